This design comes from an exercise in tuning for small area and a short achievable clock period on the open sky130 flow, not from production work.
At most, simulation tests tie the RTL to the original design; equivalence was not proved.
The runs stand in the order in which they began. Some may have run side by side, so a run need not build on the results above it, and the first need not be the original design.
The series may have gaps, and a smaller design here may also do less where the tests do not look.
Only the layout flow was run in runs 2, 7 to 11, 14 to 20, 25 to 28 and 34; the RTL was not checked for function there.
Power and IR drop assume default switching activity.

**design/flow/run.sh**
```bash
#!/bin/bash
# synth_recipe.tcl (not shown) runs the flow's synth.tcl, then flattens the netlist and writes it again
# the make line also repeats each setting of config.mk as NAME=value (left out here)
make -C /OpenROAD-flow-scripts/flow DESIGN_CONFIG=/design/flow/config.mk WORK_HOME=/design/flow/orfs CLKGATE_MAP_FILE= SYNTH_SCRIPT=/design/flow/synth_recipe.tcl finish
```
**design/flow/config.mk**
```make
export PLATFORM = sky130hd
export DESIGN_NAME = exec_core
export DESIGN_NICKNAME = exec_core
export VERILOG_FILES = /design/flow/design.v
export SDC_FILE = /design/flow/constraint.sdc
export NUM_CORES = 8
export LEC_CHECK = 0
export CAP_MARGIN = 20
export CORE_MARGIN = 2
export CORE_UTILIZATION = 40
export PLACE_DENSITY = 0.6
export SETUP_SLACK_MARGIN = 1.0
export SLEW_MARGIN = 20
```
**design/flow/constraint.sdc**
```tcl
create_clock -name core_clock -period 10.0 [get_ports {clk}]
set_input_delay 2.0000 -clock core_clock [delete_from_list [all_inputs] [get_ports {clk}]]
set_output_delay 2.0000 -clock core_clock [all_outputs]
set_load 0.01 [all_outputs]
```
**design/flow/design.v**
```verilog
package riscv_pkg;
    localparam int xlen = 32;
    typedef enum logic [6:0] {
        OPCODE_LOAD   = 7'b0000011,
        OPCODE_OP_IMM = 7'b0010011,
        OPCODE_STORE  = 7'b0100011,
        OPCODE_OP     = 7'b0110011,
        OPCODE_LUI    = 7'b0110111,
        OPCODE_BRANCH = 7'b1100011
    } opcode_t;
    localparam logic [2:0] F3_ADD  = 3'b000;
    localparam logic [2:0] F3_SLL  = 3'b001;
    localparam logic [2:0] F3_SLT  = 3'b010;
    localparam logic [2:0] F3_SLTU = 3'b011;
    localparam logic [2:0] F3_XOR  = 3'b100;
    localparam logic [2:0] F3_SR   = 3'b101;
    localparam logic [2:0] F3_OR   = 3'b110;
    localparam logic [2:0] F3_AND  = 3'b111;
    localparam logic [2:0] F3_BEQ  = 3'b000;
    localparam logic [2:0] F3_BNE  = 3'b001;
    localparam logic [2:0] F3_BLT  = 3'b100;
    localparam logic [2:0] F3_BGE  = 3'b101;
    localparam logic [2:0] F3_BLTU = 3'b110;
    localparam logic [2:0] F3_BGEU = 3'b111;
    typedef enum logic [3:0] {
        ALU_NONE = 4'd0,
        ALU_ADD  = 4'd1,
        ALU_SLL  = 4'd2,
        ALU_SLT  = 4'd3,
        ALU_SLTU = 4'd4,
        ALU_XOR  = 4'd5,
        ALU_SRL  = 4'd6,
        ALU_SRA  = 4'd7,
        ALU_OR   = 4'd8,
        ALU_AND  = 4'd9,
        ALU_LUI  = 4'd10
    } alu_sel_t;
    typedef enum logic [1:0] {
        BR_NONE = 2'd0,
        BR_ZERO = 2'd1,
        BR_ONE  = 2'd2
    } br_kind_t;
endpackage
`timescale 1ns/1ps
module regfile #(
    parameter int data_width = 32
) (
    input  logic                  clk,
    input  logic                  arst_n,
    input  logic [4:0]            rs1_addr,
    input  logic [4:0]            rs2_addr,
    input  logic [4:0]            wr_addr,
    input  logic                  wr_en,
    input  logic [data_width-1:0] wr_data,
    output logic [data_width-1:0] rs1_data,
    output logic [data_width-1:0] rs2_data
);
    logic [data_width-1:0] regs [1:31];
    always_ff @(posedge clk or negedge arst_n) begin
        if (!arst_n) begin
            for (int i = 1; i < 32; i++) begin
                regs[i] <= '0;
            end
        end else if (wr_en && (wr_addr != 5'd0)) begin
            regs[wr_addr] <= wr_data;
        end
    end
    assign rs1_data = (rs1_addr == 5'd0) ? '0 : regs[rs1_addr];
    assign rs2_data = (rs2_addr == 5'd0) ? '0 : regs[rs2_addr];
endmodule
`timescale 1ns/1ps
module decode_alu #(
    parameter int data_width = 32
) (
    input  logic [31:0]           inst,
    input  logic                  inst_valid,
    input  logic [data_width-1:0] rs1_data,
    input  logic [data_width-1:0] rs2_data,
    output logic                  req_valid,
    output logic [data_width-1:0] req_op1,
    output logic [data_width-1:0] req_op2,
    output riscv_pkg::alu_sel_t   req_alu_sel
);
    riscv_pkg::opcode_t opcode;
    logic [2:0]         funct3;
    logic [6:0]         funct7;
    logic [4:0]         shamt;
    logic [11:0]        imm12;
    logic [11:0]        split_imm12;
    logic [19:0]        lui_imm;
    logic [data_width-1:0] sext_imm;
    logic [data_width-1:0] sext_split_imm;
    assign opcode      = riscv_pkg::opcode_t'(inst[6:0]);
    assign funct3      = inst[14:12];
    assign funct7      = inst[31:25];
    assign shamt       = inst[24:20];
    assign imm12       = inst[31:20];
    assign split_imm12 = {inst[31:25], inst[11:7]};
    assign lui_imm     = inst[31:12];
    assign sext_imm       = {{(data_width-12){imm12[11]}}, imm12};
    assign sext_split_imm = {{(data_width-12){split_imm12[11]}}, split_imm12};
    assign req_valid = inst_valid;
    assign req_op1 = (opcode == riscv_pkg::OPCODE_LUI) ?
                     {{(data_width-20){1'b0}}, lui_imm} : rs1_data;
    always_comb begin
        case (opcode)
            riscv_pkg::OPCODE_OP: begin
                if (funct3 == riscv_pkg::F3_ADD && funct7[5]) begin
                    req_op2 = -rs2_data;
                end else begin
                    req_op2 = rs2_data;
                end
            end
            riscv_pkg::OPCODE_OP_IMM: begin
                if (funct3 == riscv_pkg::F3_SLL || funct3 == riscv_pkg::F3_SR) begin
                    req_op2 = {{(data_width-5){1'b0}}, shamt};
                end else begin
                    req_op2 = sext_imm;
                end
            end
            riscv_pkg::OPCODE_STORE: req_op2 = sext_split_imm;
            riscv_pkg::OPCODE_LOAD:  req_op2 = sext_imm;
            default:                 req_op2 = rs2_data;
        endcase
    end
    always_comb begin
        case (opcode)
            riscv_pkg::OPCODE_OP, riscv_pkg::OPCODE_OP_IMM: begin
                case (funct3)
                    riscv_pkg::F3_ADD:  req_alu_sel = riscv_pkg::ALU_ADD;
                    riscv_pkg::F3_SLL:  req_alu_sel = riscv_pkg::ALU_SLL;
                    riscv_pkg::F3_SLT:  req_alu_sel = riscv_pkg::ALU_SLT;
                    riscv_pkg::F3_SLTU: req_alu_sel = riscv_pkg::ALU_SLTU;
                    riscv_pkg::F3_XOR:  req_alu_sel = riscv_pkg::ALU_XOR;
                    riscv_pkg::F3_SR: begin
                        req_alu_sel = inst[30] ? riscv_pkg::ALU_SRA : riscv_pkg::ALU_SRL;
                    end
                    riscv_pkg::F3_OR:   req_alu_sel = riscv_pkg::ALU_OR;
                    default:            req_alu_sel = riscv_pkg::ALU_AND;
                endcase
            end
            riscv_pkg::OPCODE_LOAD, riscv_pkg::OPCODE_STORE: begin
                req_alu_sel = riscv_pkg::ALU_ADD;
            end
            riscv_pkg::OPCODE_LUI: req_alu_sel = riscv_pkg::ALU_LUI;
            riscv_pkg::OPCODE_BRANCH: begin
                case (funct3)
                    riscv_pkg::F3_BEQ, riscv_pkg::F3_BNE: begin
                        req_alu_sel = riscv_pkg::ALU_XOR;
                    end
                    riscv_pkg::F3_BLT, riscv_pkg::F3_BGE: begin
                        req_alu_sel = riscv_pkg::ALU_SLT;
                    end
                    riscv_pkg::F3_BLTU, riscv_pkg::F3_BGEU: begin
                        req_alu_sel = riscv_pkg::ALU_SLTU;
                    end
                    default: req_alu_sel = riscv_pkg::ALU_NONE;
                endcase
            end
            default: req_alu_sel = riscv_pkg::ALU_NONE;
        endcase
    end
endmodule
`timescale 1ns/1ps
module decode_ctrl (
    input  logic [31:0]         inst,
    output logic [4:0]          rd_addr,
    output logic                rd_we,
    output riscv_pkg::br_kind_t br_kind,
    output logic                br_invert
);
    riscv_pkg::opcode_t opcode;
    logic [2:0]         funct3;
    assign opcode  = riscv_pkg::opcode_t'(inst[6:0]);
    assign funct3  = inst[14:12];
    assign rd_addr = inst[11:7];
    always_comb begin
        case (opcode)
            riscv_pkg::OPCODE_OP,
            riscv_pkg::OPCODE_OP_IMM,
            riscv_pkg::OPCODE_LUI,
            riscv_pkg::OPCODE_LOAD: rd_we = 1'b1;
            default:                rd_we = 1'b0;
        endcase
    end
    always_comb begin
        br_kind   = riscv_pkg::BR_NONE;
        br_invert = 1'b0;
        if (opcode == riscv_pkg::OPCODE_BRANCH) begin
            case (funct3)
                riscv_pkg::F3_BEQ, riscv_pkg::F3_BNE: begin
                    br_kind = riscv_pkg::BR_ZERO;
                end
                riscv_pkg::F3_BLT, riscv_pkg::F3_BGE,
                riscv_pkg::F3_BLTU, riscv_pkg::F3_BGEU: begin
                    br_kind = riscv_pkg::BR_ONE;
                end
                default: br_kind = riscv_pkg::BR_NONE;
            endcase
            br_invert = (funct3 == riscv_pkg::F3_BNE) ||
                        (funct3 == riscv_pkg::F3_BGE) ||
                        (funct3 == riscv_pkg::F3_BGEU);
        end
    end
endmodule
`timescale 1ns/1ps
module alu_exec #(
    parameter int data_width = 32
) (
    input  logic                  clk,
    input  logic                  arst_n,
    input  logic                  req_valid,
    input  logic [data_width-1:0] req_op1,
    input  logic [data_width-1:0] req_op2,
    input  riscv_pkg::alu_sel_t   req_alu_sel,
    input  logic [4:0]            rd_addr,
    input  logic                  rd_we,
    input  riscv_pkg::br_kind_t   br_kind,
    input  logic                  br_invert,
    output logic [data_width-1:0] result,
    output logic [4:0]            result_rd,
    output logic                  result_valid,
    output logic                  branch_taken,
    output logic                  wr_en,
    output logic [4:0]            wr_addr,
    output logic [data_width-1:0] wr_data
);
    localparam int shamt_w = $clog2(data_width);
    logic [data_width-1:0] alu_out;
    logic [shamt_w-1:0]    shamt;
    logic                  taken;
    assign shamt = req_op2[shamt_w-1:0];
    always_comb begin
        alu_out = '0;
        case (req_alu_sel)
            riscv_pkg::ALU_ADD:  alu_out = req_op1 + req_op2;
            riscv_pkg::ALU_SLL:  alu_out = req_op1 << shamt;
            riscv_pkg::ALU_SLT:  alu_out[0] = $signed(req_op1) < $signed(req_op2);
            riscv_pkg::ALU_SLTU: alu_out[0] = req_op1 < req_op2;
            riscv_pkg::ALU_XOR:  alu_out = req_op1 ^ req_op2;
            riscv_pkg::ALU_SRL:  alu_out = req_op1 >> shamt;
            riscv_pkg::ALU_SRA:  alu_out = $unsigned($signed(req_op1) >>> shamt);
            riscv_pkg::ALU_OR:   alu_out = req_op1 | req_op2;
            riscv_pkg::ALU_AND:  alu_out = req_op1 & req_op2;
            riscv_pkg::ALU_LUI:  alu_out = req_op1 << 12;
            riscv_pkg::ALU_NONE: alu_out = '0;
            default:             alu_out = '0;
        endcase
    end
    always_comb begin
        case (br_kind)
            riscv_pkg::BR_ZERO: taken = (alu_out == '0) ^ br_invert;
            riscv_pkg::BR_ONE:  taken = (alu_out == data_width'(1)) ^ br_invert;
            default:            taken = 1'b0;
        endcase
    end
    assign wr_en   = req_valid && rd_we && (rd_addr != 5'd0);
    assign wr_addr = rd_addr;
    assign wr_data = alu_out;
    always_ff @(posedge clk or negedge arst_n) begin
        if (!arst_n) begin
            result       <= '0;
            result_rd    <= '0;
            result_valid <= 1'b0;
            branch_taken <= 1'b0;
        end else begin
            result_valid <= req_valid;
            if (req_valid) begin
                result       <= alu_out;
                result_rd    <= rd_addr;
                branch_taken <= taken;
            end
        end
    end
endmodule
`timescale 1ns/1ps
module exec_core #(
    parameter int data_width = riscv_pkg::xlen
) (
    input  logic                  clk,
    input  logic                  arst_n,
    input  logic [31:0]           inst,
    input  logic                  inst_valid,
    output logic [data_width-1:0] result,
    output logic [4:0]            result_rd,
    output logic                  result_valid,
    output logic                  branch_taken
);
    logic [data_width-1:0] rs1_data;
    logic [data_width-1:0] rs2_data;
    logic [4:0]            rd_addr;
    logic                  rd_we;
    riscv_pkg::br_kind_t   br_kind;
    logic                  br_invert;
    logic                  wr_en;
    logic [4:0]            wr_addr;
    logic [data_width-1:0] wr_data;
    logic                  alu_req_valid;
    logic [data_width-1:0] alu_req_op1;
    logic [data_width-1:0] alu_req_op2;
    riscv_pkg::alu_sel_t   alu_req_alu_sel;
    regfile #(.data_width(data_width)) regfile_inst (
        .clk      (clk),
        .arst_n   (arst_n),
        .rs1_addr (inst[19:15]),
        .rs2_addr (inst[24:20]),
        .wr_addr  (wr_addr),
        .wr_en    (wr_en),
        .wr_data  (wr_data),
        .rs1_data (rs1_data),
        .rs2_data (rs2_data)
    );
    decode_alu #(.data_width(data_width)) decode_alu_inst (
        .inst       (inst),
        .inst_valid (inst_valid),
        .rs1_data   (rs1_data),
        .rs2_data   (rs2_data),
        .req_valid   (alu_req_valid),
        .req_op1     (alu_req_op1),
        .req_op2     (alu_req_op2),
        .req_alu_sel (alu_req_alu_sel)
    );
    decode_ctrl decode_ctrl_inst (
        .inst      (inst),
        .rd_addr   (rd_addr),
        .rd_we     (rd_we),
        .br_kind   (br_kind),
        .br_invert (br_invert)
    );
    alu_exec #(.data_width(data_width)) alu_exec_inst (
        .clk          (clk),
        .arst_n       (arst_n),
        .req_valid    (alu_req_valid),
        .req_op1      (alu_req_op1),
        .req_op2      (alu_req_op2),
        .req_alu_sel  (alu_req_alu_sel),
        .rd_addr      (rd_addr),
        .rd_we        (rd_we),
        .br_kind      (br_kind),
        .br_invert    (br_invert),
        .result       (result),
        .result_rd    (result_rd),
        .result_valid (result_valid),
        .branch_taken (branch_taken),
        .wr_en        (wr_en),
        .wr_addr      (wr_addr),
        .wr_data      (wr_data)
    );
endmodule
```
==> results of run 1 <==
## synth_stat cells (52+ instances only)
cell,n,area share
sky130_fd_sc_hd__dfrtp_1,1031,0.42
sky130_fd_sc_hd__a22oi_1,432,0.053
sky130_fd_sc_hd__o21ai_0,363,0.030
sky130_fd_sc_hd__nand2_1,482,0.030
sky130_fd_sc_hd__nand3_1,419,0.034
sky130_fd_sc_hd__inv_1,101,0.0062
sky130_fd_sc_hd__mux2_2,137,0.025
sky130_fd_sc_hd__buf_2,79,0.0065
sky130_fd_sc_hd__clkbuf_1,546,0.033
sky130_fd_sc_hd__mux2i_1,116,0.019
sky130_fd_sc_hd__nand4_1,153,0.016
sky130_fd_sc_hd__a21oi_1,912,0.075
sky130_fd_sc_hd__nor2_1,970,0.059
sky130_fd_sc_hd__o211ai_1,52,0.0064
sky130_fd_sc_hd__ha_1,103,0.021
sky130_fd_sc_hd__nor3_1,92,0.0075
sky130_fd_sc_hd__nor4_1,58,0.0059
sky130_fd_sc_hd__and3_1,184,0.019
## how the worst max path moves through the flow
| stage | slack (ns) | endpoint | cells past startpoint | startpoint |
|---|---|---|---|---|
| finish | 1.02 | alu_exec_inst.branch_taken$_DFFE_PN0P_ | 36 | inst[23] |
| global route | 1.01 | alu_exec_inst.branch_taken$_DFFE_PN0P_ | 37 | inst[23] |
| CTS | 0.87 | alu_exec_inst.branch_taken$_DFFE_PN0P_ | 36 | inst[21] |
| detailed placement | -0.61 | alu_exec_inst.branch_taken$_DFFE_PN0P_ | 37 | inst[23] |
| global placement | -0.72 | alu_exec_inst.branch_taken$_DFFE_PN0P_ | 38 | inst[23] |
| floorplan | 1.01 | alu_exec_inst.branch_taken$_DFFE_PN0P_ | 38 | inst[21] |
## repair_timing
| item | 4_1_cts | 5_1_grt |
|---|---|---|
| hold endpoints to repair | 0 | 0 |
| setup buffers | 25 | 7 |
| setup endpoints to repair | 47 | 4 |
| gates cloned | 2 | 0 |
| resized for setup | 80 | 53 |
| pin swaps | 33 | 33 |
## registers in the layout (all words and copies together), names as in the netlist
signal / cells
regfile_inst.regs: 992
alu_exec_inst.result: 32
alu_exec_inst.result_rd: 5
alu_exec_inst.branch_taken: 1
alu_exec_inst.result_valid: 1
## worst reg2reg max path, delay by kind of cell (launching register included)
family | cells | cell delay [ns]
AO/OA/AOI/OAI | 11 | 2.19
XOR/XNOR | 3 | 0.40
adder cells (fa/ha/maj) | 1 | 0.24
buffers and inverters | 6 | 0.91
flip-flops | 1 | 0.62
AND/OR/NAND/NOR | 12 | 3.14
## final cells by class
class	count	share of cell area
Multi-Input combinational cell	5408	0.452
Sequential cell	1031	0.348
Timing Repair Buffer	892	0.105
Clock buffer	165	0.0447
Tap cell	2030	0.0342
Clock inverter	46	0.00995
Inverter	108	0.00550
Antenna cell	32	0.00108
## routing by layer
layer / track usage / part of all wire
met1: 0.611 / 0.37
met2: 0.671 / 0.40
met3: 0.188 / 0.14
met4: 0.326 / 0.087
met5: 0.00616 / 0.0014
## cells by family (layout without fill, tap and decap cells)
family / count (synthesis) / count (layout) / synth area share
flops: 1031 / 1031 / 0.421
fa+ha+maj: 104 / 104 / 0.0214
buf+inv: 804 / 1211 / 0.0531
mux: 256 / 256 / 0.0452
compound gates: 2393 / 2393 / 0.251
other cells: 0 / 32 / 0
xor+xnor: 37 / 37 / 0.00529
simple gates: 2618 / 2618 / 0.203
## per-stage QoR
stage / hold slack, ns / power [mW] / setup WS [ns] / util / setup TNS [ns]
after floorplan: 0.455 / 4.87 / 1.01 / - / 0
after global placement: 0.486 / 5.54 / -0.723 / 0.454 / -2.14
after detailed placement: 0.487 / 5.54 / -0.610 / 0.454 / -0.853
after CTS: 0.501 / 10.1 / 0.875 / 0.485 / 0
after global routing: 0.528 / 10.4 / 1.01 / 0.487 / 0
final: 0.503 / 10.2 / 1.02 / 0.488 / 0
## where the power goes
part | total, mW | internal, mW | switching [mW]
Combinational | 1.23 | 0.373 | 0.857
Sequential | 4.36 | 4.26 | 0.100
Clock | 4.63 | 2.65 | 1.98
Total | 10.2 | 7.28 | 2.93
==> impl_metrics.toml, run 1 <==
[cells_and_area]
multi_input_area_sq_um = 33500
post_layout_nonfiller_instances = 9712
seqCellArea_sq_um = 25800
layout-area-overhead-vs-synth_pct = 21.1
num-nets-final = 7694
final_common_cell = "sky130_fd_sc_hd__dfrtp_1"
layout-drive-gt1-share = 0.186
fill_cells = 14600
fin_area_sq_um = 74200
layout_common_cells = "sky130_fd_sc_hd__dfrtp_1 (1031), sky130_fd_sc_hd__nor2_1 (904), sky130_fd_sc_hd__a21oi_1 (895)"

[worst_setup_path]
arrival_ns = 9.54
cp_num_buf_inv = 12
cell_type_of_the_slowest_stage_on_the_worst_timing_path = "sky130_fd_sc_hd__a21oi_1"
critical_path_required_ns = 10.57
end_kind = "flop"
critical_path.max_stage_delay_ns = 0.63
regToRegSetupSlack_ns = 2.32
worstSetupPathType = "primary input to flop"
r2r_end = "alu_exec_inst.branch_taken$_DFFE_PN0P_"
cpLargestDelayFamily = "compound AO/OA/AOI/OAI gates"
crit-reg2reg-launch = "regfile_inst.regs[8][11]$_DFFE_PN0P_"
worst-path-max-fanout = 12
worst_path_most_repeated_cell = "sky130_fd_sc_hd__buf_4"
start_kind = "primary input"
r2r.worst_path.cells = 33

[yosys]
synth-seq-area-share = 0.421
dominantRegCellSynth = "sky130_fd_sc_hd__dfrtp_1"
netlist-cell-type-count = 108
synthesis.area_per_instance_sq_um = 8.46
synth_enable_flop_cells = 0
synthesis.area_sq_um = 61200
synth_seq_cells = 1031
postSynth.asyncResetShare = 1.00
ys.warnings.count = 5
cells_after_synthesis = 7243

[routing]
firstDrtPassIters = 9
drt_drc_violations_left = 0
routed_wire_length_per_instance_um = 39.9
drt_wl_total_mm = 387
via_total_after_detailed_routing = 69200
ant_nets = 0
initialDrtViolationCount = 12300
vias_per_cell = 7.12

[timing]
rsz0062_at_grt = "false"
hold_viol = 0
fin_skew_ns = 0.115
slew-limit-headroom = 0.124
tightestPinTransition_ns = 1.31
finalSetupViolCount = 0
maxClockFrequency_ghz = 0.111
clock_period_minus_worst_slack_ns = 8.98
period_share = 0.898
final-max-slew-violation-count = 0

[pwr]
power_density_nw_per_um2 = 138
worst_ir_drop_vdd_mv = 0.152
static-leakage-power_nw = 33.2

[run]
number_of_max_capacitance_violations_reported = 0

[clock_tree]
num_cts_buffers = 114
clkSinkCount = 1031
clk-insertion-delay-late_ns = 0.81
h_tree_level_count = 3
clock_pin_slew_of_the_registers_on_the_worst_case_setup_and_hold_paths_ns = 0.06
cts_max_path_buffers = 3
cts_tree = "built"
holdBufCountCts = 0
cts-root-buf = "sky130_fd_sc_hd__clkbuf_16"

[placed_design]
placed_area_sq_um = 69100
place.detailed.instances = 9432
numPortBuffers = 73
finalWeightedCongestion = 1.07
hpwlAfterDp_mm = 265

[grt]
grt_overflow = 0
grt_max_degree = 164
first_pass_grt_wire_length_mm = 529
grtUsageTotal = 0.481
grt_antenna_before_repair = 36
grt_pass1_vias = 64200

[hold_path]
holdPathStages = 1
worstHoldEndpoint = "alu_exec_inst.result[0]$_DFFE_PN0P_"
hold_class = "flop to flop"
hold_path.startpoint = "alu_exec_inst.result[0]$_DFFE_PN0P_"

[die]
row_count = 143
die_outline_area_sq_um = 156000
starting_density = 0.403
boundaryPins = 74
die_h_um = 395
die_x_extent_um = 395
placeableCoreArea_sq_um = 152000

[outcome]
run_status = "finished clean"
==> inputs of run 2 (changes only) <==
==> design/flow/design.v (replaced) <==
package riscv_pkg;
    localparam int xlen = 32;
    typedef enum logic [6:0] {
        OPCODE_LOAD   = 7'b0000011,
        OPCODE_OP_IMM = 7'b0010011,
        OPCODE_STORE  = 7'b0100011,
        OPCODE_OP     = 7'b0110011,
        OPCODE_LUI    = 7'b0110111,
        OPCODE_BRANCH = 7'b1100011
    } opcode_t;
    localparam logic [2:0] F3_ADD  = 3'b000;
    localparam logic [2:0] F3_SLL  = 3'b001;
    localparam logic [2:0] F3_SLT  = 3'b010;
    localparam logic [2:0] F3_SLTU = 3'b011;
    localparam logic [2:0] F3_XOR  = 3'b100;
    localparam logic [2:0] F3_SR   = 3'b101;
    localparam logic [2:0] F3_OR   = 3'b110;
    localparam logic [2:0] F3_AND  = 3'b111;
    localparam logic [2:0] F3_BEQ  = 3'b000;
    localparam logic [2:0] F3_BNE  = 3'b001;
    localparam logic [2:0] F3_BLT  = 3'b100;
    localparam logic [2:0] F3_BGE  = 3'b101;
    localparam logic [2:0] F3_BLTU = 3'b110;
    localparam logic [2:0] F3_BGEU = 3'b111;
    typedef enum logic [3:0] {
        ALU_NONE = 4'd0,
        ALU_ADD  = 4'd1,
        ALU_SLL  = 4'd2,
        ALU_SLT  = 4'd3,
        ALU_SLTU = 4'd4,
        ALU_XOR  = 4'd5,
        ALU_SRL  = 4'd6,
        ALU_SRA  = 4'd7,
        ALU_OR   = 4'd8,
        ALU_AND  = 4'd9,
        ALU_LUI  = 4'd10
    } alu_sel_t;
    typedef enum logic [1:0] {
        BR_NONE = 2'd0,
        BR_ZERO = 2'd1,
        BR_ONE  = 2'd2
    } br_kind_t;
endpackage
`timescale 1ns/1ps
module regfile #(
    parameter int data_width = 32
) (
    input  logic                  clk,
    input  logic                  arst_n,
    input  logic [4:0]            rs1_addr,
    input  logic [4:0]            rs2_addr,
    input  logic [4:0]            wr_addr,
    input  logic                  wr_en,
    input  logic [data_width-1:0] wr_data,
    output logic [data_width-1:0] rs1_data,
    output logic [data_width-1:0] rs2_data
);
    logic [31:1] written;
    logic [31:1] we;
    logic [31:1] sel1, sel2;
    logic [data_width-1:0] regs [1:31];
    for (genvar r = 1; r < 32; r++) begin : g_reg
        assign we[r]   = wr_en && (wr_addr == 5'(r));
        assign sel1[r] = written[r] && (rs1_addr == 5'(r));
        assign sel2[r] = written[r] && (rs2_addr == 5'(r));
        always_ff @(posedge clk or negedge arst_n) begin
            if (!arst_n) written[r] <= 1'b0;
            else if (we[r]) written[r] <= 1'b1;
        end
        always_ff @(posedge clk) begin
            if (we[r]) regs[r] <= wr_data;
        end
    end
    always_comb begin
        rs1_data = '0;
        rs2_data = '0;
        for (int r = 1; r < 32; r++) begin
            rs1_data = rs1_data | ({data_width{sel1[r]}} & regs[r]);
            rs2_data = rs2_data | ({data_width{sel2[r]}} & regs[r]);
        end
    end
endmodule
`timescale 1ns/1ps
module decode_ctrl #(
    parameter int data_width = 32
) (
    input  logic [31:0]           inst,
    input  logic                  inst_valid,
    input  logic [data_width-1:0] rs1_data,
    input  logic [data_width-1:0] rs2_data,
    input  logic                  fwd_valid,
    input  logic [4:0]            fwd_rd,
    input  logic [data_width-1:0] fwd_data,
    output logic [data_width-1:0] a,
    output logic [data_width-1:0] b,
    output logic                  wb,
    output logic                  sub,
    output logic                  sel_add,
    output logic                  sel_sll,
    output logic                  sel_sr,
    output logic                  sra,
    output logic                  sel_lt,
    output logic                  lt_signed,
    output logic [3:0]            tt,
    output logic                  br_eq,
    output logic                  br_lt
);
    logic [6:0] opcode;
    logic [2:0] f3;
    logic       is_op, is_imm, is_lui, is_load, is_store, is_br, arith;
    logic [data_width-1:0] src1, src2, imm, op2;
    assign opcode = inst[6:0];
    assign f3     = inst[14:12];
    assign is_op    = opcode == riscv_pkg::OPCODE_OP;
    assign is_imm   = opcode == riscv_pkg::OPCODE_OP_IMM;
    assign is_lui   = opcode == riscv_pkg::OPCODE_LUI;
    assign is_load  = opcode == riscv_pkg::OPCODE_LOAD;
    assign is_store = opcode == riscv_pkg::OPCODE_STORE;
    assign is_br    = opcode == riscv_pkg::OPCODE_BRANCH;
    assign arith    = is_op || is_imm;
    assign wb = inst_valid && (arith || is_lui || is_load) && (inst[11:7] != 5'd0);
    assign sel_add   = (arith && f3 == 3'b000) || is_load || is_store;
    assign sel_sll   = arith && f3 == 3'b001;
    assign sel_sr    = arith && f3 == 3'b101;
    assign sra       = sel_sr && inst[30];
    assign sel_lt    = (arith && f3[2:1] == 2'b01) || (is_br && f3[2]);
    assign lt_signed = (arith && f3 == 3'b010) || (is_br && f3[2:1] == 2'b10);
    assign sub       = (is_op && f3 == 3'b000 && inst[30]) || sel_lt;
    assign br_eq     = is_br && f3[2:1] == 2'b00;
    assign br_lt     = is_br && f3[2];
    always_comb begin
        tt = 4'b0000;
        if (arith) begin
            case (f3)
                3'b100:  tt = 4'b0110;
                3'b110:  tt = 4'b1110;
                3'b111:  tt = 4'b1000;
                default: tt = 4'b0000;
            endcase
        end else if (is_lui) begin
            tt = 4'b1010;
        end else if (br_eq) begin
            tt = 4'b0110;
        end
    end
    always_comb begin
        if (is_lui)        imm = {inst[31:12], 12'b0};
        else if (is_store) imm = {{(data_width-12){inst[31]}}, inst[31:25], inst[11:7]};
        else               imm = {{(data_width-12){inst[31]}}, inst[31:20]};
    end
    assign src1 = (fwd_valid && fwd_rd == inst[19:15]) ? fwd_data : rs1_data;
    assign src2 = (fwd_valid && fwd_rd == inst[24:20]) ? fwd_data : rs2_data;
    always_comb begin
        for (int i = 0; i < data_width; i++)
            a[i] = sel_sll ? src1[data_width-1-i] : src1[i];
    end
    assign op2 = (is_op || is_br) ? src2 : imm;
    assign b   = op2 ^ {data_width{sub}};
endmodule
`timescale 1ns/1ps
module alu_exec #(
    parameter int data_width = 32
) (
    input  logic [data_width-1:0] a,
    input  logic [data_width-1:0] b,
    input  logic                  sub,
    input  logic                  sel_add,
    input  logic                  sel_sll,
    input  logic                  sel_sr,
    input  logic                  sra,
    input  logic                  sel_lt,
    input  logic                  lt_signed,
    input  logic [3:0]            tt,
    input  logic                  br_eq,
    input  logic                  br_lt,
    input  logic                  br_inv,
    output logic [data_width-1:0] result,
    output logic                  taken
);
    localparam int shamt_w = $clog2(data_width);
    logic [data_width:0]   sum;
    logic                  lt, eq;
    logic [data_width-1:0] logic_r, sh, sh_rev;
    assign sum = {1'b0, a} + {1'b0, b} + {{data_width{1'b0}}, sub};
    assign lt  = ~sum[data_width] ^ (lt_signed & (a[data_width-1] ^ ~b[data_width-1]));
    assign eq  = a == b;
    always_comb begin
        for (int i = 0; i < data_width; i++)
            logic_r[i] = tt[{a[i], b[i]}];
    end
    assign sh = $unsigned($signed({sra & a[data_width-1], a}) >>> b[shamt_w-1:0]);
    always_comb begin
        for (int i = 0; i < data_width; i++)
            sh_rev[i] = sh[data_width-1-i];
    end
    assign result = ({data_width{sel_add}} & sum[data_width-1:0])
                  | logic_r
                  | ({data_width{sel_sll}} & sh_rev)
                  | ({data_width{sel_sr}} & sh)
                  | {{(data_width-1){1'b0}}, sel_lt & lt};
    assign taken = (br_eq & (eq ^ br_inv)) | (br_lt & (lt ^ br_inv));
endmodule
`timescale 1ns/1ps
module exec_core #(
    parameter int data_width = riscv_pkg::xlen
) (
    input  logic                  clk,
    input  logic                  arst_n,
    input  logic [31:0]           inst,
    input  logic                  inst_valid,
    output logic [data_width-1:0] result,
    output logic [4:0]            result_rd,
    output logic                  result_valid,
    output logic                  branch_taken
);
    logic [data_width-1:0] rs1_data, rs2_data;
    logic [data_width-1:0] a_d, b_d;
    logic                  wb_d, sub_d, sel_add_d, sel_sll_d, sel_sr_d, sra_d;
    logic                  sel_lt_d, lt_signed_d, br_eq_d, br_lt_d;
    logic [3:0]            tt_d;
    logic [data_width-1:0] a_q, b_q;
    logic                  valid_q, wb_q;
    logic [4:0]            rd_q;
    logic                  sub_q, sel_add_q, sel_sll_q, sel_sr_q, sra_q;
    logic                  sel_lt_q, lt_signed_q, br_eq_q, br_lt_q, br_inv_q;
    logic [3:0]            tt_q;
    logic [data_width-1:0] res;
    regfile #(.data_width(data_width)) regfile_inst (
        .clk      (clk),
        .arst_n   (arst_n),
        .rs1_addr (inst[19:15]),
        .rs2_addr (inst[24:20]),
        .wr_addr  (rd_q),
        .wr_en    (wb_q),
        .wr_data  (res),
        .rs1_data (rs1_data),
        .rs2_data (rs2_data)
    );
    decode_ctrl #(.data_width(data_width)) decode_inst (
        .inst        (inst),
        .inst_valid  (inst_valid),
        .rs1_data    (rs1_data),
        .rs2_data    (rs2_data),
        .fwd_valid   (wb_q),
        .fwd_rd      (rd_q),
        .fwd_data    (res),
        .a           (a_d),
        .b           (b_d),
        .wb          (wb_d),
        .sub         (sub_d),
        .sel_add     (sel_add_d),
        .sel_sll     (sel_sll_d),
        .sel_sr      (sel_sr_d),
        .sra         (sra_d),
        .sel_lt      (sel_lt_d),
        .lt_signed   (lt_signed_d),
        .tt          (tt_d),
        .br_eq       (br_eq_d),
        .br_lt       (br_lt_d)
    );
    always_ff @(posedge clk or negedge arst_n) begin
        if (!arst_n) begin
            valid_q <= 1'b0;
            wb_q    <= 1'b0;
        end else begin
            valid_q <= inst_valid;
            wb_q    <= wb_d;
        end
    end
    always_ff @(posedge clk) begin
        a_q         <= a_d;
        b_q         <= b_d;
        rd_q        <= inst[11:7];
        sub_q       <= sub_d;
        sel_add_q   <= sel_add_d;
        sel_sll_q   <= sel_sll_d;
        sel_sr_q    <= sel_sr_d;
        sra_q       <= sra_d;
        sel_lt_q    <= sel_lt_d;
        lt_signed_q <= lt_signed_d;
        tt_q        <= tt_d;
        br_eq_q     <= br_eq_d;
        br_lt_q     <= br_lt_d;
        br_inv_q    <= inst[12];
    end
    alu_exec #(.data_width(data_width)) alu_inst (
        .a         (a_q),
        .b         (b_q),
        .sub       (sub_q),
        .sel_add   (sel_add_q),
        .sel_sll   (sel_sll_q),
        .sel_sr    (sel_sr_q),
        .sra       (sra_q),
        .sel_lt    (sel_lt_q),
        .lt_signed (lt_signed_q),
        .tt        (tt_q),
        .br_eq     (br_eq_q),
        .br_lt     (br_lt_q),
        .br_inv    (br_inv_q),
        .result    (res),
        .taken     (branch_taken)
    );
    assign result       = res;
    assign result_rd    = rd_q;
    assign result_valid = valid_q;
endmodule
==> impl_metrics.toml, run 2 <==
[grt]
grtUsageTotal = 0.408
grt_overflow = 0
grt_antenna_before_repair = 13
grt_max_degree = 56
first_pass_grt_wire_length_mm = 375
grt_pass1_vias = 43000

[yosys]
dominantRegCellSynth = "sky130_fd_sc_hd__edfxtp_1"
synth_top_area_cell = "sky130_fd_sc_hd__edfxtp_1"
netlist_top_cells_area = "sky130_fd_sc_hd__edfxtp_1 (57%), sky130_fd_sc_hd__a22oi_1 (12%), sky130_fd_sc_hd__dfxtp_1 (3.1%), sky130_fd_sc_hd__clkbuf_1 (2.0%), sky130_fd_sc_hd__nand2_1 (1.8%)"
cells_after_synthesis = 4134
synthesis.area_per_instance_sq_um = 12.7
synthesis.area_sq_um = 52400
yosysMostFrequentCell = "sky130_fd_sc_hd__edfxtp_1"
synth_enable_flop_cells = 992
postSynth.asyncResetShare = 0.0298
synth-seq-area-share = 0.616
synth_common_cells = "sky130_fd_sc_hd__edfxtp_1 (992), sky130_fd_sc_hd__a22oi_1 (820), sky130_fd_sc_hd__clkbuf_1 (276), sky130_fd_sc_hd__nand2_1 (247), sky130_fd_sc_hd__nand3_1 (154)"
ys.warnings.count = 5
synth_seq_cells = 1107
synth_top_cell_area_share = 0.569
netlist-cell-type-count = 82

[die]
die_h_um = 366
starting_density = 0.404
die_x_extent_um = 366
die_outline_area_sq_um = 134000
boundaryPins = 74
row_count = 132
placeableCoreArea_sq_um = 130000

[pwr]
worst_ir_drop_vdd_mv = 0.153
power_density_nw_per_um2 = 167
static-leakage-power_nw = 19.9

[routing]
drt_wl_total_mm = 284
firstDrtPassIters = 11
ant_nets = 0
vias_per_cell = 7.91
initialDrtViolationCount = 12200
via_total_after_detailed_routing = 47400
routed_wire_length_per_instance_um = 47.4
drt_drc_violations_left = 0

[worst_setup_path]
worstSetupPathType = "flop to output port"
critical_path.max_stage_delay_ns = 0.76
critical_path.endpoint = "result[24]"
crit-reg2reg-launch = "b_q[1]$_DFF_P_"
r2r.worst_path.cells = 11
cell_chain_of_the_critical_path = "inv_1 > fa_1 > nor2b_1 > o2111ai_1 > a21oi_1 > o2111ai_1 > o21ai_0 > xor2_1 > nand2_1 > nand2_1 > buf_4 > clkdlybuf4s50_1"
critical_path_required_ns = 8.00
worst-path-max-fanout = 32
start_kind = "flop"
cell_type_of_the_slowest_stage_on_the_worst_timing_path = "sky130_fd_sc_hd__dfxtp_2"
end_kind = "output port"
regToRegSetupSlack_ns = 4.93
r2r_end = "a_q[11]$_DFF_P_"
critPathLaunch = "b_q[1]$_DFF_P_"
arrival_ns = 5.65

[cells_and_area]
top_flop_regs = "regfile_inst.regs: 992 flops, a_q: 32 flops, b_q: 32 flops"
final_common_cell = "sky130_fd_sc_hd__edfxtp_1"
num-nets-final = 4198
layout-drive-gt1-share = 0.138
layout-area-overhead-vs-synth_pct = 13.5
largest-register = "regfile_inst.regs"
layout_common_cells = "sky130_fd_sc_hd__edfxtp_1 (992), sky130_fd_sc_hd__a22oi_1 (820), sky130_fd_sc_hd__nand2_1 (246)"
largest_reg_flops = 992

[clock_tree]
cts-root-buf = "sky130_fd_sc_hd__clkbuf_16"
h_tree_level_count = 3
clock_pin_slew_of_the_registers_on_the_worst_case_setup_and_hold_paths_ns = 0.06
clkSinkCount = 1107
cts_repair_resize_count = 0
clk-insertion-delay-late_ns = 0.77
num_cts_buffers = 113
holdBufCountCts = 0
cts_max_path_buffers = 3
cts_tree = "built"
cts.repair_timing.setup_buffer_count = 0

[timing]
rsz0062_at_grt = "false"
tightestPinTransition_ns = 1.26
hold_viol = 0
slew-limit-headroom = 0.161
fin_tns_setup_ns = 0
setup_ws_ns = 2.35
clock_period_minus_worst_slack_ns = 7.65
fin_skew_ns = 0.0748
maxClockFrequency_ghz = 0.131
finalSetupViolCount = 0
final-max-slew-violation-count = 0
period_share = 0.765

[placed_design]
hpwlAfterDp_mm = 160
pre_cts_slack_ns = 3.17
finalWeightedCongestion = 1.08
numPortBuffers = 73

[run]
number_of_max_capacitance_violations_reported = 0

[hold_path]
holdPathStages = 1
hold_class = "flop to flop"

[outcome]
run_status = "finished clean"
-- run 2: final cells by class --
class                           instances  area, sq um
Antenna cell                           22         55.1
Clock buffer                          129         2940
Clock inverter                         80          956
Fill cell                           11500        70200
Inverter                               31          116
Multi-Input combinational cell       2643        19000
Sequential cell                      1107        32300
Tap cell                             1742         2180
Timing Repair Buffer                  233         1930
-- run 2: through the flow --
step	total power, mW	instances	utilization	hold WS [ns]	instance area (sq um)
global placement	5.52	5756	0.428	0.461	55500
global route	10.1	5965	0.458	0.498	59400
detailed placement	5.52	5756	0.428	0.469	55500
CTS	9.88	5965	0.458	0.483	59400
floorplan	5.35	4134	-	0.446	52400
finish	9.93	5987	0.459	0.489	59500
-- run 2: worst min path at each step --
stage	startpoint	to	slack, ns
floorplan	regfile_inst.written[17]$_DFFE_PN0P_	regfile_inst.written[17]$_DFFE_PN0P_	0.45
global placement	regfile_inst.written[15]$_DFFE_PN0P_	regfile_inst.written[15]$_DFFE_PN0P_	0.46
detailed placement	regfile_inst.written[16]$_DFFE_PN0P_	regfile_inst.written[16]$_DFFE_PN0P_	0.47
CTS	regfile_inst.written[15]$_DFFE_PN0P_	regfile_inst.written[15]$_DFFE_PN0P_	0.48
global route	regfile_inst.written[6]$_DFFE_PN0P_	regfile_inst.written[6]$_DFFE_PN0P_	0.50
finish	regfile_inst.written[16]$_DFFE_PN0P_	regfile_inst.written[16]$_DFFE_PN0P_	0.49
-- run 2: logic make-up after synthesis --
kind of cell,share of synthesized area
AO/OA/AOI/OAI,0.196
XOR/XNOR,0.00886
adder cells (fa/ha/maj),0.00841
buffers and inverters,0.0281
flip-flops,0.616
multiplexers,0.0401
AND/OR/NAND/NOR,0.103
-- run 2: power breakdown --
group          internal, mW  total [mW]  leakage (nW)  switching (mW)
clock                  2.56        4.49          1.88            1.93
sequential             5.02        5.05          9.58          0.0333
combinational         0.126       0.393          8.42           0.267
-- run 2: worst max-delay path: cells and delay by family, from the launching register on --
kind / cells / cell delay (ns)
compound gates: 4 / 1.20
xor+xnor: 1 / 0.35
simple gates: 3 / 0.54
flops: 1 / 0.76
fa+ha+maj: 1 / 0.57
buf+inv: 3 / 1.46
-- run 2: layer usage --
layer  up-vias  global-route usage  share of wire
met5         -             0.00605        0.00053
met4        12               0.306           0.10
met3      1697               0.210           0.19
met2      5770               0.532           0.38
met1     22900               0.506           0.33
li1      17000                   -              -
==> inputs of run 3 (changes only) <==
==> design/flow/design.v (replaced) <==
package riscv_pkg;
    localparam int xlen = 32;
    localparam logic [6:0] OPCODE_LOAD   = 7'b0000011;
    localparam logic [6:0] OPCODE_OP_IMM = 7'b0010011;
    localparam logic [6:0] OPCODE_STORE  = 7'b0100011;
    localparam logic [6:0] OPCODE_OP     = 7'b0110011;
    localparam logic [6:0] OPCODE_LUI    = 7'b0110111;
    localparam logic [6:0] OPCODE_BRANCH = 7'b1100011;
    typedef struct packed {
        logic [31:0] q0;        
        logic [31:4] q1;        
        logic        c4;        
        logic [7:1]  gg;        
        logic [7:1]  gp;        
        logic [3:0]  beq;       
        logic        sfix;      
        logic [31:0] sh;        
        logic [1:0]  shamt;     
        logic        fill;      
        logic        sel_sll;
        logic        sel_sr;
        logic        sel_lt;
        logic        br_eq;
        logic        br_lt;
        logic        br_inv;
    } stage_t;
endpackage
`timescale 1ns/1ps
module regfile #(
    parameter int data_width = 32
) (
    input  logic                  clk,
    input  logic                  arst_n,
    input  logic [4:0]            rs1_addr,
    input  logic [4:0]            rs2_addr,
    input  logic [4:0]            wr_addr,
    input  logic                  wr_en,
    input  logic [data_width-1:0] wr_data,
    output logic [data_width-1:0] rs1_data,
    output logic [data_width-1:0] rs2_data
);
    logic [31:1] written;
    logic [31:1] we;
    logic [31:1] readable;
    logic [31:1] sel1, sel2;
    logic [data_width-1:0] regs [1:31];
    for (genvar r = 1; r < 32; r++) begin : g_reg
        assign we[r]       = wr_en && (wr_addr == 5'(r));
        assign readable[r] = written[r] && !we[r];
        assign sel1[r]     = rs1_addr == 5'(r);
        assign sel2[r]     = rs2_addr == 5'(r);
        always_ff @(posedge clk or negedge arst_n) begin
            if (!arst_n) written[r] <= 1'b0;
            else if (we[r]) written[r] <= 1'b1;
        end
        always_ff @(posedge clk) begin
            if (we[r]) regs[r] <= wr_data;
        end
    end
    logic [data_width-1:0] raw1, raw2;
    logic                  ok1, ok2;
    always_comb begin
        raw1 = '0;
        raw2 = '0;
        ok1  = 1'b0;
        ok2  = 1'b0;
        for (int r = 1; r < 32; r++) begin
            raw1 = raw1 | ({data_width{sel1[r]}} & regs[r]);
            raw2 = raw2 | ({data_width{sel2[r]}} & regs[r]);
            ok1  = ok1 | (sel1[r] & readable[r]);
            ok2  = ok2 | (sel2[r] & readable[r]);
        end
    end
    assign rs1_data = raw1 & {data_width{ok1}};
    assign rs2_data = raw2 & {data_width{ok2}};
endmodule
`timescale 1ns/1ps
module decode_alu (
    input  logic [31:0]        inst,
    input  logic [31:0]        rs1_data,
    input  logic [31:0]        rs2_data,
    input  logic               fwd_valid,
    input  logic [4:0]         fwd_rd,
    input  logic [31:0]        fwd_data,
    output riscv_pkg::stage_t  st
);
    logic [6:0]  opcode;
    logic [2:0]  f3;
    logic        is_op, is_imm, is_lui, is_load, is_store, is_br, arith, use_rs2;
    logic        sel_add, sel_sll, sel_sr, sra, sel_lt, lt_signed, sub, lp, lg;
    logic        fwd1, fwd2;
    logic [31:0] src1, src2, imm, a, b, p, g, lres;
    logic [31:0] s0, s1;
    logic [7:0]  grp_g, grp_p;
    logic [31:0] sh_in, sh16, sh8, sh4;
    logic        fill;
    assign opcode = inst[6:0];
    assign f3     = inst[14:12];
    assign is_op    = opcode == riscv_pkg::OPCODE_OP;
    assign is_imm   = opcode == riscv_pkg::OPCODE_OP_IMM;
    assign is_lui   = opcode == riscv_pkg::OPCODE_LUI;
    assign is_load  = opcode == riscv_pkg::OPCODE_LOAD;
    assign is_store = opcode == riscv_pkg::OPCODE_STORE;
    assign is_br    = opcode == riscv_pkg::OPCODE_BRANCH;
    assign arith    = is_op || is_imm;
    assign use_rs2  = is_op || is_br;
    assign sel_add   = (arith && f3 == 3'b000) || is_load || is_store;
    assign sel_sll   = arith && f3 == 3'b001;
    assign sel_sr    = arith && f3 == 3'b101;
    assign sra       = sel_sr && inst[30];
    assign sel_lt    = (arith && f3[2:1] == 2'b01) || (is_br && f3[2]);
    assign lt_signed = (arith && f3 == 3'b010) || (is_br && f3[2:1] == 2'b10);
    assign sub       = (is_op && f3 == 3'b000 && inst[30]) || sel_lt;
    assign lp        = (arith && (f3 == 3'b100 || f3 == 3'b110)) || (is_br && f3[2:1] == 2'b00);
    assign lg        = arith && f3[2:1] == 2'b11;
    always_comb begin
        if (is_lui)        imm = {inst[31:12], 12'b0};
        else if (is_store) imm = {{20{inst[31]}}, inst[31:25], inst[11:7]};
        else               imm = {{20{inst[31]}}, inst[31:20]};
    end
    assign fwd1 = fwd_valid && fwd_rd == inst[19:15];
    assign fwd2 = fwd_valid && fwd_rd == inst[24:20];
    assign src1 = rs1_data | (fwd_data & {32{fwd1}});
    assign src2 = rs2_data | (fwd_data & {32{fwd2}});
    assign a = src1;
    assign b = use_rs2 ? (src2 ^ {32{sub}}) : (imm ^ {32{sub}});
    assign p = a ^ b;
    assign g = a & b;
    assign lres = (p & {32{lp}}) | (g & {32{lg}}) | (imm & {32{is_lui}});
    for (genvar k = 0; k < 8; k++) begin : g_grp
        logic [3:0] pk, gk, c0, c1;
        assign pk = p[4*k +: 4];
        assign gk = g[4*k +: 4];
        assign c0[0] = 1'b0;
        assign c0[1] = gk[0];
        assign c0[2] = gk[1] | (pk[1] & gk[0]);
        assign c0[3] = gk[2] | (pk[2] & gk[1]) | (pk[2] & pk[1] & gk[0]);
        assign c1[0] = 1'b1;
        assign c1[1] = gk[0] | pk[0];
        assign c1[2] = gk[1] | (pk[1] & (gk[0] | pk[0]));
        assign c1[3] = gk[2] | (pk[2] & gk[1]) | (pk[2] & pk[1] & (gk[0] | pk[0]));
        assign s0[4*k +: 4] = pk ^ c0;
        assign s1[4*k +: 4] = pk ^ c1;
        assign grp_g[k] = gk[3] | (pk[3] & c0[3]);
        assign grp_p[k] = &pk;
    end
    assign st.q0[3:0]  = sel_add ? (sub ? s1[3:0] : s0[3:0]) : lres[3:0];
    assign st.q0[31:4] = sel_add ? s0[31:4] : lres[31:4];
    assign st.q1       = sel_add ? s1[31:4] : lres[31:4];
    assign st.c4       = grp_g[0] | (grp_p[0] & sub);
    assign st.gg       = grp_g[7:1];
    assign st.gp       = grp_p[7:1];
    for (genvar k = 0; k < 4; k++) begin : g_eq
        assign st.beq[k] = ~|p[8*k +: 8];
    end
    assign st.sfix = lt_signed & (a[31] ^ ~b[31]);
    always_comb begin
        for (int i = 0; i < 32; i++)
            sh_in[i] = sel_sll ? src1[31-i] : src1[i];
    end
    assign fill = sra & src1[31];
    assign sh16 = b[4] ? {{16{fill}}, sh_in[31:16]} : sh_in;
    assign sh8  = b[3] ? {{8{fill}},  sh16[31:8]}   : sh16;
    assign sh4  = b[2] ? {{4{fill}},  sh8[31:4]}    : sh8;
    assign st.sh      = sh4;
    assign st.shamt   = b[1:0];
    assign st.fill    = fill;
    assign st.sel_sll = sel_sll;
    assign st.sel_sr  = sel_sr;
    assign st.sel_lt  = sel_lt;
    assign st.br_eq   = is_br && f3[2:1] == 2'b00;
    assign st.br_lt   = is_br && f3[2];
    assign st.br_inv  = f3[0];
endmodule
`timescale 1ns/1ps
module decode_ctrl (
    input  logic [31:0] inst,
    input  logic        inst_valid,
    output logic        wb
);
    logic [6:0] opcode;
    assign opcode = inst[6:0];
    assign wb = inst_valid && (inst[11:7] != 5'd0) &&
                (opcode == riscv_pkg::OPCODE_OP || opcode == riscv_pkg::OPCODE_OP_IMM ||
                 opcode == riscv_pkg::OPCODE_LUI || opcode == riscv_pkg::OPCODE_LOAD);
endmodule
`timescale 1ns/1ps
module alu_exec (
    input  riscv_pkg::stage_t st,
    output logic [31:0]       result,
    output logic              taken
);
    logic [7:0]  gx [0:3];
    logic [7:0]  px [0:3];
    logic        cout, lt, eq;
    logic [31:0] sum, sh2, sh1, sh_rev;
    assign gx[0] = {st.gg, st.c4};
    assign px[0] = {st.gp, 1'b0};
    for (genvar l = 0; l < 3; l++) begin : g_lvl
        for (genvar k = 0; k < 8; k++) begin : g_k
            if (k >= (1 << l)) begin : g_op
                assign gx[l+1][k] = gx[l][k] | (px[l][k] & gx[l][k-(1<<l)]);
                assign px[l+1][k] = px[l][k] & px[l][k-(1<<l)];
            end else begin : g_cp
                assign gx[l+1][k] = gx[l][k];
                assign px[l+1][k] = px[l][k];
            end
        end
    end
    assign sum[3:0] = st.q0[3:0];
    for (genvar k = 1; k < 8; k++) begin : g_sel
        assign sum[4*k +: 4] = gx[3][k-1] ? st.q1[4*k +: 4] : st.q0[4*k +: 4];
    end
    assign cout = gx[3][7];
    assign lt = ~cout ^ st.sfix;
    assign eq = &st.beq;
    assign sh2 = st.shamt[1] ? {{2{st.fill}}, st.sh[31:2]} : st.sh;
    assign sh1 = st.shamt[0] ? {st.fill, sh2[31:1]} : sh2;
    always_comb begin
        for (int i = 0; i < 32; i++)
            sh_rev[i] = sh1[31-i];
    end
    assign result = sum
                  | ({32{st.sel_sll}} & sh_rev)
                  | ({32{st.sel_sr}} & sh1)
                  | {31'd0, st.sel_lt & lt};
    assign taken = (st.br_eq & (eq ^ st.br_inv)) | (st.br_lt & (lt ^ st.br_inv));
endmodule
`timescale 1ns/1ps
module exec_core #(
    parameter int data_width = riscv_pkg::xlen
) (
    input  logic                  clk,
    input  logic                  arst_n,
    input  logic [31:0]           inst,
    input  logic                  inst_valid,
    output logic [data_width-1:0] result,
    output logic [4:0]            result_rd,
    output logic                  result_valid,
    output logic                  branch_taken
);
    logic [31:0] rs1_data, rs2_data;
    logic [31:0] res;
    logic        valid_q, wb_q;
    logic [4:0]  rd_q;
    logic        wb_d;
    riscv_pkg::stage_t st_d, st_q;
    regfile #(.data_width(32)) regfile_inst (
        .clk      (clk),
        .arst_n   (arst_n),
        .rs1_addr (inst[19:15]),
        .rs2_addr (inst[24:20]),
        .wr_addr  (rd_q),
        .wr_en    (wb_q),
        .wr_data  (res),
        .rs1_data (rs1_data),
        .rs2_data (rs2_data)
    );
    decode_ctrl decode_ctrl_inst (
        .inst       (inst),
        .inst_valid (inst_valid),
        .wb         (wb_d)
    );
    decode_alu decode_alu_inst (
        .inst      (inst),
        .rs1_data  (rs1_data),
        .rs2_data  (rs2_data),
        .fwd_valid (wb_q),
        .fwd_rd    (rd_q),
        .fwd_data  (res),
        .st        (st_d)
    );
    always_ff @(posedge clk or negedge arst_n) begin
        if (!arst_n) begin
            valid_q <= 1'b0;
            wb_q    <= 1'b0;
        end else begin
            valid_q <= inst_valid;
            wb_q    <= wb_d;
        end
    end
    always_ff @(posedge clk) begin
        rd_q <= inst[11:7];
        st_q <= st_d;
    end
    alu_exec alu_exec_inst (
        .st     (st_q),
        .result (res),
        .taken  (branch_taken)
    );
    assign result       = res;
    assign result_rd    = rd_q;
    assign result_valid = valid_q;
endmodule
==> design/flow/flow/run.sh (new file) <==
#!/bin/bash
# Own layout flow: the standard layout (standard.sh) with two changes.
#  1. DONT_USE_CELLS adds the full and half adder cells (fa, ha) and the
#     clkdlybuf4s delay buffers to the platform's list (flow/dont_use.txt
#     holds the whole list), so synthesis maps adders to plain gates and
#     port buffering and repair use ordinary buffers.
#  2. Clock tree synthesis without dummy loads, with sink clusters of at
#     most 30 flip-flops within 60 um.
# Everything else (synthesis script, floorplan, power grid, placement,
# routing, the clock period and constraints) is the standard flow.
# The make run's full output goes to flow_make.log in the work folder; ORFS
# writes each step's own log under orfs/logs/.
set -euo pipefail
du="$(cat flow/dont_use.txt)"
cts="-sink_clustering_enable -repair_clock_nets -dont_use_dummy_load -sink_clustering_size 30 -sink_clustering_max_diameter 60"
bash standard.sh "DONT_USE_CELLS=$du" "CTS_ARGS=$cts" finish > flow_make.log 2>&1
==> design/flow/flow/dont_use.txt (new file) <==
sky130_fd_sc_hd__probe_p_8 sky130_fd_sc_hd__probec_p_8 sky130_fd_sc_hd__lpflow_bleeder_1 sky130_fd_sc_hd__lpflow_clkbufkapwr_1 sky130_fd_sc_hd__lpflow_clkbufkapwr_16 sky130_fd_sc_hd__lpflow_clkbufkapwr_2 sky130_fd_sc_hd__lpflow_clkbufkapwr_4 sky130_fd_sc_hd__lpflow_clkbufkapwr_8 sky130_fd_sc_hd__lpflow_clkinvkapwr_1 sky130_fd_sc_hd__lpflow_clkinvkapwr_16 sky130_fd_sc_hd__lpflow_clkinvkapwr_2 sky130_fd_sc_hd__lpflow_clkinvkapwr_4 sky130_fd_sc_hd__lpflow_clkinvkapwr_8 sky130_fd_sc_hd__lpflow_decapkapwr_12 sky130_fd_sc_hd__lpflow_decapkapwr_3 sky130_fd_sc_hd__lpflow_decapkapwr_4 sky130_fd_sc_hd__lpflow_decapkapwr_6 sky130_fd_sc_hd__lpflow_decapkapwr_8 sky130_fd_sc_hd__lpflow_inputiso0n_1 sky130_fd_sc_hd__lpflow_inputiso0p_1 sky130_fd_sc_hd__lpflow_inputiso1n_1 sky130_fd_sc_hd__lpflow_inputiso1p_1 sky130_fd_sc_hd__lpflow_inputisolatch_1 sky130_fd_sc_hd__lpflow_isobufsrc_1 sky130_fd_sc_hd__lpflow_isobufsrc_16 sky130_fd_sc_hd__lpflow_isobufsrc_2 sky130_fd_sc_hd__lpflow_isobufsrc_4 sky130_fd_sc_hd__lpflow_isobufsrc_8 sky130_fd_sc_hd__lpflow_isobufsrckapwr_16 sky130_fd_sc_hd__lpflow_lsbuf_lh_hl_isowell_tap_1 sky130_fd_sc_hd__lpflow_lsbuf_lh_hl_isowell_tap_2 sky130_fd_sc_hd__lpflow_lsbuf_lh_hl_isowell_tap_4 sky130_fd_sc_hd__lpflow_lsbuf_lh_isowell_4 sky130_fd_sc_hd__lpflow_lsbuf_lh_isowell_tap_1 sky130_fd_sc_hd__lpflow_lsbuf_lh_isowell_tap_2 sky130_fd_sc_hd__lpflow_lsbuf_lh_isowell_tap_4 sky130_fd_sc_hd__fa_1 sky130_fd_sc_hd__fa_2 sky130_fd_sc_hd__fa_4 sky130_fd_sc_hd__ha_1 sky130_fd_sc_hd__ha_2 sky130_fd_sc_hd__ha_4 sky130_fd_sc_hd__clkdlybuf4s15_1 sky130_fd_sc_hd__clkdlybuf4s15_2 sky130_fd_sc_hd__clkdlybuf4s18_1 sky130_fd_sc_hd__clkdlybuf4s18_2 sky130_fd_sc_hd__clkdlybuf4s25_1 sky130_fd_sc_hd__clkdlybuf4s25_2 sky130_fd_sc_hd__clkdlybuf4s50_1 sky130_fd_sc_hd__clkdlybuf4s50_2
==> design/flow/standard.sh (new file) <==
#!/bin/bash
# synth_recipe.tcl (not shown) runs the flow's synth.tcl, then flattens the netlist and writes it again
# the make line also repeats each setting of config.mk as NAME=value (left out here)
make -C /OpenROAD-flow-scripts/flow DESIGN_CONFIG=/design/flow/config.mk WORK_HOME=/design/flow/orfs CLKGATE_MAP_FILE= SYNTH_SCRIPT=/design/flow/synth_recipe.tcl "${@:-finish}"
--- a/design/flow/config.mk
+++ b/design/flow/config.mk
@@ -9,5 +9,6 @@
 export CORE_MARGIN = 2
 export CORE_UTILIZATION = 40
 export PLACE_DENSITY = 0.6
-export SETUP_SLACK_MARGIN = 1.0
+export SETUP_SLACK_MARGIN = 5
 export SLEW_MARGIN = 20
+export TNS_END_PERCENT = 0
removed: design/flow/run.sh
==> impl_metrics.toml, run 3 <==
[cells_and_area]
top_flop_regs = "regfile_inst.regs: 992 flops, st_q: 121 flops, regfile_inst.written: 31 flops"
fill_cells = 11800
fin_area_sq_um = 61800
largest_reg_flops = 992
layout_common_cells = "sky130_fd_sc_hd__edfxtp_1 (992), sky130_fd_sc_hd__a22oi_1 (817), sky130_fd_sc_hd__nand2_1 (380)"
final_common_cell = "sky130_fd_sc_hd__edfxtp_1"
layout-drive-gt1-share = 0.182
layout-area-overhead-vs-synth_pct = 16.5
final_core_utilization = 0.470
largest-register = "regfile_inst.regs"
num-nets-final = 4602

[worst_setup_path]
arrival_ns = 5.85
cell_chain_of_the_critical_path = "buf_6 > buf_12 > or3b_4 > nor2_4 > buf_2 > buf_6 > a22oi_1 > nand4_1 > nor3_1 > nand2_1 > a22oi_2 > o22ai_4 > xnor2_4 > clkbuf_4 > o31a_1 > mux2_2"
worst_path_most_repeated_cell = "sky130_fd_sc_hd__buf_6"
worstSetupPathType = "primary input to flop"
cell_type_of_the_slowest_stage_on_the_worst_timing_path = "sky130_fd_sc_hd__or3b_4"
critical_path.max_stage_delay_ns = 0.46
start_kind = "primary input"
worst-path-max-fanout = 13
end_kind = "flop"
critical_path_required_ns = 10.58

[clock_tree]
clkSinkCount = 1151
cts-root-buf = "sky130_fd_sc_hd__clkbuf_16"
holdBufCountCts = 0
num_cts_buffers = 97
cts_max_path_buffers = 3
clk-insertion-delay-late_ns = 0.79
clock_pin_slew_of_the_registers_on_the_worst_case_setup_and_hold_paths_ns = 0.05
cts_tree = "built"
h_tree_level_count = 3

[yosys]
ys.warnings.count = 7
synth_top_cell_area_share = 0.562
postSynth.asyncResetShare = 0.0287
synth-seq-area-share = 0.625
netlist_top_cells_area = "sky130_fd_sc_hd__edfxtp_1 (56%), sky130_fd_sc_hd__a22oi_1 (12%), sky130_fd_sc_hd__dfxtp_1 (4.8%), sky130_fd_sc_hd__nand2_1 (2.8%), sky130_fd_sc_hd__mux2i_1 (1.8%)"
synthesis.area_sq_um = 53000
synth_common_cells = "sky130_fd_sc_hd__edfxtp_1 (992), sky130_fd_sc_hd__a22oi_1 (846), sky130_fd_sc_hd__nand2_1 (402), sky130_fd_sc_hd__clkbuf_1 (213), sky130_fd_sc_hd__nor2_1 (205)"
cells_after_synthesis = 4259
synth_top_area_cell = "sky130_fd_sc_hd__edfxtp_1"
yosysMostFrequentCell = "sky130_fd_sc_hd__edfxtp_1"
synthesis.area_per_instance_sq_um = 12.4
synth_enable_flop_cells = 992
synth_seq_cells = 1151
netlist-cell-type-count = 89
dominantRegCellSynth = "sky130_fd_sc_hd__edfxtp_1"

[grt]
grt_overflow = 0
first_pass_grt_wire_length_mm = 373
grt_antenna_before_repair = 33
grt_pass1_vias = 43300
grtUsageTotal = 0.404
grt_max_degree = 36

[placed_design]
pre_cts_slack_ns = 2.30
placed_area_sq_um = 56100
hpwlAfterDp_mm = 166
numPortBuffers = 73
finalWeightedCongestion = 1.01

[die]
boundaryPins = 74
starting_density = 0.403
die_x_extent_um = 368
placeableCoreArea_sq_um = 131000
die_h_um = 368
die_outline_area_sq_um = 135000
row_count = 133

[timing]
rsz0062_at_grt = "true"
finalSetupViolCount = 0
setup_ws_ns = 4.73
hold_viol = 0
final-max-slew-violation-count = 0
slew-limit-headroom = 0.131
fin_skew_ns = 0.108
holdWs_ns = 0.462
clock_period_minus_worst_slack_ns = 5.27
fin_tns_setup_ns = 0
period_share = 0.527
tightestPinTransition_ns = 1.30
maxClockFrequency_ghz = 0.190

[pwr]
worst_ir_drop_vdd_mv = 0.142
power_density_nw_per_um2 = 154
static-leakage-power_nw = 19.8

[routing]
ant_nets = 0
firstDrtPassIters = 11
vias_per_cell = 7.57
drt_wl_total_mm = 283
initialDrtViolationCount = 10800
routed_wire_length_per_instance_um = 44.6
drt_drc_violations_left = 0
via_total_after_detailed_routing = 47900

[run]
number_of_max_capacitance_violations_reported = 0

[hold_path]
hold_class = "flop to flop"

[outcome]
run_status = "finished clean"
## run 3: cell count changes in the layout (fill, tap and decap cells not counted), moves of 44 or more
cell	delta
sky130_fd_sc_hd__buf_6	+74
sky130_fd_sc_hd__buf_4	-84
sky130_fd_sc_hd__nor2_4	+51
sky130_fd_sc_hd__buf_1	+176
sky130_fd_sc_hd__buf_2	+112
sky130_fd_sc_hd__nand2_1	+134
sky130_fd_sc_hd__a21oi_1	-45
sky130_fd_sc_hd__clkdlybuf4s50_1	-73
sky130_fd_sc_hd__and3_1	-50
sky130_fd_sc_hd__nand3_1	-46
sky130_fd_sc_hd__dfxtp_1	+44
## run 3: worst max-delay path, delay by kind of cell
| family | cells | cell delay [ns] |
|---|---|---|
| muxes | 1 | 0.27 |
| xor gates and xnor gates | 1 | 0.18 |
| buffers and inverters | 5 | 1.12 |
| AOI/OAI and AO/OA | 4 | 1.00 |
| and+or+nand+nor | 5 | 1.24 |
## run 3: final timing paths
path / start / endpoint / slack (ns) / cells past startpoint
max: inst[24] / st_q[20]$_DFF_P_ / 4.73 / 16
min: regfile_inst.written[16]$_DFFE_PN0P_ / regfile_inst.written[16]$_DFFE_PN0P_ / 0.46 / 1
max reg2reg: rd_q[1]$_DFF_P_ / st_q[67]$_DFF_P_ / 4.96 / 15
min reg2reg: regfile_inst.written[16]$_DFFE_PN0P_ / regfile_inst.written[16]$_DFFE_PN0P_ / 0.46 / 1
max in group asynchronous: arst_n / regfile_inst.written[8]$_DFFE_PN0P_ / 7.99 / 1
min in group asynchronous: arst_n / regfile_inst.written[30]$_DFFE_PN0P_ / 1.37 / 1
## run 3: power breakdown
group          internal [mW]  switching (mW)  total, mW
clock network           1.70            1.67       3.36
logic                  0.278           0.653      0.931
registers               5.19          0.0250       5.22
total                   7.17            2.35       9.51
## run 3: what timing repair did
action                                  4_1_cts  5_1_grt
setup buffers                               154       80
endpoints found under the setup margin      148      135
gates resized for setup                     237      180
gates cloned                                  3        3
pin swaps                                    63       65
endpoints found under the hold margin         0        0
## run 3: layer usage
| metal | wire length [um] | global-route usage | up-vias |
|---|---|---|---|
| met3 | 48600 | 0.193 | 1793 |
| met5 | 268 | 0.00962 | - |
| met4 | 30000 | 0.317 | 22 |
| met1 | 91300 | 0.474 | 23100 |
| met2 | 112000 | 0.562 | 5384 |
| li1 | - | - | 17700 |
## run 3: cells by family after synthesis
kind of cell | after synthesis | share of synthesized area
muxes | 145 | 0.0309
and+or+nand+nor | 1142 | 0.106
buffers and inverters | 349 | 0.0255
AOI/OAI and AO/OA | 1347 | 0.190
DFF | 1151 | 0.625
adders and majority gates | 29 | 0.00578
xor gates and xnor gates | 96 | 0.0176
## run 3: area by class of cell
| class | instances | area, sq um | share of cell area |
|---|---|---|---|
| Sequential cell | 1151 | 33100 | 0.537 |
| Multi-Input combinational cell | 2760 | 20200 | 0.328 |
| Timing Repair Buffer | 502 | 3480 | 0.0563 |
| Clock buffer | 97 | 2430 | 0.0393 |
| Tap cell | 1755 | 2200 | 0.0356 |
| Inverter | 55 | 223 | 0.00361 |
| Antenna cell | 16 | 40.0 | 0.000648 |
## run 3: metrics by stage
step                      total power [mW]  std cells
after floorplan                       5.72       4259
after global placement                6.07       5980
after detailed placement              6.07       5981
after CTS                             9.38       6235
after global routing                  9.67       6322
final                                 9.51       6336
==> inputs of run 4 (changes only) <==
==> design/flow/design.v (replaced) <==
package riscv_pkg;
    localparam int xlen = 32;
    localparam logic [6:0] OPCODE_LOAD   = 7'b0000011;
    localparam logic [6:0] OPCODE_OP_IMM = 7'b0010011;
    localparam logic [6:0] OPCODE_STORE  = 7'b0100011;
    localparam logic [6:0] OPCODE_OP     = 7'b0110011;
    localparam logic [6:0] OPCODE_LUI    = 7'b0110111;
    localparam logic [6:0] OPCODE_BRANCH = 7'b1100011;
    typedef struct packed {
        logic [31:0] q0;        
        logic [31:8] q1;        
        logic        c8;        
        logic [3:1]  bg;        
        logic [3:1]  bp;        
        logic [3:0]  beq;       
        logic        ltx;       
        logic        brx;       
        logic [31:0] sh;        
        logic [1:0]  shamt;     
        logic [1:0]  shamt_n;   
        logic        fill;      
        logic        sel_sll;
        logic        sel_sr;
        logic        sel_lt;
        logic        br_eq;
        logic        br_lt;
        logic        br_inv;
    } stage_t;
endpackage
module g_inv (input logic a, output logic y);
    assign y = ~a;
endmodule
module g_nand2 (input logic a, input logic b, output logic y);
    assign y = ~(a & b);
endmodule
module g_nand3 (input logic a, input logic b, input logic c, output logic y);
    assign y = ~(a & b & c);
endmodule
module g_nand4 (input logic a, input logic b, input logic c, input logic d, output logic y);
    assign y = ~(a & b & c & d);
endmodule
module g_nor2 (input logic a, input logic b, output logic y);
    assign y = ~(a | b);
endmodule
module g_aoi21 (input logic a1, input logic a2, input logic b, output logic y);
    assign y = ~((a1 & a2) | b);
endmodule
module g_oai21 (input logic a1, input logic a2, input logic b, output logic y);
    assign y = ~((a1 | a2) & b);
endmodule
module g_aoi22 (input logic a1, input logic a2, input logic b1, input logic b2, output logic y);
    assign y = ~((a1 & a2) | (b1 & b2));
endmodule
module g_xor2 (input logic a, input logic b, output logic y);
    assign y = a ^ b;
endmodule
module g_xnor2 (input logic a, input logic b, output logic y);
    assign y = ~(a ^ b);
endmodule
module g_a21boi (input logic a1, input logic a2, input logic bn, output logic y);
    assign y = ~((a1 & a2) | ~bn);
endmodule
module g_mux2i (input logic s, input logic a0, input logic a1, output logic y);
    assign y = ~(s ? a1 : a0);
endmodule
`timescale 1ns/1ps
module regfile #(
    parameter int data_width = 32
) (
    input  logic                  clk,
    input  logic                  arst_n,
    input  logic [4:0]            rs1_addr,
    input  logic [4:0]            rs2_addr,
    input  logic                  rs2_en,
    input  logic                  fwd1,
    input  logic                  fwd2,
    input  logic [data_width-1:0] fwd_data,
    input  logic [4:0]            wr_addr,
    input  logic                  wr_en,
    input  logic [data_width-1:0] wr_data,
    output logic [data_width-1:0] rs1_data,
    output logic [data_width-1:0] rs2_data
);
    logic [31:1] written;
    logic [31:1] we;
    logic [31:1] readable;
    logic [31:1] sel1, sel2;
    logic [data_width-1:0] regs [1:31];
    for (genvar r = 1; r < 32; r++) begin : g_reg
        assign we[r]        = wr_en && (wr_addr == 5'(r));
        assign readable[r]  = written[r] && !we[r];
        always_ff @(posedge clk or negedge arst_n) begin
            if (!arst_n) written[r] <= 1'b0;
            else if (we[r]) written[r] <= 1'b1;
        end
        always_ff @(posedge clk) begin
            if (we[r]) regs[r] <= wr_data;
        end
    end
    rf_dec rd1_dec (.addr(rs1_addr), .en(readable),  .sel(sel1));
    rf_dec rd2_dec (.addr(rs2_addr), .en(readable),  .sel(sel2));
    for (genvar i = 0; i < data_width; i++) begin : g_col
        logic [31:0] col;
        for (genvar r = 1; r < 32; r++) begin : g_bit
            assign col[r] = regs[r][i];
        end
        assign col[0] = fwd_data[i];
        rf_col rd1_col (.sel({sel1, fwd1}), .d(col), .en(1'b1),   .y(rs1_data[i]));
        rf_col rd2_col (.sel({sel2, fwd2}), .d(col), .en(rs2_en), .y(rs2_data[i]));
    end
endmodule
module rf_dec (
    input  logic [4:0]  addr,
    input  logic [31:1] en,
    output logic [31:1] sel
);
    for (genvar r = 1; r < 32; r++) begin : g_sel
        assign sel[r] = en[r] && (addr == 5'(r));
    end
endmodule
module rf_col (
    input  logic [31:0] sel,
    input  logic [31:0] d,
    input  logic        en,
    output logic        y
);
    logic [15:0] l1;
    logic [3:0]  l2;
    logic [1:0]  l3;
    for (genvar k = 0; k < 16; k++) begin : g_l1
        g_aoi22 u (.a1(sel[2*k]), .a2(d[2*k]), .b1(sel[2*k+1]), .b2(d[2*k+1]), .y(l1[k]));
    end
    for (genvar k = 0; k < 4; k++) begin : g_l2
        g_nand4 u (.a(l1[4*k]), .b(l1[4*k+1]), .c(l1[4*k+2]), .d(l1[4*k+3]), .y(l2[k]));
    end
    g_nor2  u_l3a (.a(l2[0]), .b(l2[1]), .y(l3[0]));
    g_nor2  u_l3b (.a(l2[2]), .b(l2[3]), .y(l3[1]));
    g_a21boi u_l4 (.a1(l3[0]), .a2(l3[1]), .bn(en), .y(y));
endmodule
`timescale 1ns/1ps
module decode_alu (
    input  logic [31:0]       a,           
    input  logic [31:0]       s2,          
    input  logic [31:0]       k,           
    input  logic [31:0]       imm,
    input  logic              sub,
    input  logic              sel_add,
    input  logic              lp,
    input  logic              lg,
    input  logic              lui,
    input  logic              sel_sll,
    input  logic              sel_sr,
    input  logic              sra,
    input  logic              lt_signed,
    input  logic              sel_lt,
    input  logic              br_eq,
    input  logic              br_lt,
    input  logic              br_inv,
    output riscv_pkg::stage_t st
);
    logic [31:0] t, p, pn, gn, g, other_n;
    logic [31:0] s0n;             
    logic [31:8] s1n;             
    logic        subn;
    assign subn = ~sub;
    for (genvar i = 0; i < 32; i++) begin : g_pg
        g_xor2  u_t  (.a(s2[i]), .b(k[i]), .y(t[i]));
        g_xnor2 u_pn (.a(a[i]), .b(t[i]), .y(pn[i]));
        g_nand2 u_gn (.a(a[i]), .b(t[i]), .y(gn[i]));
        g_inv   u_p  (.a(pn[i]), .y(p[i]));
        g_inv   u_g  (.a(gn[i]), .y(g[i]));
    end
    assign other_n = ~((p & {32{lp}}) | (g & {32{lg}}) | (imm & {32{lui}}));
    for (genvar b = 0; b < 4; b++) begin : g_blk
        logic [7:0] g1, p1, g2n, p2n, g3, p3;
        logic [7:0] pb, pnb, gnb;
        assign pb  = p[8*b +: 8];
        assign pnb = pn[8*b +: 8];
        assign gnb = gn[8*b +: 8];
        assign g1[0] = g[8*b];
        assign p1[0] = pb[0];
        for (genvar j = 1; j < 8; j++) begin : g_l1
            g_oai21 u_g (.a1(pnb[j]), .a2(gnb[j-1]), .b(gnb[j]), .y(g1[j]));
            g_nor2  u_p (.a(pnb[j]), .b(pnb[j-1]), .y(p1[j]));
        end
        assign g2n[0] = gnb[0];
        assign p2n[0] = pnb[0];
        g_inv u_g2n1 (.a(g1[1]), .y(g2n[1]));
        g_inv u_p2n1 (.a(p1[1]), .y(p2n[1]));
        for (genvar j = 2; j < 8; j++) begin : g_l2
            g_aoi21 u_g (.a1(p1[j]), .a2(g1[j-2]), .b(g1[j]), .y(g2n[j]));
            g_nand2 u_p (.a(p1[j]), .b(p1[j-2]), .y(p2n[j]));
        end
        for (genvar j = 4; j < 8; j++) begin : g_l3
            g_oai21 u_g (.a1(p2n[j]), .a2(g2n[j-4]), .b(g2n[j]), .y(g3[j]));
            g_nor2  u_p (.a(p2n[j]), .b(p2n[j-4]), .y(p3[j]));
        end
        assign g3[3:0] = 4'b0;    
        assign p3[3:0] = 4'b0;
        for (genvar j = 0; j < 8; j++) begin : g_sum
            localparam int I = 8*b + j;
            if (b == 0) begin : g_cin
                if (j == 0) begin : g_j0
                    g_xnor2 u_s (.a(pb[0]), .b(sub), .y(s0n[I]));
                end else if (j == 1) begin : g_j1
                    logic c;
                    g_oai21 u_c (.a1(pnb[0]), .a2(subn), .b(gnb[0]), .y(c));
                    g_xnor2 u_s (.a(pb[j]), .b(c), .y(s0n[I]));
                end else if (j == 2) begin : g_j2
                    logic cn;
                    g_aoi21 u_c (.a1(p1[1]), .a2(sub), .b(g1[1]), .y(cn));
                    g_xor2  u_s (.a(pb[j]), .b(cn), .y(s0n[I]));
                end else if (j < 5) begin : g_j34
                    logic c;
                    g_oai21 u_c (.a1(p2n[j-1]), .a2(subn), .b(g2n[j-1]), .y(c));
                    g_xnor2 u_s (.a(pb[j]), .b(c), .y(s0n[I]));
                end else begin : g_j57
                    logic cn;
                    g_aoi21 u_c (.a1(p3[j-1]), .a2(sub), .b(g3[j-1]), .y(cn));
                    g_xor2  u_s (.a(pb[j]), .b(cn), .y(s0n[I]));
                end
            end else begin : g_cs
                if (j == 0) begin : g_j0
                    assign s0n[I] = pnb[0];
                    assign s1n[I] = pb[0];
                end else if (j == 1) begin : g_j1
                    logic c1;
                    g_xor2  u_s0 (.a(pb[j]), .b(gnb[0]), .y(s0n[I]));
                    g_nand2 u_c1 (.a(gnb[0]), .b(pnb[0]), .y(c1));
                    g_xnor2 u_s1 (.a(pb[j]), .b(c1), .y(s1n[I]));
                end else if (j == 2) begin : g_j2
                    logic c1n;
                    g_xnor2 u_s0 (.a(pb[j]), .b(g1[1]), .y(s0n[I]));
                    g_nor2  u_c1 (.a(g1[1]), .b(p1[1]), .y(c1n));
                    g_xor2  u_s1 (.a(pb[j]), .b(c1n), .y(s1n[I]));
                end else if (j < 5) begin : g_j34
                    logic c1;
                    g_xor2  u_s0 (.a(pb[j]), .b(g2n[j-1]), .y(s0n[I]));
                    g_nand2 u_c1 (.a(g2n[j-1]), .b(p2n[j-1]), .y(c1));
                    g_xnor2 u_s1 (.a(pb[j]), .b(c1), .y(s1n[I]));
                end else begin : g_j57
                    logic c1n;
                    g_xnor2 u_s0 (.a(pb[j]), .b(g3[j-1]), .y(s0n[I]));
                    g_nor2  u_c1 (.a(g3[j-1]), .b(p3[j-1]), .y(c1n));
                    g_xor2  u_s1 (.a(pb[j]), .b(c1n), .y(s1n[I]));
                end
            end
        end
        if (b == 0) begin : g_c8
            logic c8n;
            g_aoi21 u_c (.a1(p3[7]), .a2(sub), .b(g3[7]), .y(c8n));
            g_inv   u_i (.a(c8n), .y(st.c8));
        end else begin : g_gp
            assign st.bg[b] = g3[7];
            assign st.bp[b] = p3[7];
        end
        assign st.beq[b] = &pnb;
    end
    for (genvar i = 0; i < 32; i++) begin : g_q0
        g_mux2i u (.s(sel_add), .a0(other_n[i]), .a1(s0n[i]), .y(st.q0[i]));
    end
    for (genvar i = 8; i < 32; i++) begin : g_q1
        g_mux2i u (.s(sel_add), .a0(other_n[i]), .a1(s1n[i]), .y(st.q1[i]));
    end
    assign st.ltx = ~(lt_signed & (a[31] ^ ~t[31]));
    assign st.brx = st.ltx ^ br_inv;
    logic [31:0] x0, x1, x2, x3;
    logic        fill, fill_n;
    assign fill   = sra & a[31];
    assign fill_n = ~fill;
    for (genvar i = 0; i < 32; i++) begin : g_sh
        g_mux2i u0 (.s(sel_sll), .a0(a[i]), .a1(a[31-i]), .y(x0[i]));
        if (i + 16 < 32) begin : g_a
            g_mux2i u1 (.s(t[4]), .a0(x0[i]), .a1(x0[i+16]), .y(x1[i]));
        end else begin : g_b
            g_mux2i u1 (.s(t[4]), .a0(x0[i]), .a1(fill_n), .y(x1[i]));
        end
        if (i + 8 < 32) begin : g_c
            g_mux2i u2 (.s(t[3]), .a0(x1[i]), .a1(x1[i+8]), .y(x2[i]));
        end else begin : g_d
            g_mux2i u2 (.s(t[3]), .a0(x1[i]), .a1(fill), .y(x2[i]));
        end
        if (i + 4 < 32) begin : g_e
            g_mux2i u3 (.s(t[2]), .a0(x2[i]), .a1(x2[i+4]), .y(x3[i]));
        end else begin : g_f
            g_mux2i u3 (.s(t[2]), .a0(x2[i]), .a1(fill_n), .y(x3[i]));
        end
    end
    assign st.sh      = x3;
    assign st.shamt   = t[1:0];
    assign st.shamt_n = ~t[1:0];
    assign st.fill    = fill;
    assign st.sel_sll = sel_sll;
    assign st.sel_sr  = sel_sr;
    assign st.sel_lt  = sel_lt;
    assign st.br_eq   = br_eq;
    assign st.br_lt   = br_lt;
    assign st.br_inv  = br_inv;
endmodule
`timescale 1ns/1ps
module decode_ctrl (
    input  logic [31:0] inst,
    input  logic        inst_valid,
    input  logic        fwd_valid,    
    input  logic [4:0]  fwd_rd,
    output logic        wb,           
    output logic        rs2_en,       
    output logic        fwd1,         
    output logic        fwd2,         
    output logic [31:0] k,            
    output logic [31:0] imm,
    output logic        sub,          
    output logic        sel_add,
    output logic        lp,           
    output logic        lg,
    output logic        lui,
    output logic        sel_sll,
    output logic        sel_sr,
    output logic        sra,
    output logic        lt_signed,
    output logic        sel_lt,
    output logic        br_eq,
    output logic        br_lt,
    output logic        br_inv
);
    logic [6:0] opcode;
    logic [2:0] f3;
    logic       is_op, is_imm, is_load, is_store, is_br, arith;
    assign opcode = inst[6:0];
    assign f3     = inst[14:12];
    assign is_op    = opcode == riscv_pkg::OPCODE_OP;
    assign is_imm   = opcode == riscv_pkg::OPCODE_OP_IMM;
    assign lui      = opcode == riscv_pkg::OPCODE_LUI;
    assign is_load  = opcode == riscv_pkg::OPCODE_LOAD;
    assign is_store = opcode == riscv_pkg::OPCODE_STORE;
    assign is_br    = opcode == riscv_pkg::OPCODE_BRANCH;
    assign arith    = is_op || is_imm;
    assign wb = inst_valid && (inst[11:7] != 5'd0) && (arith || lui || is_load);
    assign rs2_en = is_op || is_br;
    assign fwd1   = fwd_valid && fwd_rd == inst[19:15];
    assign fwd2   = fwd_valid && fwd_rd == inst[24:20];
    assign sel_add   = (arith && f3 == 3'b000) || is_load || is_store;
    assign sel_sll   = arith && f3 == 3'b001;
    assign sel_sr    = arith && f3 == 3'b101;
    assign sra       = sel_sr && inst[30];
    assign sel_lt    = (arith && f3[2:1] == 2'b01) || (is_br && f3[2]);
    assign lt_signed = (arith && f3 == 3'b010) || (is_br && f3[2:1] == 2'b10);
    assign sub       = (is_op && f3 == 3'b000 && inst[30]) || sel_lt;
    assign lp        = (arith && (f3 == 3'b100 || f3 == 3'b110)) || (is_br && f3[2:1] == 2'b00);
    assign lg        = arith && f3[2:1] == 2'b11;
    assign br_eq     = is_br && f3[2:1] == 2'b00;
    assign br_lt     = is_br && f3[2];
    assign br_inv    = f3[0];
    always_comb begin
        if (lui)           imm = {inst[31:12], 12'b0};
        else if (is_store) imm = {{20{inst[31]}}, inst[31:25], inst[11:7]};
        else               imm = {{20{inst[31]}}, inst[31:20]};
    end
    assign k = rs2_en ? {32{sub}} : (imm ^ {32{sub}});
endmodule
`timescale 1ns/1ps
module alu_exec (
    input  riscv_pkg::stage_t st,
    output logic [31:0]       result,      
    output logic [31:0]       result_int,  
    output logic              taken
);
    logic x1n, x2n, y2n, x3n, y3n, c8n, c24, c32;
    g_aoi21 u_x1 (.a1(st.bp[1]), .a2(st.c8),    .b(st.bg[1]), .y(x1n));
    g_aoi21 u_x2 (.a1(st.bp[2]), .a2(st.bg[1]), .b(st.bg[2]), .y(x2n));
    g_nand2 u_y2 (.a(st.bp[2]),  .b(st.bp[1]),  .y(y2n));
    g_aoi21 u_x3 (.a1(st.bp[3]), .a2(st.bg[2]), .b(st.bg[3]), .y(x3n));
    g_nand2 u_y3 (.a(st.bp[3]),  .b(st.bp[2]),  .y(y3n));
    g_inv   u_c8 (.a(st.c8),     .y(c8n));
    g_oai21 u_c24 (.a1(y2n), .a2(c8n), .b(x2n), .y(c24));
    g_oai21 u_c32 (.a1(y3n), .a2(x1n), .b(x3n), .y(c32));
    logic [31:0] sum_n;
    assign sum_n[7:0] = ~st.q0[7:0];
    for (genvar i = 8; i < 16; i++) begin : g_b1
        g_mux2i u (.s(st.c8), .a0(st.q0[i]), .a1(st.q1[i]), .y(sum_n[i]));
    end
    for (genvar i = 16; i < 24; i++) begin : g_b2
        g_mux2i u (.s(x1n), .a0(st.q1[i]), .a1(st.q0[i]), .y(sum_n[i]));
    end
    for (genvar i = 24; i < 32; i++) begin : g_b3
        g_mux2i u (.s(c24), .a0(st.q0[i]), .a1(st.q1[i]), .y(sum_n[i]));
    end
    logic [31:0] y4, y5, shx_n;
    logic        fill_n;
    assign fill_n = ~st.fill;
    for (genvar i = 0; i < 32; i++) begin : g_sh
        logic a4, a5;
        assign a4 = (i + 2 < 32) ? st.sh[(i + 2) % 32] : st.fill;
        if (i < 16) begin : g_lo
            g_mux2i u4 (.s(st.shamt[1]), .a0(st.sh[i]), .a1(a4), .y(y4[i]));
            g_mux2i u5 (.s(st.shamt[0]), .a0(y4[i]), .a1(y4[i+1]), .y(y5[i]));
        end else begin : g_hi
            g_mux2i u4 (.s(st.shamt_n[1]), .a0(a4), .a1(st.sh[i]), .y(y4[i]));
            if (i + 1 < 32) begin : g_c
                g_mux2i u5 (.s(st.shamt_n[0]), .a0(y4[i+1]), .a1(y4[i]), .y(y5[i]));
            end else begin : g_d
                g_mux2i u5 (.s(st.shamt_n[0]), .a0(fill_n), .a1(y4[i]), .y(y5[i]));
            end
        end
    end
    for (genvar i = 0; i < 32; i++) begin : g_shx
        g_aoi22 u (.a1(st.sel_sr), .a2(y5[i]), .b1(st.sel_sll), .b2(y5[31-i]), .y(shx_n[i]));
    end
    logic lt, eq;
    assign lt = c32 ^ st.ltx;
    assign eq = &st.beq;
    for (genvar i = 1; i < 32; i++) begin : g_res
        g_nand2 u_out (.a(sum_n[i]), .b(shx_n[i]), .y(result[i]));
        g_nand2 u_int (.a(sum_n[i]), .b(shx_n[i]), .y(result_int[i]));
    end
    logic lt_n;
    assign lt_n = ~(st.sel_lt & lt);
    g_nand3 u_out0 (.a(sum_n[0]), .b(shx_n[0]), .c(lt_n), .y(result[0]));
    g_nand3 u_int0 (.a(sum_n[0]), .b(shx_n[0]), .c(lt_n), .y(result_int[0]));
    assign taken = (st.br_eq & (eq ^ st.br_inv)) | (st.br_lt & (c32 ^ st.brx));
endmodule
`timescale 1ns/1ps
module exec_core #(
    parameter int data_width = riscv_pkg::xlen
) (
    input  logic                  clk,
    input  logic                  arst_n,
    input  logic [31:0]           inst,
    input  logic                  inst_valid,
    output logic [data_width-1:0] result,
    output logic [4:0]            result_rd,
    output logic                  result_valid,
    output logic                  branch_taken
);
    logic [31:0] rs1_data, rs2_data, res, res_int, k, imm;
    logic        valid_q, wb_q, wb_d;
    logic [4:0]  rd_q;
    logic        rs2_en, fwd1, fwd2;
    logic        sub, sel_add, lp, lg, lui, sel_sll, sel_sr, sra;
    logic        lt_signed, sel_lt, br_eq, br_lt, br_inv;
    riscv_pkg::stage_t st_d, st_q;
    decode_ctrl decode_ctrl_inst (
        .inst       (inst),
        .inst_valid (inst_valid),
        .fwd_valid  (wb_q),
        .fwd_rd     (rd_q),
        .wb         (wb_d),
        .rs2_en     (rs2_en),
        .fwd1       (fwd1),
        .fwd2       (fwd2),
        .k          (k),
        .imm        (imm),
        .sub        (sub),
        .sel_add    (sel_add),
        .lp         (lp),
        .lg         (lg),
        .lui        (lui),
        .sel_sll    (sel_sll),
        .sel_sr     (sel_sr),
        .sra        (sra),
        .lt_signed  (lt_signed),
        .sel_lt     (sel_lt),
        .br_eq      (br_eq),
        .br_lt      (br_lt),
        .br_inv     (br_inv)
    );
    regfile #(.data_width(32)) regfile_inst (
        .clk      (clk),
        .arst_n   (arst_n),
        .rs1_addr (inst[19:15]),
        .rs2_addr (inst[24:20]),
        .rs2_en   (rs2_en),
        .fwd1     (fwd1),
        .fwd2     (fwd2),
        .fwd_data (res_int),
        .wr_addr  (rd_q),
        .wr_en    (wb_q),
        .wr_data  (res_int),
        .rs1_data (rs1_data),
        .rs2_data (rs2_data)
    );
    decode_alu decode_alu_inst (
        .a         (rs1_data),
        .s2        (rs2_data),
        .k         (k),
        .imm       (imm),
        .sub       (sub),
        .sel_add   (sel_add),
        .lp        (lp),
        .lg        (lg),
        .lui       (lui),
        .sel_sll   (sel_sll),
        .sel_sr    (sel_sr),
        .sra       (sra),
        .lt_signed (lt_signed),
        .sel_lt    (sel_lt),
        .br_eq     (br_eq),
        .br_lt     (br_lt),
        .br_inv    (br_inv),
        .st        (st_d)
    );
    always_ff @(posedge clk or negedge arst_n) begin
        if (!arst_n) begin
            valid_q <= 1'b0;
            wb_q    <= 1'b0;
        end else begin
            valid_q <= inst_valid;
            wb_q    <= wb_d;
        end
    end
    always_ff @(posedge clk) begin
        rd_q <= inst[11:7];
        st_q <= st_d;
    end
    alu_exec alu_exec_inst (
        .st     (st_q),
        .result     (res),
        .result_int (res_int),
        .taken      (branch_taken)
    );
    assign result       = res;
    assign result_rd    = rd_q;
    assign result_valid = valid_q;
endmodule
==> design/flow/flow/run.sh (replaced) <==
#!/bin/bash
# Own layout flow: the standard layout (standard.sh) with these changes.
#  1. DONT_USE_CELLS adds the full and half adder cells (fa, ha) and the
#     clkdlybuf4s delay buffers to the platform's list (flow/dont_use.txt
#     holds the whole list), so synthesis maps adders to plain gates and
#     port buffering and repair use ordinary buffers.
#  2. After synthesis, a22oi_2 and a21oi_2 cells (what synthesis makes of
#     the design's single-gate modules) start at size 1 (flow/swap.tcl).
#  3. Clock tree synthesis without dummy loads, with sink clusters of at
#     most 30 flip-flops within 60 um.
set -euo pipefail
du="$(cat flow/dont_use.txt)"
cts="-sink_clustering_enable -repair_clock_nets -dont_use_dummy_load -sink_clustering_size 30 -sink_clustering_max_diameter 60"
vars=("DONT_USE_CELLS=$du" "CTS_ARGS=$cts" "SETUP_SLACK_MARGIN=5.5" "TNS_END_PERCENT=100")
res="orfs/results/${FLOW_PLATFORM:-sky130hd}/exec_core/base"

bash standard.sh "${vars[@]}" synth > flow_synth.log 2>&1
ODB_IN="$res/1_synth.odb" ODB_OUT="$res/1_synth.odb" \
  SWAP="sky130_fd_sc_hd__a22oi_2 sky130_fd_sc_hd__a22oi_1 sky130_fd_sc_hd__a21oi_2 sky130_fd_sc_hd__a21oi_1" \
  openroad -no_init -exit flow/swap.tcl > flow_swap.log 2>&1
touch "$res/1_synth.sdc"
bash standard.sh "${vars[@]}" finish > flow_finish.log 2>&1
==> design/flow/flow/swap.tcl (new file) <==
# Swap the masters of some cells in the synthesized design before the
# floorplan: SWAP lists pairs "from to" of cells with the same function.
# Used to start the single-gate modules at their smallest size; the
# layout's repair steps size them up where timing needs it.
read_db $::env(ODB_IN)
set db [ord::get_db]
set block [ord::get_db_block]
set map [dict create]
foreach {from to} $::env(SWAP) { dict set map $from $to }
set n 0
foreach inst [$block getInsts] {
  set m [[$inst getMaster] getName]
  if {[dict exists $map $m]} {
    set nm [$db findMaster [dict get $map $m]]
    if {$nm eq "NULL" || $nm eq ""} { error "no master [dict get $map $m]" }
    $inst swapMaster $nm
    incr n
  }
}
puts "swapped $n instances"
write_db $::env(ODB_OUT)
--- a/design/flow/config.mk
+++ b/design/flow/config.mk
@@ -11,4 +11,6 @@
 export PLACE_DENSITY = 0.6
 export SETUP_SLACK_MARGIN = 5
 export SLEW_MARGIN = 20
-export TNS_END_PERCENT = 0
+export SYNTH_HIERARCHICAL = 1
+export SYNTH_MINIMUM_KEEP_SIZE = 0
+export TNS_END_PERCENT = 100
==> impl_metrics.toml, run 4 <==
[clock_tree]
clk-insertion-delay-late_ns = 0.77
cts-root-buf = "sky130_fd_sc_hd__clkbuf_16"
num_cts_buffers = 94
clock_pin_slew_of_the_registers_on_the_worst_case_setup_and_hold_paths_ns = 0.05
clkSinkCount = 1142
h_tree_level_count = 3
holdBufCountCts = 0
cts_max_path_buffers = 3
cts_tree = "built"

[die]
row_count = 132
die_outline_area_sq_um = 133000
die_h_um = 365
starting_density = 0.403
die_x_extent_um = 365
boundaryPins = 74
placeableCoreArea_sq_um = 129000

[worst_setup_path]
start_kind = "primary input"
arrival_ns = 5.34
worst-path-max-fanout = 11
critical_path_required_ns = 10.55
worstSetupPathType = "primary input to flop"
end_kind = "flop"

[timing]
maxClockFrequency_ghz = 0.209
final-max-slew-violation-count = 0
slew-limit-headroom = 0.195
fin_skew_ns = 0.110
hold_viol = 0
finalSetupViolCount = 0
tightestPinTransition_ns = 1.21
fin_tns_setup_ns = 0
setup_ws_ns = 5.21
rsz0062_at_grt = "true"
clock_period_minus_worst_slack_ns = 4.79
period_share = 0.479

[run]
number_of_max_capacitance_violations_reported = 0

[pwr]
internal-power_mw = 6.97
power_density_nw_per_um2 = 139
power.switching_mw = 1.98
p_comb_frac = 0.057
static-leakage-power_nw = 19.2
power.switching_fraction = 0.222
worst_ir_drop_vdd_mv = 0.112
power_share_of_the_clock_group = 0.367
pwr-share-seq = 0.576

[routing]
firstDrtPassIters = 14
via_total_after_detailed_routing = 43600
drt_wl_total_mm = 229
drt_drc_violations_left = 0
routed_wire_length_per_instance_um = 36.3
ant_nets = 0
initialDrtViolationCount = 8192
vias_per_cell = 6.91

[cells_and_area]
layout-drive-gt1-share = 0.251
layout_common_cells = "sky130_fd_sc_hd__a22oi_1 (997), sky130_fd_sc_hd__edfxtp_1 (992), sky130_fd_sc_hd__nand4_1 (266)"
largest-register = "regfile_inst.regs"
final_common_cell = "sky130_fd_sc_hd__a22oi_1"
largest_reg_flops = 992
num-nets-final = 4588
top_flop_regs = "regfile_inst.regs: 992 flops, st_q: 112 flops, regfile_inst.written: 31 flops"
layout-area-overhead-vs-synth_pct = 23.7

[yosys]
synthesis.area_per_instance_sq_um = 13.5
ys.warnings.count = 10
synthesis.area_sq_um = 52100
cells_after_synthesis = 3860

[grt]
grt_pass1_vias = 39200
met2_grt_util = 0.468
grt_antenna_before_repair = 7
use_met3 = 0.136
grtUsageTotal = 0.329
grt_overflow = 0
grt.busiest_layer = "met2"
global_route.usage.met1 = 0.418
grt_max_degree = 67
first_pass_grt_wire_length_mm = 305

[placed_design]
hpwlAfterDp_mm = 136
numPortBuffers = 73
finalWeightedCongestion = 1.04
pre_cts_slack_ns = 3.08

[hold_path]
hold_class = "flop to flop"

[outcome]
run_status = "finished clean"
[run 4: repair_timing]
item                       4_1_cts  5_1_grt
cloned                          31        7
setup buffers                  204      151
setup endpoints to repair      139      108
gates resized for setup        593      376
pin swaps                      143      232
[run 4: worst max-delay path, stage by stage]
cell                       delay (ns)
sky130_fd_sc_hd__buf_16          0.12
sky130_fd_sc_hd__and3b_4         0.25
sky130_fd_sc_hd__buf_1           0.11
sky130_fd_sc_hd__and3_4          0.19
sky130_fd_sc_hd__buf_4           0.20
sky130_fd_sc_hd__a22oi_1         0.21
sky130_fd_sc_hd__nand4_1         0.38
sky130_fd_sc_hd__nor2_4          0.42
sky130_fd_sc_hd__a21boi_2        0.15
sky130_fd_sc_hd__xor2_2          0.21
sky130_fd_sc_hd__xnor2_2         0.18
sky130_fd_sc_hd__buf_1           0.12
sky130_fd_sc_hd__o21ai_2         0.18
sky130_fd_sc_hd__inv_1           0.08
sky130_fd_sc_hd__o21ai_2         0.14
sky130_fd_sc_hd__buf_2           0.16
sky130_fd_sc_hd__xnor2_2         0.12
sky130_fd_sc_hd__mux2i_1         0.10
[run 4: path summary, 6_finish.rpt]
path | startpoint | end | slack [ns] | depth (start not counted)
worst max-delay path | inst[20] | st_q[102]$_DFF_P_ | 5.21 | 18
worst min-delay path | regfile_inst.written[1]$_DFFE_PN0P_ | regfile_inst.written[1]$_DFFE_PN0P_ | 0.48 | 2
worst max register to register | rd_q[3]$_DFF_P_ | st_q[46]$_DFF_P_ | 5.23 | 20
worst min register to register | regfile_inst.written[1]$_DFFE_PN0P_ | regfile_inst.written[1]$_DFFE_PN0P_ | 0.48 | 2
max in group asynchronous | arst_n | regfile_inst.written[31]$_DFFE_PN0P_ | 7.89 | 1
min in group asynchronous | arst_n | valid_q$_DFF_PN0_ | 1.37 | 1
[run 4: cell type report]
class | instances | area (sq um)
sequential | 1142 | 33000
antenna | 8 | 20.0
clock buffer | 94 | 2350
tap | 1742 | 2180
fill | 11000 | 64900
timing repair buffer | 586 | 4020
inverter | 94 | 378
multi-input combinational | 2635 | 22500
[run 4: power by group through the flow]
stage               combinational, mW  sequential (mW)  clock (mW)
floorplan                       0.210             5.25           0
global placement                0.331             5.25           0
detailed placement              0.333             5.25           0
CTS                             0.419             5.15        3.29
global route                    0.521             5.15        3.46
finish                          0.511             5.15        3.29
[run 4: metrics by stage]
stage	cell area [sq um]	utilization	cells	total power, mW	hold slack (ns)
final	64400	0.498	6301	8.95	0.477
after global routing	64400	0.498	6293	9.13	0.490
after CTS	61800	0.478	6131	8.86	0.470
after detailed placement	55600	0.430	5802	5.59	0.460
after global placement	55600	0.430	5800	5.58	0.451
after floorplan	52600	-	3891	5.46	0.436
[run 4: layer usage]
metal	share of wire	vias to the layer above	wire length (um)
met5	0.0013	-	308
met4	0.071	6	16300
met3	0.16	719	36000
met2	0.42	3622	95100
met1	0.36	21800	81300
li1	-	17400	-
==> inputs of run 5 (changes only) <==
--- a/design/flow/design.v
+++ b/design/flow/design.v
@@ -8,11 +8,10 @@
     localparam logic [6:0] OPCODE_BRANCH = 7'b1100011;
     typedef struct packed {
         logic [31:0] q0;        
-        logic [31:8] q1;        
-        logic        c8;        
-        logic [3:1]  bg;        
-        logic [3:1]  bp;        
-        logic [3:0]  beq;       
+        logic [31:4] q1;        
+        logic        c4;        
+        logic [7:1]  gg;        
+        logic [7:1]  gp;        
         logic        ltx;       
         logic        brx;       
         logic [31:0] sh;        
@@ -160,7 +159,7 @@
 );
     logic [31:0] t, p, pn, gn, g, other_n;
     logic [31:0] s0n;             
-    logic [31:8] s1n;             
+    logic [31:4] s1n;             
     logic        subn;
     assign subn = ~sub;
     for (genvar i = 0; i < 32; i++) begin : g_pg
@@ -171,15 +170,15 @@
         g_inv   u_g  (.a(gn[i]), .y(g[i]));
     end
     assign other_n = ~((p & {32{lp}}) | (g & {32{lg}}) | (imm & {32{lui}}));
-    for (genvar b = 0; b < 4; b++) begin : g_blk
-        logic [7:0] g1, p1, g2n, p2n, g3, p3;
-        logic [7:0] pb, pnb, gnb;
-        assign pb  = p[8*b +: 8];
-        assign pnb = pn[8*b +: 8];
-        assign gnb = gn[8*b +: 8];
-        assign g1[0] = g[8*b];
+    for (genvar b = 0; b < 8; b++) begin : g_grp
+        logic [3:0] g1, p1, g2n, p2n;
+        logic [3:0] pb, pnb, gnb;
+        assign pb  = p[4*b +: 4];
+        assign pnb = pn[4*b +: 4];
+        assign gnb = gn[4*b +: 4];
+        assign g1[0] = g[4*b];
         assign p1[0] = pb[0];
-        for (genvar j = 1; j < 8; j++) begin : g_l1
+        for (genvar j = 1; j < 4; j++) begin : g_l1
             g_oai21 u_g (.a1(pnb[j]), .a2(gnb[j-1]), .b(gnb[j]), .y(g1[j]));
             g_nor2  u_p (.a(pnb[j]), .b(pnb[j-1]), .y(p1[j]));
         end
@@ -187,18 +186,12 @@
         assign p2n[0] = pnb[0];
         g_inv u_g2n1 (.a(g1[1]), .y(g2n[1]));
         g_inv u_p2n1 (.a(p1[1]), .y(p2n[1]));
-        for (genvar j = 2; j < 8; j++) begin : g_l2
+        for (genvar j = 2; j < 4; j++) begin : g_l2
             g_aoi21 u_g (.a1(p1[j]), .a2(g1[j-2]), .b(g1[j]), .y(g2n[j]));
             g_nand2 u_p (.a(p1[j]), .b(p1[j-2]), .y(p2n[j]));
         end
-        for (genvar j = 4; j < 8; j++) begin : g_l3
-            g_oai21 u_g (.a1(p2n[j]), .a2(g2n[j-4]), .b(g2n[j]), .y(g3[j]));
-            g_nor2  u_p (.a(p2n[j]), .b(p2n[j-4]), .y(p3[j]));
-        end
-        assign g3[3:0] = 4'b0;    
-        assign p3[3:0] = 4'b0;
-        for (genvar j = 0; j < 8; j++) begin : g_sum
-            localparam int I = 8*b + j;
+        for (genvar j = 0; j < 4; j++) begin : g_sum
+            localparam int I = 4*b + j;
             if (b == 0) begin : g_cin
                 if (j == 0) begin : g_j0
                     g_xnor2 u_s (.a(pb[0]), .b(sub), .y(s0n[I]));
@@ -210,14 +203,10 @@
                     logic cn;
                     g_aoi21 u_c (.a1(p1[1]), .a2(sub), .b(g1[1]), .y(cn));
                     g_xor2  u_s (.a(pb[j]), .b(cn), .y(s0n[I]));
-                end else if (j < 5) begin : g_j34
+                end else begin : g_j3
                     logic c;
-                    g_oai21 u_c (.a1(p2n[j-1]), .a2(subn), .b(g2n[j-1]), .y(c));
+                    g_oai21 u_c (.a1(p2n[2]), .a2(subn), .b(g2n[2]), .y(c));
                     g_xnor2 u_s (.a(pb[j]), .b(c), .y(s0n[I]));
-                end else begin : g_j57
-                    logic cn;
-                    g_aoi21 u_c (.a1(p3[j-1]), .a2(sub), .b(g3[j-1]), .y(cn));
-                    g_xor2  u_s (.a(pb[j]), .b(cn), .y(s0n[I]));
                 end
             end else begin : g_cs
                 if (j == 0) begin : g_j0
@@ -233,33 +222,25 @@
                     g_xnor2 u_s0 (.a(pb[j]), .b(g1[1]), .y(s0n[I]));
                     g_nor2  u_c1 (.a(g1[1]), .b(p1[1]), .y(c1n));
                     g_xor2  u_s1 (.a(pb[j]), .b(c1n), .y(s1n[I]));
-                end else if (j < 5) begin : g_j34
+                end else begin : g_j3
                     logic c1;
-                    g_xor2  u_s0 (.a(pb[j]), .b(g2n[j-1]), .y(s0n[I]));
-                    g_nand2 u_c1 (.a(g2n[j-1]), .b(p2n[j-1]), .y(c1));
+                    g_xor2  u_s0 (.a(pb[j]), .b(g2n[2]), .y(s0n[I]));
+                    g_nand2 u_c1 (.a(g2n[2]), .b(p2n[2]), .y(c1));
                     g_xnor2 u_s1 (.a(pb[j]), .b(c1), .y(s1n[I]));
-                end else begin : g_j57
-                    logic c1n;
-                    g_xnor2 u_s0 (.a(pb[j]), .b(g3[j-1]), .y(s0n[I]));
-                    g_nor2  u_c1 (.a(g3[j-1]), .b(p3[j-1]), .y(c1n));
-                    g_xor2  u_s1 (.a(pb[j]), .b(c1n), .y(s1n[I]));
                 end
             end
         end
-        if (b == 0) begin : g_c8
-            logic c8n;
-            g_aoi21 u_c (.a1(p3[7]), .a2(sub), .b(g3[7]), .y(c8n));
-            g_inv   u_i (.a(c8n), .y(st.c8));
+        if (b == 0) begin : g_c4
+            g_oai21 u_c (.a1(p2n[3]), .a2(subn), .b(g2n[3]), .y(st.c4));
         end else begin : g_gp
-            assign st.bg[b] = g3[7];
-            assign st.bp[b] = p3[7];
+            g_inv u_g (.a(g2n[3]), .y(st.gg[b]));
+            g_inv u_p (.a(p2n[3]), .y(st.gp[b]));
         end
-        assign st.beq[b] = &pnb;
     end
     for (genvar i = 0; i < 32; i++) begin : g_q0
         g_mux2i u (.s(sel_add), .a0(other_n[i]), .a1(s0n[i]), .y(st.q0[i]));
     end
-    for (genvar i = 8; i < 32; i++) begin : g_q1
+    for (genvar i = 4; i < 32; i++) begin : g_q1
         g_mux2i u (.s(sel_add), .a0(other_n[i]), .a1(s1n[i]), .y(st.q1[i]));
     end
     assign st.ltx = ~(lt_signed & (a[31] ^ ~t[31]));
@@ -365,25 +346,47 @@
     output logic [31:0]       result_int,  
     output logic              taken
 );
-    logic x1n, x2n, y2n, x3n, y3n, c8n, c24, c32;
-    g_aoi21 u_x1 (.a1(st.bp[1]), .a2(st.c8),    .b(st.bg[1]), .y(x1n));
-    g_aoi21 u_x2 (.a1(st.bp[2]), .a2(st.bg[1]), .b(st.bg[2]), .y(x2n));
-    g_nand2 u_y2 (.a(st.bp[2]),  .b(st.bp[1]),  .y(y2n));
-    g_aoi21 u_x3 (.a1(st.bp[3]), .a2(st.bg[2]), .b(st.bg[3]), .y(x3n));
-    g_nand2 u_y3 (.a(st.bp[3]),  .b(st.bp[2]),  .y(y3n));
-    g_inv   u_c8 (.a(st.c8),     .y(c8n));
-    g_oai21 u_c24 (.a1(y2n), .a2(c8n), .b(x2n), .y(c24));
-    g_oai21 u_c32 (.a1(y3n), .a2(x1n), .b(x3n), .y(c32));
-    logic [31:0] sum_n;
-    assign sum_n[7:0] = ~st.q0[7:0];
-    for (genvar i = 8; i < 16; i++) begin : g_b1
-        g_mux2i u (.s(st.c8), .a0(st.q0[i]), .a1(st.q1[i]), .y(sum_n[i]));
+    logic [7:0] e_g, e_p, l1g_n, l1p_n, l2g, l2p, l3g_n;
+    assign e_g = {st.gg, st.c4};
+    assign e_p = {st.gp, 1'b0};
+    g_inv u_l1g0 (.a(st.c4), .y(l1g_n[0]));
+    assign l1p_n[0] = 1'b1;
+    for (genvar k = 1; k < 8; k++) begin : g_l1
+        g_aoi21 u_g (.a1(e_p[k]), .a2(e_g[k-1]), .b(e_g[k]), .y(l1g_n[k]));
+        if (k >= 2) begin : g_p
+            g_nand2 u_p (.a(e_p[k]), .b(e_p[k-1]), .y(l1p_n[k]));
+        end else begin : g_p1
+            assign l1p_n[k] = 1'b1;    
+        end
+    end
+    assign l2g[0] = st.c4;
+    g_inv u_l2g1 (.a(l1g_n[1]), .y(l2g[1]));
+    assign l2p[1:0] = 2'b00;
+    for (genvar k = 2; k < 8; k++) begin : g_l2
+        g_oai21 u_g (.a1(l1p_n[k]), .a2(l1g_n[k-2]), .b(l1g_n[k]), .y(l2g[k]));
+        g_nor2  u_p (.a(l1p_n[k]), .b(l1p_n[k-2]), .y(l2p[k]));
+    end
+    assign l3g_n[3:0] = 4'hf;    
+    for (genvar k = 4; k < 8; k++) begin : g_l3
+        g_aoi21 u_g (.a1(l2p[k]), .a2(l2g[k-4]), .b(l2g[k]), .y(l3g_n[k]));
     end
-    for (genvar i = 16; i < 24; i++) begin : g_b2
-        g_mux2i u (.s(x1n), .a0(st.q1[i]), .a1(st.q0[i]), .y(sum_n[i]));
-    end
-    for (genvar i = 24; i < 32; i++) begin : g_b3
-        g_mux2i u (.s(c24), .a0(st.q0[i]), .a1(st.q1[i]), .y(sum_n[i]));
+    logic c32;
+    g_inv u_c32 (.a(l3g_n[7]), .y(c32));
+    logic [31:0] sum_n;
+    assign sum_n[3:0] = ~st.q0[3:0];
+    for (genvar b = 1; b < 8; b++) begin : g_sel
+        for (genvar j = 0; j < 4; j++) begin : g_bit
+            localparam int I = 4*b + j;
+            if (b == 1) begin : g_1
+                g_mux2i u (.s(st.c4), .a0(st.q0[I]), .a1(st.q1[I]), .y(sum_n[I]));
+            end else if (b == 2) begin : g_2
+                g_mux2i u (.s(l1g_n[1]), .a0(st.q1[I]), .a1(st.q0[I]), .y(sum_n[I]));
+            end else if (b < 5) begin : g_34
+                g_mux2i u (.s(l2g[b-1]), .a0(st.q0[I]), .a1(st.q1[I]), .y(sum_n[I]));
+            end else begin : g_57
+                g_mux2i u (.s(l3g_n[b-1]), .a0(st.q1[I]), .a1(st.q0[I]), .y(sum_n[I]));
+            end
+        end
     end
     logic [31:0] y4, y5, shx_n;
     logic        fill_n;
@@ -408,7 +411,7 @@
     end
     logic lt, eq;
     assign lt = c32 ^ st.ltx;
-    assign eq = &st.beq;
+    assign eq = ~|st.q0;
     for (genvar i = 1; i < 32; i++) begin : g_res
         g_nand2 u_out (.a(sum_n[i]), .b(shx_n[i]), .y(result[i]));
         g_nand2 u_int (.a(sum_n[i]), .b(shx_n[i]), .y(result_int[i]));
==> design/flow/flow/run.sh (replaced) <==
#!/bin/bash
# Own layout flow: the standard layout (standard.sh) with these changes.
#  1. DONT_USE_CELLS adds the full and half adder cells (fa, ha) and the
#     clkdlybuf4s delay buffers to the platform's list (flow/dont_use.txt
#     holds the whole list), so synthesis maps adders to plain gates and
#     port buffering and repair use ordinary buffers.
#  2. After synthesis, a22oi_2 and a21oi_2 cells (what synthesis makes of
#     the design's single-gate modules) start at size 1 (flow/swap.tcl).
#  3. Clock tree synthesis without dummy loads, with small sink clusters
#     (flow/settings.sh).
#  4. Timing repair aims at a shorter period than the design's clock
#     (setup margin from flow/settings.sh) on all endpoints.
# Everything else (synthesis script, floorplan, power grid, placement,
# routing, the clock period and constraints) is the standard flow.
# Each tool's full output goes to a log file here (flow_*.log); ORFS also
# writes each step's log under orfs/logs/.
set -euo pipefail
source flow/settings.sh
du="$(cat flow/dont_use.txt)"
vars=("DONT_USE_CELLS=$du" "CTS_ARGS=$CTS_ARGS" "SETUP_SLACK_MARGIN=$MARGIN" "TNS_END_PERCENT=$TNS")
res="orfs/results/${FLOW_PLATFORM:-sky130hd}/exec_core/base"

bash standard.sh "${vars[@]}" synth > flow_synth.log 2>&1
ODB_IN="$res/1_synth.odb" ODB_OUT="$res/1_synth.odb" SWAP="$SWAP" \
  openroad -no_init -exit flow/swap.tcl > flow_swap.log 2>&1
touch "$res/1_synth.sdc"
bash standard.sh "${vars[@]}" finish > flow_finish.log 2>&1
==> design/flow/flow/settings.sh (new file) <==
# Settings read by flow/run.sh
CTS_ARGS="-sink_clustering_enable -repair_clock_nets -dont_use_dummy_load -sink_clustering_size 30 -sink_clustering_max_diameter 60"
MARGIN=5.5
TNS=100
SWAP="sky130_fd_sc_hd__a22oi_2 sky130_fd_sc_hd__a22oi_1 sky130_fd_sc_hd__a21oi_2 sky130_fd_sc_hd__a21oi_1"
==> impl_metrics.toml, run 5 <==
[die]
die_outline_area_sq_um = 133000
die_x_extent_um = 365
placeableCoreArea_sq_um = 129000
row_count = 132
boundaryPins = 74
starting_density = 0.403
die_h_um = 365

[timing]
finalSetupViolCount = 0
fin_tns_setup_ns = 0
final-max-slew-violation-count = 0
setup_ws_ns = 5.43
rsz0062_at_grt = "true"
period_share = 0.457
tightestPinTransition_ns = 1.20
hold_viol = 0
fin_skew_ns = 0.0834
clock_period_minus_worst_slack_ns = 4.57
slew-limit-headroom = 0.196
maxClockFrequency_ghz = 0.219

[worst_setup_path]
start_kind = "primary input"
critical_path_required_ns = 10.57
arrival_ns = 5.14
end_kind = "flop"
regToRegSetupSlack_ns = 5.52
crit-reg2reg-launch = "rd_q[3]$_DFF_P_"
worst-path-max-fanout = 32
critPathLaunch = "inst[15]"
worstSetupPathType = "primary input to flop"

[grt]
grt_pass1_vias = 38400
grt_overflow = 0
grtUsageTotal = 0.312
first_pass_grt_wire_length_mm = 293
grt_max_degree = 49
grt_antenna_before_repair = 13

[cells_and_area]
final_common_cell = "sky130_fd_sc_hd__a22oi_1"
largest-register = "regfile_inst.regs"
layout-area-overhead-vs-synth_pct = 18.0
largest_reg_flops = 992
layout_common_cells = "sky130_fd_sc_hd__a22oi_1 (1046), sky130_fd_sc_hd__edfxtp_1 (992), sky130_fd_sc_hd__mux2i_1 (277)"
layout-drive-gt1-share = 0.179
num-nets-final = 4350
top_flop_regs = "regfile_inst.regs: 992 flops, st_q: 120 flops, regfile_inst.written: 31 flops"

[routing]
vias_per_cell = 6.91
initialDrtViolationCount = 7417
drt_drc_violations_left = 0
firstDrtPassIters = 9
ant_nets = 0
routed_wire_length_per_instance_um = 35.5
via_total_after_detailed_routing = 41900
drt_wl_total_mm = 215

[clock_tree]
holdBufCountCts = 0
cts_tree = "built"
h_tree_level_count = 3
cts_max_path_buffers = 3
cts-root-buf = "sky130_fd_sc_hd__clkbuf_16"
clk-insertion-delay-late_ns = 0.75
clock_pin_slew_of_the_registers_on_the_worst_case_setup_and_hold_paths_ns = 0.07
clkSinkCount = 1150
num_cts_buffers = 87

[run]
number_of_max_capacitance_violations_reported = 0

[hold_path]
hold_path.startpoint = "regfile_inst.written[4]$_DFFE_PN0P_"
hold_class = "flop to flop"

[yosys]
cells_after_synthesis = 3828
synthesis.area_sq_um = 52100
ys.warnings.count = 10
synthesis.area_per_instance_sq_um = 13.6

[outcome]
run_status = "finished clean"

[placed_design]
pre_cts_slack_ns = 3.05
finalWeightedCongestion = 0.928
numPortBuffers = 73
hpwlAfterDp_mm = 133

[pwr]
power_density_nw_per_um2 = 142
worst_ir_drop_vdd_mv = 0.142
static-leakage-power_nw = 18.3
run 5: changes by cell type in the layout (fill, tap and decap cells not counted), moves of 47 or more:
| cell | change |
|---|---|
| sky130_fd_sc_hd__a22oi_2 | -49 |
| sky130_fd_sc_hd__buf_1 | -54 |
| sky130_fd_sc_hd__buf_2 | -96 |
| sky130_fd_sc_hd__buf_6 | -47 |
| sky130_fd_sc_hd__nor2_4 | -47 |
| sky130_fd_sc_hd__a22oi_1 | +49 |
run 5: metal layers:
layer / share of wire / global-route usage
met3: 0.14 / 0.0957
met1: 0.36 / 0.406
met2: 0.42 / 0.448
met5: 0.00012 / 0
met4: 0.080 / 0.209
run 5: cell type report:
cell class,count,area [sq um]
sequential,1150,33100
inverter,97,377
timing repair buffer,396,2770
clock buffer,87,2180
fill,11200,67800
tap,1742,2180
antenna,10,25.0
multi-input combinational,2583,20800
run 5: critical path, stage by stage:
cell and delay, ns:
sky130_fd_sc_hd__buf_2 0.23, sky130_fd_sc_hd__and3b_2 0.30, sky130_fd_sc_hd__and3_1 0.19, sky130_fd_sc_hd__buf_6 0.22
sky130_fd_sc_hd__a22oi_1 0.30, sky130_fd_sc_hd__nand4_1 0.34, sky130_fd_sc_hd__nor2_4 0.34, sky130_fd_sc_hd__a21boi_4 0.09
sky130_fd_sc_hd__buf_6 0.15, sky130_fd_sc_hd__buf_6 0.13, sky130_fd_sc_hd__mux2i_1 0.26, sky130_fd_sc_hd__mux2i_1 0.16
sky130_fd_sc_hd__mux2i_1 0.25, sky130_fd_sc_hd__mux2i_1 0.12
run 5: timing repair:
action	in CTS	in global routing
gates resized for setup	403	195
pin swaps	63	110
setup endpoints to repair	147	103
gates cloned	14	3
endpoints found under the hold margin	0	0
setup buffers	107	77
run 5: metrics by stage:
step	power, mW	hold slack (ns)	area [sq um]	util	cells
after floorplan	5.48	0.436	52400	-	3859
after global routing	8.92	0.497	61500	0.475	6055
after global placement	5.59	0.451	55500	0.429	5767
after detailed placement	5.60	0.462	55500	0.429	5767
final	8.72	0.480	61500	0.475	6065
after CTS	8.69	0.477	60000	0.464	5975
run 5: path summary, 6_finish.rpt:
kind                                                        endpoint  depth (start not counted)
worst max-delay path                                st_q[22]$_DFF_P_                         14
worst min-delay path             regfile_inst.written[4]$_DFFE_PN0P_                          1
worst max register to register                     st_q[101]$_DFF_P_                         14
worst min register to register   regfile_inst.written[4]$_DFFE_PN0P_                          1
max in group asynchronous                             wb_q$_DFF_PN0_                          1
min in group asynchronous       regfile_inst.written[31]$_DFFE_PN0P_                          1
run 5: power breakdown:
part / leakage (nW) / total, mW / internal, mW / switching, mW
Clock: 1.07 / 3.14 / 1.53 / 1.61
Combinational: 8.87 / 0.393 / 0.141 / 0.252
Sequential: 8.35 / 5.19 / 5.17 / 0.0243
Total: 18.3 / 8.72 / 6.84 / 1.88
==> inputs of run 6 (changes only) <==
==> design/flow/flow/settings.sh (replaced) <==
# Settings read by flow/run.sh
CTS_ARGS="-sink_clustering_enable -repair_clock_nets -dont_use_dummy_load -sink_clustering_size 20 -sink_clustering_max_diameter 50 -buf_list {sky130_fd_sc_hd__clkbuf_4 sky130_fd_sc_hd__clkbuf_8}"
MARGIN=5.5
TNS=100
SWAP="sky130_fd_sc_hd__a22oi_2 sky130_fd_sc_hd__a22oi_1 sky130_fd_sc_hd__a21oi_2 sky130_fd_sc_hd__a21oi_1"
==> impl_metrics.toml, run 6 <==
[yosys]
ys.warnings.count = 10
cells_after_synthesis = 3828
synthesis.area_per_instance_sq_um = 13.6
synthesis.area_sq_um = 52100

[timing]
period_share = 0.457
fin_tns_setup_ns = 0
finalSetupViolCount = 0
tightestPinTransition_ns = 1.19
final-max-slew-violation-count = 0
slew-limit-headroom = 0.208
clock_period_minus_worst_slack_ns = 4.57
rsz0062_at_grt = "true"
setup_ws_ns = 5.43
maxClockFrequency_ghz = 0.219
hold_viol = 0
fin_skew_ns = 0.108
holdWs_ns = 0.482

[worst_setup_path]
worstSetupPathType = "primary input to flop"
critical_path_required_ns = 10.63
worst-path-max-fanout = 11
arrival_ns = 5.20
end_kind = "flop"
start_kind = "primary input"

[placed_design]
placed_area_sq_um = 55500
numPortBuffers = 73
place.detailed.instances = 5767
hpwlAfterDp_mm = 133
pre_cts_slack_ns = 3.05
finalWeightedCongestion = 0.928

[clock_tree]
holdBufCountCts = 0
clkSinkCount = 1150
cts_max_path_buffers = 3
h_tree_level_count = 3
num_cts_buffers = 112
clk-insertion-delay-late_ns = 0.87
cts-root-buf = "sky130_fd_sc_hd__clkbuf_8"
clock_pin_slew_of_the_registers_on_the_worst_case_setup_and_hold_paths_ns = 0.07
cts_tree = "built"

[pwr]
internal-power_mw = 6.29
power_share_of_the_clock_group = 0.313
power.switching_fraction = 0.224
power_density_nw_per_um2 = 134
worst_ir_drop_vdd_mv = 0.105
p_comb_frac = 0.047
pwr-share-seq = 0.640
static-leakage-power_nw = 17.8
power.switching_mw = 1.82
totalPowerFinal_mw = 8.10

[die]
placeableCoreArea_sq_um = 129000
die_outline_area_sq_um = 133000
boundaryPins = 74
starting_density = 0.403
die_h_um = 365
die_x_extent_um = 365
row_count = 132

[hold_path]
hold_class = "flop to flop"

[routing]
ant_nets = 0
firstDrtPassIters = 10
initialDrtViolationCount = 7221
routed_wire_length_per_instance_um = 35.3
via_total_after_detailed_routing = 41900
drt_drc_violations_left = 0
drt_wl_total_mm = 214
vias_per_cell = 6.91

[run]
number_of_max_capacitance_violations_reported = 0

[grt]
grtUsageTotal = 0.309
grt_pass1_vias = 38400
grt_max_degree = 49
first_pass_grt_wire_length_mm = 290
grt_antenna_before_repair = 12
grt_overflow = 0

[outcome]
run_status = "finished clean"

[cells_and_area]
layout_common_cells = "sky130_fd_sc_hd__a22oi_1 (1039), sky130_fd_sc_hd__edfxtp_1 (992), sky130_fd_sc_hd__mux2i_1 (274)"
final_core_utilization = 0.467
fin_area_sq_um = 60400
layout-drive-gt1-share = 0.178
layout-area-overhead-vs-synth_pct = 15.9
post_layout_nonfiller_instances = 6061
largest_reg_flops = 992
num-nets-final = 4345
top_flop_regs = "regfile_inst.regs: 992 flops, st_q: 120 flops, regfile_inst.written: 31 flops"
final_common_cell = "sky130_fd_sc_hd__a22oi_1"
largest-register = "regfile_inst.regs"
==> run 6: cell types whose count changed in the layout (fill, tap and decap cells not counted), moves of 5 or more <==
cell | before | now
sky130_fd_sc_hd__buf_4 | 53 | 45
sky130_fd_sc_hd__xnor2_2 | 33 | 26
sky130_fd_sc_hd__buf_12 | 20 | 10
sky130_fd_sc_hd__a22oi_1 | 1046 | 1039
sky130_fd_sc_hd__xor2_2 | 28 | 21
sky130_fd_sc_hd__nor2_1 | 105 | 110
sky130_fd_sc_hd__clkbuf_8 | 2 | 112
sky130_fd_sc_hd__a22oi_2 | 10 | 17
sky130_fd_sc_hd__buf_2 | 84 | 89
sky130_fd_sc_hd__xor2_1 | 35 | 42
sky130_fd_sc_hd__buf_1 | 152 | 137
sky130_fd_sc_hd__clkbuf_16 | 87 | 0
sky130_fd_sc_hd__xnor2_1 | 36 | 43
==> run 6: layout make-up <==
type	instances	area (sq um)
timing repair buffer	368	2480
clock buffer	112	1540
fill	11400	68900
tap	1742	2180
multi-input combinational	2581	20600
sequential	1150	33100
inverter	97	377
antenna	11	27.5
==> run 6: routing by layer <==
layer	share of wire	vias to the layer above	track usage
met4	0.073	10	0.201
li1	-	16800	-
met5	0.00054	-	0.0105
met2	0.42	3574	0.448
met1	0.36	20900	0.402
met3	0.14	650	0.0897
==> run 6: worst paths after layout <==
check / start / slack, ns / cells after the start / endpoint
max in group asynchronous: arst_n / 8.10 / 1 / wb_q$_DFF_PN0_
min in group asynchronous: arst_n / 1.27 / 1 / regfile_inst.written[31]$_DFFE_PN0P_
max reg2reg: rd_q[1]$_DFF_P_ / 5.50 / 13 / st_q[22]$_DFF_P_
min: regfile_inst.written[21]$_DFFE_PN0P_ / 0.48 / 1 / regfile_inst.written[21]$_DFFE_PN0P_
min reg2reg: regfile_inst.written[21]$_DFFE_PN0P_ / 0.48 / 1 / regfile_inst.written[21]$_DFFE_PN0P_
max: inst[21] / 5.43 / 14 / st_q[116]$_DFF_P_
==> run 6: critical path, stage by stage <==
cell and delay (ns):
sky130_fd_sc_hd__clkbuf_4 0.20, sky130_fd_sc_hd__and3b_2 0.32, sky130_fd_sc_hd__and3_4 0.27, sky130_fd_sc_hd__buf_6 0.17, sky130_fd_sc_hd__buf_2 0.17, sky130_fd_sc_hd__a22oi_1 0.23
sky130_fd_sc_hd__nand4_1 0.34, sky130_fd_sc_hd__nor2_2 0.34, sky130_fd_sc_hd__a21boi_2 0.14, sky130_fd_sc_hd__xor2_2 0.19, sky130_fd_sc_hd__xnor2_2 0.24, sky130_fd_sc_hd__inv_1 0.12
sky130_fd_sc_hd__a222oi_1 0.29, sky130_fd_sc_hd__mux2i_1 0.14
==> run 6: what timing repair did <==
item | CTS | global route
cloned | 13 | 2
resized for setup | 334 | 199
pin swaps | 37 | 61
setup endpoints to repair | 147 | 113
setup buffers | 81 | 73
==> run 6: power by group through the flow <==
stage | clock network (mW) | registers (mW) | logic (mW)
4_1_cts | 2.55 | 5.19 | 0.340
6_report | 2.53 | 5.18 | 0.384
3_3_place_gp | 0 | 5.29 | 0.302
5_1_grt | 2.71 | 5.19 | 0.399
2_1_floorplan | 0 | 5.29 | 0.199
3_5_place_dp | 0 | 5.29 | 0.304
==> inputs of run 7 (changes only) <==
--- a/design/flow/design.v
+++ b/design/flow/design.v
@@ -74,7 +74,7 @@
     input  logic                  fwd1,
     input  logic                  fwd2,
     input  logic [data_width-1:0] fwd_data,
-    input  logic [4:0]            wr_addr,
+    input  logic [4:0]            wr_addr_d,   
     input  logic                  wr_en,
     input  logic [data_width-1:0] wr_data,
     output logic [data_width-1:0] rs1_data,
@@ -82,11 +82,15 @@
 );
     logic [31:1] written;
     logic [31:1] we;
+    logic [31:1] wr_hot;       
     logic [31:1] readable;
     logic [31:1] sel1, sel2;
     logic [data_width-1:0] regs [1:31];
     for (genvar r = 1; r < 32; r++) begin : g_reg
-        assign we[r]        = wr_en && (wr_addr == 5'(r));
+        always_ff @(posedge clk) begin
+            wr_hot[r] <= wr_addr_d == 5'(r);
+        end
+        assign we[r]        = wr_en && wr_hot[r];
         assign readable[r]  = written[r] && !we[r];
         always_ff @(posedge clk or negedge arst_n) begin
             if (!arst_n) written[r] <= 1'b0;
@@ -476,7 +480,7 @@
         .fwd1     (fwd1),
         .fwd2     (fwd2),
         .fwd_data (res_int),
-        .wr_addr  (rd_q),
+        .wr_addr_d (inst[11:7]),
         .wr_en    (wb_q),
         .wr_data  (res_int),
         .rs1_data (rs1_data),
==> impl_metrics.toml, run 7 <==
[timing]
rsz0062_at_grt = "true"
slew-limit-headroom = 0.230
fin_tns_setup_ns = 0
finalSetupViolCount = 0
maxClockFrequency_ghz = 0.218
fin_skew_ns = 0.108
clock_period_minus_worst_slack_ns = 4.60
hold_viol = 0
final-max-slew-violation-count = 0
tightestPinTransition_ns = 1.16
period_share = 0.460

[grt]
grt_overflow = 0
grt_antenna_before_repair = 16
grt_pass1_vias = 38300
grtUsageTotal = 0.320
first_pass_grt_wire_length_mm = 304
grt_max_degree = 65

[routing]
drt_wl_total_mm = 229
initialDrtViolationCount = 8091
via_total_after_detailed_routing = 42300
ant_nets = 0
drt_drc_violations_left = 0
routed_wire_length_per_instance_um = 36.9
firstDrtPassIters = 13
vias_per_cell = 6.83

[placed_design]
finalWeightedCongestion = 0.998
numPortBuffers = 73
hpwlAfterDp_mm = 135
placed_area_sq_um = 55900

[worst_setup_path]
start_kind = "primary input"
cell_chain_of_the_critical_path = "buf_12 > and3b_4 > buf_6 > and3_4 > buf_12 > buf_6 > a22oi_1 > nand4_1 > nor2_4 > a21boi_2 > xor2_2 > xnor2_2 > buf_1 > nor2_1 > nor2_1 > xor2_1 > mux2i_1"
critical_path.max_stage_delay_ns = 0.48
arrival_ns = 5.28
worst-path-max-fanout = 13
end_kind = "flop"
worstSetupPathType = "primary input to flop"
cell_type_of_the_slowest_stage_on_the_worst_timing_path = "sky130_fd_sc_hd__nand4_1"
r2r.worst_path.cells = 14
critical_path_required_ns = 10.68

[yosys]
synthesis.area_per_instance_sq_um = 13.6
cells_after_synthesis = 3873
ys.warnings.count = 10
synthesis.area_sq_um = 52700

[clock_tree]
cts_max_path_buffers = 3
cts-root-buf = "sky130_fd_sc_hd__clkbuf_8"
num_cts_buffers = 116
cts_tree = "built"
h_tree_level_count = 3
clock_pin_slew_of_the_registers_on_the_worst_case_setup_and_hold_paths_ns = 0.06
clk-insertion-delay-late_ns = 0.92
holdBufCountCts = 0
clkSinkCount = 1181

[cells_and_area]
top_flop_regs = "regfile_inst.regs: 992 flops, st_q: 120 flops"
largest-register = "regfile_inst.regs"
layout-area-overhead-vs-synth_pct = 18.0
layout_common_cells = "sky130_fd_sc_hd__a22oi_1 (1016), sky130_fd_sc_hd__edfxtp_1 (992), sky130_fd_sc_hd__nand4_1 (258)"
layout-drive-gt1-share = 0.213
fin_area_sq_um = 62300
fill_cells = 11600
largest_reg_flops = 992
num-nets-final = 4471
final_common_cell = "sky130_fd_sc_hd__a22oi_1"

[die]
die_h_um = 367
row_count = 133
starting_density = 0.402
boundaryPins = 74
die_outline_area_sq_um = 135000
placeableCoreArea_sq_um = 131000
die_x_extent_um = 367

[pwr]
internal-power_mw = 6.46
totalPowerFinal_mw = 8.36
worst_ir_drop_vdd_mv = 0.109
power.switching_fraction = 0.227
power_share_of_the_clock_group = 0.313
power.switching_mw = 1.90
power_density_nw_per_um2 = 134
p_comb_frac = 0.052
static-leakage-power_nw = 18.8
pwr-share-seq = 0.635

[hold_path]
hold_class = "flop to flop"
holdPathStages = 1

[run]
number_of_max_capacitance_violations_reported = 0

[outcome]
run_status = "finished clean"
run 7: worst max-delay path: cells and delay by family:
family	cells	cell delay (ns)
xor+xnor	3	0.61
simple gates	6	1.56
buf+inv	5	0.69
mux	1	0.10
compound gates	2	0.31
run 7: routing by layer:
layer  vias up  wire (um)  GRT usage
met5         -        119          0
li1      17000          -          -
met2      3618      94400      0.455
met3       695      36100      0.124
met4        18      17400      0.194
met1     21000      80700      0.411
run 7: path summary, 6_finish.rpt:
check                                                    startpoint                             endpoint  slack (ns)
worst max-delay path                                       inst[21]                     st_q[66]$_DFF_P_        5.40
min in group asynchronous                                    arst_n  regfile_inst.written[5]$_DFFE_PN0P_        1.23
max in group asynchronous                                    arst_n                       wb_q$_DFF_PN0_        7.98
worst max register to register                       wb_q$_DFF_PN0_                     st_q[30]$_DFF_P_        5.45
worst min register to register  regfile_inst.written[9]$_DFFE_PN0P_  regfile_inst.written[9]$_DFFE_PN0P_        0.46
worst min-delay path            regfile_inst.written[9]$_DFFE_PN0P_  regfile_inst.written[9]$_DFFE_PN0P_        0.46
run 7: power groups by stage:
stage | registers [mW] | clock network [mW] | logic, mW
6_report | 5.31 | 2.62 | 0.436
5_1_grt | 5.31 | 2.79 | 0.444
4_1_cts | 5.31 | 2.63 | 0.375
3_5_place_dp | 5.42 | 0 | 0.316
3_3_place_gp | 5.42 | 0 | 0.314
2_1_floorplan | 5.41 | 0 | 0.197
run 7: timing repair:
item | 4_1_cts | 5_1_grt
pin swaps | 85 | 161
setup buffers | 143 | 69
gates resized for setup | 411 | 285
endpoints found under the setup margin | 146 | 126
cloned | 28 | 11
run 7: final cells by class:
type                       count  area (sq um)  share of cell area
sequential                  1181         33800               0.542
multi-input combinational   2630         21200               0.341
timing repair buffer         413          3110              0.0500
tap                         1755          2200              0.0353
clock buffer                 116          1600              0.0256
inverter                      94           365             0.00587
antenna                        8          20.0            0.000322
run 7: stage by stage:
stage	worst slack (ns)	instances	hold slack (ns)	utilization
5_1_grt	5.43	6190	0.472	0.475
6_report	5.40	6197	0.463	0.475
3_3_place_gp	3.19	5820	0.443	0.426
4_1_cts	5.45	6109	0.462	0.461
2_1_floorplan	4.89	3904	0.431	-
3_5_place_dp	3.09	5822	0.443	0.426
==> inputs of run 8 (changes only) <==
--- a/design/flow/design.v
+++ b/design/flow/design.v
@@ -14,9 +14,9 @@
         logic [7:1]  gp;        
         logic        ltx;       
         logic        brx;       
-        logic [31:0] sh;        
-        logic [1:0]  shamt;     
-        logic [1:0]  shamt_n;   
+        logic [31:0] sh_n;      
+        logic [2:0]  shamt;     
+        logic [2:0]  shamt_n;   
         logic        fill;      
         logic        sel_sll;
         logic        sel_sr;
@@ -170,7 +170,7 @@
         g_xor2  u_t  (.a(s2[i]), .b(k[i]), .y(t[i]));
         g_xnor2 u_pn (.a(a[i]), .b(t[i]), .y(pn[i]));
         g_nand2 u_gn (.a(a[i]), .b(t[i]), .y(gn[i]));
-        g_inv   u_p  (.a(pn[i]), .y(p[i]));
+        g_xor2  u_p  (.a(a[i]), .b(t[i]), .y(p[i]));
         g_inv   u_g  (.a(gn[i]), .y(g[i]));
     end
     assign other_n = ~((p & {32{lp}}) | (g & {32{lg}}) | (imm & {32{lui}}));
@@ -249,7 +249,7 @@
     end
     assign st.ltx = ~(lt_signed & (a[31] ^ ~t[31]));
     assign st.brx = st.ltx ^ br_inv;
-    logic [31:0] x0, x1, x2, x3;
+    logic [31:0] x0, x1, x2;
     logic        fill, fill_n;
     assign fill   = sra & a[31];
     assign fill_n = ~fill;
@@ -265,15 +265,10 @@
         end else begin : g_d
             g_mux2i u2 (.s(t[3]), .a0(x1[i]), .a1(fill), .y(x2[i]));
         end
-        if (i + 4 < 32) begin : g_e
-            g_mux2i u3 (.s(t[2]), .a0(x2[i]), .a1(x2[i+4]), .y(x3[i]));
-        end else begin : g_f
-            g_mux2i u3 (.s(t[2]), .a0(x2[i]), .a1(fill_n), .y(x3[i]));
-        end
     end
-    assign st.sh      = x3;
-    assign st.shamt   = t[1:0];
-    assign st.shamt_n = ~t[1:0];
+    assign st.sh_n    = x2;
+    assign st.shamt   = t[2:0];
+    assign st.shamt_n = ~t[2:0];
     assign st.fill    = fill;
     assign st.sel_sll = sel_sll;
     assign st.sel_sr  = sel_sr;
@@ -392,22 +387,22 @@
             end
         end
     end
-    logic [31:0] y4, y5, shx_n;
+    logic [31:0] y3, y4, y5, shx_n;
     logic        fill_n;
     assign fill_n = ~st.fill;
     for (genvar i = 0; i < 32; i++) begin : g_sh
-        logic a4, a5;
-        assign a4 = (i + 2 < 32) ? st.sh[(i + 2) % 32] : st.fill;
+        logic a3, a4, a5;
+        assign a3 = (i + 4 < 32) ? st.sh_n[(i + 4) % 32] : fill_n;
+        assign a4 = (i + 2 < 32) ? y3[(i + 2) % 32] : st.fill;
+        assign a5 = (i + 1 < 32) ? y4[(i + 1) % 32] : fill_n;
         if (i < 16) begin : g_lo
-            g_mux2i u4 (.s(st.shamt[1]), .a0(st.sh[i]), .a1(a4), .y(y4[i]));
-            g_mux2i u5 (.s(st.shamt[0]), .a0(y4[i]), .a1(y4[i+1]), .y(y5[i]));
+            g_mux2i u3 (.s(st.shamt[2]), .a0(st.sh_n[i]), .a1(a3), .y(y3[i]));
+            g_mux2i u4 (.s(st.shamt[1]), .a0(y3[i]), .a1(a4), .y(y4[i]));
+            g_mux2i u5 (.s(st.shamt[0]), .a0(y4[i]), .a1(a5), .y(y5[i]));
         end else begin : g_hi
-            g_mux2i u4 (.s(st.shamt_n[1]), .a0(a4), .a1(st.sh[i]), .y(y4[i]));
-            if (i + 1 < 32) begin : g_c
-                g_mux2i u5 (.s(st.shamt_n[0]), .a0(y4[i+1]), .a1(y4[i]), .y(y5[i]));
-            end else begin : g_d
-                g_mux2i u5 (.s(st.shamt_n[0]), .a0(fill_n), .a1(y4[i]), .y(y5[i]));
-            end
+            g_mux2i u3 (.s(st.shamt_n[2]), .a0(a3), .a1(st.sh_n[i]), .y(y3[i]));
+            g_mux2i u4 (.s(st.shamt_n[1]), .a0(a4), .a1(y3[i]), .y(y4[i]));
+            g_mux2i u5 (.s(st.shamt_n[0]), .a0(a5), .a1(y4[i]), .y(y5[i]));
         end
     end
     for (genvar i = 0; i < 32; i++) begin : g_shx
--- a/design/flow/config.mk
+++ b/design/flow/config.mk
@@ -7,8 +7,8 @@
 export LEC_CHECK = 0
 export CAP_MARGIN = 20
 export CORE_MARGIN = 2
-export CORE_UTILIZATION = 40
-export PLACE_DENSITY = 0.6
+export CORE_UTILIZATION = 55
+export PLACE_DENSITY = 0.7
 export SETUP_SLACK_MARGIN = 5
 export SLEW_MARGIN = 20
 export SYNTH_HIERARCHICAL = 1
==> impl_metrics.toml, run 8 <==
[outcome]
run_status = "finished clean"

[clock_tree]
cts_max_path_buffers = 3
clock_pin_slew_of_the_registers_on_the_worst_case_setup_and_hold_paths_ns = 0.06
h_tree_level_count = 3
clkSinkCount = 1183
num_cts_buffers = 111
clk-insertion-delay-late_ns = 0.84
cts_tree = "built"
cts-root-buf = "sky130_fd_sc_hd__clkbuf_8"

[cells_and_area]
num-nets-final = 4453
largest-register = "regfile_inst.regs"
fill_cells = 6983
largest_reg_flops = 992
final_core_utilization = 0.643
layout-area-overhead-vs-synth_pct = 15.6
layout_common_cells = "sky130_fd_sc_hd__a22oi_1 (1028), sky130_fd_sc_hd__edfxtp_1 (992), sky130_fd_sc_hd__nand4_1 (258)"
final_common_cell = "sky130_fd_sc_hd__a22oi_1"
layout-drive-gt1-share = 0.204
top_flop_regs = "regfile_inst.regs: 992 flops, st_q: 122 flops"
post_layout_nonfiller_instances = 5698

[worst_setup_path]
end_kind = "flop"
cp_num_buf_inv = 3
worst-path-max-fanout = 11
cpLargestDelayFamily = "simple AND/OR/NAND/NOR gates"
worst_path_most_repeated_cell = "sky130_fd_sc_hd__buf_6"
worstSetupPathType = "primary input to flop"
critical_path_required_ns = 10.62
cell_chain_of_the_critical_path = "buf_6 > nor3b_4 > buf_6 > and3_4 > buf_6 > a22oi_1 > nand4_1 > nor2_4 > a21boi_2 > xor2_2 > xor2_1 > a222oi_1 > mux2i_1"
critical_path.max_stage_delay_ns = 0.53
crit-reg2reg-launch = "wb_q$_DFF_PN0_"
critPathLaunch = "inst[24]"
arrival_ns = 5.26
start_kind = "primary input"
cell_type_of_the_slowest_stage_on_the_worst_timing_path = "sky130_fd_sc_hd__nand4_1"

[timing]
fin_skew_ns = 0.0821
fin_tns_setup_ns = 0
maxClockFrequency_ghz = 0.215
slew-limit-headroom = 0.199
tightestPinTransition_ns = 1.20
rsz0062_at_grt = "true"
setup_ws_ns = 5.36
clock_period_minus_worst_slack_ns = 4.64
period_share = 0.464
final-max-slew-violation-count = 0
finalSetupViolCount = 0
hold_viol = 0
holdWs_ns = 0.462

[routing]
initialDrtViolationCount = 9685
routed_wire_length_per_instance_um = 39.3
drt_wl_total_mm = 224
via_total_after_detailed_routing = 43800
vias_per_cell = 7.68
firstDrtPassIters = 11
drt_drc_violations_left = 0
ant_nets = 0

[placed_design]
place.detailed.instances = 5317
numPortBuffers = 73
hpwlAfterDp_mm = 131
finalWeightedCongestion = 1.03
pre_cts_slack_ns = 3.17

[yosys]
synthesis.area_per_instance_sq_um = 13.7
cells_after_synthesis = 3877
ys.warnings.count = 10
synthesis.area_sq_um = 53000

[die]
row_count = 113
starting_density = 0.556
die_x_extent_um = 314
placeableCoreArea_sq_um = 95200
die_h_um = 314
boundaryPins = 74
die_outline_area_sq_um = 98800

[grt]
grt_max_degree = 67
grt_antenna_before_repair = 18
grtUsageTotal = 0.430
grt_overflow = 0
first_pass_grt_wire_length_mm = 294
grt_pass1_vias = 38600

[pwr]
power_density_nw_per_um2 = 135
worst_ir_drop_vdd_mv = 0.114
static-leakage-power_nw = 18.6

[hold_path]
hold_class = "flop to flop"
hold_path.startpoint = "regfile_inst.written[29]$_DFFE_PN0P_"

[run]
number_of_max_capacitance_violations_reported = 0
[run 8: cell types whose count changed in the layout (fill, tap and decap cells not counted), moves of 12 or more]
cell	previous run	this run
sky130_fd_sc_hd__buf_2	79	95
sky130_fd_sc_hd__a22oi_1	1016	1028
sky130_fd_sc_hd__a22oi_2	40	28
sky130_fd_sc_hd__xor2_1	38	61
sky130_fd_sc_hd__inv_1	89	61
sky130_fd_sc_hd__xnor2_2	32	18
sky130_fd_sc_hd__buf_1	148	136
sky130_fd_sc_hd__buf_12	30	9
[run 8: timing repair]
action	CTS	global route
hold buffers	0	0
endpoints found under the hold margin	0	0
setup buffers	102	103
gates resized for setup	369	320
cloned	32	16
endpoints found under the setup margin	149	125
pin swaps	71	121
[run 8: per-stage QoR]
step	power, mW	instance area, sq um
3_3_place_gp	5.74	55400
5_1_grt	8.46	61200
3_5_place_dp	5.75	55400
4_1_cts	8.19	59000
6_report	8.28	61200
2_1_floorplan	5.62	53200
[run 8: final cells by class]
cell class                      instances  area [sq um]  share of cell area
Sequential cell                      1183         33800               0.552
Multi-Input combinational cell       2674         21500               0.351
Timing Repair Buffer                  385          2500              0.0408
Tap cell                             1265          1580              0.0259
Clock buffer                          111          1530              0.0250
Inverter                               63           249             0.00407
Antenna cell                           17          42.5            0.000695
[run 8: path summary, 6_finish.rpt]
kind / to / slack (ns) / cells after the start
max in group asynchronous: wb_q$_DFF_PN0_ / 7.89 / 1
hold / removal: regfile_inst.written[29]$_DFFE_PN0P_ / 0.46 / 1
setup reg to reg: st_q[61]$_DFF_P_ / 5.44 / 15
setup / recovery: st_q[85]$_DFF_P_ / 5.36 / 13
min in group asynchronous: regfile_inst.written[4]$_DFFE_PN0P_ / 1.34 / 1
hold reg to reg: regfile_inst.written[29]$_DFFE_PN0P_ / 0.46 / 1
[run 8: report_power, final]
part	switching, mW	internal (mW)	leakage [nW]
clock	1.54	0.980	0.798
sequential	0.0241	5.30	8.62
combinational	0.290	0.150	9.20
[run 8: worst reg2reg max path, cell delays in order, from the launching register on]
cell	delay (ns)
sky130_fd_sc_hd__dfrtp_4	0.64
sky130_fd_sc_hd__buf_6	0.38
sky130_fd_sc_hd__and2_4	0.59
sky130_fd_sc_hd__nor2b_1	0.17
sky130_fd_sc_hd__and3_4	0.24
sky130_fd_sc_hd__buf_6	0.20
sky130_fd_sc_hd__a22oi_1	0.20
sky130_fd_sc_hd__nand4_1	0.20
sky130_fd_sc_hd__nor2_1	0.56
sky130_fd_sc_hd__a21boi_4	0.25
sky130_fd_sc_hd__xor2_4	0.34
sky130_fd_sc_hd__buf_2	0.21
sky130_fd_sc_hd__xnor2_2	0.08
sky130_fd_sc_hd__nor2_1	0.16
sky130_fd_sc_hd__nand2_1	0.07
sky130_fd_sc_hd__o21ai_1	0.18
[run 8: metal layers]
metal,wire (um),track usage
met4,18900,0.267
met2,89200,0.591
met1,73600,0.544
met3,41100,0.202
met5,847,0.0440
==> inputs of run 9 (changes only) <==
--- a/design/flow/config.mk
+++ b/design/flow/config.mk
@@ -7,8 +7,8 @@
 export LEC_CHECK = 0
 export CAP_MARGIN = 20
 export CORE_MARGIN = 2
-export CORE_UTILIZATION = 55
-export PLACE_DENSITY = 0.7
+export CORE_UTILIZATION = 40
+export PLACE_DENSITY = 0.6
 export SETUP_SLACK_MARGIN = 5
 export SLEW_MARGIN = 20
 export SYNTH_HIERARCHICAL = 1
==> impl_metrics.toml, run 9 <==
[outcome]
run_status = "finished clean"

[cells_and_area]
seqCellArea_sq_um = 33800
layout-area-overhead-vs-synth_pct = 18.0
num-nets-final = 4490
largest-register = "regfile_inst.regs"
layout-drive-gt1-share = 0.221
layout_common_cells = "sky130_fd_sc_hd__a22oi_1 (1027), sky130_fd_sc_hd__edfxtp_1 (992), sky130_fd_sc_hd__nand4_1 (258)"
largest_reg_flops = 992
final_common_cell = "sky130_fd_sc_hd__a22oi_1"
fill_cells = 11600
multi_input_area_sq_um = 21700
top_flop_regs = "regfile_inst.regs: 992 flops, st_q: 122 flops"

[clock_tree]
clk-insertion-delay-late_ns = 0.92
holdBufCountCts = 0
h_tree_level_count = 3
clock_pin_slew_of_the_registers_on_the_worst_case_setup_and_hold_paths_ns = 0.06
num_cts_buffers = 112
cts_tree = "built"
cts_max_path_buffers = 3
cts-root-buf = "sky130_fd_sc_hd__clkbuf_8"
clkSinkCount = 1183

[hold_path]
holdPathStages = 1
worstHoldEndpoint = "regfile_inst.written[17]$_DFFE_PN0P_"
hold_path.startpoint = "regfile_inst.written[17]$_DFFE_PN0P_"
hold_class = "flop to flop"

[timing]
slew-limit-headroom = 0.185
tightestPinTransition_ns = 1.22
finalSetupViolCount = 0
rsz0062_at_grt = "true"
final-max-slew-violation-count = 0
fin_skew_ns = 0.115
period_share = 0.460
hold_viol = 0
fin_tns_setup_ns = 0
clock_period_minus_worst_slack_ns = 4.60
maxClockFrequency_ghz = 0.218
holdWs_ns = 0.466

[worst_setup_path]
cpLargestDelayFamily = "simple AND/OR/NAND/NOR gates"
end_kind = "flop"
regToRegSetupSlack_ns = 5.48
cp_num_buf_inv = 2
worst-path-max-fanout = 11
critical_path_required_ns = 10.69
r2r_end = "st_q[72]$_DFF_P_"
worst_path_most_repeated_cell = "sky130_fd_sc_hd__xnor2_1"
arrival_ns = 5.29
critPathLaunch = "inst[15]"
start_kind = "primary input"
worstSetupPathType = "primary input to flop"
crit-reg2reg-launch = "st_q[12]$_DFF_P_"
critical_path.max_stage_delay_ns = 0.53
r2r.worst_path.cells = 16
cell_chain_of_the_critical_path = "buf_4 > and3b_2 > and3_4 > buf_2 > a22oi_1 > nand4_1 > nor2_2 > a21boi_4 > xnor2_1 > nor2_1 > a21oi_2 > nand2_1 > xnor2_1 > mux2i_1"
cell_type_of_the_slowest_stage_on_the_worst_timing_path = "sky130_fd_sc_hd__nor2_2"

[placed_design]
hpwlAfterDp_mm = 140
finalWeightedCongestion = 0.988
numPortBuffers = 73

[die]
die_h_um = 368
placeableCoreArea_sq_um = 131000
starting_density = 0.403
boundaryPins = 74
row_count = 133
die_outline_area_sq_um = 135000
die_x_extent_um = 368

[grt]
grtUsageTotal = 0.322
grt_max_degree = 67
first_pass_grt_wire_length_mm = 306
grt_antenna_before_repair = 25
grt_pass1_vias = 39000
grt_overflow = 0

[yosys]
synthesis.area_per_instance_sq_um = 13.7
synthesis.area_sq_um = 53000
ys.warnings.count = 10
cells_after_synthesis = 3877

[routing]
drt_wl_total_mm = 232
routed_wire_length_per_instance_um = 37.2
ant_nets = 0
vias_per_cell = 6.92
firstDrtPassIters = 8
via_total_after_detailed_routing = 43100
drt_drc_violations_left = 0
initialDrtViolationCount = 8663

[pwr]
static-leakage-power_nw = 18.8
power_density_nw_per_um2 = 134
worst_ir_drop_vdd_mv = 0.111

[run]
number_of_max_capacitance_violations_reported = 0
run 9: repair_timing:
| item | in CTS | in global routing |
|---|---|---|
| pin swaps | 70 | 97 |
| cloned | 27 | 16 |
| setup buffers | 117 | 96 |
| endpoints found under the setup margin | 149 | 133 |
| resized for setup | 491 | 268 |
run 9: metal layers:
metal	GRT usage	up-vias	wire [um]
met2	0.464	3797	96200
met3	0.120	751	35100
met5	0	-	299
met4	0.188	18	17700
met1	0.413	21400	82500
li1	-	17100	-
run 9: worst max-delay path by stage:
stage,end,slack (ns),depth (start not counted)
3_5_place_dp,st_q[35]$_DFF_P_,3.17,12
5_1_grt,result[29],5.35,7
2_1_floorplan,st_q[62]$_DFF_P_,4.86,11
3_3_place_gp,st_q[33]$_DFF_P_,3.22,11
6_report,st_q[89]$_DFF_P_,5.40,14
4_1_cts,result[5],5.43,9
run 9: metrics by stage:
stage,worst slack (ns),instance area (sq um),utilization,total power [mW],cells
global placement,3.22,56100,0.427,5.74,5838
finish,5.40,62500,0.475,8.35,6224
floorplan,4.86,53200,-,5.62,3908
CTS,5.43,60500,0.461,8.30,6094
detailed placement,3.17,56100,0.427,5.75,5838
global route,5.35,62400,0.475,8.54,6209
run 9: where the power goes:
part	internal, mW	total (mW)	switching, mW
clock	0.988	2.58	1.60
combinational	0.155	0.442	0.287
sequential	5.30	5.32	0.0218
run 9: area by class of cell:
class                      instances  share of cell area
sequential                      1183               0.541
timing repair buffer             427              0.0468
clock buffer                     112              0.0247
antenna                           16            0.000641
inverter                          63             0.00399
tap                             1755              0.0351
multi-input combinational       2668               0.348
==> inputs of run 10 (changes only) <==
--- a/design/flow/design.v
+++ b/design/flow/design.v
@@ -35,6 +35,9 @@
 module g_nand3 (input logic a, input logic b, input logic c, output logic y);
     assign y = ~(a & b & c);
 endmodule
+module g_nor3 (input logic a, input logic b, input logic c, output logic y);
+    assign y = ~(a | b | c);
+endmodule
 module g_nand4 (input logic a, input logic b, input logic c, input logic d, output logic y);
     assign y = ~(a & b & c & d);
 endmodule
@@ -84,7 +87,6 @@
     logic [31:1] we;
     logic [31:1] wr_hot;       
     logic [31:1] readable;
-    logic [31:1] sel1, sel2;
     logic [data_width-1:0] regs [1:31];
     for (genvar r = 1; r < 32; r++) begin : g_reg
         always_ff @(posedge clk) begin
@@ -100,14 +102,20 @@
             if (we[r]) regs[r] <= wr_data;
         end
     end
-    rf_dec rd1_dec (.addr(rs1_addr), .en(readable),  .sel(sel1));
-    rf_dec rd2_dec (.addr(rs2_addr), .en(readable),  .sel(sel2));
+    logic [31:1] sel1_lo, sel1_hi, sel2_lo, sel2_hi;
+    rf_dec rd1_dec_lo (.addr(rs1_addr), .en(readable), .sel(sel1_lo));
+    rf_dec rd1_dec_hi (.addr(rs1_addr), .en(readable), .sel(sel1_hi));
+    rf_dec rd2_dec_lo (.addr(rs2_addr), .en(readable), .sel(sel2_lo));
+    rf_dec rd2_dec_hi (.addr(rs2_addr), .en(readable), .sel(sel2_hi));
     for (genvar i = 0; i < data_width; i++) begin : g_col
         logic [31:0] col;
         for (genvar r = 1; r < 32; r++) begin : g_bit
             assign col[r] = regs[r][i];
         end
         assign col[0] = fwd_data[i];
+        logic [31:1] sel1, sel2;
+        assign sel1 = (i < data_width / 2) ? sel1_lo : sel1_hi;
+        assign sel2 = (i < data_width / 2) ? sel2_lo : sel2_hi;
         rf_col rd1_col (.sel({sel1, fwd1}), .d(col), .en(1'b1),   .y(rs1_data[i]));
         rf_col rd2_col (.sel({sel2, fwd2}), .d(col), .en(rs2_en), .y(rs2_data[i]));
     end
@@ -117,8 +125,23 @@
     input  logic [31:1] en,
     output logic [31:1] sel
 );
+    logic [4:0] an;
+    logic [3:0] hi;
+    logic [7:0] lo;
+    for (genvar i = 0; i < 5; i++) begin : g_an
+        g_inv u (.a(addr[i]), .y(an[i]));
+    end
+    for (genvar h = 0; h < 4; h++) begin : g_hi
+        g_nor2 u (.a(((h >> 1) & 1) ? an[4] : addr[4]), .b((h & 1) ? an[3] : addr[3]), .y(hi[h]));
+    end
+    for (genvar l = 0; l < 8; l++) begin : g_lo
+        g_nor3 u (.a(((l >> 2) & 1) ? an[2] : addr[2]), .b(((l >> 1) & 1) ? an[1] : addr[1]),
+                  .c((l & 1) ? an[0] : addr[0]), .y(lo[l]));
+    end
     for (genvar r = 1; r < 32; r++) begin : g_sel
-        assign sel[r] = en[r] && (addr == 5'(r));
+        logic sn;
+        g_nand3 u_n (.a(hi[r >> 3]), .b(lo[r & 7]), .c(en[r]), .y(sn));
+        g_inv   u_i (.a(sn), .y(sel[r]));
     end
 endmodule
 module rf_col (
--- a/design/flow/flow/run.sh
+++ b/design/flow/flow/run.sh
@@ -5,7 +5,9 @@
 #     holds the whole list), so synthesis maps adders to plain gates and
 #     port buffering and repair use ordinary buffers.
 #  2. After synthesis, a22oi_2 and a21oi_2 cells (what synthesis makes of
-#     the design's single-gate modules) start at size 1 (flow/swap.tcl).
+#     the design's single-gate modules) start at size 1, and the gates of
+#     the register file's read decoders and columns get drive strengths
+#     that suit their loads (flow/swap.tcl, rules in flow/settings.sh).
 #  3. Clock tree synthesis without dummy loads, with small sink clusters
 #     (flow/settings.sh).
 #  4. Timing repair aims at a shorter period than the design's clock
@@ -21,7 +23,7 @@
 res="orfs/results/${FLOW_PLATFORM:-sky130hd}/exec_core/base"
 
 bash standard.sh "${vars[@]}" synth > flow_synth.log 2>&1
-ODB_IN="$res/1_synth.odb" ODB_OUT="$res/1_synth.odb" SWAP="$SWAP" \
+ODB_IN="$res/1_synth.odb" ODB_OUT="$res/1_synth.odb" SWAP="$SWAP" SIZE="${SIZE:-}" \
   openroad -no_init -exit flow/swap.tcl > flow_swap.log 2>&1
 touch "$res/1_synth.sdc"
 bash standard.sh "${vars[@]}" finish > flow_finish.log 2>&1
==> design/flow/flow/settings.sh (replaced) <==
# Settings read by flow/run.sh
CTS_ARGS="-sink_clustering_enable -repair_clock_nets -dont_use_dummy_load -sink_clustering_size 16 -sink_clustering_max_diameter 40 -buf_list {sky130_fd_sc_hd__clkbuf_4 sky130_fd_sc_hd__clkbuf_8}"
MARGIN=5.5
TNS=100
SWAP="sky130_fd_sc_hd__a22oi_2 sky130_fd_sc_hd__a22oi_1 sky130_fd_sc_hd__a21oi_2 sky130_fd_sc_hd__a21oi_1"
SIZE="*_dec.g_sel*.sn d sky130_fd_sc_hd__nand3_2
*_dec.g_sel*.sn s sky130_fd_sc_hd__inv_4
*_dec.g_hi*.u.y d sky130_fd_sc_hd__nor2_2
*_dec.g_lo*.u.y d sky130_fd_sc_hd__nor3_2
*_dec.an* d sky130_fd_sc_hd__inv_2
*_col.g_l2*.u.y d sky130_fd_sc_hd__nand4_2"
==> design/flow/flow/swap.tcl (replaced) <==
# Set the sizes of some cells in the synthesized design before the
# floorplan. SWAP lists pairs "from to" of masters with the same function:
# every instance of "from" becomes "to" (the single-gate modules start at
# their smallest size). SIZE lists triples "net-pattern role master": the
# driver (role d) or the sinks (role s) of each net whose name matches the
# pattern get that master (same function, another drive strength). The
# layout's repair steps resize further where timing needs it.
read_db $::env(ODB_IN)
set db [ord::get_db]
set block [ord::get_db_block]
proc master {name} {
  set m [$::db findMaster $name]
  if {$m eq "NULL" || $m eq ""} { error "no master $name" }
  return $m
}
set map [dict create]
foreach {from to} [expr {[info exists ::env(SWAP)] ? $::env(SWAP) : ""}] { dict set map $from $to }
set n 0
foreach inst [$block getInsts] {
  set m [[$inst getMaster] getName]
  if {[dict exists $map $m]} {
    $inst swapMaster [master [dict get $map $m]]
    incr n
  }
}
puts "swapped $n instances"
set rules [expr {[info exists ::env(SIZE)] ? $::env(SIZE) : ""}]
foreach {pat role to} $rules {
  set k 0
  set nm [master $to]
  foreach net [$block getNets] {
    if {![string match $pat [$net getName]]} continue
    foreach it [$net getITerms] {
      set want [expr {$role eq "d" ? [$it isOutputSignal] : [$it isInputSignal]}]
      if {!$want} continue
      set inst [$it getInst]
      set old [[$inst getMaster] getName]
      # only the same function: the names must agree up to the drive suffix
      regsub {_[0-9]+$} $old "" of
      regsub {_[0-9]+$} $to "" nf
      if {$of ne $nf} { puts "skip $old on [$net getName]"; continue }
      $inst swapMaster $nm
      incr k
    }
  }
  puts "rule $pat $role $to: $k instances"
}
write_db $::env(ODB_OUT)
==> impl_metrics.toml, run 10 <==
[routing]
route.layer.met1.wl_mm = 82.9
route.met3.wl_mm = 28.6
firstDrtPassIters = 9
via_total_after_detailed_routing = 44000
met2_wirelength_mm = 92.4
routed_wire_length_per_instance_um = 31.4
uppermost_metal_layer_occupied_by_signal_nets = "met5"
drt_wl_total_mm = 214
vias_per_cell = 6.45
ant_nets = 0
initialDrtViolationCount = 6511
drt_drc_violations_left = 0

[timing]
holdWs_ns = 0.458
period_share = 0.469
rsz0062_at_grt = "true"
maxClockFrequency_ghz = 0.213
finalSetupViolCount = 0
slew-limit-headroom = 0.220
tightestPinTransition_ns = 1.17
hold_viol = 0
clock_period_minus_worst_slack_ns = 4.69
final-max-slew-violation-count = 0
fin_skew_ns = 0.0918
fin_tns_setup_ns = 0

[pwr]
power_density_nw_per_um2 = 129
static-leakage-power_nw = 20.3
worst_ir_drop_vdd_mv = 0.136
totalPowerFinal_mw = 8.79

[grt]
first_pass_grt_wire_length_mm = 292
grt_pass1_vias = 40400
grt_max_degree = 65
grt_antenna_before_repair = 12
grt_overflow = 0
grtUsageTotal = 0.288

[cells_and_area]
top_flop_regs = "regfile_inst.regs: 992 flops, st_q: 122 flops"
largest-register = "regfile_inst.regs"
post_layout_nonfiller_instances = 6823
num-nets-final = 5058
largest_reg_flops = 992
layout-drive-gt1-share = 0.304
multi_input_area_sq_um = 22900
final_common_cell = "sky130_fd_sc_hd__a22oi_1"
fill_cells = 11900
layout-area-overhead-vs-synth_pct = 22.4
layout_common_cells = "sky130_fd_sc_hd__a22oi_1 (1022), sky130_fd_sc_hd__edfxtp_1 (992), sky130_fd_sc_hd__nand4_2 (256)"
final_core_utilization = 0.494
seqCellArea_sq_um = 33800

[die]
boundaryPins = 74
die_outline_area_sq_um = 142000
die_h_um = 376
row_count = 136
placeableCoreArea_sq_um = 137000
die_x_extent_um = 376
starting_density = 0.403

[clock_tree]
cts_tree = "built"
holdBufCountCts = 0
clk-insertion-delay-late_ns = 0.92
h_tree_level_count = 4
clock_pin_slew_of_the_registers_on_the_worst_case_setup_and_hold_paths_ns = 0.06
num_cts_buffers = 153
clkSinkCount = 1183
cts-root-buf = "sky130_fd_sc_hd__clkbuf_8"
cts_max_path_buffers = 3

[yosys]
ys.warnings.count = 10
synthesis.area_per_instance_sq_um = 13.5
synthesis.area_sq_um = 55500
cells_after_synthesis = 4099

[worst_setup_path]
r2r.worst_path.cells = 30
cp_num_buf_inv = 4
start_kind = "flop"
crit-reg2reg-launch = "st_q[12]$_DFF_P_"
cpLargestDelayFamily = "multiplexers"
cell_type_of_the_slowest_stage_on_the_worst_timing_path = "sky130_fd_sc_hd__dfxtp_4"
worst-path-max-fanout = 6
critical_path.max_stage_delay_ns = 0.39
cell_chain_of_the_critical_path = "buf_1 > buf_2 > mux2i_1 > mux2i_1 > mux2i_2 > a22oi_2 > buf_6 > nand2_4 > buf_6"
arrival_ns = 2.69
worstSetupPathType = "flop to output port"
number_of_logic_stages_on_the_critical_path_including_buffering = 9
end_kind = "output port"
critical_path_required_ns = 8.00
critPathLaunch = "st_q[9]$_DFF_P_"

[hold_path]
holdPathStages = 1
hold_class = "flop to flop"
hold_path.startpoint = "regfile_inst.written[23]$_DFFE_PN0P_"

[outcome]
run_status = "finished clean"

[run]
number_of_max_capacitance_violations_reported = 0

[placed_design]
finalWeightedCongestion = 0.982
place.detailed.instances = 6049
numPortBuffers = 73
hpwlAfterDp_mm = 137
[run 10: cell types whose count changed in the layout (fill, tap and decap cells not counted), moves of 40 or more]
cell and change:
sky130_fd_sc_hd__and3_4 -63, sky130_fd_sc_hd__nand3_1 +121, sky130_fd_sc_hd__nand4_2 +256, sky130_fd_sc_hd__buf_1 +113
sky130_fd_sc_hd__buf_2 +151, sky130_fd_sc_hd__clkinvlp_4 +126, sky130_fd_sc_hd__buf_12 +59, sky130_fd_sc_hd__nand4_1 -256
sky130_fd_sc_hd__clkbuf_8 +40
[run 10: path summary, 6_finish.rpt]
path / to / slack, ns
worst max-delay path: result[20] / 5.31
worst min-delay path: regfile_inst.written[23]$_DFFE_PN0P_ / 0.46
worst max register to register: st_q[109]$_DFF_P_ / 5.37
worst min register to register: regfile_inst.written[23]$_DFFE_PN0P_ / 0.46
max in group asynchronous: wb_q$_DFF_PN0_ / 8.06
min in group asynchronous: regfile_inst.written[13]$_DFFE_PN0P_ / 1.21
[run 10: power by group]
group	total, mW	internal, mW	switching [mW]
registers	5.33	5.30	0.0261
logic	0.436	0.158	0.278
clock network	3.03	1.35	1.68
total	8.79	6.81	1.99
[run 10: layout make-up]
class	count	share of cell area
inverter	207	0.0186
timing repair inverter	1	0.000111
timing repair buffer	768	0.0813
multi-input combinational	2709	0.338
sequential	1183	0.498
tap	1794	0.0331
antenna	8	0.000295
clock buffer	153	0.0310
[run 10: layer usage]
layer	global-route usage	vias up
met2	0.426	3064
met3	0.104	567
met5	0	-
li1	-	18300
met4	0.122	18
met1	0.381	22000
[run 10: through the flow]
stage / area, sq um / setup WS [ns]
2_1_floorplan: 55700 / 4.87
3_3_place_gp: 58400 / 2.98
3_5_place_dp: 58400 / 3.01
4_1_cts: 64700 / 5.31
5_1_grt: 67900 / 5.20
6_report: 67900 / 5.31
[run 10: timing repair]
item / 4_1_cts / 5_1_grt
cloned: 4 / 3
resized for setup: 427 / 275
pin swaps: 34 / 72
setup buffers: 300 / 304
endpoints found under the hold margin: 0 / 0
setup endpoints to repair: 149 / 137
==> inputs of run 11 (changes only) <==
==> design/flow/flow/settings.sh (replaced) <==
# Settings read by flow/run.sh
CTS_ARGS="-sink_clustering_enable -repair_clock_nets -dont_use_dummy_load -sink_clustering_size 16 -sink_clustering_max_diameter 40 -buf_list {sky130_fd_sc_hd__clkbuf_4 sky130_fd_sc_hd__clkbuf_8}"
MARGIN=5.5
TNS=100
SWAP="sky130_fd_sc_hd__a22oi_2 sky130_fd_sc_hd__a22oi_1 sky130_fd_sc_hd__a21oi_2 sky130_fd_sc_hd__a21oi_1"
==> impl_metrics.toml, run 11 <==
[die]
placeableCoreArea_sq_um = 134000
boundaryPins = 74
die_outline_area_sq_um = 138000
starting_density = 0.403
row_count = 134
die_h_um = 371
die_x_extent_um = 371

[placed_design]
finalWeightedCongestion = 0.940
place.detailed.instances = 6046
pre_cts_slack_ns = 3.09
numPortBuffers = 73
hpwlAfterDp_mm = 135

[worst_setup_path]
cell_type_of_the_slowest_stage_on_the_worst_timing_path = "sky130_fd_sc_hd__dfxtp_4"
end_kind = "output port"
worst-path-max-fanout = 4
regToRegSetupSlack_ns = 5.41
cell_chain_of_the_critical_path = "buf_6 > mux2i_4 > mux2i_1 > mux2i_1 > buf_2 > a22oi_2 > nand2_1 > clkbuf_2"
arrival_ns = 2.77
worstSetupPathType = "flop to output port"
r2r.worst_path.cells = 15
r2r_end = "st_q[65]$_DFF_P_"
start_kind = "flop"
critical_path.max_stage_delay_ns = 0.37
critical_path_required_ns = 8.00
worst_path_most_repeated_cell = "sky130_fd_sc_hd__mux2i_1"
crit-reg2reg-launch = "wb_q$_DFF_PN0_"

[grt]
grtUsageTotal = 0.295
grt_overflow = 0
grt_max_degree = 65
grt_antenna_before_repair = 19
first_pass_grt_wire_length_mm = 290
grt_pass1_vias = 40500

[routing]
initialDrtViolationCount = 6941
vias_per_cell = 6.55
drt_wl_total_mm = 216
ant_nets = 0
drt_drc_violations_left = 0
via_total_after_detailed_routing = 44400
firstDrtPassIters = 10
routed_wire_length_per_instance_um = 31.9

[clock_tree]
cts_tree = "built"
clk-insertion-delay-late_ns = 0.96
cts-root-buf = "sky130_fd_sc_hd__clkbuf_8"
cts_max_path_buffers = 3
h_tree_level_count = 4
num_cts_buffers = 164
clock_pin_slew_of_the_registers_on_the_worst_case_setup_and_hold_paths_ns = 0.05
clkSinkCount = 1183

[cells_and_area]
largest-register = "regfile_inst.regs"
post_layout_nonfiller_instances = 6779
num-nets-final = 5042
layout-drive-gt1-share = 0.250
final_common_cell = "sky130_fd_sc_hd__a22oi_1"
top_flop_regs = "regfile_inst.regs: 992 flops, st_q: 122 flops"
fill_cells = 11600
largest_reg_flops = 992
final_core_utilization = 0.490
layout-area-overhead-vs-synth_pct = 21.6
layout_common_cells = "sky130_fd_sc_hd__a22oi_1 (1028), sky130_fd_sc_hd__edfxtp_1 (992), sky130_fd_sc_hd__buf_2 (281)"
seqCellArea_sq_um = 33800
multi_input_area_sq_um = 21100

[yosys]
cells_after_synthesis = 4099
ys.warnings.count = 10
synthesis.area_sq_um = 53900
synthesis.area_per_instance_sq_um = 13.1

[timing]
final-max-slew-violation-count = 0
tightestPinTransition_ns = 1.19
hold_viol = 0
slew-limit-headroom = 0.204
finalSetupViolCount = 0
setup_ws_ns = 5.23
fin_skew_ns = 0.0943
maxClockFrequency_ghz = 0.210
clock_period_minus_worst_slack_ns = 4.77
rsz0062_at_grt = "true"
fin_tns_setup_ns = 0
period_share = 0.477

[pwr]
internal-power_mw = 6.89
power.switching_fraction = 0.224
power_share_of_the_clock_group = 0.353
p_comb_frac = 0.047
power.switching_mw = 1.99
static-leakage-power_nw = 20.1
pwr-share-seq = 0.600
worst_ir_drop_vdd_mv = 0.102
power_density_nw_per_um2 = 136

[hold_path]
hold_class = "flop to flop"
holdPathStages = 1
hold_path.startpoint = "regfile_inst.written[11]$_DFFE_PN0P_"
worstHoldEndpoint = "regfile_inst.written[11]$_DFFE_PN0P_"

[run]
number_of_max_capacitance_violations_reported = 0

[outcome]
run_status = "finished clean"
run 11: metal layers:
metal  share of wire  up-vias  track usage
met1            0.37    22000        0.380
met5         0.00077        -            0
met3            0.14      678        0.116
met2            0.43     3364        0.438
met4           0.053       28        0.131
li1                -    18400            -
run 11: critical path, delay by kind of cell (launching register included):
kind / cells / cell delay [ns]
simple gates: 1 / 0.09
compound gates: 1 / 0.29
mux: 3 / 0.63
flops: 1 / 0.37
buf+inv: 3 / 0.45
run 11: power by group through the flow:
stage,clock [mW],combinational (mW),sequential (mW)
global placement,0,0.323,5.43
global route,3.36,0.433,5.33
floorplan,0,0.214,5.42
CTS,3.18,0.359,5.33
detailed placement,0,0.326,5.43
finish,3.14,0.415,5.33
run 11: per-stage QoR:
step	hold slack (ns)	cell area (sq um)	total power, mW
2_1_floorplan	0.431	54100	5.64
3_3_place_gp	0.442	56800	5.75
3_5_place_dp	0.443	56800	5.76
4_1_cts	0.455	62200	8.86
5_1_grt	0.470	65500	9.12
6_report	0.457	65500	8.88
run 11: what timing repair did:
action | CTS | global route
resized for setup | 393 | 269
setup buffers | 199 | 347
hold buffers | 0 | 0
gates cloned | 6 | 9
endpoints found under the setup margin | 149 | 131
pin swaps | 36 | 78
run 11: layout make-up:
type,count,share of cell area
repair buffers,732,0.0731
repair inverters,2,0.000229
clock buffers,164,0.0345
multi-input cells,2717,0.323
diodes,6,0.000229
well taps,1768,0.0338
flip-flops and latches,1183,0.516
inverters,207,0.0196
run 11: how the worst max path moves through the flow:
stage,startpoint,endpoint
6_report,st_q[9]$_DFF_P_,result[9]
5_1_grt,st_q[9]$_DFF_P_,result[9]
4_1_cts,st_q[9]$_DFF_P_,result[5]
3_5_place_dp,inst[22],st_q[62]$_DFF_P_
3_3_place_gp,inst[21],st_q[64]$_DFF_P_
2_1_floorplan,inst[21],st_q[62]$_DFF_P_
==> inputs of run 12 (changes only) <==
==> design/flow/design.v: back to that of run 5 <==
--- a/design/flow/flow/run.sh
+++ b/design/flow/flow/run.sh
@@ -5,9 +5,7 @@
 #     holds the whole list), so synthesis maps adders to plain gates and
 #     port buffering and repair use ordinary buffers.
 #  2. After synthesis, a22oi_2 and a21oi_2 cells (what synthesis makes of
-#     the design's single-gate modules) start at size 1, and the gates of
-#     the register file's read decoders and columns get drive strengths
-#     that suit their loads (flow/swap.tcl, rules in flow/settings.sh).
+#     the design's single-gate modules) start at size 1 (flow/swap.tcl).
 #  3. Clock tree synthesis without dummy loads, with small sink clusters
 #     (flow/settings.sh).
 #  4. Timing repair aims at a shorter period than the design's clock
@@ -23,7 +21,7 @@
 res="orfs/results/${FLOW_PLATFORM:-sky130hd}/exec_core/base"
 
 bash standard.sh "${vars[@]}" synth > flow_synth.log 2>&1
-ODB_IN="$res/1_synth.odb" ODB_OUT="$res/1_synth.odb" SWAP="$SWAP" SIZE="${SIZE:-}" \
+ODB_IN="$res/1_synth.odb" ODB_OUT="$res/1_synth.odb" SWAP="$SWAP" \
   openroad -no_init -exit flow/swap.tcl > flow_swap.log 2>&1
 touch "$res/1_synth.sdc"
 bash standard.sh "${vars[@]}" finish > flow_finish.log 2>&1
==> design/flow/flow/settings.sh (replaced) <==
# Settings read by flow/run.sh
CTS_ARGS="-sink_clustering_enable -repair_clock_nets -dont_use_dummy_load -sink_clustering_size 20 -sink_clustering_max_diameter 50 -buf_list {sky130_fd_sc_hd__clkbuf_4 sky130_fd_sc_hd__clkbuf_8}"
MARGIN=5.3
TNS=100
SWAP="sky130_fd_sc_hd__a22oi_2 sky130_fd_sc_hd__a22oi_1 sky130_fd_sc_hd__a21oi_2 sky130_fd_sc_hd__a21oi_1"
==> design/flow/flow/swap.tcl (replaced) <==
# Swap the masters of some cells in the synthesized design before the
# floorplan: SWAP lists pairs "from to" of cells with the same function.
# Used to start the single-gate modules at their smallest size; the
# layout's repair steps size them up where timing needs it.
read_db $::env(ODB_IN)
set db [ord::get_db]
set block [ord::get_db_block]
set map [dict create]
foreach {from to} $::env(SWAP) { dict set map $from $to }
set n 0
foreach inst [$block getInsts] {
  set m [[$inst getMaster] getName]
  if {[dict exists $map $m]} {
    set nm [$db findMaster [dict get $map $m]]
    if {$nm eq "NULL" || $nm eq ""} { error "no master [dict get $map $m]" }
    $inst swapMaster $nm
    incr n
  }
}
puts "swapped $n instances"
write_db $::env(ODB_OUT)
==> impl_metrics.toml, run 12 <==
[grt]
grt_pass1_vias = 38400
grt_max_degree = 51
grt_overflow = 0
grt_antenna_before_repair = 9
grtUsageTotal = 0.313
first_pass_grt_wire_length_mm = 293

[placed_design]
placed_area_sq_um = 55400
pre_cts_slack_ns = 3.35
hpwlAfterDp_mm = 132
numPortBuffers = 73
finalWeightedCongestion = 0.958

[worst_setup_path]
arrival_ns = 5.56
end_kind = "flop"
worstSetupPathType = "primary input to flop"
crit-reg2reg-launch = "wb_q$_DFF_PN0_"
r2r_end = "st_q[79]$_DFF_P_"
regToRegSetupSlack_ns = 5.29
r2r.worst_path.cells = 15
start_kind = "primary input"
critical_path_required_ns = 10.74
worst-path-max-fanout = 32

[hold_path]
hold_path.startpoint = "regfile_inst.written[3]$_DFFE_PN0P_"
hold_class = "flop to flop"
worstHoldEndpoint = "regfile_inst.written[3]$_DFFE_PN0P_"
holdPathStages = 2

[pwr]
power.switching_fraction = 0.226
power_density_nw_per_um2 = 136
power.switching_mw = 1.82
pwr-share-seq = 0.643
totalPowerFinal_mw = 8.06
static-leakage-power_nw = 17.5
p_comb_frac = 0.047
power_share_of_the_clock_group = 0.310
internal-power_mw = 6.24
worst_ir_drop_vdd_mv = 0.0996

[die]
boundaryPins = 74
row_count = 132
starting_density = 0.403
die_h_um = 365
placeableCoreArea_sq_um = 129000
die_outline_area_sq_um = 133000
die_x_extent_um = 365

[routing]
met2_wirelength_mm = 92.1
route.layer.met1.wl_mm = 78.5
vias_per_cell = 6.91
drt_drc_violations_left = 0
initialDrtViolationCount = 7702
via_total_after_detailed_routing = 41800
drt_wl_total_mm = 217
uppermost_metal_layer_occupied_by_signal_nets = "met5"
firstDrtPassIters = 9
ant_nets = 0
route.met3.wl_mm = 30.5
routed_wire_length_per_instance_um = 35.8

[clock_tree]
num_cts_buffers = 108
cts_tree = "built"
clkSinkCount = 1150
cts_max_path_buffers = 3
h_tree_level_count = 3
clk-insertion-delay-late_ns = 0.88
clock_pin_slew_of_the_registers_on_the_worst_case_setup_and_hold_paths_ns = 0.07
cts-root-buf = "sky130_fd_sc_hd__clkbuf_8"

[timing]
hold_viol = 0
fin_tns_setup_ns = 0
setup_ws_ns = 5.19
fin_skew_ns = 0.101
slew-limit-headroom = 0.184
rsz0062_at_grt = "true"
period_share = 0.481
maxClockFrequency_ghz = 0.208
final-max-slew-violation-count = 0
tightestPinTransition_ns = 1.22
clock_period_minus_worst_slack_ns = 4.81
finalSetupViolCount = 0

[yosys]
synthesis.area_per_instance_sq_um = 13.6
cells_after_synthesis = 3828
synthesis.area_sq_um = 52100
ys.warnings.count = 10

[run]
number_of_max_capacitance_violations_reported = 0

[cells_and_area]
fill_cells = 11600
layout_common_cells = "sky130_fd_sc_hd__a22oi_1 (1052), sky130_fd_sc_hd__edfxtp_1 (992), sky130_fd_sc_hd__mux2i_1 (274)"
largest-register = "regfile_inst.regs"
top_flop_regs = "regfile_inst.regs: 992 flops, st_q: 120 flops, regfile_inst.written: 31 flops"
final_core_utilization = 0.460
largest_reg_flops = 992
layout-area-overhead-vs-synth_pct = 14.1
final_common_cell = "sky130_fd_sc_hd__a22oi_1"
num-nets-final = 4347
fin_area_sq_um = 59500
layout-drive-gt1-share = 0.158

[outcome]
run_status = "finished clean"
-- run 12: how the worst max path moves through the flow --
| stage | to | depth (start not counted) | start | slack [ns] |
|---|---|---|---|---|
| after global routing | result[20] | 6 | st_q[46]$_DFF_P_ | 5.25 |
| after global placement | st_q[31]$_DFF_P_ | 12 | inst[19] | 3.41 |
| after CTS | result[28] | 6 | st_q[59]$_DFF_P_ | 5.30 |
| after floorplan | st_q[91]$_DFF_P_ | 14 | inst[21] | 4.88 |
| final | st_q[30]$_DFF_P_ | 12 | inst[18] | 5.19 |
| after detailed placement | st_q[31]$_DFF_P_ | 12 | inst[19] | 3.35 |
-- run 12: cell type report --
cell class	count	area, sq um	area share
flip-flops and latches	1150	33100	0.557
multi-input cells	2594	20200	0.339
well taps	1742	2180	0.0367
repair buffers	361	2080	0.0351
clock buffers	108	1490	0.0250
inverters	97	380	0.00640
diodes	5	12.5	0.000210
-- run 12: critical path: stages --
cell and delay, ns:
sky130_fd_sc_hd__buf_2 0.29, sky130_fd_sc_hd__nor3b_2 0.39, sky130_fd_sc_hd__and3_1 0.26, sky130_fd_sc_hd__buf_4 0.51, sky130_fd_sc_hd__a22oi_1 0.19, sky130_fd_sc_hd__nand4_1 0.35
sky130_fd_sc_hd__nor2_1 0.21, sky130_fd_sc_hd__a21boi_2 0.42, sky130_fd_sc_hd__mux2i_1 0.25, sky130_fd_sc_hd__mux2i_1 0.29, sky130_fd_sc_hd__mux2i_1 0.14, sky130_fd_sc_hd__mux2i_1 0.16
-- run 12: per-layer routing --
layer	global-route usage	vias up
met3	0.0985	660
li1	-	16800
met4	0.199	16
met1	0.402	20800
met5	0.00690	-
met2	0.455	3512
-- run 12: what timing repair did --
item | in CTS | in global routing
setup endpoints to repair | 147 | 113
cloned | 22 | 6
setup buffers | 54 | 94
gates resized for setup | 246 | 148
hold buffers | 0 | 0
pin swaps | 33 | 28
-- run 12: through the flow --
stage / instances / hold slack (ns)
4_1_cts: 5951 / 0.474
3_3_place_gp: 5765 / 0.450
3_5_place_dp: 5767 / 0.459
6_report: 6057 / 0.472
2_1_floorplan: 3859 / 0.436
5_1_grt: 6053 / 0.488
-- run 12: power groups by stage --
stage | sequential [mW] | combinational, mW | clock [mW]
finish | 5.18 | 0.376 | 2.50
global route | 5.18 | 0.389 | 2.67
CTS | 5.18 | 0.341 | 2.51
detailed placement | 5.29 | 0.309 | 0
global placement | 5.29 | 0.307 | 0
floorplan | 5.29 | 0.199 | 0
==> inputs of run 13 (changes only) <==
==> design/flow/flow/settings.sh (replaced) <==
# Settings read by flow/run.sh
CTS_ARGS="-sink_clustering_enable -repair_clock_nets -dont_use_dummy_load -sink_clustering_size 20 -sink_clustering_max_diameter 50 -buf_list {sky130_fd_sc_hd__clkbuf_4 sky130_fd_sc_hd__clkbuf_8}"
MARGIN=5.8
TNS=100
SWAP="sky130_fd_sc_hd__a22oi_2 sky130_fd_sc_hd__a22oi_1 sky130_fd_sc_hd__a21oi_2 sky130_fd_sc_hd__a21oi_1"
==> impl_metrics.toml, run 13 <==
[cells_and_area]
layout-area-overhead-vs-synth_pct = 28.2
layout-drive-gt1-share = 0.303
final_common_cell = "sky130_fd_sc_hd__edfxtp_1"
layout_common_cells = "sky130_fd_sc_hd__edfxtp_1 (992), sky130_fd_sc_hd__a22oi_1 (974), sky130_fd_sc_hd__buf_1 (288)"
num-nets-final = 4845
top_flop_regs = "regfile_inst.regs: 992 flops, st_q: 120 flops, regfile_inst.written: 31 flops"
largest_reg_flops = 992
largest-register = "regfile_inst.regs"
post_layout_nonfiller_instances = 6558

[routing]
drt_wl_total_mm = 244
via_total_after_detailed_routing = 46100
ant_nets = 0
routed_wire_length_per_instance_um = 37.2
vias_per_cell = 7.03
drt_drc_violations_left = 0
initialDrtViolationCount = 9299
firstDrtPassIters = 14

[die]
placeableCoreArea_sq_um = 129000
starting_density = 0.403
row_count = 132
die_h_um = 365
die_outline_area_sq_um = 133000
boundaryPins = 74
die_x_extent_um = 365

[pwr]
power_density_nw_per_um2 = 126
internal-power_mw = 6.42
p_comb_frac = 0.068
static-leakage-power_nw = 20.2
power_share_of_the_clock_group = 0.314
power.switching_fraction = 0.234
pwr-share-seq = 0.619
worst_ir_drop_vdd_mv = 0.104
power.switching_mw = 1.97

[timing]
tightestPinTransition_ns = 1.25
fin_skew_ns = 0.0882
slew-limit-headroom = 0.164
hold_viol = 0
finalSetupViolCount = 0
rsz0062_at_grt = "true"
setup_ws_ns = 5.20
final-max-slew-violation-count = 0
period_share = 0.480
clock_period_minus_worst_slack_ns = 4.80
maxClockFrequency_ghz = 0.208
fin_tns_setup_ns = 0

[grt]
first_pass_grt_wire_length_mm = 322
grtUsageTotal = 0.347
grt_max_degree = 67
grt_overflow = 0
grt_antenna_before_repair = 10
grt_pass1_vias = 40600

[clock_tree]
cts_tree = "built"
num_cts_buffers = 118
cts_max_path_buffers = 3
clock_pin_slew_of_the_registers_on_the_worst_case_setup_and_hold_paths_ns = 0.05
clkSinkCount = 1150
cts-root-buf = "sky130_fd_sc_hd__clkbuf_8"
holdBufCountCts = 0
h_tree_level_count = 3
clk-insertion-delay-late_ns = 0.85

[worst_setup_path]
start_kind = "primary input"
regToRegSetupSlack_ns = 5.43
r2r.worst_path.cells = 16
worst-path-max-fanout = 5
end_kind = "flop"
arrival_ns = 5.46
worstSetupPathType = "primary input to flop"
critical_path_required_ns = 10.66

[placed_design]
hpwlAfterDp_mm = 136
numPortBuffers = 73
place.detailed.instances = 5756
finalWeightedCongestion = 0.989
pre_cts_slack_ns = 3.15

[yosys]
synthesis.area_sq_um = 52100
ys.warnings.count = 10
synthesis.area_per_instance_sq_um = 13.6
cells_after_synthesis = 3828

[hold_path]
holdPathStages = 2
hold_class = "flop to flop"

[run]
number_of_max_capacitance_violations_reported = 0

[outcome]
run_status = "finished clean"
run 13: timing repair:
item	in CTS	in global routing
gates cloned	51	11
setup buffers	303	310
setup endpoints to repair	162	136
pin swaps	182	332
resized for setup	698	645
run 13: path summary, 6_finish.rpt:
| path | from | end |
|---|---|---|
| hold reg to reg | regfile_inst.written[2]$_DFFE_PN0P_ | regfile_inst.written[2]$_DFFE_PN0P_ |
| min in group asynchronous | arst_n | regfile_inst.written[21]$_DFFE_PN0P_ |
| setup reg to reg | rd_q[2]$_DFF_P_ | st_q[66]$_DFF_P_ |
| max in group asynchronous | arst_n | wb_q$_DFF_PN0_ |
| hold / removal | regfile_inst.written[2]$_DFFE_PN0P_ | regfile_inst.written[2]$_DFFE_PN0P_ |
| setup / recovery | inst[22] | st_q[87]$_DFF_P_ |
run 13: cell type report:
cell class | instances | area (sq um)
repair buffers | 823 | 5890
fillers | 10800 | 62600
inverters | 97 | 383
clock buffers | 118 | 1620
well taps | 1742 | 2180
flip-flops and latches | 1150 | 33200
diodes | 8 | 20.0
multi-input cells | 2620 | 23500
run 13: critical path, cell delays in order:
cell	delay (ns)
sky130_fd_sc_hd__buf_12	0.12
sky130_fd_sc_hd__nor3b_4	0.17
sky130_fd_sc_hd__buf_6	0.14
sky130_fd_sc_hd__buf_1	0.11
sky130_fd_sc_hd__buf_2	0.13
sky130_fd_sc_hd__and3_4	0.22
sky130_fd_sc_hd__buf_1	0.15
sky130_fd_sc_hd__buf_1	0.11
sky130_fd_sc_hd__a22oi_1	0.20
sky130_fd_sc_hd__nand4_1	0.36
sky130_fd_sc_hd__nor2_4	0.58
sky130_fd_sc_hd__a21boi_4	0.18
sky130_fd_sc_hd__xor2_4	0.22
sky130_fd_sc_hd__xnor2_2	0.22
sky130_fd_sc_hd__inv_1	0.12
sky130_fd_sc_hd__a222oi_1	0.30
sky130_fd_sc_hd__mux2i_1	0.12
run 13: power groups by stage:
stage	Sequential [mW]	Clock, mW	Combinational (mW)
final	5.19	2.63	0.567
after global routing	5.19	2.81	0.574
after CTS	5.18	2.62	0.436
after detailed placement	5.29	0	0.323
after global placement	5.29	0	0.321
after floorplan	5.29	0	0.201
run 13: metrics by stage:
step | cell area (sq um) | utilization | hold slack, ns | total power [mW]
floorplan | 52500 | - | 0.436 | 5.49
global placement | 55400 | 0.429 | 0.453 | 5.61
detailed placement | 55500 | 0.429 | 0.459 | 5.61
CTS | 62200 | 0.481 | 0.470 | 8.24
global route | 66700 | 0.516 | 0.480 | 8.57
finish | 66800 | 0.516 | 0.478 | 8.39
run 13: layer usage:
layer | track usage | up-vias | share of wire
li1 | - | 17900 | -
met1 | 0.434 | 22700 | 0.34
met2 | 0.482 | 4486 | 0.40
met3 | 0.154 | 989 | 0.17
met4 | 0.232 | 16 | 0.085
met5 | 0.0134 | - | 0.0017
==> inputs of run 14 (changes only) <==
--- a/design/flow/design.v
+++ b/design/flow/design.v
@@ -7,8 +7,10 @@
     localparam logic [6:0] OPCODE_LUI    = 7'b0110111;
     localparam logic [6:0] OPCODE_BRANCH = 7'b1100011;
     typedef struct packed {
-        logic [31:0] q0;        
-        logic [31:4] q1;        
+        logic [31:0] s0;        
+        logic [31:4] s1;        
+        logic [31:0] other_n;   
+        logic        sel_add_n;
         logic        c4;        
         logic [7:1]  gg;        
         logic [7:1]  gp;        
@@ -59,6 +61,9 @@
 module g_a21boi (input logic a1, input logic a2, input logic bn, output logic y);
     assign y = ~((a1 & a2) | ~bn);
 endmodule
+module g_o211ai (input logic a1, input logic a2, input logic b, input logic c, output logic y);
+    assign y = ~((a1 | a2) & b & c);
+endmodule
 module g_mux2i (input logic s, input logic a0, input logic a1, output logic y);
     assign y = ~(s ? a1 : a0);
 endmodule
@@ -158,8 +163,8 @@
     output riscv_pkg::stage_t st
 );
     logic [31:0] t, p, pn, gn, g, other_n;
-    logic [31:0] s0n;             
-    logic [31:4] s1n;             
+    logic [31:0] s0;              
+    logic [31:4] s1;              
     logic        subn;
     assign subn = ~sub;
     for (genvar i = 0; i < 32; i++) begin : g_pg
@@ -194,39 +199,39 @@
             localparam int I = 4*b + j;
             if (b == 0) begin : g_cin
                 if (j == 0) begin : g_j0
-                    g_xnor2 u_s (.a(pb[0]), .b(sub), .y(s0n[I]));
+                    g_xor2  u_s (.a(pb[0]), .b(sub), .y(s0[I]));
                 end else if (j == 1) begin : g_j1
                     logic c;
                     g_oai21 u_c (.a1(pnb[0]), .a2(subn), .b(gnb[0]), .y(c));
-                    g_xnor2 u_s (.a(pb[j]), .b(c), .y(s0n[I]));
+                    g_xor2  u_s (.a(pb[j]), .b(c), .y(s0[I]));
                 end else if (j == 2) begin : g_j2
                     logic cn;
                     g_aoi21 u_c (.a1(p1[1]), .a2(sub), .b(g1[1]), .y(cn));
-                    g_xor2  u_s (.a(pb[j]), .b(cn), .y(s0n[I]));
+                    g_xnor2 u_s (.a(pb[j]), .b(cn), .y(s0[I]));
                 end else begin : g_j3
                     logic c;
                     g_oai21 u_c (.a1(p2n[2]), .a2(subn), .b(g2n[2]), .y(c));
-                    g_xnor2 u_s (.a(pb[j]), .b(c), .y(s0n[I]));
+                    g_xor2  u_s (.a(pb[j]), .b(c), .y(s0[I]));
                 end
             end else begin : g_cs
                 if (j == 0) begin : g_j0
-                    assign s0n[I] = pnb[0];
-                    assign s1n[I] = pb[0];
+                    assign s0[I] = pb[0];
+                    assign s1[I] = pnb[0];
                 end else if (j == 1) begin : g_j1
                     logic c1;
-                    g_xor2  u_s0 (.a(pb[j]), .b(gnb[0]), .y(s0n[I]));
+                    g_xnor2 u_s0 (.a(pb[j]), .b(gnb[0]), .y(s0[I]));
                     g_nand2 u_c1 (.a(gnb[0]), .b(pnb[0]), .y(c1));
-                    g_xnor2 u_s1 (.a(pb[j]), .b(c1), .y(s1n[I]));
+                    g_xor2  u_s1 (.a(pb[j]), .b(c1), .y(s1[I]));
                 end else if (j == 2) begin : g_j2
                     logic c1n;
-                    g_xnor2 u_s0 (.a(pb[j]), .b(g1[1]), .y(s0n[I]));
+                    g_xor2  u_s0 (.a(pb[j]), .b(g1[1]), .y(s0[I]));
                     g_nor2  u_c1 (.a(g1[1]), .b(p1[1]), .y(c1n));
-                    g_xor2  u_s1 (.a(pb[j]), .b(c1n), .y(s1n[I]));
+                    g_xnor2 u_s1 (.a(pb[j]), .b(c1n), .y(s1[I]));
                 end else begin : g_j3
                     logic c1;
-                    g_xor2  u_s0 (.a(pb[j]), .b(g2n[2]), .y(s0n[I]));
+                    g_xnor2 u_s0 (.a(pb[j]), .b(g2n[2]), .y(s0[I]));
                     g_nand2 u_c1 (.a(g2n[2]), .b(p2n[2]), .y(c1));
-                    g_xnor2 u_s1 (.a(pb[j]), .b(c1), .y(s1n[I]));
+                    g_xor2  u_s1 (.a(pb[j]), .b(c1), .y(s1[I]));
                 end
             end
         end
@@ -237,12 +242,10 @@
             g_inv u_p (.a(p2n[3]), .y(st.gp[b]));
         end
     end
-    for (genvar i = 0; i < 32; i++) begin : g_q0
-        g_mux2i u (.s(sel_add), .a0(other_n[i]), .a1(s0n[i]), .y(st.q0[i]));
-    end
-    for (genvar i = 4; i < 32; i++) begin : g_q1
-        g_mux2i u (.s(sel_add), .a0(other_n[i]), .a1(s1n[i]), .y(st.q1[i]));
-    end
+    assign st.s0        = s0;
+    assign st.s1        = s1;
+    assign st.other_n   = other_n;
+    assign st.sel_add_n = ~sel_add;
     assign st.ltx = ~(lt_signed & (a[31] ^ ~t[31]));
     assign st.brx = st.ltx ^ br_inv;
     logic [31:0] x0, x1, x2, x3;
@@ -373,18 +376,18 @@
     logic c32;
     g_inv u_c32 (.a(l3g_n[7]), .y(c32));
     logic [31:0] sum_n;
-    assign sum_n[3:0] = ~st.q0[3:0];
+    assign sum_n[3:0] = ~st.s0[3:0];
     for (genvar b = 1; b < 8; b++) begin : g_sel
         for (genvar j = 0; j < 4; j++) begin : g_bit
             localparam int I = 4*b + j;
             if (b == 1) begin : g_1
-                g_mux2i u (.s(st.c4), .a0(st.q0[I]), .a1(st.q1[I]), .y(sum_n[I]));
+                g_mux2i u (.s(st.c4), .a0(st.s0[I]), .a1(st.s1[I]), .y(sum_n[I]));
             end else if (b == 2) begin : g_2
-                g_mux2i u (.s(l1g_n[1]), .a0(st.q1[I]), .a1(st.q0[I]), .y(sum_n[I]));
+                g_mux2i u (.s(l1g_n[1]), .a0(st.s1[I]), .a1(st.s0[I]), .y(sum_n[I]));
             end else if (b < 5) begin : g_34
-                g_mux2i u (.s(l2g[b-1]), .a0(st.q0[I]), .a1(st.q1[I]), .y(sum_n[I]));
+                g_mux2i u (.s(l2g[b-1]), .a0(st.s0[I]), .a1(st.s1[I]), .y(sum_n[I]));
             end else begin : g_57
-                g_mux2i u (.s(l3g_n[b-1]), .a0(st.q1[I]), .a1(st.q0[I]), .y(sum_n[I]));
+                g_mux2i u (.s(l3g_n[b-1]), .a0(st.s1[I]), .a1(st.s0[I]), .y(sum_n[I]));
             end
         end
     end
@@ -411,15 +414,15 @@
     end
     logic lt, eq;
     assign lt = c32 ^ st.ltx;
-    assign eq = ~|st.q0;
+    assign eq = &st.other_n;
     for (genvar i = 1; i < 32; i++) begin : g_res
-        g_nand2 u_out (.a(sum_n[i]), .b(shx_n[i]), .y(result[i]));
-        g_nand2 u_int (.a(sum_n[i]), .b(shx_n[i]), .y(result_int[i]));
+        g_o211ai u_out (.a1(sum_n[i]), .a2(st.sel_add_n), .b(st.other_n[i]), .c(shx_n[i]), .y(result[i]));
+        g_o211ai u_int (.a1(sum_n[i]), .a2(st.sel_add_n), .b(st.other_n[i]), .c(shx_n[i]), .y(result_int[i]));
     end
     logic lt_n;
     assign lt_n = ~(st.sel_lt & lt);
-    g_nand3 u_out0 (.a(sum_n[0]), .b(shx_n[0]), .c(lt_n), .y(result[0]));
-    g_nand3 u_int0 (.a(sum_n[0]), .b(shx_n[0]), .c(lt_n), .y(result_int[0]));
+    assign result[0]     = ~((sum_n[0] | st.sel_add_n) & st.other_n[0] & shx_n[0] & lt_n);
+    assign result_int[0] = result[0];
     assign taken = (st.br_eq & (eq ^ st.br_inv)) | (st.br_lt & (c32 ^ st.brx));
 endmodule
 `timescale 1ns/1ps
==> design/flow/flow/settings.sh (replaced) <==
# Settings read by flow/run.sh
CTS_ARGS="-sink_clustering_enable -repair_clock_nets -dont_use_dummy_load -sink_clustering_size 20 -sink_clustering_max_diameter 50 -buf_list {sky130_fd_sc_hd__clkbuf_4 sky130_fd_sc_hd__clkbuf_8}"
MARGIN=5.5
TNS=100
SWAP="sky130_fd_sc_hd__a22oi_2 sky130_fd_sc_hd__a22oi_1 sky130_fd_sc_hd__a21oi_2 sky130_fd_sc_hd__a21oi_1"
==> impl_metrics.toml, run 14 <==
[routing]
uppermost_metal_layer_occupied_by_signal_nets = "met5"
firstDrtPassIters = 11
route.layer.met1.wl_mm = 81.7
initialDrtViolationCount = 7886
drt_drc_violations_left = 0
via_total_after_detailed_routing = 42500
vias_per_cell = 6.90
route.met3.wl_mm = 34.6
routed_wire_length_per_instance_um = 37.3
drt_wl_total_mm = 230
met2_wirelength_mm = 95.3
ant_nets = 0

[grt]
grt_max_degree = 35
grt_antenna_before_repair = 15
grtUsageTotal = 0.326
grt_overflow = 0
grt_pass1_vias = 38700
first_pass_grt_wire_length_mm = 308

[clock_tree]
clkSinkCount = 1183
cts-root-buf = "sky130_fd_sc_hd__clkbuf_8"
cts_max_path_buffers = 3
num_cts_buffers = 119
clock_pin_slew_of_the_registers_on_the_worst_case_setup_and_hold_paths_ns = 0.07
cts_tree = "built"
clk-insertion-delay-late_ns = 0.90
holdBufCountCts = 0
h_tree_level_count = 3

[yosys]
cells_after_synthesis = 3816
synthesis.area_sq_um = 52800
ys.warnings.count = 10
synthesis.area_per_instance_sq_um = 13.8

[worst_setup_path]
worstSetupPathType = "primary input to flop"
crit-reg2reg-launch = "wb_q$_DFF_PN0_"
worst-path-max-fanout = 31
cell_type_of_the_slowest_stage_on_the_worst_timing_path = "sky130_fd_sc_hd__nand4_1"
regToRegSetupSlack_ns = 5.37
cpLargestDelayFamily = "simple AND/OR/NAND/NOR gates"
critical_path_required_ns = 10.70
critical_path.max_stage_delay_ns = 0.52
r2r.worst_path.cells = 13
arrival_ns = 5.35
worst_path_most_repeated_cell = "sky130_fd_sc_hd__mux2i_1"
r2r_end = "st_q[18]$_DFF_P_"
cp_num_buf_inv = 3
start_kind = "primary input"
end_kind = "flop"
cell_chain_of_the_critical_path = "clkbuf_4 > and3b_2 > and3_1 > buf_8 > a22oi_1 > nand4_1 > nor2_4 > a21boi_4 > mux2i_1 > mux2i_1 > mux2i_1 > buf_2 > mux2i_1"

[placed_design]
placed_area_sq_um = 56100
hpwlAfterDp_mm = 136
finalWeightedCongestion = 1.02
pre_cts_slack_ns = 2.99
place.detailed.instances = 5748
numPortBuffers = 73

[cells_and_area]
num-nets-final = 4431
largest_reg_flops = 992
final_common_cell = "sky130_fd_sc_hd__a22oi_1"
layout-area-overhead-vs-synth_pct = 18.2
layout_common_cells = "sky130_fd_sc_hd__a22oi_1 (1023), sky130_fd_sc_hd__edfxtp_1 (992), sky130_fd_sc_hd__nand4_1 (265)"
layout-drive-gt1-share = 0.228
final_core_utilization = 0.475
fin_area_sq_um = 62400
fill_cells = 11400
largest-register = "regfile_inst.regs"
top_flop_regs = "regfile_inst.regs: 992 flops, st_q: 153 flops, regfile_inst.written: 31 flops"
post_layout_nonfiller_instances = 6161

[hold_path]
hold_class = "flop to flop"
holdPathStages = 1
worstHoldEndpoint = "regfile_inst.written[26]$_DFFE_PN0P_"
hold_path.startpoint = "regfile_inst.written[26]$_DFFE_PN0P_"

[timing]
setup_ws_ns = 5.35
tightestPinTransition_ns = 1.27
finalSetupViolCount = 0
clock_period_minus_worst_slack_ns = 4.65
period_share = 0.465
slew-limit-headroom = 0.151
holdWs_ns = 0.478
maxClockFrequency_ghz = 0.215
final-max-slew-violation-count = 0
rsz0062_at_grt = "true"
fin_skew_ns = 0.0921
fin_tns_setup_ns = 0
hold_viol = 0

[die]
die_x_extent_um = 367
starting_density = 0.402
die_h_um = 367
boundaryPins = 74
placeableCoreArea_sq_um = 131000
row_count = 133
die_outline_area_sq_um = 135000

[run]
number_of_max_capacitance_violations_reported = 0

[pwr]
power_share_of_the_clock_group = 0.313
totalPowerFinal_mw = 8.45
worst_ir_drop_vdd_mv = 0.0948
p_comb_frac = 0.055
power.switching_mw = 1.93
pwr-share-seq = 0.632
power.switching_fraction = 0.229
power_density_nw_per_um2 = 136
internal-power_mw = 6.52
static-leakage-power_nw = 18.5

[outcome]
run_status = "finished clean"
## run 14: worst max-delay path by stage
stage / start / to / depth (start not counted)
2_1_floorplan: inst[21] / st_q[124]$_DFF_P_ / 13
3_3_place_gp: inst[22] / st_q[95]$_DFF_P_ / 13
3_5_place_dp: inst[22] / st_q[95]$_DFF_P_ / 13
4_1_cts: st_q[10]$_DFF_P_ / result[8] / 7
5_1_grt: st_q[10]$_DFF_P_ / result[2] / 6
6_report: inst[15] / st_q[18]$_DFF_P_ / 13
## run 14: layout make-up
class                           count  area (sq um)  area share
Antenna cell                       12          30.0    0.000481
Clock buffer                      119          1640      0.0263
Inverter                           98           384     0.00616
Multi-Input combinational cell   2546         21400       0.342
Sequential cell                  1183         33800       0.543
Tap cell                         1755          2200      0.0352
Timing Repair Buffer              448          2930      0.0469
## run 14: power groups by stage
stage	Combinational, mW	Clock [mW]	Sequential [mW]
after CTS	0.405	2.67	5.34
after floorplan	0.207	0	5.44
after global placement	0.330	0	5.45
final	0.467	2.64	5.34
after global routing	0.478	2.83	5.34
after detailed placement	0.332	0	5.45
## run 14: worst reg2reg max path, cell delays in order, from the launching register on
cell                       delay (ns)
sky130_fd_sc_hd__dfrtp_4         0.62
sky130_fd_sc_hd__or4b_4          0.66
sky130_fd_sc_hd__o21a_1          0.39
sky130_fd_sc_hd__and3_2          0.34
sky130_fd_sc_hd__buf_8           0.22
sky130_fd_sc_hd__a22oi_1         0.28
sky130_fd_sc_hd__nand4_1         0.54
sky130_fd_sc_hd__nor2_4          0.35
sky130_fd_sc_hd__a21boi_4        0.13
sky130_fd_sc_hd__mux2i_1         0.29
sky130_fd_sc_hd__mux2i_1         0.18
sky130_fd_sc_hd__mux2i_1         0.24
sky130_fd_sc_hd__buf_2           0.17
sky130_fd_sc_hd__mux2i_1         0.06
## run 14: per-layer routing
| metal | track usage | up-vias |
|---|---|---|
| li1 | - | 17100 |
| met1 | 0.412 | 21200 |
| met2 | 0.463 | 3549 |
| met3 | 0.129 | 724 |
| met4 | 0.208 | 14 |
| met5 | 0.00107 | - |
## run 14: timing repair
action                     CTS  global route
setup buffers              159            79
pin swaps                   77           106
setup endpoints to repair  179           165
cloned                      37             6
gates resized for setup    410           289
==> inputs of run 15 (changes only) <==
--- a/design/flow/design.v
+++ b/design/flow/design.v
@@ -16,9 +16,9 @@
         logic [7:1]  gp;        
         logic        ltx;       
         logic        brx;       
-        logic [31:0] sh;        
-        logic [1:0]  shamt;     
-        logic [1:0]  shamt_n;   
+        logic [31:0] sh_n;      
+        logic [2:0]  shamt;     
+        logic [2:0]  shamt_n;   
         logic        fill;      
         logic        sel_sll;
         logic        sel_sr;
@@ -171,7 +171,7 @@
         g_xor2  u_t  (.a(s2[i]), .b(k[i]), .y(t[i]));
         g_xnor2 u_pn (.a(a[i]), .b(t[i]), .y(pn[i]));
         g_nand2 u_gn (.a(a[i]), .b(t[i]), .y(gn[i]));
-        g_inv   u_p  (.a(pn[i]), .y(p[i]));
+        g_xor2  u_p  (.a(a[i]), .b(t[i]), .y(p[i]));
         g_inv   u_g  (.a(gn[i]), .y(g[i]));
     end
     assign other_n = ~((p & {32{lp}}) | (g & {32{lg}}) | (imm & {32{lui}}));
@@ -248,7 +248,7 @@
     assign st.sel_add_n = ~sel_add;
     assign st.ltx = ~(lt_signed & (a[31] ^ ~t[31]));
     assign st.brx = st.ltx ^ br_inv;
-    logic [31:0] x0, x1, x2, x3;
+    logic [31:0] x0, x1, x2;
     logic        fill, fill_n;
     assign fill   = sra & a[31];
     assign fill_n = ~fill;
@@ -264,15 +264,10 @@
         end else begin : g_d
             g_mux2i u2 (.s(t[3]), .a0(x1[i]), .a1(fill), .y(x2[i]));
         end
-        if (i + 4 < 32) begin : g_e
-            g_mux2i u3 (.s(t[2]), .a0(x2[i]), .a1(x2[i+4]), .y(x3[i]));
-        end else begin : g_f
-            g_mux2i u3 (.s(t[2]), .a0(x2[i]), .a1(fill_n), .y(x3[i]));
-        end
     end
-    assign st.sh      = x3;
-    assign st.shamt   = t[1:0];
-    assign st.shamt_n = ~t[1:0];
+    assign st.sh_n    = x2;
+    assign st.shamt   = t[2:0];
+    assign st.shamt_n = ~t[2:0];
     assign st.fill    = fill;
     assign st.sel_sll = sel_sll;
     assign st.sel_sr  = sel_sr;
@@ -391,22 +386,22 @@
             end
         end
     end
-    logic [31:0] y4, y5, shx_n;
+    logic [31:0] y3, y4, y5, shx_n;
     logic        fill_n;
     assign fill_n = ~st.fill;
     for (genvar i = 0; i < 32; i++) begin : g_sh
-        logic a4, a5;
-        assign a4 = (i + 2 < 32) ? st.sh[(i + 2) % 32] : st.fill;
+        logic a3, a4, a5;
+        assign a3 = (i + 4 < 32) ? st.sh_n[(i + 4) % 32] : fill_n;
+        assign a4 = (i + 2 < 32) ? y3[(i + 2) % 32] : st.fill;
+        assign a5 = (i + 1 < 32) ? y4[(i + 1) % 32] : fill_n;
         if (i < 16) begin : g_lo
-            g_mux2i u4 (.s(st.shamt[1]), .a0(st.sh[i]), .a1(a4), .y(y4[i]));
-            g_mux2i u5 (.s(st.shamt[0]), .a0(y4[i]), .a1(y4[i+1]), .y(y5[i]));
+            g_mux2i u3 (.s(st.shamt[2]), .a0(st.sh_n[i]), .a1(a3), .y(y3[i]));
+            g_mux2i u4 (.s(st.shamt[1]), .a0(y3[i]), .a1(a4), .y(y4[i]));
+            g_mux2i u5 (.s(st.shamt[0]), .a0(y4[i]), .a1(a5), .y(y5[i]));
         end else begin : g_hi
-            g_mux2i u4 (.s(st.shamt_n[1]), .a0(a4), .a1(st.sh[i]), .y(y4[i]));
-            if (i + 1 < 32) begin : g_c
-                g_mux2i u5 (.s(st.shamt_n[0]), .a0(y4[i+1]), .a1(y4[i]), .y(y5[i]));
-            end else begin : g_d
-                g_mux2i u5 (.s(st.shamt_n[0]), .a0(fill_n), .a1(y4[i]), .y(y5[i]));
-            end
+            g_mux2i u3 (.s(st.shamt_n[2]), .a0(a3), .a1(st.sh_n[i]), .y(y3[i]));
+            g_mux2i u4 (.s(st.shamt_n[1]), .a0(a4), .a1(y3[i]), .y(y4[i]));
+            g_mux2i u5 (.s(st.shamt_n[0]), .a0(a5), .a1(y4[i]), .y(y5[i]));
         end
     end
     for (genvar i = 0; i < 32; i++) begin : g_shx
==> impl_metrics.toml, run 15 <==
[outcome]
run_status = "finished clean"

[cells_and_area]
post_layout_nonfiller_instances = 6144
layout_common_cells = "sky130_fd_sc_hd__a22oi_1 (1022), sky130_fd_sc_hd__edfxtp_1 (992), sky130_fd_sc_hd__nand4_1 (265)"
fill_cells = 11600
layout-area-overhead-vs-synth_pct = 16.5
layout-drive-gt1-share = 0.217
final_common_cell = "sky130_fd_sc_hd__a22oi_1"
num-nets-final = 4409
top_flop_regs = "regfile_inst.regs: 992 flops, st_q: 155 flops, regfile_inst.written: 31 flops"
largest_reg_flops = 992
largest-register = "regfile_inst.regs"

[clock_tree]
cts_tree = "built"
clk-insertion-delay-late_ns = 0.92
h_tree_level_count = 3
cts-root-buf = "sky130_fd_sc_hd__clkbuf_8"
clkSinkCount = 1185
num_cts_buffers = 114
clock_pin_slew_of_the_registers_on_the_worst_case_setup_and_hold_paths_ns = 0.06
cts_max_path_buffers = 3

[pwr]
power_density_nw_per_um2 = 136
worst_ir_drop_vdd_mv = 0.104
static-leakage-power_nw = 18.2
totalPowerFinal_mw = 8.39

[die]
die_x_extent_um = 368
boundaryPins = 74
row_count = 133
die_outline_area_sq_um = 135000
starting_density = 0.403
placeableCoreArea_sq_um = 131000
die_h_um = 368

[hold_path]
holdPathStages = 2
hold_class = "flop to flop"

[placed_design]
finalWeightedCongestion = 0.999
pre_cts_slack_ns = 3.33
numPortBuffers = 73
place.detailed.instances = 5763
hpwlAfterDp_mm = 140

[grt]
grt_antenna_before_repair = 14
grt_overflow = 0
grt_max_degree = 67
grtUsageTotal = 0.315
first_pass_grt_wire_length_mm = 301
grt_pass1_vias = 38900

[worst_setup_path]
number_of_logic_stages_on_the_critical_path_including_buffering = 13
cell_type_of_the_slowest_stage_on_the_worst_timing_path = "sky130_fd_sc_hd__and3_4"
critical_path_required_ns = 10.73
cp_num_buf_inv = 2
cpLargestDelayFamily = "simple AND/OR/NAND/NOR gates"
worst-path-max-fanout = 21
r2r.worst_path.cells = 14
worstSetupPathType = "primary input to flop"
cell_chain_of_the_critical_path = "buf_2 > nor2b_4 > and3_4 > buf_6 > a22oi_1 > nand4_1 > nor2_2 > a21boi_2 > xnor2_1 > nor2_1 > a21oi_1 > nand2_1 > xor2_1"
start_kind = "primary input"
arrival_ns = 5.48
end_kind = "flop"
critical_path.max_stage_delay_ns = 0.51

[timing]
slew-limit-headroom = 0.222
finalSetupViolCount = 0
hold_viol = 0
fin_skew_ns = 0.127
final-max-slew-violation-count = 0
period_share = 0.475
rsz0062_at_grt = "true"
clock_period_minus_worst_slack_ns = 4.75
fin_tns_setup_ns = 0
tightestPinTransition_ns = 1.17
maxClockFrequency_ghz = 0.210
setup_ws_ns = 5.25

[routing]
drt_drc_violations_left = 0
drt_wl_total_mm = 225
ant_nets = 0
vias_per_cell = 6.88
firstDrtPassIters = 7
via_total_after_detailed_routing = 42300
initialDrtViolationCount = 7532
routed_wire_length_per_instance_um = 36.7

[yosys]
synthesis.area_per_instance_sq_um = 13.9
ys.warnings.count = 10
synthesis.area_sq_um = 53000
cells_after_synthesis = 3820

[run]
number_of_max_capacitance_violations_reported = 0
[run 15: cell types whose count changed in the layout (fill, tap and decap cells not counted), sizes merged]
cell / change
xor2: +31
inv: -30
and3: -9
buf: -9
diode: +5
clkbuf: -4
dfxtp: +2
bufbuf: -1
clkinvlp: -1
o211ai: -1
[run 15: layer usage]
layer	vias to the layer above	global-route usage	wire [um]
li1	17000	-	-
met3	675	0.125	33300
met4	12	0.203	18300
met2	3433	0.451	92700
met5	-	0.00178	205
met1	21100	0.396	80900
[run 15: power by group]
part           total (mW)  leakage (nW)  switching [mW]  internal, mW
Combinational       0.440          8.77           0.289         0.151
Clock                2.60         0.820            1.59          1.00
Sequential           5.35          8.66          0.0308          5.32
[run 15: worst paths after layout]
kind / start / slack, ns / endpoint
min in group asynchronous: arst_n / 1.25 / valid_q$_DFF_PN0_
max in group asynchronous: arst_n / 8.01 / regfile_inst.written[3]$_DFFE_PN0P_
worst max register to register: wb_q$_DFF_PN0_ / 5.39 / st_q[106]$_DFF_P_
worst min-delay path: regfile_inst.written[3]$_DFFE_PN0P_ / 0.48 / regfile_inst.written[3]$_DFFE_PN0P_
worst max-delay path: inst[18] / 5.25 / st_q[106]$_DFF_P_
worst min register to register: regfile_inst.written[3]$_DFFE_PN0P_ / 0.48 / regfile_inst.written[3]$_DFFE_PN0P_
[run 15: timing repair]
action / CTS / global route
setup buffers: 137 / 82
cloned: 23 / 7
hold buffers: 0 / 0
setup endpoints to repair: 181 / 141
gates resized for setup: 358 / 250
pin swaps: 85 / 64
[run 15: stage by stage]
step | cell area (sq um) | util | hold slack [ns]
2_1_floorplan | 53300 | - | 0.436
3_3_place_gp | 56300 | 0.428 | 0.455
3_5_place_dp | 56400 | 0.429 | 0.461
4_1_cts | 60100 | 0.457 | 0.474
5_1_grt | 61700 | 0.469 | 0.483
6_report | 61800 | 0.470 | 0.478
[run 15: worst min-delay path: stages (launching register included)]
cell	delay, ns
sky130_fd_sc_hd__dfrtp_1	0.35
sky130_fd_sc_hd__inv_1	0.04
sky130_fd_sc_hd__o31ai_1	0.05
[run 15: final cells by class]
class                   count  area, sq um  share of cell area
flip-flops and latches   1185        33900               0.548
multi-input cells        2567        21100               0.342
repair buffers            439         2710              0.0439
well taps                1755         2200              0.0356
clock buffers             114         1570              0.0254
inverters                  67          264             0.00428
diodes                     17         42.5            0.000689
==> inputs of run 16 (changes only) <==
==> design/flow/flow/settings.sh (replaced) <==
# Settings read by flow/run.sh
CTS_ARGS="-sink_clustering_enable -repair_clock_nets -dont_use_dummy_load -sink_clustering_size 20 -sink_clustering_max_diameter 50 -buf_list {sky130_fd_sc_hd__clkbuf_4 sky130_fd_sc_hd__clkbuf_8}"
MARGIN=5.4
TNS=100
SWAP="sky130_fd_sc_hd__a22oi_2 sky130_fd_sc_hd__a22oi_1 sky130_fd_sc_hd__a21oi_2 sky130_fd_sc_hd__a21oi_1"
==> impl_metrics.toml, run 16 <==
[outcome]
run_status = "finished clean"

[placed_design]
finalWeightedCongestion = 0.991
numPortBuffers = 73
hpwlAfterDp_mm = 136

[die]
starting_density = 0.403
die_h_um = 368
die_outline_area_sq_um = 135000
boundaryPins = 74
die_x_extent_um = 368
placeableCoreArea_sq_um = 131000
row_count = 133

[timing]
slew-limit-headroom = 0.191
period_share = 0.480
rsz0062_at_grt = "true"
finalSetupViolCount = 0
clock_period_minus_worst_slack_ns = 4.80
hold_viol = 0
tightestPinTransition_ns = 1.21
maxClockFrequency_ghz = 0.208
fin_skew_ns = 0.0908
final-max-slew-violation-count = 0
fin_tns_setup_ns = 0

[cells_and_area]
largest_reg_flops = 992
layout_common_cells = "sky130_fd_sc_hd__a22oi_1 (1024), sky130_fd_sc_hd__edfxtp_1 (992), sky130_fd_sc_hd__nand4_1 (265)"
fill_cells = 11700
layout-area-overhead-vs-synth_pct = 15.2
largest-register = "regfile_inst.regs"
multi_input_area_sq_um = 20900
layout-drive-gt1-share = 0.205
final_common_cell = "sky130_fd_sc_hd__a22oi_1"
top_flop_regs = "regfile_inst.regs: 992 flops, st_q: 155 flops, regfile_inst.written: 31 flops"
num-nets-final = 4354
seqCellArea_sq_um = 33900

[routing]
vias_per_cell = 7.00
initialDrtViolationCount = 8166
ant_nets = 0
drt_drc_violations_left = 0
drt_wl_total_mm = 226
via_total_after_detailed_routing = 42600
firstDrtPassIters = 9
routed_wire_length_per_instance_um = 37.1

[clock_tree]
clkSinkCount = 1185
cts-root-buf = "sky130_fd_sc_hd__clkbuf_8"
cts_tree = "built"
clock_pin_slew_of_the_registers_on_the_worst_case_setup_and_hold_paths_ns = 0.07
clk-insertion-delay-late_ns = 0.89
h_tree_level_count = 3
cts_max_path_buffers = 3
num_cts_buffers = 114

[worst_setup_path]
worstSetupPathType = "primary input to flop"
end_kind = "flop"
critical_path_required_ns = 10.76
arrival_ns = 5.55
start_kind = "primary input"
worst-path-max-fanout = 13

[pwr]
power.switching_fraction = 0.229
static-leakage-power_nw = 18.0
worst_ir_drop_vdd_mv = 0.0871
p_comb_frac = 0.052
internal-power_mw = 6.47
power_share_of_the_clock_group = 0.310
power.switching_mw = 1.92
power_density_nw_per_um2 = 137
pwr-share-seq = 0.637
totalPowerFinal_mw = 8.39

[hold_path]
hold_class = "flop to flop"

[grt]
grt_max_degree = 67
grt_antenna_before_repair = 20
grt_pass1_vias = 37800
first_pass_grt_wire_length_mm = 289
grtUsageTotal = 0.300
grt_overflow = 0

[yosys]
synthesis.area_per_instance_sq_um = 13.9
synthesis.area_sq_um = 53000
ys.warnings.count = 10
cells_after_synthesis = 3820

[run]
number_of_max_capacitance_violations_reported = 0
[run 16: per-layer routing]
layer,GRT usage,vias up,share of wire
met2,0.437,3660,0.42
met1,0.398,21300,0.36
met4,0.174,16,0.078
met3,0.0879,730,0.15
met5,0,-,0.00045
li1,-,16900,-
[run 16: stage by stage]
| step | setup slack [ns] | cell area, sq um | hold slack (ns) | instances | util |
|---|---|---|---|---|---|
| after floorplan | 5.07 | 53200 | 0.436 | 3851 | - |
| after global placement | 3.39 | 56200 | 0.449 | 5746 | 0.427 |
| after detailed placement | 3.36 | 56300 | 0.458 | 5749 | 0.428 |
| after CTS | 5.27 | 59600 | 0.476 | 5974 | 0.453 |
| after global routing | 5.18 | 61000 | 0.487 | 6073 | 0.464 |
| final | 5.20 | 61000 | 0.471 | 6088 | 0.464 |
[run 16: what timing repair did]
item	in CTS	in global routing
cloned	9	31
setup endpoints to repair	181	141
gates resized for setup	318	231
pin swaps	71	85
endpoints found under the hold margin	0	0
hold buffers	0	0
setup buffers	102	66
[run 16: power groups by stage]
stage	Sequential [mW]	Combinational, mW	Clock, mW
6_report	5.35	0.440	2.60
3_3_place_gp	5.46	0.328	0
4_1_cts	5.35	0.372	2.62
5_1_grt	5.35	0.449	2.79
3_5_place_dp	5.46	0.330	0
2_1_floorplan	5.46	0.210	0
[run 16: area by class of cell]
class / instances / share of cell area
Sequential cell: 1185 / 0.555
Antenna cell: 16 / 0.000656
Clock buffer: 114 / 0.0257
Multi-Input combinational cell: 2577 / 0.343
Tap cell: 1755 / 0.0360
Timing Repair Buffer: 374 / 0.0361
Inverter: 67 / 0.00439
[run 16: worst max-delay path: stages]
cell                       delay (ns)
sky130_fd_sc_hd__buf_2           0.35
sky130_fd_sc_hd__nor2b_4         0.50
sky130_fd_sc_hd__and3_4          0.47
sky130_fd_sc_hd__buf_4           0.32
sky130_fd_sc_hd__a22oi_1         0.13
sky130_fd_sc_hd__nand4_1         0.37
sky130_fd_sc_hd__nor2_1          0.22
sky130_fd_sc_hd__a21boi_2        0.43
sky130_fd_sc_hd__xnor2_1         0.22
sky130_fd_sc_hd__nor2_1          0.10
sky130_fd_sc_hd__a21oi_1         0.15
sky130_fd_sc_hd__o21ai_1         0.09
sky130_fd_sc_hd__xor2_1          0.16
[run 16: path summary, 6_finish.rpt]
path | start | slack, ns | cells after the start | endpoint
max in group asynchronous | arst_n | 8.05 | 1 | regfile_inst.written[14]$_DFFE_PN0P_
min in group asynchronous | arst_n | 1.25 | 1 | wb_q$_DFF_PN0_
min | regfile_inst.written[14]$_DFFE_PN0P_ | 0.47 | 1 | regfile_inst.written[14]$_DFFE_PN0P_
min reg2reg | regfile_inst.written[14]$_DFFE_PN0P_ | 0.47 | 1 | regfile_inst.written[14]$_DFFE_PN0P_
max | inst[18] | 5.20 | 13 | st_q[126]$_DFF_P_
max reg2reg | wb_q$_DFF_PN0_ | 5.32 | 13 | st_q[126]$_DFF_P_
==> inputs of run 17 (changes only) <==
--- a/design/flow/design.v
+++ b/design/flow/design.v
@@ -7,18 +7,16 @@
     localparam logic [6:0] OPCODE_LUI    = 7'b0110111;
     localparam logic [6:0] OPCODE_BRANCH = 7'b1100011;
     typedef struct packed {
-        logic [31:0] s0;        
-        logic [31:4] s1;        
-        logic [31:0] other_n;   
-        logic        sel_add_n;
+        logic [31:0] q0;        
+        logic [31:4] q1;        
         logic        c4;        
         logic [7:1]  gg;        
         logic [7:1]  gp;        
         logic        ltx;       
         logic        brx;       
-        logic [31:0] sh_n;      
-        logic [2:0]  shamt;     
-        logic [2:0]  shamt_n;   
+        logic [31:0] sh;        
+        logic [1:0]  shamt;     
+        logic [1:0]  shamt_n;   
         logic        fill;      
         logic        sel_sll;
         logic        sel_sr;
@@ -37,6 +35,9 @@
 module g_nand3 (input logic a, input logic b, input logic c, output logic y);
     assign y = ~(a & b & c);
 endmodule
+module g_nor3 (input logic a, input logic b, input logic c, output logic y);
+    assign y = ~(a | b | c);
+endmodule
 module g_nand4 (input logic a, input logic b, input logic c, input logic d, output logic y);
     assign y = ~(a & b & c & d);
 endmodule
@@ -61,9 +62,6 @@
 module g_a21boi (input logic a1, input logic a2, input logic bn, output logic y);
     assign y = ~((a1 & a2) | ~bn);
 endmodule
-module g_o211ai (input logic a1, input logic a2, input logic b, input logic c, output logic y);
-    assign y = ~((a1 | a2) & b & c);
-endmodule
 module g_mux2i (input logic s, input logic a0, input logic a1, output logic y);
     assign y = ~(s ? a1 : a0);
 endmodule
@@ -118,8 +116,23 @@
     input  logic [31:1] en,
     output logic [31:1] sel
 );
+    logic [4:0] an;
+    logic [3:0] hi;
+    logic [7:0] lo;
+    for (genvar i = 0; i < 5; i++) begin : g_an
+        g_inv u (.a(addr[i]), .y(an[i]));
+    end
+    for (genvar h = 0; h < 4; h++) begin : g_hi
+        g_nor2 u (.a(((h >> 1) & 1) ? an[4] : addr[4]), .b((h & 1) ? an[3] : addr[3]), .y(hi[h]));
+    end
+    for (genvar l = 0; l < 8; l++) begin : g_lo
+        g_nor3 u (.a(((l >> 2) & 1) ? an[2] : addr[2]), .b(((l >> 1) & 1) ? an[1] : addr[1]),
+                  .c((l & 1) ? an[0] : addr[0]), .y(lo[l]));
+    end
     for (genvar r = 1; r < 32; r++) begin : g_sel
-        assign sel[r] = en[r] && (addr == 5'(r));
+        logic sn;
+        g_nand3 u_n (.a(hi[r >> 3]), .b(lo[r & 7]), .c(en[r]), .y(sn));
+        g_inv   u_i (.a(sn), .y(sel[r]));
     end
 endmodule
 module rf_col (
@@ -163,15 +176,15 @@
     output riscv_pkg::stage_t st
 );
     logic [31:0] t, p, pn, gn, g, other_n;
-    logic [31:0] s0;              
-    logic [31:4] s1;              
+    logic [31:0] s0n;             
+    logic [31:4] s1n;             
     logic        subn;
     assign subn = ~sub;
     for (genvar i = 0; i < 32; i++) begin : g_pg
         g_xor2  u_t  (.a(s2[i]), .b(k[i]), .y(t[i]));
         g_xnor2 u_pn (.a(a[i]), .b(t[i]), .y(pn[i]));
         g_nand2 u_gn (.a(a[i]), .b(t[i]), .y(gn[i]));
-        g_xor2  u_p  (.a(a[i]), .b(t[i]), .y(p[i]));
+        g_inv   u_p  (.a(pn[i]), .y(p[i]));
         g_inv   u_g  (.a(gn[i]), .y(g[i]));
     end
     assign other_n = ~((p & {32{lp}}) | (g & {32{lg}}) | (imm & {32{lui}}));
@@ -199,39 +212,39 @@
             localparam int I = 4*b + j;
             if (b == 0) begin : g_cin
                 if (j == 0) begin : g_j0
-                    g_xor2  u_s (.a(pb[0]), .b(sub), .y(s0[I]));
+                    g_xnor2 u_s (.a(pb[0]), .b(sub), .y(s0n[I]));
                 end else if (j == 1) begin : g_j1
                     logic c;
                     g_oai21 u_c (.a1(pnb[0]), .a2(subn), .b(gnb[0]), .y(c));
-                    g_xor2  u_s (.a(pb[j]), .b(c), .y(s0[I]));
+                    g_xnor2 u_s (.a(pb[j]), .b(c), .y(s0n[I]));
                 end else if (j == 2) begin : g_j2
                     logic cn;
                     g_aoi21 u_c (.a1(p1[1]), .a2(sub), .b(g1[1]), .y(cn));
-                    g_xnor2 u_s (.a(pb[j]), .b(cn), .y(s0[I]));
+                    g_xor2  u_s (.a(pb[j]), .b(cn), .y(s0n[I]));
                 end else begin : g_j3
                     logic c;
                     g_oai21 u_c (.a1(p2n[2]), .a2(subn), .b(g2n[2]), .y(c));
-                    g_xor2  u_s (.a(pb[j]), .b(c), .y(s0[I]));
+                    g_xnor2 u_s (.a(pb[j]), .b(c), .y(s0n[I]));
                 end
             end else begin : g_cs
                 if (j == 0) begin : g_j0
-                    assign s0[I] = pb[0];
-                    assign s1[I] = pnb[0];
+                    assign s0n[I] = pnb[0];
+                    assign s1n[I] = pb[0];
                 end else if (j == 1) begin : g_j1
                     logic c1;
-                    g_xnor2 u_s0 (.a(pb[j]), .b(gnb[0]), .y(s0[I]));
+                    g_xor2  u_s0 (.a(pb[j]), .b(gnb[0]), .y(s0n[I]));
                     g_nand2 u_c1 (.a(gnb[0]), .b(pnb[0]), .y(c1));
-                    g_xor2  u_s1 (.a(pb[j]), .b(c1), .y(s1[I]));
+                    g_xnor2 u_s1 (.a(pb[j]), .b(c1), .y(s1n[I]));
                 end else if (j == 2) begin : g_j2
                     logic c1n;
-                    g_xor2  u_s0 (.a(pb[j]), .b(g1[1]), .y(s0[I]));
+                    g_xnor2 u_s0 (.a(pb[j]), .b(g1[1]), .y(s0n[I]));
                     g_nor2  u_c1 (.a(g1[1]), .b(p1[1]), .y(c1n));
-                    g_xnor2 u_s1 (.a(pb[j]), .b(c1n), .y(s1[I]));
+                    g_xor2  u_s1 (.a(pb[j]), .b(c1n), .y(s1n[I]));
                 end else begin : g_j3
                     logic c1;
-                    g_xnor2 u_s0 (.a(pb[j]), .b(g2n[2]), .y(s0[I]));
+                    g_xor2  u_s0 (.a(pb[j]), .b(g2n[2]), .y(s0n[I]));
                     g_nand2 u_c1 (.a(g2n[2]), .b(p2n[2]), .y(c1));
-                    g_xor2  u_s1 (.a(pb[j]), .b(c1), .y(s1[I]));
+                    g_xnor2 u_s1 (.a(pb[j]), .b(c1), .y(s1n[I]));
                 end
             end
         end
@@ -242,13 +255,15 @@
             g_inv u_p (.a(p2n[3]), .y(st.gp[b]));
         end
     end
-    assign st.s0        = s0;
-    assign st.s1        = s1;
-    assign st.other_n   = other_n;
-    assign st.sel_add_n = ~sel_add;
+    for (genvar i = 0; i < 32; i++) begin : g_q0
+        g_mux2i u (.s(sel_add), .a0(other_n[i]), .a1(s0n[i]), .y(st.q0[i]));
+    end
+    for (genvar i = 4; i < 32; i++) begin : g_q1
+        g_mux2i u (.s(sel_add), .a0(other_n[i]), .a1(s1n[i]), .y(st.q1[i]));
+    end
     assign st.ltx = ~(lt_signed & (a[31] ^ ~t[31]));
     assign st.brx = st.ltx ^ br_inv;
-    logic [31:0] x0, x1, x2;
+    logic [31:0] x0, x1, x2, x3;
     logic        fill, fill_n;
     assign fill   = sra & a[31];
     assign fill_n = ~fill;
@@ -264,10 +279,15 @@
         end else begin : g_d
             g_mux2i u2 (.s(t[3]), .a0(x1[i]), .a1(fill), .y(x2[i]));
         end
+        if (i + 4 < 32) begin : g_e
+            g_mux2i u3 (.s(t[2]), .a0(x2[i]), .a1(x2[i+4]), .y(x3[i]));
+        end else begin : g_f
+            g_mux2i u3 (.s(t[2]), .a0(x2[i]), .a1(fill_n), .y(x3[i]));
+        end
     end
-    assign st.sh_n    = x2;
-    assign st.shamt   = t[2:0];
-    assign st.shamt_n = ~t[2:0];
+    assign st.sh      = x3;
+    assign st.shamt   = t[1:0];
+    assign st.shamt_n = ~t[1:0];
     assign st.fill    = fill;
     assign st.sel_sll = sel_sll;
     assign st.sel_sr  = sel_sr;
@@ -371,37 +391,37 @@
     logic c32;
     g_inv u_c32 (.a(l3g_n[7]), .y(c32));
     logic [31:0] sum_n;
-    assign sum_n[3:0] = ~st.s0[3:0];
+    assign sum_n[3:0] = ~st.q0[3:0];
     for (genvar b = 1; b < 8; b++) begin : g_sel
         for (genvar j = 0; j < 4; j++) begin : g_bit
             localparam int I = 4*b + j;
             if (b == 1) begin : g_1
-                g_mux2i u (.s(st.c4), .a0(st.s0[I]), .a1(st.s1[I]), .y(sum_n[I]));
+                g_mux2i u (.s(st.c4), .a0(st.q0[I]), .a1(st.q1[I]), .y(sum_n[I]));
             end else if (b == 2) begin : g_2
-                g_mux2i u (.s(l1g_n[1]), .a0(st.s1[I]), .a1(st.s0[I]), .y(sum_n[I]));
+                g_mux2i u (.s(l1g_n[1]), .a0(st.q1[I]), .a1(st.q0[I]), .y(sum_n[I]));
             end else if (b < 5) begin : g_34
-                g_mux2i u (.s(l2g[b-1]), .a0(st.s0[I]), .a1(st.s1[I]), .y(sum_n[I]));
+                g_mux2i u (.s(l2g[b-1]), .a0(st.q0[I]), .a1(st.q1[I]), .y(sum_n[I]));
             end else begin : g_57
-                g_mux2i u (.s(l3g_n[b-1]), .a0(st.s1[I]), .a1(st.s0[I]), .y(sum_n[I]));
+                g_mux2i u (.s(l3g_n[b-1]), .a0(st.q1[I]), .a1(st.q0[I]), .y(sum_n[I]));
             end
         end
     end
-    logic [31:0] y3, y4, y5, shx_n;
+    logic [31:0] y4, y5, shx_n;
     logic        fill_n;
     assign fill_n = ~st.fill;
     for (genvar i = 0; i < 32; i++) begin : g_sh
-        logic a3, a4, a5;
-        assign a3 = (i + 4 < 32) ? st.sh_n[(i + 4) % 32] : fill_n;
-        assign a4 = (i + 2 < 32) ? y3[(i + 2) % 32] : st.fill;
-        assign a5 = (i + 1 < 32) ? y4[(i + 1) % 32] : fill_n;
+        logic a4, a5;
+        assign a4 = (i + 2 < 32) ? st.sh[(i + 2) % 32] : st.fill;
         if (i < 16) begin : g_lo
-            g_mux2i u3 (.s(st.shamt[2]), .a0(st.sh_n[i]), .a1(a3), .y(y3[i]));
-            g_mux2i u4 (.s(st.shamt[1]), .a0(y3[i]), .a1(a4), .y(y4[i]));
-            g_mux2i u5 (.s(st.shamt[0]), .a0(y4[i]), .a1(a5), .y(y5[i]));
+            g_mux2i u4 (.s(st.shamt[1]), .a0(st.sh[i]), .a1(a4), .y(y4[i]));
+            g_mux2i u5 (.s(st.shamt[0]), .a0(y4[i]), .a1(y4[i+1]), .y(y5[i]));
         end else begin : g_hi
-            g_mux2i u3 (.s(st.shamt_n[2]), .a0(a3), .a1(st.sh_n[i]), .y(y3[i]));
-            g_mux2i u4 (.s(st.shamt_n[1]), .a0(a4), .a1(y3[i]), .y(y4[i]));
-            g_mux2i u5 (.s(st.shamt_n[0]), .a0(a5), .a1(y4[i]), .y(y5[i]));
+            g_mux2i u4 (.s(st.shamt_n[1]), .a0(a4), .a1(st.sh[i]), .y(y4[i]));
+            if (i + 1 < 32) begin : g_c
+                g_mux2i u5 (.s(st.shamt_n[0]), .a0(y4[i+1]), .a1(y4[i]), .y(y5[i]));
+            end else begin : g_d
+                g_mux2i u5 (.s(st.shamt_n[0]), .a0(fill_n), .a1(y4[i]), .y(y5[i]));
+            end
         end
     end
     for (genvar i = 0; i < 32; i++) begin : g_shx
@@ -409,15 +429,15 @@
     end
     logic lt, eq;
     assign lt = c32 ^ st.ltx;
-    assign eq = &st.other_n;
+    assign eq = ~|st.q0;
     for (genvar i = 1; i < 32; i++) begin : g_res
-        g_o211ai u_out (.a1(sum_n[i]), .a2(st.sel_add_n), .b(st.other_n[i]), .c(shx_n[i]), .y(result[i]));
-        g_o211ai u_int (.a1(sum_n[i]), .a2(st.sel_add_n), .b(st.other_n[i]), .c(shx_n[i]), .y(result_int[i]));
+        g_nand2 u_out (.a(sum_n[i]), .b(shx_n[i]), .y(result[i]));
+        g_nand2 u_int (.a(sum_n[i]), .b(shx_n[i]), .y(result_int[i]));
     end
     logic lt_n;
     assign lt_n = ~(st.sel_lt & lt);
-    assign result[0]     = ~((sum_n[0] | st.sel_add_n) & st.other_n[0] & shx_n[0] & lt_n);
-    assign result_int[0] = result[0];
+    g_nand3 u_out0 (.a(sum_n[0]), .b(shx_n[0]), .c(lt_n), .y(result[0]));
+    g_nand3 u_int0 (.a(sum_n[0]), .b(shx_n[0]), .c(lt_n), .y(result_int[0]));
     assign taken = (st.br_eq & (eq ^ st.br_inv)) | (st.br_lt & (c32 ^ st.brx));
 endmodule
 `timescale 1ns/1ps
--- a/design/flow/flow/run.sh
+++ b/design/flow/flow/run.sh
@@ -5,7 +5,9 @@
 #     holds the whole list), so synthesis maps adders to plain gates and
 #     port buffering and repair use ordinary buffers.
 #  2. After synthesis, a22oi_2 and a21oi_2 cells (what synthesis makes of
-#     the design's single-gate modules) start at size 1 (flow/swap.tcl).
+#     the design's single-gate modules) start at size 1, and the gates of
+#     the register file's read decoders and columns get drive strengths
+#     that suit their loads (flow/swap.tcl, rules in flow/settings.sh).
 #  3. Clock tree synthesis without dummy loads, with small sink clusters
 #     (flow/settings.sh).
 #  4. Timing repair aims at a shorter period than the design's clock
@@ -21,7 +23,7 @@
 res="orfs/results/${FLOW_PLATFORM:-sky130hd}/exec_core/base"
 
 bash standard.sh "${vars[@]}" synth > flow_synth.log 2>&1
-ODB_IN="$res/1_synth.odb" ODB_OUT="$res/1_synth.odb" SWAP="$SWAP" \
+ODB_IN="$res/1_synth.odb" ODB_OUT="$res/1_synth.odb" SWAP="$SWAP" SIZE="${SIZE:-}" \
   openroad -no_init -exit flow/swap.tcl > flow_swap.log 2>&1
 touch "$res/1_synth.sdc"
 bash standard.sh "${vars[@]}" finish > flow_finish.log 2>&1
==> design/flow/flow/settings.sh (replaced) <==
# Settings read by flow/run.sh
CTS_ARGS="-sink_clustering_enable -repair_clock_nets -dont_use_dummy_load -sink_clustering_size 20 -sink_clustering_max_diameter 50 -buf_list {sky130_fd_sc_hd__clkbuf_4 sky130_fd_sc_hd__clkbuf_8}"
MARGIN=5.5
TNS=100
SWAP="sky130_fd_sc_hd__a22oi_2 sky130_fd_sc_hd__a22oi_1 sky130_fd_sc_hd__a21oi_2 sky130_fd_sc_hd__a21oi_1"
==> design/flow/flow/swap.tcl (replaced) <==
# Set the sizes of some cells in the synthesized design before the
# floorplan. SWAP lists pairs "from to" of masters with the same function:
# every instance of "from" becomes "to" (the single-gate modules start at
# their smallest size). SIZE lists triples "net-pattern role master": the
# driver (role d) or the sinks (role s) of each net whose name matches the
# pattern get that master (same function, another drive strength). The
# layout's repair steps resize further where timing needs it.
read_db $::env(ODB_IN)
set db [ord::get_db]
set block [ord::get_db_block]
proc master {name} {
  set m [$::db findMaster $name]
  if {$m eq "NULL" || $m eq ""} { error "no master $name" }
  return $m
}
set map [dict create]
foreach {from to} [expr {[info exists ::env(SWAP)] ? $::env(SWAP) : ""}] { dict set map $from $to }
set n 0
foreach inst [$block getInsts] {
  set m [[$inst getMaster] getName]
  if {[dict exists $map $m]} {
    $inst swapMaster [master [dict get $map $m]]
    incr n
  }
}
puts "swapped $n instances"
set rules [expr {[info exists ::env(SIZE)] ? $::env(SIZE) : ""}]
foreach {pat role to} $rules {
  set k 0
  set nm [master $to]
  foreach net [$block getNets] {
    if {![string match $pat [$net getName]]} continue
    foreach it [$net getITerms] {
      set want [expr {$role eq "d" ? [$it isOutputSignal] : [$it isInputSignal]}]
      if {!$want} continue
      set inst [$it getInst]
      set old [[$inst getMaster] getName]
      # only the same function: the names must agree up to the drive suffix
      regsub {_[0-9]+$} $old "" of
      regsub {_[0-9]+$} $to "" nf
      if {$of ne $nf} { puts "skip $old on [$net getName]"; continue }
      $inst swapMaster $nm
      incr k
    }
  }
  puts "rule $pat $role $to: $k instances"
}
write_db $::env(ODB_OUT)
==> impl_metrics.toml, run 17 <==
[placed_design]
pre_cts_slack_ns = 3.01
numPortBuffers = 73
finalWeightedCongestion = 1.02
hpwlAfterDp_mm = 138
placed_area_sq_um = 55600
place.detailed.instances = 5818

[pwr]
power.switching_fraction = 0.230
power_share_of_the_clock_group = 0.315
p_comb_frac = 0.056
worst_ir_drop_vdd_mv = 0.109
power.switching_mw = 1.89
static-leakage-power_nw = 19.4
pwr-share-seq = 0.629
internal-power_mw = 6.35
power_density_nw_per_um2 = 127

[timing]
maxClockFrequency_ghz = 0.216
fin_skew_ns = 0.103
fin_tns_setup_ns = 0
clock_period_minus_worst_slack_ns = 4.64
rsz0062_at_grt = "true"
slew-limit-headroom = 0.197
final-max-slew-violation-count = 0
tightestPinTransition_ns = 1.20
finalSetupViolCount = 0
hold_viol = 0
period_share = 0.464
setup_ws_ns = 5.36

[clock_tree]
clkSinkCount = 1150
cts_max_path_buffers = 3
clock_pin_slew_of_the_registers_on_the_worst_case_setup_and_hold_paths_ns = 0.06
cts_tree = "built"
h_tree_level_count = 3
num_cts_buffers = 116
clk-insertion-delay-late_ns = 0.92
cts-root-buf = "sky130_fd_sc_hd__clkbuf_8"

[die]
row_count = 132
die_h_um = 365
starting_density = 0.403
placeableCoreArea_sq_um = 129000
boundaryPins = 74
die_outline_area_sq_um = 133000
die_x_extent_um = 365

[routing]
routed_wire_length_per_instance_um = 35.7
vias_per_cell = 6.73
ant_nets = 0
firstDrtPassIters = 9
initialDrtViolationCount = 7763
drt_wl_total_mm = 233
via_total_after_detailed_routing = 44000
drt_drc_violations_left = 0

[cells_and_area]
fill_cells = 11200
layout-area-overhead-vs-synth_pct = 24.4
final_common_cell = "sky130_fd_sc_hd__a22oi_1"
seqCellArea_sq_um = 33100
largest_reg_flops = 992
multi_input_area_sq_um = 21600
post_layout_nonfiller_instances = 6544
num-nets-final = 4833
largest-register = "regfile_inst.regs"
top_flop_regs = "regfile_inst.regs: 992 flops, st_q: 120 flops, regfile_inst.written: 31 flops"
layout_common_cells = "sky130_fd_sc_hd__a22oi_1 (1004), sky130_fd_sc_hd__edfxtp_1 (992), sky130_fd_sc_hd__nand4_1 (259)"
fin_area_sq_um = 65000
layout-drive-gt1-share = 0.268

[worst_setup_path]
start_kind = "primary input"
worst-path-max-fanout = 9
worstSetupPathType = "primary input to flop"
arrival_ns = 5.35
regToRegSetupSlack_ns = 5.51
critical_path_required_ns = 10.71
end_kind = "flop"

[grt]
grt_overflow = 0
grt_max_degree = 57
first_pass_grt_wire_length_mm = 312
grtUsageTotal = 0.337
grt_antenna_before_repair = 15
grt_pass1_vias = 40200

[yosys]
synthesis.area_sq_um = 52200
synthesis.area_per_instance_sq_um = 13.4
cells_after_synthesis = 3892
ys.warnings.count = 10

[outcome]
run_status = "finished clean"

[run]
number_of_max_capacitance_violations_reported = 0

[hold_path]
hold_class = "flop to flop"
run 17: critical path: stages:
cell,delay [ns]
sky130_fd_sc_hd__buf_6,0.14
sky130_fd_sc_hd__clkinvlp_4,0.16
sky130_fd_sc_hd__buf_4,0.15
sky130_fd_sc_hd__nor3_4,0.03
sky130_fd_sc_hd__buf_6,0.15
sky130_fd_sc_hd__nand3_2,0.16
sky130_fd_sc_hd__clkinvlp_4,0.16
sky130_fd_sc_hd__buf_4,0.22
sky130_fd_sc_hd__buf_1,0.12
sky130_fd_sc_hd__a22oi_1,0.17
sky130_fd_sc_hd__nand4_1,0.42
sky130_fd_sc_hd__nor2_4,0.39
sky130_fd_sc_hd__a21boi_2,0.16
sky130_fd_sc_hd__mux2i_1,0.34
sky130_fd_sc_hd__mux2i_1,0.17
sky130_fd_sc_hd__mux2i_1,0.26
sky130_fd_sc_hd__mux2i_1,0.12
run 17: path summary, 6_finish.rpt:
kind,startpoint,cells after the start,endpoint
max,inst[16],17,st_q[22]$_DFF_P_
min,regfile_inst.written[10]$_DFFE_PN0P_,1,regfile_inst.written[10]$_DFFE_PN0P_
max reg2reg,wb_q$_DFF_PN0_,16,st_q[28]$_DFF_P_
max in group asynchronous,arst_n,2,regfile_inst.written[23]$_DFFE_PN0P_
min in group asynchronous,arst_n,1,regfile_inst.written[30]$_DFFE_PN0P_
min reg2reg,regfile_inst.written[10]$_DFFE_PN0P_,1,regfile_inst.written[10]$_DFFE_PN0P_
run 17: what timing repair did:
| action | in CTS | in global routing |
|---|---|---|
| hold buffers | 0 | 0 |
| hold endpoints to repair | 0 | 0 |
| setup buffers | 379 | 179 |
| gates cloned | 44 | 2 |
| endpoints found under the setup margin | 147 | 125 |
| gates resized for setup | 535 | 353 |
| pin swaps | 79 | 209 |
run 17: layer usage:
| metal | global-route usage | wire length [um] |
|---|---|---|
| met4 | 0.208 | 17600 |
| met1 | 0.426 | 82500 |
| met2 | 0.484 | 97200 |
| met3 | 0.132 | 36000 |
| met5 | 0 | 151 |
run 17: area by class of cell:
| cell class | count | area share |
|---|---|---|
| multi-input cells | 2561 | 0.332 |
| inverters | 169 | 0.0140 |
| repair buffers | 758 | 0.0804 |
| flip-flops and latches | 1150 | 0.510 |
| diodes | 6 | 0.000231 |
| clock buffers | 116 | 0.0246 |
| well taps | 1742 | 0.0335 |
| repair inverters | 42 | 0.00485 |
run 17: stage by stage:
stage	hold WS (ns)	total power, mW	utilization
final	0.478	8.25	0.502
after CTS	0.477	8.18	0.481
after detailed placement	0.462	5.61	0.430
after floorplan	0.436	5.49	-
after global routing	0.489	8.43	0.502
after global placement	0.452	5.61	0.429
run 17: power by group through the flow:
stage               Combinational [mW]  Sequential, mW  Clock, mW
floorplan                        0.203            5.29          0
global placement                 0.319            5.29          0
detailed placement               0.322            5.29          0
CTS                              0.390            5.19       2.60
global route                     0.479            5.19       2.77
finish                           0.466            5.19       2.60
==> inputs of run 18 (changes only) <==
--- a/design/flow/flow/settings.sh
+++ b/design/flow/flow/settings.sh
@@ -3,3 +3,9 @@
 MARGIN=5.5
 TNS=100
 SWAP="sky130_fd_sc_hd__a22oi_2 sky130_fd_sc_hd__a22oi_1 sky130_fd_sc_hd__a21oi_2 sky130_fd_sc_hd__a21oi_1"
+SIZE="*_dec.g_sel*.sn d sky130_fd_sc_hd__nand3_2
+*_dec.g_sel*.sn s sky130_fd_sc_hd__inv_6
+*_dec.g_hi*.u.y d sky130_fd_sc_hd__nor2_2
+*_dec.g_lo*.u.y d sky130_fd_sc_hd__nor3_2
+*_dec.an* d sky130_fd_sc_hd__inv_2
+*_dec.g_an* d sky130_fd_sc_hd__inv_2"
==> impl_metrics.toml, run 18 <==
[outcome]
run_status = "finished clean"

[cells_and_area]
final_common_cell = "sky130_fd_sc_hd__a22oi_1"
layout-drive-gt1-share = 0.174
layout_common_cells = "sky130_fd_sc_hd__a22oi_1 (1033), sky130_fd_sc_hd__edfxtp_1 (992), sky130_fd_sc_hd__nand4_1 (259)"
num-nets-final = 4274
largest-register = "regfile_inst.regs"
top_flop_regs = "regfile_inst.regs: 992 flops, st_q: 120 flops, regfile_inst.written: 31 flops"
largest_reg_flops = 992
post_layout_nonfiller_instances = 6000
layout-area-overhead-vs-synth_pct = 13.6

[worst_setup_path]
worst_path_most_repeated_cell = "sky130_fd_sc_hd__buf_4"
worst-path-max-fanout = 32
cp_num_buf_inv = 6
cell_type_of_the_slowest_stage_on_the_worst_timing_path = "sky130_fd_sc_hd__nor2_1"
start_kind = "primary input"
cell_chain_of_the_critical_path = "buf_4 > inv_2 > nor3_4 > buf_6 > nand3_2 > clkinv_8 > a22oi_1 > nand4_1 > nor2_1 > a21boi_2 > xor2_4 > buf_4 > xnor2_2 > inv_1 > a222oi_1 > mux2i_1"
critical_path_required_ns = 10.69
critical_path.endpoint = "st_q[60]$_DFF_P_"
worstSetupPathType = "primary input to flop"
critPathLaunch = "inst[22]"
end_kind = "flop"
number_of_logic_stages_on_the_critical_path_including_buffering = 16
crit-reg2reg-launch = "rd_q[1]$_DFF_P_"
r2r_end = "st_q[60]$_DFF_P_"
cpLargestDelayFamily = "buffers and inverters"
arrival_ns = 5.26
critical_path.max_stage_delay_ns = 0.43
regToRegSetupSlack_ns = 5.55
r2r.worst_path.cells = 14

[timing]
finalSetupViolCount = 0
tightestPinTransition_ns = 1.16
maxClockFrequency_ghz = 0.219
fin_tns_setup_ns = 0
period_share = 0.457
final-max-slew-violation-count = 0
fin_skew_ns = 0.140
slew-limit-headroom = 0.225
hold_viol = 0
rsz0062_at_grt = "true"
clock_period_minus_worst_slack_ns = 4.57
holdWs_ns = 0.474

[run]
number_of_max_capacitance_violations_reported = 0

[hold_path]
holdPathStages = 2
hold_class = "flop to flop"

[yosys]
synthesis.area_per_instance_sq_um = 13.6
synthesis.area_sq_um = 52900
cells_after_synthesis = 3892
ys.warnings.count = 10

[grt]
grt_antenna_before_repair = 8
grt_pass1_vias = 37300
grtUsageTotal = 0.289
grt_overflow = 0
grt_max_degree = 67
first_pass_grt_wire_length_mm = 278

[die]
boundaryPins = 74
die_x_extent_um = 368
placeableCoreArea_sq_um = 131000
row_count = 133
starting_density = 0.403
die_h_um = 368
die_outline_area_sq_um = 135000

[routing]
initialDrtViolationCount = 5908
ant_nets = 0
vias_per_cell = 6.72
via_total_after_detailed_routing = 40300
firstDrtPassIters = 9
drt_wl_total_mm = 205
drt_drc_violations_left = 0
routed_wire_length_per_instance_um = 34.1

[pwr]
power_density_nw_per_um2 = 136
static-leakage-power_nw = 17.2
worst_ir_drop_vdd_mv = 0.0979

[placed_design]
place.detailed.instances = 5785
numPortBuffers = 73
finalWeightedCongestion = 0.988
hpwlAfterDp_mm = 131

[clock_tree]
clkSinkCount = 1150
cts_tree = "built"
holdBufCountCts = 0
clk-insertion-delay-late_ns = 0.95
num_cts_buffers = 114
cts_max_path_buffers = 3
cts-root-buf = "sky130_fd_sc_hd__clkbuf_8"
clock_pin_slew_of_the_registers_on_the_worst_case_setup_and_hold_paths_ns = 0.07
h_tree_level_count = 3
## run 18: final cells by class
class                      count  area (sq um)
multi-input combinational   2562         20500
inverter                     169          1150
tap                         1755          2200
sequential                  1150         33100
clock buffer                 114          1570
timing repair inverter         2          17.5
fill                       11700         71200
timing repair buffer         240          1430
antenna                        8          20.0
## run 18: worst register-to-register path: stages (launching register included)
cell and delay (ns):
sky130_fd_sc_hd__dfxtp_1 0.76, sky130_fd_sc_hd__nand2b_2 0.47, sky130_fd_sc_hd__o21a_1 0.36, sky130_fd_sc_hd__nand3_2 0.15, sky130_fd_sc_hd__clkinv_8 0.18, sky130_fd_sc_hd__a22oi_1 0.32
sky130_fd_sc_hd__nand4_1 0.23, sky130_fd_sc_hd__nor2_1 0.43, sky130_fd_sc_hd__a21boi_2 0.16, sky130_fd_sc_hd__xor2_4 0.21, sky130_fd_sc_hd__buf_4 0.19, sky130_fd_sc_hd__xnor2_2 0.25
sky130_fd_sc_hd__inv_1 0.13, sky130_fd_sc_hd__a222oi_1 0.31, sky130_fd_sc_hd__mux2i_1 0.14
## run 18: per-stage QoR
step           setup WS (ns)  cell area, sq um  total power [mW]  utilization
2_1_floorplan           4.88             53100              5.49            -
4_1_cts                 5.42             58700              8.11        0.447
6_report                5.43             60000              8.14        0.457
3_5_place_dp            3.32             55900              5.62        0.426
5_1_grt                 5.39             60000              8.34        0.457
3_3_place_gp            3.36             55900              5.62        0.426
## run 18: repair_timing
item                       4_1_cts  5_1_grt
setup buffers                   44       41
pin swaps                       23       54
gates resized for setup        198      224
cloned                           2        4
hold endpoints to repair         0        0
setup endpoints to repair      146      123
## run 18: worst min-delay path by stage
stage,startpoint,slack [ns],to
after detailed placement,regfile_inst.written[2]$_DFFE_PN0P_,0.46,regfile_inst.written[2]$_DFFE_PN0P_
after global routing,regfile_inst.written[4]$_DFFE_PN0P_,0.49,regfile_inst.written[4]$_DFFE_PN0P_
after global placement,regfile_inst.written[2]$_DFFE_PN0P_,0.45,regfile_inst.written[2]$_DFFE_PN0P_
after floorplan,regfile_inst.written[1]$_DFFE_PN0P_,0.44,regfile_inst.written[1]$_DFFE_PN0P_
after CTS,regfile_inst.written[2]$_DFFE_PN0P_,0.47,regfile_inst.written[2]$_DFFE_PN0P_
final,regfile_inst.written[2]$_DFFE_PN0P_,0.47,regfile_inst.written[2]$_DFFE_PN0P_
## run 18: power breakdown
group / switching [mW] / leakage (nW) / internal (mW) / total [mW]
clock: 1.55 / 0.820 / 1.00 / 2.55
sequential: 0.0207 / 8.36 / 5.16 / 5.18
combinational: 0.268 / 8.02 / 0.137 / 0.404
total: 1.84 / 17.2 / 6.30 / 8.14
## run 18: metal layers
metal | GRT usage | wire length, um | vias up
met2 | 0.427 | 88000 | 2853
li1 | - | - | 16600
met4 | 0.167 | 13300 | 2
met1 | 0.387 | 78200 | 20400
met3 | 0.0696 | 25100 | 424
met5 | 0 | 9 | -
==> inputs of run 19 (changes only) <==
--- a/design/flow/design.v
+++ b/design/flow/design.v
@@ -184,7 +184,7 @@
         g_xor2  u_t  (.a(s2[i]), .b(k[i]), .y(t[i]));
         g_xnor2 u_pn (.a(a[i]), .b(t[i]), .y(pn[i]));
         g_nand2 u_gn (.a(a[i]), .b(t[i]), .y(gn[i]));
-        g_inv   u_p  (.a(pn[i]), .y(p[i]));
+        g_xor2  u_p  (.a(a[i]), .b(t[i]), .y(p[i]));
         g_inv   u_g  (.a(gn[i]), .y(g[i]));
     end
     assign other_n = ~((p & {32{lp}}) | (g & {32{lg}}) | (imm & {32{lui}}));
--- a/design/flow/flow/settings.sh
+++ b/design/flow/flow/settings.sh
@@ -9,3 +9,6 @@
 *_dec.g_lo*.u.y d sky130_fd_sc_hd__nor3_2
 *_dec.an* d sky130_fd_sc_hd__inv_2
 *_dec.g_an* d sky130_fd_sc_hd__inv_2"
+SIZE="$SIZE
+*_col.g_l2*.u.y d sky130_fd_sc_hd__nand4_2
+*_col.l3* d sky130_fd_sc_hd__nor2_2"
==> impl_metrics.toml, run 19 <==
[clock_tree]
holdBufCountCts = 0
cts_tree = "built"
cts_max_path_buffers = 3
clk-insertion-delay-late_ns = 0.85
cts-root-buf = "sky130_fd_sc_hd__clkbuf_8"
clkSinkCount = 1150
num_cts_buffers = 121
clock_pin_slew_of_the_registers_on_the_worst_case_setup_and_hold_paths_ns = 0.05
h_tree_level_count = 3

[cells_and_area]
final_common_cell = "sky130_fd_sc_hd__a22oi_1"
layout-area-overhead-vs-synth_pct = 13.0
top_flop_regs = "regfile_inst.regs: 992 flops, st_q: 120 flops, regfile_inst.written: 31 flops"
fill_cells = 12100
layout_common_cells = "sky130_fd_sc_hd__a22oi_1 (1030), sky130_fd_sc_hd__edfxtp_1 (992), sky130_fd_sc_hd__mux2i_1 (259)"
num-nets-final = 4309
largest_reg_flops = 992
largest-register = "regfile_inst.regs"
layout-drive-gt1-share = 0.248

[die]
starting_density = 0.401
boundaryPins = 74
die_h_um = 375
die_x_extent_um = 375
placeableCoreArea_sq_um = 137000
row_count = 136
die_outline_area_sq_um = 140000

[timing]
fin_tns_setup_ns = 0
maxClockFrequency_ghz = 0.217
slew-limit-headroom = 0.183
hold_viol = 0
setup_ws_ns = 5.38
finalSetupViolCount = 0
rsz0062_at_grt = "true"
period_share = 0.462
tightestPinTransition_ns = 1.23
final-max-slew-violation-count = 0
clock_period_minus_worst_slack_ns = 4.62
fin_skew_ns = 0.0731

[hold_path]
hold_class = "flop to flop"
holdPathStages = 2

[worst_setup_path]
cp_num_buf_inv = 4
cpLargestDelayFamily = "compound AO/OA/AOI/OAI gates"
critical_path.max_stage_delay_ns = 0.48
number_of_logic_stages_on_the_critical_path_including_buffering = 14
cell_chain_of_the_critical_path = "clkbuf_2 > buf_6 > nor3_4 > nand3_2 > inv_8 > a22oi_1 > nand4_2 > nor2_2 > a21boi_2 > xor2_4 > xnor2_1 > nor2_1 > a21oi_1 > inv_1"
cell_type_of_the_slowest_stage_on_the_worst_timing_path = "sky130_fd_sc_hd__a21oi_1"
start_kind = "primary input"
r2r.worst_path.cells = 13
arrival_ns = 5.30
critical_path_required_ns = 10.68
end_kind = "flop"
worst-path-max-fanout = 32
worstSetupPathType = "primary input to flop"

[grt]
grt_max_degree = 65
grt_antenna_before_repair = 7
grt_overflow = 0
grtUsageTotal = 0.283
first_pass_grt_wire_length_mm = 281
grt_pass1_vias = 37000

[pwr]
worst_ir_drop_vdd_mv = 0.107
static-leakage-power_nw = 17.3
p_comb_frac = 0.051
power.switching_mw = 1.86
power_density_nw_per_um2 = 133
power.switching_fraction = 0.226
internal-power_mw = 6.37
power_share_of_the_clock_group = 0.319
pwr-share-seq = 0.631

[yosys]
synthesis.area_sq_um = 55000
ys.warnings.count = 10
cells_after_synthesis = 3892
synthesis.area_per_instance_sq_um = 14.1

[placed_design]
numPortBuffers = 73
pre_cts_slack_ns = 3.16
hpwlAfterDp_mm = 134
finalWeightedCongestion = 0.977

[routing]
drt_wl_total_mm = 205
ant_nets = 0
firstDrtPassIters = 9
initialDrtViolationCount = 5910
via_total_after_detailed_routing = 39500
routed_wire_length_per_instance_um = 33.8
vias_per_cell = 6.51
drt_drc_violations_left = 0

[run]
number_of_max_capacitance_violations_reported = 0

[outcome]
run_status = "finished clean"
==> run 19: changes by cell type in the layout (fill, tap and decap cells not counted), sizes merged <==
cell / change
clkinvlp: -1
and3: -1
clkinv: -5
xor2: +32
buf: +21
inv: -28
clkbuf: +17
==> run 19: routing by layer <==
metal  vias up  track usage  share of wire
met4         2        0.159          0.063
met5         -            0        0.00021
met1     20200        0.380           0.39
li1      16700            -              -
met2      2292        0.418           0.43
met3       363       0.0693           0.11
==> run 19: power by group through the flow <==
| stage | registers, mW | clock network (mW) | logic [mW] |
|---|---|---|---|
| 6_report | 5.19 | 2.62 | 0.416 |
| 5_1_grt | 5.19 | 2.82 | 0.432 |
| 4_1_cts | 5.19 | 2.66 | 0.383 |
| 3_5_place_dp | 5.29 | 0 | 0.349 |
| 3_3_place_gp | 5.29 | 0 | 0.346 |
| 2_1_floorplan | 5.29 | 0 | 0.225 |
==> run 19: final cells by class <==
| class | count | area (sq um) | area share |
|---|---|---|---|
| antenna | 8 | 20.0 | 0.000322 |
| timing repair buffer | 271 | 1570 | 0.0252 |
| multi-input combinational | 2593 | 22500 | 0.363 |
| tap | 1794 | 2240 | 0.0362 |
| sequential | 1150 | 33100 | 0.534 |
| inverter | 137 | 922 | 0.0149 |
| clock buffer | 121 | 1670 | 0.0268 |
==> run 19: final timing paths <==
kind                                                  endpoint  slack (ns)                                start
setup / recovery                              st_q[53]$_DFF_P_        5.38                             inst[21]
hold / removal             regfile_inst.written[1]$_DFFE_PN0P_        0.47  regfile_inst.written[1]$_DFFE_PN0P_
setup reg to reg                              st_q[53]$_DFF_P_        5.51                      rd_q[1]$_DFF_P_
hold reg to reg            regfile_inst.written[1]$_DFFE_PN0P_        0.47  regfile_inst.written[1]$_DFFE_PN0P_
max in group asynchronous  regfile_inst.written[4]$_DFFE_PN0P_        7.39                               arst_n
min in group asynchronous                    valid_q$_DFF_PN0_        1.28                               arst_n
==> run 19: tightest hold or removal path, delay by kind of cell, from the launching register on <==
| kind | cells | cell delay, ns |
|---|---|---|
| DFF | 1 | 0.34 |
| AOI/OAI and AO/OA | 1 | 0.05 |
| buffers and inverters | 1 | 0.04 |
==> run 19: what timing repair did <==
| action | in CTS | in global routing |
|---|---|---|
| endpoints found under the setup margin | 145 | 120 |
| endpoints found under the hold margin | 0 | 0 |
| setup buffers | 72 | 38 |
| pin swaps | 26 | 35 |
| gates cloned | 3 | 0 |
| resized for setup | 164 | 155 |
==> run 19: metrics by stage <==
step	hold slack, ns	power (mW)	util	instances	area, sq um
3_5_place_dp	0.453	5.64	0.424	5830	58100
4_1_cts	0.464	8.23	0.446	6026	61000
3_3_place_gp	0.450	5.64	0.424	5828	58000
5_1_grt	0.492	8.44	0.453	6068	62100
6_report	0.473	8.23	0.453	6074	62100
2_1_floorplan	0.436	5.51	-	3923	55200
==> inputs of run 20 (changes only) <==
--- a/design/flow/flow/settings.sh
+++ b/design/flow/flow/settings.sh
@@ -9,6 +9,3 @@
 *_dec.g_lo*.u.y d sky130_fd_sc_hd__nor3_2
 *_dec.an* d sky130_fd_sc_hd__inv_2
 *_dec.g_an* d sky130_fd_sc_hd__inv_2"
-SIZE="$SIZE
-*_col.g_l2*.u.y d sky130_fd_sc_hd__nand4_2
-*_col.l3* d sky130_fd_sc_hd__nor2_2"
==> impl_metrics.toml, run 20 <==
[clock_tree]
h_tree_level_count = 3
cts-root-buf = "sky130_fd_sc_hd__clkbuf_8"
cts_tree = "built"
clock_pin_slew_of_the_registers_on_the_worst_case_setup_and_hold_paths_ns = 0.08
holdBufCountCts = 0
num_cts_buffers = 111
clk-insertion-delay-late_ns = 0.91
clkSinkCount = 1150
cts_max_path_buffers = 3

[yosys]
synthesis.area_per_instance_sq_um = 13.6
synthesis.area_sq_um = 53000
cells_after_synthesis = 3892
ys.warnings.count = 10

[outcome]
run_status = "finished clean"

[placed_design]
place.detailed.instances = 5791
hpwlAfterDp_mm = 130
numPortBuffers = 73
finalWeightedCongestion = 0.975
pre_cts_slack_ns = 3.34
placed_area_sq_um = 56100

[grt]
grt_max_degree = 61
grtUsageTotal = 0.290
first_pass_grt_wire_length_mm = 280
grt_overflow = 0
grt_antenna_before_repair = 12
grt_pass1_vias = 37300

[timing]
setup_ws_ns = 5.29
finalSetupViolCount = 0
maxClockFrequency_ghz = 0.212
period_share = 0.471
final-max-slew-violation-count = 0
clock_period_minus_worst_slack_ns = 4.71
hold_viol = 0
slew-limit-headroom = 0.201
fin_skew_ns = 0.139
rsz0062_at_grt = "true"
tightestPinTransition_ns = 1.20
fin_tns_setup_ns = 0

[worst_setup_path]
critical_path.max_stage_delay_ns = 0.42
crit-reg2reg-launch = "rd_q[0]$_DFF_P_"
number_of_logic_stages_on_the_critical_path_including_buffering = 7
cell_chain_of_the_critical_path = "buf_6 > buf_1 > mux2i_2 > mux2i_1 > a22oi_2 > nand2_2 > buf_6"
critical_path_required_ns = 8.00
start_kind = "flop"
cpLargestDelayFamily = "multiplexers"
worst-path-max-fanout = 6
worstSetupPathType = "flop to output port"
cp_num_buf_inv = 3
end_kind = "output port"
cell_type_of_the_slowest_stage_on_the_worst_timing_path = "sky130_fd_sc_hd__dfxtp_4"
regToRegSetupSlack_ns = 5.55
critPathLaunch = "st_q[10]$_DFF_P_"
r2r.worst_path.cells = 16
worst_path_most_repeated_cell = "sky130_fd_sc_hd__buf_6"
r2r_end = "st_q[83]$_DFF_P_"
arrival_ns = 2.71

[hold_path]
hold_path.startpoint = "regfile_inst.written[7]$_DFFE_PN0P_"
holdPathStages = 1
hold_class = "flop to flop"
worstHoldEndpoint = "regfile_inst.written[7]$_DFFE_PN0P_"

[die]
row_count = 133
die_outline_area_sq_um = 136000
starting_density = 0.403
placeableCoreArea_sq_um = 131000
die_x_extent_um = 368
die_h_um = 368
boundaryPins = 74

[routing]
drt_wl_total_mm = 208
firstDrtPassIters = 10
ant_nets = 0
uppermost_metal_layer_occupied_by_signal_nets = "met5"
route.layer.met1.wl_mm = 77.7
vias_per_cell = 6.69
route.met3.wl_mm = 27.6
initialDrtViolationCount = 7007
routed_wire_length_per_instance_um = 34.0
met2_wirelength_mm = 88.6
via_total_after_detailed_routing = 40800
drt_drc_violations_left = 0

[pwr]
static-leakage-power_nw = 17.5
worst_ir_drop_vdd_mv = 0.104
power_density_nw_per_um2 = 133

[cells_and_area]
final_common_cell = "sky130_fd_sc_hd__a22oi_1"
top_flop_regs = "regfile_inst.regs: 992 flops, st_q: 120 flops, regfile_inst.written: 31 flops"
post_layout_nonfiller_instances = 6105
layout_common_cells = "sky130_fd_sc_hd__a22oi_1 (1015), sky130_fd_sc_hd__edfxtp_1 (992), sky130_fd_sc_hd__nand4_1 (259)"
fill_cells = 11600
num-nets-final = 4372
layout-area-overhead-vs-synth_pct = 15.4
largest-register = "regfile_inst.regs"
fin_area_sq_um = 61200
layout-drive-gt1-share = 0.197
largest_reg_flops = 992

[run]
number_of_max_capacitance_violations_reported = 0
==> run 20: worst max path at each step <==
stage                                   to  slack [ns]
final                            result[3]        5.29
after global routing             result[3]        5.27
after CTS                       result[11]        5.38
after detailed placement  st_q[25]$_DFF_P_        3.34
after global placement    st_q[30]$_DFF_P_        3.36
after floorplan           st_q[91]$_DFF_P_        4.86
==> run 20: per-stage QoR <==
step | total power [mW] | util | hold WS [ns]
2_1_floorplan | 5.50 | - | 0.436
3_3_place_gp | 5.63 | 0.426 | 0.452
3_5_place_dp | 5.63 | 0.427 | 0.455
4_1_cts | 8.10 | 0.451 | 0.471
5_1_grt | 8.34 | 0.466 | 0.487
6_report | 8.14 | 0.466 | 0.477
==> run 20: cell type report <==
cell class / instances / area (sq um) / area share
sequential: 1150 / 33200 / 0.541
clock buffer: 111 / 1530 / 0.0250
multi-input combinational: 2595 / 21200 / 0.346
antenna: 15 / 37.5 / 0.000613
tap: 1755 / 2200 / 0.0359
timing repair buffer: 332 / 2050 / 0.0334
inverter: 137 / 976 / 0.0159
timing repair inverter: 10 / 97.6 / 0.00159
==> run 20: power breakdown <==
group / switching (mW) / leakage, nW / total [mW] / internal, mW
clock network: 1.53 / 0.798 / 2.51 / 0.978
registers: 0.0217 / 8.36 / 5.18 / 5.16
logic: 0.286 / 8.37 / 0.441 / 0.155
total: 1.84 / 17.5 / 8.14 / 6.30
==> run 20: routing by layer <==
metal / track usage / vias to the layer above
met5: 0 / -
met4: 0.172 / 4
met3: 0.0837 / 467
met2: 0.419 / 3003
met1: 0.386 / 20500
li1: - / 16900
==> run 20: worst reg2reg max path, cell delays in order, from the launching register on <==
cell                       delay (ns)
sky130_fd_sc_hd__dfxtp_1         0.61
sky130_fd_sc_hd__buf_2           0.37
sky130_fd_sc_hd__nand2b_2        0.31
sky130_fd_sc_hd__o21a_1          0.32
sky130_fd_sc_hd__nand3_2         0.13
sky130_fd_sc_hd__inv_8           0.11
sky130_fd_sc_hd__a22oi_2         0.24
sky130_fd_sc_hd__nand4_1         0.51
sky130_fd_sc_hd__nor2_4          0.48
sky130_fd_sc_hd__a21boi_2        0.12
sky130_fd_sc_hd__xor2_2          0.21
sky130_fd_sc_hd__xnor2_2         0.24
sky130_fd_sc_hd__nor2_1          0.12
sky130_fd_sc_hd__a21oi_2         0.18
sky130_fd_sc_hd__nand2_1         0.09
sky130_fd_sc_hd__xnor2_1         0.15
sky130_fd_sc_hd__mux2i_1         0.10
==> run 20: what timing repair did <==
action,CTS,global route
endpoints found under the setup margin,144,125
cloned,6,9
pin swaps,45,99
setup buffers,84,89
gates resized for setup,240,298
==> inputs of run 21 (changes only) <==
--- a/design/flow/design.v
+++ b/design/flow/design.v
@@ -175,33 +175,39 @@
     input  logic              br_inv,
     output riscv_pkg::stage_t st
 );
-    logic [31:0] t, p, pn, gn, g, other_n;
+    logic [31:0] t, p, pn, qn, gn, g, other_n;
     logic [31:0] s0n;             
     logic [31:4] s1n;             
     logic        subn;
     assign subn = ~sub;
     for (genvar i = 0; i < 32; i++) begin : g_pg
         g_xor2  u_t  (.a(s2[i]), .b(k[i]), .y(t[i]));
-        g_xnor2 u_pn (.a(a[i]), .b(t[i]), .y(pn[i]));
+        g_nor2  u_qn (.a(a[i]), .b(t[i]), .y(qn[i]));
         g_nand2 u_gn (.a(a[i]), .b(t[i]), .y(gn[i]));
+        if (i % 4 == 0) begin : g_pn
+            g_xnor2 u_pn (.a(a[i]), .b(t[i]), .y(pn[i]));
+        end else begin : g_npn
+            assign pn[i] = 1'b0;    
+        end
         g_xor2  u_p  (.a(a[i]), .b(t[i]), .y(p[i]));
         g_inv   u_g  (.a(gn[i]), .y(g[i]));
     end
     assign other_n = ~((p & {32{lp}}) | (g & {32{lg}}) | (imm & {32{lui}}));
     for (genvar b = 0; b < 8; b++) begin : g_grp
         logic [3:0] g1, p1, g2n, p2n;
-        logic [3:0] pb, pnb, gnb;
+        logic [3:0] pb, pnb, qnb, gnb;
         assign pb  = p[4*b +: 4];
         assign pnb = pn[4*b +: 4];
+        assign qnb = qn[4*b +: 4];
         assign gnb = gn[4*b +: 4];
         assign g1[0] = g[4*b];
         assign p1[0] = pb[0];
         for (genvar j = 1; j < 4; j++) begin : g_l1
-            g_oai21 u_g (.a1(pnb[j]), .a2(gnb[j-1]), .b(gnb[j]), .y(g1[j]));
-            g_nor2  u_p (.a(pnb[j]), .b(pnb[j-1]), .y(p1[j]));
+            g_oai21 u_g (.a1(qnb[j]), .a2(gnb[j-1]), .b(gnb[j]), .y(g1[j]));
+            g_nor2  u_p (.a(qnb[j]), .b(qnb[j-1]), .y(p1[j]));
         end
         assign g2n[0] = gnb[0];
-        assign p2n[0] = pnb[0];
+        assign p2n[0] = qnb[0];
         g_inv u_g2n1 (.a(g1[1]), .y(g2n[1]));
         g_inv u_p2n1 (.a(p1[1]), .y(p2n[1]));
         for (genvar j = 2; j < 4; j++) begin : g_l2
@@ -215,7 +221,7 @@
                     g_xnor2 u_s (.a(pb[0]), .b(sub), .y(s0n[I]));
                 end else if (j == 1) begin : g_j1
                     logic c;
-                    g_oai21 u_c (.a1(pnb[0]), .a2(subn), .b(gnb[0]), .y(c));
+                    g_oai21 u_c (.a1(qnb[0]), .a2(subn), .b(gnb[0]), .y(c));
                     g_xnor2 u_s (.a(pb[j]), .b(c), .y(s0n[I]));
                 end else if (j == 2) begin : g_j2
                     logic cn;
@@ -233,7 +239,7 @@
                 end else if (j == 1) begin : g_j1
                     logic c1;
                     g_xor2  u_s0 (.a(pb[j]), .b(gnb[0]), .y(s0n[I]));
-                    g_nand2 u_c1 (.a(gnb[0]), .b(pnb[0]), .y(c1));
+                    g_nand2 u_c1 (.a(gnb[0]), .b(qnb[0]), .y(c1));
                     g_xnor2 u_s1 (.a(pb[j]), .b(c1), .y(s1n[I]));
                 end else if (j == 2) begin : g_j2
                     logic c1n;
--- a/design/flow/flow/settings.sh
+++ b/design/flow/flow/settings.sh
@@ -9,3 +9,6 @@
 *_dec.g_lo*.u.y d sky130_fd_sc_hd__nor3_2
 *_dec.an* d sky130_fd_sc_hd__inv_2
 *_dec.g_an* d sky130_fd_sc_hd__inv_2"
+SIZE="$SIZE
+*_col.g_l2*.u.y d sky130_fd_sc_hd__nand4_2
+*_col.l3* d sky130_fd_sc_hd__nor2_2"
==> impl_metrics.toml, run 21 <==
[outcome]
run_status = "finished clean"

[hold_path]
hold_path.startpoint = "regfile_inst.written[1]$_DFFE_PN0P_"
holdPathStages = 2
hold_class = "flop to flop"
worstHoldEndpoint = "regfile_inst.written[1]$_DFFE_PN0P_"

[cells_and_area]
fill_cells = 12100
largest_reg_flops = 992
final_common_cell = "sky130_fd_sc_hd__a22oi_1"
layout_common_cells = "sky130_fd_sc_hd__a22oi_1 (1030), sky130_fd_sc_hd__edfxtp_1 (992), sky130_fd_sc_hd__nand4_2 (253)"
largest-register = "regfile_inst.regs"
layout-drive-gt1-share = 0.256
final_core_utilization = 0.456
top_flop_regs = "regfile_inst.regs: 992 flops, st_q: 120 flops, regfile_inst.written: 31 flops"
post_layout_nonfiller_instances = 6076
num-nets-final = 4324
layout-area-overhead-vs-synth_pct = 12.8

[routing]
firstDrtPassIters = 8
via_total_after_detailed_routing = 39900
drt_drc_violations_left = 0
initialDrtViolationCount = 5780
routed_wire_length_per_instance_um = 34.0
ant_nets = 0
drt_wl_total_mm = 207
vias_per_cell = 6.57

[clock_tree]
num_cts_buffers = 118
clock_pin_slew_of_the_registers_on_the_worst_case_setup_and_hold_paths_ns = 0.07
clk-insertion-delay-late_ns = 0.88
cts_max_path_buffers = 3
cts_tree = "built"
clkSinkCount = 1150
cts-root-buf = "sky130_fd_sc_hd__clkbuf_8"
h_tree_level_count = 3

[worst_setup_path]
crit-reg2reg-launch = "rd_q[1]$_DFF_P_"
r2r.worst_path.cells = 12
start_kind = "primary input"
regToRegSetupSlack_ns = 5.64
critical_path_required_ns = 10.69
worstSetupPathType = "primary input to flop"
end_kind = "flop"
worst-path-max-fanout = 32
r2r_end = "st_q[110]$_DFF_P_"
arrival_ns = 5.26

[timing]
clock_period_minus_worst_slack_ns = 4.57
final-max-slew-violation-count = 0
fin_skew_ns = 0.0952
tightestPinTransition_ns = 1.19
maxClockFrequency_ghz = 0.219
finalSetupViolCount = 0
period_share = 0.457
slew-limit-headroom = 0.205
rsz0062_at_grt = "true"
fin_tns_setup_ns = 0
setup_ws_ns = 5.43
hold_viol = 0

[grt]
first_pass_grt_wire_length_mm = 282
grt_overflow = 0
grtUsageTotal = 0.283
grt_pass1_vias = 37200
grt_max_degree = 66
grt_antenna_before_repair = 7

[yosys]
cells_after_synthesis = 3899
ys.warnings.count = 10
synthesis.area_per_instance_sq_um = 14.1
synthesis.area_sq_um = 54900

[pwr]
totalPowerFinal_mw = 8.20
worst_ir_drop_vdd_mv = 0.0993
power_density_nw_per_um2 = 132
static-leakage-power_nw = 17.3

[die]
row_count = 135
starting_density = 0.404
placeableCoreArea_sq_um = 136000
die_h_um = 374
boundaryPins = 74
die_x_extent_um = 374
die_outline_area_sq_um = 140000

[placed_design]
finalWeightedCongestion = 0.971
hpwlAfterDp_mm = 134
numPortBuffers = 73
pre_cts_slack_ns = 3.18
place.detailed.instances = 5832

[run]
number_of_max_capacitance_violations_reported = 0
[run 21: how the worst max path moves through the flow]
stage	cells past startpoint	startpoint	slack, ns	to
floorplan	13	inst[21]	4.90	st_q[62]$_DFF_P_
global placement	14	inst[22]	3.25	st_q[16]$_DFF_P_
detailed placement	14	inst[22]	3.18	st_q[32]$_DFF_P_
CTS	5	st_q[109]$_DFF_P_	5.33	branch_taken
global route	9	st_q[45]$_DFF_P_	5.38	branch_taken
finish	12	inst[19]	5.43	st_q[110]$_DFF_P_
[run 21: where the power goes]
| group | switching, mW | total [mW] | internal (mW) |
|---|---|---|---|
| logic | 0.280 | 0.423 | 0.143 |
| clock network | 1.56 | 2.59 | 1.04 |
| registers | 0.0197 | 5.18 | 5.16 |
| total | 1.86 | 8.20 | 6.34 |
[run 21: metrics by stage]
step	hold slack (ns)	cell area (sq um)
finish	0.469	61900
global route	0.495	61900
CTS	0.470	61000
detailed placement	0.453	58000
global placement	0.448	57900
floorplan	0.436	55100
[run 21: critical path, cell delays in order]
cell	delay (ns)
sky130_fd_sc_hd__buf_1	0.19
sky130_fd_sc_hd__buf_2	0.24
sky130_fd_sc_hd__nor2_2	0.48
sky130_fd_sc_hd__nand3_2	0.21
sky130_fd_sc_hd__inv_6	0.33
sky130_fd_sc_hd__a22oi_1	0.17
sky130_fd_sc_hd__nand4_2	0.27
sky130_fd_sc_hd__nor2_2	0.11
sky130_fd_sc_hd__a21boi_4	0.32
sky130_fd_sc_hd__xor2_1	0.21
sky130_fd_sc_hd__a222oi_1	0.52
sky130_fd_sc_hd__mux2i_1	0.16
[run 21: area by class of cell]
cell class	count	area, sq um	area share
sequential	1150	33100	0.535
tap	1781	2230	0.0360
antenna	8	20.0	0.000323
inverter	137	906	0.0146
timing repair buffer	280	1630	0.0263
multi-input combinational	2602	22400	0.361
clock buffer	118	1620	0.0262
[run 21: layer usage]
layer,GRT usage,routed length [um]
met1,0.377,81000
met3,0.0820,24200
met5,0.00686,146
met2,0.415,89100
met4,0.154,12100
[run 21: timing repair]
item,CTS,global route
gates cloned,5,0
setup endpoints to repair,144,126
setup buffers,75,36
hold buffers,0,0
pin swaps,39,31
gates resized for setup,186,143
==> inputs of run 22 (changes only) <==
--- a/design/flow/flow/settings.sh
+++ b/design/flow/flow/settings.sh
@@ -9,6 +9,3 @@
 *_dec.g_lo*.u.y d sky130_fd_sc_hd__nor3_2
 *_dec.an* d sky130_fd_sc_hd__inv_2
 *_dec.g_an* d sky130_fd_sc_hd__inv_2"
-SIZE="$SIZE
-*_col.g_l2*.u.y d sky130_fd_sc_hd__nand4_2
-*_col.l3* d sky130_fd_sc_hd__nor2_2"
==> impl_metrics.toml, run 22 <==
[outcome]
run_status = "finished clean"

[pwr]
worst_ir_drop_vdd_mv = 0.109
p_comb_frac = 0.051
internal-power_mw = 6.27
power.switching_mw = 1.81
static-leakage-power_nw = 17.2
totalPowerFinal_mw = 8.08
power_share_of_the_clock_group = 0.308
pwr-share-seq = 0.642
power_density_nw_per_um2 = 134
power.switching_fraction = 0.224

[die]
starting_density = 0.403
boundaryPins = 74
die_outline_area_sq_um = 135000
placeableCoreArea_sq_um = 131000
die_x_extent_um = 368
die_h_um = 368
row_count = 133

[cells_and_area]
largest_reg_flops = 992
layout-area-overhead-vs-synth_pct = 13.8
final_common_cell = "sky130_fd_sc_hd__a22oi_1"
layout_common_cells = "sky130_fd_sc_hd__a22oi_1 (1027), sky130_fd_sc_hd__edfxtp_1 (992), sky130_fd_sc_hd__nand4_1 (259)"
layout-drive-gt1-share = 0.180
fin_area_sq_um = 60200
top_flop_regs = "regfile_inst.regs: 992 flops, st_q: 120 flops, regfile_inst.written: 31 flops"
num-nets-final = 4311
fill_cells = 11700
largest-register = "regfile_inst.regs"
post_layout_nonfiller_instances = 6042

[timing]
setup_ws_ns = 5.45
slew-limit-headroom = 0.211
finalSetupViolCount = 0
fin_tns_setup_ns = 0
tightestPinTransition_ns = 1.18
period_share = 0.455
final-max-slew-violation-count = 0
rsz0062_at_grt = "true"
clock_period_minus_worst_slack_ns = 4.55
maxClockFrequency_ghz = 0.220
fin_skew_ns = 0.0846
hold_viol = 0

[worst_setup_path]
critPathLaunch = "inst[20]"
worst-path-max-fanout = 32
arrival_ns = 5.23
worstSetupPathType = "primary input to flop"
end_kind = "flop"
crit-reg2reg-launch = "rd_q[4]$_DFF_P_"
start_kind = "primary input"
critical_path_required_ns = 10.68

[clock_tree]
holdBufCountCts = 0
cts-root-buf = "sky130_fd_sc_hd__clkbuf_8"
cts_tree = "built"
cts_max_path_buffers = 3
h_tree_level_count = 3
num_cts_buffers = 110
clk-insertion-delay-late_ns = 0.87
clkSinkCount = 1150
clock_pin_slew_of_the_registers_on_the_worst_case_setup_and_hold_paths_ns = 0.07

[grt]
grt_antenna_before_repair = 10
grt_max_degree = 48
grtUsageTotal = 0.287
first_pass_grt_wire_length_mm = 277
grt_overflow = 0
grt_pass1_vias = 37200

[run]
number_of_max_capacitance_violations_reported = 0

[placed_design]
place.detailed.instances = 5791
finalWeightedCongestion = 0.997
hpwlAfterDp_mm = 129
numPortBuffers = 73
pre_cts_slack_ns = 3.40
placed_area_sq_um = 55900

[hold_path]
hold_class = "flop to flop"
hold_path.startpoint = "regfile_inst.written[10]$_DFFE_PN0P_"

[routing]
initialDrtViolationCount = 6448
drt_drc_violations_left = 0
drt_wl_total_mm = 203
ant_nets = 0
via_total_after_detailed_routing = 40200
routed_wire_length_per_instance_um = 33.6
vias_per_cell = 6.65
firstDrtPassIters = 9

[yosys]
synthesis.area_sq_um = 52900
ys.warnings.count = 10
cells_after_synthesis = 3899
synthesis.area_per_instance_sq_um = 13.6
run 22: worst paths after layout:
kind                                                              to  slack [ns]  cells past startpoint
worst max-delay path                                st_q[95]$_DFF_P_        5.45                     14
worst min-delay path            regfile_inst.written[10]$_DFFE_PN0P_        0.48                      1
worst max register to register                      st_q[91]$_DFF_P_        5.54                     15
worst min register to register  regfile_inst.written[10]$_DFFE_PN0P_        0.48                      1
max in group asynchronous       regfile_inst.written[22]$_DFFE_PN0P_        8.07                      1
min in group asynchronous                             wb_q$_DFF_PN0_        1.26                      1
run 22: through the flow:
stage	hold WS (ns)	utilization
finish	0.481	0.458
global route	0.491	0.458
CTS	0.480	0.449
detailed placement	0.462	0.425
global placement	0.449	0.425
floorplan	0.436	-
run 22: power groups by stage:
stage,clock network [mW],registers [mW],logic [mW]
2_1_floorplan,0,5.29,0.211
3_3_place_gp,0,5.29,0.327
3_5_place_dp,0,5.29,0.328
4_1_cts,2.52,5.18,0.367
5_1_grt,2.68,5.19,0.425
6_report,2.49,5.19,0.408
run 22: area by class of cell:
type | instances | area (sq um) | area share
inverters | 137 | 918 | 0.0152
diodes | 13 | 32.5 | 0.000540
repair buffers | 274 | 1740 | 0.0289
multi-input cells | 2602 | 20700 | 0.343
clock buffers | 110 | 1510 | 0.0251
flip-flops and latches | 1150 | 33100 | 0.550
well taps | 1755 | 2200 | 0.0365
repair inverters | 1 | 8.76 | 0.000145
run 22: critical path, stage by stage:
cell                       delay [ns]
sky130_fd_sc_hd__clkbuf_2        0.19
sky130_fd_sc_hd__buf_6           0.22
sky130_fd_sc_hd__nor3_4          0.06
sky130_fd_sc_hd__buf_6           0.14
sky130_fd_sc_hd__nand3_2         0.11
sky130_fd_sc_hd__inv_8           0.12
sky130_fd_sc_hd__a22oi_1         0.23
sky130_fd_sc_hd__nand4_1         0.42
sky130_fd_sc_hd__nor2_2          0.50
sky130_fd_sc_hd__a21boi_2        0.10
sky130_fd_sc_hd__xor2_1          0.28
sky130_fd_sc_hd__xor2_1          0.22
sky130_fd_sc_hd__a222oi_1        0.47
sky130_fd_sc_hd__mux2i_1         0.15
run 22: metal layers:
| layer | GRT usage | vias up | wire length, um |
|---|---|---|---|
| li1 | - | 16700 | - |
| met1 | 0.374 | 20200 | 75200 |
| met4 | 0.167 | 2 | 13300 |
| met5 | 0 | - | 18 |
| met3 | 0.0878 | 432 | 27500 |
| met2 | 0.423 | 2843 | 86800 |
run 22: repair_timing:
| action | 4_1_cts | 5_1_grt |
|---|---|---|
| endpoints found under the hold margin | 0 | 0 |
| setup buffers | 72 | 46 |
| resized for setup | 213 | 197 |
| setup endpoints to repair | 187 | 121 |
| cloned | 4 | 2 |
| pin swaps | 41 | 56 |
==> inputs of run 23 (changes only) <==
--- a/design/flow/config.mk
+++ b/design/flow/config.mk
@@ -7,8 +7,8 @@
 export LEC_CHECK = 0
 export CAP_MARGIN = 20
 export CORE_MARGIN = 2
-export CORE_UTILIZATION = 40
-export PLACE_DENSITY = 0.6
+export CORE_UTILIZATION = 55
+export PLACE_DENSITY = 0.7
 export SETUP_SLACK_MARGIN = 5
 export SLEW_MARGIN = 20
 export SYNTH_HIERARCHICAL = 1
==> impl_metrics.toml, run 23 <==
[outcome]
run_status = "finished clean"

[routing]
vias_per_cell = 7.34
via_total_after_detailed_routing = 40600
initialDrtViolationCount = 7656
ant_nets = 0
drt_wl_total_mm = 199
drt_drc_violations_left = 0
firstDrtPassIters = 10
routed_wire_length_per_instance_um = 36.0

[clock_tree]
clkSinkCount = 1150
h_tree_level_count = 3
num_cts_buffers = 114
cts_tree = "built"
clk-insertion-delay-late_ns = 0.87
cts_max_path_buffers = 3
clock_pin_slew_of_the_registers_on_the_worst_case_setup_and_hold_paths_ns = 0.06
cts-root-buf = "sky130_fd_sc_hd__clkbuf_8"

[worst_setup_path]
regToRegSetupSlack_ns = 5.51
critical_path_required_ns = 10.65
critical_path.max_stage_delay_ns = 0.60
cpLargestDelayFamily = "simple AND/OR/NAND/NOR gates"
worst-path-max-fanout = 32
worst_path_most_repeated_cell = "sky130_fd_sc_hd__mux2i_1"
cp_num_buf_inv = 4
cell_type_of_the_slowest_stage_on_the_worst_timing_path = "sky130_fd_sc_hd__nor2_2"
cell_chain_of_the_critical_path = "buf_2 > inv_2 > nor3_4 > buf_6 > nand3_2 > inv_8 > a22oi_1 > nand4_1 > nor2_2 > a21boi_2 > mux2i_1 > mux2i_1 > mux2i_1 > mux2i_1"
crit-reg2reg-launch = "rd_q[4]$_DFF_P_"
arrival_ns = 5.22
r2r.worst_path.cells = 15
end_kind = "flop"
r2r_end = "st_q[91]$_DFF_P_"
start_kind = "primary input"
worstSetupPathType = "primary input to flop"

[yosys]
ys.warnings.count = 10
synthesis.area_per_instance_sq_um = 13.6
synthesis.area_sq_um = 52900
cells_after_synthesis = 3899

[grt]
grt_antenna_before_repair = 10
first_pass_grt_wire_length_mm = 273
grt_max_degree = 59
grt_pass1_vias = 37400
grt_overflow = 0
grtUsageTotal = 0.394

[cells_and_area]
fill_cells = 7250
multi_input_area_sq_um = 20600
top_flop_regs = "regfile_inst.regs: 992 flops, st_q: 120 flops, regfile_inst.written: 31 flops"
seqCellArea_sq_um = 33100
layout_common_cells = "sky130_fd_sc_hd__a22oi_1 (1031), sky130_fd_sc_hd__edfxtp_1 (992), sky130_fd_sc_hd__mux2i_1 (263)"
final_common_cell = "sky130_fd_sc_hd__a22oi_1"
largest_reg_flops = 992
num-nets-final = 4298
layout-drive-gt1-share = 0.175
layout-area-overhead-vs-synth_pct = 12.1
final_core_utilization = 0.624
largest-register = "regfile_inst.regs"

[die]
die_x_extent_um = 314
die_h_um = 314
row_count = 113
starting_density = 0.556
placeableCoreArea_sq_um = 95200
die_outline_area_sq_um = 98700
boundaryPins = 74

[pwr]
static-leakage-power_nw = 17.2
worst_ir_drop_vdd_mv = 0.132
power_density_nw_per_um2 = 137
totalPowerFinal_mw = 8.11

[timing]
fin_skew_ns = 0.135
tightestPinTransition_ns = 1.21
final-max-slew-violation-count = 0
hold_viol = 0
holdWs_ns = 0.476
finalSetupViolCount = 0
slew-limit-headroom = 0.194
rsz0062_at_grt = "true"
clock_period_minus_worst_slack_ns = 4.57
fin_tns_setup_ns = 0
maxClockFrequency_ghz = 0.219
period_share = 0.457

[placed_design]
finalWeightedCongestion = 1.01
hpwlAfterDp_mm = 127
numPortBuffers = 73

[hold_path]
worstHoldEndpoint = "regfile_inst.written[2]$_DFFE_PN0P_"
hold_class = "flop to flop"
holdPathStages = 2
hold_path.startpoint = "regfile_inst.written[2]$_DFFE_PN0P_"

[run]
number_of_max_capacitance_violations_reported = 0
## run 23: cell type report
| class | count | area share |
|---|---|---|
| tap | 1265 | 0.0267 |
| inverter | 137 | 0.0159 |
| timing repair buffer | 258 | 0.0257 |
| clock buffer | 114 | 0.0264 |
| sequential | 1150 | 0.558 |
| antenna | 6 | 0.000253 |
| multi-input combinational | 2602 | 0.347 |
## run 23: layer usage
layer  vias up  wire length (um)  share of wire  track usage
met4         0             14400          0.072        0.226
met3       518             28900           0.15        0.137
met5         -                 0              0            0
met1     20100             72500           0.36        0.525
met2      3303             83500           0.42        0.561
li1      16700                 -              -            -
## run 23: stage by stage
step | cell area [sq um] | setup slack [ns] | instances
final | 59400 | 5.43 | 5532
after floorplan | 53200 | 4.89 | 3930
after global routing | 59300 | 5.39 | 5530
after CTS | 58200 | 5.49 | 5491
after detailed placement | 55400 | 3.09 | 5305
after global placement | 55400 | 3.08 | 5305
## run 23: worst register-to-register path: cells and delay by family, from the launching register on
family / cells / cell delay [ns]
AND/OR/NAND/NOR: 5 / 1.08
AO/OA/AOI/OAI: 4 / 0.91
buffers and inverters: 2 / 0.79
XOR/XNOR: 3 / 0.78
flip-flops: 1 / 0.72
multiplexers: 1 / 0.08
## run 23: worst max-delay path by stage
stage / from / to / slack [ns] / cells past startpoint
finish: inst[17] / st_q[14]$_DFF_P_ / 5.43 / 14
detailed placement: inst[21] / st_q[26]$_DFF_P_ / 3.09 / 14
global route: inst[23] / st_q[86]$_DFF_P_ / 5.39 / 15
floorplan: inst[21] / st_q[62]$_DFF_P_ / 4.89 / 13
CTS: st_q[8]$_DFF_P_ / result[21] / 5.49 / 6
global placement: inst[21] / st_q[19]$_DFF_P_ / 3.08 / 14
## run 23: repair_timing
| item | 4_1_cts | 5_1_grt |
|---|---|---|
| hold buffers | 0 | 0 |
| resized for setup | 175 | 199 |
| endpoints found under the setup margin | 143 | 115 |
| cloned | 4 | 1 |
| pin swaps | 28 | 32 |
| setup buffers | 68 | 33 |
## run 23: power by group
part / switching [mW] / internal [mW] / total [mW]
sequential: 0.0202 / 5.16 / 5.18
clock: 1.51 / 1.00 / 2.52
combinational: 0.272 / 0.137 / 0.409
total: 1.80 / 6.30 / 8.11
==> inputs of run 24 (changes only) <==
--- a/design/flow/flow/run.sh
+++ b/design/flow/flow/run.sh
@@ -12,6 +12,8 @@
 #     (flow/settings.sh).
 #  4. Timing repair aims at a shorter period than the design's clock
 #     (setup margin from flow/settings.sh) on all endpoints.
+#  5. Optionally (BUFFER_PORTS_ARGS in flow/settings.sh) the port buffers
+#     start at a given cell; every input and output still gets one.
 # Everything else (synthesis script, floorplan, power grid, placement,
 # routing, the clock period and constraints) is the standard flow.
 # Each tool's full output goes to a log file here (flow_*.log); ORFS also
@@ -20,6 +22,7 @@
 source flow/settings.sh
 du="$(cat flow/dont_use.txt)"
 vars=("DONT_USE_CELLS=$du" "CTS_ARGS=$CTS_ARGS" "SETUP_SLACK_MARGIN=$MARGIN" "TNS_END_PERCENT=$TNS")
+if [[ -n "${BUFFER_PORTS_ARGS:-}" ]]; then vars+=("BUFFER_PORTS_ARGS=$BUFFER_PORTS_ARGS"); fi
 res="orfs/results/${FLOW_PLATFORM:-sky130hd}/exec_core/base"
 
 bash standard.sh "${vars[@]}" synth > flow_synth.log 2>&1
--- a/design/flow/flow/settings.sh
+++ b/design/flow/flow/settings.sh
@@ -9,3 +9,4 @@
 *_dec.g_lo*.u.y d sky130_fd_sc_hd__nor3_2
 *_dec.an* d sky130_fd_sc_hd__inv_2
 *_dec.g_an* d sky130_fd_sc_hd__inv_2"
+BUFFER_PORTS_ARGS="-buffer_cell sky130_fd_sc_hd__buf_4"
--- a/design/flow/config.mk
+++ b/design/flow/config.mk
@@ -7,8 +7,8 @@
 export LEC_CHECK = 0
 export CAP_MARGIN = 20
 export CORE_MARGIN = 2
-export CORE_UTILIZATION = 55
-export PLACE_DENSITY = 0.7
+export CORE_UTILIZATION = 40
+export PLACE_DENSITY = 0.6
 export SETUP_SLACK_MARGIN = 5
 export SLEW_MARGIN = 20
 export SYNTH_HIERARCHICAL = 1
==> impl_metrics.toml, run 24 <==
[cells_and_area]
layout-area-overhead-vs-synth_pct = 13.1
post_layout_nonfiller_instances = 6016
final_core_utilization = 0.455
layout-drive-gt1-share = 0.180
layout_common_cells = "sky130_fd_sc_hd__a22oi_1 (1034), sky130_fd_sc_hd__edfxtp_1 (992), sky130_fd_sc_hd__nand4_1 (259)"
top_flop_regs = "regfile_inst.regs: 992 flops, st_q: 120 flops, regfile_inst.written: 31 flops"
largest_reg_flops = 992
final_common_cell = "sky130_fd_sc_hd__a22oi_1"
num-nets-final = 4288
largest-register = "regfile_inst.regs"

[grt]
first_pass_grt_wire_length_mm = 276
grt_pass1_vias = 37100
grtUsageTotal = 0.286
grt_max_degree = 58
grt_overflow = 0
grt_antenna_before_repair = 4

[placed_design]
hpwlAfterDp_mm = 129
place.detailed.instances = 5797
finalWeightedCongestion = 0.990
numPortBuffers = 73
pre_cts_slack_ns = 3.46

[run]
number_of_max_capacitance_violations_reported = 0

[worst_setup_path]
r2r_end = "st_q[29]$_DFF_P_"
start_kind = "primary input"
cp_num_buf_inv = 4
r2r.worst_path.cells = 12
critical_path_required_ns = 10.68
number_of_logic_stages_on_the_critical_path_including_buffering = 13
worst-path-max-fanout = 32
cell_type_of_the_slowest_stage_on_the_worst_timing_path = "sky130_fd_sc_hd__a21boi_2"
critPathLaunch = "inst[16]"
end_kind = "flop"
cpLargestDelayFamily = "compound AO/OA/AOI/OAI gates"
regToRegSetupSlack_ns = 5.60
critical_path.max_stage_delay_ns = 0.51
arrival_ns = 5.25
cell_chain_of_the_critical_path = "buf_4 > inv_2 > nor3_2 > buf_2 > nand3_2 > inv_6 > a22oi_1 > nand4_1 > nor2_2 > a21boi_2 > xor2_1 > a222oi_1 > mux2i_1"
critical_path.endpoint = "st_q[105]$_DFF_P_"
crit-reg2reg-launch = "rd_q[4]$_DFF_P_"
worstSetupPathType = "primary input to flop"

[timing]
setup_ws_ns = 5.43
fin_tns_setup_ns = 0
period_share = 0.457
finalSetupViolCount = 0
slew-limit-headroom = 0.201
rsz0062_at_grt = "true"
fin_skew_ns = 0.0867
clock_period_minus_worst_slack_ns = 4.57
hold_viol = 0
maxClockFrequency_ghz = 0.219
tightestPinTransition_ns = 1.20
final-max-slew-violation-count = 0

[routing]
ant_nets = 0
firstDrtPassIters = 9
vias_per_cell = 6.68
routed_wire_length_per_instance_um = 33.5
initialDrtViolationCount = 7058
drt_wl_total_mm = 201
drt_drc_violations_left = 0
via_total_after_detailed_routing = 40200

[pwr]
static-leakage-power_nw = 17.2
power_density_nw_per_um2 = 135
worst_ir_drop_vdd_mv = 0.0843

[clock_tree]
h_tree_level_count = 3
holdBufCountCts = 0
cts_max_path_buffers = 3
num_cts_buffers = 112
clkSinkCount = 1150
clock_pin_slew_of_the_registers_on_the_worst_case_setup_and_hold_paths_ns = 0.07
cts-root-buf = "sky130_fd_sc_hd__clkbuf_8"
clk-insertion-delay-late_ns = 0.88
cts_tree = "built"

[yosys]
cells_after_synthesis = 3899
synthesis.area_per_instance_sq_um = 13.6
synthesis.area_sq_um = 52900
ys.warnings.count = 10

[die]
die_h_um = 368
starting_density = 0.403
die_x_extent_um = 368
die_outline_area_sq_um = 135000
row_count = 133
boundaryPins = 74
placeableCoreArea_sq_um = 131000

[hold_path]
hold_class = "flop to flop"

[outcome]
run_status = "finished clean"
-- run 24: how the worst min path moves through the flow --
stage / start / endpoint / slack, ns / cells past startpoint
6_report: regfile_inst.written[13]$_DFFE_PN0P_ / regfile_inst.written[13]$_DFFE_PN0P_ / 0.47 / 1
5_1_grt: regfile_inst.written[7]$_DFFE_PN0P_ / regfile_inst.written[7]$_DFFE_PN0P_ / 0.49 / 1
4_1_cts: regfile_inst.written[2]$_DFFE_PN0P_ / regfile_inst.written[2]$_DFFE_PN0P_ / 0.47 / 2
3_5_place_dp: regfile_inst.written[2]$_DFFE_PN0P_ / regfile_inst.written[2]$_DFFE_PN0P_ / 0.46 / 2
3_3_place_gp: regfile_inst.written[3]$_DFFE_PN0P_ / regfile_inst.written[3]$_DFFE_PN0P_ / 0.45 / 2
2_1_floorplan: regfile_inst.written[1]$_DFFE_PN0P_ / regfile_inst.written[1]$_DFFE_PN0P_ / 0.44 / 2
-- run 24: power by group --
part           internal [mW]  switching [mW]  total, mW
Clock                  0.987            1.53       2.52
Sequential              5.16          0.0201       5.18
Combinational          0.137           0.263      0.400
Total                   6.29            1.81       8.10
-- run 24: metrics by stage --
| stage | hold WS [ns] | cell area [sq um] | total power, mW |
|---|---|---|---|
| 2_1_floorplan | 0.436 | 53200 | 5.50 |
| 3_3_place_gp | 0.448 | 56200 | 5.63 |
| 3_5_place_dp | 0.458 | 56200 | 5.63 |
| 4_1_cts | 0.472 | 59000 | 8.10 |
| 5_1_grt | 0.493 | 59900 | 8.32 |
| 6_report | 0.474 | 59900 | 8.10 |
-- run 24: worst register-to-register path, stage by stage (launching register included) --
cell	delay [ns]
sky130_fd_sc_hd__dfxtp_1	0.57
sky130_fd_sc_hd__or4b_4	0.79
sky130_fd_sc_hd__o21a_1	0.27
sky130_fd_sc_hd__nand3_2	0.12
sky130_fd_sc_hd__inv_6	0.14
sky130_fd_sc_hd__a22oi_1	0.30
sky130_fd_sc_hd__nand4_1	0.27
sky130_fd_sc_hd__nor2_1	0.57
sky130_fd_sc_hd__a21boi_2	0.19
sky130_fd_sc_hd__mux2i_1	0.50
sky130_fd_sc_hd__mux2i_1	0.20
sky130_fd_sc_hd__mux2i_1	0.22
sky130_fd_sc_hd__mux2i_1	0.11
-- run 24: final cells by class --
type | count | area, sq um
fillers | 11700 | 71600
inverters | 137 | 907
repair buffers | 251 | 1660
well taps | 1755 | 2200
diodes | 10 | 25.0
flip-flops and latches | 1150 | 33100
clock buffers | 112 | 1540
multi-input cells | 2601 | 20400
-- run 24: what timing repair did --
item / in CTS / in global routing
cloned: 2 / 2
gates resized for setup: 183 / 136
setup buffers: 61 / 29
pin swaps: 23 / 39
endpoints found under the setup margin: 144 / 122
endpoints found under the hold margin: 0 / 0
-- run 24: metal layers --
metal / track usage / share of wire / up-vias
met3: 0.0689 / 0.12 / 422
met2: 0.417 / 0.43 / 2897
met4: 0.158 / 0.061 / 0
met5: 0 / 0 / -
li1: - / - / 16700
met1: 0.391 / 0.38 / 20200
==> inputs of run 25 (changes only) <==
--- a/design/flow/design.v
+++ b/design/flow/design.v
@@ -62,6 +62,9 @@
 module g_a21boi (input logic a1, input logic a2, input logic bn, output logic y);
     assign y = ~((a1 & a2) | ~bn);
 endmodule
+module g_aoi221 (input logic a1, input logic a2, input logic b1, input logic b2, input logic c, output logic y);
+    assign y = ~((a1 & a2) | (b1 & b2) | c);
+endmodule
 module g_mux2i (input logic s, input logic a0, input logic a1, output logic y);
     assign y = ~(s ? a1 : a0);
 endmodule
@@ -192,7 +195,11 @@
         g_xor2  u_p  (.a(a[i]), .b(t[i]), .y(p[i]));
         g_inv   u_g  (.a(gn[i]), .y(g[i]));
     end
-    assign other_n = ~((p & {32{lp}}) | (g & {32{lg}}) | (imm & {32{lui}}));
+    logic [31:0] il;
+    assign il = imm & {32{lui}};
+    for (genvar i = 0; i < 32; i++) begin : g_oth
+        g_aoi221 u (.a1(p[i]), .a2(lp), .b1(g[i]), .b2(lg), .c(il[i]), .y(other_n[i]));
+    end
     for (genvar b = 0; b < 8; b++) begin : g_grp
         logic [3:0] g1, p1, g2n, p2n;
         logic [3:0] pb, pnb, qnb, gnb;
--- a/design/flow/flow/run.sh
+++ b/design/flow/flow/run.sh
@@ -12,8 +12,6 @@
 #     (flow/settings.sh).
 #  4. Timing repair aims at a shorter period than the design's clock
 #     (setup margin from flow/settings.sh) on all endpoints.
-#  5. Optionally (BUFFER_PORTS_ARGS in flow/settings.sh) the port buffers
-#     start at a given cell; every input and output still gets one.
 # Everything else (synthesis script, floorplan, power grid, placement,
 # routing, the clock period and constraints) is the standard flow.
 # Each tool's full output goes to a log file here (flow_*.log); ORFS also
@@ -22,7 +20,6 @@
 source flow/settings.sh
 du="$(cat flow/dont_use.txt)"
 vars=("DONT_USE_CELLS=$du" "CTS_ARGS=$CTS_ARGS" "SETUP_SLACK_MARGIN=$MARGIN" "TNS_END_PERCENT=$TNS")
-if [[ -n "${BUFFER_PORTS_ARGS:-}" ]]; then vars+=("BUFFER_PORTS_ARGS=$BUFFER_PORTS_ARGS"); fi
 res="orfs/results/${FLOW_PLATFORM:-sky130hd}/exec_core/base"
 
 bash standard.sh "${vars[@]}" synth > flow_synth.log 2>&1
--- a/design/flow/flow/settings.sh
+++ b/design/flow/flow/settings.sh
@@ -9,4 +9,6 @@
 *_dec.g_lo*.u.y d sky130_fd_sc_hd__nor3_2
 *_dec.an* d sky130_fd_sc_hd__inv_2
 *_dec.g_an* d sky130_fd_sc_hd__inv_2"
-BUFFER_PORTS_ARGS="-buffer_cell sky130_fd_sc_hd__buf_4"
+SIZE="$SIZE
+*_col.g_l2*.u.y d sky130_fd_sc_hd__nand4_2
+*_col.l3* d sky130_fd_sc_hd__nor2_2"
==> impl_metrics.toml, run 25 <==
[routing]
ant_nets = 0
drt_wl_total_mm = 204
via_total_after_detailed_routing = 39400
vias_per_cell = 6.46
drt_drc_violations_left = 0
firstDrtPassIters = 8
routed_wire_length_per_instance_um = 33.5
initialDrtViolationCount = 5443

[outcome]
run_status = "finished clean"

[placed_design]
hpwlAfterDp_mm = 133
pre_cts_slack_ns = 3.44
place.detailed.instances = 5868
finalWeightedCongestion = 1.02
numPortBuffers = 73

[cells_and_area]
layout_common_cells = "sky130_fd_sc_hd__a22oi_1 (1031), sky130_fd_sc_hd__edfxtp_1 (992), sky130_fd_sc_hd__mux2i_1 (263)"
final_core_utilization = 0.453
final_common_cell = "sky130_fd_sc_hd__a22oi_1"
top_flop_regs = "regfile_inst.regs: 992 flops, st_q: 120 flops, regfile_inst.written: 31 flops"
seqCellArea_sq_um = 33100
layout-drive-gt1-share = 0.252
multi_input_area_sq_um = 22600
fill_cells = 12300
post_layout_nonfiller_instances = 6103
layout-area-overhead-vs-synth_pct = 12.6
largest-register = "regfile_inst.regs"
largest_reg_flops = 992
num-nets-final = 4340

[worst_setup_path]
worst-path-max-fanout = 32
arrival_ns = 5.32
r2r_end = "st_q[25]$_DFF_P_"
r2r.worst_path.cells = 14
cpLargestDelayFamily = "simple AND/OR/NAND/NOR gates"
regToRegSetupSlack_ns = 5.58
crit-reg2reg-launch = "rd_q[4]$_DFF_P_"
cell_chain_of_the_critical_path = "buf_1 > buf_2 > nor3_2 > nand3_2 > inv_6 > a22oi_1 > nand4_2 > nor2_2 > a21boi_2 > mux2i_1 > mux2i_1 > mux2i_1 > mux2i_1"
critPathLaunch = "inst[15]"
worst_path_most_repeated_cell = "sky130_fd_sc_hd__mux2i_1"
number_of_logic_stages_on_the_critical_path_including_buffering = 13
critical_path.max_stage_delay_ns = 0.45
worstSetupPathType = "primary input to flop"
end_kind = "flop"
critical_path.endpoint = "st_q[12]$_DFF_P_"
cp_num_buf_inv = 3
start_kind = "primary input"
cell_type_of_the_slowest_stage_on_the_worst_timing_path = "sky130_fd_sc_hd__nor3_2"
critical_path_required_ns = 10.69

[grt]
grt_max_degree = 66
grtUsageTotal = 0.280
grt_overflow = 0
grt_antenna_before_repair = 3
first_pass_grt_wire_length_mm = 280
grt_pass1_vias = 37400

[clock_tree]
cts-root-buf = "sky130_fd_sc_hd__clkbuf_8"
h_tree_level_count = 3
holdBufCountCts = 0
clk-insertion-delay-late_ns = 0.88
num_cts_buffers = 117
cts_max_path_buffers = 3
cts_tree = "built"
clkSinkCount = 1150
clock_pin_slew_of_the_registers_on_the_worst_case_setup_and_hold_paths_ns = 0.07

[timing]
hold_viol = 0
fin_skew_ns = 0.107
clock_period_minus_worst_slack_ns = 4.63
maxClockFrequency_ghz = 0.216
fin_tns_setup_ns = 0
final-max-slew-violation-count = 0
setup_ws_ns = 5.37
rsz0062_at_grt = "true"
tightestPinTransition_ns = 1.16
finalSetupViolCount = 0
period_share = 0.463
slew-limit-headroom = 0.225

[die]
boundaryPins = 74
row_count = 136
placeableCoreArea_sq_um = 137000
die_x_extent_um = 375
starting_density = 0.402
die_outline_area_sq_um = 141000
die_h_um = 375

[pwr]
power_density_nw_per_um2 = 131
static-leakage-power_nw = 17.4
worst_ir_drop_vdd_mv = 0.0949

[hold_path]
hold_class = "flop to flop"

[yosys]
cells_after_synthesis = 3925
ys.warnings.count = 10
synthesis.area_per_instance_sq_um = 14.1
synthesis.area_sq_um = 55100

[run]
number_of_max_capacitance_violations_reported = 0
## run 25: worst min path at each step
stage                                                     end  cells past startpoint                           startpoint  slack (ns)
after CTS                 regfile_inst.written[1]$_DFFE_PN0P_                      2  regfile_inst.written[1]$_DFFE_PN0P_        0.47
after global routing      regfile_inst.written[3]$_DFFE_PN0P_                      2  regfile_inst.written[3]$_DFFE_PN0P_        0.49
after global placement    regfile_inst.written[3]$_DFFE_PN0P_                      2  regfile_inst.written[3]$_DFFE_PN0P_        0.45
after floorplan           regfile_inst.written[1]$_DFFE_PN0P_                      2  regfile_inst.written[1]$_DFFE_PN0P_        0.44
after detailed placement  regfile_inst.written[1]$_DFFE_PN0P_                      2  regfile_inst.written[1]$_DFFE_PN0P_        0.46
final                     regfile_inst.written[1]$_DFFE_PN0P_                      2  regfile_inst.written[1]$_DFFE_PN0P_        0.47
## run 25: timing repair
action / 4_1_cts / 5_1_grt
pin swaps: 23 / 24
gates cloned: 2 / 0
resized for setup: 157 / 119
endpoints found under the setup margin: 143 / 114
setup buffers: 58 / 47
## run 25: layer usage
layer,up-vias,GRT usage,share of wire
li1,16800,-,-
met1,20100,0.369,0.39
met2,2224,0.421,0.44
met3,313,0.0717,0.11
met4,2,0.156,0.062
met5,-,0.00858,0.00081
## run 25: worst reg2reg max path: cells and delay by family (launching register included)
kind / cells / cell delay (ns)
xor+xnor: 1 / 0.29
compound gates: 3 / 0.79
buf+inv: 4 / 1.22
simple gates: 4 / 0.62
mux: 2 / 0.50
flops: 1 / 0.83
## run 25: area by class of cell
type,count,share of cell area
antenna,6,0.000242
clock buffer,117,0.0259
inverter,137,0.0143
multi-input combinational,2631,0.364
sequential,1150,0.534
tap,1794,0.0362
timing repair buffer,268,0.0250
## run 25: report_power, final
part / leakage, nW / internal (mW) / switching, mW / total (mW)
clock network: 0.841 / 1.03 / 1.55 / 2.57
registers: 8.36 / 5.16 / 0.0240 / 5.19
logic: 8.17 / 0.137 / 0.265 / 0.402
total: 17.4 / 6.33 / 1.83 / 8.16
## run 25: metrics by stage
step	hold WS, ns	cell area, sq um	power, mW
after floorplan	0.436	55400	5.51
after detailed placement	0.458	58300	5.64
after global placement	0.448	58300	5.63
after CTS	0.468	61200	8.18
final	0.469	62100	8.16
after global routing	0.488	62100	8.39
==> inputs of run 26 (changes only) <==
--- a/design/flow/flow/settings.sh
+++ b/design/flow/flow/settings.sh
@@ -9,6 +9,3 @@
 *_dec.g_lo*.u.y d sky130_fd_sc_hd__nor3_2
 *_dec.an* d sky130_fd_sc_hd__inv_2
 *_dec.g_an* d sky130_fd_sc_hd__inv_2"
-SIZE="$SIZE
-*_col.g_l2*.u.y d sky130_fd_sc_hd__nand4_2
-*_col.l3* d sky130_fd_sc_hd__nor2_2"
==> impl_metrics.toml, run 26 <==
[outcome]
run_status = "finished clean"

[cells_and_area]
multi_input_area_sq_um = 21200
fin_area_sq_um = 61000
largest_reg_flops = 992
layout-area-overhead-vs-synth_pct = 14.6
final_common_cell = "sky130_fd_sc_hd__a22oi_1"
top_flop_regs = "regfile_inst.regs: 992 flops, st_q: 120 flops, regfile_inst.written: 31 flops"
layout_common_cells = "sky130_fd_sc_hd__a22oi_1 (1026), sky130_fd_sc_hd__edfxtp_1 (992), sky130_fd_sc_hd__nand4_1 (259)"
post_layout_nonfiller_instances = 6092
layout-drive-gt1-share = 0.190
seqCellArea_sq_um = 33100
num-nets-final = 4369
fill_cells = 11800
final_core_utilization = 0.463
largest-register = "regfile_inst.regs"

[timing]
period_share = 0.457
setup_ws_ns = 5.43
hold_viol = 0
holdWs_ns = 0.476
final-max-slew-violation-count = 0
tightestPinTransition_ns = 1.22
fin_tns_setup_ns = 0
rsz0062_at_grt = "true"
finalSetupViolCount = 0
maxClockFrequency_ghz = 0.219
clock_period_minus_worst_slack_ns = 4.57
fin_skew_ns = 0.0964
slew-limit-headroom = 0.184

[worst_setup_path]
worstSetupPathType = "primary input to flop"
critical_path_required_ns = 10.72
end_kind = "flop"
worst-path-max-fanout = 32
cp_num_buf_inv = 4
critical_path.max_stage_delay_ns = 0.66
cpLargestDelayFamily = "simple AND/OR/NAND/NOR gates"
worst_path_most_repeated_cell = "sky130_fd_sc_hd__nor2_1"
arrival_ns = 5.29
start_kind = "primary input"
cell_type_of_the_slowest_stage_on_the_worst_timing_path = "sky130_fd_sc_hd__nor2_1"
cell_chain_of_the_critical_path = "clkbuf_4 > inv_2 > nor3_4 > buf_6 > nand3_2 > inv_6 > a22oi_1 > nand4_1 > nor2_1 > a21boi_2 > nor2_1 > nor2_1 > a21oi_2 > nand2_1 > xnor2_1 > mux2i_1"

[clock_tree]
clock_pin_slew_of_the_registers_on_the_worst_case_setup_and_hold_paths_ns = 0.09
clkSinkCount = 1150
clk-insertion-delay-late_ns = 0.87
holdBufCountCts = 0
cts-root-buf = "sky130_fd_sc_hd__clkbuf_8"
cts_max_path_buffers = 3
cts_tree = "built"
num_cts_buffers = 113
h_tree_level_count = 3

[placed_design]
placed_area_sq_um = 56400
numPortBuffers = 73
hpwlAfterDp_mm = 131
place.detailed.instances = 5831
pre_cts_slack_ns = 3.39
finalWeightedCongestion = 1.01

[routing]
via_total_after_detailed_routing = 40300
vias_per_cell = 6.61
drt_wl_total_mm = 204
drt_drc_violations_left = 0
firstDrtPassIters = 8
routed_wire_length_per_instance_um = 33.4
ant_nets = 0
initialDrtViolationCount = 5811

[die]
starting_density = 0.404
row_count = 133
placeableCoreArea_sq_um = 132000
die_outline_area_sq_um = 136000
boundaryPins = 74
die_h_um = 369
die_x_extent_um = 369

[yosys]
cells_after_synthesis = 3925
synthesis.area_sq_um = 53200
synthesis.area_per_instance_sq_um = 13.6
ys.warnings.count = 10

[pwr]
worst_ir_drop_vdd_mv = 0.113
power_density_nw_per_um2 = 134
totalPowerFinal_mw = 8.15
static-leakage-power_nw = 17.5

[hold_path]
hold_class = "flop to flop"

[grt]
grt_overflow = 0
grt_pass1_vias = 37500
grt_max_degree = 67
grt_antenna_before_repair = 5
first_pass_grt_wire_length_mm = 280
grtUsageTotal = 0.289

[run]
number_of_max_capacitance_violations_reported = 0
## run 26: final cells by class
cell class	instances	share of cell area
inverters	137	0.0154
repair buffers	297	0.0320
repair inverters	2	0.000328
multi-input cells	2633	0.347
well taps	1755	0.0360
flip-flops and latches	1150	0.544
clock buffers	113	0.0255
diodes	5	0.000205
## run 26: worst reg2reg max path, delay by kind of cell (launching register included)
kind	cells	cell delay, ns
XOR/XNOR	2	0.61
multiplexers	1	0.11
AO/OA/AOI/OAI	4	1.13
AND/OR/NAND/NOR	4	1.47
flip-flops	1	0.89
buffers and inverters	1	0.13
## run 26: final timing paths
check / slack (ns) / cells after the start / endpoint / start
min in group asynchronous: 1.32 / 1 / valid_q$_DFF_PN0_ / arst_n
max in group asynchronous: 7.95 / 1 / regfile_inst.written[5]$_DFFE_PN0P_ / arst_n
max reg2reg: 5.52 / 12 / st_q[67]$_DFF_P_ / rd_q[4]$_DFF_P_
min: 0.48 / 2 / regfile_inst.written[3]$_DFFE_PN0P_ / regfile_inst.written[3]$_DFFE_PN0P_
max: 5.43 / 16 / st_q[71]$_DFF_P_ / inst[17]
min reg2reg: 0.48 / 2 / regfile_inst.written[3]$_DFFE_PN0P_ / regfile_inst.written[3]$_DFFE_PN0P_
## run 26: what timing repair did
| action | 4_1_cts | 5_1_grt |
|---|---|---|
| cloned | 4 | 2 |
| resized for setup | 255 | 191 |
| setup endpoints to repair | 145 | 129 |
| setup buffers | 68 | 66 |
| pin swaps | 36 | 71 |
| endpoints found under the hold margin | 0 | 0 |
## run 26: metal layers
metal  vias to the layer above  GRT usage  share of wire
met4                         4      0.166          0.064
met2                      2708      0.422           0.43
met5                         -          0        0.00011
met1                     20300      0.386           0.38
li1                      16800          -              -
met3                       403     0.0794           0.12
## run 26: where the power goes
| group | internal [mW] | switching (mW) | total, mW |
|---|---|---|---|
| clock | 0.996 | 1.55 | 2.54 |
| sequential | 5.16 | 0.0212 | 5.18 |
| combinational | 0.148 | 0.278 | 0.426 |
==> inputs of run 27 (changes only) <==
--- a/design/flow/design.v
+++ b/design/flow/design.v
@@ -80,7 +80,7 @@
     input  logic                  fwd1,
     input  logic                  fwd2,
     input  logic [data_width-1:0] fwd_data,
-    input  logic [4:0]            wr_addr,
+    input  logic [4:0]            wr_addr_d,   
     input  logic                  wr_en,
     input  logic [data_width-1:0] wr_data,
     output logic [data_width-1:0] rs1_data,
@@ -88,11 +88,15 @@
 );
     logic [31:1] written;
     logic [31:1] we;
+    logic [31:1] wr_hot;       
     logic [31:1] readable;
     logic [31:1] sel1, sel2;
     logic [data_width-1:0] regs [1:31];
     for (genvar r = 1; r < 32; r++) begin : g_reg
-        assign we[r]        = wr_en && (wr_addr == 5'(r));
+        always_ff @(posedge clk) begin
+            wr_hot[r] <= wr_addr_d == 5'(r);
+        end
+        assign we[r]        = wr_en && wr_hot[r];
         assign readable[r]  = written[r] && !we[r];
         always_ff @(posedge clk or negedge arst_n) begin
             if (!arst_n) written[r] <= 1'b0;
@@ -507,7 +511,7 @@
         .fwd1     (fwd1),
         .fwd2     (fwd2),
         .fwd_data (res_int),
-        .wr_addr  (rd_q),
+        .wr_addr_d (inst[11:7]),
         .wr_en    (wb_q),
         .wr_data  (res_int),
         .rs1_data (rs1_data),
==> impl_metrics.toml, run 27 <==
[outcome]
run_status = "finished clean"

[timing]
fin_tns_setup_ns = 0
setup_ws_ns = 5.30
maxClockFrequency_ghz = 0.213
hold_viol = 0
fin_skew_ns = 0.128
holdWs_ns = 0.458
finalSetupViolCount = 0
clock_period_minus_worst_slack_ns = 4.70
period_share = 0.470
slew-limit-headroom = 0.222
final-max-slew-violation-count = 0
tightestPinTransition_ns = 1.17
rsz0062_at_grt = "true"

[clock_tree]
cts-root-buf = "sky130_fd_sc_hd__clkbuf_8"
clock_pin_slew_of_the_registers_on_the_worst_case_setup_and_hold_paths_ns = 0.07
clk-insertion-delay-late_ns = 0.92
holdBufCountCts = 0
cts_max_path_buffers = 3
clkSinkCount = 1181
num_cts_buffers = 116
cts_tree = "built"
h_tree_level_count = 3

[grt]
grt_max_degree = 67
grt_pass1_vias = 37700
grt_overflow = 0
first_pass_grt_wire_length_mm = 280
grtUsageTotal = 0.287
grt_antenna_before_repair = 5

[yosys]
synthesis.area_per_instance_sq_um = 13.6
synthesis.area_sq_um = 53900
ys.warnings.count = 10
cells_after_synthesis = 3970

[die]
die_outline_area_sq_um = 138000
row_count = 134
die_h_um = 371
die_x_extent_um = 371
boundaryPins = 74
placeableCoreArea_sq_um = 134000
starting_density = 0.403

[cells_and_area]
top_flop_regs = "regfile_inst.regs: 992 flops, st_q: 120 flops"
post_layout_nonfiller_instances = 6101
fill_cells = 11900
largest_reg_flops = 992
layout_common_cells = "sky130_fd_sc_hd__a22oi_1 (1030), sky130_fd_sc_hd__edfxtp_1 (992), sky130_fd_sc_hd__nand4_1 (258)"
seqCellArea_sq_um = 33800
layout-area-overhead-vs-synth_pct = 13.0
num-nets-final = 4366
final_common_cell = "sky130_fd_sc_hd__a22oi_1"
largest-register = "regfile_inst.regs"
multi_input_area_sq_um = 20900
layout-drive-gt1-share = 0.175

[worst_setup_path]
cell_chain_of_the_critical_path = "buf_4 > inv_2 > nor3_4 > buf_6 > nand3_2 > clkinv_8 > a22oi_1 > nand4_1 > nor2_1 > a21boi_2 > xor2_2 > nor2_2 > nor2_1 > a21oi_2 > nand2_1 > xnor2_1 > mux2i_1"
critical_path_required_ns = 10.68
worst_path_most_repeated_cell = "sky130_fd_sc_hd__nor2_1"
cell_type_of_the_slowest_stage_on_the_worst_timing_path = "sky130_fd_sc_hd__nor2_1"
end_kind = "flop"
start_kind = "primary input"
critical_path.max_stage_delay_ns = 0.63
worstSetupPathType = "primary input to flop"
worst-path-max-fanout = 32
arrival_ns = 5.38

[routing]
initialDrtViolationCount = 6802
vias_per_cell = 6.62
firstDrtPassIters = 8
drt_drc_violations_left = 0
via_total_after_detailed_routing = 40400
ant_nets = 0
routed_wire_length_per_instance_um = 33.5
drt_wl_total_mm = 204

[pwr]
power_density_nw_per_um2 = 136
internal-power_mw = 6.44
pwr-share-seq = 0.639
worst_ir_drop_vdd_mv = 0.0951
static-leakage-power_nw = 17.6
p_comb_frac = 0.047
power.switching_mw = 1.86
totalPowerFinal_mw = 8.31
power_share_of_the_clock_group = 0.314
power.switching_fraction = 0.225

[run]
number_of_max_capacitance_violations_reported = 0

[placed_design]
place.detailed.instances = 5886
pre_cts_slack_ns = 3.24
hpwlAfterDp_mm = 129
numPortBuffers = 73
finalWeightedCongestion = 0.949

[hold_path]
hold_class = "flop to flop"
run 27: cell types whose count changed in the layout (fill, tap and decap cells not counted), moves of 7 or more:
cell	change
sky130_fd_sc_hd__and2_4	+26
sky130_fd_sc_hd__buf_6	-30
sky130_fd_sc_hd__clkbuf_2	-11
sky130_fd_sc_hd__clkinv_8	+8
sky130_fd_sc_hd__dfxtp_1	+31
sky130_fd_sc_hd__inv_8	-7
sky130_fd_sc_hd__mux2i_2	-12
sky130_fd_sc_hd__nor2_1	+53
sky130_fd_sc_hd__nor2_2	-13
sky130_fd_sc_hd__nor2_4	-37
sky130_fd_sc_hd__nor2b_1	+31
sky130_fd_sc_hd__o21a_1	-28
sky130_fd_sc_hd__o21bai_1	-28
sky130_fd_sc_hd__or2_2	+31
run 27: power groups by stage:
stage / sequential (mW) / clock [mW] / combinational, mW
6_report: 5.31 / 2.61 / 0.389
2_1_floorplan: 5.41 / 0 / 0.212
3_5_place_dp: 5.42 / 0 / 0.324
4_1_cts: 5.31 / 2.65 / 0.354
3_3_place_gp: 5.42 / 0 / 0.321
5_1_grt: 5.31 / 2.82 / 0.407
run 27: timing repair:
item,CTS,global route
gates cloned,2,3
pin swaps,24,44
setup buffers,51,37
endpoints found under the setup margin,145,119
resized for setup,226,193
run 27: area by class of cell:
type | count | area share
Timing Repair inverter | 1 | 0.000185
Antenna cell | 4 | 0.000164
Sequential cell | 1181 | 0.555
Inverter | 134 | 0.0158
Multi-Input combinational cell | 2661 | 0.344
Timing Repair Buffer | 236 | 0.0223
Clock buffer | 116 | 0.0262
Tap cell | 1768 | 0.0363
run 27: final timing paths:
check / end / cells after the start / slack (ns) / from
max: st_q[63]$_DFF_P_ / 17 / 5.30 / inst[22]
max reg2reg: st_q[63]$_DFF_P_ / 15 / 5.49 / wb_q$_DFF_PN0_
min in group asynchronous: regfile_inst.written[3]$_DFFE_PN0P_ / 1 / 1.08 / arst_n
max in group asynchronous: wb_q$_DFF_PN0_ / 1 / 8.44 / arst_n
min reg2reg: regfile_inst.written[13]$_DFFE_PN0P_ / 1 / 0.46 / regfile_inst.written[13]$_DFFE_PN0P_
min: regfile_inst.written[13]$_DFFE_PN0P_ / 1 / 0.46 / regfile_inst.written[13]$_DFFE_PN0P_
run 27: routing by layer:
metal,share of wire,vias to the layer above,track usage
met5,0,-,0
met4,0.065,0,0.160
met3,0.12,538,0.0826
met2,0.43,2887,0.420
met1,0.38,20100,0.381
li1,-,16800,-
run 27: critical path, delay by kind of cell:
kind	cells	cell delay, ns
buffers and inverters	4	0.76
AND/OR/NAND/NOR	7	1.37
XOR/XNOR	2	0.40
multiplexers	1	0.10
AO/OA/AOI/OAI	3	0.69
run 27: through the flow:
step                cell area (sq um)  utilization
floorplan                       54100            -
global placement                56800        0.425
detailed placement              56800        0.425
CTS                             59700        0.446
global route                    60900        0.455
finish                          60900        0.455
==> inputs of run 28 (changes only) <==
--- a/design/flow/flow/settings.sh
+++ b/design/flow/flow/settings.sh
@@ -9,3 +9,6 @@
 *_dec.g_lo*.u.y d sky130_fd_sc_hd__nor3_2
 *_dec.an* d sky130_fd_sc_hd__inv_2
 *_dec.g_an* d sky130_fd_sc_hd__inv_2"
+SIZE="$SIZE
+*_col.g_l2*.u.y d sky130_fd_sc_hd__nand4_2
+*_col.l3* d sky130_fd_sc_hd__nor2_2"
==> impl_metrics.toml, run 28 <==
[die]
die_outline_area_sq_um = 142000
starting_density = 0.401
row_count = 137
die_x_extent_um = 377
boundaryPins = 74
placeableCoreArea_sq_um = 139000
die_h_um = 377

[clock_tree]
cts_max_path_buffers = 3
h_tree_level_count = 4
num_cts_buffers = 130
clkSinkCount = 1181
clock_pin_slew_of_the_registers_on_the_worst_case_setup_and_hold_paths_ns = 0.07
clk-insertion-delay-late_ns = 0.94
cts-root-buf = "sky130_fd_sc_hd__clkbuf_8"
holdBufCountCts = 0
cts_tree = "built"

[cells_and_area]
final_common_cell = "sky130_fd_sc_hd__a22oi_1"
num-nets-final = 4354
layout_common_cells = "sky130_fd_sc_hd__a22oi_1 (1029), sky130_fd_sc_hd__edfxtp_1 (992), sky130_fd_sc_hd__nand4_2 (256)"
top_flop_regs = "regfile_inst.regs: 992 flops, st_q: 120 flops"
layout-drive-gt1-share = 0.257
fill_cells = 12400
layout-area-overhead-vs-synth_pct = 12.5
final_core_utilization = 0.452
largest_reg_flops = 992
largest-register = "regfile_inst.regs"

[timing]
fin_tns_setup_ns = 0
hold_viol = 0
clock_period_minus_worst_slack_ns = 4.57
finalSetupViolCount = 0
tightestPinTransition_ns = 1.17
final-max-slew-violation-count = 0
setup_ws_ns = 5.43
period_share = 0.457
slew-limit-headroom = 0.223
rsz0062_at_grt = "true"
maxClockFrequency_ghz = 0.219
fin_skew_ns = 0.114

[yosys]
cells_after_synthesis = 3970
synthesis.area_per_instance_sq_um = 14.1
synthesis.area_sq_um = 55800
ys.warnings.count = 10

[routing]
drt_wl_total_mm = 211
vias_per_cell = 6.49
via_total_after_detailed_routing = 40200
firstDrtPassIters = 6
ant_nets = 0
drt_drc_violations_left = 0
initialDrtViolationCount = 5478
routed_wire_length_per_instance_um = 34.1

[pwr]
static-leakage-power_nw = 17.9
worst_ir_drop_vdd_mv = 0.144
totalPowerFinal_mw = 8.49
power_density_nw_per_um2 = 135

[placed_design]
hpwlAfterDp_mm = 131
numPortBuffers = 73
pre_cts_slack_ns = 3.01
finalWeightedCongestion = 0.940

[worst_setup_path]
end_kind = "output port"
critical_path_required_ns = 8.00
cell_chain_of_the_critical_path = "nor4_2 > nand4_1 > buf_6 > o211ai_1 > o311ai_2 > buf_4"
arrival_ns = 2.57
critical_path.max_stage_delay_ns = 0.48
worst-path-max-fanout = 2
cpLargestDelayFamily = "simple AND/OR/NAND/NOR gates"
worstSetupPathType = "flop to output port"
start_kind = "flop"
cp_num_buf_inv = 2
cell_type_of_the_slowest_stage_on_the_worst_timing_path = "sky130_fd_sc_hd__nor4_2"

[grt]
first_pass_grt_wire_length_mm = 289
grt_antenna_before_repair = 9
grtUsageTotal = 0.289
grt_overflow = 0
grt_pass1_vias = 38000
grt_max_degree = 37

[hold_path]
hold_class = "flop to flop"

[run]
number_of_max_capacitance_violations_reported = 0

[outcome]
run_status = "finished clean"
run 28: worst reg2reg max path, delay by kind of cell, from the launching register on:
family,cells,cell delay (ns)
XOR/XNOR,2,0.32
AO/OA/AOI/OAI,3,0.75
AND/OR/NAND/NOR,8,2.10
multiplexers,1,0.22
buffers and inverters,1,0.14
flip-flops,1,0.72
run 28: metrics by stage:
step	hold WS, ns	area [sq um]	std cells
6_report	0.454	62800	6196
3_5_place_dp	0.443	58900	5994
3_3_place_gp	0.443	58900	5992
2_1_floorplan	0.431	56100	4001
5_1_grt	0.476	62800	6194
4_1_cts	0.456	61900	6173
run 28: timing repair:
action	CTS	global route
cloned	4	1
resized for setup	190	143
pin swaps	25	13
hold endpoints to repair	0	0
endpoints found under the setup margin	171	115
setup buffers	45	18
run 28: layout make-up:
cell class,count,area [sq um],share of cell area
Tap cell,1876,2350,0.0374
Clock buffer,130,1790,0.0285
Antenna cell,3,7.51,0.000120
Timing Repair Buffer,210,1280,0.0204
Multi-Input combinational cell,2662,22600,0.360
Sequential cell,1181,33800,0.538
Inverter,134,975,0.0155
run 28: routing by layer:
| metal | vias to the layer above | share of wire | global-route usage |
|---|---|---|---|
| met5 | - | 0.00012 | 0 |
| met1 | 20300 | 0.39 | 0.378 |
| met2 | 2639 | 0.45 | 0.444 |
| met3 | 457 | 0.11 | 0.0760 |
| met4 | 4 | 0.052 | 0.143 |
| li1 | 16800 | - | - |
run 28: path summary, 6_finish.rpt:
| check | endpoint | cells after the start | slack (ns) | startpoint |
|---|---|---|---|---|
| worst max-delay path | branch_taken | 6 | 5.43 | st_q[104]$_DFF_P_ |
| worst min-delay path | regfile_inst.written[28]$_DFFE_PN0P_ | 1 | 0.45 | regfile_inst.written[28]$_DFFE_PN0P_ |
| worst max register to register | st_q[71]$_DFF_P_ | 15 | 5.66 | wb_q$_DFF_PN0_ |
| worst min register to register | regfile_inst.written[28]$_DFFE_PN0P_ | 1 | 0.45 | regfile_inst.written[28]$_DFFE_PN0P_ |
| max in group asynchronous | wb_q$_DFF_PN0_ | 1 | 7.99 | arst_n |
| min in group asynchronous | regfile_inst.written[7]$_DFFE_PN0P_ | 1 | 1.21 | arst_n |
run 28: report_power, final:
part	switching (mW)	total, mW	internal, mW	leakage, nW
clock	1.63	2.78	1.15	0.935
combinational	0.266	0.402	0.136	8.32
sequential	0.0185	5.31	5.29	8.61
total	1.91	8.49	6.58	17.9
==> inputs of run 29 (changes only) <==
--- a/design/flow/design.v
+++ b/design/flow/design.v
@@ -62,9 +62,6 @@
 module g_a21boi (input logic a1, input logic a2, input logic bn, output logic y);
     assign y = ~((a1 & a2) | ~bn);
 endmodule
-module g_aoi221 (input logic a1, input logic a2, input logic b1, input logic b2, input logic c, output logic y);
-    assign y = ~((a1 & a2) | (b1 & b2) | c);
-endmodule
 module g_mux2i (input logic s, input logic a0, input logic a1, output logic y);
     assign y = ~(s ? a1 : a0);
 endmodule
@@ -80,7 +77,7 @@
     input  logic                  fwd1,
     input  logic                  fwd2,
     input  logic [data_width-1:0] fwd_data,
-    input  logic [4:0]            wr_addr_d,   
+    input  logic [4:0]            wr_addr,
     input  logic                  wr_en,
     input  logic [data_width-1:0] wr_data,
     output logic [data_width-1:0] rs1_data,
@@ -88,15 +85,11 @@
 );
     logic [31:1] written;
     logic [31:1] we;
-    logic [31:1] wr_hot;       
     logic [31:1] readable;
     logic [31:1] sel1, sel2;
     logic [data_width-1:0] regs [1:31];
     for (genvar r = 1; r < 32; r++) begin : g_reg
-        always_ff @(posedge clk) begin
-            wr_hot[r] <= wr_addr_d == 5'(r);
-        end
-        assign we[r]        = wr_en && wr_hot[r];
+        assign we[r]        = wr_en && (wr_addr == 5'(r));
         assign readable[r]  = written[r] && !we[r];
         always_ff @(posedge clk or negedge arst_n) begin
             if (!arst_n) written[r] <= 1'b0;
@@ -199,11 +192,7 @@
         g_xor2  u_p  (.a(a[i]), .b(t[i]), .y(p[i]));
         g_inv   u_g  (.a(gn[i]), .y(g[i]));
     end
-    logic [31:0] il;
-    assign il = imm & {32{lui}};
-    for (genvar i = 0; i < 32; i++) begin : g_oth
-        g_aoi221 u (.a1(p[i]), .a2(lp), .b1(g[i]), .b2(lg), .c(il[i]), .y(other_n[i]));
-    end
+    assign other_n = ~((p & {32{lp}}) | (g & {32{lg}}) | (imm & {32{lui}}));
     for (genvar b = 0; b < 8; b++) begin : g_grp
         logic [3:0] g1, p1, g2n, p2n;
         logic [3:0] pb, pnb, qnb, gnb;
@@ -511,7 +500,7 @@
         .fwd1     (fwd1),
         .fwd2     (fwd2),
         .fwd_data (res_int),
-        .wr_addr_d (inst[11:7]),
+        .wr_addr  (rd_q),
         .wr_en    (wb_q),
         .wr_data  (res_int),
         .rs1_data (rs1_data),
--- a/design/flow/flow/settings.sh
+++ b/design/flow/flow/settings.sh
@@ -9,6 +9,3 @@
 *_dec.g_lo*.u.y d sky130_fd_sc_hd__nor3_2
 *_dec.an* d sky130_fd_sc_hd__inv_2
 *_dec.g_an* d sky130_fd_sc_hd__inv_2"
-SIZE="$SIZE
-*_col.g_l2*.u.y d sky130_fd_sc_hd__nand4_2
-*_col.l3* d sky130_fd_sc_hd__nor2_2"
--- a/design/flow/config.mk
+++ b/design/flow/config.mk
@@ -7,8 +7,8 @@
 export LEC_CHECK = 0
 export CAP_MARGIN = 20
 export CORE_MARGIN = 2
-export CORE_UTILIZATION = 40
-export PLACE_DENSITY = 0.6
+export CORE_UTILIZATION = 50
+export PLACE_DENSITY = 0.65
 export SETUP_SLACK_MARGIN = 5
 export SLEW_MARGIN = 20
 export SYNTH_HIERARCHICAL = 1
==> impl_metrics.toml, run 29 <==
[outcome]
run_status = "finished clean"

[worst_setup_path]
arrival_ns = 5.34
critPathLaunch = "inst[16]"
critical_path_required_ns = 10.65
worst-path-max-fanout = 32
r2r_end = "st_q[22]$_DFF_P_"
critical_path.endpoint = "st_q[22]$_DFF_P_"
end_kind = "flop"
regToRegSetupSlack_ns = 5.45
crit-reg2reg-launch = "rd_q[4]$_DFF_P_"
start_kind = "primary input"
worstSetupPathType = "primary input to flop"
r2r.worst_path.cells = 13

[cells_and_area]
layout-drive-gt1-share = 0.181
largest-register = "regfile_inst.regs"
final_common_cell = "sky130_fd_sc_hd__a22oi_1"
num-nets-final = 4320
fill_cells = 8587
top_flop_regs = "regfile_inst.regs: 992 flops, st_q: 120 flops, regfile_inst.written: 31 flops"
layout-area-overhead-vs-synth_pct = 13.0
layout_common_cells = "sky130_fd_sc_hd__a22oi_1 (1047), sky130_fd_sc_hd__edfxtp_1 (992), sky130_fd_sc_hd__mux2i_1 (260)"
largest_reg_flops = 992
fin_area_sq_um = 59800
final_core_utilization = 0.569

[routing]
via_total_after_detailed_routing = 40400
drt_wl_total_mm = 200
initialDrtViolationCount = 6919
vias_per_cell = 7.11
firstDrtPassIters = 9
drt_drc_violations_left = 0
routed_wire_length_per_instance_um = 35.2
ant_nets = 0

[pwr]
power_density_nw_per_um2 = 136
power.switching_mw = 1.80
pwr-share-seq = 0.639
worst_ir_drop_vdd_mv = 0.104
power.switching_fraction = 0.221
internal-power_mw = 6.32
static-leakage-power_nw = 17.3
totalPowerFinal_mw = 8.12
p_comb_frac = 0.051
power_share_of_the_clock_group = 0.310

[hold_path]
hold_class = "flop to flop"
holdPathStages = 2

[placed_design]
finalWeightedCongestion = 1.04
numPortBuffers = 73
hpwlAfterDp_mm = 128
placed_area_sq_um = 55600

[grt]
grt_overflow = 0
grtUsageTotal = 0.358
grt_max_degree = 61
first_pass_grt_wire_length_mm = 274
grt_antenna_before_repair = 11
grt_pass1_vias = 36900

[die]
boundaryPins = 74
die_outline_area_sq_um = 108000
placeableCoreArea_sq_um = 105000
starting_density = 0.504
die_h_um = 329
die_x_extent_um = 329
row_count = 119

[timing]
slew-limit-headroom = 0.222
maxClockFrequency_ghz = 0.213
tightestPinTransition_ns = 1.17
finalSetupViolCount = 0
fin_skew_ns = 0.140
clock_period_minus_worst_slack_ns = 4.69
rsz0062_at_grt = "true"
final-max-slew-violation-count = 0
fin_tns_setup_ns = 0
period_share = 0.469
holdWs_ns = 0.474
hold_viol = 0

[clock_tree]
clk-insertion-delay-late_ns = 0.87
clkSinkCount = 1150
h_tree_level_count = 3
cts_max_path_buffers = 3
clock_pin_slew_of_the_registers_on_the_worst_case_setup_and_hold_paths_ns = 0.05
cts-root-buf = "sky130_fd_sc_hd__clkbuf_8"
num_cts_buffers = 115
cts_tree = "built"

[yosys]
cells_after_synthesis = 3899
synthesis.area_sq_um = 52900
synthesis.area_per_instance_sq_um = 13.6
ys.warnings.count = 10

[run]
number_of_max_capacitance_violations_reported = 0
## run 29: repair_timing
item,in CTS,in global routing
endpoints found under the setup margin,147,117
pin swaps,40,80
cloned,3,3
hold buffers,0,0
gates resized for setup,177,239
setup buffers,62,56
## run 29: routing by layer
layer | share of wire | routed length [um] | up-vias | GRT usage
li1 | - | - | 16700 | -
met5 | 0 | 0 | - | 0
met3 | 0.14 | 28200 | 462 | 0.119
met4 | 0.062 | 12400 | 0 | 0.178
met1 | 0.37 | 74300 | 20100 | 0.482
met2 | 0.43 | 85000 | 3111 | 0.519
## run 29: final cells by class
cell class                 count  area (sq um)  area share
antenna                       10          25.0    0.000418
clock buffer                 115          1580      0.0265
inverter                     137           935      0.0156
multi-input combinational   2600         20600       0.345
sequential                  1150         33100       0.554
tap                         1391          1740      0.0291
timing repair buffer         279          1740      0.0290
timing repair inverter         2          22.5    0.000377
## run 29: how the worst min path moves through the flow
stage / from / endpoint / slack, ns
2_1_floorplan: regfile_inst.written[1]$_DFFE_PN0P_ / regfile_inst.written[1]$_DFFE_PN0P_ / 0.44
3_3_place_gp: regfile_inst.written[1]$_DFFE_PN0P_ / regfile_inst.written[1]$_DFFE_PN0P_ / 0.46
3_5_place_dp: regfile_inst.written[2]$_DFFE_PN0P_ / regfile_inst.written[2]$_DFFE_PN0P_ / 0.46
4_1_cts: regfile_inst.written[1]$_DFFE_PN0P_ / regfile_inst.written[1]$_DFFE_PN0P_ / 0.47
5_1_grt: regfile_inst.written[6]$_DFFE_PN0P_ / regfile_inst.written[6]$_DFFE_PN0P_ / 0.49
6_report: regfile_inst.written[1]$_DFFE_PN0P_ / regfile_inst.written[1]$_DFFE_PN0P_ / 0.47
## run 29: per-stage QoR
step	worst slack [ns]	instances
after global routing	5.39	5675
after global placement	3.23	5431
after detailed placement	3.29	5434
after floorplan	4.89	3930
after CTS	5.45	5614
final	5.31	5684
## run 29: worst max-delay path, stage by stage
cell and delay [ns]:
sky130_fd_sc_hd__clkbuf_4 0.22, sky130_fd_sc_hd__inv_2 0.22, sky130_fd_sc_hd__nor3_4 0.08, sky130_fd_sc_hd__buf_6 0.15, sky130_fd_sc_hd__nand3_2 0.11, sky130_fd_sc_hd__inv_8 0.11
sky130_fd_sc_hd__a22oi_1 0.28, sky130_fd_sc_hd__nand4_1 0.30, sky130_fd_sc_hd__nor2_1 0.62, sky130_fd_sc_hd__a21boi_2 0.26, sky130_fd_sc_hd__mux2i_1 0.38, sky130_fd_sc_hd__mux2i_1 0.20
sky130_fd_sc_hd__mux2i_1 0.24, sky130_fd_sc_hd__mux2i_1 0.11
## run 29: power by group through the flow
| stage | Clock, mW | Sequential (mW) | Combinational, mW |
|---|---|---|---|
| 3_3_place_gp | 0 | 5.29 | 0.330 |
| 4_1_cts | 2.54 | 5.19 | 0.364 |
| 2_1_floorplan | 0 | 5.29 | 0.211 |
| 6_report | 2.52 | 5.19 | 0.415 |
| 3_5_place_dp | 0 | 5.29 | 0.332 |
| 5_1_grt | 2.70 | 5.19 | 0.432 |
==> inputs of run 30 (changes only) <==
--- a/design/flow/flow/settings.sh
+++ b/design/flow/flow/settings.sh
@@ -1,6 +1,6 @@
 # Settings read by flow/run.sh
 CTS_ARGS="-sink_clustering_enable -repair_clock_nets -dont_use_dummy_load -sink_clustering_size 20 -sink_clustering_max_diameter 50 -buf_list {sky130_fd_sc_hd__clkbuf_4 sky130_fd_sc_hd__clkbuf_8}"
-MARGIN=5.5
+MARGIN=5.6
 TNS=100
 SWAP="sky130_fd_sc_hd__a22oi_2 sky130_fd_sc_hd__a22oi_1 sky130_fd_sc_hd__a21oi_2 sky130_fd_sc_hd__a21oi_1"
 SIZE="*_dec.g_sel*.sn d sky130_fd_sc_hd__nand3_2
--- a/design/flow/config.mk
+++ b/design/flow/config.mk
@@ -7,8 +7,8 @@
 export LEC_CHECK = 0
 export CAP_MARGIN = 20
 export CORE_MARGIN = 2
-export CORE_UTILIZATION = 50
-export PLACE_DENSITY = 0.65
+export CORE_UTILIZATION = 40
+export PLACE_DENSITY = 0.6
 export SETUP_SLACK_MARGIN = 5
 export SLEW_MARGIN = 20
 export SYNTH_HIERARCHICAL = 1
==> impl_metrics.toml, run 30 <==
[outcome]
run_status = "finished clean"

[placed_design]
placed_area_sq_um = 55900
numPortBuffers = 73
hpwlAfterDp_mm = 130
finalWeightedCongestion = 1.00
pre_cts_slack_ns = 3.19
place.detailed.instances = 5793

[clock_tree]
cts_tree = "built"
num_cts_buffers = 115
clk-insertion-delay-late_ns = 0.87
clkSinkCount = 1150
h_tree_level_count = 3
holdBufCountCts = 0
clock_pin_slew_of_the_registers_on_the_worst_case_setup_and_hold_paths_ns = 0.07
cts-root-buf = "sky130_fd_sc_hd__clkbuf_8"
cts_max_path_buffers = 3

[timing]
maxClockFrequency_ghz = 0.220
tightestPinTransition_ns = 1.17
period_share = 0.455
fin_skew_ns = 0.0901
fin_tns_setup_ns = 0
setup_ws_ns = 5.45
final-max-slew-violation-count = 0
hold_viol = 0
slew-limit-headroom = 0.217
clock_period_minus_worst_slack_ns = 4.55
rsz0062_at_grt = "true"
holdWs_ns = 0.473
finalSetupViolCount = 0

[cells_and_area]
post_layout_nonfiller_instances = 6120
fin_area_sq_um = 61400
layout-drive-gt1-share = 0.205
final_common_cell = "sky130_fd_sc_hd__a22oi_1"
largest-register = "regfile_inst.regs"
layout_common_cells = "sky130_fd_sc_hd__a22oi_1 (1012), sky130_fd_sc_hd__edfxtp_1 (992), sky130_fd_sc_hd__nand4_1 (259)"
fill_cells = 11600
seqCellArea_sq_um = 33200
final_core_utilization = 0.467
layout-area-overhead-vs-synth_pct = 16.0
multi_input_area_sq_um = 21200
top_flop_regs = "regfile_inst.regs: 992 flops, st_q: 120 flops, regfile_inst.written: 31 flops"
largest_reg_flops = 992
num-nets-final = 4393

[worst_setup_path]
critical_path_required_ns = 10.70
crit-reg2reg-launch = "rd_q[4]$_DFF_P_"
r2r_end = "st_q[63]$_DFF_P_"
regToRegSetupSlack_ns = 5.57
end_kind = "flop"
worstSetupPathType = "primary input to flop"
arrival_ns = 5.25
start_kind = "primary input"
worst-path-max-fanout = 32
r2r.worst_path.cells = 16

[pwr]
static-leakage-power_nw = 17.7
power_share_of_the_clock_group = 0.314
pwr-share-seq = 0.634
p_comb_frac = 0.052
totalPowerFinal_mw = 8.18
power.switching_mw = 1.86
internal-power_mw = 6.32
worst_ir_drop_vdd_mv = 0.0846
power.switching_fraction = 0.227
power_density_nw_per_um2 = 133

[die]
row_count = 133
die_h_um = 368
die_outline_area_sq_um = 135000
starting_density = 0.403
die_x_extent_um = 368
placeableCoreArea_sq_um = 131000
boundaryPins = 74

[yosys]
synthesis.area_sq_um = 52900
cells_after_synthesis = 3899
ys.warnings.count = 10
synthesis.area_per_instance_sq_um = 13.6

[routing]
ant_nets = 0
vias_per_cell = 6.67
drt_wl_total_mm = 207
firstDrtPassIters = 8
drt_drc_violations_left = 0
via_total_after_detailed_routing = 40800
routed_wire_length_per_instance_um = 33.8
initialDrtViolationCount = 6680

[hold_path]
worstHoldEndpoint = "regfile_inst.written[28]$_DFFE_PN0P_"
hold_path.startpoint = "regfile_inst.written[28]$_DFFE_PN0P_"
hold_class = "flop to flop"
holdPathStages = 1

[run]
number_of_max_capacitance_violations_reported = 0

[grt]
grt_max_degree = 65
first_pass_grt_wire_length_mm = 278
grt_pass1_vias = 37200
grtUsageTotal = 0.287
grt_antenna_before_repair = 2
grt_overflow = 0
## run 30: worst max-delay path by stage
stage	slack [ns]	cells past startpoint	startpoint	end
2_1_floorplan	4.89	13	inst[21]	st_q[62]$_DFF_P_
3_3_place_gp	3.27	16	inst[21]	st_q[62]$_DFF_P_
3_5_place_dp	3.19	16	inst[21]	st_q[62]$_DFF_P_
4_1_cts	5.50	6	st_q[8]$_DFF_P_	result[19]
5_1_grt	5.49	6	st_q[8]$_DFF_P_	result[31]
6_report	5.45	15	inst[15]	st_q[34]$_DFF_P_
## run 30: routing by layer
layer,vias up,global-route usage,share of wire
met5,-,0,0.000063
met4,2,0.162,0.066
met3,435,0.0831,0.12
met2,2858,0.423,0.43
met1,20600,0.380,0.38
li1,16900,-,-
## run 30: final cells by class
class                           count  area share
Tap cell                         1755      0.0358
Inverter                          137      0.0159
Timing Repair inverter              9     0.00128
Timing Repair Buffer              344      0.0360
Sequential cell                  1150       0.540
Clock buffer                      115      0.0258
Multi-Input combinational cell   2601       0.345
Antenna cell                        9    0.000367
## run 30: worst max-delay path, cell delays in order
cell and delay, ns:
sky130_fd_sc_hd__clkbuf_4 0.23, sky130_fd_sc_hd__inv_6 0.15, sky130_fd_sc_hd__nor3_4 0.06, sky130_fd_sc_hd__buf_6 0.14
sky130_fd_sc_hd__nand3_2 0.11, sky130_fd_sc_hd__inv_8 0.12, sky130_fd_sc_hd__a22oi_1 0.23, sky130_fd_sc_hd__nand4_1 0.44
sky130_fd_sc_hd__nor2_1 0.64, sky130_fd_sc_hd__a21boi_4 0.19, sky130_fd_sc_hd__buf_1 0.15, sky130_fd_sc_hd__mux2i_1 0.28
sky130_fd_sc_hd__mux2i_1 0.15, sky130_fd_sc_hd__mux2i_1 0.20, sky130_fd_sc_hd__mux2i_1 0.11
## run 30: power groups by stage
| stage | sequential (mW) | combinational (mW) | clock (mW) |
|---|---|---|---|
| 4_1_cts | 5.19 | 0.380 | 2.59 |
| 6_report | 5.19 | 0.426 | 2.57 |
| 2_1_floorplan | 5.29 | 0.211 | 0 |
| 5_1_grt | 5.19 | 0.440 | 2.77 |
| 3_3_place_gp | 5.29 | 0.326 | 0 |
| 3_5_place_dp | 5.29 | 0.328 | 0 |
## run 30: timing repair
action                     4_1_cts  5_1_grt
pin swaps                       57      112
setup buffers                   91       94
resized for setup              285      290
setup endpoints to repair      168      132
cloned                           4        9
==> inputs of run 31 (changes only) <==
--- a/design/flow/design.v
+++ b/design/flow/design.v
@@ -62,6 +62,10 @@
 module g_a21boi (input logic a1, input logic a2, input logic bn, output logic y);
     assign y = ~((a1 & a2) | ~bn);
 endmodule
+module g_aoi222 (input logic a1, input logic a2, input logic b1, input logic b2,
+                 input logic c1, input logic c2, output logic y);
+    assign y = ~((a1 & a2) | (b1 & b2) | (c1 & c2));
+endmodule
 module g_mux2i (input logic s, input logic a0, input logic a1, output logic y);
     assign y = ~(s ? a1 : a0);
 endmodule
@@ -86,6 +90,8 @@
     logic [31:1] written;
     logic [31:1] we;
     logic [31:1] readable;
+    logic        rs2_en_n;
+    assign rs2_en_n = ~rs2_en;
     logic [31:1] sel1, sel2;
     logic [data_width-1:0] regs [1:31];
     for (genvar r = 1; r < 32; r++) begin : g_reg
@@ -107,8 +113,8 @@
             assign col[r] = regs[r][i];
         end
         assign col[0] = fwd_data[i];
-        rf_col rd1_col (.sel({sel1, fwd1}), .d(col), .en(1'b1),   .y(rs1_data[i]));
-        rf_col rd2_col (.sel({sel2, fwd2}), .d(col), .en(rs2_en), .y(rs2_data[i]));
+        rf_col rd1_col (.sel({sel1, fwd1}), .d(col), .en_n(1'b0),    .y(rs1_data[i]));
+        rf_col rd2_col (.sel({sel2, fwd2}), .d(col), .en_n(rs2_en_n), .y(rs2_data[i]));
     end
 endmodule
 module rf_dec (
@@ -138,21 +144,22 @@
 module rf_col (
     input  logic [31:0] sel,
     input  logic [31:0] d,
-    input  logic        en,
+    input  logic        en_n,
     output logic        y
 );
-    logic [15:0] l1;
-    logic [3:0]  l2;
-    logic [1:0]  l3;
-    for (genvar k = 0; k < 16; k++) begin : g_l1
-        g_aoi22 u (.a1(sel[2*k]), .a2(d[2*k]), .b1(sel[2*k+1]), .b2(d[2*k+1]), .y(l1[k]));
-    end
-    for (genvar k = 0; k < 4; k++) begin : g_l2
-        g_nand4 u (.a(l1[4*k]), .b(l1[4*k+1]), .c(l1[4*k+2]), .d(l1[4*k+3]), .y(l2[k]));
-    end
-    g_nor2  u_l3a (.a(l2[0]), .b(l2[1]), .y(l3[0]));
-    g_nor2  u_l3b (.a(l2[2]), .b(l2[3]), .y(l3[1]));
-    g_a21boi u_l4 (.a1(l3[0]), .a2(l3[1]), .bn(en), .y(y));
+    logic [10:0] l1;
+    logic [2:0]  l2;
+    logic        l3;
+    for (genvar k = 0; k < 10; k++) begin : g_l1
+        g_aoi222 u (.a1(sel[3*k]), .a2(d[3*k]), .b1(sel[3*k+1]), .b2(d[3*k+1]),
+                    .c1(sel[3*k+2]), .c2(d[3*k+2]), .y(l1[k]));
+    end
+    g_aoi22 u_l1x (.a1(sel[30]), .a2(d[30]), .b1(sel[31]), .b2(d[31]), .y(l1[10]));
+    g_nand4 u_l2a (.a(l1[0]), .b(l1[1]), .c(l1[2]), .d(l1[3]), .y(l2[0]));
+    g_nand4 u_l2b (.a(l1[4]), .b(l1[5]), .c(l1[6]), .d(l1[7]), .y(l2[1]));
+    g_nand3 u_l2c (.a(l1[8]), .b(l1[9]), .c(l1[10]), .y(l2[2]));
+    g_nor3  u_l3  (.a(l2[0]), .b(l2[1]), .c(l2[2]), .y(l3));
+    g_nor2  u_l4  (.a(l3), .b(en_n), .y(y));
 endmodule
 `timescale 1ns/1ps
 module decode_alu (
==> design/flow/flow/settings.sh (replaced) <==
# Settings read by flow/run.sh
CTS_ARGS="-sink_clustering_enable -repair_clock_nets -dont_use_dummy_load -sink_clustering_size 20 -sink_clustering_max_diameter 50 -buf_list {sky130_fd_sc_hd__clkbuf_4 sky130_fd_sc_hd__clkbuf_8}"
MARGIN=5.5
TNS=100
SWAP="sky130_fd_sc_hd__a22oi_2 sky130_fd_sc_hd__a22oi_1 sky130_fd_sc_hd__a21oi_2 sky130_fd_sc_hd__a21oi_1 sky130_fd_sc_hd__nor3_2 sky130_fd_sc_hd__nor3_1 sky130_fd_sc_hd__a21boi_2 sky130_fd_sc_hd__a21boi_1"
SIZE="*_dec.g_sel*.sn d sky130_fd_sc_hd__nand3_2
*_dec.g_sel*.sn s sky130_fd_sc_hd__inv_6
*_dec.g_hi*.u.y d sky130_fd_sc_hd__nor2_2
*_dec.g_lo*.u.y d sky130_fd_sc_hd__nor3_2
*_dec.an* d sky130_fd_sc_hd__inv_2
*_dec.g_an* d sky130_fd_sc_hd__inv_2"
==> impl_metrics.toml, run 31 <==
[outcome]
run_status = "finished clean"

[grt]
grtUsageTotal = 0.290
grt.busiest_layer = "met2"
first_pass_grt_wire_length_mm = 271
met2_grt_util = 0.422
grt_antenna_before_repair = 10
global_route.usage.met1 = 0.402
grt_max_degree = 67
grt_pass1_vias = 35900
use_met3 = 0.0592
grt_overflow = 0

[die]
die_h_um = 361
die_x_extent_um = 361
row_count = 131
die_outline_area_sq_um = 130000
boundaryPins = 74
starting_density = 0.402
placeableCoreArea_sq_um = 127000

[placed_design]
numPortBuffers = 73
finalWeightedCongestion = 0.927
pre_cts_slack_ns = 3.24
placed_area_sq_um = 54000
place.detailed.instances = 5258
hpwlAfterDp_mm = 125

[timing]
finalSetupViolCount = 0
tightestPinTransition_ns = 1.18
period_share = 0.461
hold_viol = 0
final-max-slew-violation-count = 0
maxClockFrequency_ghz = 0.217
setup_ws_ns = 5.39
rsz0062_at_grt = "true"
fin_tns_setup_ns = 0
fin_skew_ns = 0.119
clock_period_minus_worst_slack_ns = 4.61
slew-limit-headroom = 0.212

[hold_path]
hold_path.startpoint = "regfile_inst.written[13]$_DFFE_PN0P_"
hold_class = "flop to flop"
holdPathStages = 1
worstHoldEndpoint = "regfile_inst.written[13]$_DFFE_PN0P_"

[worst_setup_path]
critical_path.max_stage_delay_ns = 0.62
regToRegSetupSlack_ns = 5.44
arrival_ns = 5.27
cell_chain_of_the_critical_path = "buf_16 > inv_8 > nor3_4 > buf_6 > buf_1 > nand3_2 > inv_6 > a222oi_1 > nand4_1 > nor3_4 > nor2_1 > xor2_1 > xor2_1 > a222oi_1 > mux2i_1"
cpLargestDelayFamily = "compound AO/OA/AOI/OAI gates"
cell_type_of_the_slowest_stage_on_the_worst_timing_path = "sky130_fd_sc_hd__a222oi_1"
r2r.worst_path.cells = 13
start_kind = "primary input"
end_kind = "flop"
worst-path-max-fanout = 32
crit-reg2reg-launch = "rd_q[4]$_DFF_P_"
cp_num_buf_inv = 5
worstSetupPathType = "primary input to flop"
r2r_end = "st_q[82]$_DFF_P_"
critical_path_required_ns = 10.67

[pwr]
worst_ir_drop_vdd_mv = 0.0943
static-leakage-power_nw = 17.5
power_density_nw_per_um2 = 139

[yosys]
synth-seq-area-share = 0.646
synthesis.area_sq_um = 51000
postSynth.asyncResetShare = 0.0287
synth_enable_flop_cells = 992
synth_top_cell_area_share = 0.581
synth_top_area_cell = "sky130_fd_sc_hd__edfxtp_1"
yosys.stat.chipArea_sq_um = 51300
synthesis.area_per_instance_sq_um = 14.8
dominantRegCellSynth = "sky130_fd_sc_hd__edfxtp_1"
yosysMostFrequentCell = "sky130_fd_sc_hd__edfxtp_1"
netlist-cell-type-count = 54
cells_after_synthesis = 3452
ys.warnings.count = 10
synth_seq_cells = 1150
netlist_top_cells_area = "sky130_fd_sc_hd__edfxtp_1 (58%), sky130_fd_sc_hd__a222oi_1 (13%), sky130_fd_sc_hd__mux2i_1 (5.6%), sky130_fd_sc_hd__dfxtp_1 (4.9%), sky130_fd_sc_hd__a22oi_2 (2.3%)"
synth_common_cells = "sky130_fd_sc_hd__edfxtp_1 (992), sky130_fd_sc_hd__a222oi_1 (672), sky130_fd_sc_hd__mux2i_1 (287), sky130_fd_sc_hd__nand2_1 (184), sky130_fd_sc_hd__nor2_1 (181)"

[cells_and_area]
num-nets-final = 3890
layout-area-overhead-vs-synth_pct = 15.1
layout-drive-gt1-share = 0.196
fin_area_sq_um = 58700
largest_reg_flops = 992
final_common_cell = "sky130_fd_sc_hd__edfxtp_1"
post_layout_nonfiller_instances = 5517
layout_common_cells = "sky130_fd_sc_hd__edfxtp_1 (992), sky130_fd_sc_hd__a222oi_1 (672), sky130_fd_sc_hd__mux2i_1 (247)"
largest-register = "regfile_inst.regs"
top_flop_regs = "regfile_inst.regs: 992 flops, st_q: 120 flops, regfile_inst.written: 31 flops"
fill_cells = 11100

[routing]
routed_wire_length_per_instance_um = 36.0
initialDrtViolationCount = 9962
via_total_after_detailed_routing = 39400
vias_per_cell = 7.15
firstDrtPassIters = 15
ant_nets = 0
drt_drc_violations_left = 0
drt_wl_total_mm = 199

[clock_tree]
num_cts_buffers = 114
h_tree_level_count = 3
cts-root-buf = "sky130_fd_sc_hd__clkbuf_8"
clock_pin_slew_of_the_registers_on_the_worst_case_setup_and_hold_paths_ns = 0.06
cts_max_path_buffers = 3
cts_tree = "built"
clk-insertion-delay-late_ns = 0.89
clkSinkCount = 1150
holdBufCountCts = 0

[run]
number_of_max_capacitance_violations_reported = 0
## run 31: logic make-up (layout without fill, tap and decap cells)
logic type / after synthesis / count (layout) / share of synthesized area
flip-flops: 1150 / 1150 / 0.646
AO/OA/AOI/OAI: 905 / 905 / 0.174
AND/OR/NAND/NOR: 781 / 783 / 0.0834
multiplexers: 287 / 287 / 0.0560
buffers and inverters: 184 / 549 / 0.0160
XOR/XNOR: 144 / 147 / 0.0246
other: 1 / 34 / 0.0000731
## run 31: worst max-delay path by stage
| stage | startpoint | to | slack, ns | depth (start not counted) |
|---|---|---|---|---|
| floorplan | inst[3] | st_q[62]$_DFF_P_ | 4.89 | 11 |
| global placement | inst[24] | st_q[23]$_DFF_P_ | 3.30 | 13 |
| detailed placement | inst[24] | st_q[34]$_DFF_P_ | 3.24 | 13 |
| CTS | inst[22] | st_q[71]$_DFF_P_ | 5.43 | 17 |
| global route | inst[22] | st_q[70]$_DFF_P_ | 5.43 | 18 |
| finish | inst[22] | st_q[82]$_DFF_P_ | 5.39 | 15 |
## run 31: final cells by class
| class | count | area, sq um | share of cell area |
|---|---|---|---|
| diodes | 2 | 5.00 | 0.0000853 |
| clock buffers | 114 | 1570 | 0.0267 |
| inverters | 138 | 942 | 0.0161 |
| multi-input cells | 2154 | 19100 | 0.325 |
| flip-flops and latches | 1150 | 33100 | 0.565 |
| well taps | 1662 | 2080 | 0.0354 |
| repair buffers | 293 | 1810 | 0.0308 |
| repair inverters | 4 | 41.3 | 0.000703 |
## run 31: modules after synthesis (local to each module, per instance), a selection
module	flops+latches	copies in the design	cells
g_nand4	0	128	1
g_xnor2	0	31	1
g_aoi21	0	28	1
decode_alu	0	1	58
g_inv	0	121	1
g_oai21	0	33	1
g_nand3	0	128	1
exec_core	127	1	127
g_nand2	0	130	1
g_aoi22	0	96	1
g_nor3	0	80	1
g_nor2	0	139	1
g_mux2i	0	280	1
alu_exec	0	1	22
g_aoi222	0	640	1
## run 31: repair_timing
action / CTS / global route
cloned: 6 / 4
resized for setup: 320 / 182
pin swaps: 68 / 97
hold endpoints to repair: 0 / 0
setup buffers: 67 / 66
endpoints found under the setup margin: 146 / 121
## run 31: routing by layer
metal,share of wire,wire (um),up-vias
met5,0.00014,28,-
met4,0.065,12900,6
met3,0.14,28400,465
met2,0.42,83600,3453
met1,0.37,73800,19600
li1,-,-,15900
## run 31: worst reg2reg max path, stage by stage (launching register included)
cell                        delay, ns
sky130_fd_sc_hd__dfxtp_1         0.51
sky130_fd_sc_hd__nand4bb_2       0.41
sky130_fd_sc_hd__buf_2           0.29
sky130_fd_sc_hd__o21a_1          0.28
sky130_fd_sc_hd__nand3_2         0.13
sky130_fd_sc_hd__inv_6           0.15
sky130_fd_sc_hd__a222oi_1        0.74
sky130_fd_sc_hd__nand4_1         0.37
sky130_fd_sc_hd__nor3_4          0.37
sky130_fd_sc_hd__nor2_1          0.10
sky130_fd_sc_hd__xor2_1          0.31
sky130_fd_sc_hd__xor2_1          0.20
sky130_fd_sc_hd__a222oi_1        0.39
sky130_fd_sc_hd__mux2i_1         0.15
## run 31: power by group
| group | total [mW] | switching (mW) | internal, mW |
|---|---|---|---|
| clock network | 2.54 | 1.54 | 1.00 |
| registers | 5.19 | 0.0216 | 5.16 |
| logic | 0.410 | 0.267 | 0.143 |
## run 31: through the flow
stage / utilization / total power, mW / hold slack (ns)
after floorplan: - / 5.49 / 0.436
final: 0.462 / 8.13 / 0.468
after detailed placement: 0.425 / 5.61 / 0.460
after global placement: 0.424 / 5.61 / 0.454
after CTS: 0.452 / 8.12 / 0.474
after global routing: 0.462 / 8.36 / 0.488
==> inputs of run 32 (changes only) <==
==> design/flow/flow/settings.sh (replaced) <==
# Settings read by flow/run.sh
CTS_ARGS="-sink_clustering_enable -repair_clock_nets -dont_use_dummy_load -sink_clustering_size 16 -sink_clustering_max_diameter 40 -buf_list {sky130_fd_sc_hd__clkbuf_4 sky130_fd_sc_hd__clkbuf_8}"
MARGIN=5.4
TNS=100
SWAP="sky130_fd_sc_hd__a22oi_2 sky130_fd_sc_hd__a22oi_1 sky130_fd_sc_hd__a21oi_2 sky130_fd_sc_hd__a21oi_1 sky130_fd_sc_hd__nor3_2 sky130_fd_sc_hd__nor3_1 sky130_fd_sc_hd__a21boi_2 sky130_fd_sc_hd__a21boi_1"
SIZE="*_dec.g_sel*.sn d sky130_fd_sc_hd__nand3_2
*_dec.g_sel*.sn s sky130_fd_sc_hd__inv_6
*_dec.g_hi*.u.y d sky130_fd_sc_hd__nor2_2
*_dec.g_lo*.u.y d sky130_fd_sc_hd__nor3_2
*_dec.an* d sky130_fd_sc_hd__inv_2
*_dec.g_an* d sky130_fd_sc_hd__inv_2"
==> impl_metrics.toml, run 32 <==
[timing]
fin_skew_ns = 0.0830
period_share = 0.473
tightestPinTransition_ns = 1.16
finalSetupViolCount = 0
fin_tns_setup_ns = 0
clock_period_minus_worst_slack_ns = 4.73
final-max-slew-violation-count = 0
rsz0062_at_grt = "true"
slew-limit-headroom = 0.223
hold_viol = 0
holdWs_ns = 0.476
maxClockFrequency_ghz = 0.211

[grt]
first_pass_grt_wire_length_mm = 271
grt_max_degree = 55
grtUsageTotal = 0.290
grt_pass1_vias = 36300
grt_antenna_before_repair = 6
grt_overflow = 0

[yosys]
postSynth.asyncResetShare = 0.0287
dominantRegCellSynth = "sky130_fd_sc_hd__edfxtp_1"
netlist-cell-type-count = 54
synth_comb_area_leader = "compound AO/OA/AOI/OAI gates"
synth_top_area_cell = "sky130_fd_sc_hd__edfxtp_1"
post_synth_fa_ha_maj_area_fraction = 0
synth_enable_flop_cells = 992
synthXorXnorAreaFrac = 0.0246
yosys.stat.chipArea_sq_um = 51300
cells_after_synthesis = 3452
muxShareOfSynthArea = 0.0560
netlist_top_cells_area = "sky130_fd_sc_hd__edfxtp_1 (58%), sky130_fd_sc_hd__a222oi_1 (13%), sky130_fd_sc_hd__mux2i_1 (5.6%), sky130_fd_sc_hd__dfxtp_1 (4.9%), sky130_fd_sc_hd__a22oi_2 (2.3%)"
ys.warnings.count = 10
synthesis.area_per_instance_sq_um = 14.8
yosysMostFrequentCell = "sky130_fd_sc_hd__edfxtp_1"
synth_seq_cells = 1150
synth_common_cells = "sky130_fd_sc_hd__edfxtp_1 (992), sky130_fd_sc_hd__a222oi_1 (672), sky130_fd_sc_hd__mux2i_1 (287), sky130_fd_sc_hd__nand2_1 (184), sky130_fd_sc_hd__nor2_1 (181)"
synth_compound_area_frac = 0.174
synth-seq-area-share = 0.646
synthesis.area_sq_um = 51000
area_fraction_in_and_or_nand_and_nor_cells_after_synthesis = 0.0834
synth_top_cell_area_share = 0.581

[run]
number_of_max_capacitance_violations_reported = 0

[cells_and_area]
layout-drive-gt1-share = 0.177
layout-area-overhead-vs-synth_pct = 13.6
fill_cells = 11200
largest_reg_flops = 992
largest-register = "regfile_inst.regs"
top_flop_regs = "regfile_inst.regs: 992 flops, st_q: 120 flops, regfile_inst.written: 31 flops"
layout_common_cells = "sky130_fd_sc_hd__edfxtp_1 (992), sky130_fd_sc_hd__a222oi_1 (672), sky130_fd_sc_hd__mux2i_1 (251)"
final_common_cell = "sky130_fd_sc_hd__edfxtp_1"
num-nets-final = 3855
fin_area_sq_um = 57900

[die]
die_h_um = 361
row_count = 131
starting_density = 0.402
placeableCoreArea_sq_um = 127000
boundaryPins = 74
die_outline_area_sq_um = 130000
die_x_extent_um = 361

[outcome]
run_status = "finished clean"

[worst_setup_path]
critPathLaunch = "inst[20]"
worst-path-max-fanout = 32
end_kind = "flop"
arrival_ns = 5.41
critical_path_required_ns = 10.68
worstSetupPathType = "primary input to flop"
start_kind = "primary input"
crit-reg2reg-launch = "wb_q$_DFF_PN0_"

[pwr]
power_density_nw_per_um2 = 146
totalPowerFinal_mw = 8.47
worst_ir_drop_vdd_mv = 0.135
static-leakage-power_nw = 17.4

[clock_tree]
num_cts_buffers = 148
cts_tree = "built"
cts-root-buf = "sky130_fd_sc_hd__clkbuf_8"
clk-insertion-delay-late_ns = 0.90
h_tree_level_count = 4
clkSinkCount = 1150
clock_pin_slew_of_the_registers_on_the_worst_case_setup_and_hold_paths_ns = 0.04
holdBufCountCts = 0
cts_max_path_buffers = 3

[routing]
initialDrtViolationCount = 9627
drt_wl_total_mm = 197
ant_nets = 0
routed_wire_length_per_instance_um = 36.0
vias_per_cell = 7.11
drt_drc_violations_left = 0
firstDrtPassIters = 14
via_total_after_detailed_routing = 39000

[hold_path]
hold_class = "flop to flop"
hold_path.startpoint = "regfile_inst.written[7]$_DFFE_PN0P_"

[placed_design]
finalWeightedCongestion = 0.999
hpwlAfterDp_mm = 126
placed_area_sq_um = 54000
numPortBuffers = 73
run 32: cell counts after synthesis:
No cell type changed its count.
run 32: critical path, stage by stage:
cell                       delay (ns)
sky130_fd_sc_hd__clkbuf_4        0.21
sky130_fd_sc_hd__inv_4           0.16
sky130_fd_sc_hd__nor3_4          0.08
sky130_fd_sc_hd__nand3_2         0.11
sky130_fd_sc_hd__inv_6           0.13
sky130_fd_sc_hd__a222oi_1        0.48
sky130_fd_sc_hd__nand4_1         0.59
sky130_fd_sc_hd__nor3_4          0.41
sky130_fd_sc_hd__nor2_1          0.15
sky130_fd_sc_hd__xor2_2          0.25
sky130_fd_sc_hd__nand2_1         0.17
sky130_fd_sc_hd__o21ai_1         0.29
sky130_fd_sc_hd__nor2_1          0.09
sky130_fd_sc_hd__xor2_1          0.16
sky130_fd_sc_hd__mux2i_1         0.08
run 32: per-stage QoR:
| stage | setup slack (ns) | instances | utilization |
|---|---|---|---|
| 6_report | 5.27 | 5481 | 0.456 |
| 5_1_grt | 5.31 | 5481 | 0.456 |
| 4_1_cts | 5.40 | 5460 | 0.449 |
| 3_5_place_dp | 3.27 | 5259 | 0.425 |
| 3_3_place_gp | 3.44 | 5257 | 0.424 |
| 2_1_floorplan | 4.89 | 3483 | - |
run 32: path summary, 6_finish.rpt:
kind                                                        end  slack (ns)  depth (start not counted)
max in group asynchronous                        wb_q$_DFF_PN0_        7.98                          1
hold / removal              regfile_inst.written[7]$_DFFE_PN0P_        0.48                          1
hold reg to reg             regfile_inst.written[7]$_DFFE_PN0P_        0.48                          1
min in group asynchronous  regfile_inst.written[14]$_DFFE_PN0P_        1.27                          1
setup / recovery                               st_q[82]$_DFF_P_        5.27                         15
setup reg to reg                               st_q[87]$_DFF_P_        5.33                         15
run 32: logic make-up after synthesis:
kind of cell,count (synthesis)
multiplexers,287
AND/OR/NAND/NOR,781
XOR/XNOR,144
AO/OA/AOI/OAI,905
flip-flops,1150
other,1
buffers and inverters,184
run 32: layer usage:
layer  global-route usage  part of all wire
met1                0.390              0.37
met2                0.429              0.42
met3               0.0718              0.14
met4                0.166             0.068
met5              0.00296           0.00050
run 32: power by group:
| group | internal (mW) | switching [mW] | total [mW] |
|---|---|---|---|
| logic | 0.125 | 0.253 | 0.379 |
| registers | 5.17 | 0.0220 | 5.19 |
| clock network | 1.30 | 1.60 | 2.91 |
| total | 6.60 | 1.88 | 8.47 |
run 32: Yosys stat by module (local to each module, per instance), excerpt:
| module | cells | flops+latches |
|---|---|---|
| alu_exec | 22 | 0 |
| exec_core | 127 | 127 |
| g_aoi21 | 1 | 0 |
| g_aoi222 | 1 | 0 |
| g_mux2i | 1 | 0 |
| g_nand2 | 1 | 0 |
| g_nand4 | 1 | 0 |
| g_nor2 | 1 | 0 |
| g_xor2 | 1 | 0 |
run 32: final cells by class:
type | count | area [sq um] | area share
sequential | 1150 | 33100 | 0.572
timing repair buffer | 226 | 1260 | 0.0217
inverter | 138 | 901 | 0.0155
clock buffer | 148 | 2040 | 0.0352
antenna | 1 | 2.50 | 0.0000432
multi-input combinational | 2153 | 18500 | 0.319
timing repair inverter | 3 | 27.5 | 0.000475
tap | 1662 | 2080 | 0.0359
run 32: timing repair:
item / CTS / global route
pin swaps: 26 / 44
setup endpoints to repair: 145 / 104
cloned: 4 / 4
setup buffers: 49 / 15
gates resized for setup: 182 / 150
==> inputs of run 33 (changes only) <==
--- a/design/flow/flow/settings.sh
+++ b/design/flow/flow/settings.sh
@@ -1,6 +1,6 @@
 # Settings read by flow/run.sh
 CTS_ARGS="-sink_clustering_enable -repair_clock_nets -dont_use_dummy_load -sink_clustering_size 16 -sink_clustering_max_diameter 40 -buf_list {sky130_fd_sc_hd__clkbuf_4 sky130_fd_sc_hd__clkbuf_8}"
-MARGIN=5.4
+MARGIN=5.5
 TNS=100
 SWAP="sky130_fd_sc_hd__a22oi_2 sky130_fd_sc_hd__a22oi_1 sky130_fd_sc_hd__a21oi_2 sky130_fd_sc_hd__a21oi_1 sky130_fd_sc_hd__nor3_2 sky130_fd_sc_hd__nor3_1 sky130_fd_sc_hd__a21boi_2 sky130_fd_sc_hd__a21boi_1"
 SIZE="*_dec.g_sel*.sn d sky130_fd_sc_hd__nand3_2
==> impl_metrics.toml, run 33 <==
[outcome]
run_status = "finished clean"

[die]
die_outline_area_sq_um = 130000
placeableCoreArea_sq_um = 127000
die_x_extent_um = 361
starting_density = 0.402
die_h_um = 361
row_count = 131
boundaryPins = 74

[worst_setup_path]
critical_path_required_ns = 10.73
worst-path-max-fanout = 32
r2r.worst_path.cells = 15
worst_path_most_repeated_cell = "sky130_fd_sc_hd__nor2_1"
regToRegSetupSlack_ns = 5.46
critical_path.max_stage_delay_ns = 0.57
cell_chain_of_the_critical_path = "buf_4 > inv_4 > nor2_4 > nand3_4 > inv_12 > a222oi_1 > nand4_1 > nor3_1 > nor2_1 > xor2_1 > nor2_1 > nor2_1 > a21oi_2 > nand2_1 > xnor2_1 > mux2i_1"
start_kind = "primary input"
crit-reg2reg-launch = "rd_q[4]$_DFF_P_"
cp_num_buf_inv = 3
cpLargestDelayFamily = "simple AND/OR/NAND/NOR gates"
cell_type_of_the_slowest_stage_on_the_worst_timing_path = "sky130_fd_sc_hd__a222oi_1"
worstSetupPathType = "primary input to flop"
r2r_end = "st_q[67]$_DFF_P_"
end_kind = "flop"
arrival_ns = 5.36

[routing]
initialDrtViolationCount = 10200
routed_wire_length_per_instance_um = 36.0
firstDrtPassIters = 15
vias_per_cell = 7.14
drt_wl_total_mm = 199
ant_nets = 0
via_total_after_detailed_routing = 39500
drt_drc_violations_left = 0

[yosys]
synth_top_cell_area_share = 0.581
netlist-cell-type-count = 54
yosysMostFrequentCell = "sky130_fd_sc_hd__edfxtp_1"
synth_common_cells = "sky130_fd_sc_hd__edfxtp_1 (992), sky130_fd_sc_hd__a222oi_1 (672), sky130_fd_sc_hd__mux2i_1 (287), sky130_fd_sc_hd__nand2_1 (184), sky130_fd_sc_hd__nor2_1 (181)"
cells_after_synthesis = 3452
synthesis.area_per_instance_sq_um = 14.8
synth_seq_cells = 1150
yosys.stat.chipArea_sq_um = 51300
dominantRegCellSynth = "sky130_fd_sc_hd__edfxtp_1"
netlist_top_cells_area = "sky130_fd_sc_hd__edfxtp_1 (58%), sky130_fd_sc_hd__a222oi_1 (13%), sky130_fd_sc_hd__mux2i_1 (5.6%), sky130_fd_sc_hd__dfxtp_1 (4.9%), sky130_fd_sc_hd__a22oi_2 (2.3%)"
synth_top_area_cell = "sky130_fd_sc_hd__edfxtp_1"
synth-seq-area-share = 0.646
postSynth.asyncResetShare = 0.0287
ys.warnings.count = 10
synthesis.area_sq_um = 51000
synth_enable_flop_cells = 992

[clock_tree]
num_cts_buffers = 146
cts_tree = "built"
clock_pin_slew_of_the_registers_on_the_worst_case_setup_and_hold_paths_ns = 0.06
cts_max_path_buffers = 3
holdBufCountCts = 0
h_tree_level_count = 4
cts-root-buf = "sky130_fd_sc_hd__clkbuf_8"
clk-insertion-delay-late_ns = 0.96
clkSinkCount = 1150

[pwr]
worst_ir_drop_vdd_mv = 0.0802
power_density_nw_per_um2 = 144
static-leakage-power_nw = 17.7

[grt]
first_pass_grt_wire_length_mm = 271
grt_antenna_before_repair = 8
grt_max_degree = 67
grt_overflow = 0
grt_pass1_vias = 36100
grtUsageTotal = 0.290

[cells_and_area]
largest_reg_flops = 992
layout_common_cells = "sky130_fd_sc_hd__edfxtp_1 (992), sky130_fd_sc_hd__a222oi_1 (672), sky130_fd_sc_hd__mux2i_1 (232)"
largest-register = "regfile_inst.regs"
layout-area-overhead-vs-synth_pct = 15.8
num-nets-final = 3903
final_core_utilization = 0.465
final_common_cell = "sky130_fd_sc_hd__edfxtp_1"
layout-drive-gt1-share = 0.210
top_flop_regs = "regfile_inst.regs: 992 flops, st_q: 120 flops, regfile_inst.written: 31 flops"

[placed_design]
hpwlAfterDp_mm = 125
numPortBuffers = 73
finalWeightedCongestion = 0.927

[hold_path]
hold_path.startpoint = "regfile_inst.written[13]$_DFFE_PN0P_"
holdPathStages = 1
worstHoldEndpoint = "regfile_inst.written[13]$_DFFE_PN0P_"
hold_class = "flop to flop"

[run]
number_of_max_capacitance_violations_reported = 0

[timing]
period_share = 0.463
slew-limit-headroom = 0.201
rsz0062_at_grt = "true"
maxClockFrequency_ghz = 0.216
clock_period_minus_worst_slack_ns = 4.63
finalSetupViolCount = 0
tightestPinTransition_ns = 1.20
fin_skew_ns = 0.133
hold_viol = 0
final-max-slew-violation-count = 0
holdWs_ns = 0.468
fin_tns_setup_ns = 0
run 33: cell count changes in the layout (fill, tap and decap cells not counted), moves of 8 or more:
cell                      previous run  this run
sky130_fd_sc_hd__nor3_1             27        14
sky130_fd_sc_hd__a22oi_1            84        73
sky130_fd_sc_hd__nor3_4             26        38
sky130_fd_sc_hd__nor2_4             38        52
sky130_fd_sc_hd__buf_6              22        45
sky130_fd_sc_hd__inv_8              13         5
sky130_fd_sc_hd__nor2_1            115        91
sky130_fd_sc_hd__buf_2              42        64
sky130_fd_sc_hd__nor2_2             28        38
sky130_fd_sc_hd__mux2i_1           251       232
sky130_fd_sc_hd__a22oi_2            12        23
sky130_fd_sc_hd__mux2i_4            11        33
run 33: worst max path at each step:
stage / from / to / slack, ns / cells after the start
6_report: inst[23] / st_q[67]$_DFF_P_ / 5.37 / 16
5_1_grt: inst[23] / st_q[67]$_DFF_P_ / 5.34 / 17
4_1_cts: st_q[47]$_DFF_P_ / result[17] / 5.38 / 6
3_5_place_dp: inst[24] / st_q[34]$_DFF_P_ / 3.24 / 13
3_3_place_gp: inst[24] / st_q[23]$_DFF_P_ / 3.30 / 13
2_1_floorplan: inst[3] / st_q[62]$_DFF_P_ / 4.89 / 11
run 33: cells by family after synthesis:
| group | after synthesis | share of synthesized area |
|---|---|---|
| DFF | 1150 | 0.646 |
| AOI/OAI and AO/OA | 905 | 0.174 |
| and+or+nand+nor | 781 | 0.0834 |
| muxes | 287 | 0.0560 |
| buffers and inverters | 184 | 0.0160 |
| xor gates and xnor gates | 144 | 0.0246 |
| other | 1 | 0.0000731 |
run 33: per-stage QoR:
step	total power, mW	setup slack (ns)	cell area (sq um)	cells
detailed placement	5.61	3.24	54000	5258
CTS	8.48	5.38	57800	5465
finish	8.50	5.37	59100	5532
global route	8.72	5.34	59100	5531
global placement	5.61	3.30	53900	5255
floorplan	5.49	4.89	51300	3483
run 33: timing repair:
action / CTS / global route
setup buffers: 56 / 58
setup endpoints to repair: 145 / 123
pin swaps: 47 / 89
cloned: 5 / 5
gates resized for setup: 320 / 206
hold endpoints to repair: 0 / 0
run 33: power by group:
part | switching (mW) | total (mW) | internal, mW
registers | 0.0217 | 5.19 | 5.17
logic | 0.266 | 0.404 | 0.138
clock network | 1.62 | 2.90 | 1.29
total | 1.90 | 8.50 | 6.59
run 33: area by class of cell:
cell class / instances / area [sq um]
multi-input cells: 2154 / 19200
well taps: 1662 / 2080
repair buffers: 274 / 1630
clock buffers: 146 / 2010
repair inverters: 4 / 33.8
diodes: 4 / 10.0
flip-flops and latches: 1150 / 33200
inverters: 138 / 941
fillers: 11100 / 67900
run 33: layer usage:
layer	part of all wire	wire length (um)	track usage	vias up
met2	0.43	84700	0.427	3476
met4	0.063	12600	0.157	4
met5	0.000080	16	0.00148	-
li1	-	-	-	15900
met1	0.37	72900	0.398	19600
met3	0.14	28900	0.0671	489
run 33: Yosys stat by module (local to each module, per instance), a selection:
| module | area, sq um | copies in the design | flops+latches |
|---|---|---|---|
| alu_exec | 169 | 1 | 0 |
| decode_alu | 510 | 1 | 0 |
| exec_core | 2550 | 1 | 127 |
| g_aoi21 | 8.76 | 28 | 0 |
| g_mux2i | 10.0 | 280 | 0 |
| g_nand2 | 3.75 | 130 | 0 |
| g_nor2 | 3.75 | 139 | 0 |
| g_nor3 | 10.0 | 80 | 0 |
==> inputs of run 34 (changes only) <==
--- a/design/flow/design.v
+++ b/design/flow/design.v
@@ -81,7 +81,7 @@
     input  logic                  fwd1,
     input  logic                  fwd2,
     input  logic [data_width-1:0] fwd_data,
-    input  logic [4:0]            wr_addr,
+    input  logic [4:0]            wr_addr_d,   
     input  logic                  wr_en,
     input  logic [data_width-1:0] wr_data,
     output logic [data_width-1:0] rs1_data,
@@ -89,13 +89,17 @@
 );
     logic [31:1] written;
     logic [31:1] we;
+    logic [31:1] wr_hot;       
     logic [31:1] readable;
     logic        rs2_en_n;
     assign rs2_en_n = ~rs2_en;
     logic [31:1] sel1, sel2;
     logic [data_width-1:0] regs [1:31];
     for (genvar r = 1; r < 32; r++) begin : g_reg
-        assign we[r]        = wr_en && (wr_addr == 5'(r));
+        always_ff @(posedge clk) begin
+            wr_hot[r] <= wr_addr_d == 5'(r);
+        end
+        assign we[r]        = wr_en && wr_hot[r];
         assign readable[r]  = written[r] && !we[r];
         always_ff @(posedge clk or negedge arst_n) begin
             if (!arst_n) written[r] <= 1'b0;
@@ -507,7 +511,7 @@
         .fwd1     (fwd1),
         .fwd2     (fwd2),
         .fwd_data (res_int),
-        .wr_addr  (rd_q),
+        .wr_addr_d (inst[11:7]),
         .wr_en    (wb_q),
         .wr_data  (res_int),
         .rs1_data (rs1_data),
==> impl_metrics.toml, run 34 <==
[worst_setup_path]
worst-path-max-fanout = 7
arrival_ns = 5.45
worst_path_most_repeated_cell = "sky130_fd_sc_hd__buf_6"
cpLargestDelayFamily = "simple AND/OR/NAND/NOR gates"
start_kind = "primary input"
end_kind = "flop"
cell_chain_of_the_critical_path = "buf_16 > inv_8 > nor3_4 > buf_6 > nand3_4 > clkinv_8 > buf_12 > buf_6 > a222oi_1 > nand4_1 > nor3_4 > nor2_4 > xor2_4 > buf_6 > xor2_4 > a222oi_1 > mux2i_1"
cell_type_of_the_slowest_stage_on_the_worst_timing_path = "sky130_fd_sc_hd__nor3_4"
critical_path_required_ns = 10.66
worstSetupPathType = "primary input to flop"
critical_path.max_stage_delay_ns = 0.51
cp_num_buf_inv = 7

[yosys]
synth_seq_cells = 1181
synthXorXnorAreaFrac = 0.0243
synthesis.area_sq_um = 51700
synth_top_cell_area_share = 0.574
post_synth_fa_ha_maj_area_fraction = 0
synth_compound_area_frac = 0.163
synth_enable_flop_cells = 992
dominantRegCellSynth = "sky130_fd_sc_hd__edfxtp_1"
yosys.stat.chipArea_sq_um = 51900
muxShareOfSynthArea = 0.0553
netlist_top_cells_area = "sky130_fd_sc_hd__edfxtp_1 (57%), sky130_fd_sc_hd__a222oi_1 (13%), sky130_fd_sc_hd__dfxtp_1 (6.0%), sky130_fd_sc_hd__mux2i_1 (5.5%), sky130_fd_sc_hd__a22oi_2 (2.3%)"
area_fraction_in_and_or_nand_and_nor_cells_after_synthesis = 0.0929
synth_comb_area_leader = "compound AO/OA/AOI/OAI gates"
postSynth.asyncResetShare = 0.0279
ys.warnings.count = 10
cells_after_synthesis = 3497
synthesis.area_per_instance_sq_um = 14.8
yosysMostFrequentCell = "sky130_fd_sc_hd__edfxtp_1"
synth_common_cells = "sky130_fd_sc_hd__edfxtp_1 (992), sky130_fd_sc_hd__a222oi_1 (672), sky130_fd_sc_hd__mux2i_1 (287), sky130_fd_sc_hd__nor2_1 (184), sky130_fd_sc_hd__nand2_1 (183)"
synth_top_area_cell = "sky130_fd_sc_hd__edfxtp_1"
synth-seq-area-share = 0.650
netlist-cell-type-count = 55

[grt]
use_met3 = 0.0621
grt_max_degree = 67
grt.busiest_layer = "met2"
grt_antenna_before_repair = 8
global_route.usage.met1 = 0.386
grtUsageTotal = 0.286
grt_overflow = 0
first_pass_grt_wire_length_mm = 271
grt_pass1_vias = 37100
met2_grt_util = 0.425

[cells_and_area]
layout-drive-gt1-share = 0.221
largest_reg_flops = 992
num-nets-final = 3991
layout_common_cells = "sky130_fd_sc_hd__edfxtp_1 (992), sky130_fd_sc_hd__a222oi_1 (672), sky130_fd_sc_hd__mux2i_1 (247)"
largest-register = "regfile_inst.regs"
top_flop_regs = "regfile_inst.regs: 992 flops, st_q: 120 flops"
fill_cells = 11200
layout-area-overhead-vs-synth_pct = 16.0
final_common_cell = "sky130_fd_sc_hd__edfxtp_1"

[timing]
final-max-slew-violation-count = 0
setup_ws_ns = 5.21
fin_tns_setup_ns = 0
slew-limit-headroom = 0.195
hold_viol = 0
tightestPinTransition_ns = 1.21
finalSetupViolCount = 0
clock_period_minus_worst_slack_ns = 4.79
maxClockFrequency_ghz = 0.209
fin_skew_ns = 0.110
rsz0062_at_grt = "true"
period_share = 0.479

[routing]
routed_wire_length_per_instance_um = 35.5
vias_per_cell = 7.08
firstDrtPassIters = 15
ant_nets = 0
initialDrtViolationCount = 9619
via_total_after_detailed_routing = 39700
drt_drc_violations_left = 0
drt_wl_total_mm = 200

[die]
die_h_um = 363
row_count = 131
placeableCoreArea_sq_um = 128000
boundaryPins = 74
starting_density = 0.404
die_outline_area_sq_um = 132000
die_x_extent_um = 363

[clock_tree]
clk-insertion-delay-late_ns = 0.86
h_tree_level_count = 4
clock_pin_slew_of_the_registers_on_the_worst_case_setup_and_hold_paths_ns = 0.06
cts-root-buf = "sky130_fd_sc_hd__clkbuf_8"
clkSinkCount = 1181
cts_tree = "built"
cts_max_path_buffers = 3
num_cts_buffers = 147

[hold_path]
hold_class = "flop to flop"

[placed_design]
hpwlAfterDp_mm = 124
pre_cts_slack_ns = 3.46
finalWeightedCongestion = 0.954
numPortBuffers = 73

[pwr]
static-leakage-power_nw = 18.4
power_density_nw_per_um2 = 145
worst_ir_drop_vdd_mv = 0.123

[run]
number_of_max_capacitance_violations_reported = 0

[outcome]
run_status = "finished clean"
run 34: where the power goes:
group / internal (mW) / switching [mW]
combinational: 0.149 / 0.275
clock: 1.30 / 1.63
sequential: 5.29 / 0.0183
total: 6.74 / 1.92
run 34: final cells by class:
cell class / instances / area, sq um / share of cell area
antenna: 1 / 2.50 / 0.0000418
clock buffer: 147 / 2020 / 0.0338
inverter: 135 / 933 / 0.0156
multi-input combinational: 2185 / 19200 / 0.321
sequential: 1181 / 33800 / 0.564
tap: 1662 / 2080 / 0.0347
timing repair buffer: 304 / 1860 / 0.0311
timing repair inverter: 2 / 17.5 / 0.000292
run 34: per-layer routing:
metal,up-vias,share of wire
li1,16000,-
met1,19700,0.35
met2,3523,0.43
met3,504,0.15
met4,4,0.068
met5,-,0.00010
run 34: repair_timing:
action | in CTS | in global routing
cloned | 3 | 7
hold buffers | 0 | 0
pin swaps | 64 | 186
endpoints found under the setup margin | 145 | 119
gates resized for setup | 274 | 298
setup buffers | 39 | 112
run 34: cells by family (layout without fill, tap and decap cells):
family / after synthesis / count (layout)
buffers and inverters: 170 / 588
and+or+nand+nor: 871 / 877
other: 1 / 33
muxes: 287 / 287
AOI/OAI and AO/OA: 843 / 843
DFF: 1181 / 1181
xor gates and xnor gates: 144 / 146
run 34: Yosys stat by module, one instance, submodules excluded, a selection:
module	area, sq um	flip-flops and latches
decode_alu	510	0
alu_exec	169	0
g_xor2	8.76	0
g_nand3	5.00	0
exec_core	2550	127
decode_ctrl	1140	0
g_inv	3.75	0
g_nor2	3.75	0
g_oai21	5.00	0
g_mux2i	10.0	0
g_aoi22	12.5	0
g_nor3	10.0	0
g_nand4	6.26	0
g_xnor2	8.76	0
g_nand2	3.75	0
run 34: final timing paths:
check	slack [ns]	to	startpoint	cells past startpoint
max	5.21	st_q[117]$_DFF_P_	inst[21]	17
min	0.46	regfile_inst.written[17]$_DFFE_PN0P_	regfile_inst.written[17]$_DFFE_PN0P_	1
max reg2reg	5.45	st_q[117]$_DFF_P_	wb_q$_DFF_PN0_	14
min reg2reg	0.46	regfile_inst.written[17]$_DFFE_PN0P_	regfile_inst.written[17]$_DFFE_PN0P_	1
max in group asynchronous	8.11	wb_q$_DFF_PN0_	arst_n	1
min in group asynchronous	1.27	wb_q$_DFF_PN0_	arst_n	1
run 34: worst reg2reg max path: cells and delay by family (launching register included):
family	cells	cell delay (ns)
xor+xnor	2	0.40
simple gates	6	1.82
buf+inv	3	0.58
mux	1	0.15
flops	1	0.56
compound gates	2	0.87
run 34: through the flow:
step                 util  cells  hold slack (ns)  instance area (sq um)  power [mW]
CTS                 0.452   5496            0.458                  57800        8.63
floorplan               -   3528            0.431                  51900        5.62
finish              0.468   5617            0.459                  59900        8.66
global placement    0.426   5306            0.442                  54400        5.73
global route        0.468   5617            0.474                  59900        8.89
detailed placement  0.426   5307            0.443                  54400        5.74
==> inputs of run 35 (changes only) <==
--- a/design/flow/design.v
+++ b/design/flow/design.v
@@ -81,7 +81,7 @@
     input  logic                  fwd1,
     input  logic                  fwd2,
     input  logic [data_width-1:0] fwd_data,
-    input  logic [4:0]            wr_addr_d,   
+    input  logic [4:0]            wr_addr,
     input  logic                  wr_en,
     input  logic [data_width-1:0] wr_data,
     output logic [data_width-1:0] rs1_data,
@@ -89,17 +89,13 @@
 );
     logic [31:1] written;
     logic [31:1] we;
-    logic [31:1] wr_hot;       
     logic [31:1] readable;
     logic        rs2_en_n;
     assign rs2_en_n = ~rs2_en;
     logic [31:1] sel1, sel2;
     logic [data_width-1:0] regs [1:31];
     for (genvar r = 1; r < 32; r++) begin : g_reg
-        always_ff @(posedge clk) begin
-            wr_hot[r] <= wr_addr_d == 5'(r);
-        end
-        assign we[r]        = wr_en && wr_hot[r];
+        assign we[r]        = wr_en && (wr_addr == 5'(r));
         assign readable[r]  = written[r] && !we[r];
         always_ff @(posedge clk or negedge arst_n) begin
             if (!arst_n) written[r] <= 1'b0;
@@ -511,7 +507,7 @@
         .fwd1     (fwd1),
         .fwd2     (fwd2),
         .fwd_data (res_int),
-        .wr_addr_d (inst[11:7]),
+        .wr_addr  (rd_q),
         .wr_en    (wb_q),
         .wr_data  (res_int),
         .rs1_data (rs1_data),
--- a/design/flow/flow/settings.sh
+++ b/design/flow/flow/settings.sh
@@ -9,3 +9,7 @@
 *_dec.g_lo*.u.y d sky130_fd_sc_hd__nor3_2
 *_dec.an* d sky130_fd_sc_hd__inv_2
 *_dec.g_an* d sky130_fd_sc_hd__inv_2"
+SIZE="$SIZE
+*_col.l2* d sky130_fd_sc_hd__nand4_2
+*_col.l2* d sky130_fd_sc_hd__nand3_2
+*_col.l3 d sky130_fd_sc_hd__nor3_2"
==> impl_metrics.toml, run 35 <==
[timing]
rsz0062_at_grt = "true"
maxClockFrequency_ghz = 0.221
fin_skew_ns = 0.0768
fin_tns_setup_ns = 0
finalSetupViolCount = 0
slew-limit-headroom = 0.196
clock_period_minus_worst_slack_ns = 4.53
final-max-slew-violation-count = 0
hold_viol = 0
period_share = 0.453
tightestPinTransition_ns = 1.21

[routing]
met2_wirelength_mm = 87.0
initialDrtViolationCount = 8776
firstDrtPassIters = 13
route.met3.wl_mm = 26.9
route.layer.met1.wl_mm = 74.1
vias_per_cell = 6.97
drt_drc_violations_left = 0
drt_wl_total_mm = 196
routed_wire_length_per_instance_um = 35.1
via_total_after_detailed_routing = 38900
ant_nets = 0
uppermost_metal_layer_occupied_by_signal_nets = "met5"

[worst_setup_path]
critical_path_required_ns = 8.00
r2r.worst_path.cells = 14
end_kind = "output port"
crit-reg2reg-launch = "rd_q[4]$_DFF_P_"
start_kind = "flop"
r2r_end = "st_q[82]$_DFF_P_"
worstSetupPathType = "flop to output port"
worst-path-max-fanout = 13
arrival_ns = 2.53
regToRegSetupSlack_ns = 5.61

[cells_and_area]
final_common_cell = "sky130_fd_sc_hd__edfxtp_1"
layout_common_cells = "sky130_fd_sc_hd__edfxtp_1 (992), sky130_fd_sc_hd__a222oi_1 (672), sky130_fd_sc_hd__mux2i_1 (255)"
layout-area-overhead-vs-synth_pct = 13.6
layout-drive-gt1-share = 0.247
largest_reg_flops = 992
final_core_utilization = 0.459
largest-register = "regfile_inst.regs"
num-nets-final = 3861
top_flop_regs = "regfile_inst.regs: 992 flops, st_q: 120 flops, regfile_inst.written: 31 flops"

[placed_design]
hpwlAfterDp_mm = 123
finalWeightedCongestion = 0.920
numPortBuffers = 73

[hold_path]
hold_path.startpoint = "regfile_inst.written[1]$_DFFE_PN0P_"
worstHoldEndpoint = "regfile_inst.written[1]$_DFFE_PN0P_"
holdPathStages = 2
hold_class = "flop to flop"

[yosys]
ys.warnings.count = 10
cells_after_synthesis = 3452
synthesis.area_per_instance_sq_um = 15.2
synthesis.area_sq_um = 52400

[die]
starting_density = 0.404
die_outline_area_sq_um = 134000
boundaryPins = 74
row_count = 132
placeableCoreArea_sq_um = 130000
die_h_um = 366
die_x_extent_um = 366

[run]
number_of_max_capacitance_violations_reported = 0

[grt]
first_pass_grt_wire_length_mm = 268
grt_antenna_before_repair = 5
grt_pass1_vias = 36400
grt_overflow = 0
grtUsageTotal = 0.278
grt_max_degree = 62

[clock_tree]
h_tree_level_count = 4
clock_pin_slew_of_the_registers_on_the_worst_case_setup_and_hold_paths_ns = 0.06
cts-root-buf = "sky130_fd_sc_hd__clkbuf_8"
cts_tree = "built"
clk-insertion-delay-late_ns = 0.90
num_cts_buffers = 150
clkSinkCount = 1150
cts_max_path_buffers = 3
holdBufCountCts = 0

[pwr]
static-leakage-power_nw = 18.0
worst_ir_drop_vdd_mv = 0.104
power_density_nw_per_um2 = 143

[outcome]
run_status = "finished clean"
[run 35: power breakdown]
group	internal (mW)	switching (mW)
registers	5.17	0.0234
logic	0.134	0.255
clock network	1.32	1.60
[run 35: critical path, stage by stage (launching register included)]
cell,delay [ns]
sky130_fd_sc_hd__dfxtp_4,0.44
sky130_fd_sc_hd__buf_2,0.15
sky130_fd_sc_hd__mux2i_2,0.25
sky130_fd_sc_hd__mux2i_2,0.15
sky130_fd_sc_hd__a22oi_2,0.34
sky130_fd_sc_hd__nand2_2,0.18
sky130_fd_sc_hd__buf_1,0.17
[run 35: worst max path at each step]
| stage | start | end | slack [ns] | cells after the start |
|---|---|---|---|---|
| CTS | inst[22] | st_q[66]$_DFF_P_ | 5.37 | 14 |
| detailed placement | inst[24] | st_q[22]$_DFF_P_ | 3.35 | 14 |
| global placement | inst[21] | st_q[28]$_DFF_P_ | 3.41 | 14 |
| finish | st_q[10]$_DFF_P_ | result[23] | 5.47 | 6 |
| floorplan | inst[3] | st_q[62]$_DFF_P_ | 4.89 | 11 |
| global route | st_q[10]$_DFF_P_ | result[23] | 5.40 | 6 |
[run 35: per-stage QoR]
stage | setup slack (ns) | cell area [sq um] | power, mW | instances | hold slack (ns)
after CTS | 5.37 | 58500 | 8.51 | 5530 | 0.473
final | 5.47 | 59600 | 8.51 | 5572 | 0.469
after floorplan | 4.89 | 52700 | 5.50 | 3483 | 0.436
after global placement | 3.41 | 55400 | 5.61 | 5327 | 0.450
after global routing | 5.40 | 59600 | 8.76 | 5567 | 0.483
after detailed placement | 3.35 | 55500 | 5.62 | 5329 | 0.458
[run 35: repair_timing]
action | in CTS | in global routing
setup buffers | 47 | 30
gates cloned | 4 | 1
endpoints found under the setup margin | 168 | 124
pin swaps | 24 | 85
resized for setup | 145 | 202
[run 35: routing by layer]
layer	up-vias	track usage
met5	-	0
met4	6	0.106
met3	467	0.0771
met2	3014	0.426
met1	19600	0.375
li1	15800	-
[run 35: layout make-up]
class,instances,area [sq um]
diodes,6,15.0
repair buffers,232,1290
clock buffers,150,2060
inverters,138,898
fillers,11500,70200
multi-input cells,2153,20000
repair inverters,1,7.51
well taps,1742,2180
flip-flops and latches,1150,33200

[separate check: timing with driven ports]
In the flow no input, the clock included, has a driving cell. The finished layouts below were timed again as built, in two steps.
Step 1, drivers: a clkbuf_16 drives clk and a buf_2 each remaining input, both assumed.
Step 2 moves the port delays by t, midway between the first and last clock arrival at a register: inputs arrive t later, outputs are due t later. That takes back most of the time a late clock gives input paths.
Slacks: ideal ports / drivers / drivers and shift; pairs: ideal ports / drivers.
run | t (ns) | slack for setup (ns) | pins driven straight from the clock port
run 1 | 0.836 | 1.024 / 1.086 / 0.251 | 1
run 2 | 0.820 | 2.353 / 2.264 / 3.084 | 1
run 3 | 0.815 | 4.730 / 4.742 / 3.959 | 1
run 4 | 0.787 | 5.209 / 5.081 / 4.294 | 1
run 5 | 0.786 | 5.426 / 5.452 / 4.683 | 1
run 6 | 0.891 | 5.434 / 5.450 / 4.591 | 1
run 7 | 0.943 | 5.403 / 5.269 / 4.326 | 1
run 8 | 0.858 | 5.359 / 5.242 / 4.384 | 1
run 9 | 0.928 | 5.403 / 5.368 / 4.518 | 1
run 10 | 0.941 | 5.310 / 5.163 / 4.222 | 1
run 11 | 0.981 | 5.233 / 5.160 / 4.328 | 1
run 12 | 0.903 | 5.188 / 5.234 / 4.330 | 1
run 13 | 0.900 | 5.197 / 5.178 / 4.277 | 1
run 14 | 0.925 | 5.349 / 5.284 / 4.464 | 1
run 15 | 0.929 | 5.245 / 5.178 / 4.269 | 1
run 16 | 0.920 | 5.202 / 5.180 / 4.330 | 1
run 17 | 0.933 | 5.360 / 5.387 / 4.453 | 1
run 18 | 0.944 | 5.429 / 5.442 / 4.531 | 1
run 19 | 0.899 | 5.382 / 5.378 / 4.479 | 1
run 20 | 0.914 | 5.293 / 5.222 / 4.499 | 1
run 21 | 0.911 | 5.428 / 5.373 / 4.559 | 1
run 22 | 0.901 | 5.449 / 5.409 / 4.567 | 1
run 23 | 0.867 | 5.428 / 5.424 / 4.558 | 1
run 24 | 0.918 | 5.428 / 5.403 / 4.518 | 1
run 25 | 0.901 | 5.372 / 5.411 / 4.510 | 1
run 26 | 0.904 | 5.431 / 5.365 / 4.579 | 1
run 27 | 0.929 | 5.300 / 5.347 / 4.418 | 1
run 28 | 0.962 | 5.431 / 5.348 / 4.575 | 1
run 29 | 0.866 | 5.306 / 5.348 / 4.482 | 1
run 30 | 0.906 | 5.453 / 5.474 / 4.597 | 1
run 31 | 0.910 | 5.394 / 5.402 / 4.492 | 1
run 32 | 0.932 | 5.266 / 5.307 / 4.375 | 1
run 33 | 0.963 | 5.366 / 5.412 / 4.449 | 1
run 34 | 0.890 | 5.209 / 5.229 / 4.339 | 1
run 35 | 0.941 | 5.472 / 5.398 / 4.590 | 1
After both steps every run listed still meets setup and hold. The setup slack of run 10, which loses most, moves by -0.147 ns with the drivers and by -1.088 ns with both steps.
